This is an optimization exercise on Yosys and OpenROAD, whose aim is small area, a short achievable clock period and few clock cycles, not a production implementation. At most, simulation tests tie the RTL to the original design; equivalence was not proved. The runs stand in the order in which they began. Some may have run side by side, so a run need not build on the results above it, and the first need not be the original design. The series may have gaps, and a smaller design here may also do less where the tests do not look. Function not checked in runs 5 to 7, 17, 19, 20 and 29 to 31: the RTL went through the layout flow alone. Power figures rest on the tool's default switching activity, not on a simulated workload.

`run.sh`:
```
#!/bin/bash
# synth_recipe.tcl (not shown) runs the flow's synth.tcl, then flattens the netlist and writes it again
# the make line also repeats each setting of config.mk as NAME=value (left out here)
make -C /OpenROAD-flow-scripts/flow DESIGN_CONFIG=/design/flow/config.mk WORK_HOME=/design/flow/orfs CLKGATE_MAP_FILE= SYNTH_SCRIPT=/design/flow/synth_recipe.tcl finish
```
`config.mk`:
```
export PLATFORM = sky130hd
export DESIGN_NAME = note_ring_led_pulse_encoder
export DESIGN_NICKNAME = note_ring_led_pulse_encoder
export VERILOG_FILES = /design/flow/design.v
export SDC_FILE = /design/flow/constraint.sdc
export NUM_CORES = 4
export LEC_CHECK = 0
export CAP_MARGIN = 20
export CORE_MARGIN = 2
export CORE_UTILIZATION = 40
export SLEW_MARGIN = 20
```
`constraint.sdc`:
```
create_clock -name core_clock -period 7.5 [get_ports {clk}]
set_input_delay 1.5000 -clock core_clock [delete_from_list [all_inputs] [get_ports {clk}]]
set_output_delay 1.5000 -clock core_clock [all_outputs]
set_load 0.01 [all_outputs]
```
`design.v`:
```
module nrle_lane (
  input  logic        clk,
  input  logic        en1,
  input  logic        en2,
  input  logic [3:0]  code,
  input  logic [6:0]  bright,
  output logic [21:0] lane_o
);
  localparam logic [12:0] DIV100_RECIP = 13'd5243;
  localparam int DIV100_SHIFT = 19;
  localparam logic [3:0] NOTE_MAX = 4'd12;
  function automatic logic [20:0] nrle_palette(input logic [3:0] c);
    logic [20:0] p;
    case (c)
      4'd1:    p = {7'd100, 7'd0,   7'd0};
      4'd2:    p = {7'd90,  7'd10,  7'd0};
      4'd3:    p = {7'd70,  7'd30,  7'd0};
      4'd4:    p = {7'd65,  7'd25,  7'd10};
      4'd5:    p = {7'd33,  7'd33,  7'd33};
      4'd6:    p = {7'd0,   7'd100, 7'd0};
      4'd7:    p = {7'd15,  7'd80,  7'd15};
      4'd8:    p = {7'd8,   7'd47,  7'd44};
      4'd9:    p = {7'd7,   7'd8,   7'd85};
      4'd10:   p = {7'd0,   7'd0,   7'd100};
      4'd11:   p = {7'd50,  7'd0,   7'd50};
      4'd12:   p = {7'd85,  7'd0,   7'd15};
      default: p = {7'd0,   7'd0,   7'd0};
    endcase
    nrle_palette = p;
  endfunction
  logic [20:0] pal;
  logic        act_r;
  logic [13:0] prod_r_r, prod_g_r, prod_b_r;
  logic [26:0] q_r, q_g, q_b;
  logic [21:0] lane_r;
  assign pal = nrle_palette(code);
  always_ff @(posedge clk) begin
    if (en1) begin
      act_r    <= (code != 4'd0) && (code <= NOTE_MAX);
      prod_r_r <= 14'(bright) * 14'(pal[20:14]);
      prod_g_r <= 14'(bright) * 14'(pal[13:7]);
      prod_b_r <= 14'(bright) * 14'(pal[6:0]);
    end
  end
  assign q_r = 27'(prod_r_r) * 27'(DIV100_RECIP);
  assign q_g = 27'(prod_g_r) * 27'(DIV100_RECIP);
  assign q_b = 27'(prod_b_r) * 27'(DIV100_RECIP);
  always_ff @(posedge clk) begin
    if (en2) begin
      lane_r <= {act_r, q_r[DIV100_SHIFT +: 7], q_g[DIV100_SHIFT +: 7], q_b[DIV100_SHIFT +: 7]};
    end
  end
  assign lane_o = lane_r;
endmodule
module nrle_merge (
  input  logic        clk,
  input  logic        en,
  input  logic [87:0] lanes,
  output logic [86:0] item_o
);
  localparam int LANES = 4;
  logic [2:0]  cnt_nxt;
  logic [83:0] slot_nxt;
  logic [86:0] item_r;
  always_comb begin
    cnt_nxt  = '0;
    slot_nxt = '0;
    for (int k = 0; k < LANES; k++) begin
      if (lanes[22*k + 21]) begin
        slot_nxt[21*cnt_nxt[1:0] +: 21] = lanes[22*k +: 21];
        cnt_nxt = cnt_nxt + 3'd1;
      end
    end
  end
  always_ff @(posedge clk) begin
    if (en) begin
      item_r <= {cnt_nxt, slot_nxt};
    end
  end
  assign item_o = item_r;
endmodule
module nrle_emit #(
  parameter int LED_COUNT = 12
) (
  input  logic        clk,
  input  logic        rst_n,
  input  logic        item_v,
  input  logic [86:0] item,
  output logic        take,
  input  logic        res_ready,
  output logic        res_valid,
  output logic [3:0]  res_led_index,
  output logic [1:0]  res_color_channel,
  output logic [6:0]  res_level,
  output logic [31:0] res_pulse_pattern,
  output logic        res_last
);
  localparam int LANES = 4;
  localparam int LED_W = $clog2(LED_COUNT);
  localparam int ACC_W = $clog2(LED_COUNT + LANES + 1);
  localparam logic [1:0] CH_GREEN = 2'd0;
  localparam logic [1:0] CH_RED   = 2'd1;
  localparam logic [1:0] CH_BLUE  = 2'd2;
  function automatic logic [31:0] nrle_pulse(input logic [6:0] lvl);
    logic [7:0]  v;
    logic [31:0] pat;
    v = {1'b0, lvl};
    for (int k = 0; k < 8; k++) begin
      pat[4*k +: 4] = {1'b1, v[k], 2'b00};
    end
    nrle_pulse = pat;
  endfunction
  logic             busy_r, busy_nxt;
  logic             vld_r, vld_nxt;
  logic [86:0]      cur_r;
  logic [2:0]       cur_cnt;
  logic [LED_W-1:0] led_r, led_nxt;
  logic [1:0]       ch_r, ch_nxt;
  logic [1:0]       seg_r, seg_nxt;
  logic [ACC_W-1:0] acc_r, acc_nxt, acc_sum;
  logic [3:0]       ri_r, ri_nxt;
  logic [1:0]       rc_r, rc_nxt;
  logic [6:0]       rl_r, rl_nxt;
  logic [31:0]      rp_r, rp_nxt;
  logic             rlast_r, rlast_nxt;
  logic             gen, is_last;
  logic [20:0]      lv;
  logic [6:0]       level;
  assign cur_cnt = cur_r[86:84];
  assign gen     = busy_r && (!vld_r || res_ready);
  assign is_last = (led_r == LED_W'(LED_COUNT - 1)) && (ch_r == CH_BLUE);
  assign take    = item_v && (!busy_r || (gen && is_last));
  assign lv      = (cur_cnt == 3'd0) ? '0 : cur_r[21*seg_r +: 21];
  assign acc_sum = acc_r + ACC_W'(cur_cnt);
  always_comb begin
    case (ch_r)
      CH_GREEN: level = lv[13:7];
      CH_RED:   level = lv[20:14];
      CH_BLUE:  level = lv[6:0];
      default:  level = 7'd0;
    endcase
  end
  always_comb begin
    busy_nxt  = busy_r;
    vld_nxt   = vld_r && !res_ready;
    led_nxt   = led_r;
    ch_nxt    = ch_r;
    seg_nxt   = seg_r;
    acc_nxt   = acc_r;
    ri_nxt    = ri_r;
    rc_nxt    = rc_r;
    rl_nxt    = rl_r;
    rp_nxt    = rp_r;
    rlast_nxt = rlast_r;
    if (gen) begin
      vld_nxt   = 1'b1;
      ri_nxt    = 4'(led_r);
      rc_nxt    = ch_r;
      rl_nxt    = level;
      rp_nxt    = nrle_pulse(level);
      rlast_nxt = is_last;
      if (ch_r == CH_BLUE) begin
        ch_nxt  = CH_GREEN;
        led_nxt = led_r + LED_W'(1);
        if (acc_sum >= ACC_W'(LED_COUNT)) begin
          acc_nxt = acc_sum - ACC_W'(LED_COUNT);
          seg_nxt = seg_r + 2'd1;
        end else begin
          acc_nxt = acc_sum;
        end
      end else begin
        ch_nxt = ch_r + 2'd1;
      end
      if (is_last) begin
        busy_nxt = 1'b0;
      end
    end
    if (take) begin
      busy_nxt = 1'b1;
      led_nxt  = '0;
      ch_nxt   = CH_GREEN;
      seg_nxt  = 2'd0;
      acc_nxt  = '0;
    end
  end
  always_ff @(posedge clk) begin
    if (!rst_n) begin
      busy_r <= 1'b0;
      vld_r  <= 1'b0;
      led_r  <= '0;
      ch_r   <= CH_GREEN;
      seg_r  <= 2'd0;
      acc_r  <= '0;
    end else begin
      busy_r <= busy_nxt;
      vld_r  <= vld_nxt;
      led_r  <= led_nxt;
      ch_r   <= ch_nxt;
      seg_r  <= seg_nxt;
      acc_r  <= acc_nxt;
    end
  end
  always_ff @(posedge clk) begin
    ri_r    <= ri_nxt;
    rc_r    <= rc_nxt;
    rl_r    <= rl_nxt;
    rp_r    <= rp_nxt;
    rlast_r <= rlast_nxt;
    if (take) begin
      cur_r <= item;
    end
  end
  assign res_valid         = vld_r;
  assign res_led_index     = ri_r;
  assign res_color_channel = rc_r;
  assign res_level         = rl_r;
  assign res_pulse_pattern = rp_r;
  assign res_last          = rlast_r;
endmodule
module note_ring_led_pulse_encoder
#(
  parameter int LED_COUNT = 12
) (
  input  logic        clk,
  input  logic        rst_n,
  input  logic        in_valid,
  output logic        in_ready,
  input  logic [3:0]  note_first,
  input  logic [3:0]  note_second,
  input  logic [3:0]  note_third,
  input  logic [3:0]  note_fourth,
  output logic        out_valid,
  input  logic        out_ready,
  output logic [3:0]  out_led_index,
  output logic [1:0]  out_color_channel,
  output logic [6:0]  out_level,
  output logic [31:0] out_pulse_pattern,
  output logic        out_last,
  input  logic        cfg_we,
  input  logic [6:0]  cfg_wdata
);
  localparam int LANES = 4;
  localparam logic [6:0] BRIGHT_MAX   = 7'd100;
  localparam logic [6:0] BRIGHT_RESET = 7'd10;
  logic        s1_v_r, s2_v_r, s3_v_r;
  logic        adv1, adv2, adv3, take;
  logic [6:0]  bright_r;
  logic [3:0]  codes [LANES];
  logic [87:0] lanes;
  logic [86:0] item;
  assign codes[0] = note_first;
  assign codes[1] = note_second;
  assign codes[2] = note_third;
  assign codes[3] = note_fourth;
  assign adv3        = s2_v_r && (!s3_v_r || take);
  assign adv2        = s1_v_r && (!s2_v_r || adv3);
  assign in_ready    = !s1_v_r || adv2;
  assign adv1        = in_valid && in_ready;
  always_ff @(posedge clk) begin
    if (!rst_n) begin
      bright_r <= BRIGHT_RESET;
      s1_v_r   <= 1'b0;
      s2_v_r   <= 1'b0;
      s3_v_r   <= 1'b0;
    end else begin
      if (cfg_we) begin
        bright_r <= (cfg_wdata > BRIGHT_MAX) ? BRIGHT_MAX : cfg_wdata;
      end
      if (in_ready) s1_v_r <= adv1;
      if (!s2_v_r || adv3) s2_v_r <= adv2;
      if (!s3_v_r || take) s3_v_r <= adv3;
    end
  end
  for (genvar g = 0; g < LANES; g++) begin : g_lane
    nrle_lane u_lane (
      .clk    (clk),
      .en1    (adv1),
      .en2    (adv2),
      .code   (codes[g]),
      .bright (bright_r),
      .lane_o (lanes[22*g +: 22])
    );
  end
  nrle_merge u_merge (
    .clk    (clk),
    .en     (adv3),
    .lanes  (lanes),
    .item_o (item)
  );
  nrle_emit #(
    .LED_COUNT (LED_COUNT)
  ) u_emit (
    .clk               (clk),
    .rst_n             (rst_n),
    .item_v            (s3_v_r),
    .item              (item),
    .take              (take),
    .res_ready         (out_ready),
    .res_valid         (out_valid),
    .res_led_index     (out_led_index),
    .res_color_channel (out_color_channel),
    .res_level         (out_level),
    .res_pulse_pattern (out_pulse_pattern),
    .res_last          (out_last)
  );
endmodule
```
==> results of run 1 <==
## kinds of logic (layout without fill, tap and decap cells)
family | after synthesis | after routing | synth area share, %
other | 2 | 25 | 0.00995
AOI/OAI and AO/OA | 740 | 740 | 6.38
buffers and inverters | 1840 | 1903 | 9.31
adders and majority gates | 2589 | 2589 | 53.2
DFF | 473 | 473 | 18.5
muxes | 44 | 44 | 0.837
and+or+nand+nor | 1273 | 1273 | 8.95
xor gates and xnor gates | 244 | 244 | 2.83
## sequential cells by signal, summed over array words and instances, names as in the netlist, 2 cells and up
register and cells:
u_emit.ri_r 4, g_lane.u_lane.prod_b_r 56, g_lane.u_lane.act_r 4, u_emit.rc_r 2
g_lane.u_lane.prod_g_r 56, u_merge.item_r 87, u_emit.ch_r 2, u_emit.seg_r 2
g_lane.u_lane.lane_r 88, u_emit.rl_r 7, g_lane.u_lane.prod_r_r 56, u_emit.cur_r 87
u_emit.led_r 4, u_emit.acc_r 5, bright_r 7
## power groups by stage
stage,clock network [mW],registers (mW),logic [mW]
finish,2.82,4.30,25.8
global route,2.99,4.36,30.4
CTS,2.90,4.31,26.3
detailed placement,0,4.36,26.0
global placement,0,4.36,25.2
floorplan,0,4.02,19.2
## layer usage
metal	global-route usage, %	up-vias
li1	-	23400
met1	23.3	23900
met2	28.9	727
met3	1.85	154
met4	3.89	2
met5	0	-
## how the worst min path moves through the flow
stage | slack (ns) | from | end
finish | 0.36 | u_merge.item_r[7]$_DFFE_PP_ | u_emit.cur_r[7]$_DFFE_PP_
global route | 0.35 | u_merge.item_r[7]$_DFFE_PP_ | u_emit.cur_r[7]$_DFFE_PP_
CTS | 0.34 | u_merge.item_r[7]$_DFFE_PP_ | u_emit.cur_r[7]$_DFFE_PP_
detailed placement | 0.40 | u_merge.item_r[15]$_DFFE_PP_ | u_emit.cur_r[15]$_DFFE_PP_
global placement | 0.40 | u_merge.item_r[76]$_DFFE_PP_ | u_emit.cur_r[76]$_DFFE_PP_
floorplan | 0.40 | g_lane[0].u_lane.act_r$_DFFE_PP_ | g_lane[0].u_lane.lane_r[21]$_DFFE_PP_
## cell usage in the layout, fill, tap and decap left out, drive strengths merged, types with 38 or more instances in the layout
cell type         n
inv            1681
ha             1556
fa             1033
edfxtp          448
and2            372
nand2           282
xnor2           192
a21oi           187
o21ai           177
nor2            176
nor2b           106
buf              79
nand3            66
and3             64
clkbuf           63
a21o             61
nor3             60
xor2             52
clkdlybuf4s50    50
a22oi            47
a22o             45
nand2b           38
## through the flow
step	instances	cell area, um^2	hold slack, ns
after floorplan	7228	75600	0.400
after global placement	9685	79100	0.401
after detailed placement	9685	79100	0.405
after CTS	9786	81000	0.335
after global routing	9786	81000	0.352
final	9786	81000	0.363
## cell usage after synthesis, types with 64 or more instances
cell	instances	share of area, %
ha_1	1556	26
a21oi_1	187	1.2
xnor2_1	192	2.2
nor2b_1	106	0.88
edfxtp_1	448	18
clkbuf_1	130	0.65
and2_1	372	3.1
inv_1	1672	8.3
fa_1	1033	27
nor2_1	176	0.88
nand2_1	282	1.4
o21ai_0	177	1.2
nand3_1	66	0.44
and3_1	64	0.53
## final cells by class
cell class / instances / area [um^2]
repair buffers: 129 / 1120
fillers: 17600 / 107000
clock inverters: 38 / 467
multi-input cells: 4915 / 54600
clock buffers: 63 / 1410
flip-flops and latches: 473 / 14000
well taps: 2495 / 3120
inverters: 1673 / 6280
==> flow_metrics.env, run 1 <==
export IMPL_top_layer_used="met5"
export IMPL_grt_pass1_wl_um=266000
export IMPL_cap_violations=0
export IMPL_core_um2=188000
export IMPL_synth_area_um2=75500
export IMPL_fin_skew_ns=0.0728
export IMPL_reg2reg_from="g_lane[2].u_lane.prod_b_r[12]$_DFFE_PP_"
export IMPL_cts_clk_slew_worst_paths_ns=0.06
export IMPL_dieHeight_um=438
export IMPL_cp_end_kind="flip-flop"
export IMPL_clkPwrFrac_pct=8.6
export IMPL_cts_resized_gates=0
export IMPL_drt_met1_wl_um=73000
export IMPL_row_count=159
export IMPL_crit_type="input pin to flip-flop"
export IMPL_final_setup_viol_count=0
export IMPL_power_density_nw_per_um2=406
export IMPL_r2r_worst_path_cells=18
export IMPL_via_per_inst=4.93
export IMPL_worst_path_largest_cell_delay_ns=0.62
export IMPL_endpoint="g_lane[3].u_lane.prod_b_r[12]$_DFFE_PP_"
export IMPL_grt_max_degree=88
export IMPL_diodes=0
export IMPL_rsz0062_at_grt="no"
export IMPL_drt_iter0_drc=2576
export IMPL_crit_buf_inv=7
export IMPL_whs_path_depth=0
export IMPL_die_w_um=438
export IMPL_place_gp_congestion=0.840
export IMPL_num_vias=48200
export IMPL_synth_cell_type_count=75
export IMPL_cp_common_cell="inv_1"
export IMPL_critPathMaxFanout=7
export IMPL_fmax_ghz=0.150
export IMPL_ir_drop_mv=0.363
export IMPL_slew_headroom_pct=24.4
export IMPL_synth_seq_cells=473
export IMPL_met3_length_um=6130
export IMPL_synth_edf_count=448
export IMPL_syn_inst=7205
export IMPL_p_int_mw=16.3
export IMPL_required_ns=7.92
export IMPL_arrival_ns=7.10
export IMPL_wl_per_cell_um=16.2
export IMPL_async_reset_ff_share_pct=0
export IMPL_wirelength_um=159000
export IMPL_met2RoutedLength_um=75500
export IMPL_startpoint_type="input pin"
export IMPL_switchingPower_mw=16.6
export IMPL_maxSlewViolCount=0
export IMPL_ys_flop_type="edfxtp_1"
export IMPL_cp_slowest_cell="clkdlybuf4s50_1"
export IMPL_io_buffers=50
export IMPL_drt_pass1_iter_count=6
export IMPL_antenna_found_initial=8
export IMPL_ant_nets=0
export IMPL_htree_levels=2
export IMPL_grt_usage_pct=17.0
export IMPL_dp_hpwl_um=132000
export IMPL_ff2ff_setup_slack_ns=1.20
export IMPL_cts_buffer_depth=3
export IMPL_drive_gt1_share_pct=2.98
export IMPL_utilization_pct=43.2
export IMPL_seq_area_frac_synth_pct=18.5
export IMPL_min_period_over_period_pct=89.1
export IMPL_reg2reg_to="g_lane[2].u_lane.lane_r[6]$_DFFE_PP_"
export IMPL_cts_buffers_inserted=54
export IMPL_status="no timing/DRC/antenna violations"
export IMPL_power_leakage_nw=41.9
export IMPL_ctsHoldBuffers=0
export IMPL_drcViolationCount=0
export IMPL_power_frac_comb_pct=78.3
export IMPL_grt_overflow=0
export IMPL_setup_ws_ns=0.821
export IMPL_clk_latency_ns=0.69
export IMPL_total_power_mw=32.9
export IMPL_ios=76
export IMPL_cts_sinks=473
export IMPL_post_place_ws_ns=0.215
export IMPL_cts_root_buf="clkbuf_16"
export IMPL_path_cells="clkdlybuf4s50_1, inv_1, ha_1, nand2_1, o21ai_0, nand2_1, o21ai_0, and2_1, fa_1, inv_1, fa_1, inv_1, fa_1, inv_1, fa_1, inv_1, ha_1, inv_1, o21bai_1, a21oi_1, o21ai_0, a21oi_1, mux2i_1, nand3_1"
export IMPL_hold_viol=0
export IMPL_area_growth_pct=7.34
export IMPL_crit_family="adder cells"
export IMPL_p_sw_share_pct=50.4
export IMPL_seqPwrFrac_pct=13.1
export IMPL_finalSetupTns_ns=0
export IMPL_critPathLaunch="note_fourth[1]"
export IMPL_start_util_pct=40.2
export IMPL_die_area_um2=192000
export IMPL_finalNetCount=9863
export IMPL_grt_pass1_vias=51500
export IMPL_min_path_type="flip-flop to flip-flop"
export IMPL_period_needed_ns=6.68
export IMPL_cp_depth=24
export IMPL_tightest_slew_ns=1.13
export IMPL_syn_mean_instance_area_um2=10.5
export IMPL_ys_warn_count=6
export IMPL_cts_tree="done"
export IMPL_cts_setup_buffers=0
Testbench counts, summed over its fixed seeds: cycles 13,864.
==> inputs of run 2 (changes only) <==
==> design.v (replaced) <==
module nrle_lane (
  input  logic [3:0] code,
  input  logic [1:0] ch,       
  input  logic [6:0] bright,   
  output logic [6:0] level
);
  function automatic logic [38:0] nrle_kpal(input logic [3:0] c);
    logic [38:0] p;
    case (c)
      4'd1:    p = {13'd0,    13'd4096, 13'd0};
      4'd2:    p = {13'd410,  13'd3687, 13'd0};
      4'd3:    p = {13'd1229, 13'd2868, 13'd0};
      4'd4:    p = {13'd1024, 13'd2663, 13'd410};
      4'd5:    p = {13'd1352, 13'd1352, 13'd1352};
      4'd6:    p = {13'd4096, 13'd0,    13'd0};
      4'd7:    p = {13'd3277, 13'd615,  13'd615};
      4'd8:    p = {13'd1926, 13'd328,  13'd1803};
      4'd9:    p = {13'd328,  13'd287,  13'd3482};
      4'd10:   p = {13'd0,    13'd0,    13'd4096};
      4'd11:   p = {13'd0,    13'd2048, 13'd2048};
      4'd12:   p = {13'd0,    13'd3482, 13'd615};
      default: p = {13'd0,    13'd0,    13'd0};
    endcase
    nrle_kpal = p;
  endfunction
  logic [38:0] kp;
  logic [12:0] k;
  logic [18:0] q;
  assign kp = nrle_kpal(code);
  always_comb begin
    case (ch)
      2'd0:    k = kp[38:26];
      2'd1:    k = kp[25:13];
      default: k = kp[12:0];
    endcase
  end
  assign q     = k[11:0] * bright;
  assign level = k[12] ? bright : q[18:12];
endmodule
module nrle_merge (
  input  logic [15:0] codes,    
  output logic [15:0] slots,
  output logic [1:0]  nm1
);
  logic [2:0] cnt;
  always_comb begin
    cnt   = '0;
    slots = '0;
    for (int k = 0; k < 4; k++) begin
      if (codes[4*k +: 4] != 4'd0 && codes[4*k +: 4] <= 4'd12) begin
        slots[4*cnt[1:0] +: 4] = codes[4*k +: 4];
        cnt = cnt + 3'd1;
      end
    end
    nm1 = (cnt == 3'd0) ? 2'd0 : 2'(cnt - 3'd1);
  end
endmodule
module nrle_emit (
  input  logic        clk,
  input  logic        rst_n,
  input  logic        load,       
  input  logic [15:0] slots_in,
  input  logic [1:0]  nm1_in,
  input  logic [6:0]  bright_in,
  output logic        busy,
  output logic        at_last,
  output logic        adv,
  input  logic        res_ready,
  output logic        res_valid,
  output logic [3:0]  res_led_index,
  output logic [1:0]  res_color_channel,
  output logic [6:0]  res_level,
  output logic        res_last
);
  logic        busy_r;
  logic [3:0]  led_r;
  logic [1:0]  ch_r;
  logic [15:0] slots_r;
  logic [1:0]  nm1_r;
  logic [6:0]  br_r;
  logic [1:0]  seg;
  logic [3:0]  code;
  logic [6:0]  level;
  logic        issue;
  logic        vld_r, last_r;
  logic [3:0]  ri_r;
  logic [1:0]  rc_r;
  logic [6:0]  rl_r;
  always_comb begin
    case (nm1_r)
      2'd0:    seg = 2'd0;
      2'd1:    seg = (led_r >= 4'd6) ? 2'd1 : 2'd0;
      2'd2:    seg = led_r[3:2];
      default: seg = (led_r >= 4'd9) ? 2'd3 : (led_r >= 4'd6) ? 2'd2 :
                     (led_r >= 4'd3) ? 2'd1 : 2'd0;
    endcase
  end
  assign code = slots_r[4*seg +: 4];
  nrle_lane u_lane (
    .code   (code),
    .ch     (ch_r),
    .bright (br_r),
    .level  (level)
  );
  assign adv     = !vld_r || res_ready;
  assign issue   = busy_r && adv;
  assign at_last = (led_r == 4'd11) && (ch_r == 2'd2);
  assign busy    = busy_r;
  always_ff @(posedge clk) begin
    if (!rst_n) begin
      busy_r <= 1'b0;
      vld_r  <= 1'b0;
    end else begin
      if (load) begin
        busy_r <= 1'b1;
      end else if (issue && at_last) begin
        busy_r <= 1'b0;
      end
      if (adv) begin
        vld_r <= busy_r;
      end
    end
  end
  always_ff @(posedge clk) begin
    if (load) begin
      slots_r <= slots_in;
      nm1_r   <= nm1_in;
      br_r    <= bright_in;
      led_r   <= 4'd0;
      ch_r    <= 2'd0;
    end else if (issue) begin
      if (ch_r == 2'd2) begin
        ch_r  <= 2'd0;
        led_r <= led_r + 4'd1;
      end else begin
        ch_r  <= ch_r + 2'd1;
      end
    end
    if (issue) begin
      ri_r   <= led_r;
      rc_r   <= ch_r;
      rl_r   <= level;
      last_r <= at_last;
    end
  end
  assign res_valid         = vld_r;
  assign res_led_index     = ri_r;
  assign res_color_channel = rc_r;
  assign res_level         = rl_r;
  assign res_last          = last_r;
endmodule
module note_ring_led_pulse_encoder (
  input  logic        clk,
  input  logic        rst_n,
  input  logic        in_valid,
  output logic        in_ready,
  input  logic [3:0]  note_first,
  input  logic [3:0]  note_second,
  input  logic [3:0]  note_third,
  input  logic [3:0]  note_fourth,
  output logic        out_valid,
  input  logic        out_ready,
  output logic [3:0]  out_led_index,
  output logic [1:0]  out_color_channel,
  output logic [6:0]  out_level,
  output logic [31:0] out_pulse_pattern,
  output logic        out_last,
  input  logic        cfg_we,
  input  logic [6:0]  cfg_wdata
);
  localparam logic [6:0] BRIGHT_MAX   = 7'd100;
  localparam logic [6:0] BRIGHT_RESET = 7'd10;
  logic [6:0]  bright_r;
  logic [15:0] slots;
  logic [1:0]  nm1;
  logic        busy, at_last, adv, load;
  always_ff @(posedge clk) begin
    if (!rst_n) begin
      bright_r <= BRIGHT_RESET;
    end else if (cfg_we) begin
      bright_r <= (cfg_wdata > BRIGHT_MAX) ? BRIGHT_MAX : cfg_wdata;
    end
  end
  assign in_ready = !busy || (at_last && adv);
  assign load     = rst_n && in_valid && in_ready;
  nrle_merge u_merge (
    .codes ({note_fourth, note_third, note_second, note_first}),
    .slots (slots),
    .nm1   (nm1)
  );
  nrle_emit u_emit (
    .clk               (clk),
    .rst_n             (rst_n),
    .load              (load),
    .slots_in          (slots),
    .nm1_in            (nm1),
    .bright_in         (bright_r),
    .busy              (busy),
    .at_last           (at_last),
    .adv               (adv),
    .res_ready         (out_ready),
    .res_valid         (out_valid),
    .res_led_index     (out_led_index),
    .res_color_channel (out_color_channel),
    .res_level         (out_level),
    .res_last          (out_last)
  );
  for (genvar k = 0; k < 8; k++) begin : g_pulse
    assign out_pulse_pattern[4*k +: 4] = {1'b1, (k < 7) ? out_level[k] : 1'b0, 2'b00};
  end
endmodule
==> flow_metrics.env, run 2 <==
export IMPL_synth_top_area_cell="edfxtp_1"
export IMPL_required_ns=7.57
export IMPL_place_gp_congestion=0.856
export IMPL_ff2ff_setup_slack_ns=0.35
export IMPL_diodes=0
export IMPL_startpoint_type="flip-flop"
export IMPL_period_needed_ns=7.15
export IMPL_fin_skew_ns=0.0117
export IMPL_cp_end_kind="flip-flop"
export IMPL_final_setup_viol_count=0
export IMPL_seqPwrFrac_pct=17.2
export IMPL_drt_pass1_iter_count=5
export IMPL_grt_usage_pct=17.8
export IMPL_ys_flop_type="edfxtp_1"
export IMPL_finalNetCount=955
export IMPL_crit_buf_inv=5
export IMPL_dieHeight_um=133
export IMPL_seq_area_frac_synth_pct=22.2
export IMPL_cp_slowest_cell="fa_1"
export IMPL_fmax_ghz=0.140
export IMPL_arrival_ns=7.22
export IMPL_ant_nets=0
export IMPL_synth_seq_cells=54
export IMPL_largest_reg_flops=16
export IMPL_synth_edf_count=39
export IMPL_final_cell_mix="nand2_1 (92), inv_1 (86), clkdlybuf4s50_1 (50), ha_1 (49), fa_1 (48)"
export IMPL_syn_inst=761
export IMPL_r2r_worst_path_cells=29
export IMPL_worst_path_largest_cell_delay_ns=0.54
export IMPL_yosys_top_cells_count="nand2_1 (93), inv_1 (88), ha_1 (51), fa_1 (48), nor2_1 (44)"
export IMPL_die_w_um=133
export IMPL_wirelength_um=15500
export IMPL_whs_path_depth=0
export IMPL_cts_tree="done"
export IMPL_clk_latency_ns=0.31
export IMPL_nFillCells=1575
export IMPL_drive_gt1_share_pct=14.4
export IMPL_synth_area_um2=6640
export IMPL_finalSetupTns_ns=0
export IMPL_drt_iter0_drc=354
export IMPL_ir_drop_mv=0.164
export IMPL_p_int_mw=1.29
export IMPL_grt_max_degree=32
export IMPL_antenna_found_initial=0
export IMPL_clkPwrFrac_pct=10.1
export IMPL_hold_viol=0
export IMPL_dp_hpwl_um=12200
export IMPL_final_common_cell="nand2_1"
export IMPL_cts_buffers_inserted=5
export IMPL_regArea_um2=1470
export IMPL_area_growth_pct=17.3
export IMPL_crit_type="flip-flop to flip-flop"
export IMPL_via_per_inst=5.18
export IMPL_switchingPower_mw=1.11
export IMPL_cts_clk_slew_worst_paths_ns=0.08
export IMPL_grt_overflow=0
export IMPL_cts_buffer_depth=2
export IMPL_wl_per_cell_um=14.7
export IMPL_slew_headroom_pct=50.0
export IMPL_synth_cell_type_count=88
export IMPL_multi_input_area_um2=4740
export IMPL_ios=76
export IMPL_status="no timing/DRC/antenna violations"
export IMPL_maxSlewViolCount=0
export IMPL_min_period_over_period_pct=95.3
export IMPL_grt_pass1_vias=5150
export IMPL_syn_mean_instance_area_um2=8.72
export IMPL_power_density_nw_per_um2=309
export IMPL_row_count=47
export IMPL_crit_family="adder cells"
export IMPL_setup_ws_ns=0.349
export IMPL_async_reset_ff_share_pct=0
export IMPL_yosys_top_cells_area="edfxtp_1 (18%), fa_1 (14%), ha_1 (9.6%), nand2_1 (5.3%), inv_1 (5.0%)"
export IMPL_post_place_ws_ns=0.00194
export IMPL_cp_depth=29
export IMPL_htree_levels=2
export IMPL_p_sw_share_pct=46.2
export IMPL_grt_pass1_wl_um=25500
export IMPL_power_frac_comb_pct=72.7
export IMPL_min_path_type="flip-flop to flip-flop"
export IMPL_tightest_slew_ns=0.749
export IMPL_drcViolationCount=0
export IMPL_synth_top_cell_area_share_pct=17.6
export IMPL_max_flop_register="u_emit.slots_r"
export IMPL_design_area_um2=7790
export IMPL_core_um2=16400
export IMPL_cts_sinks=54
export IMPL_cap_violations=0
export IMPL_critPathMaxFanout=4
export IMPL_start_util_pct=40.5
export IMPL_yosysMostFrequentCell="nand2_1"
export IMPL_num_vias=5434
export IMPL_cts_root_buf="clkbuf_16"
export IMPL_ys_warn_count=4
export IMPL_die_area_um2=17600
export IMPL_dpl_cell_area_um2=7440
export IMPL_io_buffers=50
export IMPL_power_leakage_nw=3.43
-- run 2: cell count changes in the layout (fill, tap and decap cells not counted), sizes merged, moves of 186 or more --
cell    change
edfxtp    -409
and2      -334
fa        -985
nand2     -187
inv      -1592
ha       -1505
xnor2     -186
-- run 2: layout make-up --
class,instances,area share (%)
Inverter,88,4.24
Sequential cell,54,18.9
Tap cell,220,3.53
Multi-Input combinational cell,586,60.9
Timing Repair Buffer,93,10.6
Clock buffer,6,1.65
Clock inverter,2,0.225
-- run 2: what timing repair did --
| item | in CTS | in global routing |
|---|---|---|
| cloned | 0 | 0 |
| pin swaps | 0 | 17 |
| setup buffers | 0 | 8 |
| setup endpoints to repair | 1 | 7 |
| hold buffers | 0 | 0 |
| resized for setup | 1 | 38 |
-- run 2: path summary, 6_finish.rpt --
check	start	to
worst max-delay path	u_emit.led_r[0]$_SDFFE_PP0P_	u_emit.rl_r[5]$_DFFE_PP_
worst min-delay path	bright_r[6]$_SDFFE_PN0P_	u_emit.br_r[6]$_DFFE_PP_
worst max register to register	u_emit.led_r[0]$_SDFFE_PP0P_	u_emit.rl_r[5]$_DFFE_PP_
worst min register to register	bright_r[6]$_SDFFE_PN0P_	u_emit.br_r[6]$_DFFE_PP_
-- run 2: power by group through the flow --
stage          combinational [mW]  clock, mW  sequential, mW
3_3_place_gp                 1.63          0           0.419
5_1_grt                      2.01      0.262           0.419
6_report                     1.75      0.243           0.414
2_1_floorplan                1.25          0           0.420
3_5_place_dp                 1.64          0           0.420
4_1_cts                      1.66      0.253           0.414
-- run 2: cells by family (layout without fill, tap and decap cells) --
group	after synthesis	count (layout)	synth area share, %
xor+xnor	10	10	1.32
flops	54	54	22.2
buf+inv	144	189	10.6
simple gates	265	265	19.9
other cells	2	25	0.113
fa+ha+maj	99	99	24.1
mux	30	30	5.15
compound gates	157	157	16.6
-- run 2: stage by stage --
step	power [mW]	util (%)	hold WS [ns]	instances
6_report	2.40	47.5	0.433	1049
5_1_grt	2.70	47.5	0.446	1049
3_3_place_gp	2.04	45.4	0.414	1034
2_1_floorplan	1.67	-	0.401	784
3_5_place_dp	2.06	45.4	0.418	1034
4_1_cts	2.32	46.3	0.436	1042
-- run 2: per-layer routing --
| layer | global-route usage, % | routed length [um] | part of all wire, % |
|---|---|---|---|
| met5 | 0 | 0 | 0 |
| met4 | 4.66 | 239 | 1.5 |
| met3 | 1.76 | 760 | 4.9 |
| met1 | 26.4 | 7560 | 49 |
| met2 | 27.7 | 6890 | 45 |
Testbench counts for the RTL of run 2, summed over its fixed seeds: cycles 13,840.
==> inputs of run 3 (changes only) <==
--- a/config.mk
+++ b/config.mk
@@ -7,2 +7,3 @@
 export LEC_CHECK = 0
+export ABC_AREA = 1
 export CAP_MARGIN = 20
==> flow_metrics.env, run 3 <==
export IMPL_cts_tree="done"
export IMPL_row_count=45
export IMPL_crit_buf_inv=8
export IMPL_max_flop_register="u_emit.slots_r"
export IMPL_area_growth_pct=12.0
export IMPL_die_area_um2=16800
export IMPL_cts_buffer_depth=2
export IMPL_grt_pass1_wl_um=24300
export IMPL_ant_nets=0
export IMPL_io_buffers=50
export IMPL_antenna_found_initial=0
export IMPL_ios=76
export IMPL_status="no timing/DRC/antenna violations"
export IMPL_setup_ws_ns=0.562
export IMPL_cts_clk_slew_worst_paths_ns=0.07
export IMPL_drcViolationCount=0
export IMPL_wirelength_um=14500
export IMPL_yosysMostFrequentCell="nand2_1"
export IMPL_synth_area_um2=6290
export IMPL_yosys_top_cells_area="edfxtp_1 (19%), fa_1 (15%), nand2_1 (11%), ha_1 (10%), inv_1 (9.0%)"
export IMPL_clk_latency_ns=0.30
export IMPL_clkPwrFrac_pct=7.7
export IMPL_reg2reg_to="u_emit.rl_r[0]$_DFFE_PP_"
export IMPL_dp_hpwl_um=12000
export IMPL_dieHeight_um=129
export IMPL_final_cell_mix="nand2_1 (182), inv_1 (151), nor2_1 (88), ha_1 (50), clkdlybuf4s50_1 (50)"
export IMPL_drive_gt1_share_pct=4.56
export IMPL_p_sw_share_pct=52.3
export IMPL_final_cells=1089
export IMPL_final_common_cell="nand2_1"
export IMPL_cts_buffers_inserted=5
export IMPL_finalSetupTns_ns=0
export IMPL_place_gp_congestion=0.929
export IMPL_period_needed_ns=6.94
export IMPL_cp_common_cell="inv_1"
export IMPL_ctsHoldBuffers=0
export IMPL_async_reset_ff_share_pct=0
export IMPL_core_um2=15300
export IMPL_min_period_over_period_pct=92.5
export IMPL_seqPwrFrac_pct=14.2
export IMPL_final_setup_viol_count=0
export IMPL_die_w_um=129
export IMPL_endpoint="u_emit.rl_r[0]$_DFFE_PP_"
export IMPL_critPathMaxFanout=11
export IMPL_syn_inst=836
export IMPL_ys_flop_type="edfxtp_1"
export IMPL_cp_end_kind="flip-flop"
export IMPL_switchingPower_mw=1.59
export IMPL_synth_top_cell_area_share_pct=18.6
export IMPL_drt_pass1_iter_count=5
export IMPL_synth_cell_type_count=49
export IMPL_hold_viol=0
export IMPL_grt_max_degree=23
export IMPL_ir_drop_mv=0.257
export IMPL_yosys_top_cells_count="nand2_1 (182), inv_1 (151), nor2_1 (88), ha_1 (51), fa_1 (48)"
export IMPL_required_ns=7.55
export IMPL_utilization_pct=46.1
export IMPL_cap_violations=0
export IMPL_largest_reg_flops=16
export IMPL_seq_area_frac_synth_pct=23.4
export IMPL_fmax_ghz=0.144
export IMPL_grt_usage_pct=18.1
export IMPL_r2r_worst_path_cells=34
export IMPL_cts_root_buf="clkbuf_16"
export IMPL_tightest_slew_ns=0.762
export IMPL_crit_family="adder cells"
export IMPL_critPathLaunch="u_emit.led_r[0]$_SDFFE_PP0P_"
export IMPL_grt_overflow=0
export IMPL_wl_per_cell_um=13.3
export IMPL_synth_edf_count=39
export IMPL_crit_type="flip-flop to flip-flop"
export IMPL_whs_ns=0.430
export IMPL_slew_headroom_pct=49.1
export IMPL_arrival_ns=6.99
export IMPL_syn_mean_instance_area_um2=7.53
export IMPL_synth_top_area_cell="edfxtp_1"
export IMPL_synth_seq_cells=54
export IMPL_rsz0062_at_grt="no"
export IMPL_drt_iter0_drc=235
export IMPL_reg2reg_from="u_emit.led_r[0]$_SDFFE_PP0P_"
export IMPL_ys_warn_count=4
export IMPL_start_util_pct=41.1
export IMPL_cp_slowest_cell="fa_1"
export IMPL_min_path_type="flip-flop to flip-flop"
export IMPL_total_power_mw=3.04
export IMPL_cts_setup_buffers=0
export IMPL_cts_resized_gates=0
export IMPL_maxSlewViolCount=0
export IMPL_cts_sinks=54
export IMPL_finalNetCount=1004
export IMPL_design_area_um2=7050
export IMPL_post_place_ws_ns=0.510
export IMPL_grt_pass1_vias=4992
export IMPL_cp_depth=34
export IMPL_p_int_mw=1.45
export IMPL_power_density_nw_per_um2=431
export IMPL_fin_skew_ns=0.00749
export IMPL_ff2ff_setup_slack_ns=0.56
export IMPL_htree_levels=2
export IMPL_startpoint_type="flip-flop"
export IMPL_diodes=0
export IMPL_power_leakage_nw=3.51
export IMPL_dp_cells=1081
export IMPL_power_frac_comb_pct=78.1
export IMPL_via_per_inst=4.91
export IMPL_num_vias=5350
export IMPL_dpl_cell_area_um2=6880
export IMPL_worst_path_largest_cell_delay_ns=0.54
[run 3: cell count changes after synthesis, moves of 6 or more]
cell | previous run | this run
nor3_1 | 17 | 11
nand3_2 | 0 | 7
o21ai_0 | 38 | 44
o21a_1 | 9 | 3
nor2b_1 | 18 | 0
nand2_1 | 93 | 182
mux2i_1 | 19 | 0
inv_1 | 88 | 151
and2_1 | 35 | 0
clkbuf_1 | 15 | 4
nand3_1 | 13 | 45
nor2_1 | 44 | 88
[run 3: cell type report]
class	instances	area, um^2
Clock buffer	5	125
Sequential cell	54	1470
Timing Repair Buffer	53	523
Tap cell	211	264
Inverter	154	578
Clock inverter	3	23.8
Fill cell	1580	8260
Multi-Input combinational cell	609	4070
[run 3: worst min path at each step]
stage                                        start  depth (start not counted)                  endpoint
after global placement    bright_r[4]$_SDFFE_PN0P_                          0  u_emit.br_r[4]$_DFFE_PP_
after global routing      bright_r[3]$_SDFFE_PN1P_                          0  u_emit.br_r[3]$_DFFE_PP_
after detailed placement  bright_r[4]$_SDFFE_PN0P_                          0  u_emit.br_r[4]$_DFFE_PP_
after CTS                 bright_r[4]$_SDFFE_PN0P_                          0  u_emit.br_r[4]$_DFFE_PP_
after floorplan           bright_r[0]$_SDFFE_PN0P_                          0  u_emit.br_r[0]$_DFFE_PP_
final                     bright_r[4]$_SDFFE_PN0P_                          0  u_emit.br_r[4]$_DFFE_PP_
[run 3: kinds of logic (layout without fill, tap and decap cells)]
logic type / Yosys count / in the layout / synth area share (%)
AND/OR/NAND/NOR: 364 / 364 / 25.6
buffers and inverters: 196 / 215 / 13.9
AO/OA/AOI/OAI: 115 / 115 / 10.8
adder cells (fa/ha/maj): 99 / 99 / 25.4
flip-flops: 54 / 54 / 23.4
XOR/XNOR: 5 / 5 / 0.696
other: 2 / 25 / 0.119
multiplexers: 1 / 1 / 0.179
[run 3: routing by layer]
metal	GRT usage, %	vias to the layer above	share of wire, %
met3	1.82	16	5.3
met1	27.1	2485	49
met2	27.7	153	44
met5	0	-	0
met4	5.25	0	1.7
li1	-	2696	-
[run 3: power by group through the flow]
stage	Clock, mW	Combinational [mW]	Sequential (mW)
5_1_grt	0.254	2.81	0.437
4_1_cts	0.243	2.38	0.433
6_report	0.235	2.38	0.433
2_1_floorplan	0	1.83	0.440
3_3_place_gp	0	2.35	0.439
3_5_place_dp	0	2.35	0.440
[run 3: worst reg2reg max path, delay by kind of cell (launching register included)]
family          cells  cell delay (ns)
buf+inv             8             0.67
simple gates       11             1.43
fa+ha+maj           7             2.86
flops               1             0.41
compound gates      8             1.31
==> inputs of run 4 (changes only) <==
--- a/config.mk
+++ b/config.mk
@@ -7,3 +7,2 @@
 export LEC_CHECK = 0
-export ABC_AREA = 1
 export CAP_MARGIN = 20
@@ -11,2 +10,3 @@
 export CORE_UTILIZATION = 40
+export SETUP_SLACK_MARGIN = 3.0
 export SLEW_MARGIN = 20
==> flow_metrics.env, run 4 <==
export IMPL_finalNetCount=973
export IMPL_diodes=0
export IMPL_cts_tree="done"
export IMPL_ctsHoldBuffers=0
export IMPL_cp_slowest_cell="fa_1"
export IMPL_rsz0062_at_grt="yes"
export IMPL_hold_viol=0
export IMPL_wl_per_cell_um=15.5
export IMPL_synth_seq_cells=54
export IMPL_dp_hpwl_um=12400
export IMPL_fmax_ghz=0.142
export IMPL_yosysMostFrequentCell="nand2_1"
export IMPL_synth_top_cell_area_share_pct=17.6
export IMPL_cp_common_cell="fa_1"
export IMPL_cts_buffer_depth=2
export IMPL_cts_root_buf="clkbuf_16"
export IMPL_syn_mean_instance_area_um2=8.72
export IMPL_max_flop_register="u_emit.slots_r"
export IMPL_num_vias=5654
export IMPL_die_area_um2=17600
export IMPL_ys_flop_type="edfxtp_1"
export IMPL_min_path_type="flip-flop to flip-flop"
export IMPL_power_density_nw_per_um2=319
export IMPL_drt_pass1_iter_count=4
export IMPL_final_cell_mix="nand2_1 (87), inv_1 (80), buf_4 (53), clkdlybuf4s50_1 (50), fa_1 (47)"
export IMPL_cap_violations=0
export IMPL_p_int_mw=1.49
export IMPL_reg2reg_to="u_emit.rl_r[5]$_DFFE_PP_"
export IMPL_row_count=47
export IMPL_seqPwrFrac_pct=15.8
export IMPL_ir_drop_mv=0.236
export IMPL_clk_latency_ns=0.29
export IMPL_cp_end_kind="flip-flop"
export IMPL_via_per_inst=5.30
export IMPL_area_growth_pct=27.4
export IMPL_ant_nets=0
export IMPL_arrival_ns=7.09
export IMPL_drt_iter0_drc=358
export IMPL_power_frac_comb_pct=74.4
export IMPL_hold_path_end="u_emit.br_r[4]$_DFFE_PP_"
export IMPL_tightest_slew_ns=0.844
export IMPL_largest_reg_flops=16
export IMPL_period_needed_ns=7.04
export IMPL_wirelength_um=16600
export IMPL_place_gp_congestion=0.880
export IMPL_ys_warn_count=4
export IMPL_grt_pass1_wl_um=27500
export IMPL_antenna_found_initial=0
export IMPL_maxSlewViolCount=0
export IMPL_synth_edf_count=39
export IMPL_status="no timing/DRC/antenna violations"
export IMPL_seq_area_frac_synth_pct=22.2
export IMPL_worst_path_largest_cell_delay_ns=0.51
export IMPL_switchingPower_mw=1.21
export IMPL_synth_top_area_cell="edfxtp_1"
export IMPL_grt_pass1_vias=5607
export IMPL_min_period_over_period_pct=93.8
export IMPL_utilization_pct=51.6
export IMPL_grt_overflow=0
export IMPL_start_util_pct=40.5
export IMPL_critPathMaxFanout=5
export IMPL_io_buffers=50
export IMPL_crit_type="flip-flop to flip-flop"
export IMPL_htree_levels=2
export IMPL_final_cells=1067
export IMPL_core_um2=16400
export IMPL_dieHeight_um=133
export IMPL_total_power_mw=2.70
export IMPL_hp_start="bright_r[4]$_SDFFE_PN0P_"
export IMPL_p_sw_share_pct=44.9
export IMPL_die_w_um=133
export IMPL_whs_path_depth=0
export IMPL_grt_max_degree=32
export IMPL_ff2ff_setup_slack_ns=0.46
export IMPL_power_leakage_nw=3.60
export IMPL_reg2reg_from="u_emit.led_r[0]$_SDFFE_PP0P_"
export IMPL_cts_clk_slew_worst_paths_ns=0.07
export IMPL_ios=76
export IMPL_yosys_top_cells_count="nand2_1 (93), inv_1 (88), ha_1 (51), fa_1 (48), nor2_1 (44)"
export IMPL_clkPwrFrac_pct=9.7
export IMPL_drcViolationCount=0
export IMPL_r2r_worst_path_cells=32
export IMPL_final_common_cell="nand2_1"
export IMPL_cts_sinks=54
export IMPL_finalSetupTns_ns=0
export IMPL_yosys_top_cells_area="edfxtp_1 (18%), fa_1 (14%), ha_1 (9.6%), nand2_1 (5.3%), inv_1 (5.0%)"
export IMPL_syn_inst=761
export IMPL_cts_buffers_inserted=5
export IMPL_required_ns=7.55
export IMPL_grt_usage_pct=18.9
export IMPL_async_reset_ff_share_pct=0
export IMPL_final_setup_viol_count=0
export IMPL_synth_cell_type_count=88
export IMPL_slew_headroom_pct=43.7
export IMPL_synth_area_um2=6640
export IMPL_fin_skew_ns=0.0113
export IMPL_startpoint_type="flip-flop"
export IMPL_dp_cells=1014
export IMPL_drive_gt1_share_pct=24.1
## run 4: changes by cell type in the layout (fill, tap and decap cells not counted), sizes merged, moves of 18 or more
cell	previous run	this run
buf	3	61
mux2i	0	21
nor2	90	45
nand2	189	95
inv	155	88
nand3	54	13
and2	0	38
nor2b	0	18
## run 4: cell families (layout without fill, tap and decap cells)
logic type               Yosys count  count (layout)  synth area share (%)
flip-flops                        54              54                  22.2
buffers and inverters            144             207                  10.6
adder cells (fa/ha/maj)           99              99                  24.1
XOR/XNOR                          10              10                  1.32
other                              2              25                 0.113
AND/OR/NAND/NOR                  265             265                  19.9
AO/OA/AOI/OAI                    157             157                  16.6
multiplexers                      30              30                  5.15
## run 4: power by group through the flow
stage,Combinational [mW],Clock [mW],Sequential (mW)
floorplan,1.32,0,0.422
global placement,1.64,0,0.433
detailed placement,1.67,0,0.435
CTS,1.91,0.269,0.427
global route,2.27,0.282,0.433
finish,2.01,0.262,0.428
## run 4: cell type report
type,count,area (um^2)
Fill cell,1522,7950
Multi-Input combinational cell,586,5180
Sequential cell,54,1480
Timing Repair Buffer,111,1020
Inverter,88,338
Tap cell,220,275
Clock buffer,6,129
Clock inverter,2,37.5
## run 4: worst max path at each step
stage / from / to / slack, ns / depth (start not counted)
floorplan: u_emit.led_r[0]$_SDFFE_PP0P_ / u_emit.rl_r[5]$_DFFE_PP_ / 0.50 / 32
global placement: u_emit.led_r[0]$_SDFFE_PP0P_ / u_emit.rl_r[3]$_DFFE_PP_ / 0.12 / 29
detailed placement: u_emit.led_r[0]$_SDFFE_PP0P_ / u_emit.rl_r[3]$_DFFE_PP_ / 0.07 / 29
CTS: u_emit.led_r[0]$_SDFFE_PP0P_ / u_emit.rl_r[5]$_DFFE_PP_ / 0.48 / 31
global route: u_emit.led_r[0]$_SDFFE_PP0P_ / u_emit.rl_r[5]$_DFFE_PP_ / 0.24 / 32
finish: u_emit.led_r[0]$_SDFFE_PP0P_ / u_emit.rl_r[5]$_DFFE_PP_ / 0.46 / 32
## run 4: per-stage QoR
step	hold WS, ns	setup slack [ns]	cell area (um^2)
2_1_floorplan	0.401	0.499	6960
3_3_place_gp	0.414	0.124	7490
3_5_place_dp	0.423	0.0686	7490
4_1_cts	0.442	0.478	8130
5_1_grt	0.451	0.238	8460
6_report	0.436	0.464	8460
## run 4: repair_timing
| action | in CTS | in global routing |
|---|---|---|
| setup buffers | 34 | 11 |
| resized for setup | 43 | 54 |
| pin swaps | 37 | 37 |
| setup endpoints to repair | 8 | 18 |
## run 4: critical path, delay by kind of cell, from the launching register on
family                   cells  cell delay [ns]
adder cells (fa/ha/maj)      7             2.63
AO/OA/AOI/OAI               10             1.67
multiplexers                 3             0.95
AND/OR/NAND/NOR              6             0.80
buffers and inverters        6             0.39
flip-flops                   1             0.37
## run 4: routing by layer
| layer | global-route usage (%) | part of all wire [%] |
|---|---|---|
| met1 | 26.3 | 45 |
| met2 | 32.2 | 49 |
| met3 | 1.34 | 4.0 |
| met4 | 4.96 | 1.5 |
| met5 | 0 | 0 |
==> inputs of run 5 (changes only) <==
--- a/design.v
+++ b/design.v
@@ -1,37 +1,44 @@
+module nrle_kpal (
+  input  logic [3:0]  code,
+  input  logic [1:0]  ch,
+  output logic [12:0] k
+);
+  always_comb begin
+    case ({code, ch})
+      {4'd1,  2'd1}: k = 13'd4096;
+      {4'd2,  2'd0}: k = 13'd410;
+      {4'd2,  2'd1}: k = 13'd3687;
+      {4'd3,  2'd0}: k = 13'd1229;
+      {4'd3,  2'd1}: k = 13'd2868;
+      {4'd4,  2'd0}: k = 13'd1024;
+      {4'd4,  2'd1}: k = 13'd2663;
+      {4'd4,  2'd2}: k = 13'd410;
+      {4'd5,  2'd0}: k = 13'd1352;
+      {4'd5,  2'd1}: k = 13'd1352;
+      {4'd5,  2'd2}: k = 13'd1352;
+      {4'd6,  2'd0}: k = 13'd4096;
+      {4'd7,  2'd0}: k = 13'd3277;
+      {4'd7,  2'd1}: k = 13'd615;
+      {4'd7,  2'd2}: k = 13'd615;
+      {4'd8,  2'd0}: k = 13'd1926;
+      {4'd8,  2'd1}: k = 13'd328;
+      {4'd8,  2'd2}: k = 13'd1803;
+      {4'd9,  2'd0}: k = 13'd328;
+      {4'd9,  2'd1}: k = 13'd287;
+      {4'd9,  2'd2}: k = 13'd3482;
+      {4'd10, 2'd2}: k = 13'd4096;
+      {4'd11, 2'd1}: k = 13'd2048;
+      {4'd11, 2'd2}: k = 13'd2048;
+      {4'd12, 2'd1}: k = 13'd3482;
+      {4'd12, 2'd2}: k = 13'd615;
+      default:       k = 13'd0;
+    endcase
+  end
+endmodule
 module nrle_lane (
-  input  logic [3:0] code,
-  input  logic [1:0] ch,       
-  input  logic [6:0] bright,   
-  output logic [6:0] level
-);
-  function automatic logic [38:0] nrle_kpal(input logic [3:0] c);
-    logic [38:0] p;
-    case (c)
-      4'd1:    p = {13'd0,    13'd4096, 13'd0};
-      4'd2:    p = {13'd410,  13'd3687, 13'd0};
-      4'd3:    p = {13'd1229, 13'd2868, 13'd0};
-      4'd4:    p = {13'd1024, 13'd2663, 13'd410};
-      4'd5:    p = {13'd1352, 13'd1352, 13'd1352};
-      4'd6:    p = {13'd4096, 13'd0,    13'd0};
-      4'd7:    p = {13'd3277, 13'd615,  13'd615};
-      4'd8:    p = {13'd1926, 13'd328,  13'd1803};
-      4'd9:    p = {13'd328,  13'd287,  13'd3482};
-      4'd10:   p = {13'd0,    13'd0,    13'd4096};
-      4'd11:   p = {13'd0,    13'd2048, 13'd2048};
-      4'd12:   p = {13'd0,    13'd3482, 13'd615};
-      default: p = {13'd0,    13'd0,    13'd0};
-    endcase
-    nrle_kpal = p;
-  endfunction
-  logic [38:0] kp;
-  logic [12:0] k;
+  input  logic [12:0] k,
+  input  logic [6:0]  bright,   
+  output logic [6:0]  level
+);
   logic [18:0] q;
-  assign kp = nrle_kpal(code);
-  always_comb begin
-    case (ch)
-      2'd0:    k = kp[38:26];
-      2'd1:    k = kp[25:13];
-      default: k = kp[12:0];
-    endcase
-  end
   assign q     = k[11:0] * bright;
@@ -77,2 +84,3 @@
   logic [1:0]  ch_r;
+  logic [12:0] k_r;
   logic [15:0] slots_r;
@@ -80,6 +88,7 @@
   logic [6:0]  br_r;
-  logic [1:0]  seg;
-  logic [3:0]  code;
+  logic        step, seg_end;
+  logic [1:0]  ch_nxt;
+  logic [3:0]  code_nxt, code_ld;
+  logic [12:0] k_nxt, k_ld;
   logic [6:0]  level;
-  logic        issue;
   logic        vld_r, last_r;
@@ -90,13 +99,23 @@
     case (nm1_r)
-      2'd0:    seg = 2'd0;
-      2'd1:    seg = (led_r >= 4'd6) ? 2'd1 : 2'd0;
-      2'd2:    seg = led_r[3:2];
-      default: seg = (led_r >= 4'd9) ? 2'd3 : (led_r >= 4'd6) ? 2'd2 :
-                     (led_r >= 4'd3) ? 2'd1 : 2'd0;
+      2'd0:    seg_end = 1'b0;
+      2'd1:    seg_end = (led_r == 4'd5);
+      2'd2:    seg_end = (led_r == 4'd3) || (led_r == 4'd7);
+      default: seg_end = (led_r == 4'd2) || (led_r == 4'd5) || (led_r == 4'd8);
     endcase
   end
-  assign code = slots_r[4*seg +: 4];
+  assign ch_nxt   = (ch_r == 2'd2) ? 2'd0 : ch_r + 2'd1;
+  assign step     = (ch_r == 2'd2) && seg_end;
+  assign code_nxt = step ? slots_r[7:4] : slots_r[3:0];
+  nrle_kpal u_knxt (
+    .code (code_nxt),
+    .ch   (ch_nxt),
+    .k    (k_nxt)
+  );
+  nrle_kpal u_kld (
+    .code (slots_in[3:0]),
+    .ch   (2'd0),
+    .k    (k_ld)
+  );
   nrle_lane u_lane (
-    .code   (code),
-    .ch     (ch_r),
+    .k      (k_r),
     .bright (br_r),
@@ -105,3 +124,2 @@
   assign adv     = !vld_r || res_ready;
-  assign issue   = busy_r && adv;
   assign at_last = (led_r == 4'd11) && (ch_r == 2'd2);
@@ -115,3 +133,3 @@
         busy_r <= 1'b1;
-      end else if (issue && at_last) begin
+      end else if (adv && at_last) begin
         busy_r <= 1'b0;
@@ -130,11 +148,14 @@
       ch_r    <= 2'd0;
-    end else if (issue) begin
+      k_r     <= k_ld;
+    end else if (busy_r && adv) begin
+      ch_r <= ch_nxt;
+      k_r  <= k_nxt;
       if (ch_r == 2'd2) begin
-        ch_r  <= 2'd0;
         led_r <= led_r + 4'd1;
-      end else begin
-        ch_r  <= ch_r + 2'd1;
-      end
-    end
-    if (issue) begin
+      end
+      if (step) begin
+        slots_r <= {4'd0, slots_r[15:4]};
+      end
+    end
+    if (busy_r && adv) begin
       ri_r   <= led_r;
--- a/config.mk
+++ b/config.mk
@@ -10,3 +10,2 @@
 export CORE_UTILIZATION = 40
-export SETUP_SLACK_MARGIN = 3.0
 export SLEW_MARGIN = 20
==> flow_metrics.env, run 5 <==
export IMPL_clk_latency_ns=0.35
export IMPL_reg_top3="u_emit.slots_r: 16 flops, u_emit.k_r: 13 flops"
export IMPL_area_growth_pct=11.8
export IMPL_synth_area_um2=6940
export IMPL_drcViolationCount=0
export IMPL_min_path_type="flip-flop to flip-flop"
export IMPL_yosys_top_cells_count="inv_1 (84), nand2_1 (84), and2_1 (52), edfxtp_1 (52), nor2_1 (49)"
export IMPL_core_um2=17100
export IMPL_setup_ws_ns=2.03
export IMPL_die_w_um=136
export IMPL_synth_seq_cells=67
export IMPL_synth_top_area_cell="edfxtp_1"
export IMPL_htree_levels=3
export IMPL_finalNetCount=921
export IMPL_min_period_over_period_pct=72.9
export IMPL_final_setup_viol_count=0
export IMPL_grt_pass1_wl_um=25100
export IMPL_diodes=0
export IMPL_synth_edf_count=52
export IMPL_fin_skew_ns=0.0106
export IMPL_maxSlewViolCount=0
export IMPL_status="no timing/DRC/antenna violations"
export IMPL_slew_headroom_pct=41.3
export IMPL_cts_sinks=67
export IMPL_syn_mean_instance_area_um2=8.92
export IMPL_startpoint_type="input pin"
export IMPL_ff2ff_setup_slack_ns=2.33
export IMPL_ios=76
export IMPL_required_ns=7.59
export IMPL_wl_per_cell_um=15.0
export IMPL_max_flop_register="u_emit.slots_r"
export IMPL_fmax_ghz=0.183
export IMPL_place_gp_congestion=0.903
export IMPL_grt_overflow=0
export IMPL_critPathMaxFanout=12
export IMPL_arrival_ns=5.56
export IMPL_via_per_inst=5.23
export IMPL_power_leakage_nw=3.35
export IMPL_cts_resized_gates=0
export IMPL_synth_top_cell_area_share_pct=22.5
export IMPL_drive_gt1_share_pct=6.34
export IMPL_seq_area_frac_synth_pct=26.8
export IMPL_cap_violations=0
export IMPL_crit_type="input pin to flip-flop"
export IMPL_cts_setup_buffers=0
export IMPL_synth_cell_type_count=77
export IMPL_antenna_found_initial=0
export IMPL_period_needed_ns=5.47
export IMPL_grt_usage_pct=17.4
export IMPL_ctsHoldBuffers=0
export IMPL_die_area_um2=18400
export IMPL_hold_path_end="u_emit.br_r[5]$_DFFE_PP_"
export IMPL_cp_end_kind="flip-flop"
export IMPL_drt_pass1_iter_count=5
export IMPL_final_cell_mix="inv_1 (84), nand2_1 (84), and2_1 (52), edfxtp_1 (52), clkdlybuf4s50_1 (50)"
export IMPL_wirelength_um=15400
export IMPL_cts_clk_slew_worst_paths_ns=0.06
export IMPL_grt_pass1_vias=5113
export IMPL_largest_reg_flops=16
export IMPL_whs_path_depth=0
export IMPL_rsz0062_at_grt="no"
export IMPL_ys_warn_count=4
export IMPL_cts_buffers_inserted=9
export IMPL_hp_start="bright_r[5]$_SDFFE_PN0P_"
export IMPL_ys_flop_type="edfxtp_1"
export IMPL_grt_max_degree=30
export IMPL_num_vias=5380
export IMPL_reg2reg_to="u_emit.rl_r[6]$_DFFE_PP_"
export IMPL_cts_root_buf="clkbuf_16"
export IMPL_drt_iter0_drc=383
export IMPL_yosys_top_cells_area="edfxtp_1 (23%), fa_1 (14%), ha_1 (8.3%), and2_1 (4.7%), inv_1 (4.5%)"
export IMPL_hold_viol=0
export IMPL_dieHeight_um=136
export IMPL_tightest_slew_ns=0.880
export IMPL_post_place_ws_ns=1.70
export IMPL_syn_inst=778
export IMPL_dp_hpwl_um=11900
export IMPL_ir_drop_mv=0.130
export IMPL_cts_tree="done"
export IMPL_cts_buffer_depth=2
export IMPL_row_count=48
export IMPL_start_util_pct=40.5
export IMPL_ant_nets=0
export IMPL_async_reset_ff_share_pct=0
export IMPL_power_density_nw_per_um2=221
export IMPL_reg2reg_from="u_emit.br_r[5]$_DFFE_PP_"
export IMPL_io_buffers=50
export IMPL_finalSetupTns_ns=0
export IMPL_r2r_worst_path_cells=17
run 5: per-stage QoR:
| step | cell area (um^2) | power, mW | utilization, % | instances | hold WS, ns |
|---|---|---|---|---|---|
| after CTS | 7750 | 1.73 | 45.3 | 1029 | 0.432 |
| after global placement | 7440 | 1.28 | 43.5 | 1013 | 0.415 |
| final | 7760 | 1.71 | 45.3 | 1029 | 0.428 |
| after global routing | 7760 | 1.88 | 45.3 | 1029 | 0.446 |
| after detailed placement | 7440 | 1.29 | 43.5 | 1013 | 0.417 |
| after floorplan | 7030 | 1.11 | - | 801 | 0.401 |
run 5: how the worst max path moves through the flow:
stage,startpoint,endpoint,slack [ns],depth (start not counted)
after floorplan,note_first[2],u_emit.k_r[8]$_DFFE_PP_,2.70,15
after global placement,note_first[3],u_emit.k_r[8]$_DFFE_PP_,1.78,15
after detailed placement,note_first[3],u_emit.k_r[8]$_DFFE_PP_,1.70,15
after CTS,note_first[3],u_emit.k_r[8]$_DFFE_PP_,2.06,15
after global routing,note_first[2],u_emit.k_r[8]$_DFFE_PP_,1.68,15
final,note_first[3],u_emit.k_r[8]$_DFFE_PP_,2.03,15
run 5: cell families after synthesis:
group	synth area share [%]
adder cells (fa/ha/maj)	22.1
XOR/XNOR	1.62
multiplexers	2.25
AND/OR/NAND/NOR	19.4
AO/OA/AOI/OAI	17.4
buffers and inverters	10.3
other	0.108
flip-flops	26.8
run 5: power by group:
group	internal [mW]	switching (mW)	leakage [nW]	total, mW
registers	0.452	0.0506	0.622	0.502
clock network	0.274	0.161	0.154	0.435
logic	0.345	0.432	2.58	0.777
total	1.07	0.644	3.35	1.71
run 5: per-layer routing:
layer  part of all wire [%]  GRT usage (%)
met1                     44           21.5
met2                     49           29.1
met3                    4.1           3.93
met4                    2.8           7.93
met5                      0              0
run 5: worst max-delay path: stages:
cell,delay [ns]
clkdlybuf4s50_1,0.52
or4_4,0.59
o21ai_4,0.10
inv_1,0.06
ha_1,0.41
inv_1,0.14
xnor2_2,0.22
inv_2,0.14
ha_1,0.45
nand2_1,0.30
a31oi_1,0.30
a21o_1,0.26
nor2_1,0.09
a21o_1,0.18
o32a_1,0.29
run 5: area by class of cell:
class / instances / area, um^2
Clock inverter: 2 / 13.8
Fill cell: 1699 / 9360
Multi-Input combinational cell: 581 / 4450
Timing Repair Buffer: 54 / 531
Clock buffer: 14 / 297
Sequential cell: 67 / 1860
Tap cell: 225 / 282
Inverter: 86 / 323
==> inputs of run 6 (changes only) <==
--- a/config.mk
+++ b/config.mk
@@ -7,2 +7,3 @@
 export LEC_CHECK = 0
+export ABC_AREA = 1
 export CAP_MARGIN = 20
==> flow_metrics.env, run 6 <==
export IMPL_regArea_um2=1860
export IMPL_synth_seq_cells=67
export IMPL_finalSetupTns_ns=0
export IMPL_grt_pass1_vias=5736
export IMPL_crit_buf_inv=8
export IMPL_cts_resized_gates=0
export IMPL_synth_cell_type_count=40
export IMPL_synth_area_um2=7150
export IMPL_fin_skew_ns=0.00888
export IMPL_reg2reg_from="u_emit.br_r[6]$_DFFE_PP_"
export IMPL_grt_usage_pct=18.6
export IMPL_cts_sinks=67
export IMPL_maxSlewViolCount=0
export IMPL_crit_family="simple AND/OR/NAND/NOR gates"
export IMPL_cts_tree="done"
export IMPL_dp_hpwl_um=13000
export IMPL_core_um2=17400
export IMPL_dp_cells=1242
export IMPL_yosysMostFrequentCell="nand2_1"
export IMPL_num_vias=6062
export IMPL_drt_pass1_iter_count=7
export IMPL_place_gp_congestion=0.891
export IMPL_worst_path_largest_cell_delay_ns=0.51
export IMPL_cap_violations=0
export IMPL_dieHeight_um=138
export IMPL_cts_buffers_inserted=9
export IMPL_wl_per_cell_um=12.9
export IMPL_htree_levels=3
export IMPL_final_common_cell="nand2_1"
export IMPL_grt_pass1_wl_um=27600
export IMPL_startpoint_type="input pin"
export IMPL_final_setup_viol_count=0
export IMPL_synth_edf_count=52
export IMPL_arrival_ns=5.26
export IMPL_power_density_nw_per_um2=221
export IMPL_rsz0062_at_grt="no"
export IMPL_largest_reg_flops=16
export IMPL_synth_top_area_cell="edfxtp_1"
export IMPL_antenna_found_initial=0
export IMPL_die_area_um2=19000
export IMPL_wirelength_um=16200
export IMPL_period_needed_ns=5.17
export IMPL_drive_gt1_share_pct=5.13
export IMPL_whs_ns=0.433
export IMPL_reg_top3="u_emit.slots_r: 16 flops, u_emit.k_r: 13 flops"
export IMPL_ant_nets=0
export IMPL_multi_input_area_um2=4300
export IMPL_ys_warn_count=4
export IMPL_ir_drop_mv=0.117
export IMPL_critPathMaxFanout=14
export IMPL_die_w_um=138
export IMPL_crit_type="input pin to flip-flop"
export IMPL_path_cells="clkdlybuf4s50_1, nand2_1, inv_1, nand2_1, nand2_1, inv_1, ha_1, inv_1, nand3_1, nand2_1, inv_1, ha_1, inv_1, nand3_1, nor2_1, nand2_1, nor2_1, inv_1, nand2_1, nor2_1, nand3_1, inv_1, nor2_1, nand2_1"
export IMPL_cts_root_buf="clkbuf_16"
export IMPL_min_period_over_period_pct=68.9
export IMPL_via_per_inst=4.82
export IMPL_cts_setup_buffers=0
export IMPL_min_path_type="flip-flop to flip-flop"
export IMPL_status="no timing/DRC/antenna violations"
export IMPL_async_reset_ff_share_pct=0
export IMPL_required_ns=7.59
export IMPL_cp_depth=24
export IMPL_seq_area_frac_synth_pct=26.0
export IMPL_cts_clk_slew_worst_paths_ns=0.05
export IMPL_endpoint="u_emit.k_r[10]$_DFFE_PP_"
export IMPL_cp_end_kind="flip-flop"
export IMPL_fmax_ghz=0.194
export IMPL_tightest_slew_ns=0.660
export IMPL_met3_length_um=876
export IMPL_reg2reg_to="u_emit.rl_r[3]$_DFFE_PP_"
export IMPL_yosys_top_cells_count="nand2_1 (291), inv_1 (196), nor2_1 (72), nand3_1 (65), edfxtp_1 (52)"
export IMPL_yosys_top_cells_area="edfxtp_1 (22%), nand2_1 (15%), fa_1 (13%), inv_1 (10%), ha_1 (8.0%)"
export IMPL_clk_latency_ns=0.35
export IMPL_synth_top_cell_area_share_pct=21.8
export IMPL_final_cell_mix="nand2_1 (291), inv_1 (196), nor2_1 (72), nand3_1 (65), edfxtp_1 (52)"
export IMPL_r2r_worst_path_cells=19
export IMPL_final_cells=1258
export IMPL_ctsHoldBuffers=0
export IMPL_hold_viol=0
export IMPL_slew_headroom_pct=55.9
export IMPL_ios=76
export IMPL_critPathLaunch="note_first[2]"
export IMPL_ys_flop_type="edfxtp_1"
export IMPL_max_flop_register="u_emit.slots_r"
export IMPL_start_util_pct=41.1
export IMPL_syn_mean_instance_area_um2=7.23
export IMPL_top_layer_used="met4"
export IMPL_cp_slowest_cell="clkdlybuf4s50_1"
export IMPL_power_leakage_nw=4.39
export IMPL_grt_overflow=0
export IMPL_drt_iter0_drc=425
export IMPL_finalNetCount=1150
export IMPL_drcViolationCount=0
export IMPL_cts_buffer_depth=2
export IMPL_nFillCells=1768
export IMPL_met2RoutedLength_um=7180
export IMPL_ff2ff_setup_slack_ns=2.77
export IMPL_row_count=48
export IMPL_grt_max_degree=31
export IMPL_area_growth_pct=12.3
export IMPL_syn_inst=989
export IMPL_diodes=0
export IMPL_io_buffers=50
export IMPL_drt_met1_wl_um=7980
-- run 6: worst register-to-register path, cell delays in order, from the launching register on --
cell and delay [ns]:
edfxtp_1 0.65, nand2_1 0.14, inv_1 0.07, fa_1 0.53, inv_1 0.05, fa_1 0.52
inv_1 0.05, fa_1 0.53, inv_1 0.05, fa_1 0.52, inv_1 0.04, ha_1 0.31
nand2_1 0.12, inv_1 0.06, nand3_1 0.15, nor2_1 0.06, a221oi_1 0.35, nand3_1 0.12
nand3_1 0.11, nand2_1 0.06
-- run 6: metal layers --
metal,vias to the layer above,global-route usage [%]
met2,167,29.7
met1,2773,25.8
met5,-,0
li1,3102,-
met3,20,3.94
met4,0,4.25
-- run 6: area by class of cell --
type                       instances  area share, %
multi-input combinational        697           53.6
sequential                        67           23.2
inverter                         200           9.35
timing repair buffer              53           6.51
tap                              225           3.50
clock buffer                      11           3.16
clock inverter                     5          0.717
-- run 6: how the worst min path moves through the flow --
stage	cells after the start	slack [ns]	to	start
4_1_cts	0	0.43	u_emit.br_r[0]$_DFFE_PP_	bright_r[0]$_SDFFE_PN0P_
3_5_place_dp	0	0.42	u_emit.br_r[0]$_DFFE_PP_	bright_r[0]$_SDFFE_PN0P_
6_report	0	0.43	u_emit.br_r[0]$_DFFE_PP_	bright_r[0]$_SDFFE_PN0P_
5_1_grt	0	0.45	u_emit.br_r[0]$_DFFE_PP_	bright_r[0]$_SDFFE_PN0P_
2_1_floorplan	0	0.40	u_emit.br_r[0]$_DFFE_PP_	bright_r[0]$_SDFFE_PN0P_
3_3_place_gp	0	0.41	u_emit.br_r[5]$_DFFE_PP_	bright_r[5]$_SDFFE_PN0P_
-- run 6: power by group --
group          switching (mW)  internal [mW]  total [mW]
sequential             0.0380          0.443       0.481
combinational           0.534          0.317       0.851
clock                   0.163          0.278       0.441
-- run 6: metrics by stage --
step	worst slack (ns)	power (mW)	area, um^2	util [%]
after floorplan	3.13	1.14	7240	-
after global placement	2.16	1.33	7720	44.3
after detailed placement	2.01	1.33	7720	44.3
after CTS	2.38	1.78	8030	46.1
after global routing	1.89	1.95	8030	46.1
final	2.33	1.77	8030	46.1
-- run 6: kinds of logic after synthesis --
| logic type | Yosys count | synth area share (%) |
|---|---|---|
| flip-flops | 67 | 26.0 |
| multiplexers | 1 | 0.157 |
| other | 2 | 0.105 |
| AND/OR/NAND/NOR | 476 | 29.1 |
| buffers and inverters | 248 | 15.0 |
| adder cells (fa/ha/maj) | 94 | 21.5 |
| XOR/XNOR | 6 | 0.735 |
| AO/OA/AOI/OAI | 95 | 7.42 |
==> inputs of run 7 (changes only) <==
==> design.v (replaced) <==
module nrle_kpal (
  input  logic [3:0]  code,
  input  logic [1:0]  ch,
  output logic [12:0] k,
  output logic [14:0] k3
);
  logic [27:0] kk;
  always_comb begin
    case ({code, ch})
      {4'd1, 2'd1}: kk = {15'd12300, 13'd4100};   
      {4'd2, 2'd0}: kk = {15'd1236, 13'd412};   
      {4'd2, 2'd1}: kk = {15'd11064, 13'd3688};   
      {4'd3, 2'd0}: kk = {15'd3696, 13'd1232};   
      {4'd3, 2'd1}: kk = {15'd8604, 13'd2868};   
      {4'd4, 2'd0}: kk = {15'd3084, 13'd1028};   
      {4'd4, 2'd1}: kk = {15'd7989, 13'd2663};   
      {4'd4, 2'd2}: kk = {15'd1236, 13'd412};   
      {4'd5, 2'd0}: kk = {15'd4059, 13'd1353};   
      {4'd5, 2'd1}: kk = {15'd4059, 13'd1353};   
      {4'd5, 2'd2}: kk = {15'd4059, 13'd1353};   
      {4'd6, 2'd0}: kk = {15'd12300, 13'd4100};   
      {4'd7, 2'd0}: kk = {15'd9840, 13'd3280};   
      {4'd7, 2'd1}: kk = {15'd1845, 13'd615};   
      {4'd7, 2'd2}: kk = {15'd1845, 13'd615};   
      {4'd8, 2'd0}: kk = {15'd5778, 13'd1926};   
      {4'd8, 2'd1}: kk = {15'd987, 13'd329};   
      {4'd8, 2'd2}: kk = {15'd5409, 13'd1803};   
      {4'd9, 2'd0}: kk = {15'd987, 13'd329};   
      {4'd9, 2'd1}: kk = {15'd861, 13'd287};   
      {4'd9, 2'd2}: kk = {15'd10449, 13'd3483};   
      {4'd10, 2'd2}: kk = {15'd12300, 13'd4100};   
      {4'd11, 2'd1}: kk = {15'd6156, 13'd2052};   
      {4'd11, 2'd2}: kk = {15'd6156, 13'd2052};   
      {4'd12, 2'd1}: kk = {15'd10449, 13'd3483};   
      {4'd12, 2'd2}: kk = {15'd1845, 13'd615};   
      default:       kk = {15'd12, 13'd4};   
    endcase
  end
  assign k  = kk[12:0];
  assign k3 = kk[27:13];
endmodule
module nrle_bdig (
  input  logic [6:0]       bright,
  output logic [2:0][4:0]  sel
);
  logic [9:0] bx;
  assign bx = {2'b00, bright, 1'b0};
  always_comb begin
    for (int i = 0; i < 3; i++) begin
      logic [3:0] d;
      d = bx[3*i +: 4];
      sel[i][4] = d[3] && !(d[2] && d[1] && d[0]);
      sel[i][0] = (d == 4'd1) || (d == 4'd2) || (d == 4'd13) || (d == 4'd14);
      sel[i][1] = (d == 4'd3) || (d == 4'd4) || (d == 4'd11) || (d == 4'd12);
      sel[i][2] = (d == 4'd5) || (d == 4'd6) || (d == 4'd9)  || (d == 4'd10);
      sel[i][3] = (d == 4'd7) || (d == 4'd8);
    end
  end
endmodule
module nrle_lane (
  input  logic [12:0]      k,
  input  logic [14:0]      k3,
  input  logic [2:0][4:0]  sel,
  output logic [6:0]       level
);
  localparam logic [20:0] KEEP = ~21'd31;
  logic [20:0] q;
  always_comb begin
    q = '0;
    for (int i = 0; i < 3; i++) begin
      logic [15:0] m;
      logic        neg;
      logic [20:0] r;
      neg = sel[i][4];
      m   = ({16{sel[i][0]}} & {3'b000, k})       | ({16{sel[i][1]}} & {2'b00, k, 1'b0}) |
            ({16{sel[i][2]}} & {1'b0, k3})        | ({16{sel[i][3]}} & {1'b0, k, 2'b00});
      r   = {{5{neg}}, m ^ {16{neg}}};
      q   = q + ((r << (3*i)) & KEEP) + ((21'(neg) << (3*i)) & KEEP);
    end
  end
  assign level = q[18:12];
endmodule
module nrle_merge (
  input  logic [15:0] codes,    
  output logic [15:0] slots,
  output logic [1:0]  nm1
);
  logic [2:0] cnt;
  always_comb begin
    cnt   = '0;
    slots = '0;
    for (int k = 0; k < 4; k++) begin
      if (codes[4*k +: 4] != 4'd0 && codes[4*k +: 4] <= 4'd12) begin
        slots[4*cnt[1:0] +: 4] = codes[4*k +: 4];
        cnt = cnt + 3'd1;
      end
    end
    nm1 = (cnt == 3'd0) ? 2'd0 : 2'(cnt - 3'd1);
  end
endmodule
module nrle_emit (
  input  logic        clk,
  input  logic        rst_n,
  output logic        ready,      
  input  logic        load,       
  input  logic [15:0] slots_in,
  input  logic [1:0]  nm1_in,
  input  logic [6:0]  bright_in,
  input  logic        res_ready,
  output logic        res_valid,
  output logic [3:0]  res_led_index,
  output logic [1:0]  res_color_channel,
  output logic [6:0]  res_level,
  output logic        res_last
);
  logic        fresh_r;
  logic [15:0] q_r;
  logic [1:0]  nm1q_r;
  logic [6:0]  brq_r;
  logic        busy_r;
  logic [12:0] k_r;
  logic [14:0] k3_r;
  logic [2:0][4:0] sel_r;
  logic [3:0]  code_r;
  logic [1:0]  nm1_r;
  logic        vld_r;
  logic [3:0]  ri_r;
  logic [1:0]  rc_r;
  logic [6:0]  rl_r;
  logic        adv, w_last, w_lastseg, seg_end, start, step, take;
  logic [3:0]  w_led;
  logic [1:0]  w_ch, ch_nxt;
  logic [3:0]  code_nxt;
  logic [12:0] k_nxt;
  logic [14:0] k3_nxt;
  logic [2:0][4:0] sel_nxt;
  logic [6:0]  level;
  always_comb begin
    if (!vld_r || (ri_r == 4'd11 && rc_r == 2'd2)) begin
      w_led = 4'd0;
      w_ch  = 2'd0;
    end else if (rc_r == 2'd2) begin
      w_led = ri_r + 4'd1;
      w_ch  = 2'd0;
    end else begin
      w_led = ri_r;
      w_ch  = rc_r + 2'd1;
    end
  end
  assign w_last = (w_led == 4'd11) && (w_ch == 2'd2);
  always_comb begin
    case (nm1_r)
      2'd0: begin
        seg_end   = 1'b0;
        w_lastseg = 1'b1;
      end
      2'd1: begin
        seg_end   = (w_led == 4'd5);
        w_lastseg = (w_led >= 4'd6);
      end
      2'd2: begin
        seg_end   = (w_led == 4'd3) || (w_led == 4'd7);
        w_lastseg = (w_led >= 4'd8);
      end
      default: begin
        seg_end   = (w_led == 4'd2) || (w_led == 4'd5) || (w_led == 4'd8);
        w_lastseg = (w_led >= 4'd9);
      end
    endcase
  end
  assign ready = !fresh_r && (!busy_r || w_lastseg);
  assign start    = fresh_r && (!busy_r || w_last);
  assign step     = busy_r && !w_last && (w_ch == 2'd2) && seg_end;
  assign take     = start || step;
  assign ch_nxt   = (start || w_ch == 2'd2) ? 2'd0 : w_ch + 2'd1;
  assign code_nxt = take ? q_r[3:0] : code_r;
  nrle_kpal u_kpal (
    .code (code_nxt),
    .ch   (ch_nxt),
    .k    (k_nxt),
    .k3   (k3_nxt)
  );
  nrle_bdig u_bdig (
    .bright (brq_r),
    .sel    (sel_nxt)
  );
  nrle_lane u_lane (
    .k     (k_r),
    .k3    (k3_r),
    .sel   (sel_r),
    .level (level)
  );
  assign adv = !vld_r || res_ready;
  always_ff @(posedge clk) begin
    if (!rst_n) begin
      fresh_r <= 1'b0;
      busy_r  <= 1'b0;
      vld_r   <= 1'b0;
    end else begin
      if (load) begin
        fresh_r <= 1'b1;
      end else if (adv && start) begin
        fresh_r <= 1'b0;
      end
      if (adv) begin
        busy_r <= (busy_r && !w_last) || fresh_r;
        vld_r  <= busy_r;
      end
    end
  end
  always_ff @(posedge clk) begin
    if (load) begin
      q_r    <= slots_in;
      nm1q_r <= nm1_in;
      brq_r  <= bright_in;
    end else if (adv && take) begin
      q_r <= {4'd0, q_r[15:4]};
    end
    if (adv && (start || (busy_r && !w_last))) begin
      k_r    <= k_nxt;
      k3_r   <= k3_nxt;
      code_r <= code_nxt;
    end
    if (adv && start) begin
      sel_r <= sel_nxt;
      nm1_r <= nm1q_r;
    end
    if (adv && busy_r) begin
      ri_r <= w_led;
      rc_r <= w_ch;
      rl_r <= level;
    end
  end
  assign res_valid         = vld_r;
  assign res_led_index     = ri_r;
  assign res_color_channel = rc_r;
  assign res_level         = rl_r;
  assign res_last          = (ri_r == 4'd11) && (rc_r == 2'd2);
endmodule
module note_ring_led_pulse_encoder (
  input  logic        clk,
  input  logic        rst_n,
  input  logic        in_valid,
  output logic        in_ready,
  input  logic [3:0]  note_first,
  input  logic [3:0]  note_second,
  input  logic [3:0]  note_third,
  input  logic [3:0]  note_fourth,
  output logic        out_valid,
  input  logic        out_ready,
  output logic [3:0]  out_led_index,
  output logic [1:0]  out_color_channel,
  output logic [6:0]  out_level,
  output logic [31:0] out_pulse_pattern,
  output logic        out_last,
  input  logic        cfg_we,
  input  logic [6:0]  cfg_wdata
);
  localparam logic [6:0] BRIGHT_MAX   = 7'd100;
  localparam logic [6:0] BRIGHT_RESET = 7'd10;
  logic [6:0]  bright_r;
  logic [15:0] slots;
  logic [1:0]  nm1;
  logic        load;
  always_ff @(posedge clk) begin
    if (!rst_n) begin
      bright_r <= BRIGHT_RESET;
    end else if (cfg_we) begin
      bright_r <= (cfg_wdata > BRIGHT_MAX) ? BRIGHT_MAX : cfg_wdata;
    end
  end
  assign load = rst_n && in_valid && in_ready;
  nrle_merge u_merge (
    .codes ({note_fourth, note_third, note_second, note_first}),
    .slots (slots),
    .nm1   (nm1)
  );
  nrle_emit u_emit (
    .clk               (clk),
    .rst_n             (rst_n),
    .ready             (in_ready),
    .load              (load),
    .slots_in          (slots),
    .nm1_in            (nm1),
    .bright_in         (bright_r),
    .res_ready         (out_ready),
    .res_valid         (out_valid),
    .res_led_index     (out_led_index),
    .res_color_channel (out_color_channel),
    .res_level         (out_level),
    .res_last          (out_last)
  );
  for (genvar k = 0; k < 8; k++) begin : g_pulse
    assign out_pulse_pattern[4*k +: 4] = {1'b1, (k < 7) ? out_level[k] : 1'b0, 2'b00};
  end
endmodule
--- a/config.mk
+++ b/config.mk
@@ -7,3 +7,2 @@
 export LEC_CHECK = 0
-export ABC_AREA = 1
 export CAP_MARGIN = 20
==> flow_metrics.env, run 7 <==
export IMPL_grt_usage_pct=18.2
export IMPL_final_cell_mix="edfxtp_1 (81), nand2_1 (65), clkdlybuf4s50_1 (50), nor2_1 (49), inv_1 (44)"
export IMPL_fmax_ghz=0.195
export IMPL_drive_gt1_share_pct=7.98
export IMPL_rsz0062_at_grt="no"
export IMPL_ys_flop_type="edfxtp_1"
export IMPL_die_w_um=137
export IMPL_path_cells="clkdlybuf4s50_1, or4_1, nand2_1, inv_1, ha_1, xnor2_1, inv_1, ha_1, a2111oi_1, a22o_1, mux2_2"
export IMPL_crit_buf_inv=3
export IMPL_drt_pass1_iter_count=5
export IMPL_synth_top_cell_area_share_pct=34.4
export IMPL_clk_latency_ns=0.35
export IMPL_reg2reg_from="u_emit.ri_r[0]$_DFFE_PP_"
export IMPL_critPathMaxFanout=9
export IMPL_antenna_found_initial=0
export IMPL_required_ns=7.72
export IMPL_nFillCells=1633
export IMPL_finalNetCount=812
export IMPL_maxSlewViolCount=0
export IMPL_cp_end_kind="flip-flop"
export IMPL_place_gp_congestion=0.899
export IMPL_r2r_worst_path_cells=11
export IMPL_cts_root_buf="clkbuf_16"
export IMPL_use_met1_pct=23.3
export IMPL_ff2ff_setup_slack_ns=2.75
export IMPL_crit_type="input pin to flip-flop"
export IMPL_start_util_pct=40.9
export IMPL_ys_warn_count=6
export IMPL_cap_violations=0
export IMPL_yosysMostFrequentCell="edfxtp_1"
export IMPL_fin_skew_ns=0.00804
export IMPL_dp_hpwl_um=12600
export IMPL_max_flop_register="u_emit.q_r"
export IMPL_hold_viol=0
export IMPL_dieHeight_um=137
export IMPL_num_vias=5582
export IMPL_cts_buffers_inserted=9
export IMPL_slew_headroom_pct=34.8
export IMPL_row_count=48
export IMPL_ant_nets=0
export IMPL_finalSetupTns_ns=0
export IMPL_power_leakage_nw=3.06
export IMPL_crit_family="compound AO/OA/AOI/OAI gates"
export IMPL_synth_area_um2=7080
export IMPL_hp_start="bright_r[5]$_SDFFE_PN0P_"
export IMPL_yosys_top_cells_area="edfxtp_1 (34%), ha_1 (4.4%), a22o_1 (4.0%), buf_4 (3.6%), nand2_1 (3.4%)"
export IMPL_worst_path_largest_cell_delay_ns=0.71
export IMPL_use_met2_pct=31.3
export IMPL_ir_drop_mv=0.138
export IMPL_min_period_over_period_pct=68.4
export IMPL_diodes=0
export IMPL_arrival_ns=5.35
export IMPL_core_um2=17300
export IMPL_synth_top_area_cell="edfxtp_1"
export IMPL_wl_per_cell_um=16.9
export IMPL_drt_iter0_drc=441
export IMPL_area_growth_pct=11.1
export IMPL_grt_overflow=0
export IMPL_post_place_ws_ns=1.81
export IMPL_setup_ws_ns=2.37
export IMPL_ctsHoldBuffers=0
export IMPL_final_common_cell="edfxtp_1"
export IMPL_drcViolationCount=0
export IMPL_largest_reg_flops=16
export IMPL_io_buffers=50
export IMPL_startpoint_type="input pin"
export IMPL_final_setup_viol_count=0
export IMPL_grt_max_degree=30
export IMPL_cts_buffer_depth=2
export IMPL_gr_usage_met3_pct=3.37
export IMPL_cts_setup_buffers=0
export IMPL_async_reset_ff_share_pct=0
export IMPL_cts_resized_gates=0
export IMPL_htree_levels=3
export IMPL_period_needed_ns=5.13
export IMPL_power_density_nw_per_um2=252
export IMPL_reg_top3="u_emit.q_r: 16 flops, u_emit.k3_r: 13 flops"
export IMPL_seq_area_frac_synth_pct=37.2
export IMPL_synth_cell_type_count=77
export IMPL_min_path_type="flip-flop to flip-flop"
export IMPL_hold_path_end="u_emit.brq_r[5]$_DFFE_PP_"
export IMPL_grt_pass1_vias=5315
export IMPL_ios=76
export IMPL_yosys_top_cells_count="edfxtp_1 (81), nand2_1 (65), nor2_1 (51), inv_1 (44), buf_4 (34)"
export IMPL_wirelength_um=16500
export IMPL_synth_seq_cells=91
export IMPL_cts_sinks=91
export IMPL_syn_mean_instance_area_um2=9.67
export IMPL_cts_tree="done"
export IMPL_synth_edf_count=81
export IMPL_grt_busiest_layer="met2"
export IMPL_reg2reg_to="u_emit.k3_r[6]$_DFFE_PP_"
export IMPL_tightest_slew_ns=0.975
export IMPL_die_area_um2=18800
export IMPL_cts_clk_slew_worst_paths_ns=0.07
export IMPL_status="no timing/DRC/antenna violations"
export IMPL_syn_inst=732
export IMPL_via_per_inst=5.71
export IMPL_grt_pass1_wl_um=27100
export IMPL_whs_path_depth=0
export IMPL_cp_slowest_cell="a2111oi_1"
run 7: metal layers:
layer  up-vias  part of all wire, %
met4         0                  2.1
met3        19                  5.3
met1      2705                   44
met2       187                   49
li1       2671                    -
met5         -                    0
run 7: layout make-up:
class | count | area [um^2] | share of cell area [%]
Multi-Input combinational cell | 541 | 3930 | 50.0
Sequential cell | 91 | 2630 | 33.5
Timing Repair Buffer | 54 | 531 | 6.75
Tap cell | 225 | 282 | 3.58
Clock buffer | 9 | 225 | 2.87
Inverter | 50 | 188 | 2.39
Clock inverter | 7 | 73.8 | 0.939
run 7: worst max-delay path by stage:
stage / start / end / cells after the start
after global routing: note_first[2] / u_emit.q_r[11]$_DFFE_PP_ / 11
after detailed placement: note_first[1] / u_emit.q_r[10]$_DFFE_PP_ / 11
after floorplan: note_first[2] / u_emit.q_r[10]$_DFFE_PP_ / 11
final: note_first[1] / u_emit.q_r[10]$_DFFE_PP_ / 11
after CTS: note_first[2] / u_emit.q_r[10]$_DFFE_PP_ / 11
after global placement: note_first[2] / u_emit.q_r[10]$_DFFE_PP_ / 11
run 7: report_power, final:
group / total (mW) / leakage (nW) / internal [mW] / switching [mW]
clock: 0.465 / 0.148 / 0.261 / 0.204
sequential: 0.735 / 0.852 / 0.664 / 0.0710
combinational: 0.779 / 2.06 / 0.354 / 0.425
run 7: logic make-up (layout without fill, tap and decap cells):
kind of cell	count (synthesis)	count (layout)	share of synthesized area (%)
buffers and inverters	123	120	8.66
other	2	25	0.106
adders and majority gates	37	37	7.81
AOI/OAI and AO/OA	200	200	21.1
xor gates and xnor gates	42	42	5.30
DFF	91	91	37.2
muxes	38	38	6.13
and+or+nand+nor	199	199	13.7
run 7: metrics by stage:
step	area [um^2]	total power, mW	utilization (%)	hold WS [ns]	std cells
after CTS	7850	1.99	45.4	0.439	976
final	7860	1.98	45.4	0.437	977
after global placement	7540	1.51	43.6	0.417	960
after floorplan	7160	1.33	-	0.400	755
after detailed placement	7550	1.52	43.6	0.419	960
after global routing	7860	2.12	45.4	0.459	977
==> inputs of run 8 (changes only) <==
--- a/design.v
+++ b/design.v
@@ -87,13 +87,20 @@
 );
-  logic [2:0] cnt;
-  always_comb begin
-    cnt   = '0;
+  logic [3:0] act;
+  logic [1:0] pos [4];    
+  always_comb begin
+    for (int i = 0; i < 4; i++) begin
+      act[i] = (codes[4*i +: 4] != 4'd0) && (codes[4*i +: 4] <= 4'd12);
+    end
+    pos[0] = 2'd0;
+    pos[1] = {1'b0, act[0]};
+    pos[2] = {act[0] && act[1], act[0] ^ act[1]};
+    pos[3] = 2'(act[0]) + 2'(act[1]) + 2'(act[2]);
     slots = '0;
-    for (int k = 0; k < 4; k++) begin
-      if (codes[4*k +: 4] != 4'd0 && codes[4*k +: 4] <= 4'd12) begin
-        slots[4*cnt[1:0] +: 4] = codes[4*k +: 4];
-        cnt = cnt + 3'd1;
-      end
-    end
-    nm1 = (cnt == 3'd0) ? 2'd0 : 2'(cnt - 3'd1);
+    for (int i = 0; i < 4; i++) begin
+      for (int j = 0; j <= i; j++) begin
+        slots[4*j +: 4] = slots[4*j +: 4] |
+                          ({4{act[i] && pos[i] == 2'(j)}} & codes[4*i +: 4]);
+      end
+    end
+    nm1 = (act == 4'd0) ? 2'd0 : 2'(2'(act[0]) + 2'(act[1]) + 2'(act[2]) + 2'(act[3]) - 2'd1);
   end
--- a/config.mk
+++ b/config.mk
@@ -10,2 +10,3 @@
 export CORE_UTILIZATION = 40
+export SETUP_SLACK_MARGIN = 4.0
 export SLEW_MARGIN = 20
==> flow_metrics.env, run 8 <==
export IMPL_startpoint_type="flip-flop"
export IMPL_maxSlewViolCount=0
export IMPL_yosysMostFrequentCell="edfxtp_1"
export IMPL_synth_seq_cells=91
export IMPL_die_w_um=133
export IMPL_design_area_um2=8470
export IMPL_cts_sinks=91
export IMPL_largest_reg_flops=16
export IMPL_finalNetCount=810
export IMPL_cts_root_buf="clkbuf_16"
export IMPL_core_um2=16500
export IMPL_power_leakage_nw=3.24
export IMPL_tightest_slew_ns=0.819
export IMPL_final_cells=969
export IMPL_grt_usage_pct=18.5
export IMPL_synth_edf_count=81
export IMPL_min_path_type="flip-flop to flip-flop"
export IMPL_drt_iter0_drc=688
export IMPL_hp_start="bright_r[3]$_SDFFE_PN1P_"
export IMPL_cp_end_kind="flip-flop"
export IMPL_ir_drop_mv=0.184
export IMPL_cts_tree="done"
export IMPL_antenna_found_initial=0
export IMPL_finalSetupTns_ns=0
export IMPL_reg_top3="u_emit.q_r: 16 flops, u_emit.k3_r: 13 flops"
export IMPL_final_cell_mix="edfxtp_1 (81), buf_4 (54), nand2_1 (37), clkdlybuf4s50_1 (37), nor2_1 (34)"
export IMPL_p_sw_share_pct=39.9
export IMPL_p_int_mw=1.71
export IMPL_cts_buffers_inserted=9
export IMPL_r2r_worst_path_cells=15
export IMPL_cts_buffer_depth=2
export IMPL_final_setup_viol_count=0
export IMPL_whs_path_depth=0
export IMPL_ff2ff_setup_slack_ns=3.74
export IMPL_grt_max_degree=37
export IMPL_dp_cells=890
export IMPL_drive_gt1_share_pct=25.8
export IMPL_clkPwrFrac_pct=15.3
export IMPL_synth_top_area_cell="edfxtp_1"
export IMPL_synth_area_um2=6690
export IMPL_seq_area_frac_synth_pct=39.4
export IMPL_cts_clk_slew_worst_paths_ns=0.07
export IMPL_yosys_top_cells_count="edfxtp_1 (81), nand2_1 (43), nor2_1 (39), a21oi_1 (38), inv_1 (35)"
export IMPL_rsz0062_at_grt="yes"
export IMPL_reg2reg_from="u_emit.sel_r[8]$_DFFE_PP_"
export IMPL_max_flop_register="u_emit.q_r"
export IMPL_ys_warn_count=7
export IMPL_row_count=47
export IMPL_period_needed_ns=3.76
export IMPL_hold_path_end="u_emit.brq_r[3]$_DFFE_PP_"
export IMPL_drt_pass1_iter_count=6
export IMPL_grt_overflow=0
export IMPL_status="no timing/DRC/antenna violations"
export IMPL_dp_hpwl_um=11600
export IMPL_wirelength_um=17300
export IMPL_area_growth_pct=26.7
export IMPL_synth_cell_type_count=79
export IMPL_clk_latency_ns=0.34
export IMPL_critPathMaxFanout=8
export IMPL_grt_pass1_wl_um=26600
export IMPL_power_frac_comb_pct=54.6
export IMPL_syn_inst=664
export IMPL_wl_per_cell_um=17.9
export IMPL_dieHeight_um=133
export IMPL_hold_viol=0
export IMPL_ios=76
export IMPL_power_density_nw_per_um2=336
export IMPL_min_period_over_period_pct=50.1
export IMPL_switchingPower_mw=1.13
export IMPL_slew_headroom_pct=45.4
export IMPL_dpl_cell_area_um2=7260
export IMPL_crit_type="flip-flop to flip-flop"
export IMPL_htree_levels=3
export IMPL_diodes=0
export IMPL_grt_pass1_vias=5390
export IMPL_seqPwrFrac_pct=30.2
export IMPL_num_vias=5632
export IMPL_required_ns=7.59
export IMPL_synth_top_cell_area_share_pct=36.4
export IMPL_post_place_ws_ns=3.21
export IMPL_ant_nets=0
export IMPL_fmax_ghz=0.266
export IMPL_drcViolationCount=0
export IMPL_async_reset_ff_share_pct=0
export IMPL_setup_ws_ns=3.74
export IMPL_utilization_pct=51.4
export IMPL_ys_flop_type="edfxtp_1"
export IMPL_die_area_um2=17800
export IMPL_start_util_pct=40.6
export IMPL_yosys_top_cells_area="edfxtp_1 (36%), ha_1 (4.7%), fa_1 (3.9%), buf_4 (3.7%), xnor2_1 (3.3%)"
export IMPL_reg2reg_to="u_emit.rl_r[6]$_DFFE_PP_"
export IMPL_final_common_cell="edfxtp_1"
export IMPL_via_per_inst=5.81
export IMPL_cap_violations=0
export IMPL_nFillCells=1456
export IMPL_syn_mean_instance_area_um2=10.1
export IMPL_place_gp_congestion=0.946
export IMPL_io_buffers=50
export IMPL_arrival_ns=3.85
export IMPL_fin_skew_ns=0.00934
run 8: changes by cell type after synthesis, moves of 6 or more:
cell      before  now
nor2_1        51   39
a22o_1        32   20
nor3_1        16    4
a21oi_1       30   38
mux2i_1       17   10
o21ai_0       25   17
nand3_1        9   18
and2_1         9   17
a32oi_1        0    6
nand2_1       65   43
inv_1         44   35
mux2_2        17    2
a222oi_1       2   10
run 8: repair_timing:
item                       4_1_cts  5_1_grt
hold buffers                     0        0
gates resized for setup         49       78
pin swaps                       27       29
setup buffers                   43       18
gates cloned                     1        1
setup endpoints to repair       65       63
hold endpoints to repair         0        0
run 8: area by class of cell:
cell class	instances	area (um^2)	area share, %
clock inverter	6	60.1	0.709
clock buffer	10	229	2.70
tap	220	275	3.25
sequential	91	2630	31.1
timing repair buffer	114	1010	11.9
inverter	40	161	1.91
multi-input combinational	488	4100	48.5
run 8: metrics by stage:
step,hold WS [ns],total power [mW]
6_report,0.431,2.84
5_1_grt,0.440,3.03
4_1_cts,0.431,2.72
3_5_place_dp,0.423,2.17
3_3_place_gp,0.421,2.15
2_1_floorplan,0.400,1.88
run 8: logic make-up after synthesis:
logic type | share of synthesized area, %
fa+ha+maj | 8.57
other cells | 0.112
xor+xnor | 4.85
mux | 3.82
flops | 39.4
buf+inv | 8.33
simple gates | 14.3
compound gates | 20.6
run 8: metal layers:
layer	track usage, %	wire length (um)	vias up
li1	-	-	2577
met1	23.4	7220	2721
met2	31.7	8640	281
met3	3.65	947	53
met4	6.09	511	0
met5	0	0	-
run 8: worst max-delay path by stage:
stage	start	end	slack (ns)	cells past startpoint
after floorplan	u_emit.sel_r[8]$_DFFE_PP_	u_emit.rl_r[6]$_DFFE_PP_	3.92	15
after global placement	u_emit.ri_r[0]$_DFFE_PP_	u_emit.k3_r[7]$_DFFE_PP_	3.30	12
after detailed placement	u_emit.ri_r[0]$_DFFE_PP_	u_emit.k_r[8]$_DFFE_PP_	3.21	12
after CTS	u_emit.sel_r[8]$_DFFE_PP_	u_emit.rl_r[6]$_DFFE_PP_	3.74	16
after global routing	u_emit.sel_r[8]$_DFFE_PP_	u_emit.rl_r[6]$_DFFE_PP_	3.50	16
final	u_emit.sel_r[8]$_DFFE_PP_	u_emit.rl_r[6]$_DFFE_PP_	3.74	15
run 8: power by group through the flow:
stage	clock, mW	sequential, mW	combinational [mW]
after floorplan	0	0.814	1.06
after global placement	0	0.873	1.27
after detailed placement	0	0.876	1.30
after CTS	0.443	0.855	1.42
after global routing	0.461	0.873	1.70
final	0.434	0.858	1.55
run 8: critical path: stages, from the launching register on:
cell and delay (ns):
edfxtp_1 0.53, buf_4 0.20, a22o_1 0.19, a221oi_1 0.28, xor2_1 0.15, fa_1 0.45, inv_1 0.07, ha_1 0.22
and3_4 0.16, a221oi_2 0.31, a21oi_2 0.11, or3_4 0.36, a21oi_4 0.18, a21oi_2 0.10, a21oi_2 0.13, xnor2_1 0.08
Testbench counts for the RTL of run 8, summed over its fixed seeds: cycles 13,848.
==> inputs of run 9 (changes only) <==
--- a/config.mk
+++ b/config.mk
@@ -10,3 +10,2 @@
 export CORE_UTILIZATION = 40
-export SETUP_SLACK_MARGIN = 4.0
 export SLEW_MARGIN = 20
==> flow_metrics.env, run 9 <==
export IMPL_status="no timing/DRC/antenna violations"
export IMPL_wl_per_cell_um=17.0
export IMPL_final_common_cell="edfxtp_1"
export IMPL_area_growth_pct=12.0
export IMPL_die_area_um2=17800
export IMPL_yosys_top_cells_area="edfxtp_1 (36%), ha_1 (4.7%), fa_1 (3.9%), buf_4 (3.7%), xnor2_1 (3.3%)"
export IMPL_synth_top_area_cell="edfxtp_1"
export IMPL_grt_pass1_wl_um=25000
export IMPL_power_leakage_nw=2.80
export IMPL_hold_path_end="u_emit.brq_r[2]$_DFFE_PP_"
export IMPL_arrival_ns=2.88
export IMPL_finalNetCount=749
export IMPL_place_gp_congestion=0.954
export IMPL_htree_levels=3
export IMPL_critPathMaxFanout=6
export IMPL_yosys_top_cells_count="edfxtp_1 (81), nand2_1 (43), nor2_1 (39), a21oi_1 (38), inv_1 (35)"
export IMPL_synth_seq_cells=91
export IMPL_ys_flop_type="edfxtp_1"
export IMPL_async_reset_ff_share_pct=0
export IMPL_ios=76
export IMPL_startpoint_type="flip-flop"
export IMPL_grt_usage_pct=17.5
export IMPL_tightest_slew_ns=0.966
export IMPL_finalSetupTns_ns=0
export IMPL_hp_start="bright_r[2]$_SDFFE_PN0P_"
export IMPL_fmax_ghz=0.228
export IMPL_ff2ff_setup_slack_ns=3.16
export IMPL_die_w_um=133
export IMPL_yosysMostFrequentCell="edfxtp_1"
export IMPL_seq_area_frac_synth_pct=39.4
export IMPL_io_buffers=50
export IMPL_reg_top3="u_emit.q_r: 16 flops, u_emit.k3_r: 13 flops"
export IMPL_fin_skew_ns=0.00951
export IMPL_ant_nets=0
export IMPL_grt_max_degree=37
export IMPL_row_count=47
export IMPL_cts_clk_slew_worst_paths_ns=0.07
export IMPL_grt_overflow=0
export IMPL_start_util_pct=40.6
export IMPL_final_cell_mix="edfxtp_1 (81), clkdlybuf4s50_1 (50), nand2_1 (43), nor2_1 (38), a21oi_1 (37)"
export IMPL_nFillCells=1550
export IMPL_min_period_over_period_pct=58.4
export IMPL_dp_cells=892
export IMPL_cts_buffers_inserted=9
export IMPL_synth_area_um2=6690
export IMPL_largest_reg_flops=16
export IMPL_synth_edf_count=81
export IMPL_drive_gt1_share_pct=6.83
export IMPL_cts_root_buf="clkbuf_16"
export IMPL_cap_violations=0
export IMPL_num_vias=5095
export IMPL_ir_drop_mv=0.184
export IMPL_clk_latency_ns=0.35
export IMPL_cts_setup_buffers=0
export IMPL_rsz0062_at_grt="no"
export IMPL_cts_tree="done"
export IMPL_syn_inst=664
export IMPL_wirelength_um=15400
export IMPL_r2r_worst_path_cells=12
export IMPL_power_density_nw_per_um2=337
export IMPL_crit_type="flip-flop to primary output"
export IMPL_drcViolationCount=0
export IMPL_maxSlewViolCount=0
export IMPL_hold_viol=0
export IMPL_reg2reg_to="u_emit.k_r[8]$_DFFE_PP_"
export IMPL_grt_pass1_vias=4898
export IMPL_cts_resized_gates=0
export IMPL_final_cells=908
export IMPL_core_um2=16500
export IMPL_syn_mean_instance_area_um2=10.1
export IMPL_whs_path_depth=0
export IMPL_cts_buffer_depth=2
export IMPL_drt_iter0_drc=625
export IMPL_cts_sinks=91
export IMPL_cp_end_kind="primary output"
export IMPL_synth_cell_type_count=79
export IMPL_via_per_inst=5.61
export IMPL_period_needed_ns=4.38
export IMPL_drt_pass1_iter_count=5
export IMPL_reg2reg_from="u_emit.ri_r[1]$_DFFE_PP_"
export IMPL_antenna_found_initial=0
export IMPL_dieHeight_um=133
export IMPL_synth_top_cell_area_share_pct=36.4
export IMPL_required_ns=6.00
export IMPL_min_path_type="flip-flop to flip-flop"
export IMPL_dp_hpwl_um=11800
export IMPL_max_flop_register="u_emit.q_r"
export IMPL_slew_headroom_pct=35.4
export IMPL_ctsHoldBuffers=0
export IMPL_diodes=0
export IMPL_final_setup_viol_count=0
export IMPL_ys_warn_count=7
run 9: how the worst max path moves through the flow:
stage	from	to	cells past startpoint	slack, ns
floorplan	u_emit.sel_r[8]$_DFFE_PP_	u_emit.rl_r[6]$_DFFE_PP_	15	3.61
global placement	u_emit.ri_r[0]$_DFFE_PP_	u_emit.k3_r[2]$_DFFE_PP_	12	3.24
detailed placement	u_emit.ri_r[1]$_DFFE_PP_	u_emit.k_r[8]$_DFFE_PP_	12	3.24
CTS	u_emit.ri_r[1]$_DFFE_PP_	in_ready	8	3.10
global route	u_emit.ri_r[0]$_DFFE_PP_	in_ready	8	2.90
finish	u_emit.ri_r[1]$_DFFE_PP_	in_ready	8	3.12
run 9: layout make-up:
class | instances | area [um^2] | share of cell area [%]
Clock buffer | 10 | 229 | 3.06
Clock inverter | 6 | 73.8 | 0.986
Inverter | 40 | 155 | 2.07
Multi-Input combinational cell | 487 | 3590 | 48.0
Sequential cell | 91 | 2630 | 35.2
Tap cell | 220 | 275 | 3.68
Timing Repair Buffer | 54 | 531 | 7.09
run 9: cells by family (layout without fill, tap and decap cells):
family,Yosys count,after routing,share of synthesized area [%]
fa+ha+maj,38,38,8.57
xor+xnor,37,37,4.85
simple gates,181,181,14.3
mux,19,19,3.82
compound gates,187,187,20.6
other cells,2,25,0.112
buf+inv,109,110,8.33
flops,91,91,39.4
run 9: metal layers:
layer	up-vias	wire length, um	track usage (%)
met5	-	0	0
met4	0	367	6.15
met3	23	625	3.96
met2	149	7530	28.9
met1	2467	6900	22.8
li1	2456	-	-
run 9: stage by stage:
stage | power, mW | util, % | hold slack (ns) | setup WS (ns) | cell area, um^2
floorplan | 1.77 | - | 0.400 | 3.61 | 6770
global placement | 2.04 | 43.6 | 0.423 | 3.24 | 7170
detailed placement | 2.07 | 43.6 | 0.429 | 3.24 | 7180
CTS | 2.54 | 45.4 | 0.445 | 3.10 | 7480
global route | 2.72 | 45.5 | 0.454 | 2.90 | 7490
finish | 2.52 | 45.5 | 0.444 | 3.12 | 7490
run 9: worst max-delay path, cell delays in order (launching register included):
cell and delay (ns):
edfxtp_1 0.45, ha_1 0.26, nand3b_1 0.11, xnor2_1 0.36, nor2b_1 0.22, a21bo_2 0.14, o2bb2ai_1 0.09, a21oi_1 0.30
clkdlybuf4s50_1 0.60
run 9: power by group:
group	total (mW)	internal, mW	switching, mW
clock network	0.467	0.264	0.203
logic	1.19	0.547	0.646
registers	0.864	0.738	0.126
==> inputs of run 10 (changes only) <==
--- a/design.v
+++ b/design.v
@@ -132,2 +132,4 @@
   logic [1:0]  nm1_r;
+  logic [3:0]  led_r;
+  logic [1:0]  ch_r;
   logic        vld_r;
@@ -136,3 +138,3 @@
   logic [6:0]  rl_r;
-  logic        adv, w_last, w_lastseg, seg_end, start, step, take;
+  logic        adv, w_last, w_lastseg, seg_end, start, take;
   logic [3:0]  w_led;
@@ -144,14 +146,4 @@
   logic [6:0]  level;
-  always_comb begin
-    if (!vld_r || (ri_r == 4'd11 && rc_r == 2'd2)) begin
-      w_led = 4'd0;
-      w_ch  = 2'd0;
-    end else if (rc_r == 2'd2) begin
-      w_led = ri_r + 4'd1;
-      w_ch  = 2'd0;
-    end else begin
-      w_led = ri_r;
-      w_ch  = rc_r + 2'd1;
-    end
-  end
+  assign w_led = led_r;
+  assign w_ch  = ch_r;
   assign w_last = (w_led == 4'd11) && (w_ch == 2'd2);
@@ -179,5 +171,4 @@
   assign start    = fresh_r && (!busy_r || w_last);
-  assign step     = busy_r && !w_last && (w_ch == 2'd2) && seg_end;
-  assign take     = start || step;
-  assign ch_nxt   = (start || w_ch == 2'd2) ? 2'd0 : w_ch + 2'd1;
+  assign take     = !busy_r || ((w_ch == 2'd2) && (seg_end || w_led == 4'd11));
+  assign ch_nxt   = (w_ch == 2'd2) ? 2'd0 : w_ch + 2'd1;
   assign code_nxt = take ? q_r[3:0] : code_r;
@@ -205,2 +196,3 @@
       vld_r   <= 1'b0;
+      ch_r    <= 2'd2;
     end else begin
@@ -215,2 +207,5 @@
       end
+      if (adv && (start || (busy_r && !w_last))) begin
+        ch_r <= ch_nxt;
+      end
     end
@@ -222,5 +217,10 @@
       brq_r  <= bright_in;
-    end else if (adv && take) begin
+    end else if (adv && take && (start || (busy_r && !w_last))) begin
       q_r <= {4'd0, q_r[15:4]};
     end
+    if (adv && start) begin
+      led_r <= 4'd0;
+    end else if (adv && busy_r && !w_last && w_ch == 2'd2) begin
+      led_r <= led_r + 4'd1;
+    end
     if (adv && (start || (busy_r && !w_last))) begin
==> flow_metrics.env, run 10 <==
export IMPL_status="no timing/DRC/antenna violations"
export IMPL_setup_ws_ns=3.34
export IMPL_diodes=0
export IMPL_synth_seq_cells=97
export IMPL_yosysMostFrequentCell="edfxtp_1"
export IMPL_core_um2=16700
export IMPL_ys_flop_type="edfxtp_1"
export IMPL_grt_usage_pct=17.8
export IMPL_hold_path_end="u_emit.nm1_r[1]$_DFFE_PP_"
export IMPL_ctsHoldBuffers=0
export IMPL_cts_tree="done"
export IMPL_async_reset_ff_share_pct=0
export IMPL_synth_area_um2=6870
export IMPL_hold_viol=0
export IMPL_drcViolationCount=0
export IMPL_required_ns=7.58
export IMPL_worst_path_largest_cell_delay_ns=0.94
export IMPL_min_path_type="flip-flop to flip-flop"
export IMPL_ios=76
export IMPL_final_setup_viol_count=0
export IMPL_maxSlewViolCount=0
export IMPL_power_density_nw_per_um2=371
export IMPL_reg_top3="u_emit.q_r: 16 flops, u_emit.k3_r: 13 flops"
export IMPL_critPathMaxFanout=22
export IMPL_cap_violations=0
export IMPL_drt_iter0_drc=478
export IMPL_final_cells=946
export IMPL_clk_latency_ns=0.34
export IMPL_cts_sinks=97
export IMPL_grt_pass1_wl_um=26000
export IMPL_syn_inst=708
export IMPL_dp_hpwl_um=12000
export IMPL_row_count=47
export IMPL_htree_levels=3
export IMPL_die_area_um2=18200
export IMPL_power_leakage_nw=2.90
export IMPL_final_common_cell="edfxtp_1"
export IMPL_wl_per_cell_um=17.0
export IMPL_crit_family="compound AO/OA/AOI/OAI gates"
export IMPL_io_buffers=50
export IMPL_startpoint_type="flip-flop"
export IMPL_final_cell_mix="edfxtp_1 (81), nand2_1 (54), nor2_1 (50), clkdlybuf4s50_1 (50)"
export IMPL_synth_top_cell_area_share_pct=35.4
export IMPL_max_flop_register="u_emit.q_r"
export IMPL_finalNetCount=786
export IMPL_area_growth_pct=10.8
export IMPL_rsz0062_at_grt="no"
export IMPL_grt_pass1_vias=5145
export IMPL_cp_end_kind="flip-flop"
export IMPL_die_w_um=135
export IMPL_num_vias=5428
export IMPL_nFillCells=1578
export IMPL_design_area_um2=7620
export IMPL_ant_nets=0
export IMPL_cts_root_buf="clkbuf_16"
export IMPL_crit_type="flip-flop to flip-flop"
export IMPL_cts_resized_gates=0
export IMPL_total_power_mw=2.83
export IMPL_r2r_worst_path_cells=7
export IMPL_post_place_ws_ns=3.28
export IMPL_arrival_ns=4.24
export IMPL_cp_slowest_cell="mux2i_1"
export IMPL_seq_area_frac_synth_pct=40.1
export IMPL_fin_skew_ns=0.00831
export IMPL_ir_drop_mv=0.236
export IMPL_cts_clk_slew_worst_paths_ns=0.07
export IMPL_synth_edf_count=81
export IMPL_cts_buffer_depth=2
export IMPL_whs_path_depth=0
export IMPL_syn_mean_instance_area_um2=9.71
export IMPL_min_period_over_period_pct=55.5
export IMPL_via_per_inst=5.74
export IMPL_dp_cells=930
export IMPL_cts_setup_buffers=0
export IMPL_dieHeight_um=135
export IMPL_tightest_slew_ns=1.04
export IMPL_place_gp_congestion=0.900
export IMPL_period_needed_ns=4.16
export IMPL_synth_top_area_cell="edfxtp_1"
export IMPL_grt_max_degree=37
export IMPL_whs_ns=0.422
export IMPL_yosys_top_cells_area="edfxtp_1 (35%), dfxtp_1 (4.7%), ha_1 (4.4%), fa_1 (3.8%), buf_4 (3.7%)"
export IMPL_grt_overflow=0
export IMPL_path_cells="inv_2, a2111o_1, o221ai_4, mux2i_1, o22ai_1, a211oi_1, a21oi_1"
export IMPL_start_util_pct=41.1
export IMPL_drive_gt1_share_pct=4.96
export IMPL_yosys_top_cells_count="edfxtp_1 (81), nand2_1 (54), nor2_1 (50), a21oi_1 (36), inv_1 (36)"
export IMPL_cts_buffers_inserted=9
export IMPL_largest_reg_flops=16
export IMPL_reg2reg_to="u_emit.k_r[8]$_DFFE_PP_"
export IMPL_antenna_found_initial=0
export IMPL_drt_pass1_iter_count=7
export IMPL_dpl_cell_area_um2=7340
export IMPL_reg2reg_from="u_emit.ch_r[1]$_SDFFE_PN1P_"
export IMPL_fmax_ghz=0.240
export IMPL_ff2ff_setup_slack_ns=3.34
export IMPL_slew_headroom_pct=28.8
export IMPL_crit_buf_inv=1
export IMPL_finalSetupTns_ns=0
export IMPL_hp_start="u_emit.nm1q_r[1]$_SDFFCE_PN0P_"
export IMPL_utilization_pct=45.6
export IMPL_synth_cell_type_count=72
export IMPL_ys_warn_count=7
export IMPL_wirelength_um=16100
## run 10: cell types whose count changed after synthesis, sizes merged, moves of 4 or more
cell | previous run | this run
a221oi | 23 | 18
clkbuf | 30 | 36
nor2 | 40 | 50
nor2b | 13 | 21
or2 | 1 | 5
a32oi | 7 | 1
dfxtp | 10 | 16
nand2 | 43 | 54
and2 | 17 | 13
a21oi | 42 | 36
o211ai | 5 | 10
nand3 | 18 | 12
o21ai | 21 | 27
## run 10: cell families (layout without fill, tap and decap cells)
logic type	after synthesis	in the layout	synth area share [%]
and+or+nand+nor	200	200	14.4
AOI/OAI and AO/OA	194	194	20.4
buffers and inverters	118	113	8.63
DFF	97	97	40.1
xor gates and xnor gates	39	39	4.97
adders and majority gates	37	37	8.16
muxes	21	21	3.22
other	2	25	0.109
## run 10: cell type report
class	instances	area, um^2	area share [%]
Multi-Input combinational cell	516	3620	47.5
Clock inverter	5	38.8	0.509
Sequential cell	97	2750	36.1
Tap cell	220	275	3.61
Timing Repair Buffer	56	546	7.16
Clock buffer	11	233	3.06
Inverter	41	154	2.02
## run 10: per-layer routing
metal	vias up	global-route usage (%)	routed length, um
met5	-	0	0
met4	0	6.66	344
met3	32	2.78	918
met2	271	31.4	7940
met1	2565	22.1	6920
li1	2560	-	-
## run 10: worst max-delay path by stage
stage | start | to | slack [ns] | cells past startpoint
after floorplan | note_second[1] | u_emit.q_r[4]$_DFFE_PP_ | 4.02 | 7
after CTS | u_emit.ch_r[1]$_SDFFE_PN1P_ | u_emit.k_r[8]$_DFFE_PP_ | 3.45 | 7
after detailed placement | note_second[1] | u_emit.q_r[5]$_DFFE_PP_ | 3.28 | 8
after global placement | note_second[1] | u_emit.q_r[5]$_DFFE_PP_ | 3.38 | 8
after global routing | u_emit.ch_r[1]$_SDFFE_PN1P_ | u_emit.k3_r[7]$_DFFE_PP_ | 3.09 | 7
final | u_emit.ch_r[1]$_SDFFE_PN1P_ | u_emit.k_r[8]$_DFFE_PP_ | 3.34 | 7
## run 10: power breakdown
| group | internal, mW | switching [mW] |
|---|---|---|
| clock network | 0.228 | 0.204 |
| registers | 0.812 | 0.158 |
| logic | 0.642 | 0.780 |
Testbench counts for the RTL of run 10, summed over its fixed seeds: cycles 13,848.
==> inputs of run 11 (changes only) <==
--- a/config.mk
+++ b/config.mk
@@ -7,2 +7,3 @@
 export LEC_CHECK = 0
+export ABC_CLOCK_PERIOD_IN_PS = 3000
 export CAP_MARGIN = 20
==> flow_metrics.env, run 11 <==
export IMPL_yosys_top_cells_area="edfxtp_1 (35%), dfxtp_1 (4.7%), ha_1 (4.4%), fa_1 (3.8%), buf_4 (3.7%)"
export IMPL_synth_top_cell_area_share_pct=35.4
export IMPL_cts_root_buf="clkbuf_16"
export IMPL_row_count=47
export IMPL_grt_busiest_layer="met2"
export IMPL_drcViolationCount=0
export IMPL_grt_pass1_vias=5145
export IMPL_reg_top3="u_emit.q_r: 16 flops, u_emit.k3_r: 13 flops"
export IMPL_seq_area_frac_synth_pct=40.1
export IMPL_use_met1_pct=22.1
export IMPL_cts_sinks=97
export IMPL_ctsHoldBuffers=0
export IMPL_power_density_nw_per_um2=371
export IMPL_startpoint_type="flip-flop"
export IMPL_cts_buffers_inserted=9
export IMPL_hold_viol=0
export IMPL_required_ns=7.58
export IMPL_fin_skew_ns=0.00831
export IMPL_cts_clk_slew_worst_paths_ns=0.07
export IMPL_die_area_um2=18200
export IMPL_slew_headroom_pct=28.8
export IMPL_grt_pass1_wl_um=26000
export IMPL_diodes=0
export IMPL_ir_drop_mv=0.236
export IMPL_tightest_slew_ns=1.04
export IMPL_drt_iter0_drc=478
export IMPL_grt_max_degree=37
export IMPL_ant_nets=0
export IMPL_yosys_top_cells_count="edfxtp_1 (81), nand2_1 (54), nor2_1 (50), a21oi_1 (36), inv_1 (36)"
export IMPL_grt_overflow=0
export IMPL_via_per_inst=5.74
export IMPL_fmax_ghz=0.240
export IMPL_rsz0062_at_grt="no"
export IMPL_antenna_found_initial=0
export IMPL_final_common_cell="edfxtp_1"
export IMPL_crit_type="flip-flop to flip-flop"
export IMPL_cts_buffer_depth=2
export IMPL_maxSlewViolCount=0
export IMPL_wl_per_cell_um=17.0
export IMPL_grt_usage_pct=17.8
export IMPL_htree_levels=3
export IMPL_finalSetupTns_ns=0
export IMPL_wirelength_um=16100
export IMPL_final_cell_mix="edfxtp_1 (81), nand2_1 (54), nor2_1 (50), clkdlybuf4s50_1 (50)"
export IMPL_post_place_ws_ns=3.28
export IMPL_place_gp_congestion=0.900
export IMPL_cts_tree="done"
export IMPL_synth_edf_count=81
export IMPL_synth_seq_cells=97
export IMPL_start_util_pct=41.1
export IMPL_cts_resized_gates=0
export IMPL_critPathMaxFanout=22
export IMPL_finalNetCount=786
export IMPL_drive_gt1_share_pct=4.96
export IMPL_period_needed_ns=4.16
export IMPL_gr_usage_met3_pct=2.78
export IMPL_setup_ws_ns=3.34
export IMPL_area_growth_pct=10.8
export IMPL_clk_latency_ns=0.34
export IMPL_dp_hpwl_um=12000
export IMPL_cts_setup_buffers=0
export IMPL_min_period_over_period_pct=55.5
export IMPL_use_met2_pct=31.4
export IMPL_largest_reg_flops=16
export IMPL_status="no timing/DRC/antenna violations"
export IMPL_drt_pass1_iter_count=7
export IMPL_power_leakage_nw=2.90
export IMPL_async_reset_ff_share_pct=0
export IMPL_syn_mean_instance_area_um2=9.71
export IMPL_synth_top_area_cell="edfxtp_1"
export IMPL_core_um2=16700
export IMPL_max_flop_register="u_emit.q_r"
export IMPL_ios=76
export IMPL_num_vias=5428
export IMPL_final_setup_viol_count=0
export IMPL_synth_area_um2=6870
export IMPL_ys_flop_type="edfxtp_1"
export IMPL_yosysMostFrequentCell="edfxtp_1"
export IMPL_io_buffers=50
export IMPL_cap_violations=0
export IMPL_ys_warn_count=7
export IMPL_syn_inst=708
export IMPL_synth_cell_type_count=72
export IMPL_die_w_um=135
export IMPL_min_path_type="flip-flop to flip-flop"
export IMPL_arrival_ns=4.24
export IMPL_cp_end_kind="flip-flop"
export IMPL_dieHeight_um=135
run 11: area by class of cell:
class,count,area [um^2]
multi-input cells,516,3620
repair buffers,56,546
fillers,1578,9080
flip-flops and latches,97,2750
clock buffers,11,233
well taps,220,275
inverters,41,154
clock inverters,5,38.8
run 11: layer usage:
layer | vias up | routed length (um)
met5 | - | 0
met4 | 0 | 344
met3 | 32 | 918
met2 | 271 | 7940
met1 | 2565 | 6920
li1 | 2560 | -
run 11: worst max-delay path, stage by stage (launching register included):
cell and delay, ns:
dfxtp_1 0.81, inv_2 0.22, a2111o_1 0.49, o221ai_4 0.70
mux2i_1 0.94, o22ai_1 0.22, a211oi_1 0.40, a21oi_1 0.09
run 11: path summary, 6_finish.rpt:
kind | from | endpoint | slack [ns] | cells past startpoint
setup / recovery | u_emit.ch_r[1]$_SDFFE_PN1P_ | u_emit.k_r[8]$_DFFE_PP_ | 3.34 | 7
hold / removal | u_emit.nm1q_r[1]$_SDFFCE_PN0P_ | u_emit.nm1_r[1]$_DFFE_PP_ | 0.42 | 0
setup reg to reg | u_emit.ch_r[1]$_SDFFE_PN1P_ | u_emit.k_r[8]$_DFFE_PP_ | 3.34 | 7
hold reg to reg | u_emit.nm1q_r[1]$_SDFFCE_PN0P_ | u_emit.nm1_r[1]$_DFFE_PP_ | 0.42 | 0
run 11: kinds of logic after synthesis:
kind of cell	share of synthesized area [%]
multiplexers	3.22
adder cells (fa/ha/maj)	8.16
other	0.109
AO/OA/AOI/OAI	20.4
flip-flops	40.1
XOR/XNOR	4.97
buffers and inverters	8.63
AND/OR/NAND/NOR	14.4
run 11: power by group:
group          leakage, nW  switching, mW  internal (mW)  total (mW)
logic                 1.86          0.780          0.642        1.42
registers            0.907          0.158          0.812       0.971
clock network        0.131          0.204          0.228       0.432
total                 2.90           1.14           1.68        2.83
run 11: stage by stage:
stage | util, % | cells | total power, mW | hold WS (ns) | area, um^2
2_1_floorplan | - | 731 | 2.04 | 0.400 | 6960
3_3_place_gp | 44.0 | 930 | 2.36 | 0.403 | 7340
3_5_place_dp | 44.0 | 930 | 2.40 | 0.407 | 7340
4_1_cts | 45.6 | 946 | 2.84 | 0.423 | 7620
5_1_grt | 45.6 | 946 | 3.06 | 0.434 | 7620
6_report | 45.6 | 946 | 2.83 | 0.422 | 7620
==> inputs of run 12 (changes only) <==
--- a/config.mk
+++ b/config.mk
@@ -7,3 +7,3 @@
 export LEC_CHECK = 0
-export ABC_CLOCK_PERIOD_IN_PS = 3000
+export ABC_CLOCK_PERIOD_IN_PS = 1200
 export CAP_MARGIN = 20
==> flow_metrics.env, run 12 <==
export IMPL_crit_type="flip-flop to flip-flop"
export IMPL_synth_simple_area_share_pct=14.4
export IMPL_synth_compound_area_share_pct=20.4
export IMPL_min_path_type="flip-flop to flip-flop"
export IMPL_p_sw_share_pct=40.4
export IMPL_ys_flop_type="edfxtp_1"
export IMPL_row_count=47
export IMPL_whs_path_depth=0
export IMPL_ir_drop_mv=0.236
export IMPL_fmax_ghz=0.240
export IMPL_ant_nets=0
export IMPL_area_growth_pct=10.8
export IMPL_synth_cell_type_count=72
export IMPL_maxSlewViolCount=0
export IMPL_switchingPower_mw=1.14
export IMPL_core_um2=16700
export IMPL_startpoint_type="flip-flop"
export IMPL_final_cell_mix="edfxtp_1 (81), nand2_1 (54), nor2_1 (50), clkdlybuf4s50_1 (50)"
export IMPL_cp_end_kind="flip-flop"
export IMPL_rsz0062_at_grt="no"
export IMPL_whs_ns=0.422
export IMPL_synth_xor_area_share_pct=4.97
export IMPL_p_int_mw=1.68
export IMPL_cts_sinks=97
export IMPL_clkPwrFrac_pct=15.3
export IMPL_yosys_top_cells_count="edfxtp_1 (81), nand2_1 (54), nor2_1 (50), a21oi_1 (36), inv_1 (36)"
export IMPL_cap_violations=0
export IMPL_grt_pass1_vias=5145
export IMPL_final_common_cell="edfxtp_1"
export IMPL_dp_hpwl_um=12000
export IMPL_max_flop_register="u_emit.q_r"
export IMPL_die_area_um2=18200
export IMPL_power_leakage_nw=2.90
export IMPL_yosysMostFrequentCell="edfxtp_1"
export IMPL_synthAdderAreaFrac_pct=8.16
export IMPL_clk_latency_ns=0.34
export IMPL_place_gp_congestion=0.900
export IMPL_reg2reg_from="u_emit.ch_r[1]$_SDFFE_PN1P_"
export IMPL_diodes=0
export IMPL_async_reset_ff_share_pct=0
export IMPL_reg_top3="u_emit.q_r: 16 flops, u_emit.k3_r: 13 flops"
export IMPL_io_buffers=50
export IMPL_dpl_cell_area_um2=7340
export IMPL_start_util_pct=41.1
export IMPL_status="no timing/DRC/antenna violations"
export IMPL_yosys_top_cells_area="edfxtp_1 (35%), dfxtp_1 (4.7%), ha_1 (4.4%), fa_1 (3.8%), buf_4 (3.7%)"
export IMPL_cts_setup_buffers=0
export IMPL_drt_iter0_drc=478
export IMPL_hold_viol=0
export IMPL_via_per_inst=5.74
export IMPL_design_area_um2=7620
export IMPL_cts_buffer_depth=2
export IMPL_wirelength_um=16100
export IMPL_drt_pass1_iter_count=7
export IMPL_syn_inst=708
export IMPL_critPathMaxFanout=22
export IMPL_power_frac_comb_pct=50.4
export IMPL_reg2reg_to="u_emit.k_r[8]$_DFFE_PP_"
export IMPL_num_vias=5428
export IMPL_die_w_um=135
export IMPL_ff2ff_setup_slack_ns=3.34
export IMPL_largest_reg_flops=16
export IMPL_cts_buffers_inserted=9
export IMPL_finalSetupTns_ns=0
export IMPL_hold_path_end="u_emit.nm1_r[1]$_DFFE_PP_"
export IMPL_dieHeight_um=135
export IMPL_synth_top_area_cell="edfxtp_1"
export IMPL_muxShareOfSynthArea_pct=3.22
export IMPL_ys_warn_count=7
export IMPL_cts_tree="done"
export IMPL_syn_mean_instance_area_um2=9.71
export IMPL_seqPwrFrac_pct=34.4
export IMPL_cts_clk_slew_worst_paths_ns=0.07
export IMPL_final_setup_viol_count=0
export IMPL_grt_usage_pct=17.8
export IMPL_drive_gt1_share_pct=4.96
export IMPL_fin_skew_ns=0.00831
export IMPL_arrival_ns=4.24
export IMPL_path_cells="inv_2, a2111o_1, o221ai_4, mux2i_1, o22ai_1, a211oi_1, a21oi_1"
export IMPL_antenna_found_initial=0
export IMPL_synth_edf_count=81
export IMPL_required_ns=7.58
export IMPL_worst_path_largest_cell_delay_ns=0.94
export IMPL_synth_comb_area_leader="compound AO/OA/AOI/OAI gates"
export IMPL_period_needed_ns=4.16
export IMPL_wl_per_cell_um=17.0
export IMPL_hp_start="u_emit.nm1q_r[1]$_SDFFCE_PN0P_"
export IMPL_synth_area_um2=6870
export IMPL_synth_seq_cells=97
export IMPL_drcViolationCount=0
export IMPL_r2r_worst_path_cells=7
export IMPL_cp_slowest_cell="mux2i_1"
export IMPL_ios=76
export IMPL_setup_ws_ns=3.34
export IMPL_grt_pass1_wl_um=26000
export IMPL_finalNetCount=786
export IMPL_tightest_slew_ns=1.04
export IMPL_ctsHoldBuffers=0
export IMPL_htree_levels=3
export IMPL_seq_area_frac_synth_pct=40.1
export IMPL_grt_overflow=0
export IMPL_cts_resized_gates=0
export IMPL_slew_headroom_pct=28.8
export IMPL_min_period_over_period_pct=55.5
export IMPL_grt_max_degree=37
export IMPL_power_density_nw_per_um2=371
export IMPL_cts_root_buf="clkbuf_16"
export IMPL_synth_top_cell_area_share_pct=35.4
export IMPL_post_place_ws_ns=3.28
[run 12: power groups by stage]
stage	Sequential (mW)	Combinational [mW]	Clock, mW
global route	0.989	1.60	0.465
finish	0.971	1.42	0.432
detailed placement	0.981	1.42	0
CTS	0.970	1.42	0.443
floorplan	0.892	1.15	0
global placement	0.975	1.39	0
[run 12: metrics by stage]
stage	util (%)	total power, mW	cells
detailed placement	44.0	2.40	930
floorplan	-	2.04	731
CTS	45.6	2.84	946
finish	45.6	2.83	946
global placement	44.0	2.36	930
global route	45.6	3.06	946
[run 12: worst max path at each step]
stage	from	to	slack [ns]	cells after the start
floorplan	note_second[1]	u_emit.q_r[4]$_DFFE_PP_	4.02	7
global placement	note_second[1]	u_emit.q_r[5]$_DFFE_PP_	3.38	8
detailed placement	note_second[1]	u_emit.q_r[5]$_DFFE_PP_	3.28	8
CTS	u_emit.ch_r[1]$_SDFFE_PN1P_	u_emit.k_r[8]$_DFFE_PP_	3.45	7
global route	u_emit.ch_r[1]$_SDFFE_PN1P_	u_emit.k3_r[7]$_DFFE_PP_	3.09	7
finish	u_emit.ch_r[1]$_SDFFE_PN1P_	u_emit.k_r[8]$_DFFE_PP_	3.34	7
[run 12: per-layer routing]
metal / vias up / global-route usage, % / routed length, um
met5: - / 0 / 0
met4: 0 / 6.66 / 344
met3: 32 / 2.78 / 918
met2: 271 / 31.4 / 7940
met1: 2565 / 22.1 / 6920
li1: 2560 / - / -
[run 12: logic make-up after synthesis]
| kind of cell | after synthesis |
|---|---|
| buffers and inverters | 118 |
| and+or+nand+nor | 200 |
| AOI/OAI and AO/OA | 194 |
| xor gates and xnor gates | 39 |
| muxes | 21 |
| other | 2 |
| DFF | 97 |
| adders and majority gates | 37 |
[run 12: worst max-delay path: cells and delay by family, from the launching register on]
kind                   cells  cell delay, ns
DFF                        1            0.81
muxes                      1            0.94
AOI/OAI and AO/OA          5            1.90
buffers and inverters      1            0.22
[run 12: cell type report]
type	count	area (um^2)
multi-input combinational	516	3620
timing repair buffer	56	546
sequential	97	2750
tap	220	275
clock buffer	11	233
clock inverter	5	38.8
inverter	41	154
fill	1578	9080
==> inputs of run 13 (changes only) <==
--- a/config.mk
+++ b/config.mk
@@ -7,3 +7,2 @@
 export LEC_CHECK = 0
-export ABC_CLOCK_PERIOD_IN_PS = 1200
 export CAP_MARGIN = 20
@@ -11,2 +10,3 @@
 export CORE_UTILIZATION = 40
+export SETUP_SLACK_MARGIN = 4.6
 export SLEW_MARGIN = 20
==> flow_metrics.env, run 13 <==
export IMPL_status="no timing/DRC/antenna violations"
export IMPL_core_um2=16700
export IMPL_crit_buf_inv=2
export IMPL_whs_path_depth=0
export IMPL_io_buffers=50
export IMPL_whs_ns=0.426
export IMPL_ys_warn_count=7
export IMPL_crit_type="flip-flop to flip-flop"
export IMPL_power_leakage_nw=3.64
export IMPL_arrival_ns=3.51
export IMPL_synth_seq_cells=97
export IMPL_cp_slowest_cell="fa_1"
export IMPL_dieHeight_um=135
export IMPL_setup_ws_ns=4.10
export IMPL_synth_top_cell_area_share_pct=35.4
export IMPL_ios=76
export IMPL_area_growth_pct=34.8
export IMPL_cts_buffers_inserted=9
export IMPL_place_gp_congestion=0.898
export IMPL_final_cell_mix="edfxtp_1 (81), buf_4 (78), nand2_1 (47), nor2_1 (42), clkdlybuf4s50_1 (32)"
export IMPL_grt_pass1_wl_um=28600
export IMPL_path_cells="a22o_1, a221oi_2, xor2_1, fa_1, inv_1, ha_1, o21ai_2, a21oi_2, o211ai_1, a32o_2, o31a_1, buf_4, xnor2_1"
export IMPL_yosysMostFrequentCell="edfxtp_1"
export IMPL_max_flop_register="u_emit.q_r"
export IMPL_rsz0062_at_grt="yes"
export IMPL_seq_area_frac_synth_pct=40.1
export IMPL_worst_path_largest_cell_delay_ns=0.57
export IMPL_final_setup_viol_count=0
export IMPL_power_frac_comb_pct=59.6
export IMPL_hp_start="u_emit.nm1q_r[1]$_SDFFCE_PN0P_"
export IMPL_seqPwrFrac_pct=27.6
export IMPL_r2r_worst_path_cells=13
export IMPL_diodes=0
export IMPL_reg_top3="u_emit.q_r: 16 flops, u_emit.k3_r: 13 flops"
export IMPL_async_reset_ff_share_pct=0
export IMPL_p_int_mw=2.08
export IMPL_min_period_over_period_pct=45.3
export IMPL_crit_family="compound AO/OA/AOI/OAI gates"
export IMPL_die_w_um=135
export IMPL_ant_nets=0
export IMPL_met3_length_um=1020
export IMPL_cts_clk_slew_worst_paths_ns=0.07
export IMPL_fin_skew_ns=0.0112
export IMPL_dpl_cell_area_um2=7400
export IMPL_met2RoutedLength_um=9840
export IMPL_syn_mean_instance_area_um2=9.71
export IMPL_required_ns=7.61
export IMPL_cts_buffer_depth=2
export IMPL_period_needed_ns=3.40
export IMPL_maxSlewViolCount=0
export IMPL_grt_pass1_vias=5569
export IMPL_power_density_nw_per_um2=378
export IMPL_cts_root_buf="clkbuf_16"
export IMPL_synth_edf_count=81
export IMPL_drt_met1_wl_um=7620
export IMPL_die_area_um2=18200
export IMPL_drt_iter0_drc=574
export IMPL_wirelength_um=19200
export IMPL_cp_end_kind="flip-flop"
export IMPL_ctsHoldBuffers=0
export IMPL_ff2ff_setup_slack_ns=4.10
export IMPL_tightest_slew_ns=0.767
export IMPL_ir_drop_mv=0.251
export IMPL_hold_viol=0
export IMPL_cts_sinks=97
export IMPL_startpoint_type="flip-flop"
export IMPL_post_place_ws_ns=3.44
export IMPL_num_vias=5983
export IMPL_grt_usage_pct=19.7
export IMPL_yosys_top_cells_count="edfxtp_1 (81), nand2_1 (54), nor2_1 (50), a21oi_1 (36), inv_1 (36)"
export IMPL_htree_levels=3
export IMPL_wl_per_cell_um=18.2
export IMPL_p_sw_share_pct=40.6
export IMPL_switchingPower_mw=1.42
export IMPL_critPathMaxFanout=7
export IMPL_synth_area_um2=6870
export IMPL_finalSetupTns_ns=0
export IMPL_antenna_found_initial=0
export IMPL_finalNetCount=892
export IMPL_top_layer_used="met4"
export IMPL_largest_reg_flops=16
export IMPL_final_common_cell="edfxtp_1"
export IMPL_ys_flop_type="edfxtp_1"
export IMPL_grt_max_degree=37
export IMPL_synth_top_area_cell="edfxtp_1"
export IMPL_hold_path_end="u_emit.nm1_r[1]$_DFFE_PP_"
export IMPL_syn_inst=708
export IMPL_slew_headroom_pct=48.9
export IMPL_drcViolationCount=0
export IMPL_design_area_um2=9260
export IMPL_grt_overflow=0
export IMPL_synth_cell_type_count=72
export IMPL_start_util_pct=41.1
export IMPL_yosys_top_cells_area="edfxtp_1 (35%), dfxtp_1 (4.7%), ha_1 (4.4%), fa_1 (3.8%), buf_4 (3.7%)"
export IMPL_min_path_type="flip-flop to flip-flop"
export IMPL_cap_violations=0
export IMPL_clk_latency_ns=0.35
export IMPL_dp_hpwl_um=12000
export IMPL_cts_tree="done"
export IMPL_via_per_inst=5.69
export IMPL_fmax_ghz=0.294
export IMPL_drive_gt1_share_pct=31.3
export IMPL_reg2reg_to="u_emit.rl_r[5]$_DFFE_PP_"
export IMPL_clkPwrFrac_pct=12.9
export IMPL_row_count=47
export IMPL_drt_pass1_iter_count=9
export IMPL_reg2reg_from="u_emit.k_r[4]$_DFFE_PP_"
run 13: cell counts after synthesis:
Identical to the previous run, type by type.
run 13: power by group through the flow:
stage	Clock (mW)	Sequential, mW	Combinational, mW
floorplan	0	0.891	1.19
global placement	0	0.979	1.43
detailed placement	0	0.982	1.46
CTS	0.462	0.961	1.66
global route	0.483	0.983	2.28
finish	0.451	0.964	2.08
run 13: through the flow:
step / utilization, % / power, mW / cells
floorplan: - / 2.08 / 731
global placement: 44.3 / 2.41 / 930
detailed placement: 44.3 / 2.44 / 930
CTS: 49.7 / 3.09 / 986
global route: 55.5 / 3.75 / 1052
finish: 55.5 / 3.50 / 1052
run 13: cell families after synthesis:
logic type | synth area share [%]
flops | 40.1
compound gates | 20.4
other cells | 0.109
xor+xnor | 4.97
fa+ha+maj | 8.16
simple gates | 14.4
buf+inv | 8.63
mux | 3.22
run 13: what timing repair did:
item / CTS / global route
setup buffers: 35 / 63
gates resized for setup: 110 / 106
endpoints found under the setup margin: 104 / 68
pin swaps: 46 / 40
gates cloned: 5 / 3
run 13: area by class of cell:
| cell class | instances | area [um^2] |
|---|---|---|
| Clock buffer | 9 | 225 |
| Clock inverter | 7 | 68.8 |
| Fill cell | 1422 | 7440 |
| Inverter | 41 | 199 |
| Multi-Input combinational cell | 518 | 4250 |
| Sequential cell | 97 | 2770 |
| Tap cell | 220 | 275 |
| Timing Repair Buffer | 158 | 1460 |
| Timing Repair inverter | 2 | 13.8 |
run 13: worst max path at each step:
stage                     slack (ns)                       end  cells past startpoint                       from
after floorplan                 4.09   u_emit.q_r[4]$_DFFE_PP_                      7             note_second[1]
after global placement          3.51   u_emit.q_r[6]$_DFFE_PP_                      8             note_second[1]
after detailed placement        3.44   u_emit.q_r[6]$_DFFE_PP_                      8             note_second[1]
after CTS                       4.09  u_emit.rl_r[6]$_DFFE_PP_                     13  u_emit.sel_r[3]$_DFFE_PP_
after global routing            3.94  u_emit.rl_r[6]$_DFFE_PP_                     14  u_emit.sel_r[3]$_DFFE_PP_
final                           4.10  u_emit.rl_r[5]$_DFFE_PP_                     13    u_emit.k_r[4]$_DFFE_PP_
run 13: metal layers:
layer  vias up  track usage [%]
li1       2787                -
met1      2873             24.1
met2       249             34.7
met3        74             3.12
met4         0             8.04
met5         -                0
==> inputs of run 14 (changes only) <==
--- a/config.mk
+++ b/config.mk
@@ -10,3 +10,3 @@
 export CORE_UTILIZATION = 40
-export SETUP_SLACK_MARGIN = 4.6
+export SETUP_SLACK_MARGIN = 4.0
 export SLEW_MARGIN = 20
==> flow_metrics.env, run 14 <==
export IMPL_status="no timing/DRC/antenna violations"
export IMPL_power_density_nw_per_um2=366
export IMPL_p_sw_share_pct=40.6
export IMPL_critPathMaxFanout=7
export IMPL_hp_start="u_emit.nm1q_r[1]$_SDFFCE_PN0P_"
export IMPL_io_buffers=50
export IMPL_cap_violations=0
export IMPL_synth_compound_area_share_pct=20.4
export IMPL_drt_pass1_iter_count=7
export IMPL_switchingPower_mw=1.18
export IMPL_r2r_worst_path_cells=12
export IMPL_row_count=47
export IMPL_grt_pass1_vias=5285
export IMPL_grt_pass1_wl_um=26900
export IMPL_yosysMostFrequentCell="edfxtp_1"
export IMPL_hold_path_end="u_emit.nm1_r[1]$_DFFE_PP_"
export IMPL_power_frac_comb_pct=52.1
export IMPL_syn_inst=708
export IMPL_area_growth_pct=15.6
export IMPL_reg2reg_from="u_emit.sel_r[3]$_DFFE_PP_"
export IMPL_clkPwrFrac_pct=14.9
export IMPL_reg_top3="u_emit.q_r: 16 flops, u_emit.k3_r: 13 flops"
export IMPL_cts_clk_slew_worst_paths_ns=0.07
export IMPL_drcViolationCount=0
export IMPL_max_flop_register="u_emit.q_r"
export IMPL_yosys_top_cells_count="edfxtp_1 (81), nand2_1 (54), nor2_1 (50), a21oi_1 (36), inv_1 (36)"
export IMPL_final_setup_viol_count=0
export IMPL_slew_headroom_pct=41.4
export IMPL_arrival_ns=3.56
export IMPL_place_gp_congestion=0.900
export IMPL_synth_area_um2=6870
export IMPL_grt_usage_pct=18.6
export IMPL_seqPwrFrac_pct=33.0
export IMPL_core_um2=16700
export IMPL_p_int_mw=1.73
export IMPL_ios=76
export IMPL_ant_nets=0
export IMPL_design_area_um2=7950
export IMPL_diodes=0
export IMPL_synth_cell_type_count=72
export IMPL_whs_path_depth=0
export IMPL_seq_area_frac_synth_pct=40.1
export IMPL_synth_xor_area_share_pct=4.97
export IMPL_rsz0062_at_grt="yes"
export IMPL_ys_flop_type="edfxtp_1"
export IMPL_crit_type="flip-flop to flip-flop"
export IMPL_ir_drop_mv=0.232
export IMPL_wirelength_um=16900
export IMPL_min_path_type="flip-flop to flip-flop"
export IMPL_cts_sinks=97
export IMPL_drive_gt1_share_pct=11.7
export IMPL_fmax_ghz=0.288
export IMPL_wl_per_cell_um=17.4
export IMPL_maxSlewViolCount=0
export IMPL_final_cell_mix="edfxtp_1 (81), nand2_1 (53), nor2_1 (48), clkdlybuf4s50_1 (38), inv_1 (35)"
export IMPL_synth_simple_area_share_pct=14.4
export IMPL_synth_edf_count=81
export IMPL_async_reset_ff_share_pct=0
export IMPL_total_power_mw=2.91
export IMPL_die_w_um=135
export IMPL_synth_top_area_cell="edfxtp_1"
export IMPL_dp_cells=930
export IMPL_yosys_top_cells_area="edfxtp_1 (35%), dfxtp_1 (4.7%), ha_1 (4.4%), fa_1 (3.8%), buf_4 (3.7%)"
export IMPL_min_period_over_period_pct=46.3
export IMPL_dieHeight_um=135
export IMPL_startpoint_type="flip-flop"
export IMPL_synthAdderAreaFrac_pct=8.16
export IMPL_reg2reg_to="u_emit.rl_r[6]$_DFFE_PP_"
export IMPL_grt_overflow=0
export IMPL_synth_seq_cells=97
export IMPL_synth_comb_area_leader="compound AO/OA/AOI/OAI gates"
export IMPL_required_ns=7.59
export IMPL_cp_end_kind="flip-flop"
export IMPL_ff2ff_setup_slack_ns=4.03
export IMPL_clk_latency_ns=0.35
export IMPL_cts_buffers_inserted=9
export IMPL_grt_max_degree=37
export IMPL_die_area_um2=18200
export IMPL_largest_reg_flops=16
export IMPL_hold_viol=0
export IMPL_htree_levels=3
export IMPL_antenna_found_initial=0
export IMPL_finalNetCount=810
export IMPL_cts_buffer_depth=2
export IMPL_finalSetupTns_ns=0
export IMPL_final_cells=970
export IMPL_fin_skew_ns=0.00946
export IMPL_period_needed_ns=3.47
export IMPL_dpl_cell_area_um2=7340
export IMPL_tightest_slew_ns=0.871
export IMPL_dp_hpwl_um=12000
export IMPL_muxShareOfSynthArea_pct=3.22
export IMPL_start_util_pct=41.1
export IMPL_via_per_inst=5.70
export IMPL_cts_tree="done"
export IMPL_cts_root_buf="clkbuf_16"
export IMPL_syn_mean_instance_area_um2=9.71
export IMPL_synth_top_cell_area_share_pct=35.4
export IMPL_final_common_cell="edfxtp_1"
export IMPL_drt_iter0_drc=486
export IMPL_num_vias=5528
export IMPL_power_leakage_nw=3.10
export IMPL_ys_warn_count=7
[run 14: cell counts after synthesis]
No cell type changed its count.
[run 14: power by group through the flow]
stage | Combinational [mW] | Sequential (mW) | Clock, mW
final | 1.52 | 0.960 | 0.435
after global routing | 1.70 | 0.978 | 0.465
after CTS | 1.50 | 0.957 | 0.443
after detailed placement | 1.42 | 0.981 | 0
after global placement | 1.39 | 0.975 | 0
after floorplan | 1.15 | 0.892 | 0
[run 14: area by class of cell]
| class | count | area (um^2) |
|---|---|---|
| clock buffer | 11 | 233 |
| clock inverter | 5 | 38.8 |
| fill | 1532 | 8750 |
| inverter | 41 | 154 |
| multi-input combinational | 517 | 3750 |
| sequential | 97 | 2760 |
| tap | 220 | 275 |
| timing repair buffer | 79 | 742 |
[run 14: worst max path at each step]
stage	start	endpoint	cells after the start
after floorplan	note_second[1]	u_emit.q_r[4]$_DFFE_PP_	7
after global placement	note_second[1]	u_emit.q_r[5]$_DFFE_PP_	8
after detailed placement	note_second[1]	u_emit.q_r[5]$_DFFE_PP_	8
after CTS	u_emit.sel_r[8]$_DFFE_PP_	u_emit.rl_r[6]$_DFFE_PP_	14
after global routing	u_emit.sel_r[6]$_DFFE_PP_	u_emit.rl_r[6]$_DFFE_PP_	11
final	u_emit.sel_r[3]$_DFFE_PP_	u_emit.rl_r[6]$_DFFE_PP_	12
[run 14: metal layers]
metal	GRT usage, %	vias to the layer above	share of wire (%)	routed length [um]
met3	3.04	37	5.5	933
met2	33.3	241	50	8420
met1	22.6	2635	42	7110
met5	0	-	0	0
li1	-	2615	-	-
met4	6.77	0	2.5	418
[run 14: per-stage QoR]
step	hold slack, ns	worst slack (ns)	util, %
after floorplan	0.400	4.02	-
after global placement	0.403	3.38	44.0
after detailed placement	0.407	3.28	44.0
after CTS	0.423	4.00	46.9
after global routing	0.434	3.87	47.6
final	0.422	4.03	47.6
[run 14: what timing repair did]
| item | 4_1_cts | 5_1_grt |
|---|---|---|
| pin swaps | 5 | 8 |
| setup endpoints to repair | 43 | 44 |
| resized for setup | 23 | 18 |
| hold endpoints to repair | 0 | 0 |
| hold buffers | 0 | 0 |
| setup buffers | 18 | 5 |
| gates cloned | 1 | 0 |
[run 14: logic make-up after synthesis]
kind of cell               count (synthesis)
and+or+nand+nor                          200
AOI/OAI and AO/OA                        194
buffers and inverters                    118
DFF                                       97
xor gates and xnor gates                  39
adders and majority gates                 37
muxes                                     21
other                                      2
[run 14: critical path: stages (launching register included)]
cell and delay, ns:
edfxtp_1 0.51, a22o_1 0.25, a221oi_1 0.28, xnor2_1 0.19
fa_1 0.46, ha_1 0.29, o21ai_0 0.08, a21oi_1 0.20
o211ai_1 0.15, a32o_1 0.29, o31a_1 0.27, o21bai_1 0.16
xnor2_1 0.08
==> inputs of run 15 (changes only) <==
--- a/config.mk
+++ b/config.mk
@@ -9,3 +9,3 @@
 export CORE_MARGIN = 2
-export CORE_UTILIZATION = 40
+export CORE_UTILIZATION = 65
 export SETUP_SLACK_MARGIN = 4.0
==> flow_metrics.env, run 15 <==
export IMPL_finalNetCount=817
export IMPL_tightest_slew_ns=0.816
export IMPL_synth_seq_cells=97
export IMPL_cts_sinks=97
export IMPL_seq_area_frac_synth_pct=40.1
export IMPL_die_w_um=107
export IMPL_power_leakage_nw=3.07
export IMPL_cap_violations=0
export IMPL_nFillCells=705
export IMPL_fin_skew_ns=0.0199
export IMPL_syn_inst=708
export IMPL_post_place_ws_ns=3.30
export IMPL_cts_buffers_inserted=9
export IMPL_grt_overflow=0
export IMPL_syn_mean_instance_area_um2=9.71
export IMPL_synth_top_area_cell="edfxtp_1"
export IMPL_diodes=0
export IMPL_worst_path_largest_cell_delay_ns=0.51
export IMPL_reg_top3="u_emit.q_r: 16 flops, u_emit.k3_r: 13 flops"
export IMPL_maxSlewViolCount=0
export IMPL_synth_comb_area_leader="compound AO/OA/AOI/OAI gates"
export IMPL_endpoint="u_emit.rl_r[6]$_DFFE_PP_"
export IMPL_clkPwrFrac_pct=12.3
export IMPL_r2r_worst_path_cells=13
export IMPL_slew_headroom_pct=45.1
export IMPL_yosys_top_cells_area="edfxtp_1 (35%), dfxtp_1 (4.7%), ha_1 (4.4%), fa_1 (3.8%), buf_4 (3.7%)"
export IMPL_max_flop_register="u_emit.q_r"
export IMPL_place_gp_congestion=0.957
export IMPL_synth_area_um2=6870
export IMPL_cp_common_cell="xnor2_1"
export IMPL_ff2ff_setup_slack_ns=3.96
export IMPL_min_path_type="flip-flop to flip-flop"
export IMPL_final_setup_viol_count=0
export IMPL_start_util_pct=66.9
export IMPL_cts_clk_slew_worst_paths_ns=0.12
export IMPL_design_area_um2=7890
export IMPL_ys_flop_type="edfxtp_1"
export IMPL_path_cells="buf_4, a22o_1, a221oi_2, xnor2_1, fa_1, ha_1, o21ai_0, a21oi_2, o211ai_1, a32o_2, o31a_1, o21bai_1, xnor2_1"
export IMPL_cts_root_buf="clkbuf_8"
export IMPL_whs_ns=0.426
export IMPL_grt_max_degree=37
export IMPL_antenna_found_initial=0
export IMPL_dpl_cell_area_um2=7230
export IMPL_p_sw_share_pct=43.0
export IMPL_crit_family="compound AO/OA/AOI/OAI gates"
export IMPL_required_ns=7.64
export IMPL_synth_compound_area_share_pct=20.4
export IMPL_yosys_top_cells_count="edfxtp_1 (81), nand2_1 (54), nor2_1 (50), a21oi_1 (36), inv_1 (36)"
export IMPL_fmax_ghz=0.282
export IMPL_crit_type="flip-flop to flip-flop"
export IMPL_startpoint_type="flip-flop"
export IMPL_drive_gt1_share_pct=14.0
export IMPL_seqPwrFrac_pct=32.7
export IMPL_critPathMaxFanout=6
export IMPL_ir_drop_mv=0.284
export IMPL_cp_depth=13
export IMPL_htree_levels=3
export IMPL_io_buffers=50
export IMPL_synth_xor_area_share_pct=4.97
export IMPL_synth_simple_area_share_pct=14.4
export IMPL_ctsHoldBuffers=0
export IMPL_drt_pass1_iter_count=5
export IMPL_synthAdderAreaFrac_pct=8.16
export IMPL_switchingPower_mw=1.27
export IMPL_clk_latency_ns=0.39
export IMPL_finalSetupTns_ns=0
export IMPL_grt_pass1_vias=5653
export IMPL_dp_hpwl_um=11700
export IMPL_muxShareOfSynthArea_pct=3.22
export IMPL_hold_viol=0
export IMPL_core_um2=10300
export IMPL_row_count=37
export IMPL_rsz0062_at_grt="yes"
export IMPL_final_common_cell="edfxtp_1"
export IMPL_area_growth_pct=14.8
export IMPL_ios=76
export IMPL_min_period_over_period_pct=47.3
export IMPL_via_per_inst=6.45
export IMPL_grt_usage_pct=32.3
export IMPL_status="no timing/DRC/antenna violations"
export IMPL_ant_nets=0
export IMPL_critPathLaunch="u_emit.sel_r[3]$_DFFE_PP_"
export IMPL_dieHeight_um=107
export IMPL_synth_cell_type_count=72
export IMPL_p_int_mw=1.68
export IMPL_num_vias=5760
export IMPL_setup_ws_ns=3.96
export IMPL_power_density_nw_per_um2=373
export IMPL_die_area_um2=11400
export IMPL_arrival_ns=3.68
export IMPL_synth_top_cell_area_share_pct=35.4
export IMPL_wl_per_cell_um=20.1
export IMPL_cts_buffer_depth=2
export IMPL_reg2reg_to="u_emit.rl_r[6]$_DFFE_PP_"
export IMPL_cp_end_kind="flip-flop"
export IMPL_synth_edf_count=81
export IMPL_yosysMostFrequentCell="edfxtp_1"
export IMPL_drt_iter0_drc=748
export IMPL_final_cell_mix="edfxtp_1 (81), nand2_1 (54), nor2_1 (48), clkdlybuf4s50_1 (43), inv_1 (34)"
export IMPL_largest_reg_flops=16
export IMPL_drcViolationCount=0
export IMPL_ys_warn_count=7
export IMPL_period_needed_ns=3.54
export IMPL_crit_buf_inv=1
export IMPL_power_frac_comb_pct=55.0
export IMPL_utilization_pct=76.8
export IMPL_cp_slowest_cell="edfxtp_1"
export IMPL_reg2reg_from="u_emit.sel_r[3]$_DFFE_PP_"
export IMPL_wirelength_um=17900
export IMPL_grt_pass1_wl_um=28700
export IMPL_async_reset_ff_share_pct=0
export IMPL_cts_tree="done"
## run 15: changes by cell type in the layout (fill, tap and decap cells not counted), moves of 2 or more
cell             delta
a21oi_1             -2
a21oi_2             +2
a221oi_1            -6
a221oi_2            +6
buf_4               +2
buf_6               +2
clkbuf_1            -2
clkbuf_16           -8
clkbuf_8            +9
clkdlybuf4s50_1     +5
dlymetal6s2s_1      -5
## run 15: worst min path at each step
stage                                            to  depth (start not counted)                      startpoint
after floorplan           u_emit.nm1_r[0]$_DFFE_PP_                          0  u_emit.nm1q_r[0]$_SDFFCE_PN0P_
after global placement    u_emit.nm1_r[0]$_DFFE_PP_                          0  u_emit.nm1q_r[0]$_SDFFCE_PN0P_
after detailed placement  u_emit.brq_r[3]$_DFFE_PP_                          0        bright_r[3]$_SDFFE_PN1P_
after CTS                 u_emit.nm1_r[0]$_DFFE_PP_                          0  u_emit.nm1q_r[0]$_SDFFCE_PN0P_
after global routing      u_emit.nm1_r[0]$_DFFE_PP_                          0  u_emit.nm1q_r[0]$_SDFFCE_PN0P_
final                     u_emit.nm1_r[0]$_DFFE_PP_                          0  u_emit.nm1q_r[0]$_SDFFCE_PN0P_
## run 15: layout make-up
type | instances | area, um^2 | share of cell area (%)
well taps | 136 | 170 | 2.16
flip-flops and latches | 97 | 2760 | 34.9
clock buffers | 10 | 149 | 1.89
clock inverters | 6 | 62.6 | 0.793
inverters | 41 | 158 | 2.00
repair buffers | 85 | 792 | 10.0
repair inverters | 1 | 7.51 | 0.0951
multi-input cells | 517 | 3790 | 48.1
## run 15: kinds of logic (layout without fill, tap and decap cells)
kind of cell,Yosys count,after routing
muxes,21,21
other,2,25
xor gates and xnor gates,39,39
DFF,97,97
and+or+nand+nor,200,200
AOI/OAI and AO/OA,194,195
buffers and inverters,118,143
adders and majority gates,37,37
## run 15: timing repair
item | CTS | global route
endpoints found under the setup margin | 58 | 39
hold endpoints to repair | 0 | 0
setup buffers | 23 | 7
resized for setup | 33 | 18
cloned | 2 | 0
pin swaps | 14 | 12
## run 15: metal layers
| layer | part of all wire, % | vias to the layer above | wire, um | global-route usage (%) |
|---|---|---|---|---|
| met5 | 0 | - | 0 | 0 |
| met4 | 3.2 | 0 | 568 | 13.0 |
| met3 | 7.4 | 57 | 1330 | 5.35 |
| met2 | 50 | 311 | 8980 | 55.4 |
| met1 | 39 | 2760 | 7060 | 40.9 |
| li1 | - | 2632 | - | - |
## run 15: power groups by stage
stage | combinational [mW] | clock [mW] | sequential (mW)
CTS | 1.55 | 0.362 | 0.947
global route | 1.79 | 0.379 | 0.975
global placement | 1.37 | 0 | 0.970
floorplan | 1.15 | 0 | 0.892
detailed placement | 1.43 | 0 | 0.976
finish | 1.62 | 0.362 | 0.963
## run 15: stage by stage
| step | instances | power, mW |
|---|---|---|
| global route | 893 | 3.14 |
| global placement | 845 | 2.34 |
| CTS | 886 | 2.86 |
| detailed placement | 845 | 2.40 |
| finish | 893 | 2.95 |
| floorplan | 731 | 2.04 |
==> inputs of run 16 (changes only) <==
--- a/config.mk
+++ b/config.mk
@@ -9,4 +9,4 @@
 export CORE_MARGIN = 2
-export CORE_UTILIZATION = 65
-export SETUP_SLACK_MARGIN = 4.0
+export CORE_UTILIZATION = 40
+export SETUP_SLACK_MARGIN = 4.3
 export SLEW_MARGIN = 20
==> flow_metrics.env, run 16 <==
export IMPL_final_common_cell="edfxtp_1"
export IMPL_final_setup_viol_count=0
export IMPL_hold_path_end="u_emit.nm1_r[1]$_DFFE_PP_"
export IMPL_synth_top_area_cell="edfxtp_1"
export IMPL_grt_pass1_wl_um=28400
export IMPL_whs_path_depth=0
export IMPL_max_flop_register="u_emit.q_r"
export IMPL_wirelength_um=17700
export IMPL_antenna_found_initial=0
export IMPL_ff2ff_setup_slack_ns=4.08
export IMPL_ant_nets=0
export IMPL_cts_buffer_depth=2
export IMPL_use_met2_pct=34.5
export IMPL_arrival_ns=3.52
export IMPL_grt_busiest_layer="met2"
export IMPL_start_util_pct=41.1
export IMPL_die_area_um2=18200
export IMPL_status="no timing/DRC/antenna violations"
export IMPL_ios=76
export IMPL_syn_mean_instance_area_um2=9.71
export IMPL_cts_root_buf="clkbuf_16"
export IMPL_drcViolationCount=0
export IMPL_worst_path_largest_cell_delay_ns=0.57
export IMPL_finalSetupTns_ns=0
export IMPL_drive_gt1_share_pct=19.0
export IMPL_dieHeight_um=135
export IMPL_ctsHoldBuffers=0
export IMPL_yosys_top_cells_area="edfxtp_1 (35%), dfxtp_1 (4.7%), ha_1 (4.4%), fa_1 (3.8%), buf_4 (3.7%)"
export IMPL_reg2reg_from="u_emit.k_r[8]$_DFFE_PP_"
export IMPL_dp_cells=930
export IMPL_power_density_nw_per_um2=371
export IMPL_clk_latency_ns=0.35
export IMPL_fmax_ghz=0.293
export IMPL_startpoint_type="flip-flop"
export IMPL_place_gp_congestion=0.869
export IMPL_required_ns=7.61
export IMPL_ys_flop_type="edfxtp_1"
export IMPL_via_per_inst=5.73
export IMPL_use_met1_pct=24.2
export IMPL_wl_per_cell_um=17.8
export IMPL_async_reset_ff_share_pct=0
export IMPL_die_w_um=135
export IMPL_largest_reg_flops=16
export IMPL_slew_headroom_pct=39.3
export IMPL_drt_iter0_drc=555
export IMPL_diodes=0
export IMPL_grt_max_degree=37
export IMPL_synth_seq_cells=97
export IMPL_core_um2=16700
export IMPL_reg_top3="u_emit.q_r: 16 flops, u_emit.k3_r: 13 flops"
export IMPL_hp_start="u_emit.nm1q_r[1]$_SDFFCE_PN0P_"
export IMPL_io_buffers=50
export IMPL_critPathMaxFanout=4
export IMPL_cp_slowest_cell="fa_1"
export IMPL_dp_hpwl_um=12000
export IMPL_yosysMostFrequentCell="edfxtp_1"
export IMPL_seq_area_frac_synth_pct=40.1
export IMPL_cts_sinks=97
export IMPL_drt_pass1_iter_count=6
export IMPL_num_vias=5691
export IMPL_r2r_worst_path_cells=12
export IMPL_final_cells=994
export IMPL_htree_levels=3
export IMPL_ir_drop_mv=0.241
export IMPL_synth_top_cell_area_share_pct=35.4
export IMPL_synth_area_um2=6870
export IMPL_min_path_type="flip-flop to flip-flop"
export IMPL_tightest_slew_ns=0.885
export IMPL_hold_viol=0
export IMPL_grt_usage_pct=19.7
export IMPL_finalNetCount=834
export IMPL_cts_clk_slew_worst_paths_ns=0.08
export IMPL_grt_overflow=0
export IMPL_fin_skew_ns=0.0105
export IMPL_synth_cell_type_count=72
export IMPL_min_period_over_period_pct=45.5
export IMPL_synth_edf_count=81
export IMPL_cap_violations=0
export IMPL_rsz0062_at_grt="yes"
export IMPL_path_cells="a22o_1, a221oi_1, xor2_1, fa_1, inv_1, ha_1, a21oi_2, nand2_1, a311oi_2, o31a_1, o21bai_1, xnor2_1"
export IMPL_area_growth_pct=21.7
export IMPL_row_count=47
export IMPL_cts_buffers_inserted=9
export IMPL_period_needed_ns=3.42
export IMPL_yosys_top_cells_count="edfxtp_1 (81), nand2_1 (54), nor2_1 (50), a21oi_1 (36), inv_1 (36)"
export IMPL_ys_warn_count=7
export IMPL_syn_inst=708
export IMPL_gr_usage_met3_pct=3.64
export IMPL_grt_pass1_vias=5496
export IMPL_maxSlewViolCount=0
export IMPL_power_leakage_nw=3.25
export IMPL_cts_tree="done"
export IMPL_reg2reg_to="u_emit.rl_r[6]$_DFFE_PP_"
export IMPL_crit_type="flip-flop to flip-flop"
export IMPL_cp_end_kind="flip-flop"
export IMPL_final_cell_mix="edfxtp_1 (81), nand2_1 (52), nor2_1 (46), buf_4 (41)"
## run 16: cell counts after synthesis
No cell type changed its count.
## run 16: kinds of logic after synthesis
family,count (synthesis),synth area share (%)
flops,97,40.1
compound gates,194,20.4
simple gates,200,14.4
xor+xnor,39,4.97
mux,21,3.22
fa+ha+maj,37,8.16
other cells,2,0.109
buf+inv,118,8.63
## run 16: critical path, delay by kind of cell (launching register included)
kind | cells | cell delay (ns)
XOR/XNOR | 2 | 0.26
adder cells (fa/ha/maj) | 2 | 0.92
AND/OR/NAND/NOR | 1 | 0.09
flip-flops | 1 | 0.50
AO/OA/AOI/OAI | 6 | 1.37
buffers and inverters | 1 | 0.04
## run 16: worst max-delay path by stage
stage,depth (start not counted),to,startpoint
after floorplan,7,u_emit.q_r[4]$_DFFE_PP_,note_second[1]
after global placement,8,u_emit.q_r[5]$_DFFE_PP_,note_second[1]
after detailed placement,8,u_emit.q_r[6]$_DFFE_PP_,note_second[1]
after CTS,13,u_emit.rl_r[6]$_DFFE_PP_,u_emit.k_r[7]$_DFFE_PP_
after global routing,11,u_emit.rl_r[6]$_DFFE_PP_,u_emit.k_r[11]$_DFFE_PP_
final,12,u_emit.rl_r[6]$_DFFE_PP_,u_emit.k_r[8]$_DFFE_PP_
## run 16: what timing repair did
item,4_1_cts,5_1_grt
pin swaps,28,17
gates resized for setup,73,31
hold endpoints to repair,0,0
setup buffers,40,6
setup endpoints to repair,68,59
gates cloned,1,1
## run 16: where the power goes
group	internal, mW	switching, mW
combinational	0.777	0.902
clock	0.240	0.230
sequential	0.815	0.141
## run 16: final cells by class
type                    count  area, um^2
repair buffers            103         943
well taps                 220         275
multi-input cells         517        3920
inverters                  41         163
clock inverters             7        76.3
fillers                  1529        8340
flip-flops and latches     97        2760
clock buffers               9         225
## run 16: metal layers
metal	routed length [um]	part of all wire [%]	vias up
li1	-	-	2673
met1	7400	42	2745
met2	8850	50	225
met3	934	5.3	48
met4	517	2.9	0
met5	0	0	-
## run 16: per-stage QoR
stage	hold WS, ns	instance area (um^2)	setup WS [ns]	utilization [%]	power (mW)
3_3_place_gp	0.407	7400	3.47	44.3	2.39
2_1_floorplan	0.400	7040	4.09	-	2.07
5_1_grt	0.432	8370	3.92	50.1	3.34
4_1_cts	0.424	8200	4.13	49.1	3.04
6_report	0.426	8370	4.08	50.1	3.11
3_5_place_dp	0.407	7400	3.44	44.3	2.43
==> inputs of run 17 (changes only) <==
--- a/design.v
+++ b/design.v
@@ -9,3 +9,3 @@
     case ({code, ch})
-      {4'd1, 2'd1}: kk = {15'd12300, 13'd4100};   
+      {4'd1, 2'd1}: kk = {15'd12288, 13'd4096};   
       {4'd2, 2'd0}: kk = {15'd1236, 13'd412};   
@@ -14,24 +14,24 @@
       {4'd3, 2'd1}: kk = {15'd8604, 13'd2868};   
-      {4'd4, 2'd0}: kk = {15'd3084, 13'd1028};   
-      {4'd4, 2'd1}: kk = {15'd7989, 13'd2663};   
+      {4'd4, 2'd0}: kk = {15'd3072, 13'd1024};   
+      {4'd4, 2'd1}: kk = {15'd7992, 13'd2664};   
       {4'd4, 2'd2}: kk = {15'd1236, 13'd412};   
-      {4'd5, 2'd0}: kk = {15'd4059, 13'd1353};   
-      {4'd5, 2'd1}: kk = {15'd4059, 13'd1353};   
-      {4'd5, 2'd2}: kk = {15'd4059, 13'd1353};   
-      {4'd6, 2'd0}: kk = {15'd12300, 13'd4100};   
+      {4'd5, 2'd0}: kk = {15'd4056, 13'd1352};   
+      {4'd5, 2'd1}: kk = {15'd4056, 13'd1352};   
+      {4'd5, 2'd2}: kk = {15'd4056, 13'd1352};   
+      {4'd6, 2'd0}: kk = {15'd12288, 13'd4096};   
       {4'd7, 2'd0}: kk = {15'd9840, 13'd3280};   
-      {4'd7, 2'd1}: kk = {15'd1845, 13'd615};   
-      {4'd7, 2'd2}: kk = {15'd1845, 13'd615};   
+      {4'd7, 2'd1}: kk = {15'd1848, 13'd616};   
+      {4'd7, 2'd2}: kk = {15'd1848, 13'd616};   
       {4'd8, 2'd0}: kk = {15'd5778, 13'd1926};   
-      {4'd8, 2'd1}: kk = {15'd987, 13'd329};   
-      {4'd8, 2'd2}: kk = {15'd5409, 13'd1803};   
-      {4'd9, 2'd0}: kk = {15'd987, 13'd329};   
+      {4'd8, 2'd1}: kk = {15'd984, 13'd328};   
+      {4'd8, 2'd2}: kk = {15'd5412, 13'd1804};   
+      {4'd9, 2'd0}: kk = {15'd984, 13'd328};   
       {4'd9, 2'd1}: kk = {15'd861, 13'd287};   
-      {4'd9, 2'd2}: kk = {15'd10449, 13'd3483};   
-      {4'd10, 2'd2}: kk = {15'd12300, 13'd4100};   
-      {4'd11, 2'd1}: kk = {15'd6156, 13'd2052};   
-      {4'd11, 2'd2}: kk = {15'd6156, 13'd2052};   
-      {4'd12, 2'd1}: kk = {15'd10449, 13'd3483};   
-      {4'd12, 2'd2}: kk = {15'd1845, 13'd615};   
-      default:       kk = {15'd12, 13'd4};   
+      {4'd9, 2'd2}: kk = {15'd10446, 13'd3482};   
+      {4'd10, 2'd2}: kk = {15'd12288, 13'd4096};   
+      {4'd11, 2'd1}: kk = {15'd6144, 13'd2048};   
+      {4'd11, 2'd2}: kk = {15'd6144, 13'd2048};   
+      {4'd12, 2'd1}: kk = {15'd10446, 13'd3482};   
+      {4'd12, 2'd2}: kk = {15'd1848, 13'd616};   
+      default:       kk = {15'd0, 13'd0};   
     endcase
@@ -43,15 +43,9 @@
   input  logic [6:0]       bright,
-  output logic [2:0][4:0]  sel
-);
-  logic [9:0] bx;
-  assign bx = {2'b00, bright, 1'b0};
-  always_comb begin
-    for (int i = 0; i < 3; i++) begin
-      logic [3:0] d;
-      d = bx[3*i +: 4];
-      sel[i][4] = d[3] && !(d[2] && d[1] && d[0]);
-      sel[i][0] = (d == 4'd1) || (d == 4'd2) || (d == 4'd13) || (d == 4'd14);
-      sel[i][1] = (d == 4'd3) || (d == 4'd4) || (d == 4'd11) || (d == 4'd12);
-      sel[i][2] = (d == 4'd5) || (d == 4'd6) || (d == 4'd9)  || (d == 4'd10);
-      sel[i][3] = (d == 4'd7) || (d == 4'd8);
+  output logic [3:0][2:0]  sel
+);
+  always_comb begin
+    for (int i = 0; i < 4; i++) begin
+      logic [1:0] d;
+      d = (i == 3) ? {1'b0, bright[6]} : bright[2*i +: 2];
+      sel[i] = {d == 2'd3, d == 2'd2, d == 2'd1};
     end
@@ -62,3 +56,3 @@
   input  logic [14:0]      k3,
-  input  logic [2:0][4:0]  sel,
+  input  logic [3:0][2:0]  sel,
   output logic [6:0]       level
@@ -69,11 +63,7 @@
     q = '0;
-    for (int i = 0; i < 3; i++) begin
-      logic [15:0] m;
-      logic        neg;
-      logic [20:0] r;
-      neg = sel[i][4];
-      m   = ({16{sel[i][0]}} & {3'b000, k})       | ({16{sel[i][1]}} & {2'b00, k, 1'b0}) |
-            ({16{sel[i][2]}} & {1'b0, k3})        | ({16{sel[i][3]}} & {1'b0, k, 2'b00});
-      r   = {{5{neg}}, m ^ {16{neg}}};
-      q   = q + ((r << (3*i)) & KEEP) + ((21'(neg) << (3*i)) & KEEP);
+    for (int i = 0; i < 4; i++) begin
+      logic [14:0] m;
+      m = ({15{sel[i][0]}} & {2'b00, k}) | ({15{sel[i][1]}} & {1'b0, k, 1'b0}) |
+          ({15{sel[i][2]}} & k3);
+      q = q + ((21'(m) << (2*i)) & KEEP);
     end
@@ -129,3 +119,3 @@
   logic [14:0] k3_r;
-  logic [2:0][4:0] sel_r;
+  logic [3:0][2:0] sel_r;
   logic [3:0]  code_r;
@@ -144,3 +134,3 @@
   logic [14:0] k3_nxt;
-  logic [2:0][4:0] sel_nxt;
+  logic [3:0][2:0] sel_nxt;
   logic [6:0]  level;
--- a/config.mk
+++ b/config.mk
@@ -10,3 +10,3 @@
 export CORE_UTILIZATION = 40
-export SETUP_SLACK_MARGIN = 4.3
+export SETUP_SLACK_MARGIN = 4.0
 export SLEW_MARGIN = 20
==> flow_metrics.env, run 17 <==
export IMPL_reg_top3="u_emit.q_r: 16 flops, u_emit.k3_r: 14 flops, u_emit.k_r: 12 flops"
export IMPL_reg2reg_from="u_emit.sel_r[7]$_DFFE_PP_"
export IMPL_cts_root_buf="clkbuf_16"
export IMPL_p_int_mw=2.03
export IMPL_nFillCells=1544
export IMPL_cts_buffer_depth=2
export IMPL_rsz0062_at_grt="yes"
export IMPL_yosys_top_cells_count="edfxtp_1 (80), nand2_1 (64), inv_1 (52), nor2_1 (49)"
export IMPL_total_power_mw=3.49
export IMPL_syn_mean_instance_area_um2=9.57
export IMPL_ant_nets=0
export IMPL_cap_violations=0
export IMPL_num_vias=5605
export IMPL_required_ns=7.61
export IMPL_antenna_found_initial=0
export IMPL_synth_cell_type_count=70
export IMPL_clk_latency_ns=0.35
export IMPL_dieHeight_um=135
export IMPL_finalNetCount=816
export IMPL_synth_top_cell_area_share_pct=35.2
export IMPL_ys_warn_count=7
export IMPL_tightest_slew_ns=0.922
export IMPL_design_area_um2=7830
export IMPL_multi_input_area_um2=3590
export IMPL_regArea_um2=2730
export IMPL_crit_type="flip-flop to flip-flop"
export IMPL_clkPwrFrac_pct=13.9
export IMPL_drive_gt1_share_pct=12.6
export IMPL_power_frac_comb_pct=58.3
export IMPL_power_leakage_nw=3.08
export IMPL_ff2ff_setup_slack_ns=3.88
export IMPL_seqPwrFrac_pct=27.8
export IMPL_cts_tree="done"
export IMPL_critPathMaxFanout=3
export IMPL_ys_flop_type="edfxtp_1"
export IMPL_drcViolationCount=0
export IMPL_maxSlewViolCount=0
export IMPL_min_period_over_period_pct=48.3
export IMPL_cp_end_kind="flip-flop"
export IMPL_grt_pass1_vias=5323
export IMPL_hold_viol=0
export IMPL_io_buffers=50
export IMPL_max_flop_register="u_emit.q_r"
export IMPL_cts_buffers_inserted=9
export IMPL_switchingPower_mw=1.45
export IMPL_hold_path_end="u_emit.nm1_r[1]$_DFFE_PP_"
export IMPL_wirelength_um=16200
export IMPL_drt_pass1_iter_count=8
export IMPL_diodes=0
export IMPL_slew_headroom_pct=38.6
export IMPL_cts_clk_slew_worst_paths_ns=0.07
export IMPL_syn_inst=713
export IMPL_dp_hpwl_um=11500
export IMPL_seq_area_frac_synth_pct=39.9
export IMPL_ios=76
export IMPL_wl_per_cell_um=16.8
export IMPL_r2r_worst_path_cells=14
export IMPL_synth_top_area_cell="edfxtp_1"
export IMPL_drt_iter0_drc=661
export IMPL_start_util_pct=41.0
export IMPL_place_gp_congestion=0.940
export IMPL_synth_seq_cells=96
export IMPL_cts_sinks=96
export IMPL_synth_area_um2=6820
export IMPL_largest_reg_flops=16
export IMPL_dpl_cell_area_um2=7210
export IMPL_min_path_type="flip-flop to flip-flop"
export IMPL_final_cell_mix="edfxtp_1 (80), nand2_1 (63), inv_1 (49), nor2_1 (46)"
export IMPL_p_sw_share_pct=41.7
export IMPL_area_growth_pct=14.7
export IMPL_period_needed_ns=3.62
export IMPL_fmax_ghz=0.276
export IMPL_grt_max_degree=44
export IMPL_fin_skew_ns=0.00614
export IMPL_status="no timing/DRC/antenna violations"
export IMPL_die_area_um2=18100
export IMPL_yosys_top_cells_area="edfxtp_1 (35%), a222oi_1 (5.6%), fa_1 (5.3%), ha_1 (4.8%), dfxtp_1 (4.7%)"
export IMPL_core_um2=16600
export IMPL_via_per_inst=5.78
export IMPL_htree_levels=3
export IMPL_grt_pass1_wl_um=26300
export IMPL_power_density_nw_per_um2=446
export IMPL_whs_path_depth=0
export IMPL_utilization_pct=47.0
export IMPL_finalSetupTns_ns=0
export IMPL_arrival_ns=3.73
export IMPL_hp_start="u_emit.nm1q_r[1]$_SDFFCE_PN0P_"
export IMPL_grt_usage_pct=18.2
export IMPL_reg2reg_to="u_emit.rl_r[6]$_DFFE_PP_"
export IMPL_synth_edf_count=80
export IMPL_die_w_um=135
export IMPL_startpoint_type="flip-flop"
export IMPL_final_setup_viol_count=0
export IMPL_grt_overflow=0
export IMPL_ir_drop_mv=0.487
export IMPL_async_reset_ff_share_pct=0
export IMPL_row_count=47
export IMPL_yosysMostFrequentCell="edfxtp_1"
export IMPL_final_common_cell="edfxtp_1"
[run 17: final cells by class]
class	instances	share of cell area, %
clock buffers	11	2.97
well taps	220	3.52
flip-flops and latches	96	34.9
repair buffers	75	8.90
inverters	56	2.85
clock inverters	5	1.07
multi-input cells	506	45.8
[run 17: per-layer routing]
metal / up-vias / routed length [um] / track usage [%]
met2: 260 / 7810 / 30.6
li1: 2638 / - / -
met4: 0 / 543 / 9.36
met5: - / 0 / 0
met1: 2667 / 6900 / 22.5
met3: 40 / 985 / 2.97
[run 17: worst max path at each step]
stage	from	endpoint	slack, ns	cells after the start
floorplan	u_emit.sel_r[7]$_DFFE_PP_	u_emit.rl_r[6]$_DFFE_PP_	4.00	14
detailed placement	note_second[1]	u_emit.q_r[7]$_DFFE_PP_	3.33	8
finish	u_emit.sel_r[7]$_DFFE_PP_	u_emit.rl_r[6]$_DFFE_PP_	3.88	14
global route	u_emit.sel_r[6]$_DFFE_PP_	u_emit.rl_r[6]$_DFFE_PP_	3.73	12
global placement	note_second[1]	u_emit.q_r[7]$_DFFE_PP_	3.37	8
CTS	u_emit.sel_r[6]$_DFFE_PP_	u_emit.rl_r[6]$_DFFE_PP_	3.89	12
[run 17: metrics by stage]
step / std cells / worst slack, ns / hold slack (ns)
2_1_floorplan: 736 / 4.00 / 0.400
3_3_place_gp: 931 / 3.37 / 0.413
3_5_place_dp: 931 / 3.33 / 0.414
4_1_cts: 966 / 3.89 / 0.429
5_1_grt: 969 / 3.73 / 0.428
6_report: 969 / 3.88 / 0.425
[run 17: cells by family after synthesis]
group                      after synthesis  share of synthesized area, %
other                                    2                         0.110
DFF                                     96                          39.9
xor gates and xnor gates                11                          1.41
buffers and inverters                  134                          10.6
AOI/OAI and AO/OA                      199                          20.8
and+or+nand+nor                        224                          16.7
muxes                                    3                         0.440
adders and majority gates               44                          10.0
[run 17: critical path, cell delays in order (launching register included)]
cell and delay [ns]:
edfxtp_1 0.46, buf_4 0.18, a222oi_1 0.30, inv_1 0.11, fa_1 0.52, fa_1 0.42
ha_1 0.29, nand2_1 0.06, o21bai_1 0.08, a211o_1 0.35, nand3_4 0.11, a31oi_4 0.10
a21oi_2 0.17, o21bai_1 0.10, xnor2_1 0.12
[run 17: power by group through the flow]
stage,sequential [mW],clock (mW),combinational (mW)
2_1_floorplan,0.928,0,1.41
3_3_place_gp,0.974,0,1.74
3_5_place_dp,0.979,0,1.76
4_1_cts,0.963,0.497,2.00
5_1_grt,0.987,0.519,2.28
6_report,0.970,0.484,2.03
[run 17: timing repair]
action	4_1_cts	5_1_grt
hold buffers	0	0
resized for setup	39	13
setup endpoints to repair	67	60
setup buffers	19	3
pin swaps	30	13
==> inputs of run 18 (changes only) <==
==> design.v: back to that of run 10 <==
==> flow/run.sh (new file) <==
#!/bin/bash
# The standard layout, with plain buf_1 cells as the port buffers (ORFS's
# buffer_ports otherwise picks clkdlybuf4s50_1 delay cells).
set -e
export BUFFER_PORTS_ARGS="-buffer_cell sky130_fd_sc_hd__buf_1"
bash standard.sh > standard.log 2>&1
==> standard.sh (new file) <==
#!/bin/bash
# synth_recipe.tcl (not shown) runs the flow's synth.tcl, then flattens the netlist and writes it again
# the make line also repeats each setting of config.mk as NAME=value (left out here)
make -C /OpenROAD-flow-scripts/flow DESIGN_CONFIG=/design/flow/config.mk WORK_HOME=/design/flow/orfs CLKGATE_MAP_FILE= SYNTH_SCRIPT=/design/flow/synth_recipe.tcl "${@:-finish}"
removed: run.sh
==> flow_metrics.env, run 18 <==
export IMPL_maxSlewViolCount=0
export IMPL_total_power_mw=3.04
export IMPL_max_flop_register="u_emit.q_r"
export IMPL_synth_top_area_cell="edfxtp_1"
export IMPL_largest_reg_flops=16
export IMPL_htree_levels=3
export IMPL_reg_top3="u_emit.q_r: 16 flops, u_emit.k3_r: 13 flops"
export IMPL_num_vias=5583
export IMPL_finalNetCount=821
export IMPL_grt_pass1_vias=5351
export IMPL_cp_common_cell="xnor2_1"
export IMPL_setup_ws_ns=4.04
export IMPL_clkPwrFrac_pct=15.1
export IMPL_cts_buffers_inserted=9
export IMPL_design_area_um2=7770
export IMPL_tightest_slew_ns=0.860
export IMPL_drt_iter0_drc=436
export IMPL_dp_hpwl_um=11900
export IMPL_reg2reg_from="u_emit.sel_r[3]$_DFFE_PP_"
export IMPL_min_path_type="flip-flop to flip-flop"
export IMPL_power_frac_comb_pct=53.6
export IMPL_cp_slowest_cell="fa_1"
export IMPL_slew_headroom_pct=41.0
export IMPL_dieHeight_um=135
export IMPL_area_growth_pct=13.1
export IMPL_rsz0062_at_grt="yes"
export IMPL_finalSetupTns_ns=0
export IMPL_cap_violations=0
export IMPL_drt_pass1_iter_count=5
export IMPL_ys_flop_type="edfxtp_1"
export IMPL_grt_max_degree=37
export IMPL_clk_latency_ns=0.35
export IMPL_yosysMostFrequentCell="edfxtp_1"
export IMPL_seq_area_frac_synth_pct=40.1
export IMPL_grt_pass1_wl_um=27500
export IMPL_antenna_found_initial=0
export IMPL_ios=76
export IMPL_p_sw_share_pct=41.5
export IMPL_ir_drop_mv=0.272
export IMPL_critPathMaxFanout=7
export IMPL_fin_skew_ns=0.00955
export IMPL_ant_nets=0
export IMPL_cts_sinks=97
export IMPL_seqPwrFrac_pct=31.3
export IMPL_synth_seq_cells=97
export IMPL_via_per_inst=5.69
export IMPL_p_int_mw=1.78
export IMPL_crit_type="flip-flop to flip-flop"
export IMPL_required_ns=7.61
export IMPL_syn_mean_instance_area_um2=9.71
export IMPL_cts_buffer_depth=2
export IMPL_fmax_ghz=0.289
export IMPL_final_common_cell="edfxtp_1"
export IMPL_hp_start="bright_r[3]$_SDFFE_PN1P_"
export IMPL_cp_end_kind="flip-flop"
export IMPL_synth_edf_count=81
export IMPL_post_place_ws_ns=3.68
export IMPL_dpl_cell_area_um2=7040
export IMPL_diodes=0
export IMPL_cts_clk_slew_worst_paths_ns=0.08
export IMPL_start_util_pct=41.1
export IMPL_switchingPower_mw=1.26
export IMPL_core_um2=16700
export IMPL_syn_inst=708
export IMPL_grt_usage_pct=18.8
export IMPL_min_period_over_period_pct=46.1
export IMPL_power_leakage_nw=2.98
export IMPL_status="no timing/DRC/antenna violations"
export IMPL_arrival_ns=3.57
export IMPL_worst_path_largest_cell_delay_ns=0.54
export IMPL_synth_top_cell_area_share_pct=35.4
export IMPL_power_density_nw_per_um2=392
export IMPL_place_gp_congestion=0.923
export IMPL_drcViolationCount=0
export IMPL_async_reset_ff_share_pct=0
export IMPL_synth_area_um2=6870
export IMPL_path_cells="a22o_1, a221oi_2, xnor2_1, fa_1, inv_1, ha_4, nand2_1, a21oi_2, o211ai_1, a32o_2, o31a_1, o21bai_1, xnor2_1"
export IMPL_period_needed_ns=3.46
export IMPL_io_buffers=50
export IMPL_row_count=47
export IMPL_yosys_top_cells_area="edfxtp_1 (35%), dfxtp_1 (4.7%), ha_1 (4.4%), fa_1 (3.8%), buf_4 (3.7%)"
export IMPL_cts_root_buf="clkbuf_16"
export IMPL_startpoint_type="flip-flop"
export IMPL_final_cell_mix="edfxtp_1 (81), nand2_1 (54), nor2_1 (50), buf_1 (50), inv_1 (36)"
export IMPL_die_w_um=135
export IMPL_grt_overflow=0
export IMPL_ys_warn_count=7
export IMPL_wl_per_cell_um=17.3
export IMPL_final_setup_viol_count=0
export IMPL_synth_cell_type_count=72
export IMPL_dp_cells=931
export IMPL_wirelength_um=17000
export IMPL_cts_tree="done"
export IMPL_yosys_top_cells_count="edfxtp_1 (81), nand2_1 (54), nor2_1 (50), a21oi_1 (36), inv_1 (36)"
export IMPL_critPathLaunch="u_emit.sel_r[3]$_DFFE_PP_"
export IMPL_hold_viol=0
export IMPL_final_cells=981
export IMPL_die_area_um2=18200
export IMPL_drive_gt1_share_pct=12.5
## run 18: worst paths after layout
path	cells past startpoint	endpoint	slack, ns
min reg2reg	0	u_emit.brq_r[3]$_DFFE_PP_	0.42
min	0	u_emit.brq_r[3]$_DFFE_PP_	0.42
max	13	u_emit.rl_r[6]$_DFFE_PP_	4.04
max reg2reg	13	u_emit.rl_r[6]$_DFFE_PP_	4.04
## run 18: layout make-up
class,instances,area [um^2]
inverter,41,154
fill,1600,8930
clock inverter,7,72.6
tap,220,275
sequential,97,2750
multi-input combinational,517,3770
timing repair buffer,90,524
clock buffer,9,225
## run 18: metrics by stage
step	utilization (%)	hold WS (ns)
final	46.6	0.417
after global routing	46.6	0.433
after CTS	45.0	0.418
after detailed placement	42.1	0.406
after global placement	42.1	0.403
after floorplan	-	0.400
## run 18: per-layer routing
| metal | vias to the layer above | wire length [um] | global-route usage [%] |
|---|---|---|---|
| met5 | - | 0 | 0 |
| met4 | 0 | 293 | 6.13 |
| met3 | 27 | 892 | 3.19 |
| met2 | 212 | 8600 | 32.9 |
| met1 | 2701 | 7170 | 23.7 |
| li1 | 2643 | - | - |
## run 18: kinds of logic after synthesis
group / after synthesis / synth area share, %
and+or+nand+nor: 200 / 14.4
muxes: 21 / 3.22
buffers and inverters: 118 / 8.63
DFF: 97 / 40.1
adders and majority gates: 37 / 8.16
AOI/OAI and AO/OA: 194 / 20.4
xor gates and xnor gates: 39 / 4.97
other: 2 / 0.109
## run 18: repair_timing
action / CTS / global route
cloned: 1 / 0
endpoints found under the setup margin: 27 / 18
setup buffers: 16 / 17
gates resized for setup: 8 / 19
pin swaps: 2 / 20
hold buffers: 0 / 0
## run 18: power by group through the flow
stage	Sequential [mW]	Clock (mW)	Combinational, mW
floorplan	0.892	0	1.15
global placement	0.977	0	1.34
detailed placement	0.982	0	1.36
CTS	0.956	0.471	1.44
global route	0.977	0.488	1.83
finish	0.954	0.460	1.63
## run 18: worst max-delay path: cells and delay by family (launching register included)
kind,cells,cell delay (ns)
compound gates,7,1.53
xor+xnor,2,0.24
fa+ha+maj,2,0.80
buf+inv,1,0.06
flops,1,0.52
simple gates,1,0.05
Testbench counts for the RTL of run 18, summed over its fixed seeds: cycles 13,848.
==> inputs of run 19 (changes only) <==
--- a/design.v
+++ b/design.v
@@ -9,3 +9,3 @@
     case ({code, ch})
-      {4'd1, 2'd1}: kk = {15'd12300, 13'd4100};   
+      {4'd1, 2'd1}: kk = {15'd12288, 13'd4096};   
       {4'd2, 2'd0}: kk = {15'd1236, 13'd412};   
@@ -14,24 +14,24 @@
       {4'd3, 2'd1}: kk = {15'd8604, 13'd2868};   
-      {4'd4, 2'd0}: kk = {15'd3084, 13'd1028};   
-      {4'd4, 2'd1}: kk = {15'd7989, 13'd2663};   
+      {4'd4, 2'd0}: kk = {15'd3093, 13'd1031};   
+      {4'd4, 2'd1}: kk = {15'd7992, 13'd2664};   
       {4'd4, 2'd2}: kk = {15'd1236, 13'd412};   
-      {4'd5, 2'd0}: kk = {15'd4059, 13'd1353};   
-      {4'd5, 2'd1}: kk = {15'd4059, 13'd1353};   
-      {4'd5, 2'd2}: kk = {15'd4059, 13'd1353};   
-      {4'd6, 2'd0}: kk = {15'd12300, 13'd4100};   
-      {4'd7, 2'd0}: kk = {15'd9840, 13'd3280};   
-      {4'd7, 2'd1}: kk = {15'd1845, 13'd615};   
-      {4'd7, 2'd2}: kk = {15'd1845, 13'd615};   
-      {4'd8, 2'd0}: kk = {15'd5778, 13'd1926};   
-      {4'd8, 2'd1}: kk = {15'd987, 13'd329};   
-      {4'd8, 2'd2}: kk = {15'd5409, 13'd1803};   
-      {4'd9, 2'd0}: kk = {15'd987, 13'd329};   
+      {4'd5, 2'd0}: kk = {15'd4068, 13'd1356};   
+      {4'd5, 2'd1}: kk = {15'd4068, 13'd1356};   
+      {4'd5, 2'd2}: kk = {15'd4068, 13'd1356};   
+      {4'd6, 2'd0}: kk = {15'd12288, 13'd4096};   
+      {4'd7, 2'd0}: kk = {15'd9849, 13'd3283};   
+      {4'd7, 2'd1}: kk = {15'd1848, 13'd616};   
+      {4'd7, 2'd2}: kk = {15'd1848, 13'd616};   
+      {4'd8, 2'd0}: kk = {15'd5781, 13'd1927};   
+      {4'd8, 2'd1}: kk = {15'd984, 13'd328};   
+      {4'd8, 2'd2}: kk = {15'd5412, 13'd1804};   
+      {4'd9, 2'd0}: kk = {15'd984, 13'd328};   
       {4'd9, 2'd1}: kk = {15'd861, 13'd287};   
       {4'd9, 2'd2}: kk = {15'd10449, 13'd3483};   
-      {4'd10, 2'd2}: kk = {15'd12300, 13'd4100};   
-      {4'd11, 2'd1}: kk = {15'd6156, 13'd2052};   
-      {4'd11, 2'd2}: kk = {15'd6156, 13'd2052};   
+      {4'd10, 2'd2}: kk = {15'd12288, 13'd4096};   
+      {4'd11, 2'd1}: kk = {15'd6147, 13'd2049};   
+      {4'd11, 2'd2}: kk = {15'd6147, 13'd2049};   
       {4'd12, 2'd1}: kk = {15'd10449, 13'd3483};   
-      {4'd12, 2'd2}: kk = {15'd1845, 13'd615};   
-      default:       kk = {15'd12, 13'd4};   
+      {4'd12, 2'd2}: kk = {15'd1848, 13'd616};   
+      default:       kk = {15'd0, 13'd0};   
     endcase
@@ -43,15 +43,9 @@
   input  logic [6:0]       bright,
-  output logic [2:0][4:0]  sel
-);
-  logic [9:0] bx;
-  assign bx = {2'b00, bright, 1'b0};
-  always_comb begin
-    for (int i = 0; i < 3; i++) begin
-      logic [3:0] d;
-      d = bx[3*i +: 4];
-      sel[i][4] = d[3] && !(d[2] && d[1] && d[0]);
-      sel[i][0] = (d == 4'd1) || (d == 4'd2) || (d == 4'd13) || (d == 4'd14);
-      sel[i][1] = (d == 4'd3) || (d == 4'd4) || (d == 4'd11) || (d == 4'd12);
-      sel[i][2] = (d == 4'd5) || (d == 4'd6) || (d == 4'd9)  || (d == 4'd10);
-      sel[i][3] = (d == 4'd7) || (d == 4'd8);
+  output logic [3:0][2:0]  sel
+);
+  always_comb begin
+    for (int i = 0; i < 4; i++) begin
+      logic [1:0] d;
+      d = (i == 3) ? {1'b0, bright[6]} : bright[2*i +: 2];
+      sel[i] = {d == 2'd3, d == 2'd2, d == 2'd1};
     end
@@ -62,3 +56,3 @@
   input  logic [14:0]      k3,
-  input  logic [2:0][4:0]  sel,
+  input  logic [3:0][2:0]  sel,
   output logic [6:0]       level
@@ -69,11 +63,7 @@
     q = '0;
-    for (int i = 0; i < 3; i++) begin
-      logic [15:0] m;
-      logic        neg;
-      logic [20:0] r;
-      neg = sel[i][4];
-      m   = ({16{sel[i][0]}} & {3'b000, k})       | ({16{sel[i][1]}} & {2'b00, k, 1'b0}) |
-            ({16{sel[i][2]}} & {1'b0, k3})        | ({16{sel[i][3]}} & {1'b0, k, 2'b00});
-      r   = {{5{neg}}, m ^ {16{neg}}};
-      q   = q + ((r << (3*i)) & KEEP) + ((21'(neg) << (3*i)) & KEEP);
+    for (int i = 0; i < 4; i++) begin
+      logic [14:0] m;
+      m = ({15{sel[i][0]}} & {2'b00, k}) | ({15{sel[i][1]}} & {1'b0, k, 1'b0}) |
+          ({15{sel[i][2]}} & k3);
+      q = q + ((21'(m) << (2*i)) & KEEP);
     end
@@ -129,3 +119,3 @@
   logic [14:0] k3_r;
-  logic [2:0][4:0] sel_r;
+  logic [3:0][2:0] sel_r;
   logic [3:0]  code_r;
@@ -144,3 +134,3 @@
   logic [14:0] k3_nxt;
-  logic [2:0][4:0] sel_nxt;
+  logic [3:0][2:0] sel_nxt;
   logic [6:0]  level;
==> flow_metrics.env, run 19 <==
export IMPL_drt_met1_wl_um=6460
export IMPL_start_util_pct=40.5
export IMPL_cts_buffers_inserted=9
export IMPL_tightest_slew_ns=0.854
export IMPL_synth_seq_cells=95
export IMPL_final_setup_viol_count=0
export IMPL_finalSetupTns_ns=0
export IMPL_dp_hpwl_um=11100
export IMPL_power_frac_comb_pct=56.3
export IMPL_place_gp_congestion=0.884
export IMPL_critPathMaxFanout=8
export IMPL_synth_top_area_cell="edfxtp_1"
export IMPL_max_flop_register="u_emit.q_r"
export IMPL_ys_flop_type="edfxtp_1"
export IMPL_met2RoutedLength_um=8110
export IMPL_cts_buffer_depth=2
export IMPL_status="no timing/DRC/antenna violations"
export IMPL_multi_input_area_um2=3500
export IMPL_design_area_um2=7500
export IMPL_startpoint_type="flip-flop"
export IMPL_cts_clk_slew_worst_paths_ns=0.07
export IMPL_synth_edf_count=79
export IMPL_power_density_nw_per_um2=447
export IMPL_rsz0062_at_grt="yes"
export IMPL_async_reset_ff_share_pct=0
export IMPL_synth_top_cell_area_share_pct=35.7
export IMPL_min_path_type="flip-flop to flip-flop"
export IMPL_ctsHoldBuffers=0
export IMPL_min_period_over_period_pct=50.2
export IMPL_period_needed_ns=3.77
export IMPL_syn_mean_instance_area_um2=9.90
export IMPL_utilization_pct=45.7
export IMPL_htree_levels=3
export IMPL_die_area_um2=17700
export IMPL_cts_tree="done"
export IMPL_seq_area_frac_synth_pct=40.5
export IMPL_grt_pass1_wl_um=25500
export IMPL_grt_max_degree=41
export IMPL_required_ns=7.60
export IMPL_dpl_cell_area_um2=6800
export IMPL_reg_top3="u_emit.q_r: 16 flops, u_emit.k3_r: 14 flops, u_emit.k_r: 11 flops"
export IMPL_drive_gt1_share_pct=13.7
export IMPL_row_count=47
export IMPL_largest_reg_flops=16
export IMPL_cap_violations=0
export IMPL_nFillCells=1546
export IMPL_power_leakage_nw=2.91
export IMPL_dieHeight_um=133
export IMPL_grt_overflow=0
export IMPL_total_power_mw=3.36
export IMPL_ir_drop_mv=0.351
export IMPL_cts_sinks=95
export IMPL_wl_per_cell_um=17.0
export IMPL_synth_area_um2=6640
export IMPL_area_growth_pct=13.0
export IMPL_clkPwrFrac_pct=16.0
export IMPL_top_layer_used="met4"
export IMPL_num_vias=5388
export IMPL_fmax_ghz=0.265
export IMPL_switchingPower_mw=1.38
export IMPL_met3_length_um=992
export IMPL_grt_pass1_vias=5171
export IMPL_p_sw_share_pct=41.2
export IMPL_grt_usage_pct=18.0
export IMPL_hold_viol=0
export IMPL_ios=76
export IMPL_drt_iter0_drc=919
export IMPL_slew_headroom_pct=41.4
export IMPL_yosys_top_cells_count="edfxtp_1 (79), inv_1 (56), nand2_1 (49), a222oi_1 (38), nor2_1 (38)"
export IMPL_clk_latency_ns=0.35
export IMPL_die_w_um=133
export IMPL_yosysMostFrequentCell="edfxtp_1"
export IMPL_final_cell_mix="edfxtp_1 (79), inv_1 (52), buf_1 (50), nand2_1 (49), a222oi_1 (38)"
export IMPL_antenna_found_initial=0
export IMPL_ys_warn_count=7
export IMPL_diodes=0
export IMPL_cts_root_buf="clkbuf_16"
export IMPL_wirelength_um=16000
export IMPL_final_common_cell="edfxtp_1"
export IMPL_maxSlewViolCount=0
export IMPL_synth_cell_type_count=75
export IMPL_drcViolationCount=0
export IMPL_core_um2=16400
export IMPL_seqPwrFrac_pct=27.8
export IMPL_syn_inst=671
export IMPL_crit_type="flip-flop to flip-flop"
export IMPL_yosys_top_cells_area="edfxtp_1 (36%), a222oi_1 (5.7%), fa_1 (5.4%), ha_1 (4.9%), dfxtp_1 (4.8%)"
export IMPL_fin_skew_ns=0.00990
export IMPL_ant_nets=0
export IMPL_arrival_ns=3.87
export IMPL_io_buffers=50
export IMPL_drt_pass1_iter_count=8
export IMPL_regArea_um2=2700
export IMPL_finalNetCount=790
export IMPL_cp_end_kind="flip-flop"
export IMPL_p_int_mw=1.97
export IMPL_via_per_inst=5.71
==> run 19: routing by layer <==
metal	vias up	global-route usage, %
met2	240	32.1
met3	35	3.83
met5	-	0
li1	2549	-
met1	2564	20.9
met4	0	7.53
==> run 19: area by class of cell <==
class,count,area share [%]
tap,220,3.67
inverter,60,3.00
multi-input combinational,468,46.6
sequential,95,35.9
timing repair buffer,84,6.09
clock inverter,7,1.68
clock buffer,9,3.00
==> run 19: cell families (layout without fill, tap and decap cells) <==
kind of cell    after synthesis  after routing  share of synthesized area [%]
mux                           7              7                           1.26
xor+xnor                     10             10                           1.32
simple gates                192            193                           15.1
fa+ha+maj                    44             44                           10.3
compound gates              189            189                           21.5
other cells                   2             25                          0.113
buf+inv                     132            160                           9.80
flops                        95             95                           40.5
==> run 19: final timing paths <==
kind	from	to	slack [ns]	cells after the start
setup / recovery	u_emit.sel_r[6]$_DFFE_PP_	u_emit.rl_r[3]$_DFFE_PP_	3.73	16
hold / removal	u_emit.brq_r[6]$_DFFE_PP_	u_emit.sel_r[9]$_DFFE_PP_	0.42	0
setup reg to reg	u_emit.sel_r[6]$_DFFE_PP_	u_emit.rl_r[3]$_DFFE_PP_	3.73	16
hold reg to reg	u_emit.brq_r[6]$_DFFE_PP_	u_emit.sel_r[9]$_DFFE_PP_	0.42	0
==> run 19: metrics by stage <==
step	std cells	setup WS, ns	hold WS [ns]
after global routing	943	3.58	0.428
after CTS	932	3.78	0.422
after floorplan	694	3.95	0.400
after global placement	895	3.69	0.402
after detailed placement	895	3.62	0.405
final	943	3.73	0.419
==> run 19: power by group through the flow <==
stage	Sequential, mW	Clock (mW)	Combinational (mW)
after CTS	0.931	0.549	1.74
after global placement	0.948	0	1.54
after floorplan	0.904	0	1.29
after global routing	0.951	0.571	2.10
after detailed placement	0.950	0	1.57
final	0.932	0.535	1.89
==> run 19: timing repair <==
action,4_1_cts,5_1_grt
setup buffers,20,11
hold endpoints to repair,0,0
pin swaps,6,14
resized for setup,7,22
setup endpoints to repair,20,29
cloned,1,0
==> run 19: critical path, stage by stage, from the launching register on <==
cell and delay, ns:
edfxtp_1 0.53, a222oi_1 0.43, inv_1 0.12, fa_1 0.54
inv_1 0.06, fa_1 0.52, inv_1 0.04, ha_1 0.29
o21a_1 0.13, o31ai_2 0.06, buf_4 0.15, buf_4 0.13
buf_6 0.11, a21boi_4 0.16, nand2_1 0.08, nand2_1 0.10
xor2_1 0.07
==> inputs of run 20 (changes only) <==
--- a/design.v
+++ b/design.v
@@ -77,20 +77,34 @@
 );
-  logic [3:0] act;
-  logic [1:0] pos [4];    
+  logic [3:0] a;
+  logic [3:0] c [4];
+  logic       none01, one01, two01;         
+  logic       none012, one012, two012, three012;
   always_comb begin
     for (int i = 0; i < 4; i++) begin
-      act[i] = (codes[4*i +: 4] != 4'd0) && (codes[4*i +: 4] <= 4'd12);
+      c[i] = codes[4*i +: 4];
+      a[i] = (c[i] != 4'd0) && (c[i] <= 4'd12);
     end
-    pos[0] = 2'd0;
-    pos[1] = {1'b0, act[0]};
-    pos[2] = {act[0] && act[1], act[0] ^ act[1]};
-    pos[3] = 2'(act[0]) + 2'(act[1]) + 2'(act[2]);
-    slots = '0;
-    for (int i = 0; i < 4; i++) begin
-      for (int j = 0; j <= i; j++) begin
-        slots[4*j +: 4] = slots[4*j +: 4] |
-                          ({4{act[i] && pos[i] == 2'(j)}} & codes[4*i +: 4]);
-      end
-    end
-    nm1 = (act == 4'd0) ? 2'd0 : 2'(2'(act[0]) + 2'(act[1]) + 2'(act[2]) + 2'(act[3]) - 2'd1);
+    none01   = !a[0] && !a[1];
+    one01    = a[0] ^ a[1];
+    two01    = a[0] && a[1];
+    none012  = none01 && !a[2];
+    one012   = (one01 && !a[2]) || (none01 && a[2]);
+    two012   = (two01 && !a[2]) || (one01 && a[2]);
+    three012 = two01 && a[2];
+    slots[3:0]   = ({4{a[0]}} & c[0]) |
+                   ({4{a[1] && !a[0]}} & c[1]) |
+                   ({4{a[2] && none01}} & c[2]) |
+                   ({4{a[3] && none012}} & c[3]);
+    slots[7:4]   = ({4{a[1] && a[0]}} & c[1]) |
+                   ({4{a[2] && one01}} & c[2]) |
+                   ({4{a[3] && one012}} & c[3]);
+    slots[11:8]  = ({4{a[2] && two01}} & c[2]) |
+                   ({4{a[3] && two012}} & c[3]);
+    slots[15:12] = ({4{a[3] && three012}} & c[3]);
+    case (a)
+      4'b0000, 4'b0001, 4'b0010, 4'b0100, 4'b1000: nm1 = 2'd0;
+      4'b1111:                                     nm1 = 2'd3;
+      4'b0111, 4'b1011, 4'b1101, 4'b1110:          nm1 = 2'd2;
+      default:                                     nm1 = 2'd1;
+    endcase
   end
@@ -114,2 +128,3 @@
   logic [15:0] q_r;
+  logic [1:0]  qp_r;
   logic [1:0]  nm1q_r;
@@ -117,2 +132,3 @@
   logic        busy_r;
+  logic        take_r;     
   logic [12:0] k_r;
@@ -161,5 +177,5 @@
   assign start    = fresh_r && (!busy_r || w_last);
-  assign take     = !busy_r || ((w_ch == 2'd2) && (seg_end || w_led == 4'd11));
+  assign take     = take_r;
   assign ch_nxt   = (w_ch == 2'd2) ? 2'd0 : w_ch + 2'd1;
-  assign code_nxt = take ? q_r[3:0] : code_r;
+  assign code_nxt = take ? q_r[4*qp_r +: 4] : code_r;
   nrle_kpal u_kpal (
@@ -187,2 +203,3 @@
       ch_r    <= 2'd2;
+      take_r  <= 1'b1;
     end else begin
@@ -200,2 +217,6 @@
       end
+      if (adv) begin
+        take_r <= !((busy_r && !w_last) || fresh_r) ||
+                  ((w_ch == 2'd1) && (seg_end || w_led == 4'd11));
+      end
     end
@@ -205,2 +226,3 @@
       q_r    <= slots_in;
+      qp_r   <= 2'd0;
       nm1q_r <= nm1_in;
@@ -208,3 +230,3 @@
     end else if (adv && take && (start || (busy_r && !w_last))) begin
-      q_r <= {4'd0, q_r[15:4]};
+      qp_r <= qp_r + 2'd1;
     end
==> flow_metrics.env, run 20 <==
export IMPL_yosys_top_cells_count="edfxtp_1 (79), inv_1 (67), nor2_1 (57), nand2_1 (46), a222oi_1 (37)"
export IMPL_arrival_ns=3.99
export IMPL_synth_cell_type_count=71
export IMPL_syn_mean_instance_area_um2=9.93
export IMPL_clk_latency_ns=0.35
export IMPL_die_w_um=133
export IMPL_start_util_pct=40.4
export IMPL_power_density_nw_per_um2=480
export IMPL_cts_buffers_inserted=9
export IMPL_drcViolationCount=0
export IMPL_max_flop_register="u_emit.q_r"
export IMPL_fin_skew_ns=0.00805
export IMPL_synth_top_cell_area_share_pct=35.8
export IMPL_grt_overflow=0
export IMPL_grt_max_degree=42
export IMPL_critPathMaxFanout=6
export IMPL_design_area_um2=7470
export IMPL_synth_simple_area_share_pct=14.5
export IMPL_required_ns=7.60
export IMPL_status="no timing/DRC/antenna violations"
export IMPL_async_reset_ff_share_pct=0
export IMPL_via_per_inst=5.70
export IMPL_multi_input_area_um2=3360
export IMPL_maxSlewViolCount=0
export IMPL_dieHeight_um=133
export IMPL_io_buffers=50
export IMPL_area_growth_pct=12.8
export IMPL_synth_comb_area_leader="compound AO/OA/AOI/OAI gates"
export IMPL_syn_inst=667
export IMPL_drt_iter0_drc=1111
export IMPL_wirelength_um=15900
export IMPL_worst_path_largest_cell_delay_ns=0.50
export IMPL_ir_drop_mv=0.385
export IMPL_synth_xor_area_share_pct=1.85
export IMPL_largest_reg_flops=16
export IMPL_dp_hpwl_um=11300
export IMPL_ys_warn_count=7
export IMPL_drt_pass1_iter_count=8
export IMPL_post_place_ws_ns=3.56
export IMPL_diodes=0
export IMPL_dpl_cell_area_um2=6850
export IMPL_place_gp_congestion=0.975
export IMPL_num_vias=5385
export IMPL_finalNetCount=790
export IMPL_yosysMostFrequentCell="edfxtp_1"
export IMPL_nFillCells=1524
export IMPL_cp_slowest_cell="edfxtp_1"
export IMPL_muxShareOfSynthArea_pct=3.10
export IMPL_startpoint_type="flip-flop"
export IMPL_crit_buf_inv=4
export IMPL_cp_end_kind="flip-flop"
export IMPL_rsz0062_at_grt="yes"
export IMPL_regArea_um2=2750
export IMPL_path_cells="buf_4, a222oi_1, inv_1, fa_1, inv_1, fa_1, inv_2, ha_4, a21o_1, a21oi_2, a21boi_4, o41a_1, a221oi_2, xnor2_1"
export IMPL_crit_type="flip-flop to flip-flop"
export IMPL_drive_gt1_share_pct=11.7
export IMPL_period_needed_ns=3.88
export IMPL_antenna_found_initial=0
export IMPL_crit_family="compound AO/OA/AOI/OAI gates"
export IMPL_cts_sinks=98
export IMPL_cts_root_buf="clkbuf_16"
export IMPL_synth_top_area_cell="edfxtp_1"
export IMPL_tightest_slew_ns=0.895
export IMPL_synthAdderAreaFrac_pct=10.1
export IMPL_wl_per_cell_um=16.9
export IMPL_cts_tree="done"
export IMPL_finalSetupTns_ns=0
export IMPL_gr_usage_met3_pct=3.22
export IMPL_reg_top3="u_emit.q_r: 16 flops, u_emit.k3_r: 14 flops, u_emit.k_r: 11 flops"
export IMPL_row_count=47
export IMPL_grt_busiest_layer="met2"
export IMPL_grt_pass1_wl_um=25800
export IMPL_cap_violations=0
export IMPL_grt_usage_pct=18.1
export IMPL_synth_edf_count=79
export IMPL_min_period_over_period_pct=51.8
export IMPL_final_setup_viol_count=0
export IMPL_slew_headroom_pct=40.3
export IMPL_setup_ws_ns=3.62
export IMPL_use_met2_pct=32.0
export IMPL_ios=76
export IMPL_core_um2=16400
export IMPL_die_area_um2=17600
export IMPL_final_common_cell="edfxtp_1"
export IMPL_yosys_top_cells_area="edfxtp_1 (36%), dfxtp_1 (5.7%), a222oi_1 (5.6%), fa_1 (5.1%), ha_1 (4.9%)"
export IMPL_final_cell_mix="edfxtp_1 (79), inv_1 (65), nor2_1 (57), buf_1 (50), nand2_1 (46)"
export IMPL_use_met1_pct=21.1
export IMPL_seq_area_frac_synth_pct=41.6
export IMPL_ant_nets=0
export IMPL_ys_flop_type="edfxtp_1"
export IMPL_synth_seq_cells=98
export IMPL_synth_area_um2=6620
export IMPL_synth_compound_area_share_pct=18.6
export IMPL_min_path_type="flip-flop to flip-flop"
export IMPL_fmax_ghz=0.258
export IMPL_cts_clk_slew_worst_paths_ns=0.07
export IMPL_hold_viol=0
export IMPL_whs_ns=0.417
export IMPL_cts_buffer_depth=2
export IMPL_htree_levels=3
export IMPL_power_leakage_nw=2.98
export IMPL_grt_pass1_vias=5215
run 20: cell types whose count changed in the layout (fill, tap and decap cells not counted), sizes merged, moves of 6 or more:
cell / before / now
inv: 63 / 71
o21ai: 23 / 36
a22o: 3 / 10
nand2b: 11 / 5
nor2: 42 / 58
and2: 22 / 13
run 20: final timing paths:
kind,start,endpoint,slack [ns],cells past startpoint
max,u_emit.sel_r[7]$_DFFE_PP_,u_emit.rl_r[6]$_DFFE_PP_,3.62,14
min,bright_r[0]$_SDFFE_PN0P_,u_emit.brq_r[0]$_DFFE_PP_,0.42,0
max reg2reg,u_emit.sel_r[7]$_DFFE_PP_,u_emit.rl_r[6]$_DFFE_PP_,3.62,14
min reg2reg,bright_r[0]$_SDFFE_PN0P_,u_emit.brq_r[0]$_DFFE_PP_,0.42,0
run 20: metal layers:
metal | part of all wire, % | vias up | wire, um
li1 | - | 2492 | -
met1 | 39 | 2539 | 6170
met2 | 51 | 305 | 8170
met3 | 6.7 | 49 | 1070
met4 | 3.4 | 0 | 538
met5 | 0 | - | 0
run 20: area by class of cell:
cell class | count | area share, %
multi-input combinational | 453 | 44.9
clock buffer | 12 | 3.59
inverter | 70 | 3.60
timing repair buffer | 87 | 6.60
tap | 220 | 3.69
clock inverter | 4 | 0.721
sequential | 98 | 36.9
run 20: logic make-up (layout without fill, tap and decap cells):
family          Yosys count  after routing
other cells               2             25
compound gates          169            169
flops                    98             98
buf+inv                 139            173
mux                      13             13
fa+ha+maj                43             43
xor+xnor                 14             14
simple gates            189            189
run 20: through the flow:
stage | utilization, % | power, mW | cells
after floorplan | - | 2.49 | 690
after global routing | 45.5 | 3.88 | 944
after detailed placement | 41.8 | 2.90 | 895
after CTS | 45.0 | 3.51 | 937
final | 45.5 | 3.58 | 944
after global placement | 41.8 | 2.85 | 895
run 20: where the power goes:
part	total (mW)	internal, mW	switching [mW]
combinational	2.12	0.925	1.19
clock	0.488	0.290	0.198
sequential	0.975	0.828	0.147
total	3.58	2.04	1.54
run 20: repair_timing:
action / 4_1_cts / 5_1_grt
resized for setup: 6 / 2
setup buffers: 26 / 6
hold buffers: 0 / 0
setup endpoints to repair: 6 / 12
pin swaps: 21 / 11
==> inputs of run 21 (changes only) <==
--- a/design.v
+++ b/design.v
@@ -9,4 +9,4 @@
     case ({code, ch})
-      {4'd1, 2'd1}: kk = {15'd12288, 13'd4096};   
-      {4'd2, 2'd0}: kk = {15'd1236, 13'd412};   
+      {4'd1, 2'd1}: kk = {15'd12300, 13'd4100};   
+      {4'd2, 2'd0}: kk = {15'd1239, 13'd413};   
       {4'd2, 2'd1}: kk = {15'd11064, 13'd3688};   
@@ -14,24 +14,24 @@
       {4'd3, 2'd1}: kk = {15'd8604, 13'd2868};   
-      {4'd4, 2'd0}: kk = {15'd3093, 13'd1031};   
-      {4'd4, 2'd1}: kk = {15'd7992, 13'd2664};   
-      {4'd4, 2'd2}: kk = {15'd1236, 13'd412};   
-      {4'd5, 2'd0}: kk = {15'd4068, 13'd1356};   
-      {4'd5, 2'd1}: kk = {15'd4068, 13'd1356};   
-      {4'd5, 2'd2}: kk = {15'd4068, 13'd1356};   
-      {4'd6, 2'd0}: kk = {15'd12288, 13'd4096};   
-      {4'd7, 2'd0}: kk = {15'd9849, 13'd3283};   
-      {4'd7, 2'd1}: kk = {15'd1848, 13'd616};   
-      {4'd7, 2'd2}: kk = {15'd1848, 13'd616};   
-      {4'd8, 2'd0}: kk = {15'd5781, 13'd1927};   
-      {4'd8, 2'd1}: kk = {15'd984, 13'd328};   
-      {4'd8, 2'd2}: kk = {15'd5412, 13'd1804};   
-      {4'd9, 2'd0}: kk = {15'd984, 13'd328};   
+      {4'd4, 2'd0}: kk = {15'd3084, 13'd1028};   
+      {4'd4, 2'd1}: kk = {15'd7989, 13'd2663};   
+      {4'd4, 2'd2}: kk = {15'd1239, 13'd413};   
+      {4'd5, 2'd0}: kk = {15'd4071, 13'd1357};   
+      {4'd5, 2'd1}: kk = {15'd4071, 13'd1357};   
+      {4'd5, 2'd2}: kk = {15'd4071, 13'd1357};   
+      {4'd6, 2'd0}: kk = {15'd12300, 13'd4100};   
+      {4'd7, 2'd0}: kk = {15'd9852, 13'd3284};   
+      {4'd7, 2'd1}: kk = {15'd1845, 13'd615};   
+      {4'd7, 2'd2}: kk = {15'd1845, 13'd615};   
+      {4'd8, 2'd0}: kk = {15'd5778, 13'd1926};   
+      {4'd8, 2'd1}: kk = {15'd987, 13'd329};   
+      {4'd8, 2'd2}: kk = {15'd5409, 13'd1803};   
+      {4'd9, 2'd0}: kk = {15'd987, 13'd329};   
       {4'd9, 2'd1}: kk = {15'd861, 13'd287};   
       {4'd9, 2'd2}: kk = {15'd10449, 13'd3483};   
-      {4'd10, 2'd2}: kk = {15'd12288, 13'd4096};   
-      {4'd11, 2'd1}: kk = {15'd6147, 13'd2049};   
-      {4'd11, 2'd2}: kk = {15'd6147, 13'd2049};   
+      {4'd10, 2'd2}: kk = {15'd12300, 13'd4100};   
+      {4'd11, 2'd1}: kk = {15'd6189, 13'd2063};   
+      {4'd11, 2'd2}: kk = {15'd6189, 13'd2063};   
       {4'd12, 2'd1}: kk = {15'd10449, 13'd3483};   
-      {4'd12, 2'd2}: kk = {15'd1848, 13'd616};   
-      default:       kk = {15'd0, 13'd0};   
+      {4'd12, 2'd2}: kk = {15'd1845, 13'd615};   
+      default:       kk = {15'd12, 13'd4};   
     endcase
@@ -43,9 +43,15 @@
   input  logic [6:0]       bright,
-  output logic [3:0][2:0]  sel
+  output logic [2:0][4:0]  sel
 );
+  logic [9:0] bx;
+  assign bx = {2'b00, bright, 1'b0};
   always_comb begin
-    for (int i = 0; i < 4; i++) begin
-      logic [1:0] d;
-      d = (i == 3) ? {1'b0, bright[6]} : bright[2*i +: 2];
-      sel[i] = {d == 2'd3, d == 2'd2, d == 2'd1};
+    for (int i = 0; i < 3; i++) begin
+      logic [3:0] d;
+      d = bx[3*i +: 4];
+      sel[i][4] = d[3] && !(d[2] && d[1] && d[0]);
+      sel[i][0] = (d == 4'd1) || (d == 4'd2) || (d == 4'd13) || (d == 4'd14);
+      sel[i][1] = (d == 4'd3) || (d == 4'd4) || (d == 4'd11) || (d == 4'd12);
+      sel[i][2] = (d == 4'd5) || (d == 4'd6) || (d == 4'd9)  || (d == 4'd10);
+      sel[i][3] = (d == 4'd7) || (d == 4'd8);
     end
@@ -56,3 +62,3 @@
   input  logic [14:0]      k3,
-  input  logic [3:0][2:0]  sel,
+  input  logic [2:0][4:0]  sel,
   output logic [6:0]       level
@@ -63,7 +69,11 @@
     q = '0;
-    for (int i = 0; i < 4; i++) begin
-      logic [14:0] m;
-      m = ({15{sel[i][0]}} & {2'b00, k}) | ({15{sel[i][1]}} & {1'b0, k, 1'b0}) |
-          ({15{sel[i][2]}} & k3);
-      q = q + ((21'(m) << (2*i)) & KEEP);
+    for (int i = 0; i < 3; i++) begin
+      logic [15:0] m;
+      logic        neg;
+      logic [20:0] r;
+      neg = sel[i][4];
+      m   = ({16{sel[i][0]}} & {3'b000, k})       | ({16{sel[i][1]}} & {2'b00, k, 1'b0}) |
+            ({16{sel[i][2]}} & {1'b0, k3})        | ({16{sel[i][3]}} & {1'b0, k, 2'b00});
+      r   = {{5{neg}}, m ^ {16{neg}}};
+      q   = q + ((r << (3*i)) & KEEP) + ((21'(neg) << (3*i)) & KEEP);
     end
@@ -135,3 +145,3 @@
   logic [14:0] k3_r;
-  logic [3:0][2:0] sel_r;
+  logic [2:0][4:0] sel_r;
   logic [3:0]  code_r;
@@ -150,3 +160,3 @@
   logic [14:0] k3_nxt;
-  logic [3:0][2:0] sel_nxt;
+  logic [2:0][4:0] sel_nxt;
   logic [6:0]  level;
==> flow_metrics.env, run 21 <==
export IMPL_drt_iter0_drc=542
export IMPL_ctsHoldBuffers=0
export IMPL_grt_usage_pct=17.4
export IMPL_diodes=0
export IMPL_area_growth_pct=11.4
export IMPL_tightest_slew_ns=0.833
export IMPL_use_met1_pct=23.6
export IMPL_wl_per_cell_um=17.1
export IMPL_maxSlewViolCount=0
export IMPL_period_needed_ns=3.43
export IMPL_use_met2_pct=26.7
export IMPL_final_setup_viol_count=0
export IMPL_rsz0062_at_grt="no"
export IMPL_yosys_top_cells_area="edfxtp_1 (36%), dfxtp_1 (5.6%), a22o_1 (4.4%), ha_1 (4.2%), xnor2_1 (3.9%)"
export IMPL_async_reset_ff_share_pct=0
export IMPL_power_density_nw_per_um2=426
export IMPL_arrival_ns=3.60
export IMPL_power_leakage_nw=2.90
export IMPL_seq_area_frac_synth_pct=41.4
export IMPL_cp_end_kind="flip-flop"
export IMPL_largest_reg_flops=16
export IMPL_fmax_ghz=0.291
export IMPL_ys_flop_type="edfxtp_1"
export IMPL_num_vias=5423
export IMPL_status="no timing/DRC/antenna violations"
export IMPL_core_um2=16600
export IMPL_clk_latency_ns=0.35
export IMPL_syn_inst=687
export IMPL_ir_drop_mv=0.217
export IMPL_row_count=47
export IMPL_final_common_cell="edfxtp_1"
export IMPL_gr_usage_met3_pct=4.12
export IMPL_min_period_over_period_pct=45.8
export IMPL_worst_path_largest_cell_delay_ns=0.51
export IMPL_ys_warn_count=7
export IMPL_dieHeight_um=134
export IMPL_ant_nets=0
export IMPL_grt_busiest_layer="met2"
export IMPL_via_per_inst=5.65
export IMPL_syn_mean_instance_area_um2=9.88
export IMPL_grt_pass1_vias=4804
export IMPL_finalSetupTns_ns=0
export IMPL_place_gp_congestion=0.904
export IMPL_startpoint_type="flip-flop"
export IMPL_fin_skew_ns=0.00503
export IMPL_grt_max_degree=28
export IMPL_drt_pass1_iter_count=7
export IMPL_utilization_pct=45.6
export IMPL_cts_root_buf="clkbuf_16"
export IMPL_path_cells="buf_4, a22o_1, a221oi_1, xnor2_1, fa_1, inv_1, ha_1, and4_1, nand2_1, o21ai_4, nand4_1, a221oi_2"
export IMPL_hold_viol=0
export IMPL_max_flop_register="u_emit.q_r"
export IMPL_cts_tree="done"
export IMPL_die_area_um2=18000
export IMPL_setup_ws_ns=4.07
export IMPL_wirelength_um=16400
export IMPL_min_path_type="flip-flop to flip-flop"
export IMPL_critPathMaxFanout=6
export IMPL_die_w_um=134
export IMPL_synth_top_area_cell="edfxtp_1"
export IMPL_grt_pass1_wl_um=24900
export IMPL_cts_buffers_inserted=9
export IMPL_synth_seq_cells=100
export IMPL_cp_slowest_cell="fa_1"
export IMPL_io_buffers=50
export IMPL_synth_cell_type_count=69
export IMPL_nFillCells=1557
export IMPL_post_place_ws_ns=3.75
export IMPL_cts_clk_slew_worst_paths_ns=0.07
export IMPL_final_cell_mix="edfxtp_1 (81), nand2_1 (51), buf_1 (50), nor2_1 (42), a21oi_1 (42)"
export IMPL_total_power_mw=3.22
export IMPL_drcViolationCount=0
export IMPL_required_ns=7.67
export IMPL_crit_type="flip-flop to flip-flop"
export IMPL_cts_sinks=100
export IMPL_drive_gt1_share_pct=11.6
export IMPL_synth_edf_count=81
export IMPL_htree_levels=3
export IMPL_dp_hpwl_um=11600
export IMPL_antenna_found_initial=0
export IMPL_start_util_pct=40.9
export IMPL_finalNetCount=797
export IMPL_yosysMostFrequentCell="edfxtp_1"
export IMPL_cap_violations=0
export IMPL_synth_top_cell_area_share_pct=35.8
export IMPL_whs_ns=0.426
export IMPL_synth_area_um2=6790
export IMPL_slew_headroom_pct=43.7
export IMPL_reg_top3="u_emit.q_r: 16 flops, u_emit.k3_r: 13 flops"
export IMPL_ios=76
export IMPL_grt_overflow=0
export IMPL_cts_buffer_depth=2
export IMPL_yosys_top_cells_count="edfxtp_1 (81), nand2_1 (51), a21oi_1 (44), nor2_1 (42), inv_1 (35)"
## run 21: changes by cell type in the layout (fill, tap and decap cells not counted), moves of 6 or more
cell | before | now
a211oi_1 | 1 | 7
xnor2_1 | 7 | 30
a222oi_1 | 37 | 10
inv_1 | 65 | 35
a22o_1 | 10 | 34
a22oi_1 | 3 | 9
nor2_1 | 57 | 42
a21oi_1 | 31 | 42
a221oi_1 | 2 | 13
## run 21: power by group
part           switching, mW  internal [mW]
Combinational           1.04          0.743
Clock                  0.207          0.256
Sequential             0.149          0.827
## run 21: worst max-delay path: cells and delay by family (launching register included)
kind                       cells  cell delay, ns
xor gates and xnor gates       1            0.15
and+or+nand+nor                3            0.53
buffers and inverters          2            0.21
DFF                            1            0.38
AOI/OAI and AO/OA              4            1.11
adders and majority gates      2            0.86
## run 21: cell families after synthesis
family	synth area share [%]
compound gates	21.5
xor+xnor	5.29
fa+ha+maj	7.78
buf+inv	8.81
flops	41.4
mux	2.63
other cells	0.111
simple gates	12.5
## run 21: final timing paths
| path | from | end | depth (start not counted) | slack [ns] |
|---|---|---|---|---|
| hold reg to reg | u_emit.nm1q_r[1]$_DFFE_PP_ | u_emit.nm1_r[1]$_DFFE_PP_ | 0 | 0.43 |
| setup reg to reg | u_emit.sel_r[3]$_DFFE_PP_ | u_emit.rl_r[4]$_DFFE_PP_ | 12 | 4.07 |
| hold / removal | u_emit.nm1q_r[1]$_DFFE_PP_ | u_emit.nm1_r[1]$_DFFE_PP_ | 0 | 0.43 |
| setup / recovery | u_emit.sel_r[3]$_DFFE_PP_ | u_emit.rl_r[4]$_DFFE_PP_ | 12 | 4.07 |
## run 21: area by class of cell
type	count	area [um^2]	share of cell area (%)
repair buffers	90	483	6.38
clock inverters	4	26.3	0.347
flip-flops and latches	100	2810	37.2
well taps	220	275	3.64
clock buffers	12	268	3.54
inverters	40	153	2.02
multi-input cells	493	3550	46.9
## run 21: through the flow
| stage | area (um^2) | cells |
|---|---|---|
| after floorplan | 6880 | 710 |
| after global placement | 6920 | 906 |
| after detailed placement | 6920 | 906 |
| after CTS | 7260 | 927 |
| after global routing | 7570 | 959 |
| final | 7570 | 959 |
## run 21: repair_timing
item,in CTS,in global routing
endpoints found under the setup margin,3,6
setup buffers,5,32
pin swaps,0,3
resized for setup,2,13
## run 21: per-layer routing
metal,vias up,wire [um]
met5,-,0
met4,0,437
met3,38,970
met2,222,7610
met1,2575,7350
li1,2588,-
Testbench counts for the RTL of run 21, summed over its fixed seeds: cycles 13,848.
==> inputs of run 22 (changes only) <==
--- a/design.v
+++ b/design.v
@@ -10,3 +10,3 @@
       {4'd1, 2'd1}: kk = {15'd12300, 13'd4100};   
-      {4'd2, 2'd0}: kk = {15'd1239, 13'd413};   
+      {4'd2, 2'd0}: kk = {15'd1236, 13'd412};   
       {4'd2, 2'd1}: kk = {15'd11064, 13'd3688};   
@@ -16,8 +16,8 @@
       {4'd4, 2'd1}: kk = {15'd7989, 13'd2663};   
-      {4'd4, 2'd2}: kk = {15'd1239, 13'd413};   
-      {4'd5, 2'd0}: kk = {15'd4071, 13'd1357};   
-      {4'd5, 2'd1}: kk = {15'd4071, 13'd1357};   
-      {4'd5, 2'd2}: kk = {15'd4071, 13'd1357};   
+      {4'd4, 2'd2}: kk = {15'd1236, 13'd412};   
+      {4'd5, 2'd0}: kk = {15'd4059, 13'd1353};   
+      {4'd5, 2'd1}: kk = {15'd4059, 13'd1353};   
+      {4'd5, 2'd2}: kk = {15'd4059, 13'd1353};   
       {4'd6, 2'd0}: kk = {15'd12300, 13'd4100};   
-      {4'd7, 2'd0}: kk = {15'd9852, 13'd3284};   
+      {4'd7, 2'd0}: kk = {15'd9840, 13'd3280};   
       {4'd7, 2'd1}: kk = {15'd1845, 13'd615};   
@@ -31,4 +31,4 @@
       {4'd10, 2'd2}: kk = {15'd12300, 13'd4100};   
-      {4'd11, 2'd1}: kk = {15'd6189, 13'd2063};   
-      {4'd11, 2'd2}: kk = {15'd6189, 13'd2063};   
+      {4'd11, 2'd1}: kk = {15'd6156, 13'd2052};   
+      {4'd11, 2'd2}: kk = {15'd6156, 13'd2052};   
       {4'd12, 2'd1}: kk = {15'd10449, 13'd3483};   
==> flow_metrics.env, run 22 <==
export IMPL_status="no timing/DRC/antenna violations"
export IMPL_grt_usage_pct=18.0
export IMPL_io_buffers=50
export IMPL_wl_per_cell_um=17.6
export IMPL_synth_top_cell_area_share_pct=35.6
export IMPL_ios=76
export IMPL_area_growth_pct=10.4
export IMPL_synth_area_um2=6840
export IMPL_yosysMostFrequentCell="edfxtp_1"
export IMPL_muxShareOfSynthArea_pct=2.49
export IMPL_final_cell_mix="edfxtp_1 (81), nand2_1 (52), buf_1 (50), nor2_1 (43), inv_1 (37)"
export IMPL_antenna_found_initial=0
export IMPL_cap_violations=0
export IMPL_synth_edf_count=81
export IMPL_cp_common_cell="xnor2_1"
export IMPL_dieHeight_um=135
export IMPL_wirelength_um=16800
export IMPL_row_count=47
export IMPL_crit_buf_inv=2
export IMPL_grt_pass1_wl_um=26000
export IMPL_seq_area_frac_synth_pct=41.1
export IMPL_power_frac_comb_pct=57.0
export IMPL_maxSlewViolCount=0
export IMPL_period_needed_ns=3.40
export IMPL_cp_end_kind="flip-flop"
export IMPL_ys_flop_type="edfxtp_1"
export IMPL_synth_seq_cells=100
export IMPL_whs_ns=0.423
export IMPL_cts_clk_slew_worst_paths_ns=0.07
export IMPL_dp_hpwl_um=11800
export IMPL_drcViolationCount=0
export IMPL_startpoint_type="flip-flop"
export IMPL_reg_top3="u_emit.q_r: 16 flops, u_emit.k3_r: 13 flops"
export IMPL_grt_pass1_vias=5046
export IMPL_power_density_nw_per_um2=439
export IMPL_finalSetupTns_ns=0
export IMPL_clk_latency_ns=0.36
export IMPL_critPathMaxFanout=5
export IMPL_finalNetCount=791
export IMPL_slew_headroom_pct=40.1
export IMPL_p_sw_share_pct=44.5
export IMPL_drive_gt1_share_pct=9.96
export IMPL_worst_path_largest_cell_delay_ns=0.51
export IMPL_place_gp_congestion=0.882
export IMPL_grt_overflow=0
export IMPL_cts_sinks=100
export IMPL_clkPwrFrac_pct=13.2
export IMPL_fin_skew_ns=0.00970
export IMPL_p_int_mw=1.84
export IMPL_yosys_top_cells_area="edfxtp_1 (36%), dfxtp_1 (5.6%), ha_1 (4.2%), a22o_1 (4.1%), buf_4 (3.6%)"
export IMPL_synth_top_area_cell="edfxtp_1"
export IMPL_ys_warn_count=7
export IMPL_tightest_slew_ns=0.886
export IMPL_synth_simple_area_share_pct=12.5
export IMPL_cp_slowest_cell="fa_1"
export IMPL_power_leakage_nw=2.89
export IMPL_path_cells="buf_4, a22o_1, a221oi_1, xnor2_1, fa_1, inv_1, ha_1, nand4_1, or2_2, o211ai_1, a31oi_1, xnor2_1"
export IMPL_die_w_um=135
export IMPL_synthAdderAreaFrac_pct=7.72
export IMPL_synth_cell_type_count=73
export IMPL_min_path_type="flip-flop to flip-flop"
export IMPL_synth_comb_area_leader="compound AO/OA/AOI/OAI gates"
export IMPL_synth_compound_area_share_pct=22.3
export IMPL_rsz0062_at_grt="no"
export IMPL_ir_drop_mv=0.218
export IMPL_start_util_pct=41.1
export IMPL_final_common_cell="edfxtp_1"
export IMPL_seqPwrFrac_pct=29.8
export IMPL_cts_root_buf="clkbuf_16"
export IMPL_dp_cells=911
export IMPL_utilization_pct=45.4
export IMPL_hold_viol=0
export IMPL_required_ns=7.61
export IMPL_cts_buffer_depth=2
export IMPL_ant_nets=0
export IMPL_final_setup_viol_count=0
export IMPL_final_cells=953
export IMPL_switchingPower_mw=1.47
export IMPL_crit_type="flip-flop to flip-flop"
export IMPL_async_reset_ff_share_pct=0
export IMPL_grt_max_degree=29
export IMPL_syn_inst=691
export IMPL_arrival_ns=3.50
export IMPL_synth_xor_area_share_pct=5.12
export IMPL_total_power_mw=3.31
export IMPL_yosys_top_cells_count="edfxtp_1 (81), nand2_1 (52), nor2_1 (43), inv_1 (37), a21oi_1 (36)"
export IMPL_num_vias=5509
export IMPL_max_flop_register="u_emit.q_r"
export IMPL_ctsHoldBuffers=0
export IMPL_cts_buffers_inserted=9
export IMPL_min_period_over_period_pct=45.3
export IMPL_via_per_inst=5.78
export IMPL_fmax_ghz=0.294
export IMPL_crit_family="compound AO/OA/AOI/OAI gates"
export IMPL_drt_iter0_drc=641
export IMPL_htree_levels=3
export IMPL_cts_tree="done"
export IMPL_largest_reg_flops=16
export IMPL_drt_pass1_iter_count=9
export IMPL_syn_mean_instance_area_um2=9.90
export IMPL_core_um2=16600
export IMPL_diodes=0
export IMPL_die_area_um2=18200
run 22: cell types whose count changed in the layout (fill, tap and decap cells not counted), sizes merged, moves of 4 or more:
cell / change
a22oi: +5
a21oi: -9
buf: -10
nor2b: -4
run 22: metal layers:
| metal | vias to the layer above | wire [um] | GRT usage, % |
|---|---|---|---|
| met2 | 262 | 7930 | 28.5 |
| li1 | 2591 | - | - |
| met4 | 0 | 411 | 7.72 |
| met3 | 31 | 1060 | 2.93 |
| met1 | 2625 | 7370 | 24.5 |
| met5 | - | 0 | 0 |
run 22: worst paths after layout:
check | from | to | slack [ns] | cells past startpoint
setup / recovery | u_emit.sel_r[3]$_DFFE_PP_ | u_emit.rl_r[5]$_DFFE_PP_ | 4.10 | 12
hold / removal | u_emit.nm1q_r[0]$_DFFE_PP_ | u_emit.nm1_r[0]$_DFFE_PP_ | 0.42 | 0
setup reg to reg | u_emit.sel_r[3]$_DFFE_PP_ | u_emit.rl_r[5]$_DFFE_PP_ | 4.10 | 12
hold reg to reg | u_emit.nm1q_r[0]$_DFFE_PP_ | u_emit.nm1_r[0]$_DFFE_PP_ | 0.42 | 0
run 22: cell type report:
class | instances | area (um^2)
flip-flops and latches | 100 | 2810
well taps | 220 | 275
clock buffers | 9 | 225
fillers | 1557 | 9090
multi-input cells | 496 | 3610
inverters | 41 | 156
repair buffers | 80 | 418
clock inverters | 7 | 52.6
run 22: cell families (layout without fill, tap and decap cells):
logic type | count (synthesis) | after routing
AOI/OAI and AO/OA | 209 | 209
DFF | 100 | 100
xor gates and xnor gates | 40 | 40
buffers and inverters | 118 | 137
muxes | 12 | 12
adders and majority gates | 35 | 35
and+or+nand+nor | 175 | 175
other | 2 | 25
run 22: stage by stage:
step           setup slack, ns  cell area (um^2)
2_1_floorplan             4.13              6930
3_3_place_gp              3.91              6980
3_5_place_dp              3.88              7000
4_1_cts                   4.03              7290
5_1_grt                   3.95              7550
6_report                  4.10              7550
run 22: what timing repair did:
action	CTS	global route
setup buffers	2	24
setup endpoints to repair	5	7
gates resized for setup	1	14
pin swaps	0	2
run 22: power groups by stage:
stage          sequential [mW]  combinational, mW  clock (mW)
2_1_floorplan            0.915               1.42           0
3_3_place_gp              1.01               1.66           0
3_5_place_dp              1.01               1.70           0
4_1_cts                  0.996               1.71       0.447
5_1_grt                   1.00               2.10       0.464
6_report                 0.987               1.89       0.438
Testbench counts for the RTL of run 22, summed over its fixed seeds: cycles 13,848.
==> inputs of run 23 (changes only) <==
--- a/config.mk
+++ b/config.mk
@@ -10,2 +10,3 @@
 export CORE_UTILIZATION = 40
+export CTS_BUF_LIST = sky130_fd_sc_hd__clkbuf_8
 export SETUP_SLACK_MARGIN = 4.0
==> flow_metrics.env, run 23 <==
export IMPL_die_area_um2=18200
export IMPL_power_density_nw_per_um2=427
export IMPL_reg2reg_to="u_emit.rl_r[5]$_DFFE_PP_"
export IMPL_clk_latency_ns=0.38
export IMPL_synth_cell_type_count=73
export IMPL_synth_top_area_cell="edfxtp_1"
export IMPL_fmax_ghz=0.294
export IMPL_cap_violations=0
export IMPL_cts_buffers_inserted=9
export IMPL_reg2reg_from="u_emit.sel_r[2]$_DFFE_PP_"
export IMPL_drt_met1_wl_um=7390
export IMPL_die_w_um=135
export IMPL_min_period_over_period_pct=45.3
export IMPL_ios=76
export IMPL_arrival_ns=3.53
export IMPL_via_per_inst=5.70
export IMPL_num_vias=5434
export IMPL_power_leakage_nw=2.85
export IMPL_synth_top_cell_area_share_pct=35.6
export IMPL_place_gp_congestion=0.882
export IMPL_async_reset_ff_share_pct=0
export IMPL_grt_usage_pct=17.9
export IMPL_min_path_type="flip-flop to flip-flop"
export IMPL_final_common_cell="edfxtp_1"
export IMPL_drt_pass1_iter_count=8
export IMPL_yosysMostFrequentCell="edfxtp_1"
export IMPL_top_layer_used="met4"
export IMPL_final_cell_mix="edfxtp_1 (81), nand2_1 (52), buf_1 (50), nor2_1 (43), inv_1 (37)"
export IMPL_io_buffers=50
export IMPL_finalSetupTns_ns=0
export IMPL_tightest_slew_ns=0.900
export IMPL_path_cells="a22o_1, a221oi_1, xnor2_1, fa_1, inv_1, ha_1, nand4_1, or2_2, o211ai_1, a31oi_1, xnor2_1"
export IMPL_endpoint="u_emit.rl_r[5]$_DFFE_PP_"
export IMPL_grt_pass1_vias=5035
export IMPL_worst_path_largest_cell_delay_ns=0.53
export IMPL_synth_area_um2=6840
export IMPL_final_setup_viol_count=0
export IMPL_cts_buffer_depth=2
export IMPL_syn_mean_instance_area_um2=9.90
export IMPL_utilization_pct=44.8
export IMPL_drt_iter0_drc=708
export IMPL_r2r_worst_path_cells=11
export IMPL_ir_drop_mv=0.217
export IMPL_yosys_top_cells_area="edfxtp_1 (36%), dfxtp_1 (5.6%), ha_1 (4.2%), a22o_1 (4.1%), buf_4 (3.6%)"
export IMPL_syn_inst=691
export IMPL_wirelength_um=16700
export IMPL_ant_nets=0
export IMPL_antenna_found_initial=0
export IMPL_crit_type="flip-flop to flip-flop"
export IMPL_grt_max_degree=29
export IMPL_diodes=0
export IMPL_fin_skew_ns=0.0134
export IMPL_wl_per_cell_um=17.5
export IMPL_seq_area_frac_synth_pct=41.1
export IMPL_finalNetCount=791
export IMPL_rsz0062_at_grt="no"
export IMPL_synth_edf_count=81
export IMPL_start_util_pct=41.1
export IMPL_period_needed_ns=3.40
export IMPL_reg_top3="u_emit.q_r: 16 flops, u_emit.k3_r: 13 flops"
export IMPL_drcViolationCount=0
export IMPL_required_ns=7.63
export IMPL_grt_overflow=0
export IMPL_cts_clk_slew_worst_paths_ns=0.10
export IMPL_met2RoutedLength_um=7840
export IMPL_ys_warn_count=7
export IMPL_max_flop_register="u_emit.q_r"
export IMPL_drive_gt1_share_pct=10.1
export IMPL_maxSlewViolCount=0
export IMPL_met3_length_um=968
export IMPL_area_growth_pct=8.96
export IMPL_status="no timing/DRC/antenna violations"
export IMPL_cp_slowest_cell="edfxtp_1"
export IMPL_grt_pass1_wl_um=26000
export IMPL_largest_reg_flops=16
export IMPL_cts_sinks=100
export IMPL_critPathMaxFanout=9
export IMPL_core_um2=16600
export IMPL_ys_flop_type="edfxtp_1"
export IMPL_cp_common_cell="xnor2_1"
export IMPL_cts_tree="done"
export IMPL_critPathLaunch="u_emit.sel_r[2]$_DFFE_PP_"
export IMPL_ff2ff_setup_slack_ns=4.10
export IMPL_cp_end_kind="flip-flop"
export IMPL_yosys_top_cells_count="edfxtp_1 (81), nand2_1 (52), nor2_1 (43), inv_1 (37), a21oi_1 (36)"
export IMPL_slew_headroom_pct=39.1
export IMPL_hold_viol=0
export IMPL_row_count=47
export IMPL_htree_levels=3
export IMPL_dieHeight_um=135
export IMPL_cts_root_buf="clkbuf_8"
export IMPL_startpoint_type="flip-flop"
export IMPL_dp_hpwl_um=11800
export IMPL_synth_seq_cells=100
-- run 23: cell counts after synthesis --
No cell type changed its count.
-- run 23: worst min path at each step --
stage,slack [ns],cells after the start,startpoint,end
final,0.43,0,u_emit.nm1q_r[0]$_DFFE_PP_,u_emit.nm1_r[0]$_DFFE_PP_
after floorplan,0.40,0,u_emit.nm1q_r[0]$_DFFE_PP_,u_emit.nm1_r[0]$_DFFE_PP_
after detailed placement,0.41,0,u_emit.nm1q_r[0]$_DFFE_PP_,u_emit.nm1_r[0]$_DFFE_PP_
after CTS,0.43,0,u_emit.nm1q_r[0]$_DFFE_PP_,u_emit.nm1_r[0]$_DFFE_PP_
after global routing,0.45,0,u_emit.nm1q_r[0]$_DFFE_PP_,u_emit.nm1_r[0]$_DFFE_PP_
after global placement,0.40,0,u_emit.nm1q_r[0]$_DFFE_PP_,u_emit.nm1_r[0]$_DFFE_PP_
-- run 23: metrics by stage --
step / worst slack [ns] / hold slack (ns) / power (mW) / instance area, um^2 / cells
after floorplan: 4.13 / 0.400 / 2.34 / 6930 / 714
after global placement: 3.91 / 0.404 / 2.67 / 6980 / 910
after detailed placement: 3.88 / 0.410 / 2.71 / 7000 / 911
after CTS: 4.02 / 0.434 / 3.03 / 7190 / 929
after global routing: 3.95 / 0.450 / 3.44 / 7450 / 953
final: 4.10 / 0.429 / 3.19 / 7450 / 953
-- run 23: final cells by class --
class	instances	area, um^2
tap	220	275
fill	1564	9190
clock buffer	9	124
sequential	100	2810
inverter	41	156
timing repair buffer	80	418
multi-input combinational	496	3610
clock inverter	7	52.6
-- run 23: cell families after synthesis --
family	Yosys count	share of synthesized area, %
buf+inv	118	8.67
compound gates	209	22.3
simple gates	175	12.5
xor+xnor	40	5.12
fa+ha+maj	35	7.72
mux	12	2.49
flops	100	41.1
other cells	2	0.110
-- run 23: worst max-delay path, delay by kind of cell, from the launching register on --
kind	cells	cell delay, ns
AND/OR/NAND/NOR	2	0.49
AO/OA/AOI/OAI	4	0.97
XOR/XNOR	2	0.29
buffers and inverters	1	0.04
flip-flops	1	0.53
adder cells (fa/ha/maj)	2	0.84
-- run 23: routing by layer --
layer | GRT usage (%) | up-vias
met2 | 28.4 | 252
met5 | 0 | -
met3 | 2.70 | 40
met1 | 24.4 | 2558
met4 | 7.72 | 0
li1 | - | 2584
-- run 23: what timing repair did --
item | in CTS | in global routing
setup buffers | 2 | 24
pin swaps | 0 | 2
hold buffers | 0 | 0
resized for setup | 1 | 15
endpoints found under the setup margin | 5 | 7
-- run 23: report_power, final --
group | leakage, nW | internal (mW) | switching (mW)
Combinational | 1.84 | 0.777 | 1.11
Clock | 0.0848 | 0.122 | 0.195
Sequential | 0.926 | 0.830 | 0.153
==> inputs of run 24 (changes only) <==
--- a/config.mk
+++ b/config.mk
@@ -7,2 +7,3 @@
 export LEC_CHECK = 0
+export ABC_AREA = 1
 export CAP_MARGIN = 20
@@ -10,3 +11,2 @@
 export CORE_UTILIZATION = 40
-export CTS_BUF_LIST = sky130_fd_sc_hd__clkbuf_8
 export SETUP_SLACK_MARGIN = 4.0
==> flow_metrics.env, run 24 <==
export IMPL_status="no timing/DRC/antenna violations"
export IMPL_row_count=48
export IMPL_rsz0062_at_grt="yes"
export IMPL_drive_gt1_share_pct=6.59
export IMPL_syn_mean_instance_area_um2=8.23
export IMPL_syn_inst=838
export IMPL_cts_clk_slew_worst_paths_ns=0.07
export IMPL_synth_edf_count=81
export IMPL_wirelength_um=16100
export IMPL_final_setup_viol_count=0
export IMPL_fin_skew_ns=0.00980
export IMPL_synth_cell_type_count=45
export IMPL_grt_pass1_wl_um=26400
export IMPL_htree_levels=3
export IMPL_hold_viol=0
export IMPL_die_w_um=135
export IMPL_min_path_type="flip-flop to flip-flop"
export IMPL_cap_violations=0
export IMPL_multi_input_area_um2=3390
export IMPL_synth_top_area_cell="edfxtp_1"
export IMPL_ant_nets=0
export IMPL_async_reset_ff_share_pct=0
export IMPL_period_needed_ns=3.30
export IMPL_dieHeight_um=135
export IMPL_drcViolationCount=0
export IMPL_tightest_slew_ns=0.675
export IMPL_cp_slowest_cell="fa_1"
export IMPL_seq_area_frac_synth_pct=40.8
export IMPL_regArea_um2=2810
export IMPL_synth_simple_area_share_pct=20.8
export IMPL_arrival_ns=3.39
export IMPL_synth_xor_area_share_pct=3.55
export IMPL_crit_buf_inv=2
export IMPL_path_cells="inv_1, o22ai_1, a221oi_1, xor2_1, fa_1, inv_1, ha_1, a21oi_1, o21ai_0, a221oi_1, nand2_1, nand2_1, nand2_1"
export IMPL_synth_comb_area_leader="simple AND/OR/NAND/NOR gates"
export IMPL_crit_type="flip-flop to flip-flop"
export IMPL_final_cell_mix="nand2_1 (179), inv_1 (105), edfxtp_1 (81), nor2_1 (66)"
export IMPL_synth_compound_area_share_pct=15.7
export IMPL_die_area_um2=18300
export IMPL_synth_seq_cells=100
export IMPL_drt_pass1_iter_count=6
export IMPL_place_gp_congestion=0.946
export IMPL_yosys_top_cells_area="edfxtp_1 (35%), nand2_1 (9.7%), inv_1 (5.8%), dfxtp_1 (5.5%), ha_1 (4.2%)"
export IMPL_worst_path_largest_cell_delay_ns=0.53
export IMPL_via_per_inst=5.22
export IMPL_cp_common_cell="nand2_1"
export IMPL_max_flop_register="u_emit.q_r"
export IMPL_maxSlewViolCount=0
export IMPL_power_leakage_nw=3.17
export IMPL_grt_usage_pct=18.1
export IMPL_finalSetupTns_ns=0
export IMPL_cts_root_buf="clkbuf_16"
export IMPL_cp_end_kind="flip-flop"
export IMPL_ir_drop_mv=0.292
export IMPL_fmax_ghz=0.303
export IMPL_wl_per_cell_um=14.6
export IMPL_grt_max_degree=35
export IMPL_ys_warn_count=7
export IMPL_yosysMostFrequentCell="nand2_1"
export IMPL_largest_reg_flops=16
export IMPL_ys_flop_type="edfxtp_1"
export IMPL_ios=76
export IMPL_critPathMaxFanout=6
export IMPL_grt_overflow=0
export IMPL_cts_buffer_depth=2
export IMPL_diodes=0
export IMPL_reg_top3="u_emit.q_r: 16 flops, u_emit.k3_r: 13 flops"
export IMPL_muxShareOfSynthArea_pct=0
export IMPL_num_vias=5763
export IMPL_synthAdderAreaFrac_pct=7.65
export IMPL_drt_iter0_drc=529
export IMPL_min_period_over_period_pct=44.0
export IMPL_slew_headroom_pct=55.0
export IMPL_clk_latency_ns=0.35
export IMPL_required_ns=7.59
export IMPL_synth_top_cell_area_share_pct=35.3
export IMPL_cts_sinks=100
export IMPL_startpoint_type="flip-flop"
export IMPL_synth_area_um2=6900
export IMPL_area_growth_pct=8.12
export IMPL_start_util_pct=40.4
export IMPL_core_um2=17100
export IMPL_nFillCells=1703
export IMPL_final_common_cell="nand2_1"
export IMPL_antenna_found_initial=0
export IMPL_yosys_top_cells_count="nand2_1 (179), inv_1 (106), edfxtp_1 (81), nor2_1 (67), nand3_1 (50)"
export IMPL_grt_pass1_vias=5476
export IMPL_dp_hpwl_um=12600
export IMPL_total_power_mw=3.68
export IMPL_power_density_nw_per_um2=493
export IMPL_crit_family="compound AO/OA/AOI/OAI gates"
export IMPL_io_buffers=50
export IMPL_cts_buffers_inserted=9
export IMPL_cts_tree="done"
export IMPL_finalNetCount=938
[run 24: changes by cell type in the layout (fill, tap and decap cells not counted), moves of 12 or more]
cell / delta
buf_4: -23
xnor2_1: -25
o22ai_1: +29
nor2b_1: -14
o21ai_0: +15
a22oi_1: -12
nand3_1: +37
a22o_1: -32
inv_1: +68
xor2_1: +13
nand2_1: +127
nor2_1: +23
[run 24: final cells by class]
type / instances / area share, %
Clock buffer: 12 / 3.72
Sequential cell: 100 / 37.7
Clock inverter: 4 / 0.470
Multi-Input combinational cell: 594 / 45.5
Tap cell: 225 / 3.77
Inverter: 115 / 5.82
Timing Repair Buffer: 55 / 3.02
[run 24: path summary, 6_finish.rpt]
kind	start	endpoint	slack [ns]	cells after the start
min reg2reg	bright_r[6]$_SDFFE_PN0P_	u_emit.brq_r[6]$_DFFE_PP_	0.43	0
max reg2reg	u_emit.k_r[11]$_DFFE_PP_	u_emit.rl_r[5]$_DFFE_PP_	4.20	13
min	bright_r[6]$_SDFFE_PN0P_	u_emit.brq_r[6]$_DFFE_PP_	0.43	0
max	u_emit.k_r[11]$_DFFE_PP_	u_emit.rl_r[5]$_DFFE_PP_	4.20	13
[run 24: metrics by stage]
stage	std cells	cell area, um^2	utilization, %	hold slack [ns]	worst slack [ns]
4_1_cts	1105	7450	43.7	0.433	4.11
2_1_floorplan	861	6990	-	0.400	4.31
5_1_grt	1105	7460	43.7	0.437	3.99
3_5_place_dp	1089	7140	41.9	0.418	4.10
6_report	1105	7460	43.7	0.429	4.20
3_3_place_gp	1089	7140	41.9	0.414	4.15
[run 24: timing repair]
item | in CTS | in global routing
setup buffers | 0 | 0
hold buffers | 0 | 0
endpoints found under the setup margin | 1 | 3
resized for setup | 1 | 2
[run 24: kinds of logic (layout without fill, tap and decap cells)]
kind of cell / after synthesis / after routing
DFF: 100 / 100
AOI/OAI and AO/OA: 169 / 169
xor gates and xnor gates: 28 / 28
buffers and inverters: 167 / 186
other: 2 / 25
adders and majority gates: 35 / 35
and+or+nand+nor: 337 / 337
[run 24: worst reg2reg max path, cell delays in order (launching register included)]
cell and delay, ns:
edfxtp_1 0.43, inv_1 0.21, o22ai_1 0.12, a221oi_1 0.29, xor2_1 0.17, fa_1 0.53, inv_1 0.04, ha_1 0.35
a21oi_1 0.18, o21ai_0 0.16, a221oi_1 0.34, nand2_1 0.10, nand2_1 0.06, nand2_1 0.07
[run 24: per-layer routing]
metal	vias up	wire length (um)	global-route usage (%)
li1	2865	-	-
met1	2667	7280	23.4
met2	193	7580	30.3
met3	38	767	2.62
met4	0	461	7.87
met5	-	0	0
[run 24: power breakdown]
| part | internal, mW | switching, mW |
|---|---|---|
| Sequential | 0.867 | 0.124 |
| Clock | 0.268 | 0.210 |
| Combinational | 0.749 | 1.46 |
==> inputs of run 25 (changes only) <==
--- a/config.mk
+++ b/config.mk
@@ -7,3 +7,2 @@
 export LEC_CHECK = 0
-export ABC_AREA = 1
 export CAP_MARGIN = 20
@@ -11,2 +10,3 @@
 export CORE_UTILIZATION = 40
+export CTS_BUF_LIST = sky130_fd_sc_hd__clkbuf_4 sky130_fd_sc_hd__clkbuf_8
 export SETUP_SLACK_MARGIN = 4.0
==> flow_metrics.env, run 25 <==
export IMPL_grt_overflow=0
export IMPL_nFillCells=1564
export IMPL_min_period_over_period_pct=45.3
export IMPL_fmax_ghz=0.294
export IMPL_fin_skew_ns=0.0134
export IMPL_finalSetupTns_ns=0
export IMPL_die_w_um=135
export IMPL_cts_tree="done"
export IMPL_cap_violations=0
export IMPL_drt_iter0_drc=708
export IMPL_cts_root_buf="clkbuf_8"
export IMPL_min_path_type="flip-flop to flip-flop"
export IMPL_grt_usage_pct=17.9
export IMPL_place_gp_congestion=0.882
export IMPL_arrival_ns=3.53
export IMPL_critPathLaunch="u_emit.sel_r[2]$_DFFE_PP_"
export IMPL_ys_warn_count=7
export IMPL_utilization_pct=44.8
export IMPL_yosysMostFrequentCell="edfxtp_1"
export IMPL_crit_buf_inv=1
export IMPL_design_area_um2=7450
export IMPL_post_place_ws_ns=3.88
export IMPL_dp_hpwl_um=11800
export IMPL_io_buffers=50
export IMPL_num_vias=5434
export IMPL_synth_edf_count=81
export IMPL_reg_top3="u_emit.q_r: 16 flops, u_emit.k3_r: 13 flops"
export IMPL_crit_type="flip-flop to flip-flop"
export IMPL_ctsHoldBuffers=0
export IMPL_synth_top_cell_area_share_pct=35.6
export IMPL_hp_start="u_emit.nm1q_r[0]$_DFFE_PP_"
export IMPL_dp_cells=911
export IMPL_startpoint_type="flip-flop"
export IMPL_start_util_pct=41.1
export IMPL_synth_seq_cells=100
export IMPL_max_flop_register="u_emit.q_r"
export IMPL_crit_family="compound AO/OA/AOI/OAI gates"
export IMPL_drt_pass1_iter_count=8
export IMPL_setup_ws_ns=4.10
export IMPL_period_needed_ns=3.40
export IMPL_slew_headroom_pct=39.1
export IMPL_dieHeight_um=135
export IMPL_diodes=0
export IMPL_syn_mean_instance_area_um2=9.90
export IMPL_final_common_cell="edfxtp_1"
export IMPL_status="no timing/DRC/antenna violations"
export IMPL_tightest_slew_ns=0.900
export IMPL_seq_area_frac_synth_pct=41.1
export IMPL_grt_pass1_wl_um=26000
export IMPL_required_ns=7.63
export IMPL_drcViolationCount=0
export IMPL_power_leakage_nw=2.85
export IMPL_synth_area_um2=6840
export IMPL_reg2reg_from="u_emit.sel_r[2]$_DFFE_PP_"
export IMPL_die_area_um2=18200
export IMPL_power_density_nw_per_um2=427
export IMPL_async_reset_ff_share_pct=0
export IMPL_final_cell_mix="edfxtp_1 (81), nand2_1 (52), buf_1 (50), nor2_1 (43), inv_1 (37)"
export IMPL_cts_buffers_inserted=9
export IMPL_largest_reg_flops=16
export IMPL_synth_cell_type_count=73
export IMPL_rsz0062_at_grt="no"
export IMPL_wirelength_um=16700
export IMPL_final_cells=953
export IMPL_via_per_inst=5.70
export IMPL_cp_end_kind="flip-flop"
export IMPL_hold_viol=0
export IMPL_cp_slowest_cell="edfxtp_1"
export IMPL_area_growth_pct=8.96
export IMPL_drive_gt1_share_pct=10.1
export IMPL_core_um2=16600
export IMPL_cp_common_cell="xnor2_1"
export IMPL_grt_pass1_vias=5035
export IMPL_worst_path_largest_cell_delay_ns=0.53
export IMPL_yosys_top_cells_area="edfxtp_1 (36%), dfxtp_1 (5.6%), ha_1 (4.2%), a22o_1 (4.1%), buf_4 (3.6%)"
export IMPL_wl_per_cell_um=17.5
export IMPL_htree_levels=3
export IMPL_total_power_mw=3.19
export IMPL_dpl_cell_area_um2=7000
export IMPL_ir_drop_mv=0.217
export IMPL_cts_sinks=100
export IMPL_cts_buffer_depth=2
export IMPL_maxSlewViolCount=0
export IMPL_ys_flop_type="edfxtp_1"
export IMPL_whs_ns=0.429
export IMPL_critPathMaxFanout=9
export IMPL_antenna_found_initial=0
export IMPL_grt_max_degree=29
export IMPL_finalNetCount=791
export IMPL_yosys_top_cells_count="edfxtp_1 (81), nand2_1 (52), nor2_1 (43), inv_1 (37), a21oi_1 (36)"
export IMPL_synth_top_area_cell="edfxtp_1"
export IMPL_ios=76
export IMPL_clk_latency_ns=0.38
export IMPL_ant_nets=0
export IMPL_final_setup_viol_count=0
export IMPL_syn_inst=691
export IMPL_cts_clk_slew_worst_paths_ns=0.10
export IMPL_row_count=47
export IMPL_path_cells="a22o_1, a221oi_1, xnor2_1, fa_1, inv_1, ha_1, nand4_1, or2_2, o211ai_1, a31oi_1, xnor2_1"
==> run 25: cell types whose count changed after synthesis, moves of 25 or more <==
cell     change
o22ai_1     -28
xnor2_1     +25
inv_1       -69
a22o_1      +32
nand2_1    -127
nand3_1     -37
==> run 25: path summary, 6_finish.rpt <==
kind | endpoint | slack (ns) | cells after the start
setup reg to reg | u_emit.rl_r[5]$_DFFE_PP_ | 4.10 | 11
hold reg to reg | u_emit.nm1_r[0]$_DFFE_PP_ | 0.43 | 0
setup / recovery | u_emit.rl_r[5]$_DFFE_PP_ | 4.10 | 11
hold / removal | u_emit.nm1_r[0]$_DFFE_PP_ | 0.43 | 0
==> run 25: cells by family (layout without fill, tap and decap cells) <==
logic type	Yosys count	after routing	synth area share (%)
flip-flops	100	100	41.1
other	2	25	0.110
adder cells (fa/ha/maj)	35	35	7.72
AO/OA/AOI/OAI	209	209	22.3
AND/OR/NAND/NOR	175	175	12.5
XOR/XNOR	40	40	5.12
buffers and inverters	118	137	8.67
multiplexers	12	12	2.49
==> run 25: timing repair <==
item / in CTS / in global routing
gates resized for setup: 1 / 15
setup buffers: 2 / 24
pin swaps: 0 / 2
setup endpoints to repair: 5 / 7
==> run 25: layout make-up <==
type	count	area, um^2	area share [%]
Clock buffer	9	124	1.66
Clock inverter	7	52.6	0.705
Inverter	41	156	2.10
Multi-Input combinational cell	496	3610	48.5
Sequential cell	100	2810	37.7
Tap cell	220	275	3.69
Timing Repair Buffer	80	418	5.61
==> run 25: metal layers <==
metal	share of wire [%]	GRT usage (%)	routed length, um	vias to the layer above
met5	0	0	0	-
met4	2.9	7.72	483	0
met3	5.8	2.70	968	40
met2	47	28.4	7840	252
met1	44	24.4	7390	2558
li1	-	-	-	2584
==> run 25: power breakdown <==
part / switching (mW) / internal (mW) / leakage, nW
Combinational: 1.11 / 0.777 / 1.84
Clock: 0.195 / 0.122 / 0.0848
Sequential: 0.153 / 0.830 / 0.926
Total: 1.45 / 1.73 / 2.85
==> inputs of run 26 (changes only) <==
--- a/config.mk
+++ b/config.mk
@@ -7,2 +7,3 @@
 export LEC_CHECK = 0
+export ABC_AREA = 1
 export CAP_MARGIN = 20
@@ -10,3 +11,3 @@
 export CORE_UTILIZATION = 40
-export CTS_BUF_LIST = sky130_fd_sc_hd__clkbuf_4 sky130_fd_sc_hd__clkbuf_8
+export CTS_BUF_LIST = sky130_fd_sc_hd__clkbuf_8
 export SETUP_SLACK_MARGIN = 4.0
==> flow_metrics.env, run 26 <==
export IMPL_drt_pass1_iter_count=6
export IMPL_final_common_cell="nand2_1"
export IMPL_grt_pass1_vias=5468
export IMPL_synth_area_um2=6900
export IMPL_hp_start="bright_r[6]$_SDFFE_PN0P_"
export IMPL_ys_warn_count=7
export IMPL_power_density_nw_per_um2=484
export IMPL_whs_path_depth=0
export IMPL_cp_end_kind="primary output"
export IMPL_io_buffers=50
export IMPL_arrival_ns=1.85
export IMPL_finalNetCount=942
export IMPL_grt_pass1_wl_um=26400
export IMPL_reg2reg_to="u_emit.rl_r[5]$_DFFE_PP_"
export IMPL_required_ns=6.00
export IMPL_drive_gt1_share_pct=7.01
export IMPL_r2r_worst_path_cells=13
export IMPL_ff2ff_setup_slack_ns=4.23
export IMPL_cts_buffer_depth=2
export IMPL_ys_flop_type="edfxtp_1"
export IMPL_min_path_type="flip-flop to flip-flop"
export IMPL_finalSetupTns_ns=0
export IMPL_fmax_ghz=0.299
export IMPL_critPathMaxFanout=5
export IMPL_drcViolationCount=0
export IMPL_dp_cells=1089
export IMPL_regArea_um2=2810
export IMPL_max_flop_register="u_emit.q_r"
export IMPL_multi_input_area_um2=3390
export IMPL_dpl_cell_area_um2=7140
export IMPL_seq_area_frac_synth_pct=40.8
export IMPL_cts_clk_slew_worst_paths_ns=0.10
export IMPL_antenna_found_initial=1
export IMPL_final_setup_viol_count=0
export IMPL_design_area_um2=7390
export IMPL_tightest_slew_ns=0.662
export IMPL_core_um2=17100
export IMPL_async_reset_ff_share_pct=0
export IMPL_synth_cell_type_count=45
export IMPL_dp_hpwl_um=12600
export IMPL_clk_latency_ns=0.38
export IMPL_startpoint_type="flip-flop"
export IMPL_maxSlewViolCount=0
export IMPL_die_area_um2=18300
export IMPL_hold_viol=0
export IMPL_final_cells=1109
export IMPL_final_cell_mix="nand2_1 (179), inv_1 (105), edfxtp_1 (81), nor2_1 (66)"
export IMPL_synth_seq_cells=100
export IMPL_htree_levels=3
export IMPL_yosys_top_cells_count="nand2_1 (179), inv_1 (106), edfxtp_1 (81), nor2_1 (67), nand3_1 (50)"
export IMPL_place_gp_congestion=0.946
export IMPL_via_per_inst=5.22
export IMPL_syn_mean_instance_area_um2=8.23
export IMPL_period_needed_ns=3.35
export IMPL_diodes=0
export IMPL_rsz0062_at_grt="yes"
export IMPL_cts_tree="done"
export IMPL_hold_path_end="u_emit.brq_r[6]$_DFFE_PP_"
export IMPL_drt_iter0_drc=559
export IMPL_power_leakage_nw=3.15
export IMPL_nFillCells=1713
export IMPL_die_w_um=135
export IMPL_cts_root_buf="clkbuf_8"
export IMPL_largest_reg_flops=16
export IMPL_status="no timing/DRC/antenna violations"
export IMPL_syn_inst=838
export IMPL_grt_max_degree=35
export IMPL_fin_skew_ns=0.0187
export IMPL_row_count=48
export IMPL_start_util_pct=40.4
export IMPL_grt_usage_pct=18.1
export IMPL_min_period_over_period_pct=44.6
export IMPL_crit_type="flip-flop to primary output"
export IMPL_synth_edf_count=81
export IMPL_area_growth_pct=7.16
export IMPL_slew_headroom_pct=55.8
export IMPL_cts_sinks=100
export IMPL_yosys_top_cells_area="edfxtp_1 (35%), nand2_1 (9.7%), inv_1 (5.8%), dfxtp_1 (5.5%), ha_1 (4.2%)"
export IMPL_cap_violations=0
export IMPL_ant_nets=0
export IMPL_dieHeight_um=135
export IMPL_ctsHoldBuffers=0
export IMPL_wirelength_um=16000
export IMPL_synth_top_cell_area_share_pct=35.3
export IMPL_reg_top3="u_emit.q_r: 16 flops, u_emit.k3_r: 13 flops"
export IMPL_critPathLaunch="u_emit.led_r[0]$_SDFFE_PP0P_"
export IMPL_grt_overflow=0
export IMPL_synth_top_area_cell="edfxtp_1"
export IMPL_num_vias=5787
export IMPL_ios=76
export IMPL_ir_drop_mv=0.288
export IMPL_yosysMostFrequentCell="nand2_1"
export IMPL_wl_per_cell_um=14.5
export IMPL_cts_buffers_inserted=9
export IMPL_reg2reg_from="u_emit.k_r[11]$_DFFE_PP_"
## run 26: cell count changes after synthesis, moves of 14 or more
cell,change
clkbuf_1,-24
o22ai_1,+28
nand2_1,+127
inv_1,+69
nor2_1,+24
xnor2_1,-25
a22o_1,-32
nor2b_1,-14
o21ai_0,+14
nand3_1,+37
## run 26: worst max-delay path by stage
stage	to	depth (start not counted)
floorplan	u_emit.qp_r[1]$_SDFFE_PP0P_	7
global route	in_ready	7
CTS	in_ready	7
detailed placement	u_emit.q_r[8]$_DFFE_PP_	11
finish	in_ready	7
global placement	u_emit.q_r[7]$_DFFE_PP_	9
## run 26: cell families after synthesis
group                      after synthesis  share of synthesized area [%]
AOI/OAI and AO/OA                      169                           15.7
xor gates and xnor gates                28                           3.55
adders and majority gates               35                           7.65
buffers and inverters                  167                           11.4
DFF                                    100                           40.8
other                                    2                          0.109
and+or+nand+nor                        337                           20.8
## run 26: power breakdown
part	switching [mW]	internal [mW]
sequential	0.124	0.866
combinational	1.46	0.752
clock	0.198	0.177
total	1.78	1.80
## run 26: timing repair
item / 4_1_cts / 5_1_grt
pin swaps: 0 / 0
setup buffers: 0 / 4
gates resized for setup: 1 / 2
endpoints found under the setup margin: 1 / 5
## run 26: layout make-up
class | instances | area share, %
Tap cell | 225 | 3.81
Clock buffer | 11 | 2.05
Inverter | 115 | 5.87
Multi-Input combinational cell | 594 | 45.9
Clock inverter | 5 | 0.880
Sequential cell | 100 | 38.0
Timing Repair Buffer | 59 | 3.45
## run 26: worst max-delay path, cell delays in order, from the launching register on
cell and delay, ns:
dfxtp_1 0.35, inv_1 0.15, ha_1 0.20, nor3_1 0.06, o311ai_2 0.31, nand2_1 0.17, inv_1 0.08, buf_1 0.15
## run 26: stage by stage
| step | setup WS [ns] | total power, mW | utilization [%] | hold WS [ns] |
|---|---|---|---|---|
| final | 4.15 | 3.58 | 43.3 | 0.437 |
| after global placement | 4.15 | 3.19 | 41.9 | 0.414 |
| after floorplan | 4.31 | 2.68 | - | 0.400 |
| after CTS | 4.07 | 3.56 | 43.1 | 0.438 |
| after global routing | 3.97 | 3.91 | 43.3 | 0.443 |
| after detailed placement | 4.10 | 3.18 | 41.9 | 0.418 |
## run 26: metal layers
| layer | track usage, % | share of wire, % |
|---|---|---|
| met1 | 23.3 | 46 |
| met2 | 30.1 | 47 |
| met3 | 2.88 | 4.5 |
| met4 | 7.99 | 2.9 |
| met5 | 0 | 0 |
==> inputs of run 27 (changes only) <==
--- a/config.mk
+++ b/config.mk
@@ -12,3 +12,3 @@
 export CTS_BUF_LIST = sky130_fd_sc_hd__clkbuf_8
-export SETUP_SLACK_MARGIN = 4.0
+export SETUP_SLACK_MARGIN = 4.2
 export SLEW_MARGIN = 20
==> flow_metrics.env, run 27 <==
export IMPL_status="no timing/DRC/antenna violations"
export IMPL_grt_usage_pct=18.2
export IMPL_io_buffers=50
export IMPL_ant_nets=0
export IMPL_cp_end_kind="flip-flop"
export IMPL_fmax_ghz=0.311
export IMPL_yosys_top_cells_area="edfxtp_1 (35%), nand2_1 (9.7%), inv_1 (5.8%), dfxtp_1 (5.5%), ha_1 (4.2%)"
export IMPL_largest_reg_flops=16
export IMPL_power_density_nw_per_um2=485
export IMPL_cts_sinks=100
export IMPL_antenna_found_initial=1
export IMPL_period_needed_ns=3.21
export IMPL_die_area_um2=18300
export IMPL_hold_viol=0
export IMPL_hp_start="bright_r[6]$_SDFFE_PN0P_"
export IMPL_min_period_over_period_pct=42.8
export IMPL_tightest_slew_ns=0.664
export IMPL_cts_clk_slew_worst_paths_ns=0.10
export IMPL_post_place_ws_ns=4.10
export IMPL_ctsHoldBuffers=0
export IMPL_drive_gt1_share_pct=10.9
export IMPL_final_common_cell="nand2_1"
export IMPL_drt_iter0_drc=547
export IMPL_syn_mean_instance_area_um2=8.23
export IMPL_rsz0062_at_grt="yes"
export IMPL_cts_buffer_depth=2
export IMPL_wirelength_um=16400
export IMPL_yosysMostFrequentCell="nand2_1"
export IMPL_ys_flop_type="edfxtp_1"
export IMPL_synth_seq_cells=100
export IMPL_async_reset_ff_share_pct=0
export IMPL_dp_hpwl_um=12600
export IMPL_seq_area_frac_synth_pct=40.8
export IMPL_grt_busiest_layer="met2"
export IMPL_fin_skew_ns=0.0186
export IMPL_wl_per_cell_um=14.6
export IMPL_startpoint_type="flip-flop"
export IMPL_reg_top3="u_emit.q_r: 16 flops, u_emit.k3_r: 13 flops"
export IMPL_max_flop_register="u_emit.q_r"
export IMPL_synth_top_area_cell="edfxtp_1"
export IMPL_finalSetupTns_ns=0
export IMPL_drcViolationCount=0
export IMPL_clk_latency_ns=0.37
export IMPL_cts_root_buf="clkbuf_8"
export IMPL_cap_violations=0
export IMPL_synth_area_um2=6900
export IMPL_yosys_top_cells_count="nand2_1 (179), inv_1 (106), edfxtp_1 (81), nor2_1 (67), nand3_1 (50)"
export IMPL_ir_drop_mv=0.280
export IMPL_arrival_ns=3.34
export IMPL_critPathMaxFanout=7
export IMPL_use_met1_pct=23.4
export IMPL_utilization_pct=44.4
export IMPL_htree_levels=3
export IMPL_core_um2=17100
export IMPL_reg2reg_from="u_emit.sel_r[2]$_DFFE_PP_"
export IMPL_min_path_type="flip-flop to flip-flop"
export IMPL_final_setup_viol_count=0
export IMPL_gr_usage_met3_pct=2.88
export IMPL_final_cell_mix="nand2_1 (179), inv_1 (98), edfxtp_1 (81), nor2_1 (66), nand3_1 (50)"
export IMPL_grt_max_degree=35
export IMPL_use_met2_pct=30.7
export IMPL_cts_tree="done"
export IMPL_place_gp_congestion=0.946
export IMPL_grt_overflow=0
export IMPL_grt_pass1_wl_um=26500
export IMPL_required_ns=7.62
export IMPL_area_growth_pct=9.78
export IMPL_drt_pass1_iter_count=5
export IMPL_synth_top_cell_area_share_pct=35.3
export IMPL_cts_buffers_inserted=9
export IMPL_dieHeight_um=135
export IMPL_synth_cell_type_count=45
export IMPL_setup_ws_ns=4.29
export IMPL_crit_type="flip-flop to flip-flop"
export IMPL_start_util_pct=40.4
export IMPL_row_count=48
export IMPL_finalNetCount=951
export IMPL_via_per_inst=5.20
export IMPL_die_w_um=135
export IMPL_slew_headroom_pct=55.7
export IMPL_ios=76
export IMPL_maxSlewViolCount=0
export IMPL_synth_edf_count=81
export IMPL_grt_pass1_vias=5498
export IMPL_power_leakage_nw=3.21
export IMPL_critPathLaunch="u_emit.sel_r[2]$_DFFE_PP_"
export IMPL_ys_warn_count=7
export IMPL_num_vias=5817
export IMPL_syn_inst=838
run 27: cell counts after synthesis:
Identical to the previous run, type by type.
run 27: per-layer routing:
layer / routed length [um] / up-vias
met4: 401 / 0
met3: 796 / 35
met1: 7310 / 2706
met5: 0 / -
li1: - / 2888
met2: 7850 / 188
run 27: layout make-up:
type | instances | area, um^2
tap | 225 | 282
clock inverter | 5 | 65.1
sequential | 100 | 2820
multi-input combinational | 594 | 3490
timing repair buffer | 68 | 324
fill | 1705 | 9480
inverter | 115 | 443
antenna | 1 | 2.50
clock buffer | 11 | 151
run 27: power breakdown:
group          switching (mW)  total [mW]  internal [mW]  leakage, nW
clock network           0.194       0.371          0.177        0.112
registers               0.133        1.00          0.870        0.929
logic                    1.51        2.30          0.797         2.17
run 27: what timing repair did:
action	CTS	global route
resized for setup	3	34
endpoints found under the setup margin	3	7
gates cloned	0	0
pin swaps	0	2
hold endpoints to repair	0	0
setup buffers	1	12
run 27: worst max-delay path: stages (launching register included):
cell      delay [ns]
edfxtp_1        0.53
buf_4           0.19
a221oi_2        0.30
xor2_1          0.27
fa_1            0.45
inv_1           0.06
ha_1            0.28
a21oi_1         0.17
o21ai_0         0.19
a221oi_2        0.30
nand2_1         0.09
nand2_1         0.06
nand2_1         0.07
run 27: worst paths after layout:
kind | to | slack, ns | cells past startpoint
max | u_emit.rl_r[5]$_DFFE_PP_ | 4.29 | 12
min | u_emit.brq_r[6]$_DFFE_PP_ | 0.43 | 0
max reg2reg | u_emit.rl_r[5]$_DFFE_PP_ | 4.29 | 12
min reg2reg | u_emit.brq_r[6]$_DFFE_PP_ | 0.43 | 0
run 27: logic make-up (layout without fill, tap and decap cells):
group | count (synthesis) | in the layout | share of synthesized area, %
compound gates | 169 | 169 | 15.7
fa+ha+maj | 35 | 35 | 7.65
xor+xnor | 28 | 28 | 3.55
other cells | 2 | 26 | 0.109
flops | 100 | 100 | 40.8
buf+inv | 167 | 199 | 11.4
simple gates | 337 | 337 | 20.8
run 27: stage by stage:
stage	cell area [um^2]	std cells	hold slack [ns]	power (mW)
floorplan	6990	861	0.400	2.68
global placement	7140	1089	0.414	3.19
detailed placement	7140	1089	0.418	3.18
CTS	7370	1106	0.438	3.57
global route	7570	1118	0.443	4.01
finish	7570	1119	0.434	3.68
==> inputs of run 28 (changes only) <==
--- a/design.v
+++ b/design.v
@@ -10,3 +10,3 @@
       {4'd1, 2'd1}: kk = {15'd12300, 13'd4100};   
-      {4'd2, 2'd0}: kk = {15'd1236, 13'd412};   
+      {4'd2, 2'd0}: kk = {15'd1239, 13'd413};   
       {4'd2, 2'd1}: kk = {15'd11064, 13'd3688};   
@@ -16,8 +16,8 @@
       {4'd4, 2'd1}: kk = {15'd7989, 13'd2663};   
-      {4'd4, 2'd2}: kk = {15'd1236, 13'd412};   
-      {4'd5, 2'd0}: kk = {15'd4059, 13'd1353};   
-      {4'd5, 2'd1}: kk = {15'd4059, 13'd1353};   
-      {4'd5, 2'd2}: kk = {15'd4059, 13'd1353};   
+      {4'd4, 2'd2}: kk = {15'd1239, 13'd413};   
+      {4'd5, 2'd0}: kk = {15'd4071, 13'd1357};   
+      {4'd5, 2'd1}: kk = {15'd4071, 13'd1357};   
+      {4'd5, 2'd2}: kk = {15'd4071, 13'd1357};   
       {4'd6, 2'd0}: kk = {15'd12300, 13'd4100};   
-      {4'd7, 2'd0}: kk = {15'd9840, 13'd3280};   
+      {4'd7, 2'd0}: kk = {15'd9852, 13'd3284};   
       {4'd7, 2'd1}: kk = {15'd1845, 13'd615};   
@@ -31,4 +31,4 @@
       {4'd10, 2'd2}: kk = {15'd12300, 13'd4100};   
-      {4'd11, 2'd1}: kk = {15'd6156, 13'd2052};   
-      {4'd11, 2'd2}: kk = {15'd6156, 13'd2052};   
+      {4'd11, 2'd1}: kk = {15'd6189, 13'd2063};   
+      {4'd11, 2'd2}: kk = {15'd6189, 13'd2063};   
       {4'd12, 2'd1}: kk = {15'd10449, 13'd3483};   
--- a/config.mk
+++ b/config.mk
@@ -12,3 +12,3 @@
 export CTS_BUF_LIST = sky130_fd_sc_hd__clkbuf_8
-export SETUP_SLACK_MARGIN = 4.2
+export SETUP_SLACK_MARGIN = 4.0
 export SLEW_MARGIN = 20
==> flow_metrics.env, run 28 <==
export IMPL_status="no timing/DRC/antenna violations"
export IMPL_row_count=48
export IMPL_fmax_ghz=0.304
export IMPL_grt_max_degree=31
export IMPL_clk_latency_ns=0.37
export IMPL_final_cell_mix="nand2_1 (187), inv_1 (103), edfxtp_1 (81), nor2_1 (70), buf_1 (50)"
export IMPL_cts_root_buf="clkbuf_8"
export IMPL_reg2reg_to="u_emit.rl_r[5]$_DFFE_PP_"
export IMPL_crit_family="compound AO/OA/AOI/OAI gates"
export IMPL_ys_warn_count=7
export IMPL_grt_overflow=0
export IMPL_power_leakage_nw=3.19
export IMPL_final_setup_viol_count=0
export IMPL_drcViolationCount=0
export IMPL_drt_pass1_iter_count=5
export IMPL_synth_area_um2=6950
export IMPL_area_growth_pct=6.34
export IMPL_grt_pass1_vias=5346
export IMPL_synth_comb_area_leader="simple AND/OR/NAND/NOR gates"
export IMPL_startpoint_type="flip-flop"
export IMPL_rsz0062_at_grt="no"
export IMPL_worst_path_largest_cell_delay_ns=0.52
export IMPL_crit_buf_inv=2
export IMPL_dpl_cell_area_um2=7170
export IMPL_critPathMaxFanout=7
export IMPL_yosysMostFrequentCell="nand2_1"
export IMPL_dieHeight_um=136
export IMPL_place_gp_congestion=0.928
export IMPL_synth_seq_cells=100
export IMPL_min_path_type="flip-flop to flip-flop"
export IMPL_cp_end_kind="flip-flop"
export IMPL_tightest_slew_ns=0.737
export IMPL_reg2reg_from="u_emit.sel_r[0]$_DFFE_PP_"
export IMPL_cts_buffers_inserted=9
export IMPL_maxSlewViolCount=0
export IMPL_io_buffers=50
export IMPL_wl_per_cell_um=14.3
export IMPL_async_reset_ff_share_pct=0
export IMPL_num_vias=5765
export IMPL_synth_edf_count=81
export IMPL_die_area_um2=18400
export IMPL_htree_levels=3
export IMPL_antenna_found_initial=0
export IMPL_synth_cell_type_count=48
export IMPL_synth_xor_area_share_pct=3.40
export IMPL_grt_usage_pct=18.0
export IMPL_min_period_over_period_pct=43.9
export IMPL_synth_top_cell_area_share_pct=35.0
export IMPL_whs_path_depth=0
export IMPL_cap_violations=0
export IMPL_arrival_ns=3.43
export IMPL_power_density_nw_per_um2=463
export IMPL_crit_type="flip-flop to flip-flop"
export IMPL_yosys_top_cells_count="nand2_1 (187), inv_1 (104), edfxtp_1 (81), nor2_1 (72), nand3_1 (42)"
export IMPL_drt_iter0_drc=445
export IMPL_largest_reg_flops=16
export IMPL_cts_setup_buffers=0
export IMPL_ys_flop_type="edfxtp_1"
export IMPL_start_util_pct=40.6
export IMPL_total_power_mw=3.42
export IMPL_final_cells=1111
export IMPL_max_flop_register="u_emit.q_r"
export IMPL_ir_drop_mv=0.297
export IMPL_die_w_um=136
export IMPL_r2r_worst_path_cells=13
export IMPL_synth_simple_area_share_pct=21.6
export IMPL_syn_mean_instance_area_um2=8.21
export IMPL_wirelength_um=15900
export IMPL_ant_nets=0
export IMPL_hold_viol=0
export IMPL_diodes=0
export IMPL_slew_headroom_pct=50.7
export IMPL_drive_gt1_share_pct=6.55
export IMPL_design_area_um2=7390
export IMPL_hold_path_end="u_emit.brq_r[6]$_DFFE_PP_"
export IMPL_cp_common_cell="nand2_1"
export IMPL_cts_tree="done"
export IMPL_cp_slowest_cell="fa_1"
export IMPL_path_cells="inv_1, o22ai_1, a221oi_1, xor2_1, fa_1, inv_1, ha_1, a21oi_1, o21ai_0, a221oi_1, nand2_1, nand2_1, nand2_1"
export IMPL_fin_skew_ns=0.0156
export IMPL_ff2ff_setup_slack_ns=4.21
export IMPL_seq_area_frac_synth_pct=40.5
export IMPL_muxShareOfSynthArea_pct=0
export IMPL_cts_sinks=100
export IMPL_dp_hpwl_um=12600
export IMPL_synth_compound_area_share_pct=15.6
export IMPL_cts_buffer_depth=2
export IMPL_core_um2=17100
export IMPL_required_ns=7.64
export IMPL_hp_start="bright_r[6]$_SDFFE_PN0P_"
export IMPL_synthAdderAreaFrac_pct=7.60
export IMPL_grt_pass1_wl_um=26100
export IMPL_synth_top_area_cell="edfxtp_1"
export IMPL_dp_cells=1095
export IMPL_reg_top3="u_emit.q_r: 16 flops, u_emit.k3_r: 13 flops"
export IMPL_finalSetupTns_ns=0
export IMPL_via_per_inst=5.19
export IMPL_yosys_top_cells_area="edfxtp_1 (35%), nand2_1 (10%), inv_1 (5.6%), dfxtp_1 (5.5%), ha_1 (4.1%)"
export IMPL_finalNetCount=944
export IMPL_whs_ns=0.438
export IMPL_syn_inst=846
export IMPL_period_needed_ns=3.29
export IMPL_cts_clk_slew_worst_paths_ns=0.10
export IMPL_final_common_cell="nand2_1"
export IMPL_ios=76
run 28: cell types whose count changed after synthesis, moves of 3 or more:
cell,previous run,this run
o21ai_1,9,18
nand2_1,179,187
nand3_1,50,42
nand2_2,1,7
nor2_1,67,72
nor2_2,8,3
o21ai_0,46,41
o21ai_2,9,4
a21o_1,0,3
buf_2,5,8
inv_2,5,8
run 28: layout make-up:
class                           instances  area (um^2)
Clock buffer                           10          138
Tap cell                              225          282
Fill cell                            1702         9730
Inverter                              114          434
Multi-Input combinational cell        604         3450
Clock inverter                          6         66.3
Sequential cell                       100         2810
Timing Repair Buffer                   52          203
run 28: layer usage:
layer | wire [um] | vias to the layer above | part of all wire (%) | GRT usage [%]
met2 | 7860 | 187 | 49 | 31.5
li1 | - | 2885 | - | -
met5 | 0 | - | 0 | 0
met3 | 731 | 37 | 4.6 | 2.43
met1 | 6880 | 2656 | 43 | 22.3
met4 | 425 | 0 | 2.7 | 7.58
run 28: logic make-up after synthesis:
kind of cell,count (synthesis)
adder cells (fa/ha/maj),35
flip-flops,100
buffers and inverters,165
AND/OR/NAND/NOR,346
AO/OA/AOI/OAI,171
other,2
XOR/XNOR,27
run 28: worst max path at each step:
stage / startpoint / to / slack, ns / cells after the start
finish: u_emit.sel_r[0]$_DFFE_PP_ / u_emit.rl_r[5]$_DFFE_PP_ / 4.21 / 13
global route: u_emit.sel_r[0]$_DFFE_PP_ / u_emit.rl_r[5]$_DFFE_PP_ / 4.03 / 13
CTS: u_emit.led_r[0]$_SDFFE_PP0P_ / in_ready / 4.04 / 7
detailed placement: out_ready / u_emit.led_r[3]$_SDFFE_PP0P_ / 3.85 / 7
global placement: out_ready / u_emit.led_r[3]$_SDFFE_PP0P_ / 3.90 / 7
floorplan: u_emit.sel_r[6]$_DFFE_PP_ / u_emit.rl_r[6]$_DFFE_PP_ / 4.37 / 15
run 28: per-stage QoR:
step	utilization (%)	setup WS [ns]
4_1_cts	43.1	4.04
2_1_floorplan	-	4.37
5_1_grt	43.2	4.03
6_report	43.2	4.21
3_5_place_dp	41.9	3.85
3_3_place_gp	41.9	3.90
run 28: repair_timing:
item / 4_1_cts / 5_1_grt
endpoints found under the setup margin: 0 / 3
hold buffers: 0 / 0
endpoints found under the hold margin: 0 / 0
resized for setup: 0 / 4
run 28: report_power, final:
group	internal, mW	switching (mW)	total (mW)
combinational	0.721	1.38	2.10
clock	0.165	0.180	0.345
sequential	0.854	0.121	0.975
Testbench counts for the RTL of run 28, summed over its fixed seeds: cycles 13,848.
==> inputs of run 29 (changes only) <==
--- a/design.v
+++ b/design.v
@@ -10,3 +10,3 @@
       {4'd1, 2'd1}: kk = {15'd12300, 13'd4100};   
-      {4'd2, 2'd0}: kk = {15'd1239, 13'd413};   
+      {4'd2, 2'd0}: kk = {15'd1236, 13'd412};   
       {4'd2, 2'd1}: kk = {15'd11064, 13'd3688};   
@@ -16,8 +16,8 @@
       {4'd4, 2'd1}: kk = {15'd7989, 13'd2663};   
-      {4'd4, 2'd2}: kk = {15'd1239, 13'd413};   
-      {4'd5, 2'd0}: kk = {15'd4071, 13'd1357};   
-      {4'd5, 2'd1}: kk = {15'd4071, 13'd1357};   
-      {4'd5, 2'd2}: kk = {15'd4071, 13'd1357};   
+      {4'd4, 2'd2}: kk = {15'd1236, 13'd412};   
+      {4'd5, 2'd0}: kk = {15'd4059, 13'd1353};   
+      {4'd5, 2'd1}: kk = {15'd4059, 13'd1353};   
+      {4'd5, 2'd2}: kk = {15'd4059, 13'd1353};   
       {4'd6, 2'd0}: kk = {15'd12300, 13'd4100};   
-      {4'd7, 2'd0}: kk = {15'd9852, 13'd3284};   
+      {4'd7, 2'd0}: kk = {15'd9840, 13'd3280};   
       {4'd7, 2'd1}: kk = {15'd1845, 13'd615};   
@@ -31,4 +31,4 @@
       {4'd10, 2'd2}: kk = {15'd12300, 13'd4100};   
-      {4'd11, 2'd1}: kk = {15'd6189, 13'd2063};   
-      {4'd11, 2'd2}: kk = {15'd6189, 13'd2063};   
+      {4'd11, 2'd1}: kk = {15'd6156, 13'd2052};   
+      {4'd11, 2'd2}: kk = {15'd6156, 13'd2052};   
       {4'd12, 2'd1}: kk = {15'd10449, 13'd3483};   
@@ -143,2 +143,3 @@
   logic        take_r;     
+  logic        ready_r;    
   logic [12:0] k_r;
@@ -185,3 +186,21 @@
   end
-  assign ready = !fresh_r && (!busy_r || w_lastseg);
+  logic       fresh_n, busy_n, wadv;
+  logic [3:0] led_n;
+  logic [1:0] nm1_n;
+  logic       lastseg_n;
+  assign wadv    = adv && (start || (busy_r && !w_last));
+  assign fresh_n = load || (fresh_r && !(adv && start));
+  assign busy_n  = adv ? ((busy_r && !w_last) || fresh_r) : busy_r;
+  assign led_n   = (adv && start) ? 4'd0 :
+                   (wadv && w_ch == 2'd2) ? led_r + 4'd1 : led_r;
+  assign nm1_n   = (adv && start) ? nm1q_r : nm1_r;
+  always_comb begin
+    case (nm1_n)
+      2'd0:    lastseg_n = 1'b1;
+      2'd1:    lastseg_n = (led_n >= 4'd6);
+      2'd2:    lastseg_n = (led_n >= 4'd8);
+      default: lastseg_n = (led_n >= 4'd9);
+    endcase
+  end
+  assign ready = ready_r;
   assign start    = fresh_r && (!busy_r || w_last);
@@ -214,3 +233,5 @@
       take_r  <= 1'b1;
+      ready_r <= 1'b1;
     end else begin
+      ready_r <= !fresh_n && (!busy_n || lastseg_n);
       if (load) begin
==> flow_metrics.env, run 29 <==
export IMPL_drcViolationCount=0
export IMPL_cts_clk_slew_worst_paths_ns=0.12
export IMPL_wirelength_um=16500
export IMPL_hold_path_end="u_emit.brq_r[6]$_DFFE_PP_"
export IMPL_htree_levels=3
export IMPL_ant_nets=0
export IMPL_cp_end_kind="flip-flop"
export IMPL_core_um2=17300
export IMPL_syn_mean_instance_area_um2=8.19
export IMPL_cts_sinks=101
export IMPL_period_needed_ns=3.28
export IMPL_cts_buffer_depth=2
export IMPL_synth_top_cell_area_share_pct=33.6
export IMPL_syn_inst=863
export IMPL_die_area_um2=18700
export IMPL_crit_buf_inv=2
export IMPL_hold_viol=0
export IMPL_wl_per_cell_um=14.6
export IMPL_hp_start="bright_r[6]$_SDFFE_PN0P_"
export IMPL_drt_iter0_drc=481
export IMPL_io_buffers=50
export IMPL_cts_root_buf="clkbuf_8"
export IMPL_r2r_worst_path_cells=14
export IMPL_seq_area_frac_synth_pct=39.8
export IMPL_min_path_type="flip-flop to flip-flop"
export IMPL_final_common_cell="nand2_1"
export IMPL_row_count=48
export IMPL_reg2reg_from="u_emit.sel_r[5]$_DFFE_PN_"
export IMPL_fmax_ghz=0.304
export IMPL_synth_cell_type_count=50
export IMPL_total_power_mw=3.90
export IMPL_fin_skew_ns=0.0253
export IMPL_clk_latency_ns=0.41
export IMPL_via_per_inst=5.24
export IMPL_num_vias=5901
export IMPL_largest_reg_flops=16
export IMPL_yosys_top_cells_area="edfxtp_1 (34%), nand2_1 (9.7%), dfxtp_1 (6.2%), inv_1 (6.2%), ha_1 (4.1%)"
export IMPL_power_density_nw_per_um2=518
export IMPL_cts_tree="done"
export IMPL_whs_ns=0.442
export IMPL_async_reset_ff_share_pct=0
export IMPL_diodes=0
export IMPL_required_ns=7.68
export IMPL_final_setup_viol_count=0
export IMPL_cts_setup_buffers=0
export IMPL_ios=76
export IMPL_crit_type="flip-flop to flip-flop"
export IMPL_synth_seq_cells=101
export IMPL_multi_input_area_um2=3540
export IMPL_slew_headroom_pct=33.3
export IMPL_yosysMostFrequentCell="nand2_1"
export IMPL_tightest_slew_ns=0.999
export IMPL_max_flop_register="u_emit.q_r"
export IMPL_antenna_found_initial=0
export IMPL_synth_area_um2=7070
export IMPL_arrival_ns=3.46
export IMPL_start_util_pct=40.9
export IMPL_area_growth_pct=6.43
export IMPL_ff2ff_setup_slack_ns=4.22
export IMPL_reg2reg_to="u_emit.rl_r[5]$_DFFE_PP_"
export IMPL_crit_family="compound AO/OA/AOI/OAI gates"
export IMPL_drt_pass1_iter_count=8
export IMPL_maxSlewViolCount=0
export IMPL_place_gp_congestion=0.953
export IMPL_path_cells="clkinv_1, o22ai_1, a221oi_1, xor2_1, fa_1, inv_1, ha_1, a21o_1, a21oi_1, nor2_1, a211oi_1, nand2_1, nand2_1, nand2_1"
export IMPL_cap_violations=0
export IMPL_finalNetCount=959
export IMPL_worst_path_largest_cell_delay_ns=0.56
export IMPL_grt_max_degree=39
export IMPL_grt_pass1_wl_um=27000
export IMPL_regArea_um2=2810
export IMPL_critPathMaxFanout=10
export IMPL_status="no timing/DRC/antenna violations"
export IMPL_ys_flop_type="edfxtp_1"
export IMPL_reg_top3="u_emit.q_r: 16 flops, u_emit.k3_r: 13 flops"
export IMPL_finalSetupTns_ns=0
export IMPL_dp_hpwl_um=12700
export IMPL_cp_slowest_cell="fa_1"
export IMPL_yosys_top_cells_count="nand2_1 (183), inv_1 (116), edfxtp_1 (79), nor2_1 (60), nand3_1 (45)"
export IMPL_cp_common_cell="nand2_1"
export IMPL_min_period_over_period_pct=43.8
export IMPL_synth_edf_count=79
export IMPL_final_cell_mix="nand2_1 (183), inv_1 (114), edfxtp_1 (79), nor2_1 (60), buf_1 (50)"
export IMPL_cts_buffers_inserted=9
export IMPL_ys_warn_count=7
export IMPL_power_leakage_nw=3.27
export IMPL_die_w_um=137
export IMPL_utilization_pct=43.5
export IMPL_ir_drop_mv=0.301
export IMPL_dieHeight_um=137
export IMPL_synth_top_area_cell="edfxtp_1"
export IMPL_grt_pass1_vias=5334
export IMPL_startpoint_type="flip-flop"
export IMPL_whs_path_depth=0
export IMPL_drive_gt1_share_pct=7.55
export IMPL_grt_overflow=0
export IMPL_rsz0062_at_grt="no"
export IMPL_nFillCells=1769
export IMPL_grt_usage_pct=18.3
run 29: power breakdown:
group	switching (mW)	internal, mW	leakage (nW)
Combinational	1.62	0.848	2.23
Sequential	0.157	0.903	0.935
Clock	0.235	0.137	0.106
Total	2.01	1.89	3.27
run 29: kinds of logic (layout without fill, tap and decap cells):
group	after synthesis	count (layout)	synth area share, %
simple gates	331	331	20.8
xor+xnor	31	31	3.84
other cells	2	25	0.106
flops	101	101	39.8
buf+inv	178	193	11.8
fa+ha+maj	35	35	7.47
compound gates	185	185	16.1
run 29: routing by layer:
layer / GRT usage (%) / share of wire, %
met1: 24.8 / 46
met2: 30.1 / 47
met3: 2.67 / 5.0
met4: 6.07 / 1.8
met5: 0 / 0
run 29: layout make-up:
class | count | share of cell area [%]
multi-input combinational | 607 | 47.1
sequential | 101 | 37.4
inverter | 126 | 6.39
tap | 225 | 3.74
timing repair buffer | 51 | 2.59
clock buffer | 9 | 1.65
clock inverter | 7 | 1.11
run 29: worst max path at each step:
stage / slack (ns) / startpoint / endpoint / cells after the start
final: 4.22 / u_emit.sel_r[5]$_DFFE_PN_ / u_emit.rl_r[5]$_DFFE_PP_ / 14
after global routing: 4.00 / u_emit.sel_r[0]$_DFFE_PN_ / u_emit.rl_r[6]$_DFFE_PP_ / 13
after CTS: 4.08 / u_emit.sel_r[6]$_DFFE_PN_ / u_emit.rl_r[3]$_DFFE_PP_ / 12
after detailed placement: 4.02 / note_first[3] / u_emit.q_r[8]$_DFFE_PP_ / 11
after global placement: 4.07 / u_emit.k_r[7]$_DFFE_PN_ / u_emit.rl_r[3]$_DFFE_PP_ / 12
after floorplan: 4.16 / out_ready / u_emit.qp_r[1]$_SDFFE_PP0P_ / 9
run 29: metrics by stage:
stage | setup WS (ns) | instances | area, um^2
after global placement | 4.07 | 1110 | 7280
after CTS | 4.08 | 1126 | 7490
final | 4.22 | 1126 | 7520
after global routing | 4.00 | 1126 | 7520
after floorplan | 4.16 | 886 | 7160
after detailed placement | 4.02 | 1110 | 7280
run 29: what timing repair did:
action	4_1_cts	5_1_grt
endpoints found under the hold margin	0	0
endpoints found under the setup margin	0	6
hold buffers	0	0
gates resized for setup	0	8
run 29: worst reg2reg max path: cells and delay by family (launching register included):
kind	cells	cell delay (ns)
buffers and inverters	2	0.30
adders and majority gates	2	0.92
xor gates and xnor gates	1	0.20
and+or+nand+nor	4	0.27
AOI/OAI and AO/OA	5	0.97
DFF	1	0.39
==> inputs of run 30 (changes only) <==
--- a/config.mk
+++ b/config.mk
@@ -12,3 +12,3 @@
 export CTS_BUF_LIST = sky130_fd_sc_hd__clkbuf_8
-export SETUP_SLACK_MARGIN = 4.0
+export SETUP_SLACK_MARGIN = 4.3
 export SLEW_MARGIN = 20
==> flow_metrics.env, run 30 <==
export IMPL_status="no timing/DRC/antenna violations"
export IMPL_yosys_top_cells_area="edfxtp_1 (34%), nand2_1 (9.7%), dfxtp_1 (6.2%), inv_1 (6.2%), ha_1 (4.1%)"
export IMPL_cts_buffers_inserted=9
export IMPL_wl_per_cell_um=14.4
export IMPL_grt_overflow=0
export IMPL_final_cell_mix="nand2_1 (181), inv_1 (110), edfxtp_1 (79), nor2_1 (59), buf_1 (50)"
export IMPL_drt_pass1_iter_count=5
export IMPL_finalSetupTns_ns=0
export IMPL_tightest_slew_ns=0.992
export IMPL_syn_mean_instance_area_um2=8.19
export IMPL_clk_latency_ns=0.38
export IMPL_num_vias=5812
export IMPL_rsz0062_at_grt="yes"
export IMPL_startpoint_type="flip-flop"
export IMPL_start_util_pct=40.9
export IMPL_htree_levels=3
export IMPL_power_density_nw_per_um2=526
export IMPL_slew_headroom_pct=33.8
export IMPL_whs_path_depth=0
export IMPL_place_gp_congestion=0.924
export IMPL_synth_cell_type_count=50
export IMPL_yosysMostFrequentCell="nand2_1"
export IMPL_yosys_top_cells_count="nand2_1 (183), inv_1 (116), edfxtp_1 (79), nor2_1 (60), nand3_1 (45)"
export IMPL_diodes=0
export IMPL_core_um2=17300
export IMPL_cts_buffer_depth=2
export IMPL_ys_flop_type="edfxtp_1"
export IMPL_ctsHoldBuffers=0
export IMPL_drcViolationCount=0
export IMPL_setup_ws_ns=4.38
export IMPL_syn_inst=863
export IMPL_crit_type="flip-flop to flip-flop"
export IMPL_min_period_over_period_pct=41.6
export IMPL_largest_reg_flops=16
export IMPL_power_leakage_nw=3.34
export IMPL_hp_start="bright_r[0]$_SDFFE_PN0P_"
export IMPL_synth_seq_cells=101
export IMPL_cts_sinks=101
export IMPL_cts_root_buf="clkbuf_8"
export IMPL_final_common_cell="nand2_1"
export IMPL_ff2ff_setup_slack_ns=4.38
export IMPL_ios=76
export IMPL_path_cells="clkinvlp_4, o22ai_2, a221oi_2, xor2_1, fa_1, inv_1, ha_1, a21oi_2, o21ai_0, a211oi_1, o21ai_1, xor2_1"
export IMPL_cts_clk_slew_worst_paths_ns=0.10
export IMPL_arrival_ns=3.25
export IMPL_synth_top_cell_area_share_pct=33.6
export IMPL_reg_top3="u_emit.q_r: 16 flops, u_emit.k3_r: 13 flops"
export IMPL_ir_drop_mv=0.372
export IMPL_wirelength_um=16300
export IMPL_max_flop_register="u_emit.q_r"
export IMPL_cap_violations=0
export IMPL_die_area_um2=18700
export IMPL_crit_buf_inv=2
export IMPL_fmax_ghz=0.320
export IMPL_nFillCells=1726
export IMPL_post_place_ws_ns=3.83
export IMPL_critPathMaxFanout=5
export IMPL_min_path_type="flip-flop to flip-flop"
export IMPL_drive_gt1_share_pct=12.8
export IMPL_period_needed_ns=3.12
export IMPL_hold_path_end="u_emit.brq_r[0]$_DFFE_PP_"
export IMPL_synth_edf_count=79
export IMPL_worst_path_largest_cell_delay_ns=0.55
export IMPL_cp_end_kind="flip-flop"
export IMPL_ant_nets=0
export IMPL_grt_max_degree=39
export IMPL_maxSlewViolCount=0
export IMPL_crit_family="adder cells"
export IMPL_grt_pass1_wl_um=26000
export IMPL_synth_area_um2=7070
export IMPL_ys_warn_count=7
export IMPL_reg2reg_to="u_emit.rl_r[3]$_DFFE_PP_"
export IMPL_die_w_um=137
export IMPL_reg2reg_from="u_emit.sel_r[5]$_DFFE_PN_"
export IMPL_required_ns=7.63
export IMPL_async_reset_ff_share_pct=0
export IMPL_cts_tree="done"
export IMPL_finalNetCount=970
export IMPL_row_count=48
export IMPL_dieHeight_um=137
export IMPL_cp_common_cell="xor2_1"
export IMPL_area_growth_pct=10.4
export IMPL_drt_iter0_drc=590
export IMPL_grt_pass1_vias=5346
export IMPL_via_per_inst=5.11
export IMPL_hold_viol=0
export IMPL_antenna_found_initial=0
export IMPL_io_buffers=50
export IMPL_synth_top_area_cell="edfxtp_1"
export IMPL_final_setup_viol_count=0
export IMPL_r2r_worst_path_cells=12
export IMPL_fin_skew_ns=0.0166
export IMPL_cp_slowest_cell="fa_1"
export IMPL_seq_area_frac_synth_pct=39.8
export IMPL_dp_hpwl_um=12400
export IMPL_grt_usage_pct=17.5
==> run 30: cell families (layout without fill, tap and decap cells) <==
family                     count (synthesis)  count (layout)  synth area share [%]
DFF                                      101             101                  39.8
buffers and inverters                    178             204                  11.8
adders and majority gates                 35              35                  7.47
other                                      2              25                 0.106
and+or+nand+nor                          331             331                  20.8
AOI/OAI and AO/OA                        185             185                  16.1
xor gates and xnor gates                  31              31                  3.84
==> run 30: how the worst max path moves through the flow <==
stage	start	endpoint	slack (ns)	cells after the start
after floorplan	out_ready	u_emit.ready_r$_SDFF_PN1_	4.35	11
after CTS	u_emit.k_r[11]$_DFFE_PN_	u_emit.rl_r[5]$_DFFE_PP_	4.26	13
after global routing	u_emit.sel_r[5]$_DFFE_PN_	u_emit.rl_r[6]$_DFFE_PP_	4.25	13
after global placement	out_ready	u_emit.ready_r$_SDFF_PN1_	3.88	12
after detailed placement	out_ready	u_emit.qp_r[1]$_SDFFE_PP0P_	3.83	10
final	u_emit.sel_r[5]$_DFFE_PN_	u_emit.rl_r[3]$_DFFE_PP_	4.38	12
==> run 30: layout make-up <==
type / instances / area (um^2) / share of cell area (%)
repair buffers: 61 / 270 / 3.46
flip-flops and latches: 101 / 2810 / 36.0
clock buffers: 10 / 138 / 1.76
inverters: 126 / 484 / 6.20
well taps: 225 / 282 / 3.61
multi-input cells: 607 / 3760 / 48.2
clock inverters: 6 / 45.0 / 0.577
repair inverters: 1 / 7.51 / 0.0962
==> run 30: worst register-to-register path: stages (launching register included) <==
cell,delay [ns]
edfxtp_1,0.50
clkinvlp_4,0.26
o22ai_2,0.20
a221oi_2,0.06
xor2_1,0.20
fa_1,0.55
inv_1,0.04
ha_1,0.33
a21oi_2,0.17
o21ai_0,0.10
a211oi_1,0.19
o21ai_1,0.12
xor2_1,0.15
==> run 30: through the flow <==
stage | total power [mW] | area (um^2) | util (%) | instances | hold WS, ns
global route | 4.52 | 7800 | 45.1 | 1137 | 0.444
detailed placement | 3.43 | 7280 | 42.1 | 1110 | 0.414
CTS | 3.79 | 7490 | 43.3 | 1126 | 0.437
finish | 4.10 | 7800 | 45.1 | 1137 | 0.435
global placement | 3.42 | 7280 | 42.1 | 1110 | 0.411
floorplan | 2.95 | 7160 | - | 886 | 0.403
==> run 30: routing by layer <==
metal / vias up / wire length (um) / global-route usage, %
met5: - / 0 / 0
met4: 0 / 444 / 6.41
met3: 34 / 630 / 2.93
met2: 151 / 7470 / 27.8
met1: 2684 / 7790 / 24.0
li1: 2943 / - / -
==> run 30: repair_timing <==
action,4_1_cts,5_1_grt
setup endpoints to repair,6,17
pin swaps,0,11
resized for setup,4,53
setup buffers,0,10
cloned,0,1
==> run 30: where the power goes <==
group / internal (mW) / switching, mW
clock: 0.132 / 0.200
combinational: 1.01 / 1.70
sequential: 0.902 / 0.159
==> inputs of run 31 (changes only) <==
--- a/design.v
+++ b/design.v
@@ -10,3 +10,3 @@
       {4'd1, 2'd1}: kk = {15'd12300, 13'd4100};   
-      {4'd2, 2'd0}: kk = {15'd1236, 13'd412};   
+      {4'd2, 2'd0}: kk = {15'd1239, 13'd413};   
       {4'd2, 2'd1}: kk = {15'd11064, 13'd3688};   
@@ -16,8 +16,8 @@
       {4'd4, 2'd1}: kk = {15'd7989, 13'd2663};   
-      {4'd4, 2'd2}: kk = {15'd1236, 13'd412};   
-      {4'd5, 2'd0}: kk = {15'd4059, 13'd1353};   
-      {4'd5, 2'd1}: kk = {15'd4059, 13'd1353};   
-      {4'd5, 2'd2}: kk = {15'd4059, 13'd1353};   
+      {4'd4, 2'd2}: kk = {15'd1239, 13'd413};   
+      {4'd5, 2'd0}: kk = {15'd4071, 13'd1357};   
+      {4'd5, 2'd1}: kk = {15'd4071, 13'd1357};   
+      {4'd5, 2'd2}: kk = {15'd4071, 13'd1357};   
       {4'd6, 2'd0}: kk = {15'd12300, 13'd4100};   
-      {4'd7, 2'd0}: kk = {15'd9840, 13'd3280};   
+      {4'd7, 2'd0}: kk = {15'd9852, 13'd3284};   
       {4'd7, 2'd1}: kk = {15'd1845, 13'd615};   
@@ -31,4 +31,4 @@
       {4'd10, 2'd2}: kk = {15'd12300, 13'd4100};   
-      {4'd11, 2'd1}: kk = {15'd6156, 13'd2052};   
-      {4'd11, 2'd2}: kk = {15'd6156, 13'd2052};   
+      {4'd11, 2'd1}: kk = {15'd6189, 13'd2063};   
+      {4'd11, 2'd2}: kk = {15'd6189, 13'd2063};   
       {4'd12, 2'd1}: kk = {15'd10449, 13'd3483};   
==> flow_metrics.env, run 31 <==
export IMPL_drt_pass1_iter_count=6
export IMPL_drive_gt1_share_pct=9.92
export IMPL_regArea_um2=2810
export IMPL_worst_path_largest_cell_delay_ns=0.56
export IMPL_cp_common_cell="xor2_1"
export IMPL_yosys_top_cells_count="nand2_1 (188), inv_1 (125), edfxtp_1 (79), nor2_1 (74), nand3_1 (54)"
export IMPL_grt_pass1_vias=5155
export IMPL_area_growth_pct=8.70
export IMPL_maxSlewViolCount=0
export IMPL_p_int_mw=1.90
export IMPL_cts_sinks=101
export IMPL_dp_hpwl_um=12300
export IMPL_final_common_cell="nand2_1"
export IMPL_rsz0062_at_grt="yes"
export IMPL_dp_cells=1121
export IMPL_yosys_top_cells_area="edfxtp_1 (34%), nand2_1 (10%), inv_1 (6.7%), dfxtp_1 (6.3%), ha_1 (4.1%)"
export IMPL_place_gp_congestion=0.933
export IMPL_ios=76
export IMPL_ys_flop_type="edfxtp_1"
export IMPL_row_count=48
export IMPL_wl_per_cell_um=14.0
export IMPL_max_flop_register="u_emit.q_r"
export IMPL_htree_levels=3
export IMPL_core_um2=17200
export IMPL_startpoint_type="flip-flop"
export IMPL_status="no timing/DRC/antenna violations"
export IMPL_crit_type="flip-flop to flip-flop"
export IMPL_required_ns=7.63
export IMPL_clkPwrFrac_pct=8.9
export IMPL_slew_headroom_pct=32.8
export IMPL_nFillCells=1708
export IMPL_fin_skew_ns=0.0213
export IMPL_synth_area_um2=7030
export IMPL_drcViolationCount=0
export IMPL_cp_end_kind="flip-flop"
export IMPL_seqPwrFrac_pct=27.5
export IMPL_synth_seq_cells=101
export IMPL_switchingPower_mw=1.90
export IMPL_start_util_pct=40.8
export IMPL_utilization_pct=44.4
export IMPL_power_leakage_nw=3.35
export IMPL_cts_buffer_depth=2
export IMPL_final_setup_viol_count=0
export IMPL_critPathMaxFanout=5
export IMPL_cp_slowest_cell="fa_1"
export IMPL_hold_viol=0
export IMPL_arrival_ns=3.26
export IMPL_cts_clk_slew_worst_paths_ns=0.09
export IMPL_reg_top3="u_emit.q_r: 16 flops, u_emit.k3_r: 13 flops"
export IMPL_via_per_inst=5.07
export IMPL_power_density_nw_per_um2=497
export IMPL_seq_area_frac_synth_pct=40.0
export IMPL_period_needed_ns=3.14
export IMPL_antenna_found_initial=0
export IMPL_crit_family="compound AO/OA/AOI/OAI gates"
export IMPL_min_period_over_period_pct=41.8
export IMPL_grt_max_degree=38
export IMPL_power_frac_comb_pct=63.6
export IMPL_synth_top_cell_area_share_pct=33.7
export IMPL_finalNetCount=975
export IMPL_grt_pass1_wl_um=25400
export IMPL_fmax_ghz=0.319
export IMPL_multi_input_area_um2=3630
export IMPL_final_cell_mix="nand2_1 (187), inv_1 (118), edfxtp_1 (79), nor2_1 (74), nand3_1 (54)"
export IMPL_cts_buffers_inserted=9
export IMPL_grt_usage_pct=17.2
export IMPL_ir_drop_mv=0.365
export IMPL_ys_warn_count=7
export IMPL_finalSetupTns_ns=0
export IMPL_path_cells="clkinvlp_4, o22ai_1, a221oi_1, xor2_1, fa_1, inv_1, ha_1, a21oi_2, o21ai_0, a211oi_1, o21ai_1, xor2_1"
export IMPL_crit_buf_inv=2
export IMPL_cts_tree="done"
export IMPL_ant_nets=0
export IMPL_die_area_um2=18700
export IMPL_async_reset_ff_share_pct=0
export IMPL_die_w_um=137
export IMPL_syn_inst=874
export IMPL_min_path_type="flip-flop to flip-flop"
export IMPL_synth_top_area_cell="edfxtp_1"
export IMPL_yosysMostFrequentCell="nand2_1"
export IMPL_syn_mean_instance_area_um2=8.05
export IMPL_synth_cell_type_count=47
export IMPL_grt_overflow=0
export IMPL_tightest_slew_ns=1.01
export IMPL_drt_iter0_drc=465
export IMPL_cap_violations=0
export IMPL_dieHeight_um=137
export IMPL_synth_edf_count=79
export IMPL_p_sw_share_pct=50.0
export IMPL_clk_latency_ns=0.38
export IMPL_io_buffers=50
export IMPL_cts_root_buf="clkbuf_8"
export IMPL_largest_reg_flops=16
export IMPL_final_cells=1142
export IMPL_num_vias=5795
export IMPL_wirelength_um=16000
export IMPL_diodes=0
run 31: worst paths after layout:
path	slack [ns]	depth (start not counted)	startpoint	to
setup / recovery	4.36	12	u_emit.sel_r[5]$_DFFE_PN_	u_emit.rl_r[3]$_DFFE_PP_
hold / removal	0.44	0	bright_r[4]$_SDFFE_PN0P_	u_emit.brq_r[4]$_DFFE_PP_
setup reg to reg	4.36	12	u_emit.sel_r[5]$_DFFE_PN_	u_emit.rl_r[3]$_DFFE_PP_
hold reg to reg	0.44	0	bright_r[4]$_SDFFE_PN0P_	u_emit.brq_r[4]$_DFFE_PP_
run 31: worst reg2reg max path, cell delays in order (launching register included):
cell and delay, ns:
edfxtp_1 0.50, clkinvlp_4 0.17, o22ai_1 0.10, a221oi_1 0.27, xor2_1 0.15, fa_1 0.56
inv_1 0.04, ha_1 0.33, a21oi_2 0.17, o21ai_0 0.10, a211oi_1 0.20, o21ai_1 0.12
xor2_1 0.16
run 31: cells by family (layout without fill, tap and decap cells):
group / after synthesis / count (layout) / synth area share (%)
AO/OA/AOI/OAI: 168 / 168 / 15.1
XOR/XNOR: 31 / 31 / 3.86
adder cells (fa/ha/maj): 35 / 35 / 7.51
buffers and inverters: 182 / 201 / 12.0
flip-flops: 101 / 101 / 40.0
other: 2 / 25 / 0.107
AND/OR/NAND/NOR: 355 / 356 / 21.5
run 31: final cells by class:
cell class	instances	share of cell area [%]
repair buffers	54	3.01
flip-flops and latches	101	36.8
inverters	130	6.46
clock inverters	7	0.867
well taps	225	3.68
clock buffers	9	1.62
multi-input cells	615	47.5
repair inverters	1	0.0982
run 31: layer usage:
| layer | GRT usage (%) | share of wire (%) |
|---|---|---|
| met3 | 3.07 | 5.0 |
| met5 | 0 | 0 |
| met1 | 22.8 | 45 |
| met2 | 27.8 | 47 |
| met4 | 7.00 | 2.7 |
run 31: stage by stage:
stage                     instance area, um^2  hold slack (ns)  setup slack, ns  total power [mW]
after CTS                                7450            0.435             4.30              3.65
after floorplan                          7140            0.403             4.40              2.82
after global routing                     7640            0.451             4.20              4.21
final                                    7640            0.436             4.36              3.80
after global placement                   7260            0.409             4.05              3.30
after detailed placement                 7260            0.413             4.00              3.30
run 31: power by group through the flow:
stage	registers [mW]	clock network (mW)	logic, mW
floorplan	0.989	0	1.83
global placement	1.04	0	2.26
detailed placement	1.04	0	2.26
CTS	1.03	0.348	2.27
global route	1.07	0.371	2.77
finish	1.05	0.337	2.42
run 31: repair_timing:
action	in CTS	in global routing
hold buffers	0	0
pin swaps	0	5
cloned	0	2
resized for setup	3	41
endpoints found under the setup margin	3	13
setup buffers	0	3
==> inputs of run 32 (changes only) <==
--- a/design.v
+++ b/design.v
@@ -143,3 +143,2 @@
   logic        take_r;     
-  logic        ready_r;    
   logic [12:0] k_r;
@@ -186,21 +185,3 @@
   end
-  logic       fresh_n, busy_n, wadv;
-  logic [3:0] led_n;
-  logic [1:0] nm1_n;
-  logic       lastseg_n;
-  assign wadv    = adv && (start || (busy_r && !w_last));
-  assign fresh_n = load || (fresh_r && !(adv && start));
-  assign busy_n  = adv ? ((busy_r && !w_last) || fresh_r) : busy_r;
-  assign led_n   = (adv && start) ? 4'd0 :
-                   (wadv && w_ch == 2'd2) ? led_r + 4'd1 : led_r;
-  assign nm1_n   = (adv && start) ? nm1q_r : nm1_r;
-  always_comb begin
-    case (nm1_n)
-      2'd0:    lastseg_n = 1'b1;
-      2'd1:    lastseg_n = (led_n >= 4'd6);
-      2'd2:    lastseg_n = (led_n >= 4'd8);
-      default: lastseg_n = (led_n >= 4'd9);
-    endcase
-  end
-  assign ready = ready_r;
+  assign ready = !fresh_r && (!busy_r || w_lastseg);
   assign start    = fresh_r && (!busy_r || w_last);
@@ -233,5 +214,3 @@
       take_r  <= 1'b1;
-      ready_r <= 1'b1;
     end else begin
-      ready_r <= !fresh_n && (!busy_n || lastseg_n);
       if (load) begin
--- a/config.mk
+++ b/config.mk
@@ -12,3 +12,3 @@
 export CTS_BUF_LIST = sky130_fd_sc_hd__clkbuf_8
-export SETUP_SLACK_MARGIN = 4.3
+export SETUP_SLACK_MARGIN = 4.1
 export SLEW_MARGIN = 20
==> flow_metrics.env, run 32 <==
export IMPL_status="no timing/DRC/antenna violations"
export IMPL_path_cells="inv_2, ha_1, nor3_1, o311ai_1, nand2_1, inv_1, clkbuf_2"
export IMPL_ys_flop_type="edfxtp_1"
export IMPL_yosys_top_cells_area="edfxtp_1 (35%), nand2_1 (10%), inv_1 (5.6%), dfxtp_1 (5.5%), ha_1 (4.1%)"
export IMPL_dp_cells=1095
export IMPL_ys_warn_count=7
export IMPL_die_w_um=136
export IMPL_worst_path_largest_cell_delay_ns=0.35
export IMPL_num_vias=5781
export IMPL_regArea_um2=2820
export IMPL_io_buffers=50
export IMPL_reg2reg_to="u_emit.rl_r[5]$_DFFE_PP_"
export IMPL_multi_input_area_um2=3460
export IMPL_p_int_mw=1.75
export IMPL_ff2ff_setup_slack_ns=4.27
export IMPL_crit_family="flip-flops"
export IMPL_final_setup_viol_count=0
export IMPL_seq_area_frac_synth_pct=40.5
export IMPL_required_ns=6.00
export IMPL_start_util_pct=40.6
export IMPL_synth_cell_type_count=48
export IMPL_dp_hpwl_um=12600
export IMPL_core_um2=17100
export IMPL_whs_path_depth=0
export IMPL_synth_edf_count=81
export IMPL_ir_drop_mv=0.299
export IMPL_seqPwrFrac_pct=28.4
export IMPL_finalNetCount=946
export IMPL_cts_tree="done"
export IMPL_endpoint="in_ready"
export IMPL_syn_inst=846
export IMPL_via_per_inst=5.19
export IMPL_wirelength_um=16000
export IMPL_drive_gt1_share_pct=7.21
export IMPL_min_path_type="flip-flop to flip-flop"
export IMPL_power_leakage_nw=3.20
export IMPL_die_area_um2=18400
export IMPL_whs_ns=0.440
export IMPL_p_sw_share_pct=49.1
export IMPL_period_needed_ns=3.23
export IMPL_dieHeight_um=136
export IMPL_startpoint_type="flip-flop"
export IMPL_htree_levels=3
export IMPL_maxSlewViolCount=0
export IMPL_cp_slowest_cell="dfxtp_2"
export IMPL_async_reset_ff_share_pct=0
export IMPL_fmax_ghz=0.309
export IMPL_finalSetupTns_ns=0
export IMPL_rsz0062_at_grt="yes"
export IMPL_cts_clk_slew_worst_paths_ns=0.10
export IMPL_crit_type="flip-flop to primary output"
export IMPL_ios=76
export IMPL_post_place_ws_ns=3.85
export IMPL_antenna_found_initial=0
export IMPL_final_cell_mix="nand2_1 (187), inv_1 (103), edfxtp_1 (81), nor2_1 (70), buf_1 (49)"
export IMPL_place_gp_congestion=0.928
export IMPL_grt_usage_pct=18.0
export IMPL_final_common_cell="nand2_1"
export IMPL_area_growth_pct=6.70
export IMPL_reg2reg_from="u_emit.sel_r[0]$_DFFE_PP_"
export IMPL_synth_area_um2=6950
export IMPL_drt_iter0_drc=460
export IMPL_clk_latency_ns=0.37
export IMPL_cts_buffers_inserted=9
export IMPL_yosys_top_cells_count="nand2_1 (187), inv_1 (104), edfxtp_1 (81), nor2_1 (72), nand3_1 (42)"
export IMPL_critPathMaxFanout=4
export IMPL_cts_buffer_depth=2
export IMPL_max_flop_register="u_emit.q_r"
export IMPL_largest_reg_flops=16
export IMPL_hold_viol=0
export IMPL_synth_top_area_cell="edfxtp_1"
export IMPL_power_frac_comb_pct=61.6
export IMPL_tightest_slew_ns=0.742
export IMPL_final_cells=1113
export IMPL_grt_pass1_wl_um=26100
export IMPL_critPathLaunch="u_emit.led_r[0]$_SDFFE_PP0P_"
export IMPL_power_density_nw_per_um2=465
export IMPL_drcViolationCount=0
export IMPL_grt_pass1_vias=5346
export IMPL_cts_sinks=100
export IMPL_wl_per_cell_um=14.4
export IMPL_cap_violations=0
export IMPL_cts_root_buf="clkbuf_8"
export IMPL_setup_ws_ns=4.27
export IMPL_nFillCells=1694
export IMPL_synth_seq_cells=100
export IMPL_arrival_ns=1.73
export IMPL_cp_depth=7
export IMPL_ant_nets=0
export IMPL_clkPwrFrac_pct=10.0
export IMPL_cp_end_kind="primary output"
export IMPL_synth_top_cell_area_share_pct=35.0
export IMPL_slew_headroom_pct=50.3
export IMPL_fin_skew_ns=0.0159
export IMPL_row_count=48
export IMPL_r2r_worst_path_cells=13
export IMPL_crit_buf_inv=3
export IMPL_syn_mean_instance_area_um2=8.21
export IMPL_grt_max_degree=31
export IMPL_min_period_over_period_pct=43.1
export IMPL_grt_overflow=0
export IMPL_reg_top3="u_emit.q_r: 16 flops, u_emit.k3_r: 13 flops"
export IMPL_switchingPower_mw=1.69
export IMPL_total_power_mw=3.45
export IMPL_yosysMostFrequentCell="nand2_1"
export IMPL_diodes=0
export IMPL_drt_pass1_iter_count=5
==> run 32: area by class of cell <==
cell class              instances  share of cell area (%)
inverters                     114                    5.86
well taps                     225                    3.80
repair buffers                 54                    2.95
clock buffers                  10                    1.86
multi-input cells             604                    46.7
clock inverters                 6                   0.895
flip-flops and latches        100                    38.0
==> run 32: per-stage QoR <==
step / util, % / instance area [um^2]
after floorplan: - / 7030
after detailed placement: 41.9 / 7170
final: 43.3 / 7410
after global placement: 41.9 / 7170
after global routing: 43.3 / 7410
after CTS: 43.1 / 7380
==> run 32: per-layer routing <==
metal | share of wire, % | routed length, um | GRT usage (%)
met1 | 43 | 6930 | 22.3
met3 | 4.6 | 733 | 2.43
met4 | 2.5 | 401 | 7.58
met5 | 0 | 0 | 0
met2 | 50 | 7920 | 31.5
==> run 32: timing repair <==
action	CTS	global route
pin swaps	0	2
gates resized for setup	1	7
setup buffers	0	2
hold buffers	0	0
gates cloned	0	0
hold endpoints to repair	0	0
endpoints found under the setup margin	1	4
==> run 32: kinds of logic (layout without fill, tap and decap cells) <==
family / Yosys count / after routing / synth area share, %
buf+inv: 165 / 184 / 11.2
flops: 100 / 100 / 40.5
xor+xnor: 27 / 27 / 3.40
simple gates: 346 / 346 / 21.6
other cells: 2 / 25 / 0.108
fa+ha+maj: 35 / 35 / 7.60
compound gates: 171 / 171 / 15.6
==> run 32: worst min path at each step <==
stage | start | endpoint
2_1_floorplan | u_emit.nm1q_r[0]$_DFFE_PP_ | u_emit.nm1_r[0]$_DFFE_PP_
6_report | bright_r[6]$_SDFFE_PN0P_ | u_emit.brq_r[6]$_DFFE_PP_
3_3_place_gp | bright_r[6]$_SDFFE_PN0P_ | u_emit.brq_r[6]$_DFFE_PP_
5_1_grt | bright_r[6]$_SDFFE_PN0P_ | u_emit.brq_r[6]$_DFFE_PP_
3_5_place_dp | bright_r[6]$_SDFFE_PN0P_ | u_emit.brq_r[6]$_DFFE_PP_
4_1_cts | bright_r[6]$_SDFFE_PN0P_ | u_emit.brq_r[6]$_DFFE_PP_
==> run 32: power by group through the flow <==
stage	logic, mW	clock network [mW]	registers (mW)
2_1_floorplan	1.68	0	0.939
3_3_place_gp	2.09	0	0.988
3_5_place_dp	2.09	0	0.990
4_1_cts	2.10	0.359	0.977
5_1_grt	2.41	0.376	0.997
6_report	2.12	0.346	0.977
Testbench counts for the RTL of run 32, summed over its fixed seeds: cycles 13,848.
==> inputs of run 33 (changes only) <==
--- a/config.mk
+++ b/config.mk
@@ -12,3 +12,3 @@
 export CTS_BUF_LIST = sky130_fd_sc_hd__clkbuf_8
-export SETUP_SLACK_MARGIN = 4.1
+export SETUP_SLACK_MARGIN = 4.5
 export SLEW_MARGIN = 20
==> flow_metrics.env, run 33 <==
export IMPL_ys_warn_count=7
export IMPL_drt_met1_wl_um=7600
export IMPL_cts_sinks=100
export IMPL_met3_length_um=796
export IMPL_finalNetCount=1018
export IMPL_crit_type="flip-flop to primary output"
export IMPL_grt_overflow=0
export IMPL_cp_end_kind="primary output"
export IMPL_nFillCells=1569
export IMPL_ios=76
export IMPL_crit_buf_inv=4
export IMPL_yosys_top_cells_count="nand2_1 (187), inv_1 (104), edfxtp_1 (81), nor2_1 (72), nand3_1 (42)"
export IMPL_power_frac_comb_pct=68.3
export IMPL_startpoint_type="flip-flop"
export IMPL_worst_path_largest_cell_delay_ns=0.38
export IMPL_grt_pass1_wl_um=28100
export IMPL_synth_area_um2=6950
export IMPL_place_gp_congestion=0.904
export IMPL_cts_tree="done"
export IMPL_clk_latency_ns=0.39
export IMPL_cts_buffers_inserted=9
export IMPL_fmax_ghz=0.315
export IMPL_arrival_ns=1.67
export IMPL_row_count=48
export IMPL_ant_nets=0
export IMPL_switchingPower_mw=2.04
export IMPL_yosys_top_cells_area="edfxtp_1 (35%), nand2_1 (10%), inv_1 (5.6%), dfxtp_1 (5.5%), ha_1 (4.1%)"
export IMPL_wirelength_um=18500
export IMPL_hold_viol=0
export IMPL_design_area_um2=8610
export IMPL_io_buffers=50
export IMPL_multi_input_area_um2=3950
export IMPL_ys_flop_type="edfxtp_1"
export IMPL_finalSetupTns_ns=0
export IMPL_max_flop_register="u_emit.q_r"
export IMPL_status="no timing/DRC/antenna violations"
export IMPL_yosysMostFrequentCell="nand2_1"
export IMPL_ctsHoldBuffers=0
export IMPL_die_w_um=136
export IMPL_grt_pass1_vias=5680
export IMPL_power_density_nw_per_um2=494
export IMPL_cts_buffer_depth=2
export IMPL_clkPwrFrac_pct=8.3
export IMPL_rsz0062_at_grt="yes"
export IMPL_htree_levels=3
export IMPL_wl_per_cell_um=15.6
export IMPL_p_sw_share_pct=47.8
export IMPL_cp_slowest_cell="dfxtp_4"
export IMPL_start_util_pct=40.6
export IMPL_grt_usage_pct=19.4
export IMPL_period_needed_ns=3.17
export IMPL_drcViolationCount=0
export IMPL_seqPwrFrac_pct=23.3
export IMPL_met2RoutedLength_um=9540
export IMPL_dpl_cell_area_um2=7170
export IMPL_required_ns=6.00
export IMPL_synth_seq_cells=100
export IMPL_drive_gt1_share_pct=22.1
export IMPL_tightest_slew_ns=0.771
export IMPL_synth_top_cell_area_share_pct=35.0
export IMPL_ir_drop_mv=0.374
export IMPL_critPathMaxFanout=3
export IMPL_diodes=0
export IMPL_dieHeight_um=136
export IMPL_power_leakage_nw=3.68
export IMPL_antenna_found_initial=0
export IMPL_via_per_inst=5.24
export IMPL_p_int_mw=2.22
export IMPL_cap_violations=0
export IMPL_top_layer_used="met4"
export IMPL_final_setup_viol_count=0
export IMPL_syn_inst=846
export IMPL_slew_headroom_pct=48.6
export IMPL_min_path_type="flip-flop to flip-flop"
export IMPL_regArea_um2=2820
export IMPL_fin_skew_ns=0.0313
export IMPL_synth_cell_type_count=48
export IMPL_path_cells="buf_6, ha_4, inv_4, nand3_2, nand2_2, o311ai_4, nand2_2, inv_1, buf_2"
export IMPL_syn_mean_instance_area_um2=8.21
export IMPL_min_period_over_period_pct=42.3
export IMPL_dp_hpwl_um=12900
export IMPL_seq_area_frac_synth_pct=40.5
export IMPL_cts_clk_slew_worst_paths_ns=0.12
export IMPL_async_reset_ff_share_pct=0
export IMPL_grt_max_degree=31
export IMPL_reg_top3="u_emit.q_r: 16 flops, u_emit.k3_r: 13 flops"
export IMPL_die_area_um2=18400
export IMPL_num_vias=6208
export IMPL_synth_edf_count=81
export IMPL_drt_iter0_drc=528
export IMPL_final_common_cell="nand2_1"
export IMPL_drt_pass1_iter_count=5
export IMPL_area_growth_pct=24.0
export IMPL_cts_root_buf="clkbuf_8"
export IMPL_crit_family="flip-flops"
export IMPL_core_um2=17100
export IMPL_final_cell_mix="nand2_1 (183), inv_1 (89), edfxtp_1 (81), nor2_1 (67)"
export IMPL_cp_common_cell="nand2_2"
export IMPL_largest_reg_flops=16
export IMPL_synth_top_area_cell="edfxtp_1"
export IMPL_maxSlewViolCount=0
[run 33: cell counts after synthesis]
Identical to the previous run, type by type.
[run 33: what timing repair did]
action / in CTS / in global routing
pin swaps: 8 / 51
gates cloned: 0 / 4
gates resized for setup: 49 / 93
setup buffers: 50 / 21
endpoints found under the setup margin: 7 / 47
[run 33: per-layer routing]
layer	global-route usage, %	vias to the layer above
met5	0	-
met2	34.0	200
met4	7.93	0
met1	24.2	2927
met3	2.28	49
li1	-	3032
[run 33: final cells by class]
| type | instances | area share (%) |
|---|---|---|
| Timing Repair inverter | 1 | 0.0581 |
| Sequential cell | 100 | 32.8 |
| Clock buffer | 9 | 1.44 |
| Multi-Input combinational cell | 604 | 45.9 |
| Clock inverter | 7 | 0.871 |
| Tap cell | 225 | 3.27 |
| Inverter | 114 | 5.23 |
| Timing Repair Buffer | 125 | 10.5 |
[run 33: power by group through the flow]
stage | combinational [mW] | sequential [mW] | clock, mW
after floorplan | 1.68 | 0.939 | 0
after global placement | 2.09 | 0.991 | 0
after detailed placement | 2.08 | 0.994 | 0
after CTS | 2.31 | 0.982 | 0.363
after global routing | 3.23 | 1.01 | 0.385
final | 2.91 | 0.993 | 0.356
[run 33: worst paths after layout]
check | start | to | slack, ns | cells past startpoint
min | bright_r[5]$_SDFFE_PN0P_ | u_emit.brq_r[5]$_DFFE_PP_ | 0.45 | 0
max reg2reg | u_emit.led_r[3]$_SDFFE_PP0P_ | u_emit.brq_r[2]$_DFFE_PP_ | 4.37 | 17
max | u_emit.led_r[0]$_SDFFE_PP0P_ | in_ready | 4.33 | 9
min reg2reg | bright_r[5]$_SDFFE_PN0P_ | u_emit.brq_r[5]$_DFFE_PP_ | 0.45 | 0
[run 33: cells by family (layout without fill, tap and decap cells)]
kind of cell	after synthesis	count (layout)	synth area share, %
AO/OA/AOI/OAI	171	171	15.6
XOR/XNOR	27	27	3.40
adder cells (fa/ha/maj)	35	35	7.60
buffers and inverters	165	256	11.2
flip-flops	100	100	40.5
other	2	25	0.108
AND/OR/NAND/NOR	346	346	21.6
[run 33: metrics by stage]
| step | setup slack (ns) | instances | hold slack (ns) | util, % | total power, mW |
|---|---|---|---|---|---|
| after floorplan | 4.49 | 869 | 0.400 | - | 2.62 |
| after global placement | 4.16 | 1094 | 0.422 | 41.9 | 3.08 |
| after detailed placement | 4.13 | 1094 | 0.422 | 41.9 | 3.08 |
| after CTS | 4.36 | 1160 | 0.447 | 46.3 | 3.65 |
| after global routing | 4.27 | 1185 | 0.467 | 50.3 | 4.62 |
| final | 4.33 | 1185 | 0.446 | 50.3 | 4.26 |
==> inputs of run 34 (changes only) <==
--- a/config.mk
+++ b/config.mk
@@ -12,3 +12,3 @@
 export CTS_BUF_LIST = sky130_fd_sc_hd__clkbuf_8
-export SETUP_SLACK_MARGIN = 4.5
+export SETUP_SLACK_MARGIN = 4.3
 export SLEW_MARGIN = 20
==> flow_metrics.env, run 34 <==
export IMPL_synth_cell_type_count=48
export IMPL_finalSetupTns_ns=0
export IMPL_cts_sinks=100
export IMPL_required_ns=6.00
export IMPL_power_frac_comb_pct=62.5
export IMPL_switchingPower_mw=1.73
export IMPL_drcViolationCount=0
export IMPL_final_common_cell="nand2_1"
export IMPL_power_density_nw_per_um2=464
export IMPL_final_setup_viol_count=0
export IMPL_synth_area_um2=6950
export IMPL_wirelength_um=16300
export IMPL_die_area_um2=18400
export IMPL_tightest_slew_ns=0.718
export IMPL_p_int_mw=1.81
export IMPL_whs_ns=0.440
export IMPL_htree_levels=3
export IMPL_grt_pass1_vias=5381
export IMPL_crit_type="flip-flop to primary output"
export IMPL_seqPwrFrac_pct=27.7
export IMPL_syn_inst=846
export IMPL_post_place_ws_ns=3.85
export IMPL_ios=76
export IMPL_die_w_um=136
export IMPL_max_flop_register="u_emit.q_r"
export IMPL_row_count=48
export IMPL_synth_top_area_cell="edfxtp_1"
export IMPL_drive_gt1_share_pct=11.3
export IMPL_start_util_pct=40.6
export IMPL_io_buffers=50
export IMPL_async_reset_ff_share_pct=0
export IMPL_fin_skew_ns=0.0163
export IMPL_antenna_found_initial=0
export IMPL_grt_max_degree=31
export IMPL_fmax_ghz=0.318
export IMPL_yosysMostFrequentCell="nand2_1"
export IMPL_ir_drop_mv=0.338
export IMPL_cts_root_buf="clkbuf_8"
export IMPL_cap_violations=0
export IMPL_hp_start="bright_r[6]$_SDFFE_PN0P_"
export IMPL_cts_buffer_depth=2
export IMPL_grt_usage_pct=18.1
export IMPL_dieHeight_um=136
export IMPL_slew_headroom_pct=52.0
export IMPL_place_gp_congestion=0.928
export IMPL_worst_path_largest_cell_delay_ns=0.37
export IMPL_ant_nets=0
export IMPL_min_path_type="flip-flop to flip-flop"
export IMPL_path_cells="buf_4, ha_4, nor3_1, o311ai_2, nand2_1, inv_1, buf_2"
export IMPL_rsz0062_at_grt="yes"
export IMPL_grt_overflow=0
export IMPL_area_growth_pct=9.63
export IMPL_critPathMaxFanout=5
export IMPL_ys_warn_count=7
export IMPL_setup_ws_ns=4.36
export IMPL_cts_tree="done"
export IMPL_synth_top_cell_area_share_pct=35.0
export IMPL_startpoint_type="flip-flop"
export IMPL_syn_mean_instance_area_um2=8.21
export IMPL_via_per_inst=5.18
export IMPL_drt_iter0_drc=448
export IMPL_seq_area_frac_synth_pct=40.5
export IMPL_final_cell_mix="nand2_1 (187), inv_1 (94), edfxtp_1 (81), nor2_1 (70), buf_1 (49)"
export IMPL_status="no timing/DRC/antenna violations"
export IMPL_reg_top3="u_emit.q_r: 16 flops, u_emit.k3_r: 13 flops"
export IMPL_largest_reg_flops=16
export IMPL_maxSlewViolCount=0
export IMPL_hold_viol=0
export IMPL_dp_hpwl_um=12600
export IMPL_min_period_over_period_pct=41.9
export IMPL_cts_clk_slew_worst_paths_ns=0.10
export IMPL_wl_per_cell_um=14.4
export IMPL_reg2reg_from="u_emit.sel_r[2]$_DFFE_PP_"
export IMPL_yosys_top_cells_area="edfxtp_1 (35%), nand2_1 (10%), inv_1 (5.6%), dfxtp_1 (5.5%), ha_1 (4.1%)"
export IMPL_ys_flop_type="edfxtp_1"
export IMPL_period_needed_ns=3.14
export IMPL_critPathLaunch="u_emit.led_r[1]$_SDFFE_PP0P_"
export IMPL_cp_slowest_cell="dfxtp_4"
export IMPL_p_sw_share_pct=49.0
export IMPL_yosys_top_cells_count="nand2_1 (187), inv_1 (104), edfxtp_1 (81), nor2_1 (72), nand3_1 (42)"
export IMPL_cp_end_kind="primary output"
export IMPL_synth_edf_count=81
export IMPL_num_vias=5852
export IMPL_clk_latency_ns=0.38
export IMPL_clkPwrFrac_pct=9.8
export IMPL_drt_pass1_iter_count=5
export IMPL_core_um2=17100
export IMPL_diodes=0
export IMPL_synth_seq_cells=100
export IMPL_grt_pass1_wl_um=26300
export IMPL_finalNetCount=963
export IMPL_cts_buffers_inserted=9
export IMPL_arrival_ns=1.64
export IMPL_power_leakage_nw=3.30
## run 34: cell types whose count changed in the layout (fill, tap and decap cells not counted), moves of 5 or more
| cell | previous run | this run |
|---|---|---|
| ha_4 | 12 | 1 |
| a21oi_1 | 24 | 32 |
| ha_1 | 11 | 22 |
| a21oi_2 | 7 | 1 |
| a221oi_1 | 2 | 10 |
| o21ai_0 | 33 | 40 |
| inv_1 | 89 | 94 |
| buf_4 | 49 | 20 |
| buf_6 | 21 | 0 |
| a221oi_2 | 13 | 8 |
## run 34: layer usage
layer	part of all wire, %	wire length [um]	global-route usage, %
met3	5.1	825	2.43
met1	43	6990	22.4
met2	49	8000	31.5
met5	0	0	0
met4	2.8	452	7.87
## run 34: path summary, 6_finish.rpt
check / endpoint / slack (ns) / cells past startpoint
setup / recovery: in_ready / 4.36 / 7
hold / removal: u_emit.brq_r[6]$_DFFE_PP_ / 0.44 / 0
setup reg to reg: u_emit.rl_r[5]$_DFFE_PP_ / 4.42 / 11
hold reg to reg: u_emit.brq_r[6]$_DFFE_PP_ / 0.44 / 0
## run 34: logic make-up after synthesis
group	after synthesis	share of synthesized area (%)
AO/OA/AOI/OAI	171	15.6
XOR/XNOR	27	3.40
adder cells (fa/ha/maj)	35	7.60
buffers and inverters	165	11.2
flip-flops	100	40.5
other	2	0.108
AND/OR/NAND/NOR	346	21.6
## run 34: critical path: cells and delay by family (launching register included)
| family | cells | cell delay, ns |
|---|---|---|
| compound gates | 1 | 0.13 |
| simple gates | 2 | 0.31 |
| flops | 1 | 0.37 |
| fa+ha+maj | 1 | 0.15 |
| buf+inv | 3 | 0.31 |
## run 34: power by group through the flow
stage / clock network (mW) / registers (mW) / logic (mW)
2_1_floorplan: 0 / 0.939 / 1.68
3_3_place_gp: 0 / 0.988 / 2.09
3_5_place_dp: 0 / 0.990 / 2.09
4_1_cts: 0.359 / 0.974 / 2.12
5_1_grt: 0.376 / 0.997 / 2.50
6_report: 0.347 / 0.981 / 2.21
## run 34: area by class of cell
class | count | area, um^2
Inverter | 114 | 437
Clock buffer | 10 | 138
Timing Repair Buffer | 71 | 344
Clock inverter | 6 | 66.3
Multi-Input combinational cell | 604 | 3530
Fill cell | 1681 | 9500
Sequential cell | 100 | 2820
Tap cell | 225 | 282
## run 34: metrics by stage
step                      cells  utilization [%]  cell area, um^2  power (mW)
after detailed placement   1095             41.9             7170        3.08
after global routing       1130             44.5             7620        3.88
final                      1130             44.5             7620        3.54
after CTS                  1115             43.4             7420        3.45
after global placement     1095             41.9             7170        3.08
after floorplan             869                -             7030        2.62
## run 34: repair_timing
action,in CTS,in global routing
gates resized for setup,10,26
setup buffers,4,15
hold buffers,0,0
endpoints found under the setup margin,4,8
pin swaps,2,3
==> inputs of run 35 (changes only) <==
--- a/config.mk
+++ b/config.mk
@@ -10,3 +10,3 @@
 export CORE_MARGIN = 2
-export CORE_UTILIZATION = 40
+export CORE_UTILIZATION = 50
 export CTS_BUF_LIST = sky130_fd_sc_hd__clkbuf_8
==> flow_metrics.env, run 35 <==
export IMPL_status="no timing/DRC/antenna violations"
export IMPL_ff2ff_setup_slack_ns=4.42
export IMPL_critPathMaxFanout=9
export IMPL_yosys_top_cells_area="edfxtp_1 (35%), nand2_1 (10%), inv_1 (5.6%), dfxtp_1 (5.5%), ha_1 (4.1%)"
export IMPL_fin_skew_ns=0.0111
export IMPL_ant_nets=0
export IMPL_cts_sinks=100
export IMPL_p_int_mw=1.78
export IMPL_arrival_ns=3.19
export IMPL_power_frac_comb_pct=64.0
export IMPL_synth_top_cell_area_share_pct=35.0
export IMPL_via_per_inst=5.52
export IMPL_dp_hpwl_um=13000
export IMPL_tightest_slew_ns=0.726
export IMPL_finalSetupTns_ns=0
export IMPL_syn_mean_instance_area_um2=8.21
export IMPL_core_um2=13700
export IMPL_required_ns=7.62
export IMPL_cts_buffer_depth=2
export IMPL_largest_reg_flops=16
export IMPL_cts_clk_slew_worst_paths_ns=0.10
export IMPL_cts_tree="done"
export IMPL_cts_root_buf="clkbuf_8"
export IMPL_fmax_ghz=0.325
export IMPL_hp_start="bright_r[0]$_SDFFE_PN0P_"
export IMPL_ctsHoldBuffers=0
export IMPL_period_needed_ns=3.08
export IMPL_post_place_ws_ns=3.89
export IMPL_grt_usage_pct=23.4
export IMPL_final_setup_viol_count=0
export IMPL_place_gp_congestion=0.934
export IMPL_ios=76
export IMPL_yosysMostFrequentCell="nand2_1"
export IMPL_switchingPower_mw=1.83
export IMPL_nFillCells=1316
export IMPL_clk_latency_ns=0.38
export IMPL_drcViolationCount=0
export IMPL_drt_iter0_drc=480
export IMPL_ys_warn_count=7
export IMPL_reg_top3="u_emit.q_r: 16 flops, u_emit.k3_r: 13 flops"
export IMPL_io_buffers=50
export IMPL_synth_cell_type_count=48
export IMPL_power_density_nw_per_um2=476
export IMPL_diodes=0
export IMPL_whs_path_depth=0
export IMPL_reg2reg_to="u_emit.rl_r[6]$_DFFE_PP_"
export IMPL_r2r_worst_path_cells=15
export IMPL_async_reset_ff_share_pct=0
export IMPL_synth_area_um2=6950
export IMPL_multi_input_area_um2=3550
export IMPL_power_leakage_nw=3.30
export IMPL_dieHeight_um=122
export IMPL_regArea_um2=2820
export IMPL_die_area_um2=14900
export IMPL_worst_path_largest_cell_delay_ns=0.44
export IMPL_drive_gt1_share_pct=12.3
export IMPL_cp_slowest_cell="fa_1"
export IMPL_final_common_cell="nand2_1"
export IMPL_grt_overflow=0
export IMPL_grt_pass1_vias=5592
export IMPL_ys_flop_type="edfxtp_1"
export IMPL_hold_path_end="u_emit.brq_r[0]$_DFFE_PP_"
export IMPL_final_cell_mix="nand2_1 (187), inv_1 (92), edfxtp_1 (81), nor2_1 (69), buf_1 (49)"
export IMPL_htree_levels=3
export IMPL_start_util_pct=50.6
export IMPL_max_flop_register="u_emit.q_r"
export IMPL_rsz0062_at_grt="yes"
export IMPL_maxSlewViolCount=0
export IMPL_p_sw_share_pct=50.6
export IMPL_reg2reg_from="u_emit.sel_r[2]$_DFFE_PP_"
export IMPL_clkPwrFrac_pct=9.0
export IMPL_drt_pass1_iter_count=6
export IMPL_crit_type="flip-flop to flip-flop"
export IMPL_syn_inst=846
export IMPL_path_cells="buf_4, nand2_1, o21ai_0, a21oi_1, xor2_1, fa_1, inv_1, ha_2, a21o_1, a31oi_2, nor2_1, nor3_2, nand2_1, nand2_1, nand2_1"
export IMPL_wl_per_cell_um=15.5
export IMPL_grt_pass1_wl_um=27400
export IMPL_min_path_type="flip-flop to flip-flop"
export IMPL_hold_viol=0
export IMPL_setup_ws_ns=4.42
export IMPL_cap_violations=0
export IMPL_finalNetCount=965
export IMPL_wirelength_um=16800
export IMPL_cp_end_kind="flip-flop"
export IMPL_total_power_mw=3.61
export IMPL_startpoint_type="flip-flop"
export IMPL_row_count=43
export IMPL_ir_drop_mv=0.192
export IMPL_num_vias=5999
export IMPL_min_period_over_period_pct=41.0
export IMPL_synth_edf_count=81
export IMPL_synth_seq_cells=100
export IMPL_cts_buffers_inserted=9
export IMPL_grt_max_degree=31
export IMPL_cp_common_cell="nand2_1"
export IMPL_yosys_top_cells_count="nand2_1 (187), inv_1 (104), edfxtp_1 (81), nor2_1 (72), nand3_1 (42)"
export IMPL_antenna_found_initial=0
export IMPL_seq_area_frac_synth_pct=40.5
export IMPL_area_growth_pct=9.02
export IMPL_synth_top_area_cell="edfxtp_1"
export IMPL_seqPwrFrac_pct=27.0
export IMPL_slew_headroom_pct=51.4
export IMPL_die_w_um=122
## run 35: kinds of logic after synthesis
group           share of synthesized area [%]
compound gates                           15.6
fa+ha+maj                                7.60
xor+xnor                                 3.40
other cells                             0.108
simple gates                             21.6
buf+inv                                  11.2
flops                                    40.5
## run 35: metal layers
| metal | GRT usage, % | up-vias | wire length, um |
|---|---|---|---|
| li1 | - | 2933 | - |
| met1 | 31.8 | 2802 | 7560 |
| met2 | 37.9 | 227 | 7890 |
| met3 | 3.93 | 37 | 969 |
| met4 | 8.69 | 0 | 433 |
| met5 | 0 | - | 0 |
## run 35: layout make-up
cell class                      count  area share (%)
Sequential cell                   100            37.2
Clock inverter                      6           0.562
Inverter                          114            5.78
Tap cell                          180            2.97
Multi-Input combinational cell    604            46.8
Timing Repair Buffer               73            4.77
Clock buffer                       10            1.82
## run 35: worst max path at each step
stage	start	endpoint	slack, ns
floorplan	u_emit.sel_r[6]$_DFFE_PP_	u_emit.rl_r[6]$_DFFE_PP_	4.37
global placement	out_ready	u_emit.led_r[3]$_SDFFE_PP0P_	4.04
detailed placement	out_ready	u_emit.led_r[3]$_SDFFE_PP0P_	3.89
CTS	u_emit.led_r[0]$_SDFFE_PP0P_	in_ready	4.29
global route	u_emit.k_r[8]$_DFFE_PP_	u_emit.rl_r[4]$_DFFE_PP_	4.25
finish	u_emit.sel_r[2]$_DFFE_PP_	u_emit.rl_r[6]$_DFFE_PP_	4.42
## run 35: what timing repair did
item	CTS	global route
pin swaps	1	4
setup endpoints to repair	4	12
endpoints found under the hold margin	0	0
setup buffers	7	13
resized for setup	15	31
## run 35: critical path: cells and delay by family, from the launching register on
family	cells	cell delay [ns]
simple gates	6	0.52
buf+inv	2	0.26
xor+xnor	1	0.22
flops	1	0.37
compound gates	4	0.68
fa+ha+maj	2	0.74
## run 35: power groups by stage
stage               Sequential [mW]  Combinational [mW]  Clock [mW]
finish                        0.974                2.31       0.325
global route                  0.992                2.58       0.355
CTS                           0.969                2.21       0.334
detailed placement            0.981                2.14           0
global placement              0.980                2.14           0
floorplan                     0.939                1.68           0
## run 35: through the flow
| step | instance area (um^2) | instances | hold slack (ns) | util, % |
|---|---|---|---|---|
| 6_report | 7570 | 1087 | 0.436 | 55.2 |
| 5_1_grt | 7570 | 1087 | 0.451 | 55.2 |
| 4_1_cts | 7400 | 1074 | 0.433 | 53.9 |
| 3_5_place_dp | 7120 | 1051 | 0.412 | 51.9 |
| 3_3_place_gp | 7120 | 1051 | 0.416 | 51.9 |
| 2_1_floorplan | 7030 | 869 | 0.400 | - |
==> inputs of run 36 (changes only) <==
--- a/config.mk
+++ b/config.mk
@@ -10,3 +10,3 @@
 export CORE_MARGIN = 2
-export CORE_UTILIZATION = 50
+export CORE_UTILIZATION = 58
 export CTS_BUF_LIST = sky130_fd_sc_hd__clkbuf_8
==> flow_metrics.env, run 36 <==
export IMPL_via_per_inst=5.80
export IMPL_ios=76
export IMPL_cp_end_kind="flip-flop"
export IMPL_synth_seq_cells=100
export IMPL_finalSetupTns_ns=0
export IMPL_core_um2=11600
export IMPL_io_buffers=50
export IMPL_seq_area_frac_synth_pct=40.5
export IMPL_post_place_ws_ns=3.90
export IMPL_rsz0062_at_grt="yes"
export IMPL_dpl_cell_area_um2=7080
export IMPL_clk_latency_ns=0.36
export IMPL_final_cell_mix="nand2_1 (187), inv_1 (91), edfxtp_1 (81), nor2_1 (70), buf_1 (49)"
export IMPL_synth_top_cell_area_share_pct=35.0
export IMPL_hold_viol=0
export IMPL_setup_ws_ns=4.38
export IMPL_nFillCells=943
export IMPL_startpoint_type="flip-flop"
export IMPL_ys_flop_type="edfxtp_1"
export IMPL_drcViolationCount=0
export IMPL_fin_skew_ns=0.0219
export IMPL_total_power_mw=3.64
export IMPL_drt_iter0_drc=590
export IMPL_period_needed_ns=3.12
export IMPL_regArea_um2=2820
export IMPL_area_growth_pct=9.42
export IMPL_critPathMaxFanout=5
export IMPL_crit_type="flip-flop to flip-flop"
export IMPL_syn_inst=846
export IMPL_status="no timing/DRC/antenna violations"
export IMPL_syn_mean_instance_area_um2=8.21
export IMPL_ctsHoldBuffers=0
export IMPL_reg_top3="u_emit.q_r: 16 flops, u_emit.k3_r: 13 flops"
export IMPL_cts_sinks=100
export IMPL_min_path_type="flip-flop to flip-flop"
export IMPL_dieHeight_um=113
export IMPL_grt_pass1_wl_um=27100
export IMPL_slew_headroom_pct=52.4
export IMPL_cts_root_buf="clkbuf_8"
export IMPL_power_density_nw_per_um2=479
export IMPL_final_setup_viol_count=0
export IMPL_grt_usage_pct=26.2
export IMPL_arrival_ns=3.25
export IMPL_required_ns=7.63
export IMPL_num_vias=6089
export IMPL_drive_gt1_share_pct=12.3
export IMPL_synth_top_area_cell="edfxtp_1"
export IMPL_cts_clk_slew_worst_paths_ns=0.10
export IMPL_min_period_over_period_pct=41.6
export IMPL_row_count=39
export IMPL_power_leakage_nw=3.31
export IMPL_ir_drop_mv=0.251
export IMPL_die_w_um=113
export IMPL_cap_violations=0
export IMPL_synth_area_um2=6950
export IMPL_max_flop_register="u_emit.q_r"
export IMPL_utilization_pct=65.7
export IMPL_grt_pass1_vias=5641
export IMPL_wirelength_um=16900
export IMPL_wl_per_cell_um=16.1
export IMPL_synth_edf_count=81
export IMPL_die_area_um2=12900
export IMPL_grt_overflow=0
export IMPL_drt_pass1_iter_count=5
export IMPL_cts_buffer_depth=2
export IMPL_fmax_ghz=0.321
export IMPL_place_gp_congestion=0.938
export IMPL_async_reset_ff_share_pct=0
export IMPL_multi_input_area_um2=3580
export IMPL_start_util_pct=60.1
export IMPL_yosysMostFrequentCell="nand2_1"
export IMPL_cts_tree="done"
export IMPL_ys_warn_count=7
export IMPL_maxSlewViolCount=0
export IMPL_dp_hpwl_um=12600
export IMPL_synth_cell_type_count=48
export IMPL_finalNetCount=965
export IMPL_largest_reg_flops=16
export IMPL_final_common_cell="nand2_1"
export IMPL_grt_max_degree=31
export IMPL_ant_nets=0
export IMPL_cts_buffers_inserted=9
export IMPL_htree_levels=3
export IMPL_design_area_um2=7600
export IMPL_tightest_slew_ns=0.711
export IMPL_yosys_top_cells_count="nand2_1 (187), inv_1 (104), edfxtp_1 (81), nor2_1 (72), nand3_1 (42)"
export IMPL_antenna_found_initial=0
export IMPL_yosys_top_cells_area="edfxtp_1 (35%), nand2_1 (10%), inv_1 (5.6%), dfxtp_1 (5.5%), ha_1 (4.1%)"
export IMPL_diodes=0
## run 36: cell counts after synthesis
Identical to the previous run, type by type.
## run 36: path summary, 6_finish.rpt
kind         slack (ns)  cells after the start                      from                         to
min reg2reg        0.44                      0  bright_r[5]$_SDFFE_PN0P_  u_emit.brq_r[5]$_DFFE_PP_
max reg2reg        4.38                     13  u_emit.k_r[12]$_DFFE_PP_   u_emit.rl_r[6]$_DFFE_PP_
max                4.38                     13  u_emit.k_r[12]$_DFFE_PP_   u_emit.rl_r[6]$_DFFE_PP_
min                0.44                      0  bright_r[5]$_SDFFE_PN0P_  u_emit.brq_r[5]$_DFFE_PP_
## run 36: per-layer routing
metal | part of all wire (%) | track usage, % | vias to the layer above
met1 | 42 | 34.6 | 2798
li1 | - | - | 2946
met3 | 6.5 | 2.87 | 36
met2 | 49 | 45.2 | 309
met4 | 2.3 | 8.86 | 0
met5 | 0 | 0 | -
## run 36: stage by stage
step / hold slack [ns] / cells
4_1_cts: 0.439 / 1036
2_1_floorplan: 0.400 / 869
3_3_place_gp: 0.403 / 1014
5_1_grt: 0.457 / 1050
6_report: 0.440 / 1050
3_5_place_dp: 0.415 / 1014
## run 36: cells by family (layout without fill, tap and decap cells)
logic type	count (synthesis)	in the layout	synth area share (%)
xor+xnor	27	27	3.40
simple gates	346	346	21.6
compound gates	171	171	15.6
fa+ha+maj	35	35	7.60
flops	100	100	40.5
buf+inv	165	203	11.2
other cells	2	25	0.108
## run 36: cell type report
| cell class | instances | area share (%) |
|---|---|---|
| Timing Repair Buffer | 73 | 5.18 |
| Tap cell | 143 | 2.35 |
| Inverter | 114 | 5.74 |
| Clock buffer | 9 | 1.63 |
| Multi-Input combinational cell | 604 | 47.0 |
| Sequential cell | 100 | 37.1 |
| Clock inverter | 7 | 0.955 |
## run 36: critical path, stage by stage (launching register included)
cell and delay (ns):
edfxtp_1 0.44, inv_1 0.17, o22ai_1 0.11, a221oi_1 0.28
xor2_1 0.28, fa_1 0.44, ha_1 0.39, a21o_1 0.21
a21oi_1 0.15, nor2_1 0.08, nor3_2 0.19, nand2_1 0.07
nand2_1 0.05, nand2_1 0.04
## run 36: what timing repair did
| item | in CTS | in global routing |
|---|---|---|
| resized for setup | 19 | 26 |
| pin swaps | 3 | 5 |
| setup buffers | 6 | 13 |
| endpoints found under the setup margin | 5 | 13 |
## run 36: power by group
group          internal (mW)  leakage, nW  switching, mW
Combinational          0.809         2.28           1.53
Sequential             0.856        0.929          0.126
Clock                  0.129       0.0949          0.195
Total                   1.79         3.31           1.85
==> inputs of run 37 (changes only) <==
--- a/config.mk
+++ b/config.mk
@@ -10,4 +10,5 @@
 export CORE_MARGIN = 2
-export CORE_UTILIZATION = 58
+export CORE_UTILIZATION = 50
 export CTS_BUF_LIST = sky130_fd_sc_hd__clkbuf_8
+export GPL_TIMING_DRIVEN = 0
 export SETUP_SLACK_MARGIN = 4.3
==> flow_metrics.env, run 37 <==
export IMPL_grt_pass1_wl_um=28200
export IMPL_seq_area_frac_synth_pct=40.5
export IMPL_ant_nets=0
export IMPL_fin_skew_ns=0.0215
export IMPL_cts_buffers_inserted=9
export IMPL_finalNetCount=998
export IMPL_ir_drop_mv=0.212
export IMPL_power_density_nw_per_um2=476
export IMPL_final_setup_viol_count=0
export IMPL_drive_gt1_share_pct=15.6
export IMPL_final_common_cell="nand2_1"
export IMPL_antenna_found_initial=0
export IMPL_synth_top_area_cell="edfxtp_1"
export IMPL_critPathMaxFanout=10
export IMPL_maxSlewViolCount=0
export IMPL_drt_met1_wl_um=7720
export IMPL_cts_buffer_depth=2
export IMPL_ctsHoldBuffers=0
export IMPL_synth_top_cell_area_share_pct=35.0
export IMPL_row_count=43
export IMPL_min_path_type="flip-flop to flip-flop"
export IMPL_cts_sinks=100
export IMPL_yosys_top_cells_area="edfxtp_1 (35%), nand2_1 (10%), inv_1 (5.6%), dfxtp_1 (5.5%), ha_1 (4.1%)"
export IMPL_required_ns=7.65
export IMPL_syn_mean_instance_area_um2=8.21
export IMPL_drt_pass1_iter_count=5
export IMPL_num_vias=5999
export IMPL_yosys_top_cells_count="nand2_1 (187), inv_1 (104), edfxtp_1 (81), nor2_1 (72), nand3_1 (42)"
export IMPL_diodes=0
export IMPL_core_um2=13700
export IMPL_arrival_ns=3.25
export IMPL_met2RoutedLength_um=8120
export IMPL_synth_area_um2=6950
export IMPL_reg_top3="u_emit.q_r: 16 flops, u_emit.k3_r: 13 flops"
export IMPL_met3_length_um=844
export IMPL_dp_cells=1098
export IMPL_grt_overflow=0
export IMPL_period_needed_ns=3.10
export IMPL_die_w_um=122
export IMPL_hold_viol=0
export IMPL_power_leakage_nw=3.47
export IMPL_largest_reg_flops=16
export IMPL_area_growth_pct=14.0
export IMPL_top_layer_used="met4"
export IMPL_drcViolationCount=0
export IMPL_wirelength_um=17200
export IMPL_final_cells=1120
export IMPL_die_area_um2=14900
export IMPL_final_cell_mix="nand2_1 (187), inv_1 (94), edfxtp_1 (81), nor2_1 (68), buf_1 (48)"
export IMPL_rsz0062_at_grt="yes"
export IMPL_ys_warn_count=7
export IMPL_grt_pass1_vias=5780
export IMPL_finalSetupTns_ns=0
export IMPL_wl_per_cell_um=15.4
export IMPL_max_flop_register="u_emit.q_r"
export IMPL_synth_seq_cells=100
export IMPL_cts_root_buf="clkbuf_8"
export IMPL_status="no timing/DRC/antenna violations"
export IMPL_via_per_inst=5.36
export IMPL_utilization_pct=57.7
export IMPL_syn_inst=846
export IMPL_ys_flop_type="edfxtp_1"
export IMPL_clk_latency_ns=0.38
export IMPL_yosysMostFrequentCell="nand2_1"
export IMPL_cap_violations=0
export IMPL_cts_tree="done"
export IMPL_tightest_slew_ns=0.750
export IMPL_dp_hpwl_um=13400
export IMPL_htree_levels=3
export IMPL_grt_max_degree=31
export IMPL_io_buffers=49
export IMPL_cp_end_kind="flip-flop"
export IMPL_synth_edf_count=81
export IMPL_slew_headroom_pct=49.9
export IMPL_drt_iter0_drc=457
export IMPL_synth_cell_type_count=48
export IMPL_startpoint_type="flip-flop"
export IMPL_async_reset_ff_share_pct=0
export IMPL_dieHeight_um=122
export IMPL_cts_clk_slew_worst_paths_ns=0.11
export IMPL_min_period_over_period_pct=41.4
export IMPL_fmax_ghz=0.322
export IMPL_ios=76
export IMPL_grt_usage_pct=24.1
export IMPL_start_util_pct=50.6
export IMPL_crit_type="flip-flop to flip-flop"
export IMPL_place_gp_congestion=0.986
[run 37: cell counts after synthesis]
Identical to the previous run, type by type.
[run 37: cells by family after synthesis]
logic type / Yosys count / synth area share, %
flops: 100 / 40.5
xor+xnor: 27 / 3.40
simple gates: 346 / 21.6
fa+ha+maj: 35 / 7.60
compound gates: 171 / 15.6
other cells: 2 / 0.108
buf+inv: 165 / 11.2
[run 37: cell type report]
class | count | area [um^2]
clock inverter | 7 | 82.6
clock buffer | 9 | 124
sequential | 100 | 2820
multi-input combinational | 604 | 3630
fill | 1280 | 5800
tap | 180 | 225
timing repair buffer | 55 | 230
buffer | 51 | 360
inverter | 114 | 444
[run 37: what timing repair did]
item | in CTS | in global routing
pin swaps | 1 | 6
endpoints found under the setup margin | 9 | 13
setup buffers | 2 | 4
gates resized for setup | 19 | 46
[run 37: power breakdown]
part	leakage, nW	total (mW)	internal, mW	switching [mW]
clock	0.109	0.362	0.161	0.201
sequential	0.929	0.982	0.857	0.125
combinational	2.43	2.42	0.869	1.55
total	3.47	3.77	1.89	1.88
[run 37: routing by layer]
metal / global-route usage [%] / vias to the layer above
met4: 10.3 / 0
met5: 0 / -
met1: 32.0 / 2775
met3: 4.26 / 38
li1: - / 3002
met2: 39.0 / 184
[run 37: final timing paths]
kind                              from  slack [ns]                   endpoint  cells after the start
min reg2reg   bright_r[2]$_SDFFE_PN0P_        0.43  u_emit.brq_r[2]$_DFFE_PP_                      0
max          u_emit.sel_r[7]$_DFFE_PP_        4.40   u_emit.rl_r[5]$_DFFE_PP_                     12
min           bright_r[2]$_SDFFE_PN0P_        0.43  u_emit.brq_r[2]$_DFFE_PP_                      0
max reg2reg  u_emit.sel_r[7]$_DFFE_PP_        4.40   u_emit.rl_r[5]$_DFFE_PP_                     12
[run 37: critical path, cell delays in order (launching register included)]
cell	delay [ns]
edfxtp_1	0.44
buf_2	0.25
a221oi_2	0.33
xor2_1	0.14
fa_1	0.55
inv_1	0.04
ha_1	0.31
a21oi_1	0.22
o21ai_1	0.12
a221oi_2	0.27
nand2_1	0.08
nand2_1	0.06
nand2_1	0.06
[run 37: per-stage QoR]
stage          setup WS (ns)  power [mW]  area [um^2]  hold slack (ns)
3_5_place_dp            3.85        3.18         7450            0.413
2_1_floorplan           4.37        2.62         7030            0.400
6_report                4.40        3.77         7920            0.428
3_3_place_gp            3.85        3.17         7440            0.416
4_1_cts                 4.26        3.61         7730            0.437
5_1_grt                 4.25        4.10         7920            0.454
==> inputs of run 38 (changes only) <==
--- a/config.mk
+++ b/config.mk
@@ -12,4 +12,3 @@
 export CTS_BUF_LIST = sky130_fd_sc_hd__clkbuf_8
-export GPL_TIMING_DRIVEN = 0
-export SETUP_SLACK_MARGIN = 4.3
+export SETUP_SLACK_MARGIN = 4.4
 export SLEW_MARGIN = 20
==> flow_metrics.env, run 38 <==
export IMPL_worst_path_largest_cell_delay_ns=0.59
export IMPL_synth_area_um2=6950
export IMPL_critPathMaxFanout=7
export IMPL_grt_pass1_wl_um=27800
export IMPL_core_um2=13700
export IMPL_min_path_type="flip-flop to flip-flop"
export IMPL_total_power_mw=4.23
export IMPL_whs_ns=0.435
export IMPL_crit_buf_inv=2
export IMPL_reg_top3="u_emit.q_r: 16 flops, u_emit.k3_r: 13 flops"
export IMPL_ys_flop_type="edfxtp_1"
export IMPL_min_period_over_period_pct=41.5
export IMPL_power_leakage_nw=3.52
export IMPL_cts_tree="done"
export IMPL_synth_seq_cells=100
export IMPL_muxShareOfSynthArea_pct=0
export IMPL_met3_length_um=996
export IMPL_drt_iter0_drc=415
export IMPL_rsz0062_at_grt="yes"
export IMPL_arrival_ns=3.25
export IMPL_design_area_um2=8240
export IMPL_num_vias=6162
export IMPL_io_buffers=50
export IMPL_area_growth_pct=18.6
export IMPL_status="no timing/DRC/antenna violations"
export IMPL_grt_overflow=0
export IMPL_required_ns=7.64
export IMPL_dp_cells=1050
export IMPL_ant_nets=0
export IMPL_nFillCells=1219
export IMPL_dieHeight_um=122
export IMPL_async_reset_ff_share_pct=0
export IMPL_power_density_nw_per_um2=513
export IMPL_cp_common_cell="nand2_1"
export IMPL_cts_clk_slew_worst_paths_ns=0.10
export IMPL_syn_mean_instance_area_um2=8.21
export IMPL_syn_inst=846
export IMPL_hold_viol=0
export IMPL_clk_latency_ns=0.38
export IMPL_final_cells=1116
export IMPL_dpl_cell_area_um2=7120
export IMPL_yosys_top_cells_count="nand2_1 (187), inv_1 (104), edfxtp_1 (81), nor2_1 (72), nand3_1 (42)"
export IMPL_path_cells="buf_6, a221oi_4, xor2_1, fa_1, inv_2, ha_4, a21o_1, a31oi_4, nor2_2, nor3_2, nand2_1, nand2_1, nand2_1"
export IMPL_synth_comb_area_leader="simple AND/OR/NAND/NOR gates"
export IMPL_place_gp_congestion=0.920
export IMPL_yosys_top_cells_area="edfxtp_1 (35%), nand2_1 (10%), inv_1 (5.6%), dfxtp_1 (5.5%), ha_1 (4.1%)"
export IMPL_max_flop_register="u_emit.q_r"
export IMPL_drt_met1_wl_um=7970
export IMPL_die_w_um=122
export IMPL_crit_type="flip-flop to flip-flop"
export IMPL_cts_buffers_inserted=9
export IMPL_synth_cell_type_count=48
export IMPL_drcViolationCount=0
export IMPL_start_util_pct=50.6
export IMPL_htree_levels=3
export IMPL_fin_skew_ns=0.0189
export IMPL_grt_usage_pct=23.8
export IMPL_maxSlewViolCount=0
export IMPL_final_setup_viol_count=0
export IMPL_via_per_inst=5.52
export IMPL_cts_buffer_depth=2
export IMPL_synth_top_area_cell="edfxtp_1"
export IMPL_drt_pass1_iter_count=5
export IMPL_ctsHoldBuffers=0
export IMPL_largest_reg_flops=16
export IMPL_startpoint_type="flip-flop"
export IMPL_crit_family="compound AO/OA/AOI/OAI gates"
export IMPL_period_needed_ns=3.11
export IMPL_yosysMostFrequentCell="nand2_1"
export IMPL_synth_edf_count=81
export IMPL_finalNetCount=994
export IMPL_cp_end_kind="flip-flop"
export IMPL_seq_area_frac_synth_pct=40.5
export IMPL_synth_xor_area_share_pct=3.40
export IMPL_final_common_cell="nand2_1"
export IMPL_cap_violations=0
export IMPL_drive_gt1_share_pct=19.0
export IMPL_diodes=0
export IMPL_dp_hpwl_um=13100
export IMPL_synth_simple_area_share_pct=21.6
export IMPL_ys_warn_count=7
export IMPL_final_cell_mix="nand2_1 (181), inv_1 (90), edfxtp_1 (81), nor2_1 (67), buf_1 (49)"
export IMPL_ios=76
export IMPL_tightest_slew_ns=0.759
export IMPL_row_count=43
export IMPL_grt_pass1_vias=5700
export IMPL_synth_compound_area_share_pct=15.6
export IMPL_finalSetupTns_ns=0
export IMPL_grt_max_degree=31
export IMPL_met2RoutedLength_um=8880
export IMPL_die_area_um2=14900
export IMPL_cts_root_buf="clkbuf_8"
export IMPL_ir_drop_mv=0.329
export IMPL_cts_sinks=100
export IMPL_antenna_found_initial=0
export IMPL_slew_headroom_pct=49.3
export IMPL_fmax_ghz=0.321
export IMPL_synth_top_cell_area_share_pct=35.0
export IMPL_wl_per_cell_um=16.4
export IMPL_synthAdderAreaFrac_pct=7.60
export IMPL_wirelength_um=18300
export IMPL_top_layer_used="met4"
export IMPL_cp_slowest_cell="edfxtp_1"
[run 38: cell counts after synthesis]
Identical to the previous run, type by type.
[run 38: where the power goes]
part | internal [mW] | switching [mW] | leakage (nW) | total [mW]
sequential | 0.857 | 0.141 | 0.930 | 0.998
clock | 0.191 | 0.187 | 0.117 | 0.378
combinational | 1.11 | 1.74 | 2.48 | 2.85
[run 38: worst paths after layout]
kind	start	to	slack (ns)	cells after the start
min reg2reg	bright_r[4]$_SDFFE_PN0P_	u_emit.brq_r[4]$_DFFE_PP_	0.43	0
min	bright_r[4]$_SDFFE_PN0P_	u_emit.brq_r[4]$_DFFE_PP_	0.43	0
max	u_emit.sel_r[2]$_DFFE_PP_	u_emit.rl_r[6]$_DFFE_PP_	4.39	13
max reg2reg	u_emit.sel_r[2]$_DFFE_PP_	u_emit.rl_r[6]$_DFFE_PP_	4.39	13
[run 38: per-stage QoR]
step,utilization [%],setup slack (ns)
2_1_floorplan,-,4.41
3_3_place_gp,51.9,4.03
3_5_place_dp,51.9,3.80
4_1_cts,55.0,4.27
5_1_grt,60.1,4.24
6_report,60.1,4.39
[run 38: layout make-up]
| class | count | area (um^2) | area share (%) |
|---|---|---|---|
| multi-input combinational | 604 | 3850 | 46.7 |
| clock buffer | 9 | 124 | 1.50 |
| clock inverter | 7 | 101 | 1.23 |
| tap | 180 | 225 | 2.73 |
| timing repair buffer | 101 | 666 | 8.08 |
| timing repair inverter | 1 | 7.51 | 0.0911 |
| inverter | 114 | 444 | 5.39 |
| sequential | 100 | 2820 | 34.2 |
[run 38: routing by layer]
metal,GRT usage (%),vias up
li1,-,2992
met1,31.2,2932
met2,39.4,199
met3,4.59,39
met4,8.91,0
met5,0,-
[run 38: cells by family (layout without fill, tap and decap cells)]
| logic type | after synthesis | count (layout) |
|---|---|---|
| fa+ha+maj | 35 | 35 |
| flops | 100 | 100 |
| simple gates | 346 | 346 |
| compound gates | 171 | 171 |
| buf+inv | 165 | 232 |
| xor+xnor | 27 | 27 |
| other cells | 2 | 25 |
[run 38: worst register-to-register path, stage by stage, from the launching register on]
cell      delay [ns]
edfxtp_1        0.59
buf_6           0.21
a221oi_4        0.23
xor2_1          0.20
fa_1            0.45
inv_2           0.08
ha_4            0.20
a21o_1          0.23
a31oi_4         0.23
nor2_2          0.05
nor3_2          0.22
nand2_1         0.08
nand2_1         0.06
nand2_1         0.05
[run 38: timing repair]
item	in CTS	in global routing
setup buffers	19	26
gates resized for setup	30	78
gates cloned	0	4
pin swaps	2	34
setup endpoints to repair	9	39

[what the ideal ports hide]
No port has a modelled driver above. Below, the same layouts with a new extraction and two added sets of constraints. Step 1 sets driving cells, clkbuf_16 on the clock port and buf_2 on the other inputs (assumed; they add their load-dependent delay and slew). Step 2 adds t to the input delays and takes it off the output delays; t is the mean of the earliest and latest rising clock arrival at the registers after step 1. Input paths then give back, and output paths get back, about the clock's delay inside the block. Three values: no drivers, after step 1, after step 2; two values: the first two.
| run | t, ns | slack for setup (ns) | worst setup path at the end |
|---|---|---|---|
| run 1 | 0.728 | 0.821 / 0.791 / 0.063 | input to register |
| run 2 | 0.338 | 0.349 / 0.349 / 0.349 | register to register |
| run 3 | 0.330 | 0.562 / 0.562 / 0.562 | register to register |
| run 4 | 0.329 | 0.464 / 0.464 / 0.464 | register to register |
| run 5 | 0.383 | 2.032 / 2.050 / 1.668 | input to register |
| run 6 | 0.378 | 2.335 / 2.344 / 1.966 | input to register |
| run 7 | 0.384 | 2.367 / 2.371 / 1.987 | input to register |
| run 8 | 0.379 | 3.740 / 3.734 / 3.740 | input to register |
| run 9 | 0.386 | 3.123 / 3.077 / 3.165 | register to register |
| run 10 | 0.382 | 3.338 / 3.338 / 3.186 | input to register |
| run 11 | 0.382 | 3.338 / 3.338 / 3.186 | input to register |
| run 12 | 0.382 | 3.338 / 3.338 / 3.186 | input to register |
| run 13 | 0.387 | 4.100 / 4.100 / 3.860 | input to register |
| run 14 | 0.383 | 4.028 / 4.028 / 3.685 | input to register |
| run 15 | 0.411 | 3.956 / 3.956 / 3.653 | input to register |
| run 16 | 0.387 | 4.084 / 4.084 / 3.883 | input to register |
| run 17 | 0.389 | 3.878 / 3.878 / 3.725 | input to register |
| run 18 | 0.385 | 4.040 / 4.040 / 3.711 | input to register |
| run 19 | 0.387 | 3.733 / 3.732 / 3.712 | input to register |
| run 20 | 0.388 | 3.617 / 3.617 / 3.617 | register to register |
| run 21 | 0.392 | 4.066 / 4.066 / 3.905 | input to register |
| run 22 | 0.393 | 4.103 / 4.103 / 3.885 | input to register |
| run 23 | 0.410 | 4.099 / 4.099 / 3.907 | input to register |
| run 24 | 0.385 | 4.199 / 4.159 / 4.063 | input to register |
| run 25 | 0.410 | 4.099 / 4.099 / 3.907 | input to register |
| run 26 | 0.403 | 4.152 / 4.116 / 4.090 | input to register |
| run 27 | 0.399 | 4.288 / 4.288 / 4.248 | input to register |
| run 28 | 0.404 | 4.208 / 4.192 / 4.069 | input to register |
| run 29 | 0.434 | 4.215 / 4.215 / 3.983 | input to register |
| run 30 | 0.407 | 4.379 / 4.379 / 4.204 | input to register |
| run 31 | 0.411 | 4.363 / 4.363 / 4.202 | input to register |
| run 32 | 0.404 | 4.266 / 4.228 / 4.044 | input to register |
| run 33 | 0.411 | 4.329 / 4.290 / 4.304 | input to register |
| run 34 | 0.408 | 4.355 / 4.318 / 4.173 | input to register |
| run 35 | 0.408 | 4.423 / 4.393 / 4.236 | input to register |
| run 36 | 0.389 | 4.380 / 4.350 / 4.141 | input to register |
| run 37 | 0.407 | 4.395 / 4.369 / 4.157 | input to register |
| run 38 | 0.407 | 4.388 / 4.388 / 4.041 | input to register |
After both steps setup and hold are still met in every run listed. The setup slack of run 1, which loses most, moves by -0.030 ns with the drivers and by -0.758 ns with both steps.
